Source: an optimization exercise on an open RTL-to-GDS flow (aim: small area, a short achievable clock period and few clock cycles per item). Production flows keep margins and buffers that such runs may drop.
Only simulation tests tie the RTL to the original design; equivalence was not proved.
Runs are listed by start time; runs that overlapped did not see each other's results, and the first one shown may already differ from the original design.
Not every run is shown, and edits may drop behaviour that the tests do not exercise.

--- flow/run.sh ---
#!/bin/bash
# synth_recipe.tcl (not shown) runs the flow's synth.tcl, then flattens the netlist and writes it again
# the make line also repeats each setting of config.mk as NAME=value (left out here)
make -C /OpenROAD-flow-scripts/flow DESIGN_CONFIG=/design/flow/config.mk WORK_HOME=/design/flow/orfs CLKGATE_MAP_FILE= SYNTH_SCRIPT=/design/flow/synth_recipe.tcl finish
--- flow/config.mk ---
export PLATFORM = sky130hd
export DESIGN_NAME = dual_wheel_incremental_pid_drive
export DESIGN_NICKNAME = dual_wheel_incremental_pid_drive
export VERILOG_FILES = /design/flow/design.v
export SDC_FILE = /design/flow/constraint.sdc
export NUM_CORES = 4
export LEC_CHECK = 0
export CAP_MARGIN = 20
export CORE_MARGIN = 2
export CORE_UTILIZATION = 40
export SLEW_MARGIN = 20
--- flow/constraint.sdc ---
create_clock -name core_clock -period 12.0 [get_ports {clk}]
set_input_delay 2.4000 -clock core_clock [delete_from_list [all_inputs] [get_ports {clk}]]
set_output_delay 2.4000 -clock core_clock [all_outputs]
set_load 0.01 [all_outputs]
--- flow/design.v ---
package dwpid_pkg;
	localparam int TICK_BITS = 16;
	localparam int DIV_NUM_BITS = 32;
	localparam int DIV_DEN_BITS = 16;
	localparam logic [2:0] CMD_FORWARD  = 3'd0;
	localparam logic [2:0] CMD_BACKWARD = 3'd1;
	localparam logic [2:0] CMD_LEFT     = 3'd2;
	localparam logic [2:0] CMD_RIGHT    = 3'd3;
	localparam logic [2:0] CMD_STOP     = 3'd4;
	localparam logic [1:0] DIR_STOP     = 2'd0;
	localparam logic [1:0] DIR_FORWARD  = 2'd1;
	localparam logic [1:0] DIR_BACKWARD = 2'd2;
	localparam logic [2:0] REG_KP    = 3'd0;
	localparam logic [2:0] REG_KI    = 3'd1;
	localparam logic [2:0] REG_KD    = 3'd2;
	localparam logic [2:0] REG_SCALE = 3'd3;
	localparam logic [2:0] REG_PWM   = 3'd4;
	localparam logic [2:0] REG_LIMIT = 3'd5;
	localparam logic [15:0] KP_RESET    = 16'd410;
	localparam logic [15:0] KI_RESET    = 16'd15;
	localparam logic [15:0] KD_RESET    = 16'd0;
	localparam logic [15:0] SCALE_RESET = 16'd256;
	localparam logic [15:0] PWM_RESET   = 16'd1000;
	localparam logic [14:0] LIMIT_RESET = 15'd670;
	typedef struct packed {
		logic [15:0] kp_centi;
		logic [15:0] ki_centi;
		logic [15:0] kd_centi;
		logic [15:0] velocity_scale;
		logic [15:0] pwm_max;
		logic [14:0] full_speed_limit;
	} cfg_t;
	typedef struct packed {
		logic [15:0]        duty;
		logic [1:0]         dir;
		logic signed [15:0] speed;
		logic signed [31:0] odometry;
	} lane_res_t;
endpackage
module dwpid_div #(
	parameter int NUM_BITS = dwpid_pkg::DIV_NUM_BITS,
	parameter int DEN_BITS = dwpid_pkg::DIV_DEN_BITS
) (
	input  logic                clk,
	input  logic                arst_n,
	input  logic                start,
	input  logic [NUM_BITS-1:0] dividend,
	input  logic [DEN_BITS-1:0] divisor,
	output logic                done,
	output logic [NUM_BITS-1:0] quotient
);
	localparam int CW = $clog2(NUM_BITS) + 1;
	logic                busy_q;
	logic [CW-1:0]       cnt_q;
	logic [NUM_BITS-1:0] num_q;
	logic [DEN_BITS-1:0] rem_q;
	logic [DEN_BITS-1:0] den_q;
	logic [DEN_BITS:0]   trial;
	logic                fit;
	assign trial = {rem_q, num_q[NUM_BITS-1]};
	assign fit   = trial >= {1'b0, den_q};
	assign quotient = num_q;
	always_ff @(posedge clk or negedge arst_n) begin
		if (!arst_n) begin
			busy_q <= 1'b0;
			done   <= 1'b0;
			cnt_q  <= '0;
		end else begin
			done <= 1'b0;
			if (start) begin
				busy_q <= 1'b1;
				cnt_q  <= CW'(NUM_BITS);
				num_q  <= dividend;
				den_q  <= divisor;
				rem_q  <= '0;
			end else if (busy_q) begin
				rem_q <= fit ? DEN_BITS'(trial - {1'b0, den_q}) : DEN_BITS'(trial);
				num_q <= {num_q[NUM_BITS-2:0], fit};
				cnt_q <= cnt_q - CW'(1);
				if (cnt_q == CW'(1)) begin
					busy_q <= 1'b0;
					done   <= 1'b1;
				end
			end
		end
	end
endmodule
module dwpid_lane #(
	parameter int TICK_BITS = dwpid_pkg::TICK_BITS
) (
	input  logic                    clk,
	input  logic                    arst_n,
	input  logic                    start,
	input  logic                    run,
	input  logic signed [TICK_BITS:0] delta,
	input  logic signed [16:0]      target,
	input  dwpid_pkg::cfg_t         cfg,
	output logic                    done,
	output dwpid_pkg::lane_res_t    res
);
	localparam int DW  = TICK_BITS + 1;
	localparam int MA  = (DW > 19) ? DW : 19;
	localparam int MB  = 17;
	localparam int PW  = MA + MB;
	localparam int SW  = 40;
	localparam int ACW = SW + 2;
	localparam int NB  = dwpid_pkg::DIV_NUM_BITS;
	localparam int DB  = dwpid_pkg::DIV_DEN_BITS;
	localparam logic [22:0] RECIP_100 = 23'd5368710;
	typedef enum logic [3:0] {
		ST_IDLE, ST_MMUL, ST_MEAS, ST_ERR, ST_P, ST_I, ST_D, ST_ACC,
		ST_D1, ST_PM, ST_D2, ST_W2, ST_DONE
	} st_t;
	st_t state_q;
	logic signed [DW-1:0]  delta_q;
	logic signed [16:0]    target_q;
	logic                  run_q;
	logic signed [PW-1:0]  prod_q;
	logic signed [SW-1:0]  sum_q;
	logic signed [15:0]    meas_q;
	logic signed [31:0]    total_q;
	logic signed [16:0]    e_q, e1_q, e2_q;
	logic signed [23:0]    accum_q;
	logic [14:0]           omag_q;
	logic [15:0]           duty_q;
	logic [1:0]            dir_q;
	logic signed [MA-1:0]  mul_a;
	logic signed [MB-1:0]  mul_b;
	logic signed [PW-1:0]  mul_p;
	logic signed [PW:0]    rnd;
	logic signed [PW:0]    shq;
	logic signed [15:0]    meas_sat;
	logic signed [17:0]    diff;
	logic signed [16:0]    e_sat;
	logic [14:0]           lim;
	logic [21:0]           lim100;
	logic signed [ACW-1:0] nacc;
	logic signed [ACW-1:0] hl;
	logic signed [23:0]    acc_clamp;
	logic [23:0]           amag;
	logic [46:0]           rprod;
	logic signed [63:0]    delta_ext;
	logic                  div_start;
	logic [NB-1:0]         div_num;
	logic [DB-1:0]         div_den;
	logic                  div_done;
	logic [NB-1:0]         div_quo;
	logic [15:0]           pwm_mag;
	always_comb begin
		mul_a = '0;
		mul_b = '0;
		case (state_q)
			ST_MMUL: begin
				mul_a = MA'(delta_q);
				mul_b = $signed({1'b0, cfg.velocity_scale});
			end
			ST_P: begin
				mul_a = MA'(e_q) - MA'(e1_q);
				mul_b = $signed({1'b0, cfg.kp_centi});
			end
			ST_I: begin
				mul_a = MA'(e_q);
				mul_b = $signed({1'b0, cfg.ki_centi});
			end
			ST_D: begin
				mul_a = MA'(e_q) - (MA'(e1_q) <<< 1) + MA'(e2_q);
				mul_b = $signed({1'b0, cfg.kd_centi});
			end
			ST_PM: begin
				mul_a = MA'($signed({1'b0, omag_q}));
				mul_b = $signed({1'b0, cfg.pwm_max});
			end
			default: begin
				mul_a = '0;
				mul_b = '0;
			end
		endcase
	end
	assign mul_p = PW'(mul_a) * PW'(mul_b);
	assign rnd = (PW+1)'(prod_q) + (prod_q[PW-1] ? (PW+1)'(255) : (PW+1)'(0));
	assign shq = rnd >>> 8;
	assign meas_sat = (shq > (PW+1)'(32'sd32767))  ? 16'sd32767 :
	                  (shq < (PW+1)'(-32'sd32768)) ? -16'sd32768 : 16'(shq);
	assign diff  = 18'(target_q) - 18'(meas_q);
	assign e_sat = (diff > 18'sd65535)  ? 17'sd65535 :
	               (diff < -18'sd65536) ? -17'sd65536 : 17'(diff);
	assign lim    = (cfg.full_speed_limit == '0) ? 15'd1 : cfg.full_speed_limit;
	assign lim100 = (22'(lim) << 6) + (22'(lim) << 5) + (22'(lim) << 2);
	assign hl     = ACW'($signed({1'b0, lim100}));
	assign nacc   = ACW'(accum_q) + ACW'(sum_q) + ACW'(prod_q);
	assign acc_clamp = (nacc > hl) ? 24'(hl) : (nacc < -hl) ? 24'(-hl) : 24'(nacc);
	assign amag      = accum_q[23] ? 24'(-accum_q) : 24'(accum_q);
	assign rprod     = 47'(amag) * 47'(RECIP_100);
	assign delta_ext = 64'(delta_q);
	assign div_start = (state_q == ST_D2);
	assign div_num   = NB'(prod_q[31:0]);
	assign div_den   = DB'(lim);
	assign pwm_mag   = (div_quo > NB'(cfg.pwm_max)) ? cfg.pwm_max : div_quo[15:0];
	dwpid_div u_div (
		.clk      (clk),
		.arst_n   (arst_n),
		.start    (div_start),
		.dividend (div_num),
		.divisor  (div_den),
		.done     (div_done),
		.quotient (div_quo)
	);
	always_ff @(posedge clk or negedge arst_n) begin
		if (!arst_n) begin
			state_q <= ST_IDLE;
			done    <= 1'b0;
			total_q <= '0;
			accum_q <= '0;
			e1_q    <= '0;
			e2_q    <= '0;
			duty_q  <= '0;
			dir_q   <= dwpid_pkg::DIR_STOP;
		end else begin
			done <= 1'b0;
			unique case (state_q)
				ST_IDLE: begin
					if (start) begin
						delta_q  <= delta;
						target_q <= target;
						run_q    <= run;
						state_q  <= ST_MMUL;
					end
				end
				ST_MMUL: begin
					prod_q  <= mul_p;
					state_q <= ST_MEAS;
				end
				ST_MEAS: begin
					meas_q  <= meas_sat;
					total_q <= total_q + delta_ext[31:0];
					if (run_q) begin
						state_q <= ST_ERR;
					end else begin
						duty_q  <= '0;
						dir_q   <= dwpid_pkg::DIR_STOP;
						state_q <= ST_DONE;
					end
				end
				ST_ERR: begin
					e_q     <= e_sat;
					state_q <= ST_P;
				end
				ST_P: begin
					prod_q  <= mul_p;
					sum_q   <= '0;
					state_q <= ST_I;
				end
				ST_I: begin
					sum_q   <= sum_q + SW'(prod_q);
					prod_q  <= mul_p;
					state_q <= ST_D;
				end
				ST_D: begin
					sum_q   <= sum_q + SW'(prod_q);
					prod_q  <= mul_p;
					state_q <= ST_ACC;
				end
				ST_ACC: begin
					accum_q <= acc_clamp;
					e2_q    <= e1_q;
					e1_q    <= e_q;
					state_q <= ST_D1;
				end
				ST_D1: begin
					omag_q  <= 15'(rprod >> 29);
					state_q <= ST_PM;
				end
				ST_PM: begin
					prod_q  <= mul_p;
					state_q <= ST_D2;
				end
				ST_D2: state_q <= ST_W2;
				ST_W2: begin
					if (div_done) begin
						duty_q <= pwm_mag;
						if (pwm_mag == '0) begin
							dir_q <= dwpid_pkg::DIR_STOP;
						end else if (accum_q[23]) begin
							dir_q <= dwpid_pkg::DIR_BACKWARD;
						end else begin
							dir_q <= dwpid_pkg::DIR_FORWARD;
						end
						state_q <= ST_DONE;
					end
				end
				ST_DONE: begin
					done    <= 1'b1;
					state_q <= ST_IDLE;
				end
				default: state_q <= ST_IDLE;
			endcase
		end
	end
	assign res.duty     = duty_q;
	assign res.dir      = dir_q;
	assign res.speed    = meas_q;
	assign res.odometry = total_q;
endmodule
module dual_wheel_incremental_pid_drive #(
	parameter int TICK_BITS = dwpid_pkg::TICK_BITS
) (
	input  logic                        clk,
	input  logic                        arst_n,
	input  logic                        psel,
	input  logic                        penable,
	input  logic                        pwrite,
	input  logic [4:0]                  paddr,
	input  logic [31:0]                 pwdata,
	output logic [31:0]                 prdata,
	output logic                        pready,
	input  logic                        in_valid,
	output logic                        in_stall,
	input  logic [2:0]                  cmd,
	input  logic signed [15:0]          speed,
	input  logic signed [TICK_BITS-1:0] left_ticks,
	input  logic signed [TICK_BITS-1:0] right_ticks,
	output logic                        out_valid,
	input  logic                        out_stall,
	output logic [15:0]                 left_duty,
	output logic [1:0]                  left_dir,
	output logic [15:0]                 right_duty,
	output logic [1:0]                  right_dir,
	output logic signed [15:0]          left_speed,
	output logic signed [15:0]          right_speed,
	output logic signed [31:0]          left_odometry,
	output logic signed [31:0]          right_odometry
);
	localparam int DW = TICK_BITS + 1;
	dwpid_pkg::cfg_t      cfg_q;
	dwpid_pkg::lane_res_t lres, rres;
	logic                 busy_q, ldone_q, rdone_q, out_valid_q;
	logic                 lane_start, run, ldone, rdone, finish;
	logic signed [DW-1:0] ldelta, rdelta;
	logic signed [16:0]   spd, ltgt, rtgt;
	logic                 in_xfer;
	assign pready   = 1'b1;
	assign in_stall = busy_q;
	assign in_xfer  = in_valid && !busy_q;
	assign lane_start = in_xfer;
	always_ff @(posedge clk or negedge arst_n) begin
		if (!arst_n) begin
			cfg_q.kp_centi         <= dwpid_pkg::KP_RESET;
			cfg_q.ki_centi         <= dwpid_pkg::KI_RESET;
			cfg_q.kd_centi         <= dwpid_pkg::KD_RESET;
			cfg_q.velocity_scale   <= dwpid_pkg::SCALE_RESET;
			cfg_q.pwm_max          <= dwpid_pkg::PWM_RESET;
			cfg_q.full_speed_limit <= dwpid_pkg::LIMIT_RESET;
		end else if (psel && penable && pwrite) begin
			unique case (paddr[4:2])
				dwpid_pkg::REG_KP:    cfg_q.kp_centi         <= pwdata[15:0];
				dwpid_pkg::REG_KI:    cfg_q.ki_centi         <= pwdata[15:0];
				dwpid_pkg::REG_KD:    cfg_q.kd_centi         <= pwdata[15:0];
				dwpid_pkg::REG_SCALE: cfg_q.velocity_scale   <= pwdata[15:0];
				dwpid_pkg::REG_PWM:   cfg_q.pwm_max          <= pwdata[15:0];
				dwpid_pkg::REG_LIMIT: cfg_q.full_speed_limit <= pwdata[14:0];
				default: ;
			endcase
		end
	end
	always_comb begin
		unique case (paddr[4:2])
			dwpid_pkg::REG_KP:    prdata = 32'(cfg_q.kp_centi);
			dwpid_pkg::REG_KI:    prdata = 32'(cfg_q.ki_centi);
			dwpid_pkg::REG_KD:    prdata = 32'(cfg_q.kd_centi);
			dwpid_pkg::REG_SCALE: prdata = 32'(cfg_q.velocity_scale);
			dwpid_pkg::REG_PWM:   prdata = 32'(cfg_q.pwm_max);
			dwpid_pkg::REG_LIMIT: prdata = 32'(cfg_q.full_speed_limit);
			default:              prdata = '0;
		endcase
	end
	assign ldelta = -(DW'(left_ticks));
	assign rdelta = DW'(right_ticks);
	assign spd    = 17'(speed);
	assign run    = cmd <= dwpid_pkg::CMD_RIGHT;
	assign ltgt   = (cmd == dwpid_pkg::CMD_BACKWARD || cmd == dwpid_pkg::CMD_LEFT) ? -spd : spd;
	assign rtgt   = (cmd == dwpid_pkg::CMD_BACKWARD || cmd == dwpid_pkg::CMD_RIGHT) ? -spd : spd;
	dwpid_lane #(.TICK_BITS(TICK_BITS)) u_left (
		.clk    (clk),
		.arst_n (arst_n),
		.start  (lane_start),
		.run    (run),
		.delta  (ldelta),
		.target (ltgt),
		.cfg    (cfg_q),
		.done   (ldone),
		.res    (lres)
	);
	dwpid_lane #(.TICK_BITS(TICK_BITS)) u_right (
		.clk    (clk),
		.arst_n (arst_n),
		.start  (lane_start),
		.run    (run),
		.delta  (rdelta),
		.target (rtgt),
		.cfg    (cfg_q),
		.done   (rdone),
		.res    (rres)
	);
	assign finish = (ldone_q || ldone) && (rdone_q || rdone) && busy_q
	                && (!out_valid_q || !out_stall);
	always_ff @(posedge clk or negedge arst_n) begin
		if (!arst_n) begin
			busy_q      <= 1'b0;
			ldone_q     <= 1'b0;
			rdone_q     <= 1'b0;
			out_valid_q <= 1'b0;
		end else begin
			if (out_valid_q && !out_stall) begin
				out_valid_q <= 1'b0;
			end
			if (in_xfer) begin
				busy_q <= 1'b1;
			end else if (finish) begin
				busy_q      <= 1'b0;
				ldone_q     <= 1'b0;
				rdone_q     <= 1'b0;
				out_valid_q <= 1'b1;
			end else begin
				if (ldone) ldone_q <= 1'b1;
				if (rdone) rdone_q <= 1'b1;
			end
		end
	end
	always_ff @(posedge clk) begin
		if (finish) begin
			left_duty      <= lres.duty;
			left_dir       <= lres.dir;
			left_speed     <= lres.speed;
			left_odometry  <= lres.odometry;
			right_duty     <= rres.duty;
			right_dir      <= rres.dir;
			right_speed    <= rres.speed;
			right_odometry <= rres.odometry;
		end
	end
	assign out_valid = out_valid_q;
endmodule
==> summary.md, run 1 <==
| Metric | Value |
|---|---|
| RR Endpoint | `u_right.prod_q[35]` |
| DPL Wire Length | `265 mm` |
| Status | `complete, no violations` |
| Antenna violations before repair | `17` |
| Unique masters post-synth | `between 90 and 100` |
| Slew HR | `19.7%` |
| Routability cong. | `about 0.98` |
| Clock Path Buffers | `3` |
| Die area | `about 260,000 sq um` |
| Ys async rst share | `37.2%` |
| Yosys reg bits | `around 900` |
| DR vias/cell | `~5.5` |
| Aggregate global-route resource usage | `between 20% and 30%` |
| Skew-Pair Late Insertion Delay | `slightly above 800 ps` |
| DRT iter0 DRCs | `5,961` |
| Syn-to-layout area delta | `10.8%` |
| Crit-path slowest cell | `fa_1` |
| CTS Sinks | `approximately 900` |
| Layout cell share with drive strength beyond 1 | `under 10%` |
| Clock Skew | `81.7 ps` |
| Hold Buf Count CTS | `0` |
| IO buf count | `226` |
| Htree depth | `3` |
| Vias | `78,600` |
| Pins Over Slew Limit | `0` |
| Post-CTS setup buffers | `0` |
| Synth warnings | `3` |
| Vias in the first global route | `around 80,000` |
| FMAX | `~0.093 GHz` |
| Netlist Area Pre-Place | `around 100,000 sq um` |
| Worst reg2reg setup slack | `between 1000 and 1500 ps` |
| Worst Hold Launch | `u_left.duty_q[11]` |
| WS Path Type | `reg -> reg` |
| Hold Crit Class | `reg -> reg` |
| Final hold vios | `0` |
| Rows | `about 190` |
| Setup crit start | `u_right.e_q[2]` |
| Total CTS buffers | `~110` |
| CTS tree | `done` |
| Dominant synthesized flop cell | `edfxtp_1` |
| Clk root buf | `clkbuf_16` |
| Sequential element share of the synthesized area | `about a quarter` |
| Gate Count Post-Synth | `approximately 11,000` |
| PostCTS Resize Cnt | `0` |
| Number of placed I/O pins | `262` |
| Worst-path clk slew | `approximately 60 ps` |
| Antenna Nets Post-Route | `0` |
| Worst path arrival time | `roughly 11,000 ps` |
| Initial Utilization | `~40%` |
| Post-Route WL | `around 320 mm` |
| Post-synth EDFFs | `~580` |
| First-pass GRT wire length | `between 400 and 500 mm` |
| Total grt overflow | `0` |
| Slew at the pin closest to its max-slew limit | `about 1200 ps` |
| Reg2reg path depth | `34` |
| CP max FO | `15` |
| Min Tclk post-route | `about 11,000 ps` |
| Worst Hold End | `left_duty[11]` |
| Setup Viol. Count Final | `0` |
| Crit path largest cell delay | `about 920 ps` |
| Hold path depth | `0` |
| Die Wd | `roughly 510 um` |
| Avg WL per Cell | `between 20 and 25 um` |
| Synth Area per Inst | `between 9 and 10 sq um` |
| CP required | `12,490 ps` |
| Drt first pass iters | `8` |
| Layout Nets | `13,300` |
| Largest net degree at the start of global routing | `slightly above 80` |
| Die height | `around 510 um` |
| Unrepaired setup endpoints after global routing | `no` |
| CP Launch Type | `register` |
| Max cap viols | `0` |
| Setup crit end kind | `register` |
| Core area | `around 260,000 sq um` |
| Remaining routing DRC violations | `0` |
| Final period utilization | `about nine tenths` |
| FF-to-FF Start | `u_right.e_q[2]` |
| Setup TNS | `0 ps` |
## area by class of cell
type / instances / area [sq um]
antenna: 12 / 30.0
clock buffer: 137 / 3000
clock inverter: 71 / 968
fill: 24300 / 142000
inverter: 1655 / 6210
multi-input combinational: 7730 / 70200
sequential: 916 / 25800
tap: 3384 / 4230
timing repair buffer: 425 / 3790
## synthesized netlist by cell type (25+ instances only)
master	n	area [sq um]
nor2_1	760	2850
xnor2_1	324	2840
o21bai_1	40	300
or3_1	65	407
ha_1	1200	15000
nand2_1	1039	3900
a31oi_1	53	332
nor2b_1	72	450
or2_2	32	200
a21o_1	219	1640
o31ai_1	47	353
fa_1	1134	22700
inv_1	1655	6210
and3_1	76	475
dfrtp_1	319	7980
o21ai_1	29	145
and2_1	38	238
edfxtp_1	575	17300
a21boi_0	38	285
mux2_2	139	1570
nand3_1	126	631
a221oi_1	28	245
nor4_1	49	307
mux2i_1	125	1250
clkbuf_1	270	1010
xor2_1	216	1890
nand4_1	88	551
o21a_1	74	556
a221o_1	32	320
nand2b_1	99	619
a211oi_1	50	375
and4_1	28	245
a22oi_1	46	345
a21oi_1	413	2070
o211ai_1	39	293
nor3_1	145	726
o21ai_0	517	2590
a222oi_1	25	250
## worst max-delay path: cells and delay by family (launching register included)
family                   cells  cell delay [ps]
buffers and inverters        5              390
AO/OA/AOI/OAI               16             4530
adder cells (fa/ha/maj)      8             4250
AND/OR/NAND/NOR              2              370
flip-flops                   1              420
XOR/XNOR                     3              460
## flip-flops by register name, summed over array words and instances, names as in the netlist, 36 cells and up
signal          flops
u_left.prod_q      36
u_right.prod_q     36
u_left.sum_q       40
cfg_q              95
u_right.sum_q      40
## stage by stage
step	hold WS [ps]	worst slack, ps	std cells	util (%)	area, sq um
after global placement	435	1360	14100	42.9	110000
after global routing	454	608	14300	44.5	114000
after floorplan	425	2140	10600	-	103000
after CTS	447	1260	14300	44.5	114000
after detailed placement	432	1320	14100	42.9	110000
final	444	1260	14300	44.5	114000
## metal layers
layer  up-vias  share of wire (%)  track usage, %
li1      36200                  -               -
met1     39200                 42            31.9
met2      2541                 46            39.8
met3       616                6.4            3.45
met4        10                6.0            13.1
met5         -              0.017               0
## worst max-delay path by stage
stage / slack, ps / to
final: 1260 / u_right.prod_q[35]
after global routing: 610 / u_right.prod_q[35]
after CTS: 1260 / u_right.prod_q[35]
after detailed placement: 1320 / u_right.prod_q[35]
after global placement: 1360 / u_right.prod_q[35]
after floorplan: 2140 / u_right.prod_q[35]
## layout by cell type (no fill, tap or decap), types with 224 or more instances in the layout
master / instances
o21ai_0: 515
inv_1: 1655
clkdlybuf4s50_1: 224
dfrtp_1: 317
xnor2_1: 324
ha_1: 1200
a21oi_1: 411
fa_1: 1134
edfxtp_1: 575
nor2_1: 741
nand2_1: 1037
## logic make-up after synthesis
logic type               count (synthesis)  share of synthesized area, %
multiplexers                           268                          2.81
flip-flops                             916                          25.1
XOR/XNOR                               540                          4.59
buffers and inverters                 1965                          7.25
AND/OR/NAND/NOR                       2694                          11.9
adder cells (fa/ha/maj)               2345                          36.7
AO/OA/AOI/OAI                         1866                          11.7
other                                    2                       0.00729
Testbench counts, summed over its fixed seeds: cycles 89,255, items 2,048.
Power of run 1 is not shown: default switching activity piles up to over one toggle a cycle in this logic, so the estimate is an artifact.
==> run 2, diff against run 1 <==
==> flow/design.v (replaced) <==
package dwpid_pkg;
	localparam int TICK_BITS = 16;
	localparam logic [2:0] CMD_FORWARD  = 3'd0;
	localparam logic [2:0] CMD_BACKWARD = 3'd1;
	localparam logic [2:0] CMD_LEFT     = 3'd2;
	localparam logic [2:0] CMD_RIGHT    = 3'd3;
	localparam logic [2:0] CMD_STOP     = 3'd4;
	localparam logic [1:0] DIR_STOP     = 2'd0;
	localparam logic [1:0] DIR_FORWARD  = 2'd1;
	localparam logic [1:0] DIR_BACKWARD = 2'd2;
	localparam logic [2:0] REG_KP    = 3'd0;
	localparam logic [2:0] REG_KI    = 3'd1;
	localparam logic [2:0] REG_KD    = 3'd2;
	localparam logic [2:0] REG_SCALE = 3'd3;
	localparam logic [2:0] REG_PWM   = 3'd4;
	localparam logic [2:0] REG_LIMIT = 3'd5;
	localparam logic [15:0] KP_RESET    = 16'd410;
	localparam logic [15:0] KI_RESET    = 16'd15;
	localparam logic [15:0] KD_RESET    = 16'd0;
	localparam logic [15:0] SCALE_RESET = 16'd256;
	localparam logic [15:0] PWM_RESET   = 16'd1000;
	localparam logic [14:0] LIMIT_RESET = 15'd670;
	localparam logic [31:0] PWM_MUL_RESET = 32'd50081242;
	localparam logic [22:0] RECIP_100 = 23'd5368710;
	typedef struct packed {
		logic [15:0] kp_centi;
		logic [15:0] ki_centi;
		logic [15:0] kd_centi;
		logic [15:0] velocity_scale;
		logic [15:0] pwm_max;
		logic [14:0] full_speed_limit;
	} cfg_t;
endpackage
module dwpid_div #(
	parameter int STEPS = 4
) (
	input  logic        clk,
	input  logic        arst_n,
	input  logic        start,       
	input  logic [15:0] pwm_max,
	input  logic [14:0] lnorm,
	output logic [4:0]  remain,
	output logic [31:0] pwm_mul
);
	localparam int NCYC = 32 / STEPS;
	logic        load_q, busy_q;
	logic [3:0]  cnt_q;
	logic [14:0] den_q;
	logic [14:0] rem_q;
	logic [14:0] rem_n;
	logic [31:0] quo_n;
	always_comb begin
		logic [15:0] trial;
		rem_n = rem_q;
		quo_n = pwm_mul;
		for (int k = 0; k < STEPS; k++) begin
			trial = {rem_n, quo_n[31]};
			quo_n = {quo_n[30:0], 1'b0};
			if (trial >= {1'b0, den_q}) begin
				rem_n    = 15'(trial - {1'b0, den_q});
				quo_n[0] = 1'b1;
			end else begin
				rem_n = trial[14:0];
			end
		end
	end
	always_ff @(posedge clk or negedge arst_n) begin
		if (!arst_n) begin
			load_q  <= 1'b0;
			busy_q  <= 1'b0;
			cnt_q   <= '0;
			pwm_mul <= dwpid_pkg::PWM_MUL_RESET;
		end else begin
			load_q <= start;
			if (load_q) begin
				busy_q  <= 1'b1;
				cnt_q   <= 4'(NCYC);
				pwm_mul <= {pwm_max[1:0], 15'd0, lnorm};
			end else if (busy_q) begin
				pwm_mul <= quo_n;
				cnt_q   <= cnt_q - 4'd1;
				if (cnt_q == 4'd1) busy_q <= 1'b0;
			end
		end
	end
	always_ff @(posedge clk) begin
		if (load_q) begin
			den_q <= lnorm;
			rem_q <= {1'b0, pwm_max[15:2]};
		end else if (busy_q) begin
			rem_q <= rem_n;
		end
	end
	assign remain = load_q ? 5'(NCYC + 1) : (busy_q ? 5'(cnt_q) : 5'd0);
endmodule
module dwpid_lane #(
	parameter bit NEG = 1'b0       
) (
	input  logic               clk,
	input  logic               arst_n,
	input  logic               adv,
	input  logic               upd_e,
	input  logic               upd_acc,
	input  logic               upd_out,
	input  logic               run5,
	input  logic [15:0]        tk0,
	input  logic signed [16:0] tgt0,
	input  logic [15:0]        scale,
	input  logic [17:0]        g0,
	input  logic [17:0]        g1,
	input  logic [15:0]        g2,
	input  logic [21:0]        hlim,
	input  logic [3:0]         sh,
	input  logic [31:0]        pwm_mul,
	output logic [15:0]        duty,
	output logic [1:0]         dir,
	output logic signed [15:0] speed,
	output logic signed [31:0] odo
);
	logic signed [15:0] tks;
	logic               dneg;
	logic signed [33:0] pm;
	logic signed [25:0] pq;
	logic signed [15:0] meas_c;
	assign tks  = NEG ? ~tk0 : tk0;
	assign dneg = NEG ? (!tk0[15] && tk0 != 16'd0) : tk0[15];
	assign pm   = $signed(tks) * $signed({1'b0, scale})
	            + $signed({18'd0, NEG ? scale : 16'd0})
	            + $signed({26'd0, dneg ? 8'd255 : 8'd0});
	assign pq   = 26'(pm >>> 8);
	assign meas_c = (pq > 26'sd32767) ? 16'sd32767 :
	                (pq < -26'sd32768) ? -16'sd32768 : 16'(pq);
	logic signed [15:0] meas1, meas2, meas3, meas4, meas5;
	logic signed [16:0] tgt1;
	logic [15:0]        tk1, tk2, tk3, tk4, tk5;
	logic signed [17:0] diff;
	logic signed [16:0] e_c;
	logic signed [16:0] e1_q, e2_q;
	logic signed [35:0] pp_c;
	assign diff = 18'(tgt1) - 18'(meas1);
	assign e_c  = (diff > 18'sd65535) ? 17'sd65535 : 17'(diff);
	assign pp_c = $signed({1'b0, g2}) * 36'(e2_q) - $signed({1'b0, g1}) * 36'(e1_q);
	logic signed [16:0] e2r;
	logic signed [35:0] pp2;
	logic signed [36:0] dd;
	logic signed [24:0] dd_c;
	assign dd   = $signed({1'b0, g0}) * 37'(e2r) + 37'(pp2);
	assign dd_c = (dd > 37'sd16777215) ? 25'sd16777215 :
	              (dd < -37'sd16777216) ? -25'sd16777216 : 25'(dd);
	logic signed [24:0] dd3;
	logic signed [22:0] acc_q;
	logic signed [25:0] asum;
	logic signed [25:0] hs;
	logic signed [22:0] acc_c;
	assign hs    = $signed({4'd0, hlim});
	assign asum  = 26'(acc_q) + 26'(dd3);
	assign acc_c = (asum > hs) ? 23'(hs) : (asum < -hs) ? 23'(-hs) : 23'(asum);
	logic [21:0] amag;
	logic [44:0] oprod;
	logic [14:0] o_c;
	logic [14:0] ol_c;
	assign amag  = acc_q[22] ? ~acc_q[21:0] : acc_q[21:0];
	assign oprod = 45'(amag) * 45'(dwpid_pkg::RECIP_100)
	             + (acc_q[22] ? 45'(dwpid_pkg::RECIP_100) : 45'd0);
	assign o_c   = oprod[43:29];
	assign ol_c  = o_c << sh;
	logic [14:0] ol5;
	logic        neg5;
	logic [46:0] dprod;
	logic [15:0] q_c;
	assign dprod = 47'(ol5) * 47'(pwm_mul);
	assign q_c   = dprod[45:30];
	always_ff @(posedge clk) begin
		if (adv) begin
			meas1 <= meas_c;
			tgt1  <= tgt0;
			tk1   <= tk0;
			meas2 <= meas1;
			tk2   <= tk1;
			e2r   <= e_c;
			pp2   <= pp_c;
			meas3 <= meas2;
			tk3   <= tk2;
			dd3   <= dd_c;
			meas4 <= meas3;
			tk4   <= tk3;
			meas5 <= meas4;
			tk5   <= tk4;
			ol5   <= ol_c;
			neg5  <= acc_q[22];
		end
		if (upd_out) begin
			duty  <= run5 ? q_c : 16'd0;
			dir   <= (!run5 || q_c == 16'd0) ? dwpid_pkg::DIR_STOP :
			         neg5 ? dwpid_pkg::DIR_BACKWARD : dwpid_pkg::DIR_FORWARD;
			speed <= meas5;
		end
	end
	always_ff @(posedge clk or negedge arst_n) begin
		if (!arst_n) begin
			e1_q  <= '0;
			e2_q  <= '0;
			acc_q <= '0;
			odo   <= '0;
		end else begin
			if (upd_e) begin
				e1_q <= e_c;
				e2_q <= e1_q;
			end
			if (upd_acc) acc_q <= acc_c;
			if (upd_out) odo <= NEG ? odo - 32'($signed(tk5)) : odo + 32'($signed(tk5));
		end
	end
endmodule
module dual_wheel_incremental_pid_drive #(
	parameter int TICK_BITS = dwpid_pkg::TICK_BITS
) (
	input  logic                        clk,
	input  logic                        arst_n,
	input  logic                        psel,
	input  logic                        penable,
	input  logic                        pwrite,
	input  logic [4:0]                  paddr,
	input  logic [31:0]                 pwdata,
	output logic [31:0]                 prdata,
	output logic                        pready,
	input  logic                        in_valid,
	output logic                        in_stall,
	input  logic [2:0]                  cmd,
	input  logic signed [15:0]          speed,
	input  logic signed [TICK_BITS-1:0] left_ticks,
	input  logic signed [TICK_BITS-1:0] right_ticks,
	output logic                        out_valid,
	input  logic                        out_stall,
	output logic [15:0]                 left_duty,
	output logic [1:0]                  left_dir,
	output logic [15:0]                 right_duty,
	output logic [1:0]                  right_dir,
	output logic signed [15:0]          left_speed,
	output logic signed [15:0]          right_speed,
	output logic signed [31:0]          left_odometry,
	output logic signed [31:0]          right_odometry
);
	localparam int PWM_STAGE = 5;
	dwpid_pkg::cfg_t cfg_q;
	logic            wr;
	assign pready = 1'b1;
	assign wr     = psel && penable && pwrite;
	always_ff @(posedge clk or negedge arst_n) begin
		if (!arst_n) begin
			cfg_q.kp_centi         <= dwpid_pkg::KP_RESET;
			cfg_q.ki_centi         <= dwpid_pkg::KI_RESET;
			cfg_q.kd_centi         <= dwpid_pkg::KD_RESET;
			cfg_q.velocity_scale   <= dwpid_pkg::SCALE_RESET;
			cfg_q.pwm_max          <= dwpid_pkg::PWM_RESET;
			cfg_q.full_speed_limit <= dwpid_pkg::LIMIT_RESET;
		end else if (wr) begin
			unique case (paddr[4:2])
				dwpid_pkg::REG_KP:    cfg_q.kp_centi         <= pwdata[15:0];
				dwpid_pkg::REG_KI:    cfg_q.ki_centi         <= pwdata[15:0];
				dwpid_pkg::REG_KD:    cfg_q.kd_centi         <= pwdata[15:0];
				dwpid_pkg::REG_SCALE: cfg_q.velocity_scale   <= pwdata[15:0];
				dwpid_pkg::REG_PWM:   cfg_q.pwm_max          <= pwdata[15:0];
				dwpid_pkg::REG_LIMIT: cfg_q.full_speed_limit <= pwdata[14:0];
				default: ;
			endcase
		end
	end
	logic [15:0] rd_q;
	always_ff @(posedge clk) begin
		unique case (paddr[4:2])
			dwpid_pkg::REG_KP:    rd_q <= cfg_q.kp_centi;
			dwpid_pkg::REG_KI:    rd_q <= cfg_q.ki_centi;
			dwpid_pkg::REG_KD:    rd_q <= cfg_q.kd_centi;
			dwpid_pkg::REG_SCALE: rd_q <= cfg_q.velocity_scale;
			dwpid_pkg::REG_PWM:   rd_q <= cfg_q.pwm_max;
			dwpid_pkg::REG_LIMIT: rd_q <= {1'b0, cfg_q.full_speed_limit};
			default:              rd_q <= '0;
		endcase
	end
	assign prdata = {16'd0, rd_q};
	logic [14:0] lim;
	logic [3:0]  sh_c;
	logic [14:0] lnorm;
	logic [17:0] g0_q, g1_q;
	logic [21:0] hlim_q;
	logic [3:0]  sh_q;
	assign lim = (cfg_q.full_speed_limit == '0) ? 15'd1 : cfg_q.full_speed_limit;
	always_comb begin
		sh_c = 4'd0;
		for (int i = 0; i < 15; i++) begin
			if (lim[i]) sh_c = 4'(14 - i);
		end
	end
	assign lnorm = lim << sh_c;
	always_ff @(posedge clk) begin
		g0_q   <= 18'(cfg_q.kp_centi) + 18'(cfg_q.ki_centi) + 18'(cfg_q.kd_centi);
		g1_q   <= 18'(cfg_q.kp_centi) + (18'(cfg_q.kd_centi) << 1);
		hlim_q <= 22'(lim) * 22'd100;
		sh_q   <= sh_c;
	end
	logic [4:0]  div_remain;
	logic [31:0] pwm_mul;
	dwpid_div u_div (
		.clk     (clk),
		.arst_n  (arst_n),
		.start   (wr && (paddr[4:2] == dwpid_pkg::REG_PWM || paddr[4:2] == dwpid_pkg::REG_LIMIT)),
		.pwm_max (cfg_q.pwm_max),
		.lnorm   (lnorm),
		.remain  (div_remain),
		.pwm_mul (pwm_mul)
	);
	logic        adv;
	logic        v0_q, vs_q;
	logic [2:0]  cmd0, cmds;
	logic [15:0] spd0, spds, lt0, lts, rt0, rts;
	logic        accept, ld0;
	assign in_stall = vs_q || (div_remain > 5'(PWM_STAGE + 1));
	assign accept   = in_valid && !in_stall;
	assign ld0      = adv || !v0_q;
	always_ff @(posedge clk or negedge arst_n) begin
		if (!arst_n) begin
			v0_q <= 1'b0;
			vs_q <= 1'b0;
		end else if (ld0) begin
			v0_q <= vs_q || accept;
			vs_q <= 1'b0;
		end else if (accept) begin
			vs_q <= 1'b1;
		end
	end
	always_ff @(posedge clk) begin
		if (ld0) begin
			cmd0 <= vs_q ? cmds : cmd;
			spd0 <= vs_q ? spds : speed;
			lt0  <= vs_q ? lts : left_ticks;
			rt0  <= vs_q ? rts : right_ticks;
		end else if (accept) begin
			cmds <= cmd;
			spds <= speed;
			lts  <= left_ticks;
			rts  <= right_ticks;
		end
	end
	logic v1_q, v2_q, v3_q, v4_q, v5_q, ov_q;
	logic run1_q, run2_q, run3_q, run4_q, run5_q;
	logic run0;
	assign adv  = !(ov_q && out_stall);
	assign run0 = cmd0 <= dwpid_pkg::CMD_RIGHT;
	always_ff @(posedge clk or negedge arst_n) begin
		if (!arst_n) begin
			{v1_q, v2_q, v3_q, v4_q, v5_q, ov_q} <= '0;
		end else if (adv) begin
			{v1_q, v2_q, v3_q, v4_q, v5_q, ov_q} <= {v0_q, v1_q, v2_q, v3_q, v4_q, v5_q};
		end
	end
	always_ff @(posedge clk) begin
		if (adv) begin
			{run1_q, run2_q, run3_q, run4_q, run5_q} <= {run0, run1_q, run2_q, run3_q, run4_q};
		end
	end
	assign out_valid = ov_q;
	logic signed [16:0] spd, ltgt, rtgt;
	assign spd  = 17'($signed(spd0));
	assign ltgt = (cmd0 == dwpid_pkg::CMD_BACKWARD || cmd0 == dwpid_pkg::CMD_LEFT) ? -spd : spd;
	assign rtgt = (cmd0 == dwpid_pkg::CMD_BACKWARD || cmd0 == dwpid_pkg::CMD_RIGHT) ? -spd : spd;
	logic upd_e, upd_acc, upd_out;
	assign upd_e   = adv && v1_q && run1_q;
	assign upd_acc = adv && v3_q && run3_q;
	assign upd_out = adv && v5_q;
	dwpid_lane #(.NEG(1'b1)) u_left (
		.clk     (clk),
		.arst_n  (arst_n),
		.adv     (adv),
		.upd_e   (upd_e),
		.upd_acc (upd_acc),
		.upd_out (upd_out),
		.run5    (run5_q),
		.tk0     (lt0),
		.tgt0    (ltgt),
		.scale   (cfg_q.velocity_scale),
		.g0      (g0_q),
		.g1      (g1_q),
		.g2      (cfg_q.kd_centi),
		.hlim    (hlim_q),
		.sh      (sh_q),
		.pwm_mul (pwm_mul),
		.duty    (left_duty),
		.dir     (left_dir),
		.speed   (left_speed),
		.odo     (left_odometry)
	);
	dwpid_lane #(.NEG(1'b0)) u_right (
		.clk     (clk),
		.arst_n  (arst_n),
		.adv     (adv),
		.upd_e   (upd_e),
		.upd_acc (upd_acc),
		.upd_out (upd_out),
		.run5    (run5_q),
		.tk0     (rt0),
		.tgt0    (rtgt),
		.scale   (cfg_q.velocity_scale),
		.g0      (g0_q),
		.g1      (g1_q),
		.g2      (cfg_q.kd_centi),
		.hlim    (hlim_q),
		.sh      (sh_q),
		.pwm_mul (pwm_mul),
		.duty    (right_duty),
		.dir     (right_dir),
		.speed   (right_speed),
		.odo     (right_odometry)
	);
endmodule
==> run 2 against run 1 <==
Net effect: clock skew rose by 44 ps; critical path depth rose by 3; synthesized area rose by 82%; worst hold slack got worse by 43 ps; synthesized cell count rose by 84%; fmax fell by 4.5%; count of clock-buffer cells in the layout rose by 54; sequential cell count rose by 225; global-route usage fell by 2.7 points; still clean; die area rose by 81%.
==> summary.md, run 2 <==
| Metric | Value |
|---|---|
| Post-synthesis compound-gate area fraction | `7.05% (-4.7 points)` |
| Skew-Pair Late Insertion Delay | `920 ps (+90 ps)` |
| Mux share of post-synthesis cell area | `2.03% (-0.79 points)` |
| Setup Viol. Count Final | `0 (unchanged)` |
| Antenna Nets Post-Route | `0 (unchanged)` |
| Worst Hold End | `u_left.tk5[4]` |
| Clock Skew | `126 ps (+44.0 ps)` |
| CP max FO | `17 (+2)` |
| Gate Count Post-Synth | `19,500 (+84%)` |
| Largest regs | `cfg_q: 95 flops, u_left.pp2: 36 flops, u_right.pp2: 36 flops` |
| Xor/xnor share of the synthesized area | `2.95% (-1.6 points)` |
| Synth Area per Inst | `9.63 sq um (-1.0%)` |
| Commonest cells in the netlist | `4,006 x inv_1, 3,084 x fa_1, 2,120 x ha_1` |
| Dominant cells by area after synthesis | `fa_1 33%, ha_1 14%, edfxtp_1 12%` |
| Cell with the most instances after synthesis | `inv_1` |
| Post-synth EDFFs | `745 (+30%)` |
| Register with the most flip-flops | `cfg_q` |
| Drt first pass iters | `6 (-2)` |
| Setup crit end kind | `register` |
| Storage cell area | `32,000 sq um (+24%)` |
| Syn-to-layout area delta | `7.58%` |
| Routed length on met1 | `210 mm (+56%)` |
| Slew at the pin closest to its max-slew limit | `1210 ps (+11.4 ps)` |
| Fillers | `45,200 (+86%)` |
| Total CTS buffers | `148 (+36%)` |
| Worst path arrival time | `11,880 ps (+650 ps)` |
| Dominant synthesized flop cell | `edfxtp_1` |
| DPL Wire Length | `406 mm (+53%)` |
| Pins Over Slew Limit | `0 (unchanged)` |
| Vias in the first global route | `140,000 (+75%)` |
| Most common cell type on the critical path | `fa_1` |
| Vias | `132,000 (+68%)` |
| DRT iter0 DRCs | `7,629 (+28%)` |
| Layout cell share with drive strength beyond 1 | `4.55% (-1.6 points)` |
| Layout Nets | `24,600 (+86%)` |
| Setup TNS | `0 ps (unchanged)` |
| Total grt overflow | `0 (unchanged)` |
| Crit-path slowest cell | `dfrtp_1` |
| Core area | `467,000 sq um (+82%)` |
| Avg WL per Cell | `19.8 um (-12%)` |
| Final hold vios | `0 (unchanged)` |
| Max cap viols | `0 (unchanged)` |
| Aggregate global-route resource usage | `21.8% (-2.7 points)` |
| Most frequent cells in the layout | `4,005 x inv_1, 3,084 x fa_1, 2,120 x ha_1` |
| Routability cong. | `0.909 (-6.9%)` |
| Met3 WL | `23.2 mm (+12%)` |
| Die height | `688 um (+35%)` |
| Hold Buf Count CTS | `0 (unchanged)` |
| Simple-gate portion of the synthesized area | `14.1% (+2.3 points)` |
| Min Tclk post-route | `11,250 ps (+508 ps)` |
| Clock Path Buffers | `4 (+1)` |
| Slew HR | `18.2% (-1.5 points)` |
| Max reg flops | `95 (unchanged)` |
| Yosys reg bits | `1,141 (+25%)` |
| Met2 WL | `250 mm (+69%)` |
| Hold path depth | `0 (unchanged)` |
| Status | `complete, no violations` |
| Reg2reg path depth | `37 (+8.8%)` |
| Unique masters post-synth | `112 (+18%)` |
| Worst reg2reg setup slack | `750 ps (-510 ps)` |
| CTS Sinks | `1,141 (+25%)` |
| Worst-path clk slew | `60 ps (about the same)` |
| Hold Crit Class | `reg -> reg` |
| Number of placed I/O pins | `262 (unchanged)` |
| Antenna violations before repair | `32 (+15)` |
| FF-to-FF Start | `u_right.e2_q[3]` |
| Die Wd | `688 um (+35%)` |
| Post-Route WL | `508 mm (+57%)` |
| Top sig layer | `met5` |
| Ys async rst share | `28.0% (-9.3 points)` |
| First-pass GRT wire length | `805 mm (+64%)` |
| Die area | `474,000 sq um (+81%)` |
| DR vias/cell | `5.13 (-6.5%)` |
| FMAX | `0.0889 GHz (-4.5%)` |
| Rows | `251 (+35%)` |
| Clk root buf | `clkbuf_16` |
| Largest net degree at the start of global routing | `86 (+3.6%)` |
| Initial Utilization | `40.1% (-0.052 points)` |
| Area of the multi-input gates | `138,000 sq um (+96%)` |
| CP Launch Type | `register` |
| Synth warnings | `4 (+1)` |
| CTS tree | `done` |
| IO buf count | `226 (unchanged)` |
| Final period utilization | `93.7% (+4.2 points)` |
| Largest family of logic cells by synthesized area | `adder cells` |
| Area leader, netlist | `fa_1` |
| Remaining routing DRC violations | `0 (unchanged)` |
| CP required | `12,630 ps (+140 ps)` |
| Top-area cell type share of the netlist area | `32.9% (+11 points)` |
| Worst Hold Launch | `u_left.tk4[4]` |
| Adder-cell area share of the yosys netlist | `47.1% (+10 points)` |
| Most common cell after layout, fill and taps aside | `inv_1` |
| Sequential element share of the synthesized area | `17.0% (-8.0 points)` |
| RR Endpoint | `u_right.pp2[34]` |
| Htree depth | `4 (+1)` |
| Crit path largest cell delay | `640 ps (-280 ps)` |
| WS Path Type | `reg -> reg` |
| Netlist Area Pre-Place | `187,000 sq um (+82%)` |
## run 2: changes by cell type after synthesis, moves of 96 or more
cell,delta
edfxtp_1,+170
and2_1,+1464
nand2_1,+1018
ha_1,+920
fa_1,+1950
inv_1,+2351
nor2b_1,+139
nor2_1,-193
nand2b_1,+170
clkbuf_1,+471
a21oi_1,+96
## run 2: worst max-delay path by stage
stage	start	end	slack, ps	depth (start not counted)
2_1_floorplan	out_stall	u_left.e1_q[10]	740	6
3_3_place_gp	u_div.den_q[0]	u_div.rem_q[1]	90	53
3_5_place_dp	u_div.den_q[0]	u_div.rem_q[0]	-40	53
4_1_cts	u_div.den_q[0]	u_div.rem_q[0]	1	53
5_1_grt	u_div.pwm_mul[31]	u_div.rem_q[0]	-6	52
6_report	u_right.e2_q[3]	u_right.pp2[34]	750	37
## run 2: through the flow
stage	hold slack [ps]	area (sq um)	setup WS, ps	cells	utilization [%]
floorplan	382	187000	743	19500	-
global placement	401	197000	89.4	25400	42.1
detailed placement	404	197000	-43.2	25400	42.1
CTS	407	201000	1.05	25600	43.1
global route	417	202000	-5.95	25700	43.2
finish	401	202000	750	25700	43.2
## run 2: timing repair
| item | in CTS | in global routing |
|---|---|---|
| cloned | 0 | 2 |
| gates resized for setup | 1 | 20 |
| setup buffers | 0 | 4 |
| pin swaps | 0 | 5 |
| endpoints found under the setup margin | 3 | 17 |
## run 2: kinds of logic (layout without fill, tap and decap cells)
logic type                 Yosys count  in the layout
AOI/OAI and AO/OA                 2029           2029
and+or+nand+nor                   5301           5301
xor gates and xnor gates           630            630
adders and majority gates         5204           5204
buffers and inverters             4809           4781
other                                2             31
muxes                              351            353
DFF                               1141           1141
## run 2: area by class of cell
type                    instances  share of cell area (%)
clock buffers                 191                    1.96
flip-flops and latches       1141                    15.9
multi-input cells           13500                    68.2
diodes                         14                  0.0174
clock inverters                75                   0.426
inverters                    4010                    7.47
well taps                    6198                    3.85
repair buffers                505                    2.18
## run 2: layer usage
| metal | up-vias | global-route usage (%) |
|---|---|---|
| li1 | 60700 | - |
| met1 | 67100 | 27.4 |
| met2 | 3073 | 38.4 |
| met3 | 809 | 2.24 |
| met4 | 18 | 8.89 |
| met5 | - | 0 |
## run 2: critical path: cells and delay by family, from the launching register on
family	cells	cell delay [ps]
AO/OA/AOI/OAI	15	3390
XOR/XNOR	2	170
adder cells (fa/ha/maj)	12	5750
buffers and inverters	6	440
flip-flops	1	640
AND/OR/NAND/NOR	2	630
Testbench counts for the RTL of run 2, summed over its fixed seeds: cycles 2,104, items 2,048.
Power of run 2 is left out for the same reason.
==> run 3, diff against run 2 <==
--- a/flow/design.v
+++ b/flow/design.v
@@ -32,7 +32,7 @@
 	} cfg_t;
 endpackage
 module dwpid_div #(
-	parameter int STEPS = 4
+	parameter int STEPS = 3
 ) (
 	input  logic        clk,
 	input  logic        arst_n,
@@ -42,20 +42,22 @@
 	output logic [4:0]  remain,
 	output logic [31:0] pwm_mul
 );
-	localparam int NCYC = 32 / STEPS;
+	localparam int NCYC = (32 + STEPS - 1) / STEPS;
+	localparam int QB   = NCYC * STEPS;
 	logic        load_q, busy_q;
 	logic [3:0]  cnt_q;
 	logic [14:0] den_q;
 	logic [14:0] rem_q;
 	logic [14:0] rem_n;
-	logic [31:0] quo_n;
+	logic [QB-1:0] quo_q;
+	logic [QB-1:0] quo_n;
 	always_comb begin
 		logic [15:0] trial;
 		rem_n = rem_q;
-		quo_n = pwm_mul;
+		quo_n = quo_q;
 		for (int k = 0; k < STEPS; k++) begin
-			trial = {rem_n, quo_n[31]};
-			quo_n = {quo_n[30:0], 1'b0};
+			trial = {rem_n, quo_n[QB-1]};
+			quo_n = {quo_n[QB-2:0], 1'b0};
 			if (trial >= {1'b0, den_q}) begin
 				rem_n    = 15'(trial - {1'b0, den_q});
 				quo_n[0] = 1'b1;
@@ -69,15 +71,15 @@
 			load_q  <= 1'b0;
 			busy_q  <= 1'b0;
 			cnt_q   <= '0;
-			pwm_mul <= dwpid_pkg::PWM_MUL_RESET;
+			quo_q   <= QB'(dwpid_pkg::PWM_MUL_RESET);
 		end else begin
 			load_q <= start;
 			if (load_q) begin
 				busy_q  <= 1'b1;
 				cnt_q   <= 4'(NCYC);
-				pwm_mul <= {pwm_max[1:0], 15'd0, lnorm};
+				quo_q   <= QB'({pwm_max[QB-31:0], 15'd0, lnorm});
 			end else if (busy_q) begin
-				pwm_mul <= quo_n;
+				quo_q   <= quo_n;
 				cnt_q   <= cnt_q - 4'd1;
 				if (cnt_q == 4'd1) busy_q <= 1'b0;
 			end
@@ -86,11 +88,12 @@
 	always_ff @(posedge clk) begin
 		if (load_q) begin
 			den_q <= lnorm;
-			rem_q <= {1'b0, pwm_max[15:2]};
+			rem_q <= 15'(pwm_max >> (QB - 30));
 		end else if (busy_q) begin
 			rem_q <= rem_n;
 		end
 	end
+	assign pwm_mul = quo_q[31:0];
 	assign remain = load_q ? 5'(NCYC + 1) : (busy_q ? 5'(cnt_q) : 5'd0);
 endmodule
 module dwpid_lane #(
@@ -99,10 +102,13 @@
 	input  logic               clk,
 	input  logic               arst_n,
 	input  logic               adv,
-	input  logic               upd_e,
-	input  logic               upd_acc,
-	input  logic               upd_out,
-	input  logic               run5,
+	input  logic               upd_pid,    
+	input  logic               upd_prod,   
+	input  logic               inj_e2,     
+	input  logic               inj_e1,     
+	input  logic               upd_acc,    
+	input  logic               upd_out,    
+	input  logic               run8,
 	input  logic [15:0]        tk0,
 	input  logic signed [16:0] tgt0,
 	input  logic [15:0]        scale,
@@ -117,98 +123,140 @@
 	output logic signed [15:0] speed,
 	output logic signed [31:0] odo
 );
-	logic signed [15:0] tks;
-	logic               dneg;
-	logic signed [33:0] pm;
-	logic signed [25:0] pq;
-	logic signed [15:0] meas_c;
+	logic [15:0] tks;
+	logic        dneg;
+	logic [24:0] pa_c;
 	assign tks  = NEG ? ~tk0 : tk0;
 	assign dneg = NEG ? (!tk0[15] && tk0 != 16'd0) : tk0[15];
-	assign pm   = $signed(tks) * $signed({1'b0, scale})
-	            + $signed({18'd0, NEG ? scale : 16'd0})
-	            + $signed({26'd0, dneg ? 8'd255 : 8'd0});
-	assign pq   = 26'(pm >>> 8);
-	assign meas_c = (pq > 26'sd32767) ? 16'sd32767 :
-	                (pq < -26'sd32768) ? -16'sd32768 : 16'(pq);
-	logic signed [15:0] meas1, meas2, meas3, meas4, meas5;
-	logic signed [16:0] tgt1;
-	logic [15:0]        tk1, tk2, tk3, tk4, tk5;
+	assign pa_c = 25'(tks[7:0]) * 25'(scale) + 25'(NEG ? scale : 16'd0)
+	            + 25'(dneg ? 8'd255 : 8'd0);
+	logic [24:0]        pa1;
+	logic signed [7:0]  th1;
+	logic signed [16:0] tgt1, tgt2;
+	logic [15:0]        tk1, tk2, tk3, tk4, tk5, tk6, tk7, tk8;
+	logic signed [24:0] pq_c;
+	assign pq_c = 25'(th1) * $signed({1'b0, scale}) + $signed({8'd0, pa1[24:8]});
+	logic signed [24:0] pq2;
+	logic signed [15:0] meas_c;
 	logic signed [17:0] diff;
 	logic signed [16:0] e_c;
+	assign meas_c = (pq2 > 25'sd32767) ? 16'sd32767 :
+	                (pq2 < -25'sd32768) ? -16'sd32768 : 16'(pq2);
+	assign diff   = 18'(tgt2) - 18'(meas_c);
+	assign e_c    = (diff > 18'sd65535) ? 17'sd65535 : 17'(diff);
+	logic signed [15:0] meas3, meas4, meas5, meas6, meas7, meas8;
+	logic signed [16:0] e3;
 	logic signed [16:0] e1_q, e2_q;
-	logic signed [35:0] pp_c;
-	assign diff = 18'(tgt1) - 18'(meas1);
-	assign e_c  = (diff > 18'sd65535) ? 17'sd65535 : 17'(diff);
-	assign pp_c = $signed({1'b0, g2}) * 36'(e2_q) - $signed({1'b0, g1}) * 36'(e1_q);
-	logic signed [16:0] e2r;
-	logic signed [35:0] pp2;
-	logic signed [36:0] dd;
+	logic [26:0] pl0_c, pl1_c;
+	logic [24:0] pl2_c;
+	assign pl0_c = 27'(g0) * 27'(e3[8:0]);
+	assign pl1_c = 27'(g1) * 27'(e3[8:0]);
+	assign pl2_c = 25'(g2) * 25'(e3[8:0]);
+	logic [26:0]       pl0, pl1;
+	logic [24:0]       pl2;
+	logic signed [7:0] eh4;
+	logic [8:0]        el4;
+	logic signed [35:0] p1_c;
+	logic signed [33:0] p2_c;
+	logic signed [37:0] dd;
 	logic signed [24:0] dd_c;
-	assign dd   = $signed({1'b0, g0}) * 37'(e2r) + 37'(pp2);
-	assign dd_c = (dd > 37'sd16777215) ? 25'sd16777215 :
-	              (dd < -37'sd16777216) ? -25'sd16777216 : 25'(dd);
-	logic signed [24:0] dd3;
+	logic signed [35:0] b1_q;
+	logic signed [33:0] c1_q, c2_q;
+	assign p1_c = ($signed({1'b0, g1}) * 36'(eh4) <<< 9) + $signed({9'd0, pl1});
+	assign p2_c = ($signed({1'b0, g2}) * 34'(eh4) <<< 9) + $signed({9'd0, pl2});
+	assign dd   = ($signed({1'b0, g0}) * 38'(eh4) <<< 9) + $signed({11'd0, pl0})
+	            - 38'(b1_q) + 38'(c2_q);
+	assign dd_c = (dd > 38'sd16777215) ? 25'sd16777215 :
+	              (dd < -38'sd16777216) ? -25'sd16777216 : 25'(dd);
+	logic signed [24:0] dd5;
 	logic signed [22:0] acc_q;
 	logic signed [25:0] asum;
 	logic signed [25:0] hs;
 	logic signed [22:0] acc_c;
 	assign hs    = $signed({4'd0, hlim});
-	assign asum  = 26'(acc_q) + 26'(dd3);
+	assign asum  = 26'(acc_q) + 26'(dd5);
 	assign acc_c = (asum > hs) ? 23'(hs) : (asum < -hs) ? 23'(-hs) : 23'(asum);
 	logic [21:0] amag;
-	logic [44:0] oprod;
+	logic [25:0] osum;
 	logic [14:0] o_c;
+	assign amag = acc_q[22] ? 22'(-acc_q) : 22'(acc_q);
+	assign osum = (26'(amag) << 3) + (26'(amag) << 1) + 26'(amag >> 2) + 26'(amag >> 17)
+	            - 26'(amag >> 7) - 26'(amag >> 9) - 26'(amag >> 12) + 26'd7;
+	assign o_c  = osum[24:10];
+	logic [14:0] o7;
+	logic        neg7, neg8;
 	logic [14:0] ol_c;
-	assign amag  = acc_q[22] ? ~acc_q[21:0] : acc_q[21:0];
-	assign oprod = 45'(amag) * 45'(dwpid_pkg::RECIP_100)
-	             + (acc_q[22] ? 45'(dwpid_pkg::RECIP_100) : 45'd0);
-	assign o_c   = oprod[43:29];
-	assign ol_c  = o_c << sh;
-	logic [14:0] ol5;
-	logic        neg5;
-	logic [46:0] dprod;
+	logic [38:0] ra_c;
+	assign ol_c = o7 << sh;
+	assign ra_c = 39'(ol_c[6:0]) * 39'(pwm_mul);
+	logic [31:0] ra8;
+	logic [7:0]  oh8;
+	logic [39:0] rb_c;
 	logic [15:0] q_c;
-	assign dprod = 47'(ol5) * 47'(pwm_mul);
-	assign q_c   = dprod[45:30];
+	assign rb_c = 40'(oh8) * 40'(pwm_mul) + 40'(ra8);
+	assign q_c  = rb_c[38:23];
 	always_ff @(posedge clk) begin
 		if (adv) begin
-			meas1 <= meas_c;
+			pa1   <= pa_c;
+			th1   <= tks[15:8];
 			tgt1  <= tgt0;
 			tk1   <= tk0;
-			meas2 <= meas1;
+			pq2   <= pq_c;
+			tgt2  <= tgt1;
 			tk2   <= tk1;
-			e2r   <= e_c;
-			pp2   <= pp_c;
-			meas3 <= meas2;
+			meas3 <= meas_c;
+			e3    <= inj_e2 ? e2_q : inj_e1 ? e1_q : e_c;
 			tk3   <= tk2;
-			dd3   <= dd_c;
+			pl0   <= pl0_c;
+			pl1   <= pl1_c;
+			pl2   <= pl2_c;
+			eh4   <= e3[16:9];
+			el4   <= e3[8:0];
 			meas4 <= meas3;
 			tk4   <= tk3;
+			dd5   <= dd_c;
 			meas5 <= meas4;
 			tk5   <= tk4;
-			ol5   <= ol_c;
-			neg5  <= acc_q[22];
+			meas6 <= meas5;
+			tk6   <= tk5;
+			o7    <= o_c;
+			neg7  <= acc_q[22];
+			meas7 <= meas6;
+			tk7   <= tk6;
+			ra8   <= ra_c[38:7];
+			oh8   <= ol_c[14:7];
+			neg8  <= neg7;
+			meas8 <= meas7;
+			tk8   <= tk7;
 		end
 		if (upd_out) begin
-			duty  <= run5 ? q_c : 16'd0;
-			dir   <= (!run5 || q_c == 16'd0) ? dwpid_pkg::DIR_STOP :
-			         neg5 ? dwpid_pkg::DIR_BACKWARD : dwpid_pkg::DIR_FORWARD;
-			speed <= meas5;
+			duty  <= run8 ? q_c : 16'd0;
+			dir   <= (!run8 || q_c == 16'd0) ? dwpid_pkg::DIR_STOP :
+			         neg8 ? dwpid_pkg::DIR_BACKWARD : dwpid_pkg::DIR_FORWARD;
+			speed <= meas8;
 		end
 	end
 	always_ff @(posedge clk or negedge arst_n) begin
 		if (!arst_n) begin
 			e1_q  <= '0;
 			e2_q  <= '0;
+			b1_q  <= '0;
+			c1_q  <= '0;
+			c2_q  <= '0;
 			acc_q <= '0;
 			odo   <= '0;
 		end else begin
-			if (upd_e) begin
-				e1_q <= e_c;
+			if (upd_pid) begin
+				e1_q <= {eh4, el4};
 				e2_q <= e1_q;
 			end
+			if (upd_prod) begin
+				b1_q <= p1_c;
+				c1_q <= p2_c;
+				c2_q <= c1_q;
+			end
 			if (upd_acc) acc_q <= acc_c;
-			if (upd_out) odo <= NEG ? odo - 32'($signed(tk5)) : odo + 32'($signed(tk5));
+			if (upd_out) odo <= NEG ? odo - 32'($signed(tk8)) : odo + 32'($signed(tk8));
 		end
 	end
 endmodule
@@ -241,7 +289,7 @@
 	output logic signed [31:0]          left_odometry,
 	output logic signed [31:0]          right_odometry
 );
-	localparam int PWM_STAGE = 5;
+	localparam int PWM_STAGE = 7;
 	dwpid_pkg::cfg_t cfg_q;
 	logic            wr;
 	assign pready = 1'b1;
@@ -342,40 +390,60 @@
 			rts  <= right_ticks;
 		end
 	end
-	logic v1_q, v2_q, v3_q, v4_q, v5_q, ov_q;
-	logic run1_q, run2_q, run3_q, run4_q, run5_q;
-	logic run0;
-	assign adv  = !(ov_q && out_stall);
+	localparam int NST = 9;    
+	logic [NST:1]   v_q;
+	logic [NST-1:1] run_q;
+	logic           run0;
+	assign adv  = !(v_q[NST] && out_stall);
 	assign run0 = cmd0 <= dwpid_pkg::CMD_RIGHT;
 	always_ff @(posedge clk or negedge arst_n) begin
 		if (!arst_n) begin
-			{v1_q, v2_q, v3_q, v4_q, v5_q, ov_q} <= '0;
+			v_q <= '0;
 		end else if (adv) begin
-			{v1_q, v2_q, v3_q, v4_q, v5_q, ov_q} <= {v0_q, v1_q, v2_q, v3_q, v4_q, v5_q};
+			v_q <= {v_q[NST-1:1], v0_q};
 		end
 	end
 	always_ff @(posedge clk) begin
 		if (adv) begin
-			{run1_q, run2_q, run3_q, run4_q, run5_q} <= {run0, run1_q, run2_q, run3_q, run4_q};
+			run_q <= {run_q[NST-2:1], run0};
 		end
 	end
-	assign out_valid = ov_q;
+	assign out_valid = v_q[NST];
 	logic signed [16:0] spd, ltgt, rtgt;
 	assign spd  = 17'($signed(spd0));
 	assign ltgt = (cmd0 == dwpid_pkg::CMD_BACKWARD || cmd0 == dwpid_pkg::CMD_LEFT) ? -spd : spd;
 	assign rtgt = (cmd0 == dwpid_pkg::CMD_BACKWARD || cmd0 == dwpid_pkg::CMD_RIGHT) ? -spd : spd;
-	logic upd_e, upd_acc, upd_out;
-	assign upd_e   = adv && v1_q && run1_q;
-	assign upd_acc = adv && v3_q && run3_q;
-	assign upd_out = adv && v5_q;
+	logic [3:1] ref_q;
+	logic [4:3] rf_q;
+	logic       inj_e2, inj_e1;
+	always_ff @(posedge clk or negedge arst_n) begin
+		if (!arst_n) begin
+			ref_q <= '0;
+			rf_q  <= '0;
+		end else begin
+			ref_q <= {ref_q[2:1], wr && (paddr[4:2] == dwpid_pkg::REG_KP
+			                             || paddr[4:2] == dwpid_pkg::REG_KD)};
+			rf_q  <= {rf_q[3], inj_e2 || inj_e1};
+		end
+	end
+	assign inj_e2 = ref_q[2];
+	assign inj_e1 = ref_q[3];
+	logic upd_pid, upd_prod, upd_acc, upd_out;
+	assign upd_pid  = adv && v_q[4] && run_q[4];
+	assign upd_prod = upd_pid || rf_q[4];
+	assign upd_acc = adv && v_q[5] && run_q[5];
+	assign upd_out = adv && v_q[8];
 	dwpid_lane #(.NEG(1'b1)) u_left (
 		.clk     (clk),
 		.arst_n  (arst_n),
 		.adv     (adv),
-		.upd_e   (upd_e),
+		.upd_pid (upd_pid),
+		.upd_prod(upd_prod),
+		.inj_e2  (inj_e2),
+		.inj_e1  (inj_e1),
 		.upd_acc (upd_acc),
 		.upd_out (upd_out),
-		.run5    (run5_q),
+		.run8    (run_q[8]),
 		.tk0     (lt0),
 		.tgt0    (ltgt),
 		.scale   (cfg_q.velocity_scale),
@@ -394,10 +462,13 @@
 		.clk     (clk),
 		.arst_n  (arst_n),
 		.adv     (adv),
-		.upd_e   (upd_e),
+		.upd_pid (upd_pid),
+		.upd_prod(upd_prod),
+		.inj_e2  (inj_e2),
+		.inj_e1  (inj_e1),
 		.upd_acc (upd_acc),
 		.upd_out (upd_out),
-		.run5    (run5_q),
+		.run8    (run_q[8]),
 		.tk0     (rt0),
 		.tgt0    (rtgt),
 		.scale   (cfg_q.velocity_scale),
==> run 3 against run 2 <==
Net effect: final cell count grew 2.0%; count of clock-buffer cells in the layout grew 71; highest routed layer unchanged; still clean; synthesized area grew 4.2%; largest cell class unchanged; die area grew 4.2%.
==> summary.md, run 3 <==
| Metric | Value |
|---|---|
| DR vias/cell | `5.18 (+0.91%)` |
| Number of placed I/O pins | `262 (unchanged)` |
| Grt met2 use | `37.2% (-1.2 points)` |
| DPL Wire Length | `403 mm (-0.83%)` |
| Layout cell share with drive strength beyond 1 | `5.78% (+1.2 points)` |
| Gate Count Post-Synth | `19,600 (+0.60%)` |
| Vias in the first global route | `142,000 (+0.84%)` |
| Most frequent cells in the layout | `3,413 x inv_1, 2,554 x fa_1, 2,336 x nand2_1` |
| PostCTS Resize Cnt | `0 (-1)` |
| Reg2reg path depth | `35 (-5.4%)` |
| Storage cell area | `51,100 sq um (+60%)` |
| Most Crowded Layer GR | `met2` |
| Max cap viols | `0 (unchanged)` |
| Final hold vios | `0 (unchanged)` |
| Core area | `486,000 sq um (+4.1%)` |
| Min Tclk post-route | `10,520 ps (-729 ps)` |
| Sequential element share of the synthesized area | `26.2% (+9.1 points)` |
| Hold path depth | `0 (unchanged)` |
| Area of the multi-input gates | `128,000 sq um (-6.7%)` |
| Htree depth | `4 (unchanged)` |
| Avg WL per Cell | `20.3 um (+2.5%)` |
| CP required | `12,580 ps (-50 ps)` |
| Slew at the pin closest to its max-slew limit | `1180 ps (-30.7 ps)` |
| Vias | `136,000 (+2.9%)` |
| Worst reg2reg setup slack | `1480 ps (+730 ps)` |
| CP Launch Type | `register` |
| Top-area cell type share of the netlist area | `26.2% (-6.8 points)` |
| Area leader, netlist | `fa_1` |
| Setup Viol. Count Final | `0 (unchanged)` |
| Crit-path slowest cell | `edfxtp_1` |
| Hold Buf Count CTS | `0 (unchanged)` |
| Unique masters post-synth | `110 (-1.8%)` |
| Dominant cells by area after synthesis | `fa_1 26%, edfxtp_1 18%, ha_1 12%` |
| Routability cong. | `0.921 (+1.3%)` |
| Crit path largest cell delay | `900 ps (+260 ps)` |
| Cell area after layout | `212,000 sq um (+5.2%)` |
| Total CTS buffers | `215 (+45%)` |
| Clock Path Buffers | `4 (unchanged)` |
| DRT iter0 DRCs | `8,956 (+17%)` |
| Remaining routing DRC violations | `0 (unchanged)` |
| Commonest cells in the netlist | `3,415 x inv_1, 2,554 x fa_1, 2,339 x nand2_1` |
| Die Wd | `703 um (+2.1%)` |
| Clock Skew | `114 ps (-11.3 ps)` |
| Post-CTS setup buffers | `0 (unchanged)` |
| Final Util | `43.6% (+0.46 points)` |
| Netlist Area Pre-Place | `195,000 sq um (+4.2%)` |
| Largest net degree at the start of global routing | `180 (+110%)` |
| Layout Nets | `23,900 (-3.0%)` |
| Synth warnings | `4 (unchanged)` |
| Global-route met1 utilization | `28.2% (+0.85 points)` |
| Antenna violations before repair | `51 (+59%)` |
| CTS tree | `done` |
| Aggregate global-route resource usage | `21.7% (-0.11 points)` |
| Placed cells | `25,700 (+1.2%)` |
| Pins Over Slew Limit | `0 (unchanged)` |
| CTS Sinks | `1,816 (+59%)` |
| Post-synth EDFFs | `1,202 (+61%)` |
| Final period utilization | `87.7% (-6.1 points)` |
| Dominant synthesized flop cell | `edfxtp_1` |
| CP max FO | `24 (+7)` |
| Clk root buf | `clkbuf_16` |
| Total grt overflow | `0 (unchanged)` |
| Antenna Nets Post-Route | `0 (unchanged)` |
| Skew-Pair Late Insertion Delay | `980 ps (+60 ps)` |
| Yosys reg bits | `1,816 (+59%)` |
| First-pass GRT wire length | `832 mm (+3.4%)` |
| Ys async rst share | `29.5% (+1.6 points)` |
| Slew HR | `20.5% (+2.3 points)` |
| Initial Utilization | `40.2% (about the same)` |
| Largest regs | `cfg_q: 95 flops, u_left.b1_q: 36 flops, u_right.b1_q: 36 flops` |
| Setup crit end kind | `register` |
| Drt first pass iters | `8 (+2)` |
| Max reg flops | `95 (unchanged)` |
| Die height | `703 um (+2.1%)` |
| Post-route insts no fill | `26,200 (+2.0%)` |
| Rows | `256 (+2.0%)` |
| Worst-path clk slew | `60 ps (about the same)` |
| Synth Area per Inst | `9.97 sq um (+3.6%)` |
| DP Area | `205,000 sq um (+4.1%)` |
| Fillers | `46,300 (+2.4%)` |
| Setup TNS | `0 ps (unchanged)` |
| Syn-to-layout area delta | `8.65%` |
| Cell with the most instances after synthesis | `inv_1` |
| Hold Crit Class | `reg -> reg` |
| Status | `complete, no violations` |
| Post-Route WL | `531 mm (+4.5%)` |
| Most common cell after layout, fill and taps aside | `inv_1` |
| Register with the most flip-flops | `cfg_q` |
| Worst path arrival time | `11,100 ps (-780 ps)` |
| Unrepaired setup endpoints after global routing | `no` |
| Global routing usage on met3 | `2.72% (+0.47 points)` |
| WS Path Type | `reg -> reg` |
| IO buf count | `226 (unchanged)` |
| FMAX | `0.0950 GHz (+6.9%)` |
| Die area | `494,000 sq um (+4.2%)` |
run 3: final timing paths:
check | start | endpoint
setup / recovery | u_right.eh4[2] | u_right.dd5[1]
hold / removal | rf_q[3] | rf_q[4]
setup reg to reg | u_right.eh4[2] | u_right.dd5[1]
hold reg to reg | rf_q[3] | rf_q[4]
max in group asynchronous | arst_n | vs_q
min in group asynchronous | arst_n | u_right.b1_q[33]
run 3: metal layers:
metal / vias up / share of wire, %
met5: - / 0.011
met4: 10 / 4.1
met3: 741 / 5.3
met2: 3241 / 48
met1: 69100 / 43
li1: 62400 / -
run 3: area by class of cell:
cell class              instances  area share, %
multi-input cells           13500           60.5
flip-flops and latches       1816           24.1
inverters                    3428           6.07
well taps                    6450           3.80
clock buffers                 262           2.73
repair buffers                479           2.01
clock inverters               140          0.711
diodes                         77         0.0908
run 3: critical path: cells and delay by family (launching register included):
family / cells / cell delay [ps]
simple gates: 8 / 1750
compound gates: 12 / 3410
flops: 1 / 900
xor+xnor: 2 / 330
fa+ha+maj: 8 / 3440
buf+inv: 5 / 260
run 3: logic make-up (layout without fill, tap and decap cells):
kind of cell,after synthesis,after routing,synth area share (%)
compound gates,2298,2298,7.54
xor+xnor,841,841,3.77
other cells,2,94,0.00385
mux,503,503,2.89
buf+inv,4258,4309,8.24
fa+ha+maj,4351,4351,37.7
simple gates,5514,5514,13.7
flops,1816,1816,26.2
run 3: through the flow:
step	setup slack, ps	hold WS [ps]
finish	1480	359
global route	854	372
CTS	1530	359
detailed placement	1630	343
global placement	1570	337
floorplan	1880	331
Testbench counts for the RTL of run 3, summed over its fixed seeds: cycles 2,128, items 2,048.
Power of run 3 is left out for the same reason.
==> run 4, diff against run 3 <==
--- a/flow/config.mk
+++ b/flow/config.mk
@@ -7,5 +7,6 @@
 export LEC_CHECK = 0
 export CAP_MARGIN = 20
 export CORE_MARGIN = 2
-export CORE_UTILIZATION = 40
+export CORE_UTILIZATION = 55
+export SETUP_SLACK_MARGIN = 5
 export SLEW_MARGIN = 20
==> run 4 against run 3 <==
Net effect: highest routed layer unchanged; synthesized area did not move; sequential cell count did not move; sequential share of layout area fell by 0.54 points; worst hold slack got worse by 12 ps; synthesized cell count did not move; worst setup slack improved by 1900 ps; clock skew fell by 19 ps; cell area rose by 2.4%; still clean; die area fell by 27%; critical path depth fell by 3; count of clock-buffer cells in the layout rose by 25; core utilization rose by 18 points.
==> summary.md, run 4 <==
| Metric | Value |
|---|---|
| Die Wd | `600 um (-15%)` |
| First-pass GRT wire length | `836 mm (+0.52%)` |
| Final hold vios | `0 (unchanged)` |
| Most common cell after layout, fill and taps aside | `inv_1` |
| FMAX | `0.116 GHz (+22%)` |
| CTS Sinks | `1,816 (unchanged)` |
| Aggregate global-route resource usage | `30.4% (+8.6 points)` |
| Setup Viol. Count Final | `0 (unchanged)` |
| Gate Count Post-Synth | `19,600 (unchanged)` |
| CTS tree | `done` |
| Area of the multi-input gates | `132,000 sq um (+2.5%)` |
| Antenna Nets Post-Route | `0 (unchanged)` |
| Max cap viols | `0 (unchanged)` |
| Syn-to-layout area delta | `11.3%` |
| Avg WL per Cell | `21.7 um (+7.1%)` |
| Sequential element share of the synthesized area | `26.2% (unchanged)` |
| Setup TNS | `0 ps (unchanged)` |
| Htree depth | `4 (unchanged)` |
| Worst path arrival time | `9300 ps (-1800 ps)` |
| Largest family of logic cells by synthesized area | `adder cells` |
| Slew HR | `23.6% (+3.1 points)` |
| Clock Path Buffers | `4 (unchanged)` |
| Top-area cell type share of the netlist area | `26.2% (unchanged)` |
| Min Tclk post-route | `8620 ps (-1900 ps)` |
| Remaining routing DRC violations | `0 (unchanged)` |
| Total grt overflow | `0 (unchanged)` |
| Placed cells | `24,000 (-6.7%)` |
| Max reg flops | `95 (unchanged)` |
| WS Path Type | `reg -> reg` |
| Vias in the first global route | `142,000 (+0.18%)` |
| Total CTS buffers | `215 (unchanged)` |
| Final period utilization | `71.8% (-16 points)` |
| CP max FO | `43 (+79%)` |
| Xor/xnor share of the synthesized area | `3.77% (unchanged)` |
| CP Launch Type | `register` |
| Clock Skew | `95.7 ps (-18.7 ps)` |
| DRT iter0 DRCs | `8,843 (-1.3%)` |
| Post-synthesis compound-gate area fraction | `7.54% (unchanged)` |
| DR vias/cell | `5.53 (+6.9%)` |
| Storage cell area | `51,200 sq um (+0.16%)` |
| Routability cong. | `0.919 (-0.20%)` |
| CP required | `12,690 ps (+110 ps)` |
| Largest regs | `cfg_q: 95 flops, u_left.b1_q: 36 flops, u_right.b1_q: 36 flops` |
| Synth Area per Inst | `9.97 sq um (unchanged)` |
| Most common cell type on the critical path | `fa_1` |
| Slew at the pin closest to its max-slew limit | `1140 ps (-39.4 ps)` |
| Vias | `137,000 (+1.0%)` |
| DPL Wire Length | `396 mm (-1.6%)` |
| Mux share of post-synthesis cell area | `2.89% (unchanged)` |
| Pins Over Slew Limit | `0 (unchanged)` |
| Netlist Area Pre-Place | `195,000 sq um (unchanged)` |
| Fillers | `30,200 (-35%)` |
| Rows | `218 (-15%)` |
| Crit-path slowest cell | `fa_1` |
| Antenna violations before repair | `31 (-39%)` |
| Clk root buf | `clkbuf_16` |
| Synth warnings | `4 (unchanged)` |
| Die height | `600 um (-15%)` |
| Initial Utilization | `55.3% (+15 points)` |
| Area leader, netlist | `fa_1` |
| Layout cell share with drive strength beyond 1 | `9.75% (+4.0 points)` |
| Dominant cells by area after synthesis | `fa_1 26%, edfxtp_1 18%, ha_1 12%` |
| Simple-gate portion of the synthesized area | `13.7% (unchanged)` |
| Core area | `353,000 sq um (-27%)` |
| Hold Buf Count CTS | `0 (unchanged)` |
| Setup crit end kind | `register` |
| Most frequent cells in the layout | `3,379 x inv_1, 2,531 x fa_1, 2,328 x nand2_1` |
| Worst-path clk slew | `60 ps (about the same)` |
| Unrepaired setup endpoints after global routing | `yes` |
| Hold Crit Class | `reg -> reg` |
| Layout Nets | `24,300 (+1.5%)` |
| Largest net degree at the start of global routing | `175 (-2.8%)` |
| Dominant synthesized flop cell | `edfxtp_1` |
| Cell with the most instances after synthesis | `inv_1` |
| Post-route insts no fill | `24,700 (-5.5%)` |
| Ys async rst share | `29.5% (unchanged)` |
| Unique masters post-synth | `110 (unchanged)` |
| Die area | `360,000 sq um (-27%)` |
| Register with the most flip-flops | `cfg_q` |
| Number of placed I/O pins | `262 (unchanged)` |
| IO buf count | `226 (unchanged)` |
| Post-Route WL | `538 mm (+1.3%)` |
| Drt first pass iters | `6 (-2)` |
| Commonest cells in the netlist | `3,415 x inv_1, 2,554 x fa_1, 2,339 x nand2_1` |
| Crit path largest cell delay | `560 ps (-340 ps)` |
| Adder-cell area share of the yosys netlist | `37.7% (unchanged)` |
| Skew-Pair Late Insertion Delay | `970 ps (about the same)` |
| Yosys reg bits | `1,816 (unchanged)` |
| Status | `complete, no violations` |
| Post-synth EDFFs | `1,202 (unchanged)` |
==> run 4: worst paths after layout <==
path | start | end | slack (ps) | cells past startpoint
max reg2reg | u_left.eh4[2] | u_left.dd5[9] | 3380 | 32
min in group asynchronous | arst_n | u_right.odo[2] | 1450 | 1
min reg2reg | rf_q[3] | rf_q[4] | 350 | 0
max in group asynchronous | arst_n | u_right.b1_q[34] | 8330 | 3
max | u_left.eh4[2] | u_left.dd5[9] | 3380 | 32
min | rf_q[3] | rf_q[4] | 350 | 0
==> run 4: stage by stage <==
stage	hold slack, ps	setup WS [ps]	util (%)	area, sq um
CTS	349	3530	60.7	214000
floorplan	331	3890	-	196000
finish	347	3380	61.6	217000
global placement	336	2170	57.4	203000
global route	361	3120	61.6	217000
detailed placement	346	1960	57.4	203000
==> run 4: cell type report <==
| class | count | area share (%) |
|---|---|---|
| multi-input cells | 13500 | 60.5 |
| flip-flops and latches | 1816 | 23.6 |
| inverters | 3428 | 5.95 |
| repair buffers | 819 | 3.88 |
| clock buffers | 287 | 2.76 |
| well taps | 4730 | 2.72 |
| clock inverters | 110 | 0.574 |
| diodes | 24 | 0.0276 |
==> run 4: worst max-delay path, delay by kind of cell (launching register included) <==
kind | cells | cell delay, ps
AOI/OAI and AO/OA | 7 | 1450
xor gates and xnor gates | 2 | 300
adders and majority gates | 8 | 3540
buffers and inverters | 9 | 1200
DFF | 1 | 530
and+or+nand+nor | 6 | 1340
==> run 4: logic make-up after synthesis <==
kind of cell,after synthesis
fa+ha+maj,4351
simple gates,5514
flops,1816
buf+inv,4258
other cells,2
xor+xnor,841
compound gates,2298
mux,503
==> run 4: what timing repair did <==
action | in CTS | in global routing
pin swaps | 170 | 190
setup endpoints to repair | 193 | 150
resized for setup | 511 | 387
setup buffers | 170 | 136
cloned | 30 | 7
==> run 4: layer usage <==
layer  share of wire (%)  up-vias  GRT usage [%]
met2                  48     3181           51.3
met1                  42    69800           39.9
met4                 4.8        2           12.4
met3                 4.9      804           3.46
li1                    -    63200              -
met5              0.0024        -              0
Power of run 4 is left out for the same reason.
==> run 5, diff against run 4 <==
--- a/flow/design.v
+++ b/flow/design.v
@@ -32,7 +32,7 @@
 	} cfg_t;
 endpackage
 module dwpid_div #(
-	parameter int STEPS = 3
+	parameter int STEPS = 2
 ) (
 	input  logic        clk,
 	input  logic        arst_n,
@@ -45,7 +45,7 @@
 	localparam int NCYC = (32 + STEPS - 1) / STEPS;
 	localparam int QB   = NCYC * STEPS;
 	logic        load_q, busy_q;
-	logic [3:0]  cnt_q;
+	logic [4:0]  cnt_q;
 	logic [14:0] den_q;
 	logic [14:0] rem_q;
 	logic [14:0] rem_n;
@@ -76,12 +76,12 @@
 			load_q <= start;
 			if (load_q) begin
 				busy_q  <= 1'b1;
-				cnt_q   <= 4'(NCYC);
+				cnt_q   <= 5'(NCYC);
 				quo_q   <= QB'({pwm_max[QB-31:0], 15'd0, lnorm});
 			end else if (busy_q) begin
 				quo_q   <= quo_n;
-				cnt_q   <= cnt_q - 4'd1;
-				if (cnt_q == 4'd1) busy_q <= 1'b0;
+				cnt_q   <= cnt_q - 5'd1;
+				if (cnt_q == 5'd1) busy_q <= 1'b0;
 			end
 		end
 	end
@@ -108,7 +108,7 @@
 	input  logic               inj_e1,     
 	input  logic               upd_acc,    
 	input  logic               upd_out,    
-	input  logic               run8,
+	input  logic               run9,
 	input  logic [15:0]        tk0,
 	input  logic signed [16:0] tgt0,
 	input  logic [15:0]        scale,
@@ -133,7 +133,7 @@
 	logic [24:0]        pa1;
 	logic signed [7:0]  th1;
 	logic signed [16:0] tgt1, tgt2;
-	logic [15:0]        tk1, tk2, tk3, tk4, tk5, tk6, tk7, tk8;
+	logic [15:0]        tk1, tk2, tk3, tk4, tk5, tk6, tk7, tk8, tk9;
 	logic signed [24:0] pq_c;
 	assign pq_c = 25'(th1) * $signed({1'b0, scale}) + $signed({8'd0, pa1[24:8]});
 	logic signed [24:0] pq2;
@@ -144,7 +144,7 @@
 	                (pq2 < -25'sd32768) ? -16'sd32768 : 16'(pq2);
 	assign diff   = 18'(tgt2) - 18'(meas_c);
 	assign e_c    = (diff > 18'sd65535) ? 17'sd65535 : 17'(diff);
-	logic signed [15:0] meas3, meas4, meas5, meas6, meas7, meas8;
+	logic signed [15:0] meas3, meas4, meas5, meas6, meas7, meas8, meas9;
 	logic signed [16:0] e3;
 	logic signed [16:0] e1_q, e2_q;
 	logic [26:0] pl0_c, pl1_c;
@@ -156,45 +156,51 @@
 	logic [24:0]       pl2;
 	logic signed [7:0] eh4;
 	logic [8:0]        el4;
-	logic signed [35:0] p1_c;
+	logic signed [35:0] p0_c, p1_c;
 	logic signed [33:0] p2_c;
-	logic signed [37:0] dd;
-	logic signed [24:0] dd_c;
-	logic signed [35:0] b1_q;
-	logic signed [33:0] c1_q, c2_q;
+	assign p0_c = ($signed({1'b0, g0}) * 36'(eh4) <<< 9) + $signed({9'd0, pl0});
 	assign p1_c = ($signed({1'b0, g1}) * 36'(eh4) <<< 9) + $signed({9'd0, pl1});
 	assign p2_c = ($signed({1'b0, g2}) * 34'(eh4) <<< 9) + $signed({9'd0, pl2});
-	assign dd   = ($signed({1'b0, g0}) * 38'(eh4) <<< 9) + $signed({11'd0, pl0})
-	            - 38'(b1_q) + 38'(c2_q);
-	assign dd_c = (dd > 38'sd16777215) ? 25'sd16777215 :
-	              (dd < -38'sd16777216) ? -25'sd16777216 : 25'(dd);
-	logic signed [24:0] dd5;
+	logic signed [35:0] p05, p15;
+	logic signed [33:0] p25;
+	logic signed [37:0] dd;
+	logic signed [36:0] kq_q;
+	logic signed [33:0] c1_q;
+	assign dd = 38'(p05) + 38'(kq_q);
+	logic signed [24:0] dd6;
+	logic               ovp6, ovn6;
 	logic signed [22:0] acc_q;
 	logic signed [25:0] asum;
 	logic signed [25:0] hs;
 	logic signed [22:0] acc_c;
+	logic signed [24:0] dds;
+	assign dds   = ovp6 ? 25'sd16777215 : ovn6 ? -25'sd16777216 : dd6;
 	assign hs    = $signed({4'd0, hlim});
-	assign asum  = 26'(acc_q) + 26'(dd5);
+	assign asum  = 26'(acc_q) + 26'(dds);
 	assign acc_c = (asum > hs) ? 23'(hs) : (asum < -hs) ? 23'(-hs) : 23'(asum);
 	logic [21:0] amag;
 	logic [25:0] osum;
 	logic [14:0] o_c;
-	assign amag = acc_q[22] ? 22'(-acc_q) : 22'(acc_q);
+	assign amag = acc_q[21:0] ^ {22{acc_q[22]}};
 	assign osum = (26'(amag) << 3) + (26'(amag) << 1) + 26'(amag >> 2) + 26'(amag >> 17)
-	            - 26'(amag >> 7) - 26'(amag >> 9) - 26'(amag >> 12) + 26'd7;
+	            - 26'(amag >> 7) - 26'(amag >> 9) - 26'(amag >> 12)
+	            + (acc_q[22] ? 26'd18 : 26'd7);
 	assign o_c  = osum[24:10];
-	logic [14:0] o7;
-	logic        neg7, neg8;
+	logic [14:0] o8;
+	logic        neg8, neg9;
 	logic [14:0] ol_c;
 	logic [38:0] ra_c;
-	assign ol_c = o7 << sh;
+	assign ol_c = o8 << sh;
 	assign ra_c = 39'(ol_c[6:0]) * 39'(pwm_mul);
-	logic [31:0] ra8;
-	logic [7:0]  oh8;
+	logic [31:0] ra9;
+	logic [7:0]  oh9;
 	logic [39:0] rb_c;
 	logic [15:0] q_c;
-	assign rb_c = 40'(oh8) * 40'(pwm_mul) + 40'(ra8);
+	logic        neg10;
+	assign rb_c = 40'(oh9) * 40'(pwm_mul) + 40'(ra9);
 	assign q_c  = rb_c[38:23];
+	assign dir = (duty == 16'd0) ? dwpid_pkg::DIR_STOP :
+	             neg10 ? dwpid_pkg::DIR_BACKWARD : dwpid_pkg::DIR_FORWARD;
 	always_ff @(posedge clk) begin
 		if (adv) begin
 			pa1   <= pa_c;
@@ -214,35 +220,40 @@
 			el4   <= e3[8:0];
 			meas4 <= meas3;
 			tk4   <= tk3;
-			dd5   <= dd_c;
+			p05   <= p0_c;
+			p15   <= p1_c;
+			p25   <= p2_c;
 			meas5 <= meas4;
 			tk5   <= tk4;
+			dd6   <= 25'(dd);
+			ovp6  <= !dd[37] && (dd[36:24] != '0);
+			ovn6  <= dd[37] && (dd[36:24] != '1);
 			meas6 <= meas5;
 			tk6   <= tk5;
-			o7    <= o_c;
-			neg7  <= acc_q[22];
 			meas7 <= meas6;
 			tk7   <= tk6;
-			ra8   <= ra_c[38:7];
-			oh8   <= ol_c[14:7];
-			neg8  <= neg7;
+			o8    <= o_c;
+			neg8  <= acc_q[22];
 			meas8 <= meas7;
 			tk8   <= tk7;
+			ra9   <= ra_c[38:7];
+			oh9   <= ol_c[14:7];
+			neg9  <= neg8;
+			meas9 <= meas8;
+			tk9   <= tk8;
 		end
 		if (upd_out) begin
-			duty  <= run8 ? q_c : 16'd0;
-			dir   <= (!run8 || q_c == 16'd0) ? dwpid_pkg::DIR_STOP :
-			         neg8 ? dwpid_pkg::DIR_BACKWARD : dwpid_pkg::DIR_FORWARD;
-			speed <= meas8;
+			duty  <= run9 ? q_c : 16'd0;
+			neg10 <= neg9;
+			speed <= meas9;
 		end
 	end
 	always_ff @(posedge clk or negedge arst_n) begin
 		if (!arst_n) begin
 			e1_q  <= '0;
 			e2_q  <= '0;
-			b1_q  <= '0;
+			kq_q  <= '0;
 			c1_q  <= '0;
-			c2_q  <= '0;
 			acc_q <= '0;
 			odo   <= '0;
 		end else begin
@@ -251,12 +262,11 @@
 				e2_q <= e1_q;
 			end
 			if (upd_prod) begin
-				b1_q <= p1_c;
-				c1_q <= p2_c;
-				c2_q <= c1_q;
+				kq_q <= 37'(c1_q) - 37'(p15);
+				c1_q <= p25;
 			end
 			if (upd_acc) acc_q <= acc_c;
-			if (upd_out) odo <= NEG ? odo - 32'($signed(tk8)) : odo + 32'($signed(tk8));
+			if (upd_out) odo <= NEG ? odo - 32'($signed(tk9)) : odo + 32'($signed(tk9));
 		end
 	end
 endmodule
@@ -289,7 +299,7 @@
 	output logic signed [31:0]          left_odometry,
 	output logic signed [31:0]          right_odometry
 );
-	localparam int PWM_STAGE = 7;
+	localparam int PWM_STAGE = 8;
 	dwpid_pkg::cfg_t cfg_q;
 	logic            wr;
 	assign pready = 1'b1;
@@ -390,7 +400,7 @@
 			rts  <= right_ticks;
 		end
 	end
-	localparam int NST = 9;    
+	localparam int NST = 10;    
 	logic [NST:1]   v_q;
 	logic [NST-1:1] run_q;
 	logic           run0;
@@ -414,7 +424,7 @@
 	assign ltgt = (cmd0 == dwpid_pkg::CMD_BACKWARD || cmd0 == dwpid_pkg::CMD_LEFT) ? -spd : spd;
 	assign rtgt = (cmd0 == dwpid_pkg::CMD_BACKWARD || cmd0 == dwpid_pkg::CMD_RIGHT) ? -spd : spd;
 	logic [3:1] ref_q;
-	logic [4:3] rf_q;
+	logic [5:3] rf_q;
 	logic       inj_e2, inj_e1;
 	always_ff @(posedge clk or negedge arst_n) begin
 		if (!arst_n) begin
@@ -423,16 +433,16 @@
 		end else begin
 			ref_q <= {ref_q[2:1], wr && (paddr[4:2] == dwpid_pkg::REG_KP
 			                             || paddr[4:2] == dwpid_pkg::REG_KD)};
-			rf_q  <= {rf_q[3], inj_e2 || inj_e1};
+			rf_q  <= {rf_q[4:3], inj_e2 || inj_e1};
 		end
 	end
 	assign inj_e2 = ref_q[2];
 	assign inj_e1 = ref_q[3];
 	logic upd_pid, upd_prod, upd_acc, upd_out;
 	assign upd_pid  = adv && v_q[4] && run_q[4];
-	assign upd_prod = upd_pid || rf_q[4];
-	assign upd_acc = adv && v_q[5] && run_q[5];
-	assign upd_out = adv && v_q[8];
+	assign upd_prod = (adv && v_q[5] && run_q[5]) || rf_q[5];
+	assign upd_acc  = adv && v_q[6] && run_q[6];
+	assign upd_out  = adv && v_q[9];
 	dwpid_lane #(.NEG(1'b1)) u_left (
 		.clk     (clk),
 		.arst_n  (arst_n),
@@ -443,7 +453,7 @@
 		.inj_e1  (inj_e1),
 		.upd_acc (upd_acc),
 		.upd_out (upd_out),
-		.run8    (run_q[8]),
+		.run9    (run_q[9]),
 		.tk0     (lt0),
 		.tgt0    (ltgt),
 		.scale   (cfg_q.velocity_scale),
@@ -468,7 +478,7 @@
 		.inj_e1  (inj_e1),
 		.upd_acc (upd_acc),
 		.upd_out (upd_out),
-		.run8    (run_q[8]),
+		.run9    (run_q[9]),
 		.tk0     (rt0),
 		.tgt0    (rtgt),
 		.scale   (cfg_q.velocity_scale),
==> run 5 against run 4 <==
Net effect: register-to-register slack better by 1900 ps; first-iteration DRC count up 0.88%; synthesized area up 4.4%; via count up 2.2%; sequential share of layout area up 2.7 points; highest routed layer unchanged; critical endpoint is now u_right.ra9[28].
==> summary.md, run 5 <==
| Metric | Value |
|---|---|
| Status | `complete, no violations` |
| Core area | `369,000 sq um (+4.5%)` |
| Setup crit start | `sh_q[1]` |
| CTS tree | `done` |
| Worst path arrival time | `7410 ps (-1890 ps)` |
| Hold path depth | `0 (unchanged)` |
| DRT iter0 DRCs | `8,921 (+0.88%)` |
| Clock Path Buffers | `4 (unchanged)` |
| Antenna Nets Post-Route | `0 (unchanged)` |
| DPL Wire Length | `391 mm (-1.3%)` |
| Vias in the first global route | `142,000 (+0.15%)` |
| Gate Count Post-Synth | `20,400 (+4.2%)` |
| Synth Area per Inst | `9.99 sq um (+0.20%)` |
| CTS Sinks | `2,031 (+12%)` |
| Die Wd | `613 um (+2.2%)` |
| Most frequent cells in the layout | `3,472 x inv_1, 2,447 x fa_1, 2,423 x nand2_1` |
| Netlist Area Pre-Place | `204,000 sq um (+4.4%)` |
| Die height | `613 um (+2.2%)` |
| WS Path Type | `reg -> reg` |
| Commonest cells in the netlist | `3,475 x inv_1, 2,447 x fa_1, 2,425 x nand2_1` |
| Worst-path clk slew | `70 ps (about the same)` |
| Htree depth | `4 (unchanged)` |
| Slew HR | `27.2% (+3.6 points)` |
| Worst setup path end | `u_right.ra9[28]` |
| Cell with the most instances after synthesis | `inv_1` |
| Largest regs | `cfg_q: 95 flops, u_left.kq_q: 37 flops, u_right.kq_q: 37 flops` |
| Total CTS buffers | `235 (+9.3%)` |
| Layout Nets | `24,700 (+2.0%)` |
| Clk root buf | `clkbuf_16` |
| Unrepaired setup endpoints after global routing | `yes` |
| Max reg flops | `95 (unchanged)` |
| Layout cell share with drive strength beyond 1 | `6.16% (-3.6 points)` |
| DR vias/cell | `5.49 (-0.87%)` |
| CP max FO | `30 (-30%)` |
| Most common cell after layout, fill and taps aside | `inv_1` |
| Register with the most flip-flops | `cfg_q` |
| RR Endpoint | `u_right.ra9[28]` |
| Number of placed I/O pins | `262 (unchanged)` |
| Avg WL per Cell | `20.3 um (-6.5%)` |
| CP Launch Type | `register` |
| Skew-Pair Late Insertion Delay | `980 ps (about the same)` |
| Die area | `376,000 sq um (+4.4%)` |
| Crit-path slowest cell | `fa_1` |
| Worst reg2reg setup slack | `5260 ps (+1880 ps)` |
| Final period utilization | `56.2% (-16 points)` |
| Max cap viols | `0 (unchanged)` |
| Dominant synthesized flop cell | `edfxtp_1` |
| Setup Viol. Count Final | `0 (unchanged)` |
| Rows | `223 (+2.3%)` |
| Unique masters post-synth | `109 (-0.91%)` |
| Syn-to-layout area delta | `8.43%` |
| Drt first pass iters | `6 (unchanged)` |
| Vias | `140,000 (+2.2%)` |
| Final hold vios | `0 (unchanged)` |
| Slew at the pin closest to its max-slew limit | `1080 ps (-61.3 ps)` |
| Area leader, netlist | `fa_1` |
| Initial Utilization | `55.3% (-0.062 points)` |
| Synth warnings | `4 (unchanged)` |
| FMAX | `0.148 GHz (+28%)` |
| Total grt overflow | `0 (unchanged)` |
| Post-synth EDFFs | `1,482 (+23%)` |
| Setup crit end kind | `register` |
| Reg2reg path depth | `29 (-9.4%)` |
| Aggregate global-route resource usage | `28.1% (-2.3 points)` |
| Ys async rst share | `23.2% (-6.3 points)` |
| Yosys reg bits | `2,031 (+12%)` |
| Hold Crit Class | `reg -> reg` |
| Remaining routing DRC violations | `0 (unchanged)` |
| Pins Over Slew Limit | `0 (unchanged)` |
| Min Tclk post-route | `6740 ps (-1880 ps)` |
| Crit path largest cell delay | `470 ps (-90 ps)` |
| FF-to-FF Start | `sh_q[1]` |
| Setup TNS | `0 ps (unchanged)` |
| Post-Route WL | `518 mm (-3.6%)` |
| Largest net degree at the start of global routing | `172 (-1.7%)` |
| IO buf count | `226 (unchanged)` |
| Top-area cell type share of the netlist area | `24.0% (-2.2 points)` |
| CP required | `12,670 ps (-20 ps)` |
| Sequential element share of the synthesized area | `28.4% (+2.2 points)` |
| Clock Skew | `120 ps (+23.8 ps)` |
| Routability cong. | `0.894 (-2.7%)` |
| Dominant cells by area after synthesis | `fa_1 24%, edfxtp_1 22%, ha_1 11%` |
| First-pass GRT wire length | `820 mm (-2.0%)` |
| Antenna violations before repair | `35 (+13%)` |
## run 5: per-stage QoR
stage	hold WS [ps]	std cells	utilization [%]	cell area, sq um	worst slack [ps]
finish	348	25500	59.9	221000	5260
global route	361	25500	59.9	221000	4900
global placement	336	25000	57.3	211000	4130
detailed placement	335	25000	57.3	211000	4150
CTS	349	25500	59.7	220000	5000
floorplan	331	20400	-	204000	4910
## run 5: worst max-delay path: cells and delay by family (launching register included)
| kind | cells | cell delay [ps] |
|---|---|---|
| adder cells (fa/ha/maj) | 5 | 2220 |
| AO/OA/AOI/OAI | 9 | 2030 |
| buffers and inverters | 7 | 750 |
| AND/OR/NAND/NOR | 6 | 720 |
| flip-flops | 1 | 430 |
| multiplexers | 1 | 230 |
| XOR/XNOR | 1 | 80 |
## run 5: worst min path at each step
stage,start,end,slack (ps)
after floorplan,ref_q[1],ref_q[2],330
after global placement,rf_q[3],rf_q[4],340
after detailed placement,rf_q[3],rf_q[4],330
after CTS,rf_q[3],rf_q[4],350
after global routing,u_left.meas6[5],u_left.meas7[5],360
final,rf_q[3],rf_q[4],350
## run 5: cell type report
class	count	area (sq um)
antenna	16	40.0
clock buffer	285	6430
clock inverter	159	1980
fill	32100	148000
inverter	3486	13100
multi-input combinational	14000	130000
sequential	2031	58000
tap	4950	6190
timing repair buffer	540	5080
timing repair inverter	1	5.00
## run 5: timing repair
| item | 4_1_cts | 5_1_grt |
|---|---|---|
| setup buffers | 29 | 31 |
| hold buffers | 0 | 0 |
| endpoints found under the setup margin | 97 | 96 |
| resized for setup | 61 | 128 |
| gates cloned | 2 | 1 |
| hold endpoints to repair | 0 | 0 |
| pin swaps | 3 | 10 |
## run 5: cell families after synthesis
| family | synth area share [%] |
|---|---|
| XOR/XNOR | 4.11 |
| buffers and inverters | 8.05 |
| AO/OA/AOI/OAI | 8.06 |
| flip-flops | 28.4 |
| other | 0.00368 |
| AND/OR/NAND/NOR | 13.7 |
| multiplexers | 2.34 |
| adder cells (fa/ha/maj) | 35.4 |
## run 5: routing by layer
metal,share of wire (%),up-vias,track usage (%)
met5,0.0081,-,0
met4,3.3,6,7.90
met3,5.9,651,3.71
met2,46,3181,45.0
met1,45,70700,40.3
li1,-,65500,-
Testbench counts for the RTL of run 5, summed over its fixed seeds: cycles 2,152, items 2,048.
Power of run 5 is left out for the same reason.
==> run 6, diff against run 5 <==
--- a/flow/config.mk
+++ b/flow/config.mk
@@ -7,6 +7,6 @@
 export LEC_CHECK = 0
 export CAP_MARGIN = 20
 export CORE_MARGIN = 2
-export CORE_UTILIZATION = 55
+export CORE_UTILIZATION = 70
 export SETUP_SLACK_MARGIN = 5
 export SLEW_MARGIN = 20
==> run 6 against run 5 <==
Net effect: highest routed layer unchanged; count of clock-buffer cells in the layout up 15; first-iteration DRC count up 27%; synthesized cell count unchanged; routed wire length down 2.2%; synthesized area unchanged; still clean on timing, DRC and antenna.
==> summary.md, run 6 <==
| Metric | Value |
|---|---|
| Most frequent cells in the layout | `3,469 x inv_1, 2,447 x fa_1, 2,423 x nand2_1` |
| Die area | `296,000 sq um (-21%)` |
| Final period utilization | `57.0% (+0.88 points)` |
| Commonest cells in the netlist | `3,475 x inv_1, 2,447 x fa_1, 2,425 x nand2_1` |
| Gate Count Post-Synth | `20,400 (unchanged)` |
| Adder-cell area share of the yosys netlist | `35.4% (unchanged)` |
| Drt first pass iters | `6 (unchanged)` |
| Synth Area per Inst | `9.99 sq um (unchanged)` |
| Most common cell after layout, fill and taps aside | `inv_1` |
| Ys async rst share | `23.2% (unchanged)` |
| Layout Nets | `24,700 (-0.13%)` |
| CP required | `12,610 ps (-60 ps)` |
| Max cap viols | `0 (unchanged)` |
| Max reg flops | `95 (unchanged)` |
| DR vias/cell | `5.86 (+6.8%)` |
| IO buf count | `226 (unchanged)` |
| Unrepaired setup endpoints after global routing | `yes` |
| Avg WL per Cell | `20.8 um (+2.2%)` |
| Register with the most flip-flops | `cfg_q` |
| Dominant synthesized flop cell | `edfxtp_1` |
| Skew-Pair Late Insertion Delay | `970 ps (about the same)` |
| First-pass GRT wire length | `801 mm (-2.3%)` |
| Dominant cells by area after synthesis | `fa_1 24%, edfxtp_1 22%, ha_1 11%` |
| Netlist Area Pre-Place | `204,000 sq um (unchanged)` |
| Worst-path clk slew | `60 ps (about the same)` |
| Cell with the most instances after synthesis | `inv_1` |
| Initial Utilization | `70.2% (+15 points)` |
| Unique masters post-synth | `109 (unchanged)` |
| Min Tclk post-route | `6850 ps (+106 ps)` |
| Top-area cell type share of the netlist area | `24.0% (unchanged)` |
| Vias | `143,000 (+2.2%)` |
| Pins Over Slew Limit | `0 (unchanged)` |
| Crit path largest cell delay | `550 ps (+80 ps)` |
| Largest net degree at the start of global routing | `179 (+4.1%)` |
| FMAX | `0.146 GHz (-1.5%)` |
| CP Launch Type | `register` |
| Setup crit end kind | `register` |
| Mux share of post-synthesis cell area | `2.34% (unchanged)` |
| DRT iter0 DRCs | `11,300 (+27%)` |
| Global routing usage on met3 | `7.55% (+3.8 points)` |
| Synth warnings | `4 (unchanged)` |
| Sequential element share of the synthesized area | `28.4% (unchanged)` |
| Worst path arrival time | `7460 ps (+50 ps)` |
| Final hold vios | `0 (unchanged)` |
| Largest family of logic cells by synthesized area | `adder cells` |
| Fillers | `20,800 (-35%)` |
| Clk root buf | `clkbuf_16` |
| CTS Sinks | `2,031 (unchanged)` |
| Die Wd | `544 um (-11%)` |
| Syn-to-layout area delta | `7.24%` |
| Area leader, netlist | `fa_1` |
| Die height | `544 um (-11%)` |
| Slew HR | `17.6% (-9.6 points)` |
| Most Crowded Layer GR | `met2` |
| Hold Crit Class | `reg -> reg` |
| Crit-path slowest cell | `edfxtp_1` |
| Aggregate global-route resource usage | `34.8% (+6.7 points)` |
| Slew at the pin closest to its max-slew limit | `1230 ps (+144 ps)` |
| Core area | `290,000 sq um (-21%)` |
| Status | `complete, no violations` |
| Htree depth | `4 (unchanged)` |
| Layout cell share with drive strength beyond 1 | `5.77% (-0.39 points)` |
| Total CTS buffers | `223 (-5.1%)` |
| Xor/xnor share of the synthesized area | `4.11% (unchanged)` |
| Setup Viol. Count Final | `0 (unchanged)` |
| Number of placed I/O pins | `262 (unchanged)` |
| Clock Path Buffers | `4 (unchanged)` |
| Hold Buf Count CTS | `0 (unchanged)` |
| CP max FO | `42 (+40%)` |
| Simple-gate portion of the synthesized area | `13.7% (unchanged)` |
| Rows | `198 (-11%)` |
| DPL Wire Length | `375 mm (-4.1%)` |
| Antenna Nets Post-Route | `0 (unchanged)` |
| Most common cell type on the critical path | `fa_1` |
| Clock Skew | `121 ps (+1.11 ps)` |
| Global-route met1 utilization | `47.8% (+7.5 points)` |
| Yosys reg bits | `2,031 (unchanged)` |
| Largest regs | `cfg_q: 95 flops, u_left.kq_q: 37 flops, u_right.kq_q: 37 flops` |
| Post-synth EDFFs | `1,482 (unchanged)` |
| Total grt overflow | `0 (unchanged)` |
| CTS tree | `done` |
| WS Path Type | `reg -> reg` |
| Antenna violations before repair | `36 (+2.9%)` |
| Post-synthesis compound-gate area fraction | `8.06% (unchanged)` |
| Vias in the first global route | `146,000 (+2.6%)` |
| Grt met2 use | `55.1% (+10 points)` |
| Post-Route WL | `507 mm (-2.2%)` |
| Routability cong. | `0.941 (+5.2%)` |
| Setup TNS | `0 ps (unchanged)` |
| Remaining routing DRC violations | `0 (unchanged)` |
==> run 6: changes by cell type in the layout (fill, tap and decap cells not counted), moves of 5 or more <==
cell	before	now
bufinv_16	33	20
clkbuf_16	243	231
clkinvlp_4	28	13
clkinv_4	25	12
o21ai_0	499	504
clkbuf_1	22	45
buf_4	256	247
buf_12	18	10
inv_16	0	6
==> run 6: area by class of cell <==
class / count / area, sq um / area share, %
Clock inverter: 121 / 1430 / 0.652
Tap cell: 3900 / 4880 / 2.23
Timing Repair Buffer: 519 / 4790 / 2.19
Clock buffer: 300 / 6260 / 2.86
Antenna cell: 15 / 37.5 / 0.0172
Inverter: 3486 / 13100 / 6.00
Timing Repair inverter: 3 / 15.0 / 0.00687
Multi-Input combinational cell: 14000 / 130000 / 59.5
Sequential cell: 2031 / 57900 / 26.5
==> run 6: per-layer routing <==
metal | vias to the layer above | share of wire, %
li1 | 65400 | -
met1 | 71500 | 41
met2 | 5188 | 46
met3 | 963 | 9.3
met4 | 20 | 3.7
met5 | - | 0.027
==> run 6: stage by stage <==
stage          setup WS (ps)  utilization, %  area (sq um)  hold slack (ps)  cells
4_1_cts                 4900            75.0        218000              358  24400
6_report                5150            75.3        219000              358  24400
3_5_place_dp            4180            72.2        210000              345  23900
5_1_grt                 4860            75.3        219000              359  24400
2_1_floorplan           4910               -        204000              331  20400
3_3_place_gp            4220            72.2        210000              337  23900
==> run 6: worst max-delay path, delay by kind of cell, from the launching register on <==
family                     cells  cell delay, ps
DFF                            1             550
buffers and inverters          3             360
adders and majority gates      6            2520
xor gates and xnor gates       2             250
AOI/OAI and AO/OA              9            1450
and+or+nand+nor                8            1290
==> run 6: cell families (layout without fill, tap and decap cells) <==
kind of cell | count (synthesis) | in the layout
simple gates | 5786 | 5786
buf+inv | 4338 | 4429
fa+ha+maj | 4296 | 4296
compound gates | 2563 | 2563
flops | 2031 | 2031
xor+xnor | 956 | 956
mux | 430 | 430
other cells | 2 | 32
==> run 6: final timing paths <==
path | from | endpoint | slack (ps) | cells after the start
worst max register to register | u_left.eh4[2] | u_left.p15[29] | 5150 | 28
worst min-delay path | rf_q[4] | rf_q[5] | 360 | 0
max in group asynchronous | arst_n | u_left.e2_q[10] | 8980 | 2
worst min register to register | rf_q[4] | rf_q[5] | 360 | 0
min in group asynchronous | arst_n | u_left.c1_q[28] | 1530 | 1
worst max-delay path | u_left.eh4[2] | u_left.p15[29] | 5150 | 28
==> run 6: timing repair <==
item | in CTS | in global routing
setup endpoints to repair | 65 | 97
setup buffers | 26 | 31
pin swaps | 1 | 5
resized for setup | 42 | 113
cloned | 1 | 3
Power of run 6 is left out for the same reason.
==> run 7, diff against run 6 <==
--- a/flow/design.v
+++ b/flow/design.v
@@ -108,7 +108,7 @@
 	input  logic               inj_e1,     
 	input  logic               upd_acc,    
 	input  logic               upd_out,    
-	input  logic               run9,
+	input  logic               run8,
 	input  logic [15:0]        tk0,
 	input  logic signed [16:0] tgt0,
 	input  logic [15:0]        scale,
@@ -133,7 +133,7 @@
 	logic [24:0]        pa1;
 	logic signed [7:0]  th1;
 	logic signed [16:0] tgt1, tgt2;
-	logic [15:0]        tk1, tk2, tk3, tk4, tk5, tk6, tk7, tk8, tk9;
+	logic [15:0]        tk1, tk2, tk3, tk4, tk5, tk6, tk7, tk8;
 	logic signed [24:0] pq_c;
 	assign pq_c = 25'(th1) * $signed({1'b0, scale}) + $signed({8'd0, pa1[24:8]});
 	logic signed [24:0] pq2;
@@ -144,37 +144,28 @@
 	                (pq2 < -25'sd32768) ? -16'sd32768 : 16'(pq2);
 	assign diff   = 18'(tgt2) - 18'(meas_c);
 	assign e_c    = (diff > 18'sd65535) ? 17'sd65535 : 17'(diff);
-	logic signed [15:0] meas3, meas4, meas5, meas6, meas7, meas8, meas9;
+	logic signed [15:0] meas3, meas4, meas5, meas6, meas7, meas8;
 	logic signed [16:0] e3;
 	logic signed [16:0] e1_q, e2_q;
-	logic [26:0] pl0_c, pl1_c;
-	logic [24:0] pl2_c;
-	assign pl0_c = 27'(g0) * 27'(e3[8:0]);
-	assign pl1_c = 27'(g1) * 27'(e3[8:0]);
-	assign pl2_c = 25'(g2) * 25'(e3[8:0]);
-	logic [26:0]       pl0, pl1;
-	logic [24:0]       pl2;
-	logic signed [7:0] eh4;
-	logic [8:0]        el4;
 	logic signed [35:0] p0_c, p1_c;
 	logic signed [33:0] p2_c;
-	assign p0_c = ($signed({1'b0, g0}) * 36'(eh4) <<< 9) + $signed({9'd0, pl0});
-	assign p1_c = ($signed({1'b0, g1}) * 36'(eh4) <<< 9) + $signed({9'd0, pl1});
-	assign p2_c = ($signed({1'b0, g2}) * 34'(eh4) <<< 9) + $signed({9'd0, pl2});
-	logic signed [35:0] p05, p15;
-	logic signed [33:0] p25;
+	assign p0_c = $signed({1'b0, g0}) * 36'(e3);
+	assign p1_c = $signed({1'b0, g1}) * 36'(e3);
+	assign p2_c = $signed({1'b0, g2}) * 34'(e3);
+	logic signed [35:0] p04, p14;
+	logic signed [33:0] p24;
 	logic signed [37:0] dd;
 	logic signed [36:0] kq_q;
 	logic signed [33:0] c1_q;
-	assign dd = 38'(p05) + 38'(kq_q);
-	logic signed [24:0] dd6;
-	logic               ovp6, ovn6;
+	assign dd = 38'(p04) + 38'(kq_q);
+	logic signed [24:0] dd5;
+	logic               ovp5, ovn5;
 	logic signed [22:0] acc_q;
+	logic signed [24:0] dds;
 	logic signed [25:0] asum;
 	logic signed [25:0] hs;
 	logic signed [22:0] acc_c;
-	logic signed [24:0] dds;
-	assign dds   = ovp6 ? 25'sd16777215 : ovn6 ? -25'sd16777216 : dd6;
+	assign dds   = ovp5 ? 25'sd16777215 : ovn5 ? -25'sd16777216 : dd5;
 	assign hs    = $signed({4'd0, hlim});
 	assign asum  = 26'(acc_q) + 26'(dds);
 	assign acc_c = (asum > hs) ? 23'(hs) : (asum < -hs) ? 23'(-hs) : 23'(asum);
@@ -186,21 +177,20 @@
 	            - 26'(amag >> 7) - 26'(amag >> 9) - 26'(amag >> 12)
 	            + (acc_q[22] ? 26'd18 : 26'd7);
 	assign o_c  = osum[24:10];
-	logic [14:0] o8;
-	logic        neg8, neg9;
+	logic [14:0] o7;
+	logic        neg7, neg8, neg9;
 	logic [14:0] ol_c;
 	logic [38:0] ra_c;
-	assign ol_c = o8 << sh;
+	assign ol_c = o7 << sh;
 	assign ra_c = 39'(ol_c[6:0]) * 39'(pwm_mul);
-	logic [31:0] ra9;
-	logic [7:0]  oh9;
+	logic [31:0] ra8;
+	logic [7:0]  oh8;
 	logic [39:0] rb_c;
 	logic [15:0] q_c;
-	logic        neg10;
-	assign rb_c = 40'(oh9) * 40'(pwm_mul) + 40'(ra9);
+	assign rb_c = 40'(oh8) * 40'(pwm_mul) + 40'(ra8);
 	assign q_c  = rb_c[38:23];
 	assign dir = (duty == 16'd0) ? dwpid_pkg::DIR_STOP :
-	             neg10 ? dwpid_pkg::DIR_BACKWARD : dwpid_pkg::DIR_FORWARD;
+	             neg9 ? dwpid_pkg::DIR_BACKWARD : dwpid_pkg::DIR_FORWARD;
 	always_ff @(posedge clk) begin
 		if (adv) begin
 			pa1   <= pa_c;
@@ -213,39 +203,32 @@
 			meas3 <= meas_c;
 			e3    <= inj_e2 ? e2_q : inj_e1 ? e1_q : e_c;
 			tk3   <= tk2;
-			pl0   <= pl0_c;
-			pl1   <= pl1_c;
-			pl2   <= pl2_c;
-			eh4   <= e3[16:9];
-			el4   <= e3[8:0];
+			p04   <= p0_c;
+			p14   <= p1_c;
+			p24   <= p2_c;
 			meas4 <= meas3;
 			tk4   <= tk3;
-			p05   <= p0_c;
-			p15   <= p1_c;
-			p25   <= p2_c;
+			dd5   <= 25'(dd);
+			ovp5  <= !dd[37] && (dd[36:24] != '0);
+			ovn5  <= dd[37] && (dd[36:24] != '1);
 			meas5 <= meas4;
 			tk5   <= tk4;
-			dd6   <= 25'(dd);
-			ovp6  <= !dd[37] && (dd[36:24] != '0);
-			ovn6  <= dd[37] && (dd[36:24] != '1);
 			meas6 <= meas5;
 			tk6   <= tk5;
+			o7    <= o_c;
+			neg7  <= acc_q[22];
 			meas7 <= meas6;
 			tk7   <= tk6;
-			o8    <= o_c;
-			neg8  <= acc_q[22];
+			ra8   <= ra_c[38:7];
+			oh8   <= ol_c[14:7];
+			neg8  <= neg7;
 			meas8 <= meas7;
 			tk8   <= tk7;
-			ra9   <= ra_c[38:7];
-			oh9   <= ol_c[14:7];
-			neg9  <= neg8;
-			meas9 <= meas8;
-			tk9   <= tk8;
 		end
 		if (upd_out) begin
-			duty  <= run9 ? q_c : 16'd0;
-			neg10 <= neg9;
-			speed <= meas9;
+			duty  <= run8 ? q_c : 16'd0;
+			neg9  <= neg8;
+			speed <= meas8;
 		end
 	end
 	always_ff @(posedge clk or negedge arst_n) begin
@@ -258,15 +241,15 @@
 			odo   <= '0;
 		end else begin
 			if (upd_pid) begin
-				e1_q <= {eh4, el4};
+				e1_q <= e3;
 				e2_q <= e1_q;
 			end
 			if (upd_prod) begin
-				kq_q <= 37'(c1_q) - 37'(p15);
-				c1_q <= p25;
+				kq_q <= 37'(c1_q) - 37'(p14);
+				c1_q <= p24;
 			end
 			if (upd_acc) acc_q <= acc_c;
-			if (upd_out) odo <= NEG ? odo - 32'($signed(tk9)) : odo + 32'($signed(tk9));
+			if (upd_out) odo <= NEG ? odo - 32'($signed(tk8)) : odo + 32'($signed(tk8));
 		end
 	end
 endmodule
@@ -299,7 +282,7 @@
 	output logic signed [31:0]          left_odometry,
 	output logic signed [31:0]          right_odometry
 );
-	localparam int PWM_STAGE = 8;
+	localparam int PWM_STAGE = 7;
 	dwpid_pkg::cfg_t cfg_q;
 	logic            wr;
 	assign pready = 1'b1;
@@ -400,7 +383,7 @@
 			rts  <= right_ticks;
 		end
 	end
-	localparam int NST = 10;    
+	localparam int NST = 9;    
 	logic [NST:1]   v_q;
 	logic [NST-1:1] run_q;
 	logic           run0;
@@ -423,26 +406,26 @@
 	assign spd  = 17'($signed(spd0));
 	assign ltgt = (cmd0 == dwpid_pkg::CMD_BACKWARD || cmd0 == dwpid_pkg::CMD_LEFT) ? -spd : spd;
 	assign rtgt = (cmd0 == dwpid_pkg::CMD_BACKWARD || cmd0 == dwpid_pkg::CMD_RIGHT) ? -spd : spd;
-	logic [3:1] ref_q;
-	logic [5:3] rf_q;
+	logic [2:1] ref_q;
+	logic [4:3] rf_q;
 	logic       inj_e2, inj_e1;
 	always_ff @(posedge clk or negedge arst_n) begin
 		if (!arst_n) begin
 			ref_q <= '0;
 			rf_q  <= '0;
 		end else begin
-			ref_q <= {ref_q[2:1], wr && (paddr[4:2] == dwpid_pkg::REG_KP
+			ref_q <= {ref_q[1], wr && (paddr[4:2] == dwpid_pkg::REG_KP
 			                             || paddr[4:2] == dwpid_pkg::REG_KD)};
-			rf_q  <= {rf_q[4:3], inj_e2 || inj_e1};
+			rf_q  <= {rf_q[3], inj_e2 || inj_e1};
 		end
 	end
-	assign inj_e2 = ref_q[2];
-	assign inj_e1 = ref_q[3];
+	assign inj_e2 = ref_q[1];
+	assign inj_e1 = ref_q[2];
 	logic upd_pid, upd_prod, upd_acc, upd_out;
-	assign upd_pid  = adv && v_q[4] && run_q[4];
-	assign upd_prod = (adv && v_q[5] && run_q[5]) || rf_q[5];
-	assign upd_acc  = adv && v_q[6] && run_q[6];
-	assign upd_out  = adv && v_q[9];
+	assign upd_pid  = adv && v_q[3] && run_q[3];
+	assign upd_prod = (adv && v_q[4] && run_q[4]) || rf_q[4];
+	assign upd_acc  = adv && v_q[5] && run_q[5];
+	assign upd_out  = adv && v_q[8];
 	dwpid_lane #(.NEG(1'b1)) u_left (
 		.clk     (clk),
 		.arst_n  (arst_n),
@@ -453,7 +436,7 @@
 		.inj_e1  (inj_e1),
 		.upd_acc (upd_acc),
 		.upd_out (upd_out),
-		.run9    (run_q[9]),
+		.run8    (run_q[8]),
 		.tk0     (lt0),
 		.tgt0    (ltgt),
 		.scale   (cfg_q.velocity_scale),
@@ -478,7 +461,7 @@
 		.inj_e1  (inj_e1),
 		.upd_acc (upd_acc),
 		.upd_out (upd_out),
-		.run9    (run_q[9]),
+		.run8    (run_q[8]),
 		.tk0     (rt0),
 		.tgt0    (rtgt),
 		.scale   (cfg_q.velocity_scale),
--- a/flow/config.mk
+++ b/flow/config.mk
@@ -7,6 +7,6 @@
 export LEC_CHECK = 0
 export CAP_MARGIN = 20
 export CORE_MARGIN = 2
-export CORE_UTILIZATION = 70
+export CORE_UTILIZATION = 55
 export SETUP_SLACK_MARGIN = 5
 export SLEW_MARGIN = 20
==> run 7 against run 6 <==
Net effect: sequential cell count shrank 260; synthesized cell count down 3.8%; via count down 5.4%; routed wire length rose by 1.0%; sequential share of layout area fell by 2.8 points; register-to-register slack hardly changed; final cell count rose by 0.60%.
==> summary.md, run 7 <==
| Metric | Value |
|---|---|
| Most common cell after layout, fill and taps aside | `inv_1` |
| Fin worst setup slack | `5170 ps (+11.8 ps)` |
| Number of placed I/O pins | `262 (unchanged)` |
| Layout Nets | `24,200 (-2.0%)` |
| Unique masters post-synth | `102 (-6.4%)` |
| Yosys reg bits | `1,771 (-13%)` |
| Rows | `218 (+10%)` |
| Syn-to-layout area delta | `9.10%` |
| Cell with the most instances after synthesis | `inv_1` |
| First-pass GRT wire length | `793 mm (-0.94%)` |
| Unrepaired setup endpoints after global routing | `yes` |
| Total grt overflow | `0 (unchanged)` |
| Dpl ws | `3780 ps (-396 ps)` |
| Total CTS buffers | `210 (-5.8%)` |
| Remaining routing DRC violations | `0 (unchanged)` |
| Largest regs | `cfg_q: 95 flops, u_left.kq_q: 37 flops, u_right.kq_q: 37 flops` |
| Status | `complete, no violations` |
| Aggregate global-route resource usage | `28.5% (-6.3 points)` |
| Crit path largest cell delay | `520 ps (-30 ps)` |
| Vias in the first global route | `138,000 (-5.0%)` |
| Die height | `598 um (+10%)` |
| Worst path arrival time | `7470 ps (about the same)` |
| Layout cell share with drive strength beyond 1 | `6.53% (+0.76 points)` |
| Routability cong. | `0.888 (-5.7%)` |
| Max reg flops | `95 (unchanged)` |
| Initial Utilization | `55.2% (-15 points)` |
| Most common cell type on the critical path | `fa_1` |
| Worst reg2reg setup slack | `5170 ps (about the same)` |
| Synth Area per Inst | `9.90 sq um (-0.88%)` |
| Slew HR | `23.0% (+5.3 points)` |
| Avg WL per Cell | `20.8 um (+0.44%)` |
| Setup crit end kind | `register` |
| WP buf/inv | `7 (+4)` |
| Antenna Nets Post-Route | `0 (unchanged)` |
| Hold Crit Class | `reg -> reg` |
| Setup Viol. Count Final | `0 (unchanged)` |
| Most frequent cells in the layout | `3,539 x inv_1, 2,610 x fa_1, 2,525 x nand2_1` |
| Die Wd | `598 um (+10%)` |
| Drt first pass iters | `7 (+1)` |
| CP required | `12,640 ps (+30 ps)` |
| Pins Over Slew Limit | `0 (unchanged)` |
| Vias | `135,000 (-5.4%)` |
| Commonest cells in the netlist | `3,550 x inv_1, 2,610 x fa_1, 2,529 x nand2_1` |
| Die area | `358,000 sq um (+21%)` |
| Worst-path clk slew | `70 ps (about the same)` |
| IO buf count | `226 (unchanged)` |
| Register with the most flip-flops | `cfg_q` |
| Slew at the pin closest to its max-slew limit | `1130 ps (-101 ps)` |
| Post-Route WL | `512 mm (+1.0%)` |
| Final hold vios | `0 (unchanged)` |
| Antenna violations before repair | `59 (+64%)` |
| Sequential element share of the synthesized area | `25.8% (-2.6 points)` |
| Max cap viols | `0 (unchanged)` |
| WS Path Type | `reg -> reg` |
| Largest net degree at the start of global routing | `177 (-1.1%)` |
| Netlist Area Pre-Place | `194,000 sq um (-4.6%)` |
| Clock Path Buffers | `4 (unchanged)` |
| Min Tclk post-route | `6830 ps (-11.8 ps)` |
| Dominant cells by area after synthesis | `fa_1 27%, edfxtp_1 19%, ha_1 12%` |
| Skew-Pair Late Insertion Delay | `980 ps (about the same)` |
| Top-area cell type share of the netlist area | `26.9% (+2.8 points)` |
| Setup TNS | `0 ps (unchanged)` |
| Core area | `352,000 sq um (+21%)` |
| Synth warnings | `4 (unchanged)` |
| DPL Wire Length | `372 mm (-0.75%)` |
| Crit-path slowest cell | `fa_1` |
| Gate Count Post-Synth | `19,600 (-3.8%)` |
| Clk root buf | `clkbuf_16` |
| Fillers | `30,500 (+47%)` |
| Final period utilization | `56.9% (-0.099 points)` |
| Ys async rst share | `26.5% (+3.2 points)` |
| Clock Skew | `88.8 ps (-31.8 ps)` |
| Dominant synthesized flop cell | `edfxtp_1` |
| CP Launch Type | `register` |
| CTS tree | `done` |
| Htree depth | `4 (unchanged)` |
| Largest delay share family, worst path | `adder cells` |
| Area leader, netlist | `fa_1` |
| DRT iter0 DRCs | `9,180 (-19%)` |
| DR vias/cell | `5.51 (-5.9%)` |
| CP max FO | `7 (-83%)` |
| FMAX | `0.146 GHz (+0.17%)` |
| CTS Sinks | `1,771 (-13%)` |
| Post-synth EDFFs | `1,225 (-17%)` |
## run 7: cell families (layout without fill, tap and decap cells)
group / Yosys count / in the layout / share of synthesized area [%]
multiplexers: 375 / 375 / 2.15
flip-flops: 1771 / 1771 / 25.8
other: 2 / 42 / 0.00386
AO/OA/AOI/OAI: 2306 / 2306 / 7.63
AND/OR/NAND/NOR: 5521 / 5521 / 13.5
buffers and inverters: 4417 / 4588 / 8.57
XOR/XNOR: 756 / 756 / 3.41
adder cells (fa/ha/maj): 4480 / 4480 / 38.9
## run 7: through the flow
stage	area, sq um	utilization [%]	cells	hold WS, ps
6_report	212000	60.2	24600	347
2_1_floorplan	194000	-	19600	331
3_3_place_gp	201000	57.2	24000	334
3_5_place_dp	201000	57.2	24000	336
4_1_cts	210000	59.5	24400	348
5_1_grt	212000	60.2	24600	351
## run 7: path summary, 6_finish.rpt
kind | startpoint | to | depth (start not counted)
max | sh_q[1] | u_left.ra8[25] | 29
min | rf_q[3] | rf_q[4] | 0
max reg2reg | sh_q[1] | u_left.ra8[25] | 29
min reg2reg | rf_q[3] | rf_q[4] | 0
max in group asynchronous | arst_n | cfg_q[54] | 3
min in group asynchronous | arst_n | u_left.e1_q[12] | 1
## run 7: area by class of cell
class | count | area [sq um] | share of cell area (%)
multi-input cells | 13500 | 129000 | 60.6
flip-flops and latches | 1771 | 50200 | 23.7
inverters | 3557 | 13400 | 6.32
repair buffers | 638 | 6760 | 3.19
well taps | 4730 | 5920 | 2.79
clock buffers | 255 | 5620 | 2.65
clock inverters | 137 | 1560 | 0.737
diodes | 25 | 62.6 | 0.0295
repair inverters | 1 | 5.00 | 0.00236
## run 7: layer usage
metal / global-route usage [%] / routed length (um) / part of all wire (%) / up-vias
met5: 0 / 83 / 0.016 / -
met4: 7.83 / 16400 / 3.2 / 12
met3: 3.57 / 31100 / 6.1 / 690
met2: 47.0 / 241000 / 47 / 3368
met1: 39.7 / 224000 / 44 / 68800
li1: - / - / - / 62600
## run 7: what timing repair did
item / CTS / global route
pin swaps: 9 / 36
setup buffers: 64 / 82
gates resized for setup: 127 / 293
hold buffers: 0 / 0
cloned: 5 / 27
setup endpoints to repair: 123 / 112
Testbench counts for the RTL of run 7, summed over its fixed seeds: cycles 2,152, items 2,048.
Power of run 7 is left out for the same reason.
==> run 8, diff against run 7 <==
==> flow/flow/run.sh (new file) <==
#!/bin/bash
set -o pipefail
export SETUP_SLACK_MARGIN=6.5
bash standard.sh > standard.log 2>&1
==> flow/standard.sh (new file) <==
#!/bin/bash
# synth_recipe.tcl (not shown) runs the flow's synth.tcl, then flattens the netlist and writes it again
# the make line also repeats each setting of config.mk as NAME=value (left out here)
make -C /OpenROAD-flow-scripts/flow DESIGN_CONFIG=/design/flow/config.mk WORK_HOME=/design/flow/orfs CLKGATE_MAP_FILE= SYNTH_SCRIPT=/design/flow/synth_recipe.tcl "${@:-finish}"
--- a/flow/config.mk
+++ b/flow/config.mk
@@ -8,5 +8,4 @@
 export CAP_MARGIN = 20
 export CORE_MARGIN = 2
 export CORE_UTILIZATION = 55
-export SETUP_SLACK_MARGIN = 5
 export SLEW_MARGIN = 20
removed: flow/run.sh
==> run 8 against run 7 <==
Net effect: worst hold slack improved by 13 ps; register-to-register slack improved by 90 ps; critical path type unchanged; largest cell class unchanged; global-route usage is 2.5 points higher; routed wire length rose by 9.4%; fmax rose by 1.3%; core utilization rose by 4.8 points; non-clock buffer count up 837; first-iteration DRC count grew 11%; via count up 4.7%; count of clock-buffer cells in the layout grew 25; synthesized area unchanged; die area did not move.
==> summary.md, run 8 <==
| Metric | Value |
|---|---|
| Antenna Nets Post-Route | `0 (unchanged)` |
| Fillers | `28,300 (-6.9%)` |
| Largest family of logic cells by synthesized area | `adder cells` |
| CP required | `12,700 ps (+60 ps)` |
| Commonest cells in the netlist | `3,550 x inv_1, 2,610 x fa_1, 2,529 x nand2_1` |
| Post-route insts no fill | `25,400 (+3.4%)` |
| CP max FO | `17 (+10)` |
| Setup TNS | `0 ps (unchanged)` |
| Largest regs | `cfg_q: 95 flops, u_left.kq_q: 37 flops, u_right.kq_q: 37 flops` |
| Worst Hold Launch | `rf_q[3]` |
| Sequential element share of the synthesized area | `25.8% (unchanged)` |
| Mux share of post-synthesis cell area | `2.15% (unchanged)` |
| First-pass GRT wire length | `849 mm (+7.1%)` |
| Hold path depth | `0 (unchanged)` |
| Layout Nets | `25,000 (+3.5%)` |
| Total CTS buffers | `209 (-0.48%)` |
| Vias in the first global route | `143,000 (+3.7%)` |
| Netlist Area Pre-Place | `194,000 sq um (unchanged)` |
| FMAX | `0.148 GHz (+1.3%)` |
| Unique masters post-synth | `102 (unchanged)` |
| Min Tclk post-route | `6750 ps (-85.5 ps)` |
| Final period utilization | `56.2% (-0.71 points)` |
| Post-Route WL | `560 mm (+9.4%)` |
| Worst Hold End | `rf_q[4]` |
| Routability cong. | `0.889 (+0.14%)` |
| Vias | `142,000 (+4.7%)` |
| Setup crit end kind | `register` |
| Status | `complete, no violations` |
| FF-to-FF Start | `g1_q[7]` |
| Reg2reg path depth | `26 (-10%)` |
| Die height | `598 um (unchanged)` |
| Fin worst setup slack | `5250 ps (+85.5 ps)` |
| Largest net degree at the start of global routing | `173 (-2.3%)` |
| Placed cells | `24,000 (+0.0042%)` |
| Ys async rst share | `26.5% (unchanged)` |
| Slew HR | `12.6% (-10 points)` |
| CTS tree | `done` |
| DR vias/cell | `5.58 (+1.3%)` |
| Avg WL per Cell | `22.1 um (+5.8%)` |
| Simple-gate portion of the synthesized area | `13.5% (unchanged)` |
| Dpl ws | `4120 ps (+336 ps)` |
| IO buf count | `226 (unchanged)` |
| CP Launch Type | `register` |
| CTS Sinks | `1,771 (unchanged)` |
| Rows | `218 (unchanged)` |
| Synth Area per Inst | `9.90 sq um (unchanged)` |
| Worst reg2reg setup slack | `5250 ps (+90 ps)` |
| Number of placed I/O pins | `262 (unchanged)` |
| Post-synth EDFFs | `1,225 (unchanged)` |
| Remaining routing DRC violations | `0 (unchanged)` |
| WP buf/inv | `6 (-1)` |
| Largest delay share family, worst path | `adder cells` |
| Total grt overflow | `0 (unchanged)` |
| Setup crit start | `g1_q[7]` |
| Unrepaired setup endpoints after global routing | `yes` |
| Die area | `358,000 sq um (unchanged)` |
| Final hold vios | `0 (unchanged)` |
| DRT iter0 DRCs | `10,200 (+11%)` |
| Top-area cell type share of the netlist area | `26.9% (unchanged)` |
| Pins Over Slew Limit | `0 (unchanged)` |
| Most frequent cells in the layout | `3,418 x inv_1, 2,542 x fa_1, 2,461 x nand2_1` |
| DPL Wire Length | `370 mm (-0.53%)` |
| Crit-path slowest cell | `fa_1` |
| Most common cell after layout, fill and taps aside | `inv_1` |
| Register with the most flip-flops | `cfg_q` |
| Cell with the most instances after synthesis | `inv_1` |
| Clk root buf | `clkbuf_16` |
| Max cap viols | `0 (unchanged)` |
| Slew at the pin closest to its max-slew limit | `1280 ps (+152 ps)` |
| Most common cell type on the critical path | `fa_1` |
| Hold Buf Count CTS | `0 (unchanged)` |
| Htree depth | `4 (unchanged)` |
| Initial Utilization | `55.2% (unchanged)` |
| Clock Path Buffers | `4 (unchanged)` |
| Crit path largest cell delay | `540 ps (+20 ps)` |
| WS Path Type | `reg -> reg` |
| Area leader, netlist | `fa_1` |
| Syn-to-layout area delta | `17.8%` |
| Worst-path clk slew | `70 ps (about the same)` |
| Core area | `352,000 sq um (unchanged)` |
| Xor/xnor share of the synthesized area | `3.41% (unchanged)` |
| Antenna violations before repair | `56 (-5.1%)` |
| Adder-cell area share of the yosys netlist | `38.9% (unchanged)` |
| Synth warnings | `4 (unchanged)` |
| Worst path arrival time | `7450 ps (-20 ps)` |
| Post-synthesis compound-gate area fraction | `7.63% (unchanged)` |
| Die Wd | `598 um (unchanged)` |
| RR Endpoint | `u_right.p14[34]` |
| Dominant synthesized flop cell | `edfxtp_1` |
| Layout cell share with drive strength beyond 1 | `15.2% (+8.7 points)` |
| Aggregate global-route resource usage | `31.0% (+2.5 points)` |
| Max reg flops | `95 (unchanged)` |
| Setup Viol. Count Final | `0 (unchanged)` |
| Hold Crit Class | `reg -> reg` |
| Drt first pass iters | `6 (-1)` |
| Clock Skew | `82.2 ps (-6.68 ps)` |
| Gate Count Post-Synth | `19,600 (unchanged)` |
| Dominant cells by area after synthesis | `fa_1 27%, edfxtp_1 19%, ha_1 12%` |
| Skew-Pair Late Insertion Delay | `950 ps (-30 ps)` |
| Yosys reg bits | `1,771 (unchanged)` |
==> run 8: changes by cell type in the layout (fill, tap and decap cells not counted), sizes merged, moves of 4 or more <==
cell / previous run / this run
buf: 385 / 1197
clkinv: 83 / 71
inv: 3565 / 3561
bufbuf: 3 / 36
clkbuf: 281 / 298
diode: 25 / 19
bufinv: 24 / 13
==> run 8: area by class of cell <==
class | count | area, sq um | share of cell area [%]
timing repair buffer | 1475 | 17200 | 7.51
timing repair inverter | 2 | 12.5 | 0.00546
antenna | 19 | 47.5 | 0.0208
inverter | 3557 | 13400 | 5.87
clock buffer | 280 | 5860 | 2.56
clock inverter | 112 | 1190 | 0.521
multi-input combinational | 13500 | 135000 | 59.0
sequential | 1771 | 50200 | 21.9
tap | 4730 | 5920 | 2.58
==> run 8: cell families after synthesis <==
family / Yosys count
AOI/OAI and AO/OA: 2306
xor gates and xnor gates: 756
adders and majority gates: 4480
buffers and inverters: 4417
DFF: 1771
muxes: 375
other: 2
and+or+nand+nor: 5521
==> run 8: worst max path at each step <==
stage / end / slack, ps / depth (start not counted)
after CTS: u_left.ra8[25] / 5380 / 28
after detailed placement: u_left.ra8[25] / 4120 / 27
after floorplan: u_left.ra8[25] / 5820 / 29
after global placement: u_left.ra8[25] / 4190 / 27
after global routing: u_left.p14[33] / 5060 / 24
final: u_right.p14[34] / 5250 / 26
==> run 8: metal layers <==
metal | track usage [%] | vias up | part of all wire, %
li1 | - | 64200 | -
met1 | 42.2 | 72400 | 42
met2 | 50.4 | 4222 | 46
met3 | 5.74 | 980 | 7.8
met4 | 9.88 | 18 | 3.9
met5 | 0 | - | 0.022
==> run 8: per-stage QoR <==
stage	util (%)	hold slack (ps)	instance area, sq um
floorplan	-	331	195000
global placement	57.2	352	202000
detailed placement	57.2	350	202000
CTS	63.5	362	224000
global route	65.0	369	229000
finish	65.0	360	229000
==> run 8: what timing repair did <==
item	in CTS	in global routing
setup endpoints to repair	386	569
pin swaps	623	575
setup buffers	663	253
gates cloned	82	18
gates resized for setup	1532	698
==> run 8: worst reg2reg max path: cells and delay by family, from the launching register on <==
family / cells / cell delay (ps)
adders and majority gates: 7 / 3220
AOI/OAI and AO/OA: 6 / 1310
and+or+nand+nor: 6 / 870
buffers and inverters: 6 / 700
DFF: 1 / 370
xor gates and xnor gates: 1 / 70
Power of run 8 is left out for the same reason.
--- run 9: outline of the changes from run 8 ---
flow/design.v: 479 -> 5354 lines; modules unchanged: 1
  dwpid_div: edited, 65 -> 70 lines
  dwpid_mul_pa: new, 525 lines, not shown
  dwpid_mul_pq: new, 496 lines, not shown
  dwpid_mul_g18: new, 1031 lines, not shown
  dwpid_mul_g16: new, 911 lines, not shown
  dwpid_mul_ra: new, 383 lines, not shown
  dwpid_mul_rb: new, 1128 lines, shown in part
  dwpid_div100: new, 395 lines
  dwpid_lane: edited, 157 -> 158 lines
==> module dwpid_div as of run 9 <==
module dwpid_div (
	input  logic        clk,
	input  logic        arst_n,
	input  logic        start,       
	input  logic [15:0] pwm_max,
	input  logic [14:0] lnorm,
	output logic [4:0]  remain,
	output logic [31:0] pwm_mul
);
	localparam int NCYC = 16;
	logic        load_q, busy_q;
	logic [4:0]  cnt_q;
	logic [14:0] den_q;
	logic [16:0] den3_q;
	logic [14:0] rem_q;
	logic [31:0] quo_q;
	logic [16:0] trial;
	logic [17:0] s1, s2, s3;
	logic [14:0] rem_n;
	logic [1:0]  qd;
	assign trial = {rem_q, quo_q[31:30]};
	assign s1    = {1'b0, trial} - 18'(den_q);
	assign s2    = {1'b0, trial} - {2'b0, den_q, 1'b0};
	assign s3    = {1'b0, trial} - {1'b0, den3_q};
	always_comb begin
		if (!s3[17]) begin
			qd    = 2'd3;
			rem_n = s3[14:0];
		end else if (!s2[17]) begin
			qd    = 2'd2;
			rem_n = s2[14:0];
		end else if (!s1[17]) begin
			qd    = 2'd1;
			rem_n = s1[14:0];
		end else begin
			qd    = 2'd0;
			rem_n = trial[14:0];
		end
	end
	always_ff @(posedge clk or negedge arst_n) begin
		if (!arst_n) begin
			load_q <= 1'b0;
			busy_q <= 1'b0;
			cnt_q  <= '0;
			quo_q  <= dwpid_pkg::PWM_MUL_RESET;
		end else begin
			load_q <= start;
			if (load_q) begin
				busy_q <= 1'b1;
				cnt_q  <= 5'(NCYC);
				quo_q  <= {pwm_max[1:0], 15'd0, lnorm};
			end else if (busy_q) begin
				quo_q <= {quo_q[29:0], qd};
				cnt_q <= cnt_q - 5'd1;
				if (cnt_q == 5'd1) busy_q <= 1'b0;
			end
		end
	end
	always_ff @(posedge clk) begin
		if (load_q) begin
			den_q  <= lnorm;
			den3_q <= 17'(lnorm) + {1'b0, lnorm, 1'b0};
			rem_q  <= {1'b0, pwm_max[15:2]};
		end else if (busy_q) begin
			rem_q <= rem_n;
		end
	end
	assign pwm_mul = quo_q;
	assign remain = load_q ? 5'(NCYC + 1) : (busy_q ? cnt_q : 5'd0);
endmodule
==> module dwpid_mul_rb as of run 9, first 143 of 1128 lines <==
module dwpid_mul_rb (
	input  logic [31:0] a,
	input  logic [9:0] b,
	input  logic [31:0] k,
	output logic [40:25] y
);
	logic s1;
	logic c2;
	logic s3;
	logic c4;
	logic s5;
	logic c6;
	logic s7;
	logic c8;
	logic s9;
	logic c10;
	logic s11;
	logic c12;
	logic s13;
	logic c14;
	logic s15;
	logic c16;
	logic s17;
	logic c18;
	logic s19;
	logic c20;
	logic s21;
	logic c22;
	logic s23;
	logic c24;
	logic s25;
	logic c26;
	logic s27;
	logic c28;
	logic s29;
	logic c30;
	logic s31;
	logic c32;
	logic s33;
	logic c34;
	logic s35;
	logic c36;
	logic s37;
	logic c38;
	logic s39;
	logic c40;
	logic s41;
	logic c42;
	logic s43;
	logic c44;
	logic s45;
	logic c46;
	logic s47;
	logic c48;
	logic s49;
	logic c50;
	logic s51;
	logic c52;
	logic s53;
	logic c54;
	logic s55;
	logic c56;
	logic s57;
	logic c58;
	logic s59;
	logic c60;
	logic s61;
	logic c62;
	logic s63;
	logic c64;
	logic s65;
	logic c66;
	logic s67;
	logic c68;
	logic s69;
	logic c70;
	logic s71;
	logic c72;
	logic s73;
	logic c74;
	logic s75;
	logic c76;
	logic s77;
	logic c78;
	logic s79;
	logic c80;
	logic s81;
	logic c82;
	logic s83;
	logic c84;
	logic s85;
	logic c86;
	logic s87;
	logic c88;
	logic s89;
	logic c90;
	logic s91;
	logic c92;
	logic s93;
	logic c94;
	logic s95;
	logic c96;
	logic s97;
	logic c98;
	logic s99;
	logic c100;
	logic s101;
	logic c102;
	logic s103;
	logic c104;
	logic s105;
	logic c106;
	logic s107;
	logic c108;
	logic s109;
	logic c110;
	logic s111;
	logic c112;
	logic s113;
	logic c114;
	logic s115;
	logic c116;
	logic s117;
	logic c118;
	logic s119;
	logic c120;
	logic s121;
	logic c122;
	logic s123;
	logic c124;
	logic s125;
	logic c126;
	logic s127;
	logic c128;
	logic s129;
	logic c130;
	logic s131;
	logic c132;
	logic s133;
	logic c134;
	logic s135;
	logic c136;
	logic s137;
==> module dwpid_div100 as of run 9 <==
module dwpid_div100 (
	input  logic [21:0] a,
	input  logic [0:0] neg,
	output logic [25:10] y
);
	logic s1;
	logic c2;
	logic s3;
	logic c4;
	logic s5;
	logic c6;
	logic s7;
	logic c8;
	logic s9;
	logic c10;
	logic s11;
	logic c12;
	logic s13;
	logic c14;
	logic s15;
	logic c16;
	logic s17;
	logic c18;
	logic s19;
	logic c20;
	logic s21;
	logic c22;
	logic s23;
	logic c24;
	logic s25;
	logic c26;
	logic s27;
	logic c28;
	logic s29;
	logic c30;
	logic s31;
	logic c32;
	logic s33;
	logic c34;
	logic s35;
	logic c36;
	logic s37;
	logic c38;
	logic s39;
	logic c40;
	logic s41;
	logic c42;
	logic s43;
	logic c44;
	logic s45;
	logic c46;
	logic s47;
	logic c48;
	logic s49;
	logic c50;
	logic s51;
	logic c52;
	logic s53;
	logic c54;
	logic s55;
	logic c56;
	logic s57;
	logic c58;
	logic s59;
	logic c60;
	logic s61;
	logic c62;
	logic s63;
	logic c64;
	logic s65;
	logic c66;
	logic s67;
	logic c68;
	logic s69;
	logic c70;
	logic s71;
	logic c72;
	logic s73;
	logic c74;
	logic s75;
	logic c76;
	logic s77;
	logic c78;
	logic s79;
	logic c80;
	logic s81;
	logic c82;
	logic s83;
	logic c84;
	logic s85;
	logic c86;
	logic s87;
	logic c88;
	logic s89;
	logic c90;
	logic s91;
	logic c92;
	logic s93;
	logic c94;
	logic s95;
	logic c96;
	logic s97;
	logic c98;
	logic s99;
	logic c100;
	logic s101;
	logic c102;
	logic s103;
	logic c104;
	logic s105;
	logic c106;
	logic s107;
	logic c108;
	logic s109;
	logic c110;
	logic s111;
	logic c112;
	logic s113;
	logic c114;
	logic s115;
	logic c116;
	logic s117;
	logic c118;
	logic s119;
	logic c120;
	logic s121;
	logic c122;
	logic s123;
	logic c124;
	logic s125;
	logic c126;
	logic s127;
	logic c128;
	logic s129;
	logic c130;
	logic s131;
	logic c132;
	logic s133;
	logic c134;
	logic s135;
	logic c136;
	logic s137;
	logic c138;
	logic s139;
	logic c140;
	logic s141;
	logic c142;
	logic s143;
	logic c144;
	logic s145;
	logic c146;
	logic s147;
	logic c148;
	logic s149;
	logic c150;
	logic s151;
	logic c152;
	logic s153;
	logic c154;
	logic s155;
	logic c156;
	logic s157;
	logic c158;
	logic s159;
	logic c160;
	logic s161;
	logic c162;
	logic s163;
	logic c164;
	logic s165;
	logic c166;
	logic s167;
	logic c168;
	logic s169;
	logic c170;
	logic s171;
	logic c172;
	logic s173;
	logic c174;
	logic s175;
	logic c176;
	logic s177;
	logic c178;
	logic s179;
	logic c180;
	logic s181;
	logic c182;
	logic s183;
	logic c184;
	logic s185;
	logic c186;
	logic s187;
	logic c188;
	logic s189;
	logic c190;
	logic s191;
	logic c192;
	logic [25:0] r0, r1, t;
	assign s1 = a[0] ^ a[3] ^ a[18];
	assign c2 = (a[0] & a[3]) | (a[18] & (a[0] ^ a[3]));
	assign s3 = a[1] ^ a[4];
	assign c4 = a[1] & a[4];
	assign s5 = a[0] ^ a[2] ^ a[5];
	assign c6 = (a[0] & a[2]) | (a[5] & (a[0] ^ a[2]));
	assign s7 = a[20] ^ ~a[10] ^ ~a[12];
	assign c8 = (a[20] & ~a[10]) | (~a[12] & (a[20] ^ ~a[10]));
	assign s9 = a[1] ^ a[3] ^ a[6];
	assign c10 = (a[1] & a[3]) | (a[6] & (a[1] ^ a[3]));
	assign s11 = a[21] ^ ~a[11];
	assign c12 = a[21] & ~a[11];
	assign s13 = a[2] ^ a[4] ^ a[7];
	assign c14 = (a[2] & a[4]) | (a[7] & (a[2] ^ a[4]));
	assign s15 = a[3] ^ a[5];
	assign c16 = a[3] & a[5];
	assign s17 = a[4] ^ a[6];
	assign c18 = a[4] & a[6];
	assign s19 = a[5] ^ a[7];
	assign c20 = a[5] & a[7];
	assign s21 = a[6] ^ a[8];
	assign c22 = a[6] & a[8];
	assign s23 = a[7] ^ a[9];
	assign c24 = a[7] & a[9];
	assign s25 = a[8] ^ a[10];
	assign c26 = a[8] & a[10];
	assign s27 = a[9] ^ a[11];
	assign c28 = a[9] & a[11];
	assign s29 = a[2] ^ a[17] ^ ~a[7];
	assign c30 = (a[2] & a[17]) | (~a[7] & (a[2] ^ a[17]));
	assign s31 = s1 ^ ~a[8] ^ ~a[10];
	assign c32 = (s1 & ~a[8]) | (~a[10] & (s1 ^ ~a[8]));
	assign s33 = ~a[13] ^ neg[0];
	assign c34 = ~a[13] & neg[0];
	assign s35 = c2 ^ s3 ^ a[19];
	assign c36 = (c2 & s3) | (a[19] & (c2 ^ s3));
	assign s37 = ~a[9] ^ ~a[11] ^ ~a[14];
	assign c38 = (~a[9] & ~a[11]) | (~a[14] & (~a[9] ^ ~a[11]));
	assign s39 = c4 ^ s5 ^ s7;
	assign c40 = (c4 & s5) | (s7 & (c4 ^ s5));
	assign s41 = ~a[15] ^ neg[0] ^ 1'b1;
	assign c42 = (~a[15] & neg[0]) | (1'b1 & (~a[15] ^ neg[0]));
	assign s43 = c6 ^ c8 ^ s9;
	assign c44 = (c6 & c8) | (s9 & (c6 ^ c8));
	assign s45 = s11 ^ ~a[13] ^ ~a[16];
	assign c46 = (s11 & ~a[13]) | (~a[16] & (s11 ^ ~a[13]));
	assign s47 = c10 ^ c12 ^ s13;
	assign c48 = (c10 & c12) | (s13 & (c10 ^ c12));
	assign s49 = ~a[12] ^ ~a[14] ^ ~a[17];
	assign c50 = (~a[12] & ~a[14]) | (~a[17] & (~a[12] ^ ~a[14]));
	assign s51 = c14 ^ s15 ^ a[8];
	assign c52 = (c14 & s15) | (a[8] & (c14 ^ s15));
	assign s53 = ~a[13] ^ ~a[15] ^ ~a[18];
	assign c54 = (~a[13] & ~a[15]) | (~a[18] & (~a[13] ^ ~a[15]));
	assign s55 = c16 ^ s17 ^ a[9];
	assign c56 = (c16 & s17) | (a[9] & (c16 ^ s17));
	assign s57 = ~a[14] ^ ~a[16] ^ ~a[19];
	assign c58 = (~a[14] & ~a[16]) | (~a[19] & (~a[14] ^ ~a[16]));
	assign s59 = c18 ^ s19 ^ a[10];
	assign c60 = (c18 & s19) | (a[10] & (c18 ^ s19));
	assign s61 = ~a[15] ^ ~a[17] ^ ~a[20];
	assign c62 = (~a[15] & ~a[17]) | (~a[20] & (~a[15] ^ ~a[17]));
	assign s63 = c20 ^ s21 ^ a[11];
	assign c64 = (c20 & s21) | (a[11] & (c20 ^ s21));
	assign s65 = ~a[16] ^ ~a[18] ^ ~a[21];
	assign c66 = (~a[16] & ~a[18]) | (~a[21] & (~a[16] ^ ~a[18]));
	assign s67 = c22 ^ s23 ^ a[12];
	assign c68 = (c22 & s23) | (a[12] & (c22 ^ s23));
	assign s69 = ~a[17] ^ ~a[19] ^ 1'b1;
	assign c70 = (~a[17] & ~a[19]) | (1'b1 & (~a[17] ^ ~a[19]));
	assign s71 = c24 ^ s25 ^ a[13];
	assign c72 = (c24 & s25) | (a[13] & (c24 ^ s25));
	assign s73 = ~a[18] ^ ~a[20] ^ 1'b1;
	assign c74 = (~a[18] & ~a[20]) | (1'b1 & (~a[18] ^ ~a[20]));
	assign s75 = c26 ^ s27 ^ a[14];
	assign c76 = (c26 & s27) | (a[14] & (c26 ^ s27));
	assign s77 = ~a[19] ^ ~a[21] ^ 1'b1;
	assign c78 = (~a[19] & ~a[21]) | (1'b1 & (~a[19] ^ ~a[21]));
	assign s79 = c28 ^ a[10] ^ a[12];
	assign c80 = (c28 & a[10]) | (a[12] & (c28 ^ a[10]));
	assign s81 = a[15] ^ ~a[20];
	assign c82 = a[15] & ~a[20];
	assign s83 = a[11] ^ a[13] ^ a[16];
	assign c84 = (a[11] & a[13]) | (a[16] & (a[11] ^ a[13]));
	assign s85 = ~a[21] ^ 1'b1;
	assign c86 = ~a[21] & 1'b1;
	assign s87 = a[12] ^ a[14];
	assign c88 = a[12] & a[14];
	assign s89 = a[13] ^ a[15];
	assign c90 = a[13] & a[15];
	assign s91 = a[14] ^ a[16];
	assign c92 = a[14] & a[16];
	assign s93 = a[15] ^ a[17];
	assign c94 = a[15] & a[17];
	assign s95 = a[16] ^ a[18];
	assign c96 = a[16] & a[18];
	assign s97 = s29 ^ ~a[9];
	assign c98 = s29 & ~a[9];
	assign s99 = c30 ^ s31 ^ s33;
	assign c100 = (c30 & s31) | (s33 & (c30 ^ s31));
	assign s101 = c32 ^ c34 ^ s35;
	assign c102 = (c32 & c34) | (s35 & (c32 ^ c34));
	assign s103 = c36 ^ c38 ^ s39;
	assign c104 = (c36 & c38) | (s39 & (c36 ^ c38));
	assign s105 = c40 ^ c42 ^ s43;
	assign c106 = (c40 & c42) | (s43 & (c40 ^ c42));
	assign s107 = c44 ^ c46 ^ s47;
	assign c108 = (c44 & c46) | (s47 & (c44 ^ c46));
	assign s109 = c48 ^ c50 ^ s51;
	assign c110 = (c48 & c50) | (s51 & (c48 ^ c50));
	assign s111 = c52 ^ c54 ^ s55;
	assign c112 = (c52 & c54) | (s55 & (c52 ^ c54));
	assign s113 = c56 ^ c58 ^ s59;
	assign c114 = (c56 & c58) | (s59 & (c56 ^ c58));
	assign s115 = c60 ^ c62 ^ s63;
	assign c116 = (c60 & c62) | (s63 & (c60 ^ c62));
	assign s117 = c64 ^ c66 ^ s67;
	assign c118 = (c64 & c66) | (s67 & (c64 ^ c66));
	assign s119 = c68 ^ c70 ^ s71;
	assign c120 = (c68 & c70) | (s71 & (c68 ^ c70));
	assign s121 = c72 ^ c74 ^ s75;
	assign c122 = (c72 & c74) | (s75 & (c72 ^ c74));
	assign s123 = c76 ^ c78 ^ s79;
	assign c124 = (c76 & c78) | (s79 & (c76 ^ c78));
	assign s125 = c80 ^ c82 ^ s83;
	assign c126 = (c80 & c82) | (s83 & (c80 ^ c82));
	assign s127 = c84 ^ c86 ^ s87;
	assign c128 = (c84 & c86) | (s87 & (c84 ^ c86));
	assign s129 = c88 ^ s89 ^ a[18];
	assign c130 = (c88 & s89) | (a[18] & (c88 ^ s89));
	assign s131 = c90 ^ s91 ^ a[19];
	assign c132 = (c90 & s91) | (a[19] & (c90 ^ s91));
	assign s133 = c92 ^ s93 ^ a[20];
	assign c134 = (c92 & s93) | (a[20] & (c92 ^ s93));
	assign s135 = c94 ^ s95 ^ a[21];
	assign c136 = (c94 & s95) | (a[21] & (c94 ^ s95));
	assign s137 = c96 ^ a[17] ^ a[19];
	assign c138 = (c96 & a[17]) | (a[19] & (c96 ^ a[17]));
	assign s139 = a[18] ^ a[20];
	assign c140 = a[18] & a[20];
	assign s141 = a[19] ^ a[21];
	assign c142 = a[19] & a[21];
	assign s143 = s97 ^ ~a[12];
	assign c144 = s97 & ~a[12];
	assign s145 = c98 ^ s99 ^ 1'b1;
	assign c146 = (c98 & s99) | (1'b1 & (c98 ^ s99));
	assign s147 = c100 ^ s101 ^ s37;
	assign c148 = (c100 & s101) | (s37 & (c100 ^ s101));
	assign s149 = c102 ^ s103 ^ s41;
	assign c150 = (c102 & s103) | (s41 & (c102 ^ s103));
	assign s151 = c104 ^ s105 ^ s45;
	assign c152 = (c104 & s105) | (s45 & (c104 ^ s105));
	assign s153 = c106 ^ s107 ^ s49;
	assign c154 = (c106 & s107) | (s49 & (c106 ^ s107));
	assign s155 = c108 ^ s109 ^ s53;
	assign c156 = (c108 & s109) | (s53 & (c108 ^ s109));
	assign s157 = c110 ^ s111 ^ s57;
	assign c158 = (c110 & s111) | (s57 & (c110 ^ s111));
	assign s159 = c112 ^ s113 ^ s61;
	assign c160 = (c112 & s113) | (s61 & (c112 ^ s113));
	assign s161 = c114 ^ s115 ^ s65;
	assign c162 = (c114 & s115) | (s65 & (c114 ^ s115));
	assign s163 = c116 ^ s117 ^ s69;
	assign c164 = (c116 & s117) | (s69 & (c116 ^ s117));
	assign s165 = c118 ^ s119 ^ s73;
	assign c166 = (c118 & s119) | (s73 & (c118 ^ s119));
	assign s167 = c120 ^ s121 ^ s77;
	assign c168 = (c120 & s121) | (s77 & (c120 ^ s121));
	assign s169 = c122 ^ s123 ^ s81;
	assign c170 = (c122 & s123) | (s81 & (c122 ^ s123));
	assign s171 = c124 ^ s125 ^ s85;
	assign c172 = (c124 & s125) | (s85 & (c124 ^ s125));
	assign s173 = c126 ^ s127 ^ a[17];
	assign c174 = (c126 & s127) | (a[17] & (c126 ^ s127));
	assign s175 = c128 ^ s129 ^ 1'b1;
	assign c176 = (c128 & s129) | (1'b1 & (c128 ^ s129));
	assign s177 = c130 ^ s131 ^ 1'b1;
	assign c178 = (c130 & s131) | (1'b1 & (c130 ^ s131));
	assign s179 = c132 ^ s133 ^ 1'b1;
	assign c180 = (c132 & s133) | (1'b1 & (c132 ^ s133));
	assign s181 = c134 ^ s135 ^ 1'b1;
	assign c182 = (c134 & s135) | (1'b1 & (c134 ^ s135));
	assign s183 = c136 ^ s137 ^ 1'b1;
	assign c184 = (c136 & s137) | (1'b1 & (c136 ^ s137));
	assign s185 = c138 ^ s139 ^ 1'b1;
	assign c186 = (c138 & s139) | (1'b1 & (c138 ^ s139));
	assign s187 = c140 ^ s141 ^ 1'b1;
	assign c188 = (c140 & s141) | (1'b1 & (c140 ^ s141));
	assign s189 = c142 ^ a[20] ^ 1'b1;
	assign c190 = (c142 & a[20]) | (1'b1 & (c142 ^ a[20]));
	assign s191 = a[21] ^ 1'b1;
	assign c192 = a[21] & 1'b1;
	assign r0 = {c192, c190, c188, c186, c184, c182, c180, c178, c176, c174, c172, c170, c168, c166, c164, c162, c160, c158, c156, c154, c152, c150, c148, c146, c144, s143};
	assign r1 = {1'b1, s191, s189, s187, s185, s183, s181, s179, s177, s175, s173, s171, s169, s167, s165, s163, s161, s159, s157, s155, s153, s151, s149, s147, s145, neg[0]};
	assign t = r0 + r1;
	assign y = t[25:10];
endmodule
==> module dwpid_lane, changes in run 9 <==
@@ -30,14 +30,19 @@
 	logic [24:0] pa_c;
 	assign tks  = NEG ? ~tk0 : tk0;
 	assign dneg = NEG ? (!tk0[15] && tk0 != 16'd0) : tk0[15];
-	assign pa_c = 25'(tks[7:0]) * 25'(scale) + 25'(NEG ? scale : 16'd0)
-	            + 25'(dneg ? 8'd255 : 8'd0);
+	dwpid_mul_pa u_pa (
+		.a    (scale),
+		.b    (tks[7:0]),
+		.k    (NEG ? scale : 16'd0),
+		.bias (dneg ? 8'd255 : 8'd0),
+		.y    (pa_c)
+	);
 	logic [24:0]        pa1;
 	logic signed [7:0]  th1;
 	logic signed [16:0] tgt1, tgt2;
 	logic [15:0]        tk1, tk2, tk3, tk4, tk5, tk6, tk7, tk8;
 	logic signed [24:0] pq_c;
-	assign pq_c = 25'(th1) * $signed({1'b0, scale}) + $signed({8'd0, pa1[24:8]});
+	dwpid_mul_pq u_pq (.a (scale), .b (th1), .k (pa1[24:8]), .y (pq_c));
 	logic signed [24:0] pq2;
 	logic signed [15:0] meas_c;
 	logic signed [17:0] diff;
@@ -51,9 +56,9 @@
 	logic signed [16:0] e1_q, e2_q;
 	logic signed [35:0] p0_c, p1_c;
 	logic signed [33:0] p2_c;
-	assign p0_c = $signed({1'b0, g0}) * 36'(e3);
-	assign p1_c = $signed({1'b0, g1}) * 36'(e3);
-	assign p2_c = $signed({1'b0, g2}) * 34'(e3);
+	dwpid_mul_g18 u_p0 (.a (g0), .b (e3), .y (p0_c));
+	dwpid_mul_g18 u_p1 (.a (g1), .b (e3), .y (p1_c));
+	dwpid_mul_g16 u_p2 (.a (g2), .b (e3), .y (p2_c));
 	logic signed [35:0] p04, p14;
 	logic signed [33:0] p24;
 	logic signed [37:0] dd;
@@ -71,26 +76,22 @@
 	assign hs    = $signed({4'd0, hlim});
 	assign asum  = 26'(acc_q) + 26'(dds);
 	assign acc_c = (asum > hs) ? 23'(hs) : (asum < -hs) ? 23'(-hs) : 23'(asum);
-	logic [21:0] amag;
-	logic [25:0] osum;
-	logic [14:0] o_c;
+	logic [21:0]  amag;
+	logic [25:10] osum;
+	logic [14:0]  o_c;
 	assign amag = acc_q[21:0] ^ {22{acc_q[22]}};
-	assign osum = (26'(amag) << 3) + (26'(amag) << 1) + 26'(amag >> 2) + 26'(amag >> 17)
-	            - 26'(amag >> 7) - 26'(amag >> 9) - 26'(amag >> 12)
-	            + (acc_q[22] ? 26'd18 : 26'd7);
+	dwpid_div100 u_o (.a (amag), .neg (acc_q[22]), .y (osum));
 	assign o_c  = osum[24:10];
 	logic [14:0] o7;
 	logic        neg7, neg8, neg9;
 	logic [14:0] ol_c;
-	logic [38:0] ra_c;
+	logic [36:5] ra_c;
 	assign ol_c = o7 << sh;
-	assign ra_c = 39'(ol_c[6:0]) * 39'(pwm_mul);
+	dwpid_mul_ra u_ra (.a (pwm_mul), .b (ol_c[4:0]), .y (ra_c));
 	logic [31:0] ra8;
-	logic [7:0]  oh8;
-	logic [39:0] rb_c;
+	logic [9:0]  oh8;
 	logic [15:0] q_c;
-	assign rb_c = 40'(oh8) * 40'(pwm_mul) + 40'(ra8);
-	assign q_c  = rb_c[38:23];
+	dwpid_mul_rb u_rb (.a (pwm_mul), .b (oh8), .k (ra8), .y (q_c));
 	assign dir = (duty == 16'd0) ? dwpid_pkg::DIR_STOP :
 	             neg9 ? dwpid_pkg::DIR_BACKWARD : dwpid_pkg::DIR_FORWARD;
 	always_ff @(posedge clk) begin
@@ -121,8 +122,8 @@
 			neg7  <= acc_q[22];
 			meas7 <= meas6;
 			tk7   <= tk6;
-			ra8   <= ra_c[38:7];
-			oh8   <= ol_c[14:7];
+			ra8   <= ra_c;
+			oh8   <= ol_c[14:5];
 			neg8  <= neg7;
 			meas8 <= meas7;
 			tk8   <= tk7;
removed: flow/flow/run.sh
removed: flow/standard.sh
==> flow/run.sh (new file) <==
#!/bin/bash
# synth_recipe.tcl (not shown) runs the flow's synth.tcl, then flattens the netlist and writes it again
# the make line also repeats each setting of config.mk as NAME=value (left out here)
make -C /OpenROAD-flow-scripts/flow DESIGN_CONFIG=/design/flow/config.mk WORK_HOME=/design/flow/orfs CLKGATE_MAP_FILE= SYNTH_SCRIPT=/design/flow/synth_recipe.tcl finish
--- a/flow/config.mk
+++ b/flow/config.mk
@@ -8,4 +8,5 @@
 export CAP_MARGIN = 20
 export CORE_MARGIN = 2
 export CORE_UTILIZATION = 55
+export SETUP_SLACK_MARGIN = 5
 export SLEW_MARGIN = 20
==> run 9 against run 8 <==
Net effect: still clean; first-iteration DRC count shrank 23%; sequential share of layout area up 2.9 points; global-route usage shrank 0.33 points; worst setup slack gained 34 ps; count of clock-buffer cells in the layout is 2 higher; synthesized cell count is 3.3% lower; core utilization is 5.4 points lower; via count fell by 7.4%; cell area fell by 11%; fmax up 0.51%; non-clock buffer count is 956 lower; sequential cell count rose by 20.
==> summary.md, run 9 <==
| Metric | Value |
|---|---|
| Routability cong. | `0.926 (+4.1%)` |
| Slew at the pin closest to its max-slew limit | `1200 ps (-81.8 ps)` |
| Final period utilization | `56.0% (-0.28 points)` |
| Commonest cells in the netlist | `3,195 x inv_1, 2,657 x fa_1, 2,262 x nand2_1` |
| Reg2reg path depth | `22 (-15%)` |
| Antenna violations before repair | `31 (-45%)` |
| Register with the most flip-flops | `cfg_q` |
| Largest regs | `cfg_q: 95 flops, u_left.kq_q: 37 flops, u_right.kq_q: 37 flops` |
| Largest family of logic cells by synthesized area | `adder cells` |
| Total grt overflow | `0 (unchanged)` |
| Crit path largest cell delay | `540 ps (about the same)` |
| Unique masters post-synth | `106 (+3.9%)` |
| Layout Nets | `22,900 (-8.6%)` |
| Final hold vios | `0 (unchanged)` |
| WP buf/inv | `3 (-3)` |
| Clk root buf | `clkbuf_16` |
| Crit-path cells | `buf_4 -> and2_1 -> ha_1 -> fa_1 -> inv_1 -> fa_1 -> inv_1 -> fa_1 -> fa_1 -> fa_1 -> ha_1 -> a21o_1 -> a21o_1 -> a21o_1 -> a21o_1 -> a21oi_1 -> a31oi_1 -> a21oi_1 -> a21oi_1 -> a21o_1 -> a21o_1 -> xor2_1` |
| Number of placed I/O pins | `262 (unchanged)` |
| Post-synth EDFFs | `1,245 (+1.6%)` |
| Worst Hold Launch | `rf_q[3]` |
| Most common cell type on the critical path | `a21o_1` |
| DRT iter0 DRCs | `7,879 (-23%)` |
| Status | `complete, no violations` |
| Netlist Area Pre-Place | `189,000 sq um (-2.7%)` |
| Most common cell after layout, fill and taps aside | `inv_1` |
| Skew-Pair Late Insertion Delay | `1000 ps (+50 ps)` |
| Clock Skew | `132 ps (+49.4 ps)` |
| Largest net degree at the start of global routing | `170 (-1.7%)` |
| Dominant synthesized flop cell | `edfxtp_1` |
| Setup crit start | `cfg_q[60]` |
| Total CTS buffers | `214 (+2.4%)` |
| CTS Sinks | `1,791 (+1.1%)` |
| DPL Wire Length | `399 mm (+7.7%)` |
| Largest delay share family, worst path | `adder cells` |
| Hold Slack | `365 ps (+5.17 ps)` |
| Yosys reg bits | `1,791 (+1.1%)` |
| Sequential element share of the synthesized area | `26.8% (+1.0 points)` |
| Adder-cell area share of the yosys netlist | `36.7% (-2.2 points)` |
| CP required | `12,740 ps (+40 ps)` |
| Core area | `343,000 sq um (-2.7%)` |
| Pins Over Slew Limit | `0 (unchanged)` |
| Xor/xnor share of the synthesized area | `3.20% (-0.21 points)` |
| Crit-path slowest cell | `fa_1` |
| Antenna Nets Post-Route | `0 (unchanged)` |
| Unrepaired setup endpoints after global routing | `yes` |
| Synth Area per Inst | `9.96 sq um (+0.62%)` |
| CP max FO | `36 (+19)` |
| FF-to-FF Start | `cfg_q[60]` |
| Slew HR | `19.8% (+7.3 points)` |
| Post-synthesis compound-gate area fraction | `8.22% (+0.59 points)` |
| Area leader, netlist | `fa_1` |
| CP Launch Type | `register` |
| Top-area cell type share of the netlist area | `28.1% (+1.2 points)` |
| Setup Viol. Count Final | `0 (unchanged)` |
| Vias | `131,000 (-7.4%)` |
| RR Endpoint | `u_left.p24[31]` |
| Rows | `215 (-1.4%)` |
| Storage cell area | `50,700 sq um (+0.97%)` |
| Worst setup path end | `u_left.p24[31]` |
| Gate Count Post-Synth | `19,000 (-3.3%)` |
| Cell with the most instances after synthesis | `inv_1` |
| Post-Route WL | `526 mm (-6.1%)` |
| Die area | `349,000 sq um (-2.7%)` |
| Setup crit end kind | `register` |
| Most frequent cells in the layout | `3,193 x inv_1, 2,657 x fa_1, 2,260 x nand2_1` |
| Clock Path Buffers | `4 (unchanged)` |
| Mux share of post-synthesis cell area | `2.08% (-0.075 points)` |
| Area of the multi-input gates | `123,000 sq um (-8.6%)` |
| Drt first pass iters | `6 (unchanged)` |
| Hold Crit Class | `reg -> reg` |
| Simple-gate portion of the synthesized area | `14.9% (+1.3 points)` |
| Dominant cells by area after synthesis | `fa_1 28%, edfxtp_1 20%, ha_1 8.6%` |
| Initial Utilization | `55.2% (about the same)` |
| Max reg flops | `95 (unchanged)` |
| CTS tree | `done` |
| Worst path arrival time | `7450 ps (about the same)` |
| Max cap viols | `0 (unchanged)` |
| Vias in the first global route | `137,000 (-4.6%)` |
| WS Path Type | `reg -> reg` |
| Layout cell share with drive strength beyond 1 | `5.42% (-9.8 points)` |
| Die height | `590 um (-1.4%)` |
| Ys async rst share | `26.2% (-0.30 points)` |
| DR vias/cell | `5.56 (-0.32%)` |
| Synth warnings | `4 (unchanged)` |
| Worst-path clk slew | `60 ps (about the same)` |
| Setup TNS | `0 ps (unchanged)` |
| Remaining routing DRC violations | `0 (unchanged)` |
| FMAX | `0.149 GHz (+0.51%)` |
| First-pass GRT wire length | `816 mm (-3.9%)` |
| Avg WL per Cell | `22.3 um (+1.1%)` |
| Hold Buf Count CTS | `0 (unchanged)` |
| Syn-to-layout area delta | `8.02%` |
| Htree depth | `4 (unchanged)` |
| IO buf count | `226 (unchanged)` |
| Min Tclk post-route | `6710 ps (-34.1 ps)` |
| Die Wd | `590 um (-1.4%)` |
| Fillers | `29,700 (+4.8%)` |
| Aggregate global-route resource usage | `30.7% (-0.33 points)` |
| Worst reg2reg setup slack | `5290 ps (+30 ps)` |
| Stages on worst setup path | `22 (-15%)` |
==> run 9: kinds of logic (layout without fill, tap and decap cells) <==
group | count (synthesis) | in the layout
xor gates and xnor gates | 691 | 691
AOI/OAI and AO/OA | 2391 | 2391
adders and majority gates | 3951 | 3951
buffers and inverters | 4080 | 4120
muxes | 362 | 362
DFF | 1791 | 1791
other | 2 | 28
and+or+nand+nor | 5709 | 5709
==> run 9: cell type report <==
| class | instances | share of cell area [%] |
|---|---|---|
| Antenna cell | 11 | 0.0135 |
| Tap cell | 4557 | 2.79 |
| Sequential cell | 1791 | 24.8 |
| Multi-Input combinational cell | 13100 | 60.4 |
| Clock buffer | 282 | 2.95 |
| Clock inverter | 119 | 0.692 |
| Inverter | 3200 | 5.88 |
| Timing Repair Buffer | 519 | 2.40 |
==> run 9: what timing repair did <==
item	in CTS	in global routing
setup endpoints to repair	48	56
setup buffers	4	14
pin swaps	0	6
gates resized for setup	41	99
cloned	0	2
hold endpoints to repair	0	0
==> run 9: how the worst min path moves through the flow <==
stage	end	slack, ps	cells after the start
2_1_floorplan	rf_q[4]	330	0
3_3_place_gp	rf_q[4]	340	0
3_5_place_dp	rf_q[4]	360	0
4_1_cts	u_right.tk7[2]	370	0
5_1_grt	rf_q[4]	380	0
6_report	rf_q[4]	370	0
==> run 9: routing by layer <==
metal	vias to the layer above	part of all wire, %	track usage (%)	wire length, um
met4	12	5.7	14.5	29800
met2	3174	48	52.6	254000
met1	66900	41	38.8	214000
met5	-	0.017	0	92
li1	60300	-	-	-
met3	934	5.3	3.84	27600
==> run 9: metrics by stage <==
step                util [%]  cell area [sq um]  setup slack (ps)  cells
global route            59.6             204000              4990  23600
CTS                     59.4             204000              5000  23600
global placement        57.2             196000              4340  23200
finish                  59.6             204000              5290  23600
floorplan                  -             189000              5180  19000
detailed placement      57.2             196000              4350  23200
Testbench counts for the RTL of run 9, summed over its fixed seeds: cycles 2,152, items 2,048.
Power of run 9 is left out for the same reason.
==> run 10, diff against run 9 <==
--- a/flow/design.v
+++ b/flow/design.v
@@ -40,36 +40,30 @@
 	output logic [4:0]  remain,
 	output logic [31:0] pwm_mul
 );
-	localparam int NCYC = 16;
+	localparam int NCYC = 8;
 	logic        load_q, busy_q;
-	logic [4:0]  cnt_q;
+	logic [3:0]  cnt_q;
 	logic [14:0] den_q;
 	logic [16:0] den3_q;
 	logic [14:0] rem_q;
 	logic [31:0] quo_q;
-	logic [16:0] trial;
-	logic [17:0] s1, s2, s3;
-	logic [14:0] rem_n;
-	logic [1:0]  qd;
-	assign trial = {rem_q, quo_q[31:30]};
-	assign s1    = {1'b0, trial} - 18'(den_q);
-	assign s2    = {1'b0, trial} - {2'b0, den_q, 1'b0};
-	assign s3    = {1'b0, trial} - {1'b0, den3_q};
-	always_comb begin
-		if (!s3[17]) begin
-			qd    = 2'd3;
-			rem_n = s3[14:0];
-		end else if (!s2[17]) begin
-			qd    = 2'd2;
-			rem_n = s2[14:0];
-		end else if (!s1[17]) begin
-			qd    = 2'd1;
-			rem_n = s1[14:0];
-		end else begin
-			qd    = 2'd0;
-			rem_n = trial[14:0];
-		end
-	end
+	logic [14:0] rem_a, rem_b;
+	logic [1:0]  qd_a, qd_b;
+	function automatic logic [16:0] step4(input logic [14:0] r, input logic [1:0] d,
+			input logic [14:0] den, input logic [16:0] den3);
+		logic [16:0] trial;
+		logic [17:0] s1, s2, s3;
+		trial = {r, d};
+		s1    = {1'b0, trial} - 18'(den);
+		s2    = {1'b0, trial} - {2'b0, den, 1'b0};
+		s3    = {1'b0, trial} - {1'b0, den3};
+		if (!s3[17])      step4 = {2'd3, s3[14:0]};
+		else if (!s2[17]) step4 = {2'd2, s2[14:0]};
+		else if (!s1[17]) step4 = {2'd1, s1[14:0]};
+		else              step4 = {2'd0, trial[14:0]};
+	endfunction
+	assign {qd_a, rem_a} = step4(rem_q, quo_q[31:30], den_q, den3_q);
+	assign {qd_b, rem_b} = step4(rem_a, quo_q[29:28], den_q, den3_q);
 	always_ff @(posedge clk or negedge arst_n) begin
 		if (!arst_n) begin
 			load_q <= 1'b0;
@@ -80,12 +74,12 @@
 			load_q <= start;
 			if (load_q) begin
 				busy_q <= 1'b1;
-				cnt_q  <= 5'(NCYC);
+				cnt_q  <= 4'(NCYC);
 				quo_q  <= {pwm_max[1:0], 15'd0, lnorm};
 			end else if (busy_q) begin
-				quo_q <= {quo_q[29:0], qd};
-				cnt_q <= cnt_q - 5'd1;
-				if (cnt_q == 5'd1) busy_q <= 1'b0;
+				quo_q <= {quo_q[27:0], qd_a, qd_b};
+				cnt_q <= cnt_q - 4'd1;
+				if (cnt_q == 4'd1) busy_q <= 1'b0;
 			end
 		end
 	end
@@ -95,11 +89,11 @@
 			den3_q <= 17'(lnorm) + {1'b0, lnorm, 1'b0};
 			rem_q  <= {1'b0, pwm_max[15:2]};
 		end else if (busy_q) begin
-			rem_q <= rem_n;
+			rem_q <= rem_b;
 		end
 	end
 	assign pwm_mul = quo_q;
-	assign remain = load_q ? 5'(NCYC + 1) : (busy_q ? cnt_q : 5'd0);
+	assign remain = load_q ? 5'(NCYC + 1) : (busy_q ? 5'(cnt_q) : 5'd0);
 endmodule
 module dwpid_mul_pa (
 	input  logic [15:0] a,
==> run 10 against run 9 <==
Net effect: still clean; via count grew 0.70%; fmax shrank 2.1%; core utilization grew 0.091 points; synthesized area grew 0.71%; worst setup slack lost 140 ps; final cell count shrank 0.17%; first-iteration DRC count grew 16%; non-clock buffer count grew 31; die area grew 0.70%; synthesized cell count shrank 0.67%; largest cell class unchanged; highest routed layer unchanged.
==> summary.md, run 10 <==
| Metric | Value |
|---|---|
| Commonest cells in the netlist | `3,127 x inv_1, 2,660 x fa_1, 1,984 x nand2_1` |
| Antenna Nets Post-Route | `0 (unchanged)` |
| Die Wd | `592 um (+0.35%)` |
| Number of placed I/O pins | `262 (unchanged)` |
| Layout Nets | `22,900 (-0.11%)` |
| Core area | `345,000 sq um (+0.78%)` |
| Syn-to-layout area delta | `8.27%` |
| Setup Viol. Count Final | `0 (unchanged)` |
| Most common cell type on the critical path | `fa_1` |
| Largest net degree at the start of global routing | `187 (+10%)` |
| Die area | `351,000 sq um (+0.70%)` |
| Aggregate global-route resource usage | `30.4% (-0.28 points)` |
| CP max FO | `6 (-83%)` |
| Min Tclk post-route | `6860 ps (+144 ps)` |
| Vias | `132,000 (+0.70%)` |
| Pins Over Slew Limit | `0 (unchanged)` |
| Status | `complete, no violations` |
| CTS Sinks | `1,790 (-0.056%)` |
| Cell with the most instances after synthesis | `inv_1` |
| Skew-Pair Late Insertion Delay | `970 ps (-30 ps)` |
| Worst path arrival time | `7510 ps (+60 ps)` |
| Most common cell after layout, fill and taps aside | `inv_1` |
| Largest regs | `cfg_q: 95 flops, u_left.kq_q: 37 flops, u_right.kq_q: 37 flops` |
| Most frequent cells in the layout | `3,122 x inv_1, 2,656 x fa_1, 1,980 x nand2_1` |
| Top-area cell type share of the netlist area | `28.0% (-0.17 points)` |
| CP Launch Type | `register` |
| First-pass GRT wire length | `812 mm (-0.45%)` |
| DPL Wire Length | `392 mm (-1.6%)` |
| Post-Route WL | `530 mm (+0.71%)` |
| Ys async rst share | `26.1% (-0.041 points)` |
| Clock Path Buffers | `4 (unchanged)` |
| Final period utilization | `57.2% (+1.2 points)` |
| Clk root buf | `clkbuf_16` |
| Unrepaired setup endpoints after global routing | `yes` |
| Synth warnings | `4 (unchanged)` |
| Setup crit end kind | `register` |
| Setup TNS | `0 ps (unchanged)` |
| Dominant cells by area after synthesis | `fa_1 28%, edfxtp_1 20%, ha_1 8.8%` |
| WP buf/inv | `8 (+5)` |
| FMAX | `0.146 GHz (-2.1%)` |
| DRT iter0 DRCs | `9,130 (+16%)` |
| Slew at the pin closest to its max-slew limit | `1180 ps (-17.4 ps)` |
| Dominant synthesized flop cell | `edfxtp_1` |
| Total grt overflow | `0 (unchanged)` |
| Htree depth | `4 (unchanged)` |
| Clock Skew | `96.4 ps (-35.1 ps)` |
| Area leader, netlist | `fa_1` |
| Crit-path slowest cell | `edfxtp_1` |
| Largest delay share family, worst path | `adder cells` |
| DR vias/cell | `5.61 (+0.86%)` |
| Max reg flops | `95 (unchanged)` |
| Remaining routing DRC violations | `0 (unchanged)` |
| Final hold vios | `0 (unchanged)` |
| Rows | `216 (+0.47%)` |
| Register with the most flip-flops | `cfg_q` |
| Synth Area per Inst | `10.1 sq um (+1.4%)` |
| Hold Crit Class | `reg -> reg` |
| WS Path Type | `reg -> reg` |
| Die height | `592 um (+0.35%)` |
| CTS tree | `done` |
| Slew HR | `21.0% (+1.1 points)` |
| Netlist Area Pre-Place | `190,000 sq um (+0.71%)` |
| Worst-path clk slew | `70 ps (about the same)` |
| Fillers | `29,900 (+0.80%)` |
| Routability cong. | `0.896 (-3.2%)` |
| Total CTS buffers | `210 (-1.9%)` |
| Layout cell share with drive strength beyond 1 | `6.63% (+1.2 points)` |
| Vias in the first global route | `135,000 (-1.5%)` |
| Sequential element share of the synthesized area | `26.6% (-0.20 points)` |
| Max cap viols | `0 (unchanged)` |
| Yosys reg bits | `1,790 (-0.056%)` |
| Post-synth EDFFs | `1,245 (unchanged)` |
| Antenna violations before repair | `17 (-45%)` |
| Gate Count Post-Synth | `18,900 (-0.67%)` |
| Unique masters post-synth | `110 (+3.8%)` |
| IO buf count | `226 (unchanged)` |
| Avg WL per Cell | `22.5 um (+0.88%)` |
| CP required | `12,650 ps (-90 ps)` |
| Initial Utilization | `55.1% (about the same)` |
| Drt first pass iters | `8 (+2)` |
| Crit path largest cell delay | `530 ps (about the same)` |
-- run 10: cell count changes in the layout (fill, tap and decap cells not counted), moves of 20 or more --
cell / delta
and2_1: +82
diode_2: +22
ha_1: +39
inv_1: -71
mux2_2: +105
mux2i_1: -27
nand2_1: -280
nor2_1: -63
nor3_1: -22
o211ai_1: -24
o21ai_0: +124
o21ai_1: -86
xnor2_1: +20
xor2_1: +24
-- run 10: area by class of cell --
cell class                 count  area [sq um]  share of cell area [%]
multi-input combinational  13100        125000                    60.9
sequential                  1790         50700                    24.6
inverter                    3132         11800                    5.71
tap                         4578          5730                    2.78
clock buffer                 251          5490                    2.66
timing repair buffer         550          5410                    2.62
clock inverter               139          1480                   0.716
antenna                       33          82.6                  0.0401
-- run 10: routing by layer --
metal	up-vias	wire, um	global-route usage, %
met5	-	24	0
met1	67400	221000	40.2
met4	2	26800	12.9
met3	900	29900	4.11
met2	3618	252000	50.5
li1	60300	-	-
-- run 10: final timing paths --
kind | start | end | slack [ps] | depth (start not counted)
min reg2reg | u_right.tk2[0] | u_right.tk3[0] | 350 | 0
max | u_left.e3[7] | u_left.p04[34] | 5140 | 25
max in group asynchronous | arst_n | u_right.e1_q[16] | 8630 | 3
max reg2reg | u_left.e3[7] | u_left.p04[34] | 5140 | 25
min in group asynchronous | arst_n | u_right.acc_q[0] | 1410 | 1
min | u_right.tk2[0] | u_right.tk3[0] | 350 | 0
-- run 10: through the flow --
stage | worst slack [ps] | util [%] | std cells | instance area, sq um | hold WS (ps)
after floorplan | 5180 | - | 18900 | 191000 | 331
after global placement | 3890 | 57.2 | 23100 | 198000 | 339
after detailed placement | 3820 | 57.2 | 23100 | 198000 | 340
after CTS | 4960 | 59.4 | 23500 | 205000 | 343
after global routing | 4890 | 59.7 | 23600 | 206000 | 359
final | 5140 | 59.7 | 23600 | 206000 | 354
-- run 10: repair_timing --
action,in CTS,in global routing
pin swaps,5,18
cloned,1,8
setup endpoints to repair,81,75
setup buffers,21,22
hold buffers,0,0
resized for setup,92,165
-- run 10: logic make-up after synthesis --
| kind of cell | after synthesis | share of synthesized area [%] |
|---|---|---|
| AO/OA/AOI/OAI | 2444 | 8.37 |
| XOR/XNOR | 738 | 3.39 |
| adder cells (fa/ha/maj) | 4000 | 36.8 |
| buffers and inverters | 3989 | 7.93 |
| flip-flops | 1790 | 26.6 |
| multiplexers | 445 | 2.61 |
| other | 2 | 0.00394 |
| AND/OR/NAND/NOR | 5442 | 14.3 |
-- run 10: worst reg2reg max path, stage by stage (launching register included) --
cell       delay (ps)
edfxtp_1          530
buf_12            190
buf_4             200
buf_4             250
nand2_1           100
fa_1              480
fa_1              510
inv_1              50
fa_1              380
fa_1              490
fa_1              490
inv_1              50
fa_1              490
inv_1              40
ha_1              390
nand3_2           140
nor2_2            160
nand4_1           140
inv_1             120
a41oi_1           240
a211oi_2          430
and4_1            300
a2111oi_4          70
buf_4             160
a21oi_2           120
o22ai_1            80
Testbench counts for the RTL of run 10, summed over its fixed seeds: cycles 2,128, items 2,048.
Power of run 10 is left out for the same reason.
==> run 11: too many edits to list; what changed since run 10 <==
flow/design.v: 5348 -> 8593 lines; modules unchanged: 8
  dwpid_mul_pid: new, 3285 lines, shown in part
  dwpid_lane: edited, 158 -> 143 lines
  dual_wheel_incremental_pid_drive: edited, 224 -> 199 lines
==> module dwpid_mul_pid as of run 11, first 139 of 3285 lines <==
module dwpid_mul_pid (
	input  logic [15:0] kp,
	input  logic [15:0] ki,
	input  logic [15:0] kd,
	input  logic [17:0] d1,
	input  logic [16:0] e,
	input  logic [18:0] d2,
	output logic [37:0] r0,
	output logic [37:0] r1
);
	logic s1;
	logic c2;
	logic s3;
	logic c4;
	logic s5;
	logic c6;
	logic s7;
	logic c8;
	logic s9;
	logic c10;
	logic s11;
	logic c12;
	logic s13;
	logic c14;
	logic s15;
	logic c16;
	logic s17;
	logic c18;
	logic s19;
	logic c20;
	logic s21;
	logic c22;
	logic s23;
	logic c24;
	logic s25;
	logic c26;
	logic s27;
	logic c28;
	logic s29;
	logic c30;
	logic s31;
	logic c32;
	logic s33;
	logic c34;
	logic s35;
	logic c36;
	logic s37;
	logic c38;
	logic s39;
	logic c40;
	logic s41;
	logic c42;
	logic s43;
	logic c44;
	logic s45;
	logic c46;
	logic s47;
	logic c48;
	logic s49;
	logic c50;
	logic s51;
	logic c52;
	logic s53;
	logic c54;
	logic s55;
	logic c56;
	logic s57;
	logic c58;
	logic s59;
	logic c60;
	logic s61;
	logic c62;
	logic s63;
	logic c64;
	logic s65;
	logic c66;
	logic s67;
	logic c68;
	logic s69;
	logic c70;
	logic s71;
	logic c72;
	logic s73;
	logic c74;
	logic s75;
	logic c76;
	logic s77;
	logic c78;
	logic s79;
	logic c80;
	logic s81;
	logic c82;
	logic s83;
	logic c84;
	logic s85;
	logic c86;
	logic s87;
	logic c88;
	logic s89;
	logic c90;
	logic s91;
	logic c92;
	logic s93;
	logic c94;
	logic s95;
	logic c96;
	logic s97;
	logic c98;
	logic s99;
	logic c100;
	logic s101;
	logic c102;
	logic s103;
	logic c104;
	logic s105;
	logic c106;
	logic s107;
	logic c108;
	logic s109;
	logic c110;
	logic s111;
	logic c112;
	logic s113;
	logic c114;
	logic s115;
	logic c116;
	logic s117;
	logic c118;
	logic s119;
	logic c120;
	logic s121;
	logic c122;
	logic s123;
	logic c124;
	logic s125;
	logic c126;
	logic s127;
	logic c128;
	logic s129;
==> module dwpid_lane as of run 11 <==
module dwpid_lane #(
	parameter bit NEG = 1'b0       
) (
	input  logic               clk,
	input  logic               arst_n,
	input  logic               adv,
	input  logic               upd_pid,    
	input  logic               upd_acc,    
	input  logic               upd_out,    
	input  logic               run7,
	input  logic [15:0]        tk0,
	input  logic signed [16:0] tgt0,
	input  logic [15:0]        scale,
	input  logic [15:0]        kp,
	input  logic [15:0]        ki,
	input  logic [15:0]        kd,
	input  logic [21:0]        hlim,
	input  logic [3:0]         sh,
	input  logic [31:0]        pwm_mul,
	output logic [15:0]        duty,
	output logic [1:0]         dir,
	output logic signed [15:0] speed,
	output logic signed [31:0] odo
);
	logic [15:0] tks;
	logic        dneg;
	logic [24:0] pa_c;
	assign tks  = NEG ? ~tk0 : tk0;
	assign dneg = NEG ? (!tk0[15] && tk0 != 16'd0) : tk0[15];
	dwpid_mul_pa u_pa (
		.a    (scale),
		.b    (tks[7:0]),
		.k    (NEG ? scale : 16'd0),
		.bias (dneg ? 8'd255 : 8'd0),
		.y    (pa_c)
	);
	logic [24:0]        pa1;
	logic signed [7:0]  th1;
	logic signed [16:0] tgt1, tgt2;
	logic [15:0]        tk1, tk2, tk3, tk4, tk5, tk6, tk7;
	logic signed [24:0] pq_c;
	dwpid_mul_pq u_pq (.a (scale), .b (th1), .k (pa1[24:8]), .y (pq_c));
	logic signed [24:0] pq2;
	logic signed [15:0] meas_c;
	logic               eclip;
	logic signed [16:0] e_c;
	logic signed [17:0] d1_c;
	logic signed [18:0] d2_c;
	logic signed [16:0] e1_q;
	logic signed [17:0] g1_q;      
	assign meas_c = (pq2 > 25'sd32767) ? 16'sd32767 :
	                (pq2 < -25'sd32768) ? -16'sd32768 : 16'(pq2);
	assign eclip  = (tgt2 == 17'sd32768) && (meas_c == -16'sd32768);
	assign e_c    = 17'(18'(tgt2) - 18'(meas_c) - 18'(eclip));
	assign d1_c   = 18'(tgt2) - 18'(meas_c) - 18'(eclip) - 18'(e1_q);
	assign d2_c   = 19'(tgt2) - 19'(meas_c) - 19'(eclip) - 19'(e1_q) - 19'(g1_q);
	logic signed [15:0] meas3, meas4, meas5, meas6, meas7;
	logic signed [16:0] e3;
	logic signed [17:0] d13;
	logic signed [18:0] d23;
	logic [37:0] dr0_c, dr1_c;
	dwpid_mul_pid u_pid (
		.kp (kp), .ki (ki), .kd (kd), .d1 (d13), .e (e3), .d2 (d23),
		.r0 (dr0_c), .r1 (dr1_c)
	);
	logic [37:0] dr04, dr14;
	logic signed [22:0] acc_q;
	logic signed [37:0] asum, ahi, alo;
	logic signed [22:0] acc_c;
	assign asum  = 38'(acc_q) + dr04 + dr14;
	assign ahi   = 38'(acc_q) + dr04 + dr14 - 38'(hlim) - 38'd1;
	assign alo   = 38'(acc_q) + dr04 + dr14 + 38'(hlim);
	assign acc_c = !ahi[37] ? 23'(hlim) : alo[37] ? -(23'(hlim)) : 23'(asum);
	logic [21:0]  amag;
	logic [25:10] osum;
	logic [14:0]  o_c;
	assign amag = acc_q[21:0] ^ {22{acc_q[22]}};
	dwpid_div100 u_o (.a (amag), .neg (acc_q[22]), .y (osum));
	assign o_c  = osum[24:10];
	logic [14:0] o6;
	logic        neg6, neg7, neg8;
	logic [14:0] ol_c;
	logic [36:5] ra_c;
	assign ol_c = o6 << sh;
	dwpid_mul_ra u_ra (.a (pwm_mul), .b (ol_c[4:0]), .y (ra_c));
	logic [31:0] ra7;
	logic [9:0]  oh7;
	logic [15:0] q_c;
	dwpid_mul_rb u_rb (.a (pwm_mul), .b (oh7), .k (ra7), .y (q_c));
	assign dir = (duty == 16'd0) ? dwpid_pkg::DIR_STOP :
	             neg8 ? dwpid_pkg::DIR_BACKWARD : dwpid_pkg::DIR_FORWARD;
	always_ff @(posedge clk) begin
		if (adv) begin
			pa1   <= pa_c;
			th1   <= tks[15:8];
			tgt1  <= tgt0;
			tk1   <= tk0;
			pq2   <= pq_c;
			tgt2  <= tgt1;
			tk2   <= tk1;
			meas3 <= meas_c;
			e3    <= e_c;
			d13   <= d1_c;
			d23   <= d2_c;
			tk3   <= tk2;
			dr04  <= dr0_c;
			dr14  <= dr1_c;
			meas4 <= meas3;
			tk4   <= tk3;
			meas5 <= meas4;
			tk5   <= tk4;
			o6    <= o_c;
			neg6  <= acc_q[22];
			meas6 <= meas5;
			tk6   <= tk5;
			ra7   <= ra_c;
			oh7   <= ol_c[14:5];
			neg7  <= neg6;
			meas7 <= meas6;
			tk7   <= tk6;
		end
		if (upd_out) begin
			duty  <= run7 ? q_c : 16'd0;
			neg8  <= neg7;
			speed <= meas7;
		end
	end
	always_ff @(posedge clk or negedge arst_n) begin
		if (!arst_n) begin
			e1_q  <= '0;
			g1_q  <= '0;
			acc_q <= '0;
			odo   <= '0;
		end else begin
			if (upd_pid) begin
				e1_q <= e_c;
				g1_q <= d1_c;
			end
			if (upd_acc) acc_q <= acc_c;
			if (upd_out) odo <= NEG ? odo - 32'($signed(tk7)) : odo + 32'($signed(tk7));
		end
	end
endmodule
==> module dual_wheel_incremental_pid_drive, changes in run 11 <==
@@ -27,7 +27,7 @@
 	output logic signed [31:0]          left_odometry,
 	output logic signed [31:0]          right_odometry
 );
-	localparam int PWM_STAGE = 7;
+	localparam int PWM_STAGE = 6;
 	dwpid_pkg::cfg_t cfg_q;
 	logic            wr;
 	assign pready = 1'b1;
@@ -68,7 +68,6 @@
 	logic [14:0] lim;
 	logic [3:0]  sh_c;
 	logic [14:0] lnorm;
-	logic [17:0] g0_q, g1_q;
 	logic [21:0] hlim_q;
 	logic [3:0]  sh_q;
 	assign lim = (cfg_q.full_speed_limit == '0) ? 15'd1 : cfg_q.full_speed_limit;
@@ -80,8 +79,6 @@
 	end
 	assign lnorm = lim << sh_c;
 	always_ff @(posedge clk) begin
-		g0_q   <= 18'(cfg_q.kp_centi) + 18'(cfg_q.ki_centi) + 18'(cfg_q.kd_centi);
-		g1_q   <= 18'(cfg_q.kp_centi) + (18'(cfg_q.kd_centi) << 1);
 		hlim_q <= 22'(lim) * 22'd100;
 		sh_q   <= sh_c;
 	end
@@ -128,7 +125,7 @@
 			rts  <= right_ticks;
 		end
 	end
-	localparam int NST = 9;    
+	localparam int NST = 8;    
 	logic [NST:1]   v_q;
 	logic [NST-1:1] run_q;
 	logic           run0;
@@ -151,43 +148,24 @@
 	assign spd  = 17'($signed(spd0));
 	assign ltgt = (cmd0 == dwpid_pkg::CMD_BACKWARD || cmd0 == dwpid_pkg::CMD_LEFT) ? -spd : spd;
 	assign rtgt = (cmd0 == dwpid_pkg::CMD_BACKWARD || cmd0 == dwpid_pkg::CMD_RIGHT) ? -spd : spd;
-	logic [2:1] ref_q;
-	logic [4:3] rf_q;
-	logic       inj_e2, inj_e1;
-	always_ff @(posedge clk or negedge arst_n) begin
-		if (!arst_n) begin
-			ref_q <= '0;
-			rf_q  <= '0;
-		end else begin
-			ref_q <= {ref_q[1], wr && (paddr[4:2] == dwpid_pkg::REG_KP
-			                             || paddr[4:2] == dwpid_pkg::REG_KD)};
-			rf_q  <= {rf_q[3], inj_e2 || inj_e1};
-		end
-	end
-	assign inj_e2 = ref_q[1];
-	assign inj_e1 = ref_q[2];
-	logic upd_pid, upd_prod, upd_acc, upd_out;
-	assign upd_pid  = adv && v_q[3] && run_q[3];
-	assign upd_prod = (adv && v_q[4] && run_q[4]) || rf_q[4];
-	assign upd_acc  = adv && v_q[5] && run_q[5];
-	assign upd_out  = adv && v_q[8];
+	logic upd_pid, upd_acc, upd_out;
+	assign upd_pid = adv && v_q[2] && run_q[2];
+	assign upd_acc = adv && v_q[4] && run_q[4];
+	assign upd_out = adv && v_q[7];
 	dwpid_lane #(.NEG(1'b1)) u_left (
 		.clk     (clk),
 		.arst_n  (arst_n),
 		.adv     (adv),
 		.upd_pid (upd_pid),
-		.upd_prod(upd_prod),
-		.inj_e2  (inj_e2),
-		.inj_e1  (inj_e1),
 		.upd_acc (upd_acc),
 		.upd_out (upd_out),
-		.run8    (run_q[8]),
+		.run7    (run_q[7]),
 		.tk0     (lt0),
 		.tgt0    (ltgt),
 		.scale   (cfg_q.velocity_scale),
-		.g0      (g0_q),
-		.g1      (g1_q),
-		.g2      (cfg_q.kd_centi),
+		.kp      (cfg_q.kp_centi),
+		.ki      (cfg_q.ki_centi),
+		.kd      (cfg_q.kd_centi),
 		.hlim    (hlim_q),
 		.sh      (sh_q),
 		.pwm_mul (pwm_mul),
@@ -201,18 +179,15 @@
 		.arst_n  (arst_n),
 		.adv     (adv),
 		.upd_pid (upd_pid),
-		.upd_prod(upd_prod),
-		.inj_e2  (inj_e2),
-		.inj_e1  (inj_e1),
 		.upd_acc (upd_acc),
 		.upd_out (upd_out),
-		.run8    (run_q[8]),
+		.run7    (run_q[7]),
 		.tk0     (rt0),
 		.tgt0    (rtgt),
 		.scale   (cfg_q.velocity_scale),
-		.g0      (g0_q),
-		.g1      (g1_q),
-		.g2      (cfg_q.kd_centi),
+		.kp      (cfg_q.kp_centi),
+		.ki      (cfg_q.ki_centi),
+		.kd      (cfg_q.kd_centi),
 		.hlim    (hlim_q),
 		.sh      (sh_q),
 		.pwm_mul (pwm_mul),
==> run 11 against run 10 <==
Net effect: now fails the layout checks on max-capacitance violations, max-slew violations; core utilization increased by 0.79 points; fmax decreased by 1.4%; synthesized cell count decreased by 7.9%; synthesized area decreased by 6.8%; routed wire length increased by 0.71%; clock skew decreased by 16 ps; count of clock-buffer cells in the layout decreased by 25; sequential cell count decreased by 298; critical path depth increased by 10.
==> summary.md, run 11 <==
| Metric | Value |
|---|---|
| Worst reg2reg setup slack | `5040 ps (-100 ps)` |
| Rows | `208 (-3.7%)` |
| Total grt overflow | `0 (unchanged)` |
| Unique masters post-synth | `110 (unchanged)` |
| Dominant cells by area after synthesis | `fa_1 33%, edfxtp_1 19%, ha_1 8.4%` |
| CTS Sinks | `1,492 (-17%)` |
| DPL Wire Length | `391 mm (-0.33%)` |
| Netlist Area Pre-Place | `178,000 sq um (-6.8%)` |
| WS Path Type | `reg -> reg` |
| Synth warnings | `4 (unchanged)` |
| Setup Viol. Count Final | `0 (unchanged)` |
| Slew HR | `-0.183% (-21 points)` |
| Clk root buf | `clkbuf_16` |
| Number of placed I/O pins | `262 (unchanged)` |
| Clock Path Buffers | `4 (unchanged)` |
| CP Launch Type | `register` |
| Post-Route WL | `534 mm (+0.71%)` |
| Sequential element share of the synthesized area | `24.1% (-2.5 points)` |
| FMAX | `0.144 GHz (-1.4%)` |
| Max reg flops | `95 (unchanged)` |
| Final period utilization | `58.0% (+0.81 points)` |
| Hold Crit Class | `reg -> reg` |
| Most frequent cells in the layout | `3,105 x inv_1, 2,886 x fa_1, 2,069 x and2_1` |
| FF-to-FF Start | `u_right.dr04[1]` |
| Die height | `572 um (-3.4%)` |
| CP max FO | `5 (-1)` |
| Layout Nets | `21,600 (-5.3%)` |
| Area leader, netlist | `fa_1` |
| Avg WL per Cell | `24.3 um (+8.0%)` |
| Remaining routing DRC violations | `0 (unchanged)` |
| Largest net degree at the start of global routing | `149 (-20%)` |
| Yosys reg bits | `1,492 (-17%)` |
| Worst setup path end | `u_right.acc_q[17]` |
| CTS tree | `done` |
| RR Endpoint | `u_right.acc_q[17]` |
| Pins Over Slew Limit | `1 (+1)` |
| Min Tclk post-route | `6960 ps (+97.5 ps)` |
| First-pass GRT wire length | `802 mm (-1.2%)` |
| Initial Utilization | `55.3% (+0.14 points)` |
| Unrepaired setup endpoints after global routing | `yes` |
| Clock Skew | `80.1 ps (-16.2 ps)` |
| Most common cell type on the critical path | `a21oi_2` |
| Worst-path clk slew | `60 ps (about the same)` |
| Crit-path slowest cell | `edfxtp_1` |
| Setup crit start | `u_right.dr04[1]` |
| Synth Area per Inst | `10.2 sq um (+1.2%)` |
| DRT iter0 DRCs | `8,802 (-3.6%)` |
| CP required | `12,790 ps (+140 ps)` |
| Antenna Nets Post-Route | `0 (unchanged)` |
| IO buf count | `226 (unchanged)` |
| Max cap viols | `1 (+1)` |
| Hold Buf Count CTS | `0 (unchanged)` |
| Core area | `321,000 sq um (-7.0%)` |
| Status | `complete, but fails checks` |
| Ys async rst share | `21.6% (-4.5 points)` |
| Top-area cell type share of the netlist area | `32.6% (+4.6 points)` |
| Layout cell share with drive strength beyond 1 | `7.44% (+0.80 points)` |
| Worst path arrival time | `7750 ps (+240 ps)` |
| Cell with the most instances after synthesis | `inv_1` |
| Dominant synthesized flop cell | `edfxtp_1` |
| Total CTS buffers | `180 (-14%)` |
| Htree depth | `4 (unchanged)` |
| DR vias/cell | `5.65 (+0.62%)` |
| Setup crit end kind | `register` |
| Gate Count Post-Synth | `17,400 (-7.9%)` |
| Slew at the pin closest to its max-slew limit | `1480 ps (+304 ps)` |
| Die area | `327,000 sq um (-6.7%)` |
| Drt first pass iters | `5 (-3)` |
| Register with the most flip-flops | `cfg_q` |
| Final hold vios | `0 (unchanged)` |
| Commonest cells in the netlist | `3,110 x inv_1, 2,890 x fa_1, 2,070 x and2_1` |
| Syn-to-layout area delta | `9.41%` |
| Most common cell after layout, fill and taps aside | `inv_1` |
| Die Wd | `572 um (-3.4%)` |
| Vias | `124,000 (-6.2%)` |
| Aggregate global-route resource usage | `33.0% (+2.5 points)` |
| Vias in the first global route | `129,000 (-4.3%)` |
| Violated Checks | `max-capacitance violations, max-slew violations` |
| Crit path largest cell delay | `440 ps (-90 ps)` |
| Setup TNS | `0 ps (unchanged)` |
| Reg2reg path depth | `35 (+40%)` |
| Antenna violations before repair | `47 (+30)` |
| Routability cong. | `0.938 (+4.8%)` |
| Skew-Pair Late Insertion Delay | `910 ps (-60 ps)` |
| Post-synth EDFFs | `1,128 (-9.4%)` |
[run 11: worst min-delay path by stage]
| stage | endpoint | cells past startpoint | startpoint |
|---|---|---|---|
| 2_1_floorplan | run_q[2] | 0 | run_q[1] |
| 3_3_place_gp | run_q[4] | 0 | run_q[3] |
| 3_5_place_dp | u_left.meas4[10] | 0 | u_left.meas3[10] |
| 4_1_cts | u_right.tk6[14] | 0 | u_right.tk5[14] |
| 5_1_grt | u_right.tk6[14] | 0 | u_right.tk5[14] |
| 6_report | u_right.tk6[14] | 0 | u_right.tk5[14] |
[run 11: stage by stage]
step	hold WS (ps)	cells	util, %	worst slack (ps)	area, sq um
2_1_floorplan	400	17400	-	5040	178000
3_3_place_gp	400	21400	57.4	3180	184000
3_5_place_dp	405	21400	57.4	3260	184000
4_1_cts	363	21800	59.7	5010	192000
5_1_grt	376	21900	60.5	4760	194000
6_report	378	22000	60.5	5040	194000
[run 11: layer usage]
layer / part of all wire (%) / track usage (%) / up-vias
met5: 0.036 / 0 / -
met4: 5.9 / 16.2 / 18
met3: 6.7 / 5.34 / 1382
met2: 48 / 55.7 / 4445
met1: 39 / 41.2 / 63300
li1: - / - / 54900
[run 11: timing repair]
item	4_1_cts	5_1_grt
resized for setup	165	278
setup buffers	43	104
gates cloned	7	5
endpoints found under the setup margin	108	108
pin swaps	43	145
[run 11: final cells by class]
class                   count  area, sq um
fillers                 27500       127000
multi-input cells       12000       122000
flip-flops and latches   1492        42900
inverters                3113        11700
repair buffers            647         5970
well taps                4305         5390
clock buffers             226         4890
clock inverters           104         1230
diodes                     37         92.6
[run 11: kinds of logic after synthesis]
logic type                 Yosys count  share of synthesized area [%]
xor gates and xnor gates           605                           2.99
other                                2                        0.00423
and+or+nand+nor                   5076                           14.8
buffers and inverters             3860                           8.25
muxes                              301                           1.87
DFF                               1492                           24.1
adders and majority gates         4081                           41.0
AOI/OAI and AO/OA                 1951                           7.00
[run 11: worst max-delay path, delay by kind of cell (launching register included)]
kind / cells / cell delay (ps)
AO/OA/AOI/OAI: 16 / 3070
AND/OR/NAND/NOR: 9 / 1390
adder cells (fa/ha/maj): 3 / 950
buffers and inverters: 5 / 690
flip-flops: 1 / 440
XOR/XNOR: 2 / 340
Testbench counts for the RTL of run 11, summed over its fixed seeds: cycles 2,120, items 2,048.
Power of run 11 is left out for the same reason.
==> run 12, diff against run 11 <==
--- a/flow/design.v
+++ b/flow/design.v
@@ -95,12 +95,12 @@
 	assign pwm_mul = quo_q;
 	assign remain = load_q ? 5'(NCYC + 1) : (busy_q ? 5'(cnt_q) : 5'd0);
 endmodule
-module dwpid_mul_pa (
+module dwpid_mul_meas (
 	input  logic [15:0] a,
-	input  logic [7:0] b,
+	input  logic [15:0] b,
 	input  logic [15:0] k,
 	input  logic [7:0] bias,
-	output logic [24:0] y
+	output logic [33:8] y
 );
 	logic s1;
 	logic c2;
@@ -358,763 +358,687 @@
 	logic c254;
 	logic s255;
 	logic c256;
-	logic [24:0] r0, r1, t;
-	assign s1 = (a[7] & b[0]) ^ (a[6] & b[1]);
-	assign c2 = (a[7] & b[0]) & (a[6] & b[1]);
-	assign s3 = (a[8] & b[0]) ^ (a[7] & b[1]);
-	assign c4 = (a[8] & b[0]) & (a[7] & b[1]);
-	assign s5 = (a[9] & b[0]) ^ (a[8] & b[1]);
-	assign c6 = (a[9] & b[0]) & (a[8] & b[1]);
-	assign s7 = (a[10] & b[0]) ^ (a[9] & b[1]);
-	assign c8 = (a[10] & b[0]) & (a[9] & b[1]);
-	assign s9 = (a[11] & b[0]) ^ (a[10] & b[1]);
-	assign c10 = (a[11] & b[0]) & (a[10] & b[1]);
-	assign s11 = (a[12] & b[0]) ^ (a[11] & b[1]);
-	assign c12 = (a[12] & b[0]) & (a[11] & b[1]);
-	assign s13 = (a[13] & b[0]) ^ (a[12] & b[1]);
-	assign c14 = (a[13] & b[0]) & (a[12] & b[1]);
-	assign s15 = (a[14] & b[0]) ^ (a[13] & b[1]);
-	assign c16 = (a[14] & b[0]) & (a[13] & b[1]);
-	assign s17 = (a[15] & b[0]) ^ (a[14] & b[1]);
-	assign c18 = (a[15] & b[0]) & (a[14] & b[1]);
-	assign s19 = (a[4] & b[0]) ^ (a[3] & b[1]);
-	assign c20 = (a[4] & b[0]) & (a[3] & b[1]);
-	assign s21 = (a[5] & b[0]) ^ (a[4] & b[1]) ^ (a[3] & b[2]);
-	assign c22 = ((a[5] & b[0]) & (a[4] & b[1])) | ((a[3] & b[2]) & ((a[5] & b[0]) ^ (a[4] & b[1])));
-	assign s23 = (a[2] & b[3]) ^ (a[1] & b[4]);
-	assign c24 = (a[2] & b[3]) & (a[1] & b[4]);
-	assign s25 = (a[6] & b[0]) ^ (a[5] & b[1]) ^ (a[4] & b[2]);
-	assign c26 = ((a[6] & b[0]) & (a[5] & b[1])) | ((a[4] & b[2]) & ((a[6] & b[0]) ^ (a[5] & b[1])));
-	assign s27 = (a[3] & b[3]) ^ (a[2] & b[4]) ^ (a[1] & b[5]);
-	assign c28 = ((a[3] & b[3]) & (a[2] & b[4])) | ((a[1] & b[5]) & ((a[3] & b[3]) ^ (a[2] & b[4])));
-	assign s29 = (a[0] & b[6]) ^ k[6];
-	assign c30 = (a[0] & b[6]) & k[6];
-	assign s31 = s1 ^ (a[5] & b[2]) ^ (a[4] & b[3]);
-	assign c32 = (s1 & (a[5] & b[2])) | ((a[4] & b[3]) & (s1 ^ (a[5] & b[2])));
-	assign s33 = (a[3] & b[4]) ^ (a[2] & b[5]) ^ (a[1] & b[6]);
-	assign c34 = ((a[3] & b[4]) & (a[2] & b[5])) | ((a[1] & b[6]) & ((a[3] & b[4]) ^ (a[2] & b[5])));
-	assign s35 = (a[0] & b[7]) ^ k[7] ^ bias[7];
-	assign c36 = ((a[0] & b[7]) & k[7]) | (bias[7] & ((a[0] & b[7]) ^ k[7]));
-	assign s37 = c2 ^ s3 ^ (a[6] & b[2]);
-	assign c38 = (c2 & s3) | ((a[6] & b[2]) & (c2 ^ s3));
-	assign s39 = (a[5] & b[3]) ^ (a[4] & b[4]) ^ (a[3] & b[5]);
-	assign c40 = ((a[5] & b[3]) & (a[4] & b[4])) | ((a[3] & b[5]) & ((a[5] & b[3]) ^ (a[4] & b[4])));
-	assign s41 = (a[2] & b[6]) ^ (a[1] & b[7]) ^ k[8];
-	assign c42 = ((a[2] & b[6]) & (a[1] & b[7])) | (k[8] & ((a[2] & b[6]) ^ (a[1] & b[7])));
-	assign s43 = c4 ^ s5 ^ (a[7] & b[2]);
-	assign c44 = (c4 & s5) | ((a[7] & b[2]) & (c4 ^ s5));
-	assign s45 = (a[6] & b[3]) ^ (a[5] & b[4]) ^ (a[4] & b[5]);
-	assign c46 = ((a[6] & b[3]) & (a[5] & b[4])) | ((a[4] & b[5]) & ((a[6] & b[3]) ^ (a[5] & b[4])));
-	assign s47 = (a[3] & b[6]) ^ (a[2] & b[7]) ^ k[9];
-	assign c48 = ((a[3] & b[6]) & (a[2] & b[7])) | (k[9] & ((a[3] & b[6]) ^ (a[2] & b[7])));
-	assign s49 = c6 ^ s7 ^ (a[8] & b[2]);
-	assign c50 = (c6 & s7) | ((a[8] & b[2]) & (c6 ^ s7));
-	assign s51 = (a[7] & b[3]) ^ (a[6] & b[4]) ^ (a[5] & b[5]);
-	assign c52 = ((a[7] & b[3]) & (a[6] & b[4])) | ((a[5] & b[5]) & ((a[7] & b[3]) ^ (a[6] & b[4])));
-	assign s53 = (a[4] & b[6]) ^ (a[3] & b[7]) ^ k[10];
-	assign c54 = ((a[4] & b[6]) & (a[3] & b[7])) | (k[10] & ((a[4] & b[6]) ^ (a[3] & b[7])));
-	assign s55 = c8 ^ s9 ^ (a[9] & b[2]);
-	assign c56 = (c8 & s9) | ((a[9] & b[2]) & (c8 ^ s9));
-	assign s57 = (a[8] & b[3]) ^ (a[7] & b[4]) ^ (a[6] & b[5]);
-	assign c58 = ((a[8] & b[3]) & (a[7] & b[4])) | ((a[6] & b[5]) & ((a[8] & b[3]) ^ (a[7] & b[4])));
-	assign s59 = (a[5] & b[6]) ^ (a[4] & b[7]) ^ k[11];
-	assign c60 = ((a[5] & b[6]) & (a[4] & b[7])) | (k[11] & ((a[5] & b[6]) ^ (a[4] & b[7])));
-	assign s61 = c10 ^ s11 ^ (a[10] & b[2]);
-	assign c62 = (c10 & s11) | ((a[10] & b[2]) & (c10 ^ s11));
-	assign s63 = (a[9] & b[3]) ^ (a[8] & b[4]) ^ (a[7] & b[5]);
-	assign c64 = ((a[9] & b[3]) & (a[8] & b[4])) | ((a[7] & b[5]) & ((a[9] & b[3]) ^ (a[8] & b[4])));
-	assign s65 = (a[6] & b[6]) ^ (a[5] & b[7]) ^ k[12];
-	assign c66 = ((a[6] & b[6]) & (a[5] & b[7])) | (k[12] & ((a[6] & b[6]) ^ (a[5] & b[7])));
-	assign s67 = c12 ^ s13 ^ (a[11] & b[2]);
-	assign c68 = (c12 & s13) | ((a[11] & b[2]) & (c12 ^ s13));
-	assign s69 = (a[10] & b[3]) ^ (a[9] & b[4]) ^ (a[8] & b[5]);
-	assign c70 = ((a[10] & b[3]) & (a[9] & b[4])) | ((a[8] & b[5]) & ((a[10] & b[3]) ^ (a[9] & b[4])));
-	assign s71 = (a[7] & b[6]) ^ (a[6] & b[7]) ^ k[13];
-	assign c72 = ((a[7] & b[6]) & (a[6] & b[7])) | (k[13] & ((a[7] & b[6]) ^ (a[6] & b[7])));
-	assign s73 = c14 ^ s15 ^ (a[12] & b[2]);
-	assign c74 = (c14 & s15) | ((a[12] & b[2]) & (c14 ^ s15));
-	assign s75 = (a[11] & b[3]) ^ (a[10] & b[4]) ^ (a[9] & b[5]);
-	assign c76 = ((a[11] & b[3]) & (a[10] & b[4])) | ((a[9] & b[5]) & ((a[11] & b[3]) ^ (a[10] & b[4])));
-	assign s77 = (a[8] & b[6]) ^ (a[7] & b[7]) ^ k[14];
-	assign c78 = ((a[8] & b[6]) & (a[7] & b[7])) | (k[14] & ((a[8] & b[6]) ^ (a[7] & b[7])));
-	assign s79 = c16 ^ s17 ^ (a[13] & b[2]);
-	assign c80 = (c16 & s17) | ((a[13] & b[2]) & (c16 ^ s17));
-	assign s81 = (a[12] & b[3]) ^ (a[11] & b[4]) ^ (a[10] & b[5]);
-	assign c82 = ((a[12] & b[3]) & (a[11] & b[4])) | ((a[10] & b[5]) & ((a[12] & b[3]) ^ (a[11] & b[4])));
-	assign s83 = (a[9] & b[6]) ^ (a[8] & b[7]) ^ k[15];
-	assign c84 = ((a[9] & b[6]) & (a[8] & b[7])) | (k[15] & ((a[9] & b[6]) ^ (a[8] & b[7])));
-	assign s85 = c18 ^ (a[15] & b[1]) ^ (a[14] & b[2]);
-	assign c86 = (c18 & (a[15] & b[1])) | ((a[14] & b[2]) & (c18 ^ (a[15] & b[1])));
-	assign s87 = (a[13] & b[3]) ^ (a[12] & b[4]) ^ (a[11] & b[5]);
-	assign c88 = ((a[13] & b[3]) & (a[12] & b[4])) | ((a[11] & b[5]) & ((a[13] & b[3]) ^ (a[12] & b[4])));
-	assign s89 = (a[10] & b[6]) ^ (a[9] & b[7]);
-	assign c90 = (a[10] & b[6]) & (a[9] & b[7]);
-	assign s91 = (a[15] & b[2]) ^ (a[14] & b[3]) ^ (a[13] & b[4]);
-	assign c92 = ((a[15] & b[2]) & (a[14] & b[3])) | ((a[13] & b[4]) & ((a[15] & b[2]) ^ (a[14] & b[3])));
-	assign s93 = (a[12] & b[5]) ^ (a[11] & b[6]);
-	assign c94 = (a[12] & b[5]) & (a[11] & b[6]);
-	assign s95 = (a[15] & b[3]) ^ (a[14] & b[4]);
-	assign c96 = (a[15] & b[3]) & (a[14] & b[4]);
-	assign s97 = (a[2] & b[0]) ^ (a[1] & b[1]);
-	assign c98 = (a[2] & b[0]) & (a[1] & b[1]);
-	assign s99 = (a[3] & b[0]) ^ (a[2] & b[1]) ^ (a[1] & b[2]);
-	assign c100 = ((a[3] & b[0]) & (a[2] & b[1])) | ((a[1] & b[2]) & ((a[3] & b[0]) ^ (a[2] & b[1])));
-	assign s101 = (a[0] & b[3]) ^ k[3];
-	assign c102 = (a[0] & b[3]) & k[3];
-	assign s103 = s19 ^ (a[2] & b[2]) ^ (a[1] & b[3]);
-	assign c104 = (s19 & (a[2] & b[2])) | ((a[1] & b[3]) & (s19 ^ (a[2] & b[2])));
-	assign s105 = (a[0] & b[4]) ^ k[4] ^ bias[4];
-	assign c106 = ((a[0] & b[4]) & k[4]) | (bias[4] & ((a[0] & b[4]) ^ k[4]));
-	assign s107 = c20 ^ s21 ^ s23;
-	assign c108 = (c20 & s21) | (s23 & (c20 ^ s21));
-	assign s109 = (a[0] & b[5]) ^ k[5] ^ bias[5];
-	assign c110 = ((a[0] & b[5]) & k[5]) | (bias[5] & ((a[0] & b[5]) ^ k[5]));
-	assign s111 = c22 ^ c24 ^ s25;
-	assign c112 = (c22 & c24) | (s25 & (c22 ^ c24));
-	assign s113 = s27 ^ s29 ^ bias[6];
-	assign c114 = (s27 & s29) | (bias[6] & (s27 ^ s29));
-	assign s115 = c26 ^ c28 ^ c30;
-	assign c116 = (c26 & c28) | (c30 & (c26 ^ c28));
-	assign s117 = s31 ^ s33 ^ s35;
-	assign c118 = (s31 & s33) | (s35 & (s31 ^ s33));
-	assign s119 = c32 ^ c34 ^ c36;
-	assign c120 = (c32 & c34) | (c36 & (c32 ^ c34));
-	assign s121 = s37 ^ s39 ^ s41;
-	assign c122 = (s37 & s39) | (s41 & (s37 ^ s39));
-	assign s123 = c38 ^ c40 ^ c42;
-	assign c124 = (c38 & c40) | (c42 & (c38 ^ c40));
-	assign s125 = s43 ^ s45 ^ s47;
-	assign c126 = (s43 & s45) | (s47 & (s43 ^ s45));
-	assign s127 = c44 ^ c46 ^ c48;
-	assign c128 = (c44 & c46) | (c48 & (c44 ^ c46));
-	assign s129 = s49 ^ s51 ^ s53;
-	assign c130 = (s49 & s51) | (s53 & (s49 ^ s51));
-	assign s131 = c50 ^ c52 ^ c54;
-	assign c132 = (c50 & c52) | (c54 & (c50 ^ c52));
-	assign s133 = s55 ^ s57 ^ s59;
-	assign c134 = (s55 & s57) | (s59 & (s55 ^ s57));
-	assign s135 = c56 ^ c58 ^ c60;
-	assign c136 = (c56 & c58) | (c60 & (c56 ^ c58));
-	assign s137 = s61 ^ s63 ^ s65;
-	assign c138 = (s61 & s63) | (s65 & (s61 ^ s63));
-	assign s139 = c62 ^ c64 ^ c66;
-	assign c140 = (c62 & c64) | (c66 & (c62 ^ c64));
-	assign s141 = s67 ^ s69 ^ s71;
-	assign c142 = (s67 & s69) | (s71 & (s67 ^ s69));
-	assign s143 = c68 ^ c70 ^ c72;
-	assign c144 = (c68 & c70) | (c72 & (c68 ^ c70));
-	assign s145 = s73 ^ s75 ^ s77;
-	assign c146 = (s73 & s75) | (s77 & (s73 ^ s75));
-	assign s147 = c74 ^ c76 ^ c78;
-	assign c148 = (c74 & c76) | (c78 & (c74 ^ c76));
-	assign s149 = s79 ^ s81 ^ s83;
-	assign c150 = (s79 & s81) | (s83 & (s79 ^ s81));
-	assign s151 = c80 ^ c82 ^ c84;
-	assign c152 = (c80 & c82) | (c84 & (c80 ^ c82));
-	assign s153 = s85 ^ s87 ^ s89;
-	assign c154 = (s85 & s87) | (s89 & (s85 ^ s87));
-	assign s155 = c86 ^ c88 ^ c90;
-	assign c156 = (c86 & c88) | (c90 & (c86 ^ c88));
-	assign s157 = s91 ^ s93 ^ (a[10] & b[7]);
-	assign c158 = (s91 & s93) | ((a[10] & b[7]) & (s91 ^ s93));
-	assign s159 = c92 ^ c94 ^ s95;
-	assign c160 = (c92 & c94) | (s95 & (c92 ^ c94));
-	assign s161 = (a[13] & b[5]) ^ (a[12] & b[6]) ^ (a[11] & b[7]);
-	assign c162 = ((a[13] & b[5]) & (a[12] & b[6])) | ((a[11] & b[7]) & ((a[13] & b[5]) ^ (a[12] & b[6])));
-	assign s163 = c96 ^ (a[15] & b[4]) ^ (a[14] & b[5]);
-	assign c164 = (c96 & (a[15] & b[4])) | ((a[14] & b[5]) & (c96 ^ (a[15] & b[4])));
-	assign s165 = (a[13] & b[6]) ^ (a[12] & b[7]);
-	assign c166 = (a[13] & b[6]) & (a[12] & b[7]);
-	assign s167 = (a[15] & b[5]) ^ (a[14] & b[6]);
-	assign c168 = (a[15] & b[5]) & (a[14] & b[6]);
-	assign s169 = (a[1] & b[0]) ^ (a[0] & b[1]);
-	assign c170 = (a[1] & b[0]) & (a[0] & b[1]);
-	assign s171 = s97 ^ (a[0] & b[2]) ^ k[2];
-	assign c172 = (s97 & (a[0] & b[2])) | (k[2] & (s97 ^ (a[0] & b[2])));
-	assign s173 = c98 ^ s99 ^ s101;
-	assign c174 = (c98 & s99) | (s101 & (c98 ^ s99));
-	assign s175 = c100 ^ c102 ^ s103;
-	assign c176 = (c100 & c102) | (s103 & (c100 ^ c102));
-	assign s177 = c104 ^ c106 ^ s107;
-	assign c178 = (c104 & c106) | (s107 & (c104 ^ c106));
-	assign s179 = c108 ^ c110 ^ s111;
-	assign c180 = (c108 & c110) | (s111 & (c108 ^ c110));
-	assign s181 = c112 ^ c114 ^ s115;
-	assign c182 = (c112 & c114) | (s115 & (c112 ^ c114));
-	assign s183 = c116 ^ c118 ^ s119;
-	assign c184 = (c116 & c118) | (s119 & (c116 ^ c118));
-	assign s185 = c120 ^ c122 ^ s123;
-	assign c186 = (c120 & c122) | (s123 & (c120 ^ c122));
-	assign s187 = c124 ^ c126 ^ s127;
-	assign c188 = (c124 & c126) | (s127 & (c124 ^ c126));
-	assign s189 = c128 ^ c130 ^ s131;
-	assign c190 = (c128 & c130) | (s131 & (c128 ^ c130));
-	assign s191 = c132 ^ c134 ^ s135;
-	assign c192 = (c132 & c134) | (s135 & (c132 ^ c134));
-	assign s193 = c136 ^ c138 ^ s139;
-	assign c194 = (c136 & c138) | (s139 & (c136 ^ c138));
-	assign s195 = c140 ^ c142 ^ s143;
-	assign c196 = (c140 & c142) | (s143 & (c140 ^ c142));
-	assign s197 = c144 ^ c146 ^ s147;
-	assign c198 = (c144 & c146) | (s147 & (c144 ^ c146));
-	assign s199 = c148 ^ c150 ^ s151;
-	assign c200 = (c148 & c150) | (s151 & (c148 ^ c150));
-	assign s201 = c152 ^ c154 ^ s155;
-	assign c202 = (c152 & c154) | (s155 & (c152 ^ c154));
-	assign s203 = c156 ^ c158 ^ s159;
-	assign c204 = (c156 & c158) | (s159 & (c156 ^ c158));
-	assign s205 = c160 ^ c162 ^ s163;
-	assign c206 = (c160 & c162) | (s163 & (c160 ^ c162));
-	assign s207 = c164 ^ c166 ^ s167;
-	assign c208 = (c164 & c166) | (s167 & (c164 ^ c166));
-	assign s209 = c168 ^ (a[15] & b[6]);
-	assign c210 = c168 & (a[15] & b[6]);
-	assign s211 = (a[0] & b[0]) ^ k[0];
-	assign c212 = (a[0] & b[0]) & k[0];
-	assign s213 = s169 ^ k[1] ^ bias[1];
-	assign c214 = (s169 & k[1]) | (bias[1] & (s169 ^ k[1]));
-	assign s215 = c170 ^ s171 ^ bias[2];
-	assign c216 = (c170 & s171) | (bias[2] & (c170 ^ s171));
-	assign s217 = c172 ^ s173 ^ bias[3];
-	assign c218 = (c172 & s173) | (bias[3] & (c172 ^ s173));
-	assign s219 = c174 ^ s175 ^ s105;
-	assign c220 = (c174 & s175) | (s105 & (c174 ^ s175));
-	assign s221 = c176 ^ s177 ^ s109;
-	assign c222 = (c176 & s177) | (s109 & (c176 ^ s177));
-	assign s223 = c178 ^ s179 ^ s113;
-	assign c224 = (c178 & s179) | (s113 & (c178 ^ s179));
-	assign s225 = c180 ^ s181 ^ s117;
-	assign c226 = (c180 & s181) | (s117 & (c180 ^ s181));
-	assign s227 = c182 ^ s183 ^ s121;
-	assign c228 = (c182 & s183) | (s121 & (c182 ^ s183));
-	assign s229 = c184 ^ s185 ^ s125;
-	assign c230 = (c184 & s185) | (s125 & (c184 ^ s185));
-	assign s231 = c186 ^ s187 ^ s129;
-	assign c232 = (c186 & s187) | (s129 & (c186 ^ s187));
-	assign s233 = c188 ^ s189 ^ s133;
-	assign c234 = (c188 & s189) | (s133 & (c188 ^ s189));
-	assign s235 = c190 ^ s191 ^ s137;
-	assign c236 = (c190 & s191) | (s137 & (c190 ^ s191));
-	assign s237 = c192 ^ s193 ^ s141;
-	assign c238 = (c192 & s193) | (s141 & (c192 ^ s193));
-	assign s239 = c194 ^ s195 ^ s145;
-	assign c240 = (c194 & s195) | (s145 & (c194 ^ s195));
-	assign s241 = c196 ^ s197 ^ s149;
-	assign c242 = (c196 & s197) | (s149 & (c196 ^ s197));
-	assign s243 = c198 ^ s199 ^ s153;
-	assign c244 = (c198 & s199) | (s153 & (c198 ^ s199));
-	assign s245 = c200 ^ s201 ^ s157;
-	assign c246 = (c200 & s201) | (s157 & (c200 ^ s201));
-	assign s247 = c202 ^ s203 ^ s161;
-	assign c248 = (c202 & s203) | (s161 & (c202 ^ s203));
-	assign s249 = c204 ^ s205 ^ s165;
-	assign c250 = (c204 & s205) | (s165 & (c204 ^ s205));
-	assign s251 = c206 ^ s207 ^ (a[13] & b[7]);
-	assign c252 = (c206 & s207) | ((a[13] & b[7]) & (c206 ^ s207));
-	assign s253 = c208 ^ s209 ^ (a[14] & b[7]);
-	assign c254 = (c208 & s209) | ((a[14] & b[7]) & (c208 ^ s209));
-	assign s255 = c210 ^ (a[15] & b[7]);
-	assign c256 = c210 & (a[15] & b[7]);
-	assign r0 = {1'b0, c256, c254, c252, c250, c248, c246, c244, c242, c240, c238, c236, c234, c232, c230, c228, c226, c224, c222, c220, c218, c216, c214, c212, s211};
-	assign r1 = {1'b0, 1'b0, s255, s253, s251, s249, s247, s245, s243, s241, s239, s237, s235, s233, s231, s229, s227, s225, s223, s221, s219, s217, s215, s213, bias[0]};
-	assign t = r0 + r1;
-	assign y = t[24:0];
-endmodule
-module dwpid_mul_pq (
-	input  logic [15:0] a,
-	input  logic [7:0] b,
-	input  logic [16:0] k,
-	output logic [24:0] y
-);
-	logic s1;
-	logic c2;
-	logic s3;
-	logic c4;
-	logic s5;
-	logic c6;
-	logic s7;
-	logic c8;
-	logic s9;
-	logic c10;
-	logic s11;
-	logic c12;
-	logic s13;
-	logic c14;
-	logic s15;
-	logic c16;
-	logic s17;
-	logic c18;
-	logic s19;
-	logic c20;
-	logic s21;
-	logic c22;
-	logic s23;
-	logic c24;
-	logic s25;
-	logic c26;
-	logic s27;
-	logic c28;
-	logic s29;
-	logic c30;
-	logic s31;
-	logic c32;
-	logic s33;
-	logic c34;
-	logic s35;
-	logic c36;
-	logic s37;
-	logic c38;
-	logic s39;
-	logic c40;
-	logic s41;
-	logic c42;
-	logic s43;
-	logic c44;
-	logic s45;
-	logic c46;
-	logic s47;
-	logic c48;
-	logic s49;
-	logic c50;
-	logic s51;
-	logic c52;
-	logic s53;
-	logic c54;
-	logic s55;
-	logic c56;
-	logic s57;
-	logic c58;
-	logic s59;
-	logic c60;
-	logic s61;
-	logic c62;
-	logic s63;
-	logic c64;
-	logic s65;
-	logic c66;
-	logic s67;
-	logic c68;
-	logic s69;
-	logic c70;
-	logic s71;
-	logic c72;
-	logic s73;
-	logic c74;
-	logic s75;
-	logic c76;
-	logic s77;
-	logic c78;
-	logic s79;
-	logic c80;
-	logic s81;
-	logic c82;
-	logic s83;
-	logic c84;
-	logic s85;
-	logic c86;
-	logic s87;
-	logic c88;
-	logic s89;
-	logic c90;
-	logic s91;
-	logic c92;
-	logic s93;
-	logic c94;
-	logic s95;
-	logic c96;
-	logic s97;
-	logic c98;
-	logic s99;
-	logic c100;
-	logic s101;
-	logic c102;
-	logic s103;
-	logic c104;
-	logic s105;
-	logic c106;
-	logic s107;
-	logic c108;
-	logic s109;
-	logic c110;
-	logic s111;
-	logic c112;
-	logic s113;
-	logic c114;
-	logic s115;
-	logic c116;
-	logic s117;
-	logic c118;
-	logic s119;
-	logic c120;
-	logic s121;
-	logic c122;
-	logic s123;
-	logic c124;
-	logic s125;
-	logic c126;
-	logic s127;
-	logic c128;
-	logic s129;
-	logic c130;
-	logic s131;
-	logic c132;
-	logic s133;
-	logic c134;
-	logic s135;
-	logic c136;
-	logic s137;
-	logic c138;
-	logic s139;
-	logic c140;
-	logic s141;
-	logic c142;
-	logic s143;
-	logic c144;
-	logic s145;
-	logic c146;
-	logic s147;
-	logic c148;
-	logic s149;
-	logic c150;
-	logic s151;
-	logic c152;
-	logic s153;
-	logic c154;
-	logic s155;
-	logic c156;
-	logic s157;
-	logic c158;
-	logic s159;
-	logic c160;
-	logic s161;
-	logic c162;
-	logic s163;
-	logic c164;
-	logic s165;
-	logic c166;
-	logic s167;
-	logic c168;
-	logic s169;
-	logic c170;
-	logic s171;
-	logic c172;
-	logic s173;
-	logic c174;
-	logic s175;
-	logic c176;
-	logic s177;
-	logic c178;
-	logic s179;
-	logic c180;
-	logic s181;
-	logic c182;
-	logic s183;
-	logic c184;
-	logic s185;
-	logic c186;
-	logic s187;
-	logic c188;
-	logic s189;
-	logic c190;
-	logic s191;
-	logic c192;
-	logic s193;
-	logic c194;
-	logic s195;
-	logic c196;
-	logic s197;
-	logic c198;
-	logic s199;
-	logic c200;
-	logic s201;
-	logic c202;
-	logic s203;
-	logic c204;
-	logic s205;
-	logic c206;
-	logic s207;
-	logic c208;
-	logic s209;
-	logic c210;
-	logic s211;
-	logic c212;
-	logic s213;
-	logic c214;
-	logic s215;
-	logic c216;
-	logic s217;
-	logic c218;
-	logic s219;
-	logic c220;
-	logic s221;
-	logic c222;
-	logic s223;
-	logic c224;
-	logic s225;
-	logic c226;
-	logic s227;
-	logic c228;
-	logic s229;
-	logic c230;
-	logic s231;
-	logic c232;
-	logic s233;
-	logic c234;
-	logic s235;
-	logic c236;
-	logic s237;
-	logic c238;
-	logic s239;
-	logic c240;
-	logic s241;
-	logic c242;
-	logic [24:0] r0, r1, t;
-	assign s1 = (a[7] & b[0]) ^ (a[6] & b[1]);
-	assign c2 = (a[7] & b[0]) & (a[6] & b[1]);
-	assign s3 = (a[8] & b[0]) ^ (a[7] & b[1]);
-	assign c4 = (a[8] & b[0]) & (a[7] & b[1]);
-	assign s5 = (a[9] & b[0]) ^ (a[8] & b[1]);
-	assign c6 = (a[9] & b[0]) & (a[8] & b[1]);
-	assign s7 = (a[10] & b[0]) ^ (a[9] & b[1]);
-	assign c8 = (a[10] & b[0]) & (a[9] & b[1]);
-	assign s9 = (a[11] & b[0]) ^ (a[10] & b[1]);
-	assign c10 = (a[11] & b[0]) & (a[10] & b[1]);
-	assign s11 = (a[12] & b[0]) ^ (a[11] & b[1]);
-	assign c12 = (a[12] & b[0]) & (a[11] & b[1]);
-	assign s13 = (a[13] & b[0]) ^ (a[12] & b[1]);
-	assign c14 = (a[13] & b[0]) & (a[12] & b[1]);
-	assign s15 = (a[14] & b[0]) ^ (a[13] & b[1]);
-	assign c16 = (a[14] & b[0]) & (a[13] & b[1]);
-	assign s17 = (a[15] & b[0]) ^ (a[14] & b[1]);
-	assign c18 = (a[15] & b[0]) & (a[14] & b[1]);
-	assign s19 = (a[5] & b[0]) ^ (a[4] & b[1]);
-	assign c20 = (a[5] & b[0]) & (a[4] & b[1]);
-	assign s21 = (a[6] & b[0]) ^ (a[5] & b[1]) ^ (a[4] & b[2]);
-	assign c22 = ((a[6] & b[0]) & (a[5] & b[1])) | ((a[4] & b[2]) & ((a[6] & b[0]) ^ (a[5] & b[1])));
-	assign s23 = (a[3] & b[3]) ^ (a[2] & b[4]);
-	assign c24 = (a[3] & b[3]) & (a[2] & b[4]);
-	assign s25 = s1 ^ (a[5] & b[2]) ^ (a[4] & b[3]);
-	assign c26 = (s1 & (a[5] & b[2])) | ((a[4] & b[3]) & (s1 ^ (a[5] & b[2])));
-	assign s27 = (a[3] & b[4]) ^ (a[2] & b[5]) ^ (a[1] & b[6]);
-	assign c28 = ((a[3] & b[4]) & (a[2] & b[5])) | ((a[1] & b[6]) & ((a[3] & b[4]) ^ (a[2] & b[5])));
-	assign s29 = ~(a[0] & b[7]) ^ k[7];
-	assign c30 = ~(a[0] & b[7]) & k[7];
-	assign s31 = c2 ^ s3 ^ (a[6] & b[2]);
-	assign c32 = (c2 & s3) | ((a[6] & b[2]) & (c2 ^ s3));
-	assign s33 = (a[5] & b[3]) ^ (a[4] & b[4]) ^ (a[3] & b[5]);
-	assign c34 = ((a[5] & b[3]) & (a[4] & b[4])) | ((a[3] & b[5]) & ((a[5] & b[3]) ^ (a[4] & b[4])));
-	assign s35 = (a[2] & b[6]) ^ ~(a[1] & b[7]) ^ k[8];
-	assign c36 = ((a[2] & b[6]) & ~(a[1] & b[7])) | (k[8] & ((a[2] & b[6]) ^ ~(a[1] & b[7])));
-	assign s37 = c4 ^ s5 ^ (a[7] & b[2]);
-	assign c38 = (c4 & s5) | ((a[7] & b[2]) & (c4 ^ s5));
-	assign s39 = (a[6] & b[3]) ^ (a[5] & b[4]) ^ (a[4] & b[5]);
-	assign c40 = ((a[6] & b[3]) & (a[5] & b[4])) | ((a[4] & b[5]) & ((a[6] & b[3]) ^ (a[5] & b[4])));
-	assign s41 = (a[3] & b[6]) ^ ~(a[2] & b[7]) ^ k[9];
-	assign c42 = ((a[3] & b[6]) & ~(a[2] & b[7])) | (k[9] & ((a[3] & b[6]) ^ ~(a[2] & b[7])));
-	assign s43 = c6 ^ s7 ^ (a[8] & b[2]);
-	assign c44 = (c6 & s7) | ((a[8] & b[2]) & (c6 ^ s7));
-	assign s45 = (a[7] & b[3]) ^ (a[6] & b[4]) ^ (a[5] & b[5]);
-	assign c46 = ((a[7] & b[3]) & (a[6] & b[4])) | ((a[5] & b[5]) & ((a[7] & b[3]) ^ (a[6] & b[4])));
-	assign s47 = (a[4] & b[6]) ^ ~(a[3] & b[7]) ^ k[10];
-	assign c48 = ((a[4] & b[6]) & ~(a[3] & b[7])) | (k[10] & ((a[4] & b[6]) ^ ~(a[3] & b[7])));
-	assign s49 = c8 ^ s9 ^ (a[9] & b[2]);
-	assign c50 = (c8 & s9) | ((a[9] & b[2]) & (c8 ^ s9));
-	assign s51 = (a[8] & b[3]) ^ (a[7] & b[4]) ^ (a[6] & b[5]);
-	assign c52 = ((a[8] & b[3]) & (a[7] & b[4])) | ((a[6] & b[5]) & ((a[8] & b[3]) ^ (a[7] & b[4])));
-	assign s53 = (a[5] & b[6]) ^ ~(a[4] & b[7]) ^ k[11];
-	assign c54 = ((a[5] & b[6]) & ~(a[4] & b[7])) | (k[11] & ((a[5] & b[6]) ^ ~(a[4] & b[7])));
-	assign s55 = c10 ^ s11 ^ (a[10] & b[2]);
-	assign c56 = (c10 & s11) | ((a[10] & b[2]) & (c10 ^ s11));
-	assign s57 = (a[9] & b[3]) ^ (a[8] & b[4]) ^ (a[7] & b[5]);
-	assign c58 = ((a[9] & b[3]) & (a[8] & b[4])) | ((a[7] & b[5]) & ((a[9] & b[3]) ^ (a[8] & b[4])));
-	assign s59 = (a[6] & b[6]) ^ ~(a[5] & b[7]) ^ k[12];
-	assign c60 = ((a[6] & b[6]) & ~(a[5] & b[7])) | (k[12] & ((a[6] & b[6]) ^ ~(a[5] & b[7])));
-	assign s61 = c12 ^ s13 ^ (a[11] & b[2]);
-	assign c62 = (c12 & s13) | ((a[11] & b[2]) & (c12 ^ s13));
-	assign s63 = (a[10] & b[3]) ^ (a[9] & b[4]) ^ (a[8] & b[5]);
-	assign c64 = ((a[10] & b[3]) & (a[9] & b[4])) | ((a[8] & b[5]) & ((a[10] & b[3]) ^ (a[9] & b[4])));
-	assign s65 = (a[7] & b[6]) ^ ~(a[6] & b[7]) ^ k[13];
-	assign c66 = ((a[7] & b[6]) & ~(a[6] & b[7])) | (k[13] & ((a[7] & b[6]) ^ ~(a[6] & b[7])));
-	assign s67 = c14 ^ s15 ^ (a[12] & b[2]);
-	assign c68 = (c14 & s15) | ((a[12] & b[2]) & (c14 ^ s15));
-	assign s69 = (a[11] & b[3]) ^ (a[10] & b[4]) ^ (a[9] & b[5]);
-	assign c70 = ((a[11] & b[3]) & (a[10] & b[4])) | ((a[9] & b[5]) & ((a[11] & b[3]) ^ (a[10] & b[4])));
-	assign s71 = (a[8] & b[6]) ^ ~(a[7] & b[7]) ^ k[14];
-	assign c72 = ((a[8] & b[6]) & ~(a[7] & b[7])) | (k[14] & ((a[8] & b[6]) ^ ~(a[7] & b[7])));
-	assign s73 = c16 ^ s17 ^ (a[13] & b[2]);
-	assign c74 = (c16 & s17) | ((a[13] & b[2]) & (c16 ^ s17));
-	assign s75 = (a[12] & b[3]) ^ (a[11] & b[4]) ^ (a[10] & b[5]);
-	assign c76 = ((a[12] & b[3]) & (a[11] & b[4])) | ((a[10] & b[5]) & ((a[12] & b[3]) ^ (a[11] & b[4])));
-	assign s77 = (a[9] & b[6]) ^ ~(a[8] & b[7]) ^ k[15];
-	assign c78 = ((a[9] & b[6]) & ~(a[8] & b[7])) | (k[15] & ((a[9] & b[6]) ^ ~(a[8] & b[7])));
-	assign s79 = c18 ^ (a[15] & b[1]) ^ (a[14] & b[2]);
-	assign c80 = (c18 & (a[15] & b[1])) | ((a[14] & b[2]) & (c18 ^ (a[15] & b[1])));
-	assign s81 = (a[13] & b[3]) ^ (a[12] & b[4]) ^ (a[11] & b[5]);
-	assign c82 = ((a[13] & b[3]) & (a[12] & b[4])) | ((a[11] & b[5]) & ((a[13] & b[3]) ^ (a[12] & b[4])));
-	assign s83 = (a[10] & b[6]) ^ ~(a[9] & b[7]) ^ k[16];
-	assign c84 = ((a[10] & b[6]) & ~(a[9] & b[7])) | (k[16] & ((a[10] & b[6]) ^ ~(a[9] & b[7])));
-	assign s85 = (a[15] & b[2]) ^ (a[14] & b[3]) ^ (a[13] & b[4]);
-	assign c86 = ((a[15] & b[2]) & (a[14] & b[3])) | ((a[13] & b[4]) & ((a[15] & b[2]) ^ (a[14] & b[3])));
-	assign s87 = (a[12] & b[5]) ^ (a[11] & b[6]);
-	assign c88 = (a[12] & b[5]) & (a[11] & b[6]);
-	assign s89 = (a[15] & b[3]) ^ (a[14] & b[4]);
-	assign c90 = (a[15] & b[3]) & (a[14] & b[4]);
-	assign s91 = (a[3] & b[0]) ^ (a[2] & b[1]);
-	assign c92 = (a[3] & b[0]) & (a[2] & b[1]);
-	assign s93 = (a[4] & b[0]) ^ (a[3] & b[1]) ^ (a[2] & b[2]);
-	assign c94 = ((a[4] & b[0]) & (a[3] & b[1])) | ((a[2] & b[2]) & ((a[4] & b[0]) ^ (a[3] & b[1])));
-	assign s95 = (a[1] & b[3]) ^ (a[0] & b[4]);
-	assign c96 = (a[1] & b[3]) & (a[0] & b[4]);
-	assign s97 = s19 ^ (a[3] & b[2]) ^ (a[2] & b[3]);
-	assign c98 = (s19 & (a[3] & b[2])) | ((a[2] & b[3]) & (s19 ^ (a[3] & b[2])));
-	assign s99 = (a[1] & b[4]) ^ (a[0] & b[5]) ^ k[5];
-	assign c100 = ((a[1] & b[4]) & (a[0] & b[5])) | (k[5] & ((a[1] & b[4]) ^ (a[0] & b[5])));
-	assign s101 = c20 ^ s21 ^ s23;
-	assign c102 = (c20 & s21) | (s23 & (c20 ^ s21));
-	assign s103 = (a[1] & b[5]) ^ (a[0] & b[6]) ^ k[6];
-	assign c104 = ((a[1] & b[5]) & (a[0] & b[6])) | (k[6] & ((a[1] & b[5]) ^ (a[0] & b[6])));
-	assign s105 = c22 ^ c24 ^ s25;
-	assign c106 = (c22 & c24) | (s25 & (c22 ^ c24));
-	assign s107 = s27 ^ s29 ^ 1'b1;
-	assign c108 = (s27 & s29) | (1'b1 & (s27 ^ s29));
-	assign s109 = c26 ^ c28 ^ c30;
-	assign c110 = (c26 & c28) | (c30 & (c26 ^ c28));
-	assign s111 = s31 ^ s33 ^ s35;
-	assign c112 = (s31 & s33) | (s35 & (s31 ^ s33));
-	assign s113 = c32 ^ c34 ^ c36;
-	assign c114 = (c32 & c34) | (c36 & (c32 ^ c34));
-	assign s115 = s37 ^ s39 ^ s41;
-	assign c116 = (s37 & s39) | (s41 & (s37 ^ s39));
-	assign s117 = c38 ^ c40 ^ c42;
-	assign c118 = (c38 & c40) | (c42 & (c38 ^ c40));
-	assign s119 = s43 ^ s45 ^ s47;
-	assign c120 = (s43 & s45) | (s47 & (s43 ^ s45));
-	assign s121 = c44 ^ c46 ^ c48;
-	assign c122 = (c44 & c46) | (c48 & (c44 ^ c46));
-	assign s123 = s49 ^ s51 ^ s53;
-	assign c124 = (s49 & s51) | (s53 & (s49 ^ s51));
-	assign s125 = c50 ^ c52 ^ c54;
-	assign c126 = (c50 & c52) | (c54 & (c50 ^ c52));
-	assign s127 = s55 ^ s57 ^ s59;
-	assign c128 = (s55 & s57) | (s59 & (s55 ^ s57));
-	assign s129 = c56 ^ c58 ^ c60;
-	assign c130 = (c56 & c58) | (c60 & (c56 ^ c58));
-	assign s131 = s61 ^ s63 ^ s65;
-	assign c132 = (s61 & s63) | (s65 & (s61 ^ s63));
-	assign s133 = c62 ^ c64 ^ c66;
-	assign c134 = (c62 & c64) | (c66 & (c62 ^ c64));
-	assign s135 = s67 ^ s69 ^ s71;
-	assign c136 = (s67 & s69) | (s71 & (s67 ^ s69));
-	assign s137 = c68 ^ c70 ^ c72;
-	assign c138 = (c68 & c70) | (c72 & (c68 ^ c70));
-	assign s139 = s73 ^ s75 ^ s77;
-	assign c140 = (s73 & s75) | (s77 & (s73 ^ s75));
-	assign s141 = c74 ^ c76 ^ c78;
-	assign c142 = (c74 & c76) | (c78 & (c74 ^ c76));
-	assign s143 = s79 ^ s81 ^ s83;
-	assign c144 = (s79 & s81) | (s83 & (s79 ^ s81));
-	assign s145 = c80 ^ c82 ^ c84;
-	assign c146 = (c80 & c82) | (c84 & (c80 ^ c82));
-	assign s147 = s85 ^ s87 ^ ~(a[10] & b[7]);
-	assign c148 = (s85 & s87) | (~(a[10] & b[7]) & (s85 ^ s87));
-	assign s149 = c86 ^ c88 ^ s89;
-	assign c150 = (c86 & c88) | (s89 & (c86 ^ c88));
-	assign s151 = (a[13] & b[5]) ^ (a[12] & b[6]) ^ ~(a[11] & b[7]);
-	assign c152 = ((a[13] & b[5]) & (a[12] & b[6])) | (~(a[11] & b[7]) & ((a[13] & b[5]) ^ (a[12] & b[6])));
-	assign s153 = c90 ^ (a[15] & b[4]) ^ (a[14] & b[5]);
-	assign c154 = (c90 & (a[15] & b[4])) | ((a[14] & b[5]) & (c90 ^ (a[15] & b[4])));
-	assign s155 = (a[13] & b[6]) ^ ~(a[12] & b[7]);
-	assign c156 = (a[13] & b[6]) & ~(a[12] & b[7]);
-	assign s157 = (a[15] & b[5]) ^ (a[14] & b[6]);
-	assign c158 = (a[15] & b[5]) & (a[14] & b[6]);
-	assign s159 = (a[2] & b[0]) ^ (a[1] & b[1]);
-	assign c160 = (a[2] & b[0]) & (a[1] & b[1]);
-	assign s161 = s91 ^ (a[1] & b[2]) ^ (a[0] & b[3]);
-	assign c162 = (s91 & (a[1] & b[2])) | ((a[0] & b[3]) & (s91 ^ (a[1] & b[2])));
-	assign s163 = c92 ^ s93 ^ s95;
-	assign c164 = (c92 & s93) | (s95 & (c92 ^ s93));
-	assign s165 = c94 ^ c96 ^ s97;
-	assign c166 = (c94 & c96) | (s97 & (c94 ^ c96));
-	assign s167 = c98 ^ c100 ^ s101;
-	assign c168 = (c98 & c100) | (s101 & (c98 ^ c100));
-	assign s169 = c102 ^ c104 ^ s105;
-	assign c170 = (c102 & c104) | (s105 & (c102 ^ c104));
-	assign s171 = c106 ^ c108 ^ s109;
-	assign c172 = (c106 & c108) | (s109 & (c106 ^ c108));
-	assign s173 = c110 ^ c112 ^ s113;
-	assign c174 = (c110 & c112) | (s113 & (c110 ^ c112));
-	assign s175 = c114 ^ c116 ^ s117;
-	assign c176 = (c114 & c116) | (s117 & (c114 ^ c116));
-	assign s177 = c118 ^ c120 ^ s121;
-	assign c178 = (c118 & c120) | (s121 & (c118 ^ c120));
-	assign s179 = c122 ^ c124 ^ s125;
-	assign c180 = (c122 & c124) | (s125 & (c122 ^ c124));
-	assign s181 = c126 ^ c128 ^ s129;
-	assign c182 = (c126 & c128) | (s129 & (c126 ^ c128));
-	assign s183 = c130 ^ c132 ^ s133;
-	assign c184 = (c130 & c132) | (s133 & (c130 ^ c132));
-	assign s185 = c134 ^ c136 ^ s137;
-	assign c186 = (c134 & c136) | (s137 & (c134 ^ c136));
-	assign s187 = c138 ^ c140 ^ s141;
-	assign c188 = (c138 & c140) | (s141 & (c138 ^ c140));
-	assign s189 = c142 ^ c144 ^ s145;
-	assign c190 = (c142 & c144) | (s145 & (c142 ^ c144));
-	assign s191 = c146 ^ c148 ^ s149;
-	assign c192 = (c146 & c148) | (s149 & (c146 ^ c148));
-	assign s193 = c150 ^ c152 ^ s153;
-	assign c194 = (c150 & c152) | (s153 & (c150 ^ c152));
-	assign s195 = c154 ^ c156 ^ s157;
-	assign c196 = (c154 & c156) | (s157 & (c154 ^ c156));
-	assign s197 = c158 ^ (a[15] & b[6]);
-	assign c198 = c158 & (a[15] & b[6]);
-	assign s199 = (a[1] & b[0]) ^ (a[0] & b[1]);
-	assign c200 = (a[1] & b[0]) & (a[0] & b[1]);
-	assign s201 = s159 ^ (a[0] & b[2]) ^ k[2];
-	assign c202 = (s159 & (a[0] & b[2])) | (k[2] & (s159 ^ (a[0] & b[2])));
-	assign s203 = c160 ^ s161 ^ k[3];
-	assign c204 = (c160 & s161) | (k[3] & (c160 ^ s161));
-	assign s205 = c162 ^ s163 ^ k[4];
-	assign c206 = (c162 & s163) | (k[4] & (c162 ^ s163));
-	assign s207 = c164 ^ s165 ^ s99;
-	assign c208 = (c164 & s165) | (s99 & (c164 ^ s165));
-	assign s209 = c166 ^ s167 ^ s103;
-	assign c210 = (c166 & s167) | (s103 & (c166 ^ s167));
-	assign s211 = c168 ^ s169 ^ s107;
-	assign c212 = (c168 & s169) | (s107 & (c168 ^ s169));
-	assign s213 = c170 ^ s171 ^ s111;
-	assign c214 = (c170 & s171) | (s111 & (c170 ^ s171));
-	assign s215 = c172 ^ s173 ^ s115;
-	assign c216 = (c172 & s173) | (s115 & (c172 ^ s173));
-	assign s217 = c174 ^ s175 ^ s119;
-	assign c218 = (c174 & s175) | (s119 & (c174 ^ s175));
-	assign s219 = c176 ^ s177 ^ s123;
-	assign c220 = (c176 & s177) | (s123 & (c176 ^ s177));
-	assign s221 = c178 ^ s179 ^ s127;
-	assign c222 = (c178 & s179) | (s127 & (c178 ^ s179));
-	assign s223 = c180 ^ s181 ^ s131;
-	assign c224 = (c180 & s181) | (s131 & (c180 ^ s181));
-	assign s225 = c182 ^ s183 ^ s135;
-	assign c226 = (c182 & s183) | (s135 & (c182 ^ s183));
-	assign s227 = c184 ^ s185 ^ s139;
-	assign c228 = (c184 & s185) | (s139 & (c184 ^ s185));
-	assign s229 = c186 ^ s187 ^ s143;
-	assign c230 = (c186 & s187) | (s143 & (c186 ^ s187));
-	assign s231 = c188 ^ s189 ^ s147;
-	assign c232 = (c188 & s189) | (s147 & (c188 ^ s189));
-	assign s233 = c190 ^ s191 ^ s151;
-	assign c234 = (c190 & s191) | (s151 & (c190 ^ s191));
-	assign s235 = c192 ^ s193 ^ s155;
-	assign c236 = (c192 & s193) | (s155 & (c192 ^ s193));
-	assign s237 = c194 ^ s195 ^ ~(a[13] & b[7]);
-	assign c238 = (c194 & s195) | (~(a[13] & b[7]) & (c194 ^ s195));
-	assign s239 = c196 ^ s197 ^ ~(a[14] & b[7]);
-	assign c240 = (c196 & s197) | (~(a[14] & b[7]) & (c196 ^ s197));
-	assign s241 = c198 ^ ~(a[15] & b[7]);
-	assign c242 = c198 & ~(a[15] & b[7]);
-	assign r0 = {1'b1, c242, c240, c238, c236, c234, c232, c230, c228, c226, c224, c222, c220, c218, c216, c214, c212, c210, c208, c206, c204, c202, c200, s199, (a[0] & b[0])};
-	assign r1 = {1'b0, 1'b1, s241, s239, s237, s235, s233, s231, s229, s227, s225, s223, s221, s219, s217, s215, s213, s211, s209, s207, s205, s203, s201, k[1], k[0]};
+	logic s257;
+	logic c258;
+	logic s259;
+	logic c260;
+	logic s261;
+	logic c262;
+	logic s263;
+	logic c264;
+	logic s265;
+	logic c266;
+	logic s267;
+	logic c268;
+	logic s269;
+	logic c270;
+	logic s271;
+	logic c272;
+	logic s273;
+	logic c274;
+	logic s275;
+	logic c276;
+	logic s277;
+	logic c278;
+	logic s279;
+	logic c280;
+	logic s281;
+	logic c282;
+	logic s283;
+	logic c284;
+	logic s285;
+	logic c286;
+	logic s287;
+	logic c288;
+	logic s289;
+	logic c290;
+	logic s291;
+	logic c292;
+	logic s293;
+	logic c294;
+	logic s295;
+	logic c296;
+	logic s297;
+	logic c298;
+	logic s299;
+	logic c300;
+	logic s301;
+	logic c302;
+	logic s303;
+	logic c304;
+	logic s305;
+	logic c306;
+	logic s307;
+	logic c308;
+	logic s309;
+	logic c310;
+	logic s311;
+	logic c312;
+	logic s313;
+	logic c314;
+	logic s315;
+	logic c316;
+	logic s317;
+	logic c318;
+	logic s319;
+	logic c320;
+	logic s321;
+	logic c322;
+	logic s323;
+	logic c324;
+	logic s325;
+	logic c326;
+	logic s327;
+	logic c328;
+	logic s329;
+	logic c330;
+	logic s331;
+	logic c332;
+	logic s333;
+	logic c334;
+	logic s335;
+	logic c336;
+	logic s337;
+	logic c338;
+	logic s339;
+	logic c340;
+	logic s341;
+	logic c342;
+	logic s343;
+	logic c344;
+	logic s345;
+	logic c346;
+	logic s347;
+	logic c348;
+	logic s349;
+	logic c350;
+	logic s351;
+	logic c352;
+	logic s353;
+	logic c354;
+	logic s355;
+	logic c356;
+	logic s357;
+	logic c358;
+	logic s359;
+	logic c360;
+	logic s361;
+	logic c362;
+	logic s363;
+	logic c364;
+	logic s365;
+	logic c366;
+	logic s367;
+	logic c368;
+	logic s369;
+	logic c370;
+	logic s371;
+	logic c372;
+	logic s373;
+	logic c374;
+	logic s375;
+	logic c376;
+	logic s377;
+	logic c378;
+	logic s379;
+	logic c380;
+	logic s381;
+	logic c382;
+	logic s383;
+	logic c384;
+	logic s385;
+	logic c386;
+	logic s387;
+	logic c388;
+	logic s389;
+	logic c390;
+	logic s391;
+	logic c392;
+	logic s393;
+	logic c394;
+	logic s395;
+	logic c396;
+	logic s397;
+	logic c398;
+	logic s399;
+	logic c400;
+	logic s401;
+	logic c402;
+	logic s403;
+	logic c404;
+	logic s405;
+	logic c406;
+	logic s407;
+	logic c408;
+	logic s409;
+	logic c410;
+	logic s411;
+	logic c412;
+	logic s413;
+	logic c414;
+	logic s415;
+	logic c416;
+	logic s417;
+	logic c418;
+	logic s419;
+	logic c420;
+	logic s421;
+	logic c422;
+	logic s423;
+	logic c424;
+	logic s425;
+	logic c426;
+	logic s427;
+	logic c428;
+	logic s429;
+	logic c430;
+	logic s431;
+	logic c432;
+	logic s433;
+	logic c434;
+	logic s435;
+	logic c436;
+	logic s437;
+	logic c438;
+	logic s439;
+	logic c440;
+	logic s441;
+	logic c442;
+	logic s443;
+	logic c444;
+	logic s445;
+	logic c446;
+	logic s447;
+	logic c448;
+	logic s449;
+	logic c450;
+	logic s451;
+	logic c452;
+	logic s453;
+	logic c454;
+	logic s455;
+	logic c456;
+	logic s457;
+	logic c458;
+	logic s459;
+	logic c460;
+	logic s461;
+	logic c462;
+	logic s463;
+	logic c464;
+	logic s465;
+	logic c466;
+	logic [33:0] r0, r1, t;
+	assign s1 = (a[12] & b[0]) ^ (a[11] & b[1]);
+	assign c2 = (a[12] & b[0]) & (a[11] & b[1]);
+	assign s3 = (a[13] & b[0]) ^ (a[12] & b[1]) ^ (a[11] & b[2]);
+	assign c4 = ((a[13] & b[0]) & (a[12] & b[1])) | ((a[11] & b[2]) & ((a[13] & b[0]) ^ (a[12] & b[1])));
+	assign s5 = (a[10] & b[3]) ^ (a[9] & b[4]);
+	assign c6 = (a[10] & b[3]) & (a[9] & b[4]);
+	assign s7 = (a[14] & b[0]) ^ (a[13] & b[1]) ^ (a[12] & b[2]);
+	assign c8 = ((a[14] & b[0]) & (a[13] & b[1])) | ((a[12] & b[2]) & ((a[14] & b[0]) ^ (a[13] & b[1])));
+	assign s9 = (a[11] & b[3]) ^ (a[10] & b[4]) ^ (a[9] & b[5]);
+	assign c10 = ((a[11] & b[3]) & (a[10] & b[4])) | ((a[9] & b[5]) & ((a[11] & b[3]) ^ (a[10] & b[4])));
+	assign s11 = (a[8] & b[6]) ^ (a[7] & b[7]);
+	assign c12 = (a[8] & b[6]) & (a[7] & b[7]);
+	assign s13 = (a[15] & b[0]) ^ (a[14] & b[1]) ^ (a[13] & b[2]);
+	assign c14 = ((a[15] & b[0]) & (a[14] & b[1])) | ((a[13] & b[2]) & ((a[15] & b[0]) ^ (a[14] & b[1])));
+	assign s15 = (a[12] & b[3]) ^ (a[11] & b[4]) ^ (a[10] & b[5]);
+	assign c16 = ((a[12] & b[3]) & (a[11] & b[4])) | ((a[10] & b[5]) & ((a[12] & b[3]) ^ (a[11] & b[4])));
+	assign s17 = (a[9] & b[6]) ^ (a[8] & b[7]) ^ (a[7] & b[8]);
+	assign c18 = ((a[9] & b[6]) & (a[8] & b[7])) | ((a[7] & b[8]) & ((a[9] & b[6]) ^ (a[8] & b[7])));
+	assign s19 = (a[6] & b[9]) ^ (a[5] & b[10]) ^ (a[4] & b[11]);
+	assign c20 = ((a[6] & b[9]) & (a[5] & b[10])) | ((a[4] & b[11]) & ((a[6] & b[9]) ^ (a[5] & b[10])));
+	assign s21 = (a[15] & b[1]) ^ (a[14] & b[2]) ^ (a[13] & b[3]);
+	assign c22 = ((a[15] & b[1]) & (a[14] & b[2])) | ((a[13] & b[3]) & ((a[15] & b[1]) ^ (a[14] & b[2])));
+	assign s23 = (a[12] & b[4]) ^ (a[11] & b[5]) ^ (a[10] & b[6]);
+	assign c24 = ((a[12] & b[4]) & (a[11] & b[5])) | ((a[10] & b[6]) & ((a[12] & b[4]) ^ (a[11] & b[5])));
+	assign s25 = (a[9] & b[7]) ^ (a[8] & b[8]) ^ (a[7] & b[9]);
+	assign c26 = ((a[9] & b[7]) & (a[8] & b[8])) | ((a[7] & b[9]) & ((a[9] & b[7]) ^ (a[8] & b[8])));
+	assign s27 = (a[15] & b[2]) ^ (a[14] & b[3]) ^ (a[13] & b[4]);
+	assign c28 = ((a[15] & b[2]) & (a[14] & b[3])) | ((a[13] & b[4]) & ((a[15] & b[2]) ^ (a[14] & b[3])));
+	assign s29 = (a[12] & b[5]) ^ (a[11] & b[6]) ^ (a[10] & b[7]);
+	assign c30 = ((a[12] & b[5]) & (a[11] & b[6])) | ((a[10] & b[7]) & ((a[12] & b[5]) ^ (a[11] & b[6])));
+	assign s31 = (a[15] & b[3]) ^ (a[14] & b[4]) ^ (a[13] & b[5]);
+	assign c32 = ((a[15] & b[3]) & (a[14] & b[4])) | ((a[13] & b[5]) & ((a[15] & b[3]) ^ (a[14] & b[4])));
+	assign s33 = (a[7] & b[0]) ^ (a[6] & b[1]);
+	assign c34 = (a[7] & b[0]) & (a[6] & b[1]);
+	assign s35 = (a[8] & b[0]) ^ (a[7] & b[1]) ^ (a[6] & b[2]);
+	assign c36 = ((a[8] & b[0]) & (a[7] & b[1])) | ((a[6] & b[2]) & ((a[8] & b[0]) ^ (a[7] & b[1])));
+	assign s37 = (a[9] & b[0]) ^ (a[8] & b[1]) ^ (a[7] & b[2]);
+	assign c38 = ((a[9] & b[0]) & (a[8] & b[1])) | ((a[7] & b[2]) & ((a[9] & b[0]) ^ (a[8] & b[1])));
+	assign s39 = (a[6] & b[3]) ^ (a[5] & b[4]);
+	assign c40 = (a[6] & b[3]) & (a[5] & b[4]);
+	assign s41 = (a[10] & b[0]) ^ (a[9] & b[1]) ^ (a[8] & b[2]);
+	assign c42 = ((a[10] & b[0]) & (a[9] & b[1])) | ((a[8] & b[2]) & ((a[10] & b[0]) ^ (a[9] & b[1])));
+	assign s43 = (a[7] & b[3]) ^ (a[6] & b[4]) ^ (a[5] & b[5]);
+	assign c44 = ((a[7] & b[3]) & (a[6] & b[4])) | ((a[5] & b[5]) & ((a[7] & b[3]) ^ (a[6] & b[4])));
+	assign s45 = (a[4] & b[6]) ^ (a[3] & b[7]);
+	assign c46 = (a[4] & b[6]) & (a[3] & b[7]);
+	assign s47 = (a[11] & b[0]) ^ (a[10] & b[1]) ^ (a[9] & b[2]);
+	assign c48 = ((a[11] & b[0]) & (a[10] & b[1])) | ((a[9] & b[2]) & ((a[11] & b[0]) ^ (a[10] & b[1])));
+	assign s49 = (a[8] & b[3]) ^ (a[7] & b[4]) ^ (a[6] & b[5]);
+	assign c50 = ((a[8] & b[3]) & (a[7] & b[4])) | ((a[6] & b[5]) & ((a[8] & b[3]) ^ (a[7] & b[4])));
+	assign s51 = (a[5] & b[6]) ^ (a[4] & b[7]) ^ (a[3] & b[8]);
+	assign c52 = ((a[5] & b[6]) & (a[4] & b[7])) | ((a[3] & b[8]) & ((a[5] & b[6]) ^ (a[4] & b[7])));
+	assign s53 = (a[2] & b[9]) ^ (a[1] & b[10]);
+	assign c54 = (a[2] & b[9]) & (a[1] & b[10]);
+	assign s55 = s1 ^ (a[10] & b[2]) ^ (a[9] & b[3]);
+	assign c56 = (s1 & (a[10] & b[2])) | ((a[9] & b[3]) & (s1 ^ (a[10] & b[2])));
+	assign s57 = (a[8] & b[4]) ^ (a[7] & b[5]) ^ (a[6] & b[6]);
+	assign c58 = ((a[8] & b[4]) & (a[7] & b[5])) | ((a[6] & b[6]) & ((a[8] & b[4]) ^ (a[7] & b[5])));
+	assign s59 = (a[5] & b[7]) ^ (a[4] & b[8]) ^ (a[3] & b[9]);
+	assign c60 = ((a[5] & b[7]) & (a[4] & b[8])) | ((a[3] & b[9]) & ((a[5] & b[7]) ^ (a[4] & b[8])));
+	assign s61 = (a[2] & b[10]) ^ (a[1] & b[11]) ^ (a[0] & b[12]);
+	assign c62 = ((a[2] & b[10]) & (a[1] & b[11])) | ((a[0] & b[12]) & ((a[2] & b[10]) ^ (a[1] & b[11])));
+	assign s63 = c2 ^ s3 ^ s5;
+	assign c64 = (c2 & s3) | (s5 & (c2 ^ s3));
+	assign s65 = (a[8] & b[5]) ^ (a[7] & b[6]) ^ (a[6] & b[7]);
+	assign c66 = ((a[8] & b[5]) & (a[7] & b[6])) | ((a[6] & b[7]) & ((a[8] & b[5]) ^ (a[7] & b[6])));
+	assign s67 = (a[5] & b[8]) ^ (a[4] & b[9]) ^ (a[3] & b[10]);
+	assign c68 = ((a[5] & b[8]) & (a[4] & b[9])) | ((a[3] & b[10]) & ((a[5] & b[8]) ^ (a[4] & b[9])));
+	assign s69 = (a[2] & b[11]) ^ (a[1] & b[12]) ^ (a[0] & b[13]);
+	assign c70 = ((a[2] & b[11]) & (a[1] & b[12])) | ((a[0] & b[13]) & ((a[2] & b[11]) ^ (a[1] & b[12])));
+	assign s71 = c4 ^ c6 ^ s7;
+	assign c72 = (c4 & c6) | (s7 & (c4 ^ c6));
+	assign s73 = s9 ^ s11 ^ (a[6] & b[8]);
+	assign c74 = (s9 & s11) | ((a[6] & b[8]) & (s9 ^ s11));
+	assign s75 = (a[5] & b[9]) ^ (a[4] & b[10]) ^ (a[3] & b[11]);
+	assign c76 = ((a[5] & b[9]) & (a[4] & b[10])) | ((a[3] & b[11]) & ((a[5] & b[9]) ^ (a[4] & b[10])));
+	assign s77 = (a[2] & b[12]) ^ (a[1] & b[13]) ^ (a[0] & b[14]);
+	assign c78 = ((a[2] & b[12]) & (a[1] & b[13])) | ((a[0] & b[14]) & ((a[2] & b[12]) ^ (a[1] & b[13])));
+	assign s79 = c8 ^ c10 ^ c12;
+	assign c80 = (c8 & c10) | (c12 & (c8 ^ c10));
+	assign s81 = s13 ^ s15 ^ s17;
+	assign c82 = (s13 & s15) | (s17 & (s13 ^ s15));
+	assign s83 = s19 ^ (a[3] & b[12]) ^ (a[2] & b[13]);
+	assign c84 = (s19 & (a[3] & b[12])) | ((a[2] & b[13]) & (s19 ^ (a[3] & b[12])));
+	assign s85 = (a[1] & b[14]) ^ ~(a[0] & b[15]) ^ k[15];
+	assign c86 = ((a[1] & b[14]) & ~(a[0] & b[15])) | (k[15] & ((a[1] & b[14]) ^ ~(a[0] & b[15])));
+	assign s87 = c14 ^ c16 ^ c18;
+	assign c88 = (c14 & c16) | (c18 & (c14 ^ c16));
+	assign s89 = c20 ^ s21 ^ s23;
+	assign c90 = (c20 & s21) | (s23 & (c20 ^ s21));
+	assign s91 = s25 ^ (a[6] & b[10]) ^ (a[5] & b[11]);
+	assign c92 = (s25 & (a[6] & b[10])) | ((a[5] & b[11]) & (s25 ^ (a[6] & b[10])));
+	assign s93 = (a[4] & b[12]) ^ (a[3] & b[13]) ^ (a[2] & b[14]);
+	assign c94 = ((a[4] & b[12]) & (a[3] & b[13])) | ((a[2] & b[14]) & ((a[4] & b[12]) ^ (a[3] & b[13])));
+	assign s95 = c22 ^ c24 ^ c26;
+	assign c96 = (c22 & c24) | (c26 & (c22 ^ c24));
+	assign s97 = s27 ^ s29 ^ (a[9] & b[8]);
+	assign c98 = (s27 & s29) | ((a[9] & b[8]) & (s27 ^ s29));
+	assign s99 = (a[8] & b[9]) ^ (a[7] & b[10]) ^ (a[6] & b[11]);
+	assign c100 = ((a[8] & b[9]) & (a[7] & b[10])) | ((a[6] & b[11]) & ((a[8] & b[9]) ^ (a[7] & b[10])));
+	assign s101 = (a[5] & b[12]) ^ (a[4] & b[13]) ^ (a[3] & b[14]);
+	assign c102 = ((a[5] & b[12]) & (a[4] & b[13])) | ((a[3] & b[14]) & ((a[5] & b[12]) ^ (a[4] & b[13])));
+	assign s103 = c28 ^ c30 ^ s31;
+	assign c104 = (c28 & c30) | (s31 & (c28 ^ c30));
+	assign s105 = (a[12] & b[6]) ^ (a[11] & b[7]) ^ (a[10] & b[8]);
+	assign c106 = ((a[12] & b[6]) & (a[11] & b[7])) | ((a[10] & b[8]) & ((a[12] & b[6]) ^ (a[11] & b[7])));
+	assign s107 = (a[9] & b[9]) ^ (a[8] & b[10]) ^ (a[7] & b[11]);
+	assign c108 = ((a[9] & b[9]) & (a[8] & b[10])) | ((a[7] & b[11]) & ((a[9] & b[9]) ^ (a[8] & b[10])));
+	assign s109 = (a[6] & b[12]) ^ (a[5] & b[13]) ^ (a[4] & b[14]);
+	assign c110 = ((a[6] & b[12]) & (a[5] & b[13])) | ((a[4] & b[14]) & ((a[6] & b[12]) ^ (a[5] & b[13])));
+	assign s111 = c32 ^ (a[15] & b[4]) ^ (a[14] & b[5]);
+	assign c112 = (c32 & (a[15] & b[4])) | ((a[14] & b[5]) & (c32 ^ (a[15] & b[4])));
+	assign s113 = (a[13] & b[6]) ^ (a[12] & b[7]) ^ (a[11] & b[8]);
+	assign c114 = ((a[13] & b[6]) & (a[12] & b[7])) | ((a[11] & b[8]) & ((a[13] & b[6]) ^ (a[12] & b[7])));
+	assign s115 = (a[10] & b[9]) ^ (a[9] & b[10]) ^ (a[8] & b[11]);
+	assign c116 = ((a[10] & b[9]) & (a[9] & b[10])) | ((a[8] & b[11]) & ((a[10] & b[9]) ^ (a[9] & b[10])));
+	assign s117 = (a[7] & b[12]) ^ (a[6] & b[13]) ^ (a[5] & b[14]);
+	assign c118 = ((a[7] & b[12]) & (a[6] & b[13])) | ((a[5] & b[14]) & ((a[7] & b[12]) ^ (a[6] & b[13])));
+	assign s119 = (a[15] & b[5]) ^ (a[14] & b[6]) ^ (a[13] & b[7]);
+	assign c120 = ((a[15] & b[5]) & (a[14] & b[6])) | ((a[13] & b[7]) & ((a[15] & b[5]) ^ (a[14] & b[6])));
+	assign s121 = (a[12] & b[8]) ^ (a[11] & b[9]) ^ (a[10] & b[10]);
+	assign c122 = ((a[12] & b[8]) & (a[11] & b[9])) | ((a[10] & b[10]) & ((a[12] & b[8]) ^ (a[11] & b[9])));
+	assign s123 = (a[9] & b[11]) ^ (a[8] & b[12]) ^ (a[7] & b[13]);
+	assign c124 = ((a[9] & b[11]) & (a[8] & b[12])) | ((a[7] & b[13]) & ((a[9] & b[11]) ^ (a[8] & b[12])));
+	assign s125 = (a[15] & b[6]) ^ (a[14] & b[7]) ^ (a[13] & b[8]);
+	assign c126 = ((a[15] & b[6]) & (a[14] & b[7])) | ((a[13] & b[8]) & ((a[15] & b[6]) ^ (a[14] & b[7])));
+	assign s127 = (a[12] & b[9]) ^ (a[11] & b[10]) ^ (a[10] & b[11]);
+	assign c128 = ((a[12] & b[9]) & (a[11] & b[10])) | ((a[10] & b[11]) & ((a[12] & b[9]) ^ (a[11] & b[10])));
+	assign s129 = (a[15] & b[7]) ^ (a[14] & b[8]) ^ (a[13] & b[9]);
+	assign c130 = ((a[15] & b[7]) & (a[14] & b[8])) | ((a[13] & b[9]) & ((a[15] & b[7]) ^ (a[14] & b[8])));
+	assign s131 = (a[4] & b[0]) ^ (a[3] & b[1]);
+	assign c132 = (a[4] & b[0]) & (a[3] & b[1]);
+	assign s133 = (a[5] & b[0]) ^ (a[4] & b[1]) ^ (a[3] & b[2]);
+	assign c134 = ((a[5] & b[0]) & (a[4] & b[1])) | ((a[3] & b[2]) & ((a[5] & b[0]) ^ (a[4] & b[1])));
+	assign s135 = (a[2] & b[3]) ^ (a[1] & b[4]);
+	assign c136 = (a[2] & b[3]) & (a[1] & b[4]);
+	assign s137 = (a[6] & b[0]) ^ (a[5] & b[1]) ^ (a[4] & b[2]);
+	assign c138 = ((a[6] & b[0]) & (a[5] & b[1])) | ((a[4] & b[2]) & ((a[6] & b[0]) ^ (a[5] & b[1])));
+	assign s139 = (a[3] & b[3]) ^ (a[2] & b[4]) ^ (a[1] & b[5]);
+	assign c140 = ((a[3] & b[3]) & (a[2] & b[4])) | ((a[1] & b[5]) & ((a[3] & b[3]) ^ (a[2] & b[4])));
+	assign s141 = (a[0] & b[6]) ^ k[6];
+	assign c142 = (a[0] & b[6]) & k[6];
+	assign s143 = s33 ^ (a[5] & b[2]) ^ (a[4] & b[3]);
+	assign c144 = (s33 & (a[5] & b[2])) | ((a[4] & b[3]) & (s33 ^ (a[5] & b[2])));
+	assign s145 = (a[3] & b[4]) ^ (a[2] & b[5]) ^ (a[1] & b[6]);
+	assign c146 = ((a[3] & b[4]) & (a[2] & b[5])) | ((a[1] & b[6]) & ((a[3] & b[4]) ^ (a[2] & b[5])));
+	assign s147 = (a[0] & b[7]) ^ k[7] ^ bias[7];
+	assign c148 = ((a[0] & b[7]) & k[7]) | (bias[7] & ((a[0] & b[7]) ^ k[7]));
+	assign s149 = c34 ^ s35 ^ (a[5] & b[3]);
+	assign c150 = (c34 & s35) | ((a[5] & b[3]) & (c34 ^ s35));
+	assign s151 = (a[4] & b[4]) ^ (a[3] & b[5]) ^ (a[2] & b[6]);
+	assign c152 = ((a[4] & b[4]) & (a[3] & b[5])) | ((a[2] & b[6]) & ((a[4] & b[4]) ^ (a[3] & b[5])));
+	assign s153 = (a[1] & b[7]) ^ (a[0] & b[8]) ^ k[8];
+	assign c154 = ((a[1] & b[7]) & (a[0] & b[8])) | (k[8] & ((a[1] & b[7]) ^ (a[0] & b[8])));
+	assign s155 = c36 ^ s37 ^ s39;
+	assign c156 = (c36 & s37) | (s39 & (c36 ^ s37));
+	assign s157 = (a[4] & b[5]) ^ (a[3] & b[6]) ^ (a[2] & b[7]);
+	assign c158 = ((a[4] & b[5]) & (a[3] & b[6])) | ((a[2] & b[7]) & ((a[4] & b[5]) ^ (a[3] & b[6])));
+	assign s159 = (a[1] & b[8]) ^ (a[0] & b[9]) ^ k[9];
+	assign c160 = ((a[1] & b[8]) & (a[0] & b[9])) | (k[9] & ((a[1] & b[8]) ^ (a[0] & b[9])));
+	assign s161 = c38 ^ c40 ^ s41;
+	assign c162 = (c38 & c40) | (s41 & (c38 ^ c40));
+	assign s163 = s43 ^ s45 ^ (a[2] & b[8]);
+	assign c164 = (s43 & s45) | ((a[2] & b[8]) & (s43 ^ s45));
+	assign s165 = (a[1] & b[9]) ^ (a[0] & b[10]) ^ k[10];
+	assign c166 = ((a[1] & b[9]) & (a[0] & b[10])) | (k[10] & ((a[1] & b[9]) ^ (a[0] & b[10])));
+	assign s167 = c42 ^ c44 ^ c46;
+	assign c168 = (c42 & c44) | (c46 & (c42 ^ c44));
+	assign s169 = s47 ^ s49 ^ s51;
+	assign c170 = (s47 & s49) | (s51 & (s47 ^ s49));
+	assign s171 = s53 ^ (a[0] & b[11]) ^ k[11];
+	assign c172 = (s53 & (a[0] & b[11])) | (k[11] & (s53 ^ (a[0] & b[11])));
+	assign s173 = c48 ^ c50 ^ c52;
+	assign c174 = (c48 & c50) | (c52 & (c48 ^ c50));
+	assign s175 = c54 ^ s55 ^ s57;
+	assign c176 = (c54 & s55) | (s57 & (c54 ^ s55));
+	assign s177 = s59 ^ s61 ^ k[12];
+	assign c178 = (s59 & s61) | (k[12] & (s59 ^ s61));
+	assign s179 = c56 ^ c58 ^ c60;
+	assign c180 = (c56 & c58) | (c60 & (c56 ^ c58));
+	assign s181 = c62 ^ s63 ^ s65;
+	assign c182 = (c62 & s63) | (s65 & (c62 ^ s63));
+	assign s183 = s67 ^ s69 ^ k[13];
+	assign c184 = (s67 & s69) | (k[13] & (s67 ^ s69));
+	assign s185 = c64 ^ c66 ^ c68;
+	assign c186 = (c64 & c66) | (c68 & (c64 ^ c66));
+	assign s187 = c70 ^ s71 ^ s73;
+	assign c188 = (c70 & s71) | (s73 & (c70 ^ s71));
+	assign s189 = s75 ^ s77 ^ k[14];
+	assign c190 = (s75 & s77) | (k[14] & (s75 ^ s77));
+	assign s191 = c72 ^ c74 ^ c76;
+	assign c192 = (c72 & c74) | (c76 & (c72 ^ c74));
+	assign s193 = c78 ^ s79 ^ s81;
+	assign c194 = (c78 & s79) | (s81 & (c78 ^ s79));
+	assign s195 = s83 ^ s85 ^ 1'b1;
+	assign c196 = (s83 & s85) | (1'b1 & (s83 ^ s85));
+	assign s197 = c80 ^ c82 ^ c84;
+	assign c198 = (c80 & c82) | (c84 & (c80 ^ c82));
+	assign s199 = c86 ^ s87 ^ s89;
+	assign c200 = (c86 & s87) | (s89 & (c86 ^ s87));
+	assign s201 = s91 ^ s93 ^ ~(a[1] & b[15]);
+	assign c202 = (s91 & s93) | (~(a[1] & b[15]) & (s91 ^ s93));
+	assign s203 = c88 ^ c90 ^ c92;
+	assign c204 = (c88 & c90) | (c92 & (c88 ^ c90));
+	assign s205 = c94 ^ s95 ^ s97;
+	assign c206 = (c94 & s95) | (s97 & (c94 ^ s95));
+	assign s207 = s99 ^ s101 ^ ~(a[2] & b[15]);
+	assign c208 = (s99 & s101) | (~(a[2] & b[15]) & (s99 ^ s101));
+	assign s209 = c96 ^ c98 ^ c100;
+	assign c210 = (c96 & c98) | (c100 & (c96 ^ c98));
+	assign s211 = c102 ^ s103 ^ s105;
+	assign c212 = (c102 & s103) | (s105 & (c102 ^ s103));
+	assign s213 = s107 ^ s109 ^ ~(a[3] & b[15]);
+	assign c214 = (s107 & s109) | (~(a[3] & b[15]) & (s107 ^ s109));
+	assign s215 = c104 ^ c106 ^ c108;
+	assign c216 = (c104 & c106) | (c108 & (c104 ^ c106));
+	assign s217 = c110 ^ s111 ^ s113;
+	assign c218 = (c110 & s111) | (s113 & (c110 ^ s111));
+	assign s219 = s115 ^ s117 ^ ~(a[4] & b[15]);
+	assign c220 = (s115 & s117) | (~(a[4] & b[15]) & (s115 ^ s117));
+	assign s221 = c112 ^ c114 ^ c116;
+	assign c222 = (c112 & c114) | (c116 & (c112 ^ c114));
+	assign s223 = c118 ^ s119 ^ s121;
+	assign c224 = (c118 & s119) | (s121 & (c118 ^ s119));
+	assign s225 = s123 ^ (a[6] & b[14]) ^ ~(a[5] & b[15]);
+	assign c226 = (s123 & (a[6] & b[14])) | (~(a[5] & b[15]) & (s123 ^ (a[6] & b[14])));
+	assign s227 = c120 ^ c122 ^ c124;
+	assign c228 = (c120 & c122) | (c124 & (c120 ^ c122));
+	assign s229 = s125 ^ s127 ^ (a[9] & b[12]);
+	assign c230 = (s125 & s127) | ((a[9] & b[12]) & (s125 ^ s127));
+	assign s231 = (a[8] & b[13]) ^ (a[7] & b[14]) ^ ~(a[6] & b[15]);
+	assign c232 = ((a[8] & b[13]) & (a[7] & b[14])) | (~(a[6] & b[15]) & ((a[8] & b[13]) ^ (a[7] & b[14])));
+	assign s233 = c126 ^ c128 ^ s129;
+	assign c234 = (c126 & c128) | (s129 & (c126 ^ c128));
+	assign s235 = (a[12] & b[10]) ^ (a[11] & b[11]) ^ (a[10] & b[12]);
+	assign c236 = ((a[12] & b[10]) & (a[11] & b[11])) | ((a[10] & b[12]) & ((a[12] & b[10]) ^ (a[11] & b[11])));
+	assign s237 = (a[9] & b[13]) ^ (a[8] & b[14]) ^ ~(a[7] & b[15]);
+	assign c238 = ((a[9] & b[13]) & (a[8] & b[14])) | (~(a[7] & b[15]) & ((a[9] & b[13]) ^ (a[8] & b[14])));
+	assign s239 = c130 ^ (a[15] & b[8]) ^ (a[14] & b[9]);
+	assign c240 = (c130 & (a[15] & b[8])) | ((a[14] & b[9]) & (c130 ^ (a[15] & b[8])));
+	assign s241 = (a[13] & b[10]) ^ (a[12] & b[11]) ^ (a[11] & b[12]);
+	assign c242 = ((a[13] & b[10]) & (a[12] & b[11])) | ((a[11] & b[12]) & ((a[13] & b[10]) ^ (a[12] & b[11])));
+	assign s243 = (a[10] & b[13]) ^ (a[9] & b[14]) ^ ~(a[8] & b[15]);
+	assign c244 = ((a[10] & b[13]) & (a[9] & b[14])) | (~(a[8] & b[15]) & ((a[10] & b[13]) ^ (a[9] & b[14])));
+	assign s245 = (a[15] & b[9]) ^ (a[14] & b[10]) ^ (a[13] & b[11]);
+	assign c246 = ((a[15] & b[9]) & (a[14] & b[10])) | ((a[13] & b[11]) & ((a[15] & b[9]) ^ (a[14] & b[10])));
+	assign s247 = (a[12] & b[12]) ^ (a[11] & b[13]) ^ (a[10] & b[14]);
+	assign c248 = ((a[12] & b[12]) & (a[11] & b[13])) | ((a[10] & b[14]) & ((a[12] & b[12]) ^ (a[11] & b[13])));
+	assign s249 = (a[15] & b[10]) ^ (a[14] & b[11]) ^ (a[13] & b[12]);
+	assign c250 = ((a[15] & b[10]) & (a[14] & b[11])) | ((a[13] & b[12]) & ((a[15] & b[10]) ^ (a[14] & b[11])));
+	assign s251 = (a[2] & b[0]) ^ (a[1] & b[1]);
+	assign c252 = (a[2] & b[0]) & (a[1] & b[1]);
+	assign s253 = (a[3] & b[0]) ^ (a[2] & b[1]) ^ (a[1] & b[2]);
+	assign c254 = ((a[3] & b[0]) & (a[2] & b[1])) | ((a[1] & b[2]) & ((a[3] & b[0]) ^ (a[2] & b[1])));
+	assign s255 = (a[0] & b[3]) ^ k[3];
+	assign c256 = (a[0] & b[3]) & k[3];
+	assign s257 = s131 ^ (a[2] & b[2]) ^ (a[1] & b[3]);
+	assign c258 = (s131 & (a[2] & b[2])) | ((a[1] & b[3]) & (s131 ^ (a[2] & b[2])));
+	assign s259 = (a[0] & b[4]) ^ k[4] ^ bias[4];
+	assign c260 = ((a[0] & b[4]) & k[4]) | (bias[4] & ((a[0] & b[4]) ^ k[4]));
+	assign s261 = c132 ^ s133 ^ s135;
+	assign c262 = (c132 & s133) | (s135 & (c132 ^ s133));
+	assign s263 = (a[0] & b[5]) ^ k[5] ^ bias[5];
+	assign c264 = ((a[0] & b[5]) & k[5]) | (bias[5] & ((a[0] & b[5]) ^ k[5]));
+	assign s265 = c134 ^ c136 ^ s137;
+	assign c266 = (c134 & c136) | (s137 & (c134 ^ c136));
+	assign s267 = s139 ^ s141 ^ bias[6];
+	assign c268 = (s139 & s141) | (bias[6] & (s139 ^ s141));
+	assign s269 = c138 ^ c140 ^ c142;
+	assign c270 = (c138 & c140) | (c142 & (c138 ^ c140));
+	assign s271 = s143 ^ s145 ^ s147;
+	assign c272 = (s143 & s145) | (s147 & (s143 ^ s145));
+	assign s273 = c144 ^ c146 ^ c148;
+	assign c274 = (c144 & c146) | (c148 & (c144 ^ c146));
+	assign s275 = s149 ^ s151 ^ s153;
+	assign c276 = (s149 & s151) | (s153 & (s149 ^ s151));
+	assign s277 = c150 ^ c152 ^ c154;
+	assign c278 = (c150 & c152) | (c154 & (c150 ^ c152));
+	assign s279 = s155 ^ s157 ^ s159;
+	assign c280 = (s155 & s157) | (s159 & (s155 ^ s157));
+	assign s281 = c156 ^ c158 ^ c160;
+	assign c282 = (c156 & c158) | (c160 & (c156 ^ c158));
+	assign s283 = s161 ^ s163 ^ s165;
+	assign c284 = (s161 & s163) | (s165 & (s161 ^ s163));
+	assign s285 = c162 ^ c164 ^ c166;
+	assign c286 = (c162 & c164) | (c166 & (c162 ^ c164));
+	assign s287 = s167 ^ s169 ^ s171;
+	assign c288 = (s167 & s169) | (s171 & (s167 ^ s169));
+	assign s289 = c168 ^ c170 ^ c172;
+	assign c290 = (c168 & c170) | (c172 & (c168 ^ c170));
+	assign s291 = s173 ^ s175 ^ s177;
+	assign c292 = (s173 & s175) | (s177 & (s173 ^ s175));
+	assign s293 = c174 ^ c176 ^ c178;
+	assign c294 = (c174 & c176) | (c178 & (c174 ^ c176));
+	assign s295 = s179 ^ s181 ^ s183;
+	assign c296 = (s179 & s181) | (s183 & (s179 ^ s181));
+	assign s297 = c180 ^ c182 ^ c184;
+	assign c298 = (c180 & c182) | (c184 & (c180 ^ c182));
+	assign s299 = s185 ^ s187 ^ s189;
+	assign c300 = (s185 & s187) | (s189 & (s185 ^ s187));
+	assign s301 = c186 ^ c188 ^ c190;
+	assign c302 = (c186 & c188) | (c190 & (c186 ^ c188));
+	assign s303 = s191 ^ s193 ^ s195;
+	assign c304 = (s191 & s193) | (s195 & (s191 ^ s193));
+	assign s305 = c192 ^ c194 ^ c196;
+	assign c306 = (c192 & c194) | (c196 & (c192 ^ c194));
+	assign s307 = s197 ^ s199 ^ s201;
+	assign c308 = (s197 & s199) | (s201 & (s197 ^ s199));
+	assign s309 = c198 ^ c200 ^ c202;
+	assign c310 = (c198 & c200) | (c202 & (c198 ^ c200));
+	assign s311 = s203 ^ s205 ^ s207;
+	assign c312 = (s203 & s205) | (s207 & (s203 ^ s205));
+	assign s313 = c204 ^ c206 ^ c208;
+	assign c314 = (c204 & c206) | (c208 & (c204 ^ c206));
+	assign s315 = s209 ^ s211 ^ s213;
+	assign c316 = (s209 & s211) | (s213 & (s209 ^ s211));
+	assign s317 = c210 ^ c212 ^ c214;
+	assign c318 = (c210 & c212) | (c214 & (c210 ^ c212));
+	assign s319 = s215 ^ s217 ^ s219;
+	assign c320 = (s215 & s217) | (s219 & (s215 ^ s217));
+	assign s321 = c216 ^ c218 ^ c220;
+	assign c322 = (c216 & c218) | (c220 & (c216 ^ c218));
+	assign s323 = s221 ^ s223 ^ s225;
+	assign c324 = (s221 & s223) | (s225 & (s221 ^ s223));
+	assign s325 = c222 ^ c224 ^ c226;
+	assign c326 = (c222 & c224) | (c226 & (c222 ^ c224));
+	assign s327 = s227 ^ s229 ^ s231;
+	assign c328 = (s227 & s229) | (s231 & (s227 ^ s229));
+	assign s329 = c228 ^ c230 ^ c232;
+	assign c330 = (c228 & c230) | (c232 & (c228 ^ c230));
+	assign s331 = s233 ^ s235 ^ s237;
+	assign c332 = (s233 & s235) | (s237 & (s233 ^ s235));
+	assign s333 = c234 ^ c236 ^ c238;
+	assign c334 = (c234 & c236) | (c238 & (c234 ^ c236));
+	assign s335 = s239 ^ s241 ^ s243;
+	assign c336 = (s239 & s241) | (s243 & (s239 ^ s241));
+	assign s337 = c240 ^ c242 ^ c244;
+	assign c338 = (c240 & c242) | (c244 & (c240 ^ c242));
+	assign s339 = s245 ^ s247 ^ ~(a[9] & b[15]);
+	assign c340 = (s245 & s247) | (~(a[9] & b[15]) & (s245 ^ s247));
+	assign s341 = c246 ^ c248 ^ s249;
+	assign c342 = (c246 & c248) | (s249 & (c246 ^ c248));
+	assign s343 = (a[12] & b[13]) ^ (a[11] & b[14]) ^ ~(a[10] & b[15]);
+	assign c344 = ((a[12] & b[13]) & (a[11] & b[14])) | (~(a[10] & b[15]) & ((a[12] & b[13]) ^ (a[11] & b[14])));
+	assign s345 = c250 ^ (a[15] & b[11]) ^ (a[14] & b[12]);
+	assign c346 = (c250 & (a[15] & b[11])) | ((a[14] & b[12]) & (c250 ^ (a[15] & b[11])));
+	assign s347 = (a[13] & b[13]) ^ (a[12] & b[14]) ^ ~(a[11] & b[15]);
+	assign c348 = ((a[13] & b[13]) & (a[12] & b[14])) | (~(a[11] & b[15]) & ((a[13] & b[13]) ^ (a[12] & b[14])));
+	assign s349 = (a[15] & b[12]) ^ (a[14] & b[13]) ^ (a[13] & b[14]);
+	assign c350 = ((a[15] & b[12]) & (a[14] & b[13])) | ((a[13] & b[14]) & ((a[15] & b[12]) ^ (a[14] & b[13])));
+	assign s351 = (a[1] & b[0]) ^ (a[0] & b[1]);
+	assign c352 = (a[1] & b[0]) & (a[0] & b[1]);
+	assign s353 = s251 ^ (a[0] & b[2]) ^ k[2];
+	assign c354 = (s251 & (a[0] & b[2])) | (k[2] & (s251 ^ (a[0] & b[2])));
+	assign s355 = c252 ^ s253 ^ s255;
+	assign c356 = (c252 & s253) | (s255 & (c252 ^ s253));
+	assign s357 = c254 ^ c256 ^ s257;
+	assign c358 = (c254 & c256) | (s257 & (c254 ^ c256));
+	assign s359 = c258 ^ c260 ^ s261;
+	assign c360 = (c258 & c260) | (s261 & (c258 ^ c260));
+	assign s361 = c262 ^ c264 ^ s265;
+	assign c362 = (c262 & c264) | (s265 & (c262 ^ c264));
+	assign s363 = c266 ^ c268 ^ s269;
+	assign c364 = (c266 & c268) | (s269 & (c266 ^ c268));
+	assign s365 = c270 ^ c272 ^ s273;
+	assign c366 = (c270 & c272) | (s273 & (c270 ^ c272));
+	assign s367 = c274 ^ c276 ^ s277;
+	assign c368 = (c274 & c276) | (s277 & (c274 ^ c276));
+	assign s369 = c278 ^ c280 ^ s281;
+	assign c370 = (c278 & c280) | (s281 & (c278 ^ c280));
+	assign s371 = c282 ^ c284 ^ s285;
+	assign c372 = (c282 & c284) | (s285 & (c282 ^ c284));
+	assign s373 = c286 ^ c288 ^ s289;
+	assign c374 = (c286 & c288) | (s289 & (c286 ^ c288));
+	assign s375 = c290 ^ c292 ^ s293;
+	assign c376 = (c290 & c292) | (s293 & (c290 ^ c292));
+	assign s377 = c294 ^ c296 ^ s297;
+	assign c378 = (c294 & c296) | (s297 & (c294 ^ c296));
+	assign s379 = c298 ^ c300 ^ s301;
+	assign c380 = (c298 & c300) | (s301 & (c298 ^ c300));
+	assign s381 = c302 ^ c304 ^ s305;
+	assign c382 = (c302 & c304) | (s305 & (c302 ^ c304));
+	assign s383 = c306 ^ c308 ^ s309;
+	assign c384 = (c306 & c308) | (s309 & (c306 ^ c308));
+	assign s385 = c310 ^ c312 ^ s313;
+	assign c386 = (c310 & c312) | (s313 & (c310 ^ c312));
+	assign s387 = c314 ^ c316 ^ s317;
+	assign c388 = (c314 & c316) | (s317 & (c314 ^ c316));
+	assign s389 = c318 ^ c320 ^ s321;
+	assign c390 = (c318 & c320) | (s321 & (c318 ^ c320));
+	assign s391 = c322 ^ c324 ^ s325;
+	assign c392 = (c322 & c324) | (s325 & (c322 ^ c324));
+	assign s393 = c326 ^ c328 ^ s329;
+	assign c394 = (c326 & c328) | (s329 & (c326 ^ c328));
+	assign s395 = c330 ^ c332 ^ s333;
+	assign c396 = (c330 & c332) | (s333 & (c330 ^ c332));
+	assign s397 = c334 ^ c336 ^ s337;
+	assign c398 = (c334 & c336) | (s337 & (c334 ^ c336));
+	assign s399 = c338 ^ c340 ^ s341;
+	assign c400 = (c338 & c340) | (s341 & (c338 ^ c340));
+	assign s401 = c342 ^ c344 ^ s345;
+	assign c402 = (c342 & c344) | (s345 & (c342 ^ c344));
+	assign s403 = c346 ^ c348 ^ s349;
+	assign c404 = (c346 & c348) | (s349 & (c346 ^ c348));
+	assign s405 = c350 ^ (a[15] & b[13]) ^ (a[14] & b[14]);
+	assign c406 = (c350 & (a[15] & b[13])) | ((a[14] & b[14]) & (c350 ^ (a[15] & b[13])));
+	assign s407 = (a[0] & b[0]) ^ k[0];
+	assign c408 = (a[0] & b[0]) & k[0];
+	assign s409 = s351 ^ k[1] ^ bias[1];
+	assign c410 = (s351 & k[1]) | (bias[1] & (s351 ^ k[1]));
+	assign s411 = c352 ^ s353 ^ bias[2];
+	assign c412 = (c352 & s353) | (bias[2] & (c352 ^ s353));
+	assign s413 = c354 ^ s355 ^ bias[3];
+	assign c414 = (c354 & s355) | (bias[3] & (c354 ^ s355));
+	assign s415 = c356 ^ s357 ^ s259;
+	assign c416 = (c356 & s357) | (s259 & (c356 ^ s357));
+	assign s417 = c358 ^ s359 ^ s263;
+	assign c418 = (c358 & s359) | (s263 & (c358 ^ s359));
+	assign s419 = c360 ^ s361 ^ s267;
+	assign c420 = (c360 & s361) | (s267 & (c360 ^ s361));
+	assign s421 = c362 ^ s363 ^ s271;
+	assign c422 = (c362 & s363) | (s271 & (c362 ^ s363));
+	assign s423 = c364 ^ s365 ^ s275;
+	assign c424 = (c364 & s365) | (s275 & (c364 ^ s365));
+	assign s425 = c366 ^ s367 ^ s279;
+	assign c426 = (c366 & s367) | (s279 & (c366 ^ s367));
+	assign s427 = c368 ^ s369 ^ s283;
+	assign c428 = (c368 & s369) | (s283 & (c368 ^ s369));
+	assign s429 = c370 ^ s371 ^ s287;
+	assign c430 = (c370 & s371) | (s287 & (c370 ^ s371));
+	assign s431 = c372 ^ s373 ^ s291;
+	assign c432 = (c372 & s373) | (s291 & (c372 ^ s373));
+	assign s433 = c374 ^ s375 ^ s295;
+	assign c434 = (c374 & s375) | (s295 & (c374 ^ s375));
+	assign s435 = c376 ^ s377 ^ s299;
+	assign c436 = (c376 & s377) | (s299 & (c376 ^ s377));
+	assign s437 = c378 ^ s379 ^ s303;
+	assign c438 = (c378 & s379) | (s303 & (c378 ^ s379));
+	assign s439 = c380 ^ s381 ^ s307;
+	assign c440 = (c380 & s381) | (s307 & (c380 ^ s381));
+	assign s441 = c382 ^ s383 ^ s311;
+	assign c442 = (c382 & s383) | (s311 & (c382 ^ s383));
+	assign s443 = c384 ^ s385 ^ s315;
+	assign c444 = (c384 & s385) | (s315 & (c384 ^ s385));
+	assign s445 = c386 ^ s387 ^ s319;
+	assign c446 = (c386 & s387) | (s319 & (c386 ^ s387));
+	assign s447 = c388 ^ s389 ^ s323;
+	assign c448 = (c388 & s389) | (s323 & (c388 ^ s389));
+	assign s449 = c390 ^ s391 ^ s327;
+	assign c450 = (c390 & s391) | (s327 & (c390 ^ s391));
+	assign s451 = c392 ^ s393 ^ s331;
+	assign c452 = (c392 & s393) | (s331 & (c392 ^ s393));
+	assign s453 = c394 ^ s395 ^ s335;
+	assign c454 = (c394 & s395) | (s335 & (c394 ^ s395));
+	assign s455 = c396 ^ s397 ^ s339;
+	assign c456 = (c396 & s397) | (s339 & (c396 ^ s397));
+	assign s457 = c398 ^ s399 ^ s343;
+	assign c458 = (c398 & s399) | (s343 & (c398 ^ s399));
+	assign s459 = c400 ^ s401 ^ s347;
+	assign c460 = (c400 & s401) | (s347 & (c400 ^ s401));
+	assign s461 = c402 ^ s403 ^ ~(a[12] & b[15]);
+	assign c462 = (c402 & s403) | (~(a[12] & b[15]) & (c402 ^ s403));
+	assign s463 = c404 ^ s405 ^ ~(a[13] & b[15]);
+	assign c464 = (c404 & s405) | (~(a[13] & b[15]) & (c404 ^ s405));
+	assign s465 = c406 ^ (a[15] & b[14]) ^ ~(a[14] & b[15]);
+	assign c466 = (c406 & (a[15] & b[14])) | (~(a[14] & b[15]) & (c406 ^ (a[15] & b[14])));
+	assign r0 = {1'b1, 1'b1, 1'b1, c466, c464, c462, c460, c458, c456, c454, c452, c450, c448, c446, c444, c442, c440, c438, c436, c434, c432, c430, c428, c426, c424, c422, c420, c418, c416, c414, c412, c410, c408, s407};
+	assign r1 = {1'b0, 1'b0, 1'b0, ~(a[15] & b[15]), s465, s463, s461, s459, s457, s455, s453, s451, s449, s447, s445, s443, s441, s439, s437, s435, s433, s431, s429, s427, s425, s423, s421, s419, s417, s415, s413, s411, s409, bias[0]};
 	assign t = r0 + r1;
-	assign y = t[24:0];
+	assign y = t[33:8];
 endmodule
 module dwpid_mul_g18 (
 	input  logic [17:0] a,
@@ -8258,7 +8182,7 @@
 	input  logic               upd_pid,    
 	input  logic               upd_acc,    
 	input  logic               upd_out,    
-	input  logic               run7,
+	input  logic               run6,
 	input  logic [15:0]        tk0,
 	input  logic signed [16:0] tgt0,
 	input  logic [15:0]        scale,
@@ -8273,25 +8197,22 @@
 	output logic signed [15:0] speed,
 	output logic signed [31:0] odo
 );
-	logic [15:0] tks;
-	logic        dneg;
-	logic [24:0] pa_c;
+	logic [15:0]        tks;
+	logic               dneg;
+	logic signed [25:0] pq;
 	assign tks  = NEG ? ~tk0 : tk0;
 	assign dneg = NEG ? (!tk0[15] && tk0 != 16'd0) : tk0[15];
-	dwpid_mul_pa u_pa (
+	dwpid_mul_meas u_meas (
 		.a    (scale),
-		.b    (tks[7:0]),
+		.b    (tks),
 		.k    (NEG ? scale : 16'd0),
 		.bias (dneg ? 8'd255 : 8'd0),
-		.y    (pa_c)
+		.y    (pq)
 	);
-	logic [24:0]        pa1;
-	logic signed [7:0]  th1;
-	logic signed [16:0] tgt1, tgt2;
-	logic [15:0]        tk1, tk2, tk3, tk4, tk5, tk6, tk7;
-	logic signed [24:0] pq_c;
-	dwpid_mul_pq u_pq (.a (scale), .b (th1), .k (pa1[24:8]), .y (pq_c));
-	logic signed [24:0] pq2;
+	logic signed [25:0] pq1;
+	logic signed [15:0] meas2, meas3, meas4, meas5, meas6;
+	logic signed [16:0] tgt1;
+	logic [15:0]        tk1, tk2, tk3, tk4, tk5, tk6;
 	logic signed [15:0] meas_c;
 	logic               eclip;
 	logic signed [16:0] e_c;
@@ -8299,28 +8220,27 @@
 	logic signed [18:0] d2_c;
 	logic signed [16:0] e1_q;
 	logic signed [17:0] g1_q;      
-	assign meas_c = (pq2 > 25'sd32767) ? 16'sd32767 :
-	                (pq2 < -25'sd32768) ? -16'sd32768 : 16'(pq2);
-	assign eclip  = (tgt2 == 17'sd32768) && (meas_c == -16'sd32768);
-	assign e_c    = 17'(18'(tgt2) - 18'(meas_c) - 18'(eclip));
-	assign d1_c   = 18'(tgt2) - 18'(meas_c) - 18'(eclip) - 18'(e1_q);
-	assign d2_c   = 19'(tgt2) - 19'(meas_c) - 19'(eclip) - 19'(e1_q) - 19'(g1_q);
-	logic signed [15:0] meas3, meas4, meas5, meas6, meas7;
-	logic signed [16:0] e3;
-	logic signed [17:0] d13;
-	logic signed [18:0] d23;
+	assign meas_c = (pq1 > 26'sd32767) ? 16'sd32767 :
+	                (pq1 < -26'sd32768) ? -16'sd32768 : 16'(pq1);
+	assign eclip  = (tgt1 == 17'sd32768) && (meas_c == -16'sd32768);
+	assign e_c    = 17'(18'(tgt1) - 18'(meas_c) - 18'(eclip));
+	assign d1_c   = 18'(tgt1) - 18'(meas_c) - 18'(eclip) - 18'(e1_q);
+	assign d2_c   = 19'(tgt1) - 19'(meas_c) - 19'(eclip) - 19'(e1_q) - 19'(g1_q);
+	logic signed [16:0] e2;
+	logic signed [17:0] d12;
+	logic signed [18:0] d22;
 	logic [37:0] dr0_c, dr1_c;
 	dwpid_mul_pid u_pid (
-		.kp (kp), .ki (ki), .kd (kd), .d1 (d13), .e (e3), .d2 (d23),
+		.kp (kp), .ki (ki), .kd (kd), .d1 (d12), .e (e2), .d2 (d22),
 		.r0 (dr0_c), .r1 (dr1_c)
 	);
-	logic [37:0] dr04, dr14;
+	logic [37:0] dr03, dr13;
 	logic signed [22:0] acc_q;
 	logic signed [37:0] asum, ahi, alo;
 	logic signed [22:0] acc_c;
-	assign asum  = 38'(acc_q) + dr04 + dr14;
-	assign ahi   = 38'(acc_q) + dr04 + dr14 - 38'(hlim) - 38'd1;
-	assign alo   = 38'(acc_q) + dr04 + dr14 + 38'(hlim);
+	assign asum  = 38'(acc_q) + dr03 + dr13;
+	assign ahi   = 38'(acc_q) + dr03 + dr13 - 38'(hlim) - 38'd1;
+	assign alo   = 38'(acc_q) + dr03 + dr13 + 38'(hlim);
 	assign acc_c = !ahi[37] ? 23'(hlim) : alo[37] ? -(23'(hlim)) : 23'(asum);
 	logic [21:0]  amag;
 	logic [25:10] osum;
@@ -8328,52 +8248,48 @@
 	assign amag = acc_q[21:0] ^ {22{acc_q[22]}};
 	dwpid_div100 u_o (.a (amag), .neg (acc_q[22]), .y (osum));
 	assign o_c  = osum[24:10];
-	logic [14:0] o6;
-	logic        neg6, neg7, neg8;
+	logic [14:0] o5;
+	logic        neg5, neg6, neg7;
 	logic [14:0] ol_c;
 	logic [36:5] ra_c;
-	assign ol_c = o6 << sh;
+	assign ol_c = o5 << sh;
 	dwpid_mul_ra u_ra (.a (pwm_mul), .b (ol_c[4:0]), .y (ra_c));
-	logic [31:0] ra7;
-	logic [9:0]  oh7;
+	logic [31:0] ra6;
+	logic [9:0]  oh6;
 	logic [15:0] q_c;
-	dwpid_mul_rb u_rb (.a (pwm_mul), .b (oh7), .k (ra7), .y (q_c));
+	dwpid_mul_rb u_rb (.a (pwm_mul), .b (oh6), .k (ra6), .y (q_c));
 	assign dir = (duty == 16'd0) ? dwpid_pkg::DIR_STOP :
-	             neg8 ? dwpid_pkg::DIR_BACKWARD : dwpid_pkg::DIR_FORWARD;
+	             neg7 ? dwpid_pkg::DIR_BACKWARD : dwpid_pkg::DIR_FORWARD;
 	always_ff @(posedge clk) begin
 		if (adv) begin
-			pa1   <= pa_c;
-			th1   <= tks[15:8];
+			pq1   <= pq;
 			tgt1  <= tgt0;
 			tk1   <= tk0;
-			pq2   <= pq_c;
-			tgt2  <= tgt1;
+			e2    <= e_c;
+			d12   <= d1_c;
+			d22   <= d2_c;
+			meas2 <= meas_c;
 			tk2   <= tk1;
-			meas3 <= meas_c;
-			e3    <= e_c;
-			d13   <= d1_c;
-			d23   <= d2_c;
+			dr03  <= dr0_c;
+			dr13  <= dr1_c;
+			meas3 <= meas2;
 			tk3   <= tk2;
-			dr04  <= dr0_c;
-			dr14  <= dr1_c;
 			meas4 <= meas3;
 			tk4   <= tk3;
+			o5    <= o_c;
+			neg5  <= acc_q[22];
 			meas5 <= meas4;
 			tk5   <= tk4;
-			o6    <= o_c;
-			neg6  <= acc_q[22];
+			ra6   <= ra_c;
+			oh6   <= ol_c[14:5];
+			neg6  <= neg5;
 			meas6 <= meas5;
 			tk6   <= tk5;
-			ra7   <= ra_c;
-			oh7   <= ol_c[14:5];
-			neg7  <= neg6;
-			meas7 <= meas6;
-			tk7   <= tk6;
 		end
 		if (upd_out) begin
-			duty  <= run7 ? q_c : 16'd0;
-			neg8  <= neg7;
-			speed <= meas7;
+			duty  <= run6 ? q_c : 16'd0;
+			neg7  <= neg6;
+			speed <= meas6;
 		end
 	end
 	always_ff @(posedge clk or negedge arst_n) begin
@@ -8388,7 +8304,7 @@
 				g1_q <= d1_c;
 			end
 			if (upd_acc) acc_q <= acc_c;
-			if (upd_out) odo <= NEG ? odo - 32'($signed(tk7)) : odo + 32'($signed(tk7));
+			if (upd_out) odo <= NEG ? odo - 32'($signed(tk6)) : odo + 32'($signed(tk6));
 		end
 	end
 endmodule
@@ -8421,7 +8337,7 @@
 	output logic signed [31:0]          left_odometry,
 	output logic signed [31:0]          right_odometry
 );
-	localparam int PWM_STAGE = 6;
+	localparam int PWM_STAGE = 5;
 	dwpid_pkg::cfg_t cfg_q;
 	logic            wr;
 	assign pready = 1'b1;
@@ -8519,7 +8435,7 @@
 			rts  <= right_ticks;
 		end
 	end
-	localparam int NST = 8;    
+	localparam int NST = 7;    
 	logic [NST:1]   v_q;
 	logic [NST-1:1] run_q;
 	logic           run0;
@@ -8543,9 +8459,9 @@
 	assign ltgt = (cmd0 == dwpid_pkg::CMD_BACKWARD || cmd0 == dwpid_pkg::CMD_LEFT) ? -spd : spd;
 	assign rtgt = (cmd0 == dwpid_pkg::CMD_BACKWARD || cmd0 == dwpid_pkg::CMD_RIGHT) ? -spd : spd;
 	logic upd_pid, upd_acc, upd_out;
-	assign upd_pid = adv && v_q[2] && run_q[2];
-	assign upd_acc = adv && v_q[4] && run_q[4];
-	assign upd_out = adv && v_q[7];
+	assign upd_pid = adv && v_q[1] && run_q[1];
+	assign upd_acc = adv && v_q[3] && run_q[3];
+	assign upd_out = adv && v_q[6];
 	dwpid_lane #(.NEG(1'b1)) u_left (
 		.clk     (clk),
 		.arst_n  (arst_n),
@@ -8553,7 +8469,7 @@
 		.upd_pid (upd_pid),
 		.upd_acc (upd_acc),
 		.upd_out (upd_out),
-		.run7    (run_q[7]),
+		.run6    (run_q[6]),
 		.tk0     (lt0),
 		.tgt0    (ltgt),
 		.scale   (cfg_q.velocity_scale),
@@ -8575,7 +8491,7 @@
 		.upd_pid (upd_pid),
 		.upd_acc (upd_acc),
 		.upd_out (upd_out),
-		.run7    (run_q[7]),
+		.run6    (run_q[6]),
 		.tk0     (rt0),
 		.tgt0    (rtgt),
 		.scale   (cfg_q.velocity_scale),
==> run 12 against run 11 <==
Net effect: now clean on timing, DRC and antenna; synthesized area is 3.4% lower; sequential share of layout area is 1.0 points lower; register-to-register slack worse by 90 ps; die area is 3.4% lower; via count is 3.2% lower; synthesized cell count is 3.4% lower; first-iteration DRC count is 5.1% higher; non-clock buffer count is 65 higher; cell area is 3.0% lower; final cell count is 3.1% lower; clock skew is 37 ps lower; critical path type unchanged.
==> summary.md, run 12 <==
| Metric | Value |
|---|---|
| Worst path arrival time | `7850 ps (+100 ps)` |
| CP Launch Type | `register` |
| Drt first pass iters | `6 (+1)` |
| Max reg flops | `95 (unchanged)` |
| Rows | `205 (-1.4%)` |
| Ys async rst share | `23.3% (+1.6 points)` |
| Die Wd | `562 um (-1.7%)` |
| Fin worst setup slack | `4950 ps (-91.5 ps)` |
| Hold Crit Class | `reg -> reg` |
| Dominant cells by area after synthesis | `fa_1 34%, edfxtp_1 18%, ha_1 8.0%` |
| Status | `complete, no violations` |
| FMAX | `0.142 GHz (-1.3%)` |
| Htree depth | `4 (unchanged)` |
| Most common cell type on the critical path | `buf_12` |
| DPL Wire Length | `376 mm (-3.8%)` |
| Initial Utilization | `55.1% (-0.16 points)` |
| WP buf/inv | `6 (+1)` |
| Area leader, netlist | `fa_1` |
| Unique masters post-synth | `105 (-4.5%)` |
| DRT iter0 DRCs | `9,248 (+5.1%)` |
| Final hold vios | `0 (unchanged)` |
| Core area | `311,000 sq um (-3.1%)` |
| Layout Nets | `21,100 (-2.7%)` |
| Commonest cells in the netlist | `2,972 x inv_1, 2,915 x fa_1, 2,004 x and2_1` |
| Dpl ws | `3380 ps (+124 ps)` |
| Hold Slack | `392 ps (+13.7 ps)` |
| Yosys reg bits | `1,383 (-7.3%)` |
| Synth Area per Inst | `10.2 sq um (about the same)` |
| Sequential element share of the synthesized area | `23.1% (-1.1 points)` |
| Layout cell share with drive strength beyond 1 | `8.04% (+0.61 points)` |
| WS Path Type | `reg -> reg` |
| Top-area cell type share of the netlist area | `34.0% (+1.4 points)` |
| Min Tclk post-route | `7050 ps (+91.5 ps)` |
| Remaining routing DRC violations | `0 (unchanged)` |
| Post-synth EDFFs | `1,020 (-9.6%)` |
| Aggregate global-route resource usage | `33.2% (+0.27 points)` |
| Most common cell after layout, fill and taps aside | `inv_1` |
| Total grt overflow | `0 (unchanged)` |
| Post-Route WL | `520 mm (-2.5%)` |
| Pins Over Slew Limit | `0 (-1)` |
| Dominant synthesized flop cell | `edfxtp_1` |
| Largest delay share family, worst path | `simple AND/OR/NAND/NOR gates` |
| Clk root buf | `clkbuf_16` |
| CP required | `12,800 ps (about the same)` |
| Cell with the most instances after synthesis | `inv_1` |
| Die area | `316,000 sq um (-3.4%)` |
| Crit-path slowest cell | `or4b_4` |
| Clock Path Buffers | `4 (unchanged)` |
| Setup Viol. Count Final | `0 (unchanged)` |
| Max cap viols | `0 (-1)` |
| Netlist Area Pre-Place | `171,000 sq um (-3.4%)` |
| Most frequent cells in the layout | `2,965 x inv_1, 2,911 x fa_1, 1,999 x and2_1` |
| Slew HR | `8.90% (+9.1 points)` |
| Antenna Nets Post-Route | `0 (unchanged)` |
| Clock Skew | `43.4 ps (-36.8 ps)` |
| Setup TNS | `0 ps (unchanged)` |
| Routability cong. | `0.951 (+1.3%)` |
| Antenna violations before repair | `62 (+32%)` |
| Setup crit end kind | `register` |
| CTS tree | `done` |
| Final period utilization | `58.7% (+0.76 points)` |
| Register with the most flip-flops | `cfg_q` |
| Unrepaired setup endpoints after global routing | `yes` |
| Largest net degree at the start of global routing | `160 (+7.4%)` |
| DP Area | `178,000 sq um (-3.3%)` |
| Vias in the first global route | `125,000 (-3.2%)` |
| Avg WL per Cell | `24.5 um (+0.67%)` |
| Fillers | `26,600 (-3.2%)` |
| Vias | `120,000 (-3.2%)` |
| CP max FO | `8 (+3)` |
| IO buf count | `226 (unchanged)` |
| Die height | `562 um (-1.7%)` |
| Number of placed I/O pins | `262 (unchanged)` |
| Crit path largest cell delay | `480 ps (+40 ps)` |
| Cell area after layout | `188,000 sq um (-3.0%)` |
| Slew at the pin closest to its max-slew limit | `1370 ps (-117 ps)` |
| First-pass GRT wire length | `781 mm (-2.6%)` |
| Worst-path clk slew | `60 ps (about the same)` |
| Total CTS buffers | `169 (-6.1%)` |
| DR vias/cell | `5.64 (about the same)` |
| Syn-to-layout area delta | `9.83%` |
| Synth warnings | `4 (unchanged)` |
| Gate Count Post-Synth | `16,800 (-3.4%)` |
| CTS Sinks | `1,383 (-7.3%)` |
| Skew-Pair Late Insertion Delay | `870 ps (-40 ps)` |
## run 12: cell types whose count changed after synthesis, sizes merged, moves of 68 or more
cell / change
and2: -68
edfxtp: -108
ha: -92
inv: -139
nand2: -127
nand2b: +71
nor2: +105
## run 12: logic make-up after synthesis
logic type	count (synthesis)	share of synthesized area (%)
AO/OA/AOI/OAI	1821	6.84
XOR/XNOR	541	2.77
adder cells (fa/ha/maj)	4014	42.0
buffers and inverters	3711	8.20
flip-flops	1383	23.1
multiplexers	319	2.04
other	2	0.00438
AND/OR/NAND/NOR	4985	15.0
## run 12: path summary, 6_finish.rpt
| kind | to | depth (start not counted) | slack (ps) | from |
|---|---|---|---|---|
| max | u_left.acc_q[8] | 33 | 4950 | u_left.acc_q[0] |
| min | u_left.tk4[4] | 0 | 390 | u_left.tk3[4] |
| max reg2reg | u_left.acc_q[8] | 33 | 4950 | u_left.acc_q[0] |
| min reg2reg | u_left.tk4[4] | 0 | 390 | u_left.tk3[4] |
| max in group asynchronous | u_left.acc_q[22] | 3 | 8430 | arst_n |
| min in group asynchronous | u_right.odo[10] | 1 | 1540 | arst_n |
## run 12: metal layers
metal	track usage (%)	wire length, um
met2	55.3	247000
met3	6.26	40900
met4	14.8	28600
met5	0	211
met1	42.4	204000
## run 12: area by class of cell
cell class | instances | area [sq um] | area share, %
multi-input cells | 11700 | 120000 | 63.6
flip-flops and latches | 1383 | 39700 | 21.1
inverters | 2979 | 11200 | 5.95
repair buffers | 712 | 6640 | 3.53
well taps | 4140 | 5180 | 2.75
clock buffers | 207 | 4600 | 2.44
clock inverters | 101 | 1190 | 0.634
diodes | 52 | 130 | 0.0691
## run 12: through the flow
step / std cells / utilization, %
3_3_place_gp: 20700 / 57.4
3_5_place_dp: 20700 / 57.4
2_1_floorplan: 16800 / -
5_1_grt: 21200 / 60.5
6_report: 21300 / 60.5
4_1_cts: 21100 / 59.8
## run 12: worst register-to-register path, delay by kind of cell, from the launching register on
kind                       cells  cell delay (ps)
AOI/OAI and AO/OA             10             1700
xor gates and xnor gates       2              570
adders and majority gates      4             1250
buffers and inverters          6              780
DFF                            1              380
muxes                          1               80
and+or+nand+nor               10             2220
## run 12: timing repair
item,4_1_cts,5_1_grt
pin swaps,59,145
setup buffers,72,107
gates resized for setup,204,285
hold buffers,0,0
setup endpoints to repair,121,113
cloned,7,6
endpoints found under the hold margin,0,0
Testbench counts for the RTL of run 12, summed over its fixed seeds: cycles 2,112, items 2,048.
Power of run 12 is left out for the same reason.
==> run 13, diff against run 12 <==
--- a/flow/design.v
+++ b/flow/design.v
@@ -8190,6 +8190,7 @@
 	input  logic [15:0]        ki,
 	input  logic [15:0]        kd,
 	input  logic [21:0]        hlim,
+	input  logic signed [22:0] nhlim,      
 	input  logic [3:0]         sh,
 	input  logic [31:0]        pwm_mul,
 	output logic [15:0]        duty,
@@ -8236,12 +8237,19 @@
 	);
 	logic [37:0] dr03, dr13;
 	logic signed [22:0] acc_q;
-	logic signed [37:0] asum, ahi, alo;
+	logic [37:0]        dd;
+	logic               big_pos, big_neg;
+	logic signed [25:0] asum;
+	logic               above, below;
 	logic signed [22:0] acc_c;
-	assign asum  = 38'(acc_q) + dr03 + dr13;
-	assign ahi   = 38'(acc_q) + dr03 + dr13 - 38'(hlim) - 38'd1;
-	assign alo   = 38'(acc_q) + dr03 + dr13 + 38'(hlim);
-	assign acc_c = !ahi[37] ? 23'(hlim) : alo[37] ? -(23'(hlim)) : 23'(asum);
+	assign dd      = dr03 + dr13;
+	assign big_pos = !dd[37] && (dd[36:24] != '0);
+	assign big_neg = dd[37] && (dd[36:24] != '1);
+	assign asum    = 26'(acc_q) + dr03[25:0] + dr13[25:0];
+	assign above   = asum > $signed({4'd0, hlim});
+	assign below   = asum < 26'(nhlim);
+	assign acc_c   = (big_pos || (!big_neg && above)) ? 23'(hlim) :
+	                 (big_neg || below) ? nhlim : 23'(asum);
 	logic [21:0]  amag;
 	logic [25:10] osum;
 	logic [14:0]  o_c;
@@ -8379,6 +8387,7 @@
 	logic [3:0]  sh_c;
 	logic [14:0] lnorm;
 	logic [21:0] hlim_q;
+	logic [22:0] nhlim_q;
 	logic [3:0]  sh_q;
 	assign lim = (cfg_q.full_speed_limit == '0) ? 15'd1 : cfg_q.full_speed_limit;
 	always_comb begin
@@ -8389,7 +8398,8 @@
 	end
 	assign lnorm = lim << sh_c;
 	always_ff @(posedge clk) begin
-		hlim_q <= 22'(lim) * 22'd100;
+		hlim_q  <= 22'(lim) * 22'd100;
+		nhlim_q <= 23'd0 - 23'(lim) * 23'd100;
 		sh_q   <= sh_c;
 	end
 	logic [4:0]  div_remain;
@@ -8477,6 +8487,7 @@
 		.ki      (cfg_q.ki_centi),
 		.kd      (cfg_q.kd_centi),
 		.hlim    (hlim_q),
+		.nhlim   (nhlim_q),
 		.sh      (sh_q),
 		.pwm_mul (pwm_mul),
 		.duty    (left_duty),
@@ -8499,6 +8510,7 @@
 		.ki      (cfg_q.ki_centi),
 		.kd      (cfg_q.kd_centi),
 		.hlim    (hlim_q),
+		.nhlim   (nhlim_q),
 		.sh      (sh_q),
 		.pwm_mul (pwm_mul),
 		.duty    (right_duty),
==> run 13 against run 12 <==
Net effect: still clean; non-clock buffer count shrank 129; clock skew grew 30 ps; sequential share of layout area grew 0.55 points; first-iteration DRC count grew 0.95%; worst setup slack gained 340 ps; count of clock-buffer cells in the layout shrank 12; worst hold slack gained 6.5 ps; sequential cell count grew 20; die area shrank 0.31%; critical path type unchanged.
==> summary.md, run 13 <==
| Metric | Value |
|---|---|
| Status | `complete, no violations` |
| DR vias/cell | `5.67 (+0.40%)` |
| Vias | `118,000 (-2.0%)` |
| Setup Viol. Count Final | `0 (unchanged)` |
| Setup TNS | `0 ps (unchanged)` |
| CTS tree | `done` |
| Slew HR | `11.4% (+2.5 points)` |
| Reg2reg path depth | `21 (-36%)` |
| Final hold vios | `0 (unchanged)` |
| Unique masters post-synth | `108 (+2.9%)` |
| Initial Utilization | `55.3% (+0.19 points)` |
| CTS Sinks | `1,403 (+1.4%)` |
| CP required | `12,610 ps (-190 ps)` |
| Final period utilization | `55.9% (-2.8 points)` |
| Cell with the most instances after synthesis | `fa_1` |
| Netlist Area Pre-Place | `171,000 sq um (-0.31%)` |
| Worst-path clk slew | `60 ps (about the same)` |
| FMAX | `0.149 GHz (+5.1%)` |
| WS Path Type | `reg -> reg` |
| Antenna Nets Post-Route | `0 (unchanged)` |
| RR Endpoint | `u_right.duty[9]` |
| Pins Over Slew Limit | `0 (unchanged)` |
| Clock Path Buffers | `4 (unchanged)` |
| Cell area after layout | `185,000 sq um (-1.7%)` |
| Yosys reg bits | `1,403 (+1.4%)` |
| Dominant synthesized flop cell | `edfxtp_1` |
| Fin worst setup slack | `5290 ps (+339 ps)` |
| Remaining routing DRC violations | `0 (unchanged)` |
| Most common cell after layout, fill and taps aside | `fa_1` |
| Synth Area per Inst | `10.4 sq um (+1.8%)` |
| Commonest cells in the netlist | `2,963 x fa_1, 2,883 x inv_1, 1,957 x and2_1` |
| Drt first pass iters | `6 (unchanged)` |
| Layout cell share with drive strength beyond 1 | `6.66% (-1.4 points)` |
| First-pass GRT wire length | `772 mm (-1.2%)` |
| DRT iter0 DRCs | `9,336 (+0.95%)` |
| Clk root buf | `clkbuf_16` |
| Sequential element share of the synthesized area | `23.4% (+0.31 points)` |
| Post-synth EDFFs | `1,020 (unchanged)` |
| Worst reg2reg setup slack | `5290 ps (+340 ps)` |
| Syn-to-layout area delta | `8.34%` |
| DPL Wire Length | `369 mm (-2.0%)` |
| DP Area | `178,000 sq um (-0.41%)` |
| Setup crit start | `u_div.quo_q[13]` |
| Worst Hold Launch | `u_left.tk4[3]` |
| Die area | `315,000 sq um (-0.31%)` |
| Worst path arrival time | `7320 ps (-530 ps)` |
| Hold Buf Count CTS | `0 (unchanged)` |
| Total grt overflow | `0 (unchanged)` |
| Die height | `562 um (-0.15%)` |
| Worst setup path end | `u_right.duty[9]` |
| Hold Crit Class | `reg -> reg` |
| Core area | `309,000 sq um (-0.65%)` |
| Slew at the pin closest to its max-slew limit | `1330 ps (-37.3 ps)` |
| Post-Route WL | `511 mm (-1.8%)` |
| Hold Slack | `399 ps (+6.53 ps)` |
| IO buf count | `226 (unchanged)` |
| Vias in the first global route | `123,000 (-1.6%)` |
| Clock Skew | `73.0 ps (+29.6 ps)` |
| Most frequent cells in the layout | `2,961 x fa_1, 2,880 x inv_1, 1,957 x and2_1` |
| Die Wd | `562 um (-0.15%)` |
| Rows | `204 (-0.49%)` |
| Setup crit end kind | `register` |
| Unrepaired setup endpoints after global routing | `yes` |
| Register with the most flip-flops | `cfg_q` |
| Area leader, netlist | `fa_1` |
| Htree depth | `4 (unchanged)` |
| Top-area cell type share of the netlist area | `34.7% (+0.67 points)` |
| Min Tclk post-route | `6710 ps (-339 ps)` |
| Number of placed I/O pins | `262 (unchanged)` |
| Dominant cells by area after synthesis | `fa_1 35%, edfxtp_1 18%, ha_1 7.8%` |
| Skew-Pair Late Insertion Delay | `880 ps (about the same)` |
| Max reg flops | `95 (unchanged)` |
| Dpl ws | `3650 ps (+268 ps)` |
| Avg WL per Cell | `24.6 um (+0.62%)` |
| Aggregate global-route resource usage | `32.9% (-0.32 points)` |
| Total CTS buffers | `169 (unchanged)` |
| Largest net degree at the start of global routing | `162 (+1.3%)` |
| CP max FO | `6 (-2)` |
| CP Launch Type | `register` |
| Synth warnings | `4 (unchanged)` |
| Fillers | `26,500 (-0.58%)` |
| Antenna violations before repair | `59 (-4.8%)` |
| Ys async rst share | `23.0% (-0.33 points)` |
| Layout Nets | `20,600 (-2.2%)` |
| FF-to-FF Start | `u_div.quo_q[13]` |
| Gate Count Post-Synth | `16,400 (-2.1%)` |
| Max cap viols | `0 (unchanged)` |
| Routability cong. | `0.946 (-0.58%)` |
[run 13: changes by cell type in the layout (fill, tap and decap cells not counted), sizes merged, moves of 26 or more]
cell / change
nor2: -142
buf: -126
o21ai: -87
inv: -82
and2: -48
fa: +48
nand2: -43
ha: -35
mux2: +34
o311ai: +33
a21oi: -26
o21a: -26
[run 13: area by class of cell]
cell class                 instances  area, sq um  share of cell area (%)
clock inverter                   112         1190                   0.642
clock buffer                     195         4410                    2.38
inverter                        2890        10900                    5.87
tap                             4120         5150                    2.78
timing repair buffer             583         5410                    2.92
antenna                           41          103                  0.0554
sequential                      1403        40000                    21.6
multi-input combinational      11400       118000                    63.7
[run 13: kinds of logic after synthesis]
kind of cell / count (synthesis) / share of synthesized area (%)
AO/OA/AOI/OAI: 1687 / 6.46
XOR/XNOR: 518 / 2.65
adder cells (fa/ha/maj): 4027 / 42.5
buffers and inverters: 3627 / 8.04
flip-flops: 1403 / 23.4
multiplexers: 335 / 2.21
other: 2 / 0.00439
AND/OR/NAND/NOR: 4826 / 14.8
[run 13: per-layer routing]
metal	GRT usage, %	up-vias	routed length [um]
met2	52.7	4599	235000
met3	6.96	1073	44700
met5	0.151	-	313
met1	43.6	60200	206000
met4	13.9	36	24700
li1	-	51700	-
[run 13: worst min-delay path by stage]
stage	end	cells after the start
after global placement	u_left.tk3[1]	0
after global routing	u_left.tk5[3]	0
after CTS	u_left.tk6[2]	0
after detailed placement	u_left.meas5[3]	0
final	u_left.tk5[3]	0
after floorplan	run_q[3]	0
[run 13: timing repair]
action | 4_1_cts | 5_1_grt
setup endpoints to repair | 82 | 109
cloned | 0 | 4
pin swaps | 6 | 19
setup buffers | 24 | 59
gates resized for setup | 71 | 134
[run 13: critical path, cell delays in order (launching register included)]
cell      delay, ps
dfstp_4         720
buf_4           180
nand2_1          80
fa_1            490
fa_1            550
inv_1            50
fa_1            410
fa_1            440
fa_1            490
ha_1            300
a21o_1          180
a21o_1          190
a21o_1          180
o21ai_0         560
or4_1           200
a21oi_1          90
o21ai_0         390
a21boi_0        200
or2_2           320
a21oi_1         180
xor2_1          180
nor2_1           50
[run 13: stage by stage]
stage / util [%] / std cells
finish: 59.9 / 20800
CTS: 59.5 / 20700
detailed placement: 57.5 / 20300
global placement: 57.5 / 20300
global route: 59.9 / 20700
floorplan: - / 16400
Testbench counts for the RTL of run 13, summed over its fixed seeds: cycles 2,112, items 2,048.
Power of run 13 is left out for the same reason.
--- run 14: outline of the changes from run 13 ---
flow/design.v: 8521 -> 8526 lines; modules unchanged: 7
  dwpid_mul_ra: edited, 383 -> 259 lines
  dwpid_mul_rb: edited, 1128 -> 1252 lines, shown in part
  dwpid_lane: edited, 143 -> 148 lines
==> module dwpid_mul_ra as of run 14 <==
module dwpid_mul_ra (
	input  logic [31:0] a,
	input  logic [3:0] b,
	output logic [35:4] y
);
	logic s1;
	logic c2;
	logic s3;
	logic c4;
	logic s5;
	logic c6;
	logic s7;
	logic c8;
	logic s9;
	logic c10;
	logic s11;
	logic c12;
	logic s13;
	logic c14;
	logic s15;
	logic c16;
	logic s17;
	logic c18;
	logic s19;
	logic c20;
	logic s21;
	logic c22;
	logic s23;
	logic c24;
	logic s25;
	logic c26;
	logic s27;
	logic c28;
	logic s29;
	logic c30;
	logic s31;
	logic c32;
	logic s33;
	logic c34;
	logic s35;
	logic c36;
	logic s37;
	logic c38;
	logic s39;
	logic c40;
	logic s41;
	logic c42;
	logic s43;
	logic c44;
	logic s45;
	logic c46;
	logic s47;
	logic c48;
	logic s49;
	logic c50;
	logic s51;
	logic c52;
	logic s53;
	logic c54;
	logic s55;
	logic c56;
	logic s57;
	logic c58;
	logic s59;
	logic c60;
	logic s61;
	logic c62;
	logic s63;
	logic c64;
	logic s65;
	logic c66;
	logic s67;
	logic c68;
	logic s69;
	logic c70;
	logic s71;
	logic c72;
	logic s73;
	logic c74;
	logic s75;
	logic c76;
	logic s77;
	logic c78;
	logic s79;
	logic c80;
	logic s81;
	logic c82;
	logic s83;
	logic c84;
	logic s85;
	logic c86;
	logic s87;
	logic c88;
	logic s89;
	logic c90;
	logic s91;
	logic c92;
	logic s93;
	logic c94;
	logic s95;
	logic c96;
	logic s97;
	logic c98;
	logic s99;
	logic c100;
	logic s101;
	logic c102;
	logic s103;
	logic c104;
	logic s105;
	logic c106;
	logic s107;
	logic c108;
	logic s109;
	logic c110;
	logic s111;
	logic c112;
	logic s113;
	logic c114;
	logic s115;
	logic c116;
	logic s117;
	logic c118;
	logic s119;
	logic c120;
	logic s121;
	logic c122;
	logic s123;
	logic c124;
	logic [35:0] r0, r1, t;
	assign s1 = (a[3] & b[0]) ^ (a[2] & b[1]);
	assign c2 = (a[3] & b[0]) & (a[2] & b[1]);
	assign s3 = (a[4] & b[0]) ^ (a[3] & b[1]) ^ (a[2] & b[2]);
	assign c4 = ((a[4] & b[0]) & (a[3] & b[1])) | ((a[2] & b[2]) & ((a[4] & b[0]) ^ (a[3] & b[1])));
	assign s5 = (a[5] & b[0]) ^ (a[4] & b[1]) ^ (a[3] & b[2]);
	assign c6 = ((a[5] & b[0]) & (a[4] & b[1])) | ((a[3] & b[2]) & ((a[5] & b[0]) ^ (a[4] & b[1])));
	assign s7 = (a[6] & b[0]) ^ (a[5] & b[1]) ^ (a[4] & b[2]);
	assign c8 = ((a[6] & b[0]) & (a[5] & b[1])) | ((a[4] & b[2]) & ((a[6] & b[0]) ^ (a[5] & b[1])));
	assign s9 = (a[7] & b[0]) ^ (a[6] & b[1]) ^ (a[5] & b[2]);
	assign c10 = ((a[7] & b[0]) & (a[6] & b[1])) | ((a[5] & b[2]) & ((a[7] & b[0]) ^ (a[6] & b[1])));
	assign s11 = (a[8] & b[0]) ^ (a[7] & b[1]) ^ (a[6] & b[2]);
	assign c12 = ((a[8] & b[0]) & (a[7] & b[1])) | ((a[6] & b[2]) & ((a[8] & b[0]) ^ (a[7] & b[1])));
	assign s13 = (a[9] & b[0]) ^ (a[8] & b[1]) ^ (a[7] & b[2]);
	assign c14 = ((a[9] & b[0]) & (a[8] & b[1])) | ((a[7] & b[2]) & ((a[9] & b[0]) ^ (a[8] & b[1])));
	assign s15 = (a[10] & b[0]) ^ (a[9] & b[1]) ^ (a[8] & b[2]);
	assign c16 = ((a[10] & b[0]) & (a[9] & b[1])) | ((a[8] & b[2]) & ((a[10] & b[0]) ^ (a[9] & b[1])));
	assign s17 = (a[11] & b[0]) ^ (a[10] & b[1]) ^ (a[9] & b[2]);
	assign c18 = ((a[11] & b[0]) & (a[10] & b[1])) | ((a[9] & b[2]) & ((a[11] & b[0]) ^ (a[10] & b[1])));
	assign s19 = (a[12] & b[0]) ^ (a[11] & b[1]) ^ (a[10] & b[2]);
	assign c20 = ((a[12] & b[0]) & (a[11] & b[1])) | ((a[10] & b[2]) & ((a[12] & b[0]) ^ (a[11] & b[1])));
	assign s21 = (a[13] & b[0]) ^ (a[12] & b[1]) ^ (a[11] & b[2]);
	assign c22 = ((a[13] & b[0]) & (a[12] & b[1])) | ((a[11] & b[2]) & ((a[13] & b[0]) ^ (a[12] & b[1])));
	assign s23 = (a[14] & b[0]) ^ (a[13] & b[1]) ^ (a[12] & b[2]);
	assign c24 = ((a[14] & b[0]) & (a[13] & b[1])) | ((a[12] & b[2]) & ((a[14] & b[0]) ^ (a[13] & b[1])));
	assign s25 = (a[15] & b[0]) ^ (a[14] & b[1]) ^ (a[13] & b[2]);
	assign c26 = ((a[15] & b[0]) & (a[14] & b[1])) | ((a[13] & b[2]) & ((a[15] & b[0]) ^ (a[14] & b[1])));
	assign s27 = (a[16] & b[0]) ^ (a[15] & b[1]) ^ (a[14] & b[2]);
	assign c28 = ((a[16] & b[0]) & (a[15] & b[1])) | ((a[14] & b[2]) & ((a[16] & b[0]) ^ (a[15] & b[1])));
	assign s29 = (a[17] & b[0]) ^ (a[16] & b[1]) ^ (a[15] & b[2]);
	assign c30 = ((a[17] & b[0]) & (a[16] & b[1])) | ((a[15] & b[2]) & ((a[17] & b[0]) ^ (a[16] & b[1])));
	assign s31 = (a[18] & b[0]) ^ (a[17] & b[1]) ^ (a[16] & b[2]);
	assign c32 = ((a[18] & b[0]) & (a[17] & b[1])) | ((a[16] & b[2]) & ((a[18] & b[0]) ^ (a[17] & b[1])));
	assign s33 = (a[19] & b[0]) ^ (a[18] & b[1]) ^ (a[17] & b[2]);
	assign c34 = ((a[19] & b[0]) & (a[18] & b[1])) | ((a[17] & b[2]) & ((a[19] & b[0]) ^ (a[18] & b[1])));
	assign s35 = (a[20] & b[0]) ^ (a[19] & b[1]) ^ (a[18] & b[2]);
	assign c36 = ((a[20] & b[0]) & (a[19] & b[1])) | ((a[18] & b[2]) & ((a[20] & b[0]) ^ (a[19] & b[1])));
	assign s37 = (a[21] & b[0]) ^ (a[20] & b[1]) ^ (a[19] & b[2]);
	assign c38 = ((a[21] & b[0]) & (a[20] & b[1])) | ((a[19] & b[2]) & ((a[21] & b[0]) ^ (a[20] & b[1])));
	assign s39 = (a[22] & b[0]) ^ (a[21] & b[1]) ^ (a[20] & b[2]);
	assign c40 = ((a[22] & b[0]) & (a[21] & b[1])) | ((a[20] & b[2]) & ((a[22] & b[0]) ^ (a[21] & b[1])));
	assign s41 = (a[23] & b[0]) ^ (a[22] & b[1]) ^ (a[21] & b[2]);
	assign c42 = ((a[23] & b[0]) & (a[22] & b[1])) | ((a[21] & b[2]) & ((a[23] & b[0]) ^ (a[22] & b[1])));
	assign s43 = (a[24] & b[0]) ^ (a[23] & b[1]) ^ (a[22] & b[2]);
	assign c44 = ((a[24] & b[0]) & (a[23] & b[1])) | ((a[22] & b[2]) & ((a[24] & b[0]) ^ (a[23] & b[1])));
	assign s45 = (a[25] & b[0]) ^ (a[24] & b[1]) ^ (a[23] & b[2]);
	assign c46 = ((a[25] & b[0]) & (a[24] & b[1])) | ((a[23] & b[2]) & ((a[25] & b[0]) ^ (a[24] & b[1])));
	assign s47 = (a[26] & b[0]) ^ (a[25] & b[1]) ^ (a[24] & b[2]);
	assign c48 = ((a[26] & b[0]) & (a[25] & b[1])) | ((a[24] & b[2]) & ((a[26] & b[0]) ^ (a[25] & b[1])));
	assign s49 = (a[27] & b[0]) ^ (a[26] & b[1]) ^ (a[25] & b[2]);
	assign c50 = ((a[27] & b[0]) & (a[26] & b[1])) | ((a[25] & b[2]) & ((a[27] & b[0]) ^ (a[26] & b[1])));
	assign s51 = (a[28] & b[0]) ^ (a[27] & b[1]) ^ (a[26] & b[2]);
	assign c52 = ((a[28] & b[0]) & (a[27] & b[1])) | ((a[26] & b[2]) & ((a[28] & b[0]) ^ (a[27] & b[1])));
	assign s53 = (a[29] & b[0]) ^ (a[28] & b[1]) ^ (a[27] & b[2]);
	assign c54 = ((a[29] & b[0]) & (a[28] & b[1])) | ((a[27] & b[2]) & ((a[29] & b[0]) ^ (a[28] & b[1])));
	assign s55 = (a[30] & b[0]) ^ (a[29] & b[1]) ^ (a[28] & b[2]);
	assign c56 = ((a[30] & b[0]) & (a[29] & b[1])) | ((a[28] & b[2]) & ((a[30] & b[0]) ^ (a[29] & b[1])));
	assign s57 = (a[31] & b[0]) ^ (a[30] & b[1]) ^ (a[29] & b[2]);
	assign c58 = ((a[31] & b[0]) & (a[30] & b[1])) | ((a[29] & b[2]) & ((a[31] & b[0]) ^ (a[30] & b[1])));
	assign s59 = (a[31] & b[1]) ^ (a[30] & b[2]);
	assign c60 = (a[31] & b[1]) & (a[30] & b[2]);
	assign s61 = (a[2] & b[0]) ^ (a[1] & b[1]);
	assign c62 = (a[2] & b[0]) & (a[1] & b[1]);
	assign s63 = s1 ^ (a[1] & b[2]) ^ (a[0] & b[3]);
	assign c64 = (s1 & (a[1] & b[2])) | ((a[0] & b[3]) & (s1 ^ (a[1] & b[2])));
	assign s65 = c2 ^ s3 ^ (a[1] & b[3]);
	assign c66 = (c2 & s3) | ((a[1] & b[3]) & (c2 ^ s3));
	assign s67 = c4 ^ s5 ^ (a[2] & b[3]);
	assign c68 = (c4 & s5) | ((a[2] & b[3]) & (c4 ^ s5));
	assign s69 = c6 ^ s7 ^ (a[3] & b[3]);
	assign c70 = (c6 & s7) | ((a[3] & b[3]) & (c6 ^ s7));
	assign s71 = c8 ^ s9 ^ (a[4] & b[3]);
	assign c72 = (c8 & s9) | ((a[4] & b[3]) & (c8 ^ s9));
	assign s73 = c10 ^ s11 ^ (a[5] & b[3]);
	assign c74 = (c10 & s11) | ((a[5] & b[3]) & (c10 ^ s11));
	assign s75 = c12 ^ s13 ^ (a[6] & b[3]);
	assign c76 = (c12 & s13) | ((a[6] & b[3]) & (c12 ^ s13));
	assign s77 = c14 ^ s15 ^ (a[7] & b[3]);
	assign c78 = (c14 & s15) | ((a[7] & b[3]) & (c14 ^ s15));
	assign s79 = c16 ^ s17 ^ (a[8] & b[3]);
	assign c80 = (c16 & s17) | ((a[8] & b[3]) & (c16 ^ s17));
	assign s81 = c18 ^ s19 ^ (a[9] & b[3]);
	assign c82 = (c18 & s19) | ((a[9] & b[3]) & (c18 ^ s19));
	assign s83 = c20 ^ s21 ^ (a[10] & b[3]);
	assign c84 = (c20 & s21) | ((a[10] & b[3]) & (c20 ^ s21));
	assign s85 = c22 ^ s23 ^ (a[11] & b[3]);
	assign c86 = (c22 & s23) | ((a[11] & b[3]) & (c22 ^ s23));
	assign s87 = c24 ^ s25 ^ (a[12] & b[3]);
	assign c88 = (c24 & s25) | ((a[12] & b[3]) & (c24 ^ s25));
	assign s89 = c26 ^ s27 ^ (a[13] & b[3]);
	assign c90 = (c26 & s27) | ((a[13] & b[3]) & (c26 ^ s27));
	assign s91 = c28 ^ s29 ^ (a[14] & b[3]);
	assign c92 = (c28 & s29) | ((a[14] & b[3]) & (c28 ^ s29));
	assign s93 = c30 ^ s31 ^ (a[15] & b[3]);
	assign c94 = (c30 & s31) | ((a[15] & b[3]) & (c30 ^ s31));
	assign s95 = c32 ^ s33 ^ (a[16] & b[3]);
	assign c96 = (c32 & s33) | ((a[16] & b[3]) & (c32 ^ s33));
	assign s97 = c34 ^ s35 ^ (a[17] & b[3]);
	assign c98 = (c34 & s35) | ((a[17] & b[3]) & (c34 ^ s35));
	assign s99 = c36 ^ s37 ^ (a[18] & b[3]);
	assign c100 = (c36 & s37) | ((a[18] & b[3]) & (c36 ^ s37));
	assign s101 = c38 ^ s39 ^ (a[19] & b[3]);
	assign c102 = (c38 & s39) | ((a[19] & b[3]) & (c38 ^ s39));
	assign s103 = c40 ^ s41 ^ (a[20] & b[3]);
	assign c104 = (c40 & s41) | ((a[20] & b[3]) & (c40 ^ s41));
	assign s105 = c42 ^ s43 ^ (a[21] & b[3]);
	assign c106 = (c42 & s43) | ((a[21] & b[3]) & (c42 ^ s43));
	assign s107 = c44 ^ s45 ^ (a[22] & b[3]);
	assign c108 = (c44 & s45) | ((a[22] & b[3]) & (c44 ^ s45));
	assign s109 = c46 ^ s47 ^ (a[23] & b[3]);
	assign c110 = (c46 & s47) | ((a[23] & b[3]) & (c46 ^ s47));
	assign s111 = c48 ^ s49 ^ (a[24] & b[3]);
	assign c112 = (c48 & s49) | ((a[24] & b[3]) & (c48 ^ s49));
	assign s113 = c50 ^ s51 ^ (a[25] & b[3]);
	assign c114 = (c50 & s51) | ((a[25] & b[3]) & (c50 ^ s51));
	assign s115 = c52 ^ s53 ^ (a[26] & b[3]);
	assign c116 = (c52 & s53) | ((a[26] & b[3]) & (c52 ^ s53));
	assign s117 = c54 ^ s55 ^ (a[27] & b[3]);
	assign c118 = (c54 & s55) | ((a[27] & b[3]) & (c54 ^ s55));
	assign s119 = c56 ^ s57 ^ (a[28] & b[3]);
	assign c120 = (c56 & s57) | ((a[28] & b[3]) & (c56 ^ s57));
	assign s121 = c58 ^ s59 ^ (a[29] & b[3]);
	assign c122 = (c58 & s59) | ((a[29] & b[3]) & (c58 ^ s59));
	assign s123 = c60 ^ (a[31] & b[2]) ^ (a[30] & b[3]);
	assign c124 = (c60 & (a[31] & b[2])) | ((a[30] & b[3]) & (c60 ^ (a[31] & b[2])));
	assign r0 = {1'b0, c124, c122, c120, c118, c116, c114, c112, c110, c108, c106, c104, c102, c100, c98, c96, c94, c92, c90, c88, c86, c84, c82, c80, c78, c76, c74, c72, c70, c68, c66, c64, c62, s61, (a[1] & b[0]), (a[0] & b[0])};
	assign r1 = {1'b0, (a[31] & b[3]), s123, s121, s119, s117, s115, s113, s111, s109, s107, s105, s103, s101, s99, s97, s95, s93, s91, s89, s87, s85, s83, s81, s79, s77, s75, s73, s71, s69, s67, s65, s63, (a[0] & b[2]), (a[0] & b[1]), 1'b0};
	assign t = r0 + r1;
	assign y = t[35:4];
endmodule
==> module dwpid_mul_rb, changes in run 14, first 87 of 1252 lines <==
@@ -1,8 +1,8 @@
 module dwpid_mul_rb (
 	input  logic [31:0] a,
-	input  logic [9:0] b,
+	input  logic [10:0] b,
 	input  logic [31:0] k,
-	output logic [40:25] y
+	output logic [41:26] y
 );
 	logic s1;
 	logic c2;
@@ -562,7 +562,69 @@
 	logic c556;
 	logic s557;
 	logic c558;
-	logic [40:0] r0, r1, t;
+	logic s559;
+	logic c560;
+	logic s561;
+	logic c562;
+	logic s563;
+	logic c564;
+	logic s565;
+	logic c566;
+	logic s567;
+	logic c568;
+	logic s569;
+	logic c570;
+	logic s571;
+	logic c572;
+	logic s573;
+	logic c574;
+	logic s575;
+	logic c576;
+	logic s577;
+	logic c578;
+	logic s579;
+	logic c580;
+	logic s581;
+	logic c582;
+	logic s583;
+	logic c584;
+	logic s585;
+	logic c586;
+	logic s587;
+	logic c588;
+	logic s589;
+	logic c590;
+	logic s591;
+	logic c592;
+	logic s593;
+	logic c594;
+	logic s595;
+	logic c596;
+	logic s597;
+	logic c598;
+	logic s599;
+	logic c600;
+	logic s601;
+	logic c602;
+	logic s603;
+	logic c604;
+	logic s605;
+	logic c606;
+	logic s607;
+	logic c608;
+	logic s609;
+	logic c610;
+	logic s611;
+	logic c612;
+	logic s613;
+	logic c614;
+	logic s615;
+	logic c616;
+	logic s617;
+	logic c618;
+	logic s619;
+	logic c620;
+	logic [41:0] r0, r1, t;
 	assign s1 = (a[8] & b[0]) ^ (a[7] & b[1]);
 	assign c2 = (a[8] & b[0]) & (a[7] & b[1]);
 	assign s3 = (a[9] & b[0]) ^ (a[8] & b[1]) ^ (a[7] & b[2]);
@@ -573,556 +635,618 @@
 	assign c8 = ((a[10] & b[0]) & (a[9] & b[1])) | ((a[8] & b[2]) & ((a[10] & b[0]) ^ (a[9] & b[1])));
 	assign s9 = (a[7] & b[3]) ^ (a[6] & b[4]) ^ (a[5] & b[5]);
 	assign c10 = ((a[7] & b[3]) & (a[6] & b[4])) | ((a[5] & b[5]) & ((a[7] & b[3]) ^ (a[6] & b[4])));
-	assign s11 = (a[11] & b[0]) ^ (a[10] & b[1]) ^ (a[9] & b[2]);
==> module dwpid_lane, changes in run 14 <==
@@ -62,6 +62,7 @@
 	);
 	logic [37:0] dr03, dr13;
 	logic signed [22:0] acc_q;
+	logic [21:0]        amag_q;    
 	logic [37:0]        dd;
 	logic               big_pos, big_neg;
 	logic signed [25:0] asum;
@@ -78,17 +79,17 @@
 	logic [21:0]  amag;
 	logic [25:10] osum;
 	logic [14:0]  o_c;
-	assign amag = acc_q[21:0] ^ {22{acc_q[22]}};
+	assign amag = amag_q;
 	dwpid_div100 u_o (.a (amag), .neg (acc_q[22]), .y (osum));
 	assign o_c  = osum[24:10];
 	logic [14:0] o5;
 	logic        neg5, neg6, neg7;
 	logic [14:0] ol_c;
-	logic [36:5] ra_c;
+	logic [35:4] ra_c;
 	assign ol_c = o5 << sh;
-	dwpid_mul_ra u_ra (.a (pwm_mul), .b (ol_c[4:0]), .y (ra_c));
+	dwpid_mul_ra u_ra (.a (pwm_mul), .b (ol_c[3:0]), .y (ra_c));
 	logic [31:0] ra6;
-	logic [9:0]  oh6;
+	logic [10:0] oh6;
 	logic [15:0] q_c;
 	dwpid_mul_rb u_rb (.a (pwm_mul), .b (oh6), .k (ra6), .y (q_c));
 	assign dir = (duty == 16'd0) ? dwpid_pkg::DIR_STOP :
@@ -114,7 +115,7 @@
 			meas5 <= meas4;
 			tk5   <= tk4;
 			ra6   <= ra_c;
-			oh6   <= ol_c[14:5];
+			oh6   <= ol_c[14:4];
 			neg6  <= neg5;
 			meas6 <= meas5;
 			tk6   <= tk5;
@@ -129,14 +130,18 @@
 		if (!arst_n) begin
 			e1_q  <= '0;
 			g1_q  <= '0;
-			acc_q <= '0;
+			acc_q  <= '0;
+			amag_q <= '0;
 			odo   <= '0;
 		end else begin
 			if (upd_pid) begin
 				e1_q <= e_c;
 				g1_q <= d1_c;
 			end
-			if (upd_acc) acc_q <= acc_c;
+			if (upd_acc) begin
+				acc_q  <= acc_c;
+				amag_q <= acc_c[21:0] ^ {22{acc_c[22]}};
+			end
 			if (upd_out) odo <= NEG ? odo - 32'($signed(tk6)) : odo + 32'($signed(tk6));
 		end
 	end
==> run 14 against run 13 <==
Net effect: still clean on timing, DRC and antenna; register-to-register slack got worse by 30 ps; non-clock buffer count grew 14; final cell count increased by 3.5%; global-route usage is 0.84 points higher; die area up 2.4%; first-iteration DRC count grew 5.4%; synthesized cell count rose by 3.3%; fmax shrank 0.42%; cell area rose by 2.6%; count of clock-buffer cells in the layout grew 19; synthesized area up 2.4%.
==> summary.md, run 14 <==
| Metric | Value |
|---|---|
| IO buf count | `226 (unchanged)` |
| Most common cell after layout, fill and taps aside | `fa_1` |
| Unrepaired setup endpoints after global routing | `yes` |
| Post-synth EDFFs | `1,022 (+0.20%)` |
| Top sig layer | `met5` |
| Die Wd | `568 um (+1.2%)` |
| Antenna violations before repair | `56 (-5.1%)` |
| Setup Viol. Count Final | `0 (unchanged)` |
| Cell area after layout | `190,000 sq um (+2.6%)` |
| FMAX | `0.148 GHz (-0.42%)` |
| Hold Buf Count CTS | `0 (unchanged)` |
| Synth warnings | `4 (unchanged)` |
| Post-Route WL | `535 mm (+4.7%)` |
| Register with the most flip-flops | `cfg_q` |
| Top-area cell type share of the netlist area | `33.9% (-0.81 points)` |
| Met3 WL | `42.4 mm (-5.2%)` |
| Slew at the pin closest to its max-slew limit | `1290 ps (-36.5 ps)` |
| Largest delay share family, worst path | `adder cells` |
| Status | `complete, no violations` |
| WP buf/inv | `5 (+3)` |
| Layout cell share with drive strength beyond 1 | `6.19% (-0.47 points)` |
| CP required | `12,540 ps (-70 ps)` |
| Cell with the most instances after synthesis | `fa_1` |
| Vias in the first global route | `128,000 (+4.2%)` |
| Routed length on met1 | `212 mm (+2.8%)` |
| Crit-path slowest cell | `dfrtp_1` |
| Drt first pass iters | `6 (unchanged)` |
| Most frequent cells in the layout | `2,963 x fa_1, 2,927 x inv_1, 2,214 x and2_1` |
| Worst-path clk slew | `60 ps (about the same)` |
| Layout Nets | `21,100 (+2.7%)` |
| Avg WL per Cell | `24.9 um (+1.1%)` |
| Yosys reg bits | `1,449 (+3.3%)` |
| Synth Area per Inst | `10.3 sq um (-0.86%)` |
| Fin worst setup slack | `5260 ps (-28.2 ps)` |
| Netlist Area Pre-Place | `175,000 sq um (+2.4%)` |
| Fillers | `27,300 (+3.1%)` |
| WS Path Type | `reg -> reg` |
| Total grt overflow | `0 (unchanged)` |
| Skew-Pair Late Insertion Delay | `920 ps (+40 ps)` |
| Initial Utilization | `55.2% (-0.16 points)` |
| Slew HR | `13.8% (+2.4 points)` |
| CP max FO | `29 (+23)` |
| Pins Over Slew Limit | `0 (unchanged)` |
| Clock Path Buffers | `4 (unchanged)` |
| Gate Count Post-Synth | `17,000 (+3.3%)` |
| DPL Wire Length | `390 mm (+5.7%)` |
| Crit path largest cell delay | `770 ps (+50 ps)` |
| Max reg flops | `95 (unchanged)` |
| Sequential element share of the synthesized area | `23.5% (+0.11 points)` |
| Worst path arrival time | `7270 ps (-50 ps)` |
| Antenna Nets Post-Route | `0 (unchanged)` |
| Die area | `323,000 sq um (+2.4%)` |
| Min Tclk post-route | `6740 ps (+28.2 ps)` |
| Met2 WL | `249 mm (+5.7%)` |
| Final hold vios | `0 (unchanged)` |
| Htree depth | `4 (unchanged)` |
| Area leader, netlist | `fa_1` |
| Clk root buf | `clkbuf_16` |
| CTS Sinks | `1,449 (+3.3%)` |
| Clock Skew | `87.7 ps (+14.7 ps)` |
| Hold Crit Class | `reg -> reg` |
| Max cap viols | `0 (unchanged)` |
| Syn-to-layout area delta | `8.56%` |
| CP Launch Type | `register` |
| CTS tree | `done` |
| Final period utilization | `56.1% (+0.24 points)` |
| Crit-path cells | `buf_4 -> and2_1 -> fa_1 -> fa_1 -> inv_1 -> fa_1 -> fa_1 -> fa_1 -> inv_1 -> fa_1 -> inv_1 -> fa_1 -> inv_1 -> fa_1 -> fa_1` |
| Commonest cells in the netlist | `2,964 x fa_1, 2,928 x inv_1, 2,214 x and2_1` |
| Setup crit end kind | `register` |
| Number of placed I/O pins | `262 (unchanged)` |
| DRT iter0 DRCs | `9,841 (+5.4%)` |
| Ys async rst share | `25.3% (+2.3 points)` |
| Remaining routing DRC violations | `0 (unchanged)` |
| Total CTS buffers | `179 (+5.9%)` |
| Vias | `122,000 (+3.7%)` |
| Routability cong. | `0.943 (-0.24%)` |
| Dpl ws | `4120 ps (+471 ps)` |
| Largest net degree at the start of global routing | `161 (-0.62%)` |
| DR vias/cell | `5.68 (+0.20%)` |
| Dominant cells by area after synthesis | `fa_1 34%, edfxtp_1 18%, and2_1 7.9%` |
| Setup TNS | `0 ps (unchanged)` |
| Most common cell type on the critical path | `fa_1` |
| First-pass GRT wire length | `809 mm (+4.8%)` |
| DP Area | `182,000 sq um (+2.5%)` |
| Dominant synthesized flop cell | `edfxtp_1` |
| Core area | `318,000 sq um (+2.7%)` |
| Rows | `207 (+1.5%)` |
| Die height | `568 um (+1.2%)` |
| Aggregate global-route resource usage | `33.8% (+0.84 points)` |
| Unique masters post-synth | `100 (-7.4%)` |
==> run 14: stage by stage <==
stage | hold WS (ps) | util (%) | cells
floorplan | 400 | - | 17000
global route | 384 | 59.9 | 21500
finish | 376 | 59.9 | 21500
detailed placement | 405 | 57.4 | 20900
global placement | 401 | 57.4 | 20900
CTS | 363 | 59.5 | 21300
==> run 14: cells by family after synthesis <==
kind of cell	share of synthesized area [%]
compound gates	6.96
fa+ha+maj	41.6
other cells	0.00429
simple gates	15.4
mux	2.01
flops	23.5
xor+xnor	2.62
buf+inv	7.99
==> run 14: what timing repair did <==
action                                  CTS  global route
gates cloned                              1             2
endpoints found under the setup margin   69           141
setup buffers                            32            36
pin swaps                                11            18
resized for setup                        59            89
==> run 14: area by class of cell <==
cell class                      count  area, sq um  area share, %
Timing Repair Buffer              597         5270           2.77
Multi-Input combinational cell  11800       121000           63.5
Clock buffer                      214         4770           2.51
Sequential cell                  1449        41200           21.6
Inverter                         2939        11000           5.81
Tap cell                         4180         5230           2.75
Antenna cell                      154          385          0.203
Clock inverter                    114         1480          0.777
==> run 14: final timing paths <==
kind,from,to,slack (ps),cells past startpoint
setup reg to reg,cfg_q[92],u_left.dr13[15],5260,15
hold reg to reg,u_right.tk3[15],u_right.tk4[15],380,0
hold / removal,u_right.tk3[15],u_right.tk4[15],380,0
min in group asynchronous,arst_n,u_right.e1_q[3],1520,1
setup / recovery,cfg_q[92],u_left.dr13[15],5260,15
max in group asynchronous,arst_n,u_right.odo[8],8310,3
==> run 14: routing by layer <==
metal	global-route usage, %	vias to the layer above
li1	-	53800
met1	43.7	62300
met2	54.4	4669
met3	6.44	1228
met4	17.0	14
met5	0	-
Testbench counts for the RTL of run 14, summed over its fixed seeds: cycles 2,112, items 2,048.
Power of run 14 is left out for the same reason.
==> run 15, diff against run 14 <==
==> flow/flow/run.sh (new file) <==
#!/bin/bash
set -o pipefail
export SETUP_SLACK_MARGIN=5.8
bash standard.sh > standard.log 2>&1
==> flow/standard.sh (new file) <==
#!/bin/bash
# synth_recipe.tcl (not shown) runs the flow's synth.tcl, then flattens the netlist and writes it again
# the make line also repeats each setting of config.mk as NAME=value (left out here)
make -C /OpenROAD-flow-scripts/flow DESIGN_CONFIG=/design/flow/config.mk WORK_HOME=/design/flow/orfs CLKGATE_MAP_FILE= SYNTH_SCRIPT=/design/flow/synth_recipe.tcl "${@:-finish}"
--- a/flow/config.mk
+++ b/flow/config.mk
@@ -8,5 +8,4 @@
 export CAP_MARGIN = 20
 export CORE_MARGIN = 2
 export CORE_UTILIZATION = 55
-export SETUP_SLACK_MARGIN = 5
 export SLEW_MARGIN = 20
removed: flow/run.sh
==> run 15 against run 14 <==
Net effect: still clean; critical path type unchanged; highest routed layer unchanged; cell area grew 2.7%; sequential share of layout area down 0.55 points; die area unchanged; worst hold slack improved by 32 ps; largest cell class unchanged; global-route usage is 0.46 points higher; count of clock-buffer cells in the layout is 1 lower; sequential cell count stayed put; register-to-register slack better by 98 ps; critical path depth rose by 15; worst setup slack better by 98 ps; critical endpoint is now u_right.g1_q[17].
==> summary.md, run 15 <==
| Metric | Value |
|---|---|
| Status | `complete, no violations` |
| Worst setup path end | `u_right.g1_q[17]` |
| WS Path Type | `reg -> reg` |
| Core area | `318,000 sq um (unchanged)` |
| FMAX | `0.151 GHz (+1.5%)` |
| DRT iter0 DRCs | `9,781 (-0.61%)` |
| Vias in the first global route | `129,000 (+0.99%)` |
| IO buf count | `226 (unchanged)` |
| Largest net degree at the start of global routing | `163 (+1.2%)` |
| Synth warnings | `4 (unchanged)` |
| Worst-path clk slew | `60 ps (about the same)` |
| Sequential element share of the synthesized area | `23.5% (unchanged)` |
| Die Wd | `568 um (unchanged)` |
| Area leader, netlist | `fa_1` |
| Clock Path Buffers | `4 (unchanged)` |
| Die area | `323,000 sq um (unchanged)` |
| FF-to-FF Start | `u_right.tgt1[2]` |
| Storage cell area | `41,200 sq um (about the same)` |
| Setup crit start | `u_right.tgt1[2]` |
| Unique masters post-synth | `100 (unchanged)` |
| Final period utilization | `55.3% (-0.82 points)` |
| Worst reg2reg setup slack | `5360 ps (+100 ps)` |
| Layout Nets | `21,400 (+1.3%)` |
| Vias | `124,000 (+1.6%)` |
| Slew at the pin closest to its max-slew limit | `1350 ps (+54.3 ps)` |
| Total CTS buffers | `179 (unchanged)` |
| Final hold vios | `0 (unchanged)` |
| Slew HR | `10.2% (-3.6 points)` |
| Hold Buf Count CTS | `0 (unchanged)` |
| CP required | `12,780 ps (+240 ps)` |
| Routed length on met1 | `216 mm (+1.9%)` |
| Die height | `568 um (unchanged)` |
| Setup Viol. Count Final | `0 (unchanged)` |
| Clock Skew | `81.9 ps (-5.83 ps)` |
| Met2 WL | `253 mm (+1.8%)` |
| Antenna Nets Post-Route | `0 (unchanged)` |
| Most frequent cells in the layout | `2,907 x inv_1, 2,897 x fa_1, 2,203 x and2_1` |
| Initial Utilization | `55.2% (unchanged)` |
| CP max FO | `3 (-90%)` |
| DR vias/cell | `5.70 (+0.47%)` |
| Crit path largest cell delay | `620 ps (-150 ps)` |
| Crit-path slowest cell | `or4_4` |
| Max cap viols | `0 (unchanged)` |
| Avg WL per Cell | `25.1 um (+0.69%)` |
| Number of placed I/O pins | `262 (unchanged)` |
| DPL Wire Length | `384 mm (-1.4%)` |
| Cell with the most instances after synthesis | `fa_1` |
| Gate Count Post-Synth | `17,000 (unchanged)` |
| Most common cell after layout, fill and taps aside | `inv_1` |
| Netlist Area Pre-Place | `175,000 sq um (unchanged)` |
| Met3 WL | `44.0 mm (+3.9%)` |
| Routability cong. | `0.944 (about the same)` |
| Pins Over Slew Limit | `0 (unchanged)` |
| Post-Route WL | `544 mm (+1.8%)` |
| Total grt overflow | `0 (unchanged)` |
| Aggregate global-route resource usage | `34.2% (+0.46 points)` |
| First-pass GRT wire length | `819 mm (+1.3%)` |
| Unrepaired setup endpoints after global routing | `yes` |
| Reg2reg path depth | `30 (+15)` |
| Setup crit end kind | `register` |
| Commonest cells in the netlist | `2,964 x fa_1, 2,928 x inv_1, 2,214 x and2_1` |
| Setup TNS | `0 ps (unchanged)` |
| Register with the most flip-flops | `cfg_q` |
| Layout cell share with drive strength beyond 1 | `9.78% (+3.6 points)` |
| Dominant cells by area after synthesis | `fa_1 34%, edfxtp_1 18%, and2_1 7.9%` |
| Min Tclk post-route | `6640 ps (-98.5 ps)` |
| Top-area cell type share of the netlist area | `33.9% (unchanged)` |
| Post-synth EDFFs | `1,022 (unchanged)` |
| Worst path arrival time | `7420 ps (+150 ps)` |
| Yosys reg bits | `1,449 (unchanged)` |
| Max reg flops | `95 (unchanged)` |
| Syn-to-layout area delta | `11.5%` |
| Clk root buf | `clkbuf_16` |
| Dominant synthesized flop cell | `edfxtp_1` |
| CTS tree | `done` |
| Fillers | `26,700 (-2.2%)` |
| Skew-Pair Late Insertion Delay | `900 ps (-20 ps)` |
| Hold Crit Class | `reg -> reg` |
| Area of the multi-input gates | `123,000 sq um (+1.6%)` |
| Htree depth | `4 (unchanged)` |
| Top sig layer | `met5` |
| Drt first pass iters | `5 (-1)` |
| CP Launch Type | `register` |
| Antenna violations before repair | `61 (+8.9%)` |
| Rows | `207 (unchanged)` |
| Ys async rst share | `25.3% (unchanged)` |
| RR Endpoint | `u_right.g1_q[17]` |
| Synth Area per Inst | `10.3 sq um (unchanged)` |
| CTS Sinks | `1,449 (unchanged)` |
| Remaining routing DRC violations | `0 (unchanged)` |
==> run 15: how the worst min path moves through the flow <==
| stage | cells past startpoint | startpoint | end | slack [ps] |
|---|---|---|---|---|
| finish | 0 | run_q[5] | run_q[6] | 410 |
| global route | 0 | u_left.tk5[2] | u_left.tk6[2] | 410 |
| CTS | 0 | run_q[5] | run_q[6] | 400 |
| detailed placement | 0 | u_left.meas2[7] | u_left.meas3[7] | 400 |
| global placement | 0 | u_right.tk1[10] | u_right.tk2[10] | 400 |
| floorplan | 0 | run_q[2] | run_q[3] | 400 |
==> run 15: through the flow <==
step / hold WS (ps) / utilization, % / worst slack [ps] / cell area [sq um] / instances
global placement: 400 / 57.4 / 4160 / 182000 / 20900
floorplan: 400 / - / 5540 / 175000 / 17000
detailed placement: 405 / 57.4 / 4190 / 182000 / 20900
global route: 410 / 61.4 / 5100 / 195000 / 21700
finish: 408 / 61.5 / 5360 / 195000 / 21700
CTS: 400 / 60.6 / 5300 / 192000 / 21500
==> run 15: final cells by class <==
type | instances | share of cell area, %
flip-flops and latches | 1449 | 21.1
inverters | 2939 | 5.68
clock inverters | 116 | 0.677
diodes | 111 | 0.142
clock buffers | 213 | 2.46
multi-input cells | 11800 | 62.9
repair buffers | 874 | 4.40
well taps | 4180 | 2.68
==> run 15: worst max-delay path: cells and delay by family (launching register included) <==
kind	cells	cell delay [ps]
AOI/OAI and AO/OA	12	1790
xor gates and xnor gates	3	520
adders and majority gates	4	1340
buffers and inverters	1	90
DFF	1	400
muxes	1	260
and+or+nand+nor	9	2110
==> run 15: cells by family (layout without fill, tap and decap cells) <==
kind of cell    Yosys count  count (layout)  share of synthesized area, %
compound gates         1876            1876                          6.96
xor+xnor                522             522                          2.62
fa+ha+maj              4042            4042                          41.6
buf+inv                3701            4142                          7.99
flops                  1449            1449                          23.5
mux                     324             324                          2.01
other cells               2             128                       0.00429
simple gates           5055            5058                          15.4
==> run 15: timing repair <==
item	CTS	global route
endpoints found under the setup margin	295	216
pin swaps	162	211
setup buffers	202	124
endpoints found under the hold margin	0	0
gates resized for setup	419	355
cloned	15	7
==> run 15: metal layers <==
layer | vias up | GRT usage (%)
met3 | 1210 | 6.22
met2 | 4938 | 54.8
met5 | - | 0
met1 | 63400 | 44.7
met4 | 10 | 17.6
li1 | 54300 | -
Power of run 15 is left out for the same reason.
==> run 16, diff against run 15 <==
==> flow/design.v: back to that of run 13 <==
==> flow/run.sh (new file) <==
#!/bin/bash
# synth_recipe.tcl (not shown) runs the flow's synth.tcl, then flattens the netlist and writes it again
# the make line also repeats each setting of config.mk as NAME=value (left out here)
make -C /OpenROAD-flow-scripts/flow DESIGN_CONFIG=/design/flow/config.mk WORK_HOME=/design/flow/orfs CLKGATE_MAP_FILE= SYNTH_SCRIPT=/design/flow/synth_recipe.tcl finish
--- a/flow/config.mk
+++ b/flow/config.mk
@@ -7,5 +7,7 @@
 export LEC_CHECK = 0
 export CAP_MARGIN = 20
 export CORE_MARGIN = 2
-export CORE_UTILIZATION = 55
+export CORE_UTILIZATION = 60
+export PLACE_DENSITY = 0.7
+export SETUP_SLACK_MARGIN = 5
 export SLEW_MARGIN = 20
removed: flow/flow/run.sh
removed: flow/standard.sh
==> run 16 against run 15 <==
Net effect: still clean; die area decreased by 10%; sequential cell count fell by 46; final cell count fell by 6.4%; fmax down 2.1%; worst setup slack lost 140 ps; synthesized cell count shrank 3.2%; first-iteration DRC count is 0.27% higher; critical path depth decreased by 15; critical endpoint is now u_left.dr13[16]; largest cell class unchanged.
==> summary.md, run 16 <==
| Metric | Value |
|---|---|
| Status | `complete, no violations` |
| Remaining routing DRC violations | `0 (unchanged)` |
| Final period utilization | `56.5% (+1.2 points)` |
| DRT iter0 DRCs | `9,807 (+0.27%)` |
| Vias in the first global route | `125,000 (-3.5%)` |
| Final hold vios | `0 (unchanged)` |
| DPL Wire Length | `354 mm (-7.8%)` |
| Unique masters post-synth | `108 (+8.0%)` |
| Synth warnings | `4 (unchanged)` |
| Pins Over Slew Limit | `0 (unchanged)` |
| Clock Skew | `76.1 ps (-5.81 ps)` |
| Cell with the most instances after synthesis | `fa_1` |
| Post-synth EDFFs | `1,020 (-0.20%)` |
| Dominant synthesized flop cell | `edfxtp_1` |
| Post-Route WL | `489 mm (-10%)` |
| Max reg flops | `95 (unchanged)` |
| Layout cell share with drive strength beyond 1 | `6.29% (-3.5 points)` |
| Worst-path clk slew | `60 ps (about the same)` |
| CP Launch Type | `register` |
| Setup crit end kind | `register` |
| CTS tree | `done` |
| IO buf count | `226 (unchanged)` |
| Dominant cells by area after synthesis | `fa_1 35%, edfxtp_1 18%, ha_1 7.8%` |
| CP required | `12,540 ps (-240 ps)` |
| Area of the multi-input gates | `118,000 sq um (-3.9%)` |
| Ys async rst share | `23.0% (-2.3 points)` |
| Most Crowded Layer GR | `met2` |
| Max cap viols | `0 (unchanged)` |
| Netlist Area Pre-Place | `171,000 sq um (-2.4%)` |
| Die area | `289,000 sq um (-10%)` |
| Hold Crit Class | `reg -> reg` |
| Area leader, netlist | `fa_1` |
| First-pass GRT wire length | `748 mm (-8.6%)` |
| Clock Path Buffers | `4 (unchanged)` |
| Layout Nets | `20,500 (-4.1%)` |
| Skew-Pair Late Insertion Delay | `890 ps (about the same)` |
| Rows | `195 (-5.8%)` |
| CTS Sinks | `1,403 (-3.2%)` |
| Most common cell after layout, fill and taps aside | `fa_1` |
| Syn-to-layout area delta | `7.66%` |
| DR vias/cell | `5.86 (+2.6%)` |
| Worst path arrival time | `7320 ps (-100 ps)` |
| Top-area cell type share of the netlist area | `34.7% (+0.81 points)` |
| Total grt overflow | `0 (unchanged)` |
| Largest net degree at the start of global routing | `156 (-4.3%)` |
| Antenna violations before repair | `50 (-18%)` |
| Die height | `538 um (-5.4%)` |
| Yosys reg bits | `1,403 (-3.2%)` |
| Initial Utilization | `60.5% (+5.3 points)` |
| CP max FO | `29 (+26)` |
| Global-route met1 utilization | `44.4% (-0.30 points)` |
| Slew at the pin closest to its max-slew limit | `1350 ps (+4.15 ps)` |
| Commonest cells in the netlist | `2,963 x fa_1, 2,883 x inv_1, 1,957 x and2_1` |
| Register with the most flip-flops | `cfg_q` |
| Unrepaired setup endpoints after global routing | `yes` |
| Storage cell area | `40,000 sq um (-2.9%)` |
| Number of placed I/O pins | `262 (unchanged)` |
| Setup Viol. Count Final | `0 (unchanged)` |
| Core area | `283,000 sq um (-11%)` |
| Vias | `119,000 (-3.9%)` |
| Total CTS buffers | `165 (-7.8%)` |
| Hold Buf Count CTS | `0 (unchanged)` |
| Routability cong. | `0.972 (+2.9%)` |
| Global routing usage on met3 | `8.25% (+2.0 points)` |
| Fillers | `22,500 (-16%)` |
| FMAX | `0.148 GHz (-2.1%)` |
| Gate Count Post-Synth | `16,400 (-3.2%)` |
| Aggregate global-route resource usage | `34.6% (+0.41 points)` |
| Slew HR | `9.92% (-0.28 points)` |
| Grt met2 use | `55.0% (+0.13 points)` |
| Drt first pass iters | `6 (+1)` |
| Setup TNS | `0 ps (unchanged)` |
| Antenna Nets Post-Route | `0 (unchanged)` |
| Die Wd | `538 um (-5.4%)` |
| Min Tclk post-route | `6780 ps (+142 ps)` |
| Most frequent cells in the layout | `2,961 x fa_1, 2,881 x inv_1, 1,957 x and2_1` |
| Htree depth | `4 (unchanged)` |
| Clk root buf | `clkbuf_16` |
| Synth Area per Inst | `10.4 sq um (+0.87%)` |
| Avg WL per Cell | `24.1 um (-4.0%)` |
| Sequential element share of the synthesized area | `23.4% (-0.11 points)` |
| WS Path Type | `reg -> reg` |
-- run 16: cell types whose count changed in the layout (fill, tap and decap cells not counted), sizes merged, moves of 43 or more --
cell	delta
inv	-43
buf	-320
xnor2	-43
dfrtp	-44
o21ai	-99
o211ai	-48
mux2	+44
and2	-258
diode	-75
nand2	+145
-- run 16: kinds of logic (layout without fill, tap and decap cells) --
group	count (synthesis)	after routing	synth area share, %
buffers and inverters	3627	3732	8.04
adder cells (fa/ha/maj)	4027	4027	42.5
XOR/XNOR	518	518	2.65
flip-flops	1403	1403	23.4
AO/OA/AOI/OAI	1687	1689	6.46
other	2	53	0.00439
multiplexers	335	335	2.21
AND/OR/NAND/NOR	4826	4826	14.8
-- run 16: cell type report --
type	instances	share of cell area (%)
clock buffers	205	2.37
multi-input cells	11400	64.1
well taps	3743	2.54
inverters	2890	5.90
repair buffers	540	2.68
flip-flops and latches	1403	21.7
clock inverters	97	0.626
diodes	36	0.0489
-- run 16: final timing paths --
| check | from | endpoint | slack [ps] | depth (start not counted) |
|---|---|---|---|---|
| max in group asynchronous | arst_n | u_left.g1_q[12] | 8240 | 3 |
| min in group asynchronous | arst_n | u_right.odo[9] | 1600 | 1 |
| worst max-delay path | cfg_q[85] | u_left.dr13[16] | 5220 | 15 |
| worst min register to register | u_right.tk5[3] | u_right.tk6[3] | 400 | 0 |
| worst max register to register | cfg_q[85] | u_left.dr13[16] | 5220 | 15 |
| worst min-delay path | u_right.tk5[3] | u_right.tk6[3] | 400 | 0 |
-- run 16: metal layers --
| metal | vias to the layer above | part of all wire [%] |
|---|---|---|
| met1 | 60400 | 38 |
| met4 | 30 | 6.3 |
| met2 | 5561 | 46 |
| met3 | 1458 | 9.6 |
| met5 | - | 0.045 |
| li1 | 51500 | - |
-- run 16: timing repair --
action	CTS	global route
pin swaps	1	15
resized for setup	59	122
gates cloned	0	4
setup buffers	23	27
endpoints found under the setup margin	65	96
-- run 16: metrics by stage --
stage | setup slack (ps) | std cells | area (sq um) | utilization (%) | hold WS [ps]
after floorplan | 5180 | 16400 | 171000 | - | 400
after global placement | 3840 | 19900 | 177000 | 62.7 | 401
after detailed placement | 3880 | 19900 | 177000 | 62.7 | 405
after CTS | 4970 | 20300 | 183000 | 64.8 | 394
after global routing | 4850 | 20300 | 184000 | 65.1 | 412
final | 5220 | 20300 | 184000 | 65.1 | 397
-- run 16: worst max-delay path, cell delays in order, from the launching register on --
cell and delay, ps:
dfrtp_1 870, buf_4 570, and2_1 260, fa_1 410
inv_1 80, fa_1 470, fa_1 540, fa_1 460
fa_1 580, inv_1 70, fa_1 500, inv_1 50
fa_1 350, inv_1 80, fa_1 480, fa_1 600
Testbench counts for the RTL of run 16, summed over its fixed seeds: cycles 2,112, items 2,048.
Power of run 16 is left out for the same reason.
==> run 17, diff against run 16 <==
--- a/flow/design.v
+++ b/flow/design.v
@@ -8219,14 +8219,16 @@
 	logic signed [16:0] e_c;
 	logic signed [17:0] d1_c;
 	logic signed [18:0] d2_c;
+	logic signed [18:0] x_c;
 	logic signed [16:0] e1_q;
-	logic signed [17:0] g1_q;      
+	logic signed [18:0] x1_q;      
 	assign meas_c = (pq1 > 26'sd32767) ? 16'sd32767 :
 	                (pq1 < -26'sd32768) ? -16'sd32768 : 16'(pq1);
 	assign eclip  = (tgt1 == 17'sd32768) && (meas_c == -16'sd32768);
 	assign e_c    = 17'(18'(tgt1) - 18'(meas_c) - 18'(eclip));
 	assign d1_c   = 18'(tgt1) - 18'(meas_c) - 18'(eclip) - 18'(e1_q);
-	assign d2_c   = 19'(tgt1) - 19'(meas_c) - 19'(eclip) - 19'(e1_q) - 19'(g1_q);
+	assign d2_c   = 19'(tgt1) - 19'(meas_c) - 19'(eclip) - x1_q;
+	assign x_c    = (19'(tgt1) - 19'(meas_c) - 19'(eclip)) * 19'sd2 - 19'(e1_q);
 	logic signed [16:0] e2;
 	logic signed [17:0] d12;
 	logic signed [18:0] d22;
@@ -8303,13 +8305,13 @@
 	always_ff @(posedge clk or negedge arst_n) begin
 		if (!arst_n) begin
 			e1_q  <= '0;
-			g1_q  <= '0;
+			x1_q  <= '0;
 			acc_q <= '0;
 			odo   <= '0;
 		end else begin
 			if (upd_pid) begin
 				e1_q <= e_c;
-				g1_q <= d1_c;
+				x1_q <= x_c;
 			end
 			if (upd_acc) acc_q <= acc_c;
 			if (upd_out) odo <= NEG ? odo - 32'($signed(tk6)) : odo + 32'($signed(tk6));
--- a/flow/config.mk
+++ b/flow/config.mk
@@ -7,7 +7,6 @@
 export LEC_CHECK = 0
 export CAP_MARGIN = 20
 export CORE_MARGIN = 2
-export CORE_UTILIZATION = 60
-export PLACE_DENSITY = 0.7
+export CORE_UTILIZATION = 55
 export SETUP_SLACK_MARGIN = 5
 export SLEW_MARGIN = 20
==> run 17 against run 16 <==
Net effect: still clean; core utilization decreased by 5.1 points; sequential cell count increased by 2; worst hold slack got worse by 28 ps; count of clock-buffer cells in the layout increased by 10; non-clock buffer count increased by 69; worst setup slack got worse by 28 ps; first-iteration DRC count decreased by 5.9%; clock skew increased by 47 ps.
==> summary.md, run 17 <==
| Metric | Value |
|---|---|
| Unrepaired setup endpoints after global routing | `yes` |
| DR vias/cell | `5.64 (-3.6%)` |
| CTS Sinks | `1,405 (+0.14%)` |
| Drt first pass iters | `8 (+2)` |
| CP required | `12,480 ps (-60 ps)` |
| Syn-to-layout area delta | `8.54%` |
| Post-Route WL | `512 mm (+4.8%)` |
| Core area | `312,000 sq um (+10%)` |
| Max reg flops | `95 (unchanged)` |
| Rows | `205 (+5.1%)` |
| Htree depth | `4 (unchanged)` |
| Synth Area per Inst | `10.3 sq um (-0.75%)` |
| Hold Crit Class | `reg -> reg` |
| Slew HR | `14.0% (+4.1 points)` |
| Setup TNS | `0 ps (unchanged)` |
| Setup crit end kind | `register` |
| Min Tclk post-route | `6810 ps (+28.0 ps)` |
| Avg WL per Cell | `24.3 um (+1.2%)` |
| Gate Count Post-Synth | `16,700 (+1.5%)` |
| Unique masters post-synth | `124 (+15%)` |
| Total grt overflow | `0 (unchanged)` |
| Die area | `318,000 sq um (+9.8%)` |
| Largest net degree at the start of global routing | `146 (-6.4%)` |
| Remaining routing DRC violations | `0 (unchanged)` |
| Number of placed I/O pins | `262 (unchanged)` |
| Skew-Pair Late Insertion Delay | `900 ps (about the same)` |
| Status | `complete, no violations` |
| Routability cong. | `0.938 (-3.4%)` |
| Top-area cell type share of the netlist area | `34.0% (-0.66 points)` |
| Most frequent cells in the layout | `2,924 x fa_1, 2,833 x inv_1, 1,977 x and2_1` |
| DPL Wire Length | `372 mm (+4.9%)` |
| Area leader, netlist | `fa_1` |
| Antenna violations before repair | `50 (unchanged)` |
| CP max FO | `26 (-10%)` |
| Aggregate global-route resource usage | `33.0% (-1.6 points)` |
| Hold Buf Count CTS | `0 (unchanged)` |
| Cell with the most instances after synthesis | `fa_1` |
| Dominant cells by area after synthesis | `fa_1 34%, edfxtp_1 18%, ha_1 7.8%` |
| WS Path Type | `reg -> reg` |
| Final hold vios | `0 (unchanged)` |
| Netlist Area Pre-Place | `172,000 sq um (+0.72%)` |
| Post-synth EDFFs | `1,020 (unchanged)` |
| Worst-path clk slew | `60 ps (about the same)` |
| Vias | `119,000 (-0.19%)` |
| Dominant synthesized flop cell | `edfxtp_1` |
| Slew at the pin closest to its max-slew limit | `1290 ps (-61.2 ps)` |
| Max cap viols | `0 (unchanged)` |
| Pins Over Slew Limit | `0 (unchanged)` |
| Clock Skew | `123 ps (+46.5 ps)` |
| Final period utilization | `56.7% (+0.23 points)` |
| Synth warnings | `4 (unchanged)` |
| Ys async rst share | `23.1% (+0.11 points)` |
| FMAX | `0.147 GHz (-0.41%)` |
| Fillers | `27,000 (+20%)` |
| Antenna Nets Post-Route | `0 (unchanged)` |
| Initial Utilization | `55.3% (-5.2 points)` |
| Commonest cells in the netlist | `2,928 x fa_1, 2,837 x inv_1, 1,977 x and2_1` |
| Clk root buf | `clkbuf_16` |
| Die Wd | `564 um (+4.8%)` |
| Yosys reg bits | `1,405 (+0.14%)` |
| Layout Nets | `20,800 (+1.5%)` |
| IO buf count | `226 (unchanged)` |
| CP Launch Type | `register` |
| Die height | `564 um (+4.8%)` |
| Hold Slack | `369 ps (-28.0 ps)` |
| Register with the most flip-flops | `cfg_q` |
| First-pass GRT wire length | `779 mm (+4.2%)` |
| CTS tree | `done` |
| Clock Path Buffers | `4 (unchanged)` |
| DRT iter0 DRCs | `9,232 (-5.9%)` |
| Sequential element share of the synthesized area | `23.2% (-0.14 points)` |
| Most common cell after layout, fill and taps aside | `fa_1` |
| Setup Viol. Count Final | `0 (unchanged)` |
| Vias in the first global route | `125,000 (+0.22%)` |
| Total CTS buffers | `173 (+4.8%)` |
| Worst path arrival time | `7280 ps (-40 ps)` |
| Layout cell share with drive strength beyond 1 | `6.72% (+0.43 points)` |
## run 17: cell count changes in the layout (fill, tap and decap cells not counted), moves of 21 or more
cell,before,now
o21ai_0,312,388
a21o_1,195,174
xor2_1,203,231
mux2i_1,104,129
nor3_1,131,157
nor2_1,465,502
nand2_1,1423,1499
inv_1,2881,2833
fa_1,2961,2924
buf_4,276,327
mux2_1,1,25
## run 17: area by class of cell
type / count / area, sq um / share of cell area, %
timing repair buffer: 609 / 5610 / 3.00
inverter: 2842 / 10700 / 5.72
sequential: 1405 / 40100 / 21.4
antenna: 21 / 52.6 / 0.0281
clock inverter: 104 / 1270 / 0.681
multi-input combinational: 11700 / 119000 / 63.9
tap: 4140 / 5180 / 2.77
timing repair inverter: 1 / 5.00 / 0.00268
clock buffer: 215 / 4640 / 2.48
## run 17: stage by stage
stage | cells | instance area, sq um | worst slack [ps] | utilization (%)
6_report | 21100 | 187000 | 5190 | 60.0
2_1_floorplan | 16700 | 172000 | 5180 | -
4_1_cts | 21000 | 186000 | 4990 | 59.6
3_3_place_gp | 20600 | 179000 | 3950 | 57.5
5_1_grt | 21000 | 187000 | 4960 | 60.0
3_5_place_dp | 20600 | 179000 | 3940 | 57.5
## run 17: metal layers
metal  global-route usage [%]  share of wire, %  vias up
li1                         -                 -    52700
met1                     43.5                40    60600
met2                     53.7                47     4466
met3                     6.61               8.5     1012
met4                     13.1               4.6        8
met5                        0            0.0090        -
## run 17: critical path, stage by stage (launching register included)
cell and delay (ps):
dfrtp_1 820, buf_4 580, and2_1 230, fa_1 440
fa_1 550, inv_1 50, fa_1 470, fa_1 520
fa_1 550, inv_1 70, fa_1 530, inv_1 50
fa_1 360, inv_1 80, fa_1 430, fa_1 620
## run 17: repair_timing
action                                  CTS  global route
setup buffers                            41            51
cloned                                    2             3
pin swaps                                16            33
gates resized for setup                  79           127
endpoints found under the setup margin   78            87
## run 17: final timing paths
| kind | startpoint | endpoint | slack, ps | depth (start not counted) |
|---|---|---|---|---|
| setup / recovery | cfg_q[91] | u_left.dr13[16] | 5190 | 15 |
| hold / removal | u_right.tk3[2] | u_right.tk4[2] | 370 | 0 |
| setup reg to reg | cfg_q[91] | u_left.dr13[16] | 5190 | 15 |
| hold reg to reg | u_right.tk3[2] | u_right.tk4[2] | 370 | 0 |
| max in group asynchronous | arst_n | u_left.odo[31] | 8230 | 3 |
| min in group asynchronous | arst_n | cfg_q[46] | 1530 | 1 |
## run 17: kinds of logic (layout without fill, tap and decap cells)
logic type | after synthesis | count (layout) | synth area share, %
other cells | 2 | 38 | 0.00436
compound gates | 1744 | 1744 | 6.55
flops | 1405 | 1405 | 23.2
fa+ha+maj | 4004 | 4004 | 41.9
xor+xnor | 573 | 573 | 2.93
simple gates | 5003 | 5004 | 15.2
buf+inv | 3564 | 3771 | 7.86
mux | 374 | 374 | 2.40
Testbench counts for the RTL of run 17, summed over its fixed seeds: cycles 2,112, items 2,048.
Power of run 17 is left out for the same reason.
==> run 18, diff against run 17 <==
--- a/flow/design.v
+++ b/flow/design.v
@@ -8184,7 +8184,8 @@
 	input  logic               upd_out,    
 	input  logic               run6,
 	input  logic [15:0]        tk0,
-	input  logic signed [16:0] tgt0,
+	input  logic signed [15:0] spd1,       
+	input  logic               tneg0,      
 	input  logic [15:0]        scale,
 	input  logic [15:0]        kp,
 	input  logic [15:0]        ki,
@@ -8212,7 +8213,7 @@
 	);
 	logic signed [25:0] pq1;
 	logic signed [15:0] meas2, meas3, meas4, meas5, meas6;
-	logic signed [16:0] tgt1;
+	logic               tneg1;
 	logic [15:0]        tk1, tk2, tk3, tk4, tk5, tk6;
 	logic signed [15:0] meas_c;
 	logic               eclip;
@@ -8224,11 +8225,13 @@
 	logic signed [18:0] x1_q;      
 	assign meas_c = (pq1 > 26'sd32767) ? 16'sd32767 :
 	                (pq1 < -26'sd32768) ? -16'sd32768 : 16'(pq1);
-	assign eclip  = (tgt1 == 17'sd32768) && (meas_c == -16'sd32768);
-	assign e_c    = 17'(18'(tgt1) - 18'(meas_c) - 18'(eclip));
-	assign d1_c   = 18'(tgt1) - 18'(meas_c) - 18'(eclip) - 18'(e1_q);
-	assign d2_c   = 19'(tgt1) - 19'(meas_c) - 19'(eclip) - x1_q;
-	assign x_c    = (19'(tgt1) - 19'(meas_c) - 19'(eclip)) * 19'sd2 - 19'(e1_q);
+	logic signed [18:0] tx;
+	assign tx     = 19'(spd1) ^ {19{tneg1}};
+	assign eclip  = tneg1 && (spd1 == -16'sd32768) && (meas_c == -16'sd32768);
+	assign e_c    = 17'(tx + 19'(tneg1) - 19'(meas_c) - 19'(eclip));
+	assign d1_c   = 18'(tx + 19'(tneg1) - 19'(meas_c) - 19'(eclip) - 19'(e1_q));
+	assign d2_c   = tx + 19'(tneg1) - 19'(meas_c) - 19'(eclip) - x1_q;
+	assign x_c    = (tx + 19'(tneg1) - 19'(meas_c) - 19'(eclip)) * 19'sd2 - 19'(e1_q);
 	logic signed [16:0] e2;
 	logic signed [17:0] d12;
 	logic signed [18:0] d22;
@@ -8273,7 +8276,7 @@
 	always_ff @(posedge clk) begin
 		if (adv) begin
 			pq1   <= pq;
-			tgt1  <= tgt0;
+			tneg1 <= tneg0;
 			tk1   <= tk0;
 			e2    <= e_c;
 			d12   <= d1_c;
@@ -8466,10 +8469,13 @@
 		end
 	end
 	assign out_valid = v_q[NST];
-	logic signed [16:0] spd, ltgt, rtgt;
-	assign spd  = 17'($signed(spd0));
-	assign ltgt = (cmd0 == dwpid_pkg::CMD_BACKWARD || cmd0 == dwpid_pkg::CMD_LEFT) ? -spd : spd;
-	assign rtgt = (cmd0 == dwpid_pkg::CMD_BACKWARD || cmd0 == dwpid_pkg::CMD_RIGHT) ? -spd : spd;
+	logic signed [15:0] spd1;
+	logic               lneg, rneg;
+	assign lneg = cmd0 == dwpid_pkg::CMD_BACKWARD || cmd0 == dwpid_pkg::CMD_LEFT;
+	assign rneg = cmd0 == dwpid_pkg::CMD_BACKWARD || cmd0 == dwpid_pkg::CMD_RIGHT;
+	always_ff @(posedge clk) begin
+		if (adv) spd1 <= spd0;
+	end
 	logic upd_pid, upd_acc, upd_out;
 	assign upd_pid = adv && v_q[1] && run_q[1];
 	assign upd_acc = adv && v_q[3] && run_q[3];
@@ -8483,7 +8489,8 @@
 		.upd_out (upd_out),
 		.run6    (run_q[6]),
 		.tk0     (lt0),
-		.tgt0    (ltgt),
+		.spd1    (spd1),
+		.tneg0   (lneg),
 		.scale   (cfg_q.velocity_scale),
 		.kp      (cfg_q.kp_centi),
 		.ki      (cfg_q.ki_centi),
@@ -8506,7 +8513,8 @@
 		.upd_out (upd_out),
 		.run6    (run_q[6]),
 		.tk0     (rt0),
-		.tgt0    (rtgt),
+		.spd1    (spd1),
+		.tneg0   (rneg),
 		.scale   (cfg_q.velocity_scale),
 		.kp      (cfg_q.kp_centi),
 		.ki      (cfg_q.ki_centi),
==> run 18 against run 17 <==
Net effect: first-iteration DRC count down 11%; cell area down 1.7%; routed wire length fell by 4.8%; count of clock-buffer cells in the layout increased by 9; global-route usage down 1.3 points; worst setup slack got worse by 18 ps; register-to-register slack worse by 20 ps; non-clock buffer count shrank 80; still clean on timing, DRC and antenna; core utilization is 0.32 points lower; critical path depth grew 7; synthesized cell count shrank 1.7%.
==> summary.md, run 18 <==
| Metric | Value |
|---|---|
| Die height | `560 um (-0.68%)` |
| CP max FO | `21 (-19%)` |
| Clk root buf | `clkbuf_16` |
| Hold Buf Count CTS | `0 (unchanged)` |
| Largest family of logic cells by synthesized area | `adder cells` |
| Clock Skew | `96.4 ps (-26.2 ps)` |
| Worst path arrival time | `7560 ps (+280 ps)` |
| Dominant synthesized flop cell | `edfxtp_1` |
| Most frequent cells in the layout | `2,930 x fa_1, 2,776 x inv_1, 1,961 x and2_1` |
| Synth Area per Inst | `10.4 sq um (+0.34%)` |
| Cell area after layout | `184,000 sq um (-1.7%)` |
| Routability cong. | `0.914 (-2.6%)` |
| WP buf/inv | `0 (-5)` |
| Initial Utilization | `55.1% (-0.13 points)` |
| Crit-path cells | `fa_1 -> ha_1 -> a2111o_1 -> o21bai_1 -> a221oi_2 -> o21ai_1 -> o21a_1 -> nor2_1 -> nor2b_1 -> o21ai_0 -> nand2b_1 -> xor2_1 -> ha_1 -> nand4_1 -> nor2_1 -> o311ai_0 -> a22oi_2 -> nor3_1 -> a21oi_1 -> o221a_2 -> nand3_1 -> o311ai_1` |
| Yosys reg bits | `1,390 (-1.1%)` |
| Final hold vios | `0 (unchanged)` |
| Worst Hold Launch | `u_left.tk1[2]` |
| Pins Over Slew Limit | `0 (unchanged)` |
| Remaining routing DRC violations | `0 (unchanged)` |
| Aggregate global-route resource usage | `31.6% (-1.3 points)` |
| Vias | `116,000 (-2.2%)` |
| Slew HR | `14.8% (+0.77 points)` |
| Setup crit start | `u_right.acc_q[5]` |
| Clock Path Buffers | `4 (unchanged)` |
| Crit path largest cell delay | `710 ps (-110 ps)` |
| Worst-path clk slew | `60 ps (about the same)` |
| WS Path Type | `reg -> reg` |
| CTS Sinks | `1,390 (-1.1%)` |
| Min Tclk post-route | `6830 ps (+18.4 ps)` |
| Total grt overflow | `0 (unchanged)` |
| Largest delay share family, worst path | `compound AO/OA/AOI/OAI gates` |
| Fillers | `26,600 (-1.8%)` |
| Die Wd | `560 um (-0.68%)` |
| Most common cell after layout, fill and taps aside | `fa_1` |
| Layout cell share with drive strength beyond 1 | `6.16% (-0.56 points)` |
| CP required | `12,730 ps (+250 ps)` |
| First-pass GRT wire length | `751 mm (-3.7%)` |
| Sequential element share of the synthesized area | `23.3% (+0.058 points)` |
| Slew at the pin closest to its max-slew limit | `1270 ps (-16.3 ps)` |
| Skew-Pair Late Insertion Delay | `900 ps (about the same)` |
| Status | `complete, no violations` |
| DP Area | `176,000 sq um (-1.5%)` |
| FF-to-FF Start | `u_right.acc_q[5]` |
| Largest net degree at the start of global routing | `177 (+21%)` |
| Total CTS buffers | `170 (-1.7%)` |
| Unique masters post-synth | `104 (-16%)` |
| Syn-to-layout area delta | `8.20%` |
| Dominant cells by area after synthesis | `fa_1 35%, edfxtp_1 18%, ha_1 7.8%` |
| Post-synthesis compound-gate area fraction | `6.74% (+0.19 points)` |
| Layout Nets | `20,500 (-1.9%)` |
| Antenna violations before repair | `41 (-18%)` |
| Final period utilization | `56.9% (+0.15 points)` |
| Crit-path slowest cell | `o221a_2` |
| Max cap viols | `0 (unchanged)` |
| Xor/xnor share of the synthesized area | `2.62% (-0.31 points)` |
| Netlist Area Pre-Place | `170,000 sq um (-1.4%)` |
| Synth warnings | `4 (unchanged)` |
| CTS tree | `done` |
| CP Launch Type | `register` |
| Setup crit end kind | `register` |
| Top-area cell type share of the netlist area | `34.6% (+0.52 points)` |
| Register with the most flip-flops | `cfg_q` |
| Die area | `313,000 sq um (-1.4%)` |
| DRT iter0 DRCs | `8,251 (-11%)` |
| Cell with the most instances after synthesis | `fa_1` |
| Mux share of post-synthesis cell area | `2.17% (-0.24 points)` |
| Antenna Nets Post-Route | `0 (unchanged)` |
| Max reg flops | `95 (unchanged)` |
| Vias in the first global route | `123,000 (-2.0%)` |
| DPL Wire Length | `362 mm (-2.6%)` |
| Commonest cells in the netlist | `2,932 x fa_1, 2,779 x inv_1, 1,963 x and2_1` |
| FMAX | `0.146 GHz (-0.27%)` |
| Htree depth | `4 (unchanged)` |
| Core area | `308,000 sq um (-1.1%)` |
| Avg WL per Cell | `23.6 um (-3.0%)` |
| Simple-gate portion of the synthesized area | `15.0% (-0.16 points)` |
| Gate Count Post-Synth | `16,400 (-1.7%)` |
| Setup Viol. Count Final | `0 (unchanged)` |
| Ys async rst share | `23.3% (+0.25 points)` |
| Rows | `204 (-0.49%)` |
| Area leader, netlist | `fa_1` |
| Unrepaired setup endpoints after global routing | `yes` |
| Post-synth EDFFs | `1,005 (-1.5%)` |
| Number of placed I/O pins | `262 (unchanged)` |
| Hold Crit Class | `reg -> reg` |
| Adder-cell area share of the yosys netlist | `42.3% (+0.48 points)` |
| IO buf count | `226 (unchanged)` |
| Drt first pass iters | `5 (-3)` |
| Post-Route WL | `488 mm (-4.8%)` |
| Setup TNS | `0 ps (unchanged)` |
| DR vias/cell | `5.62 (-0.41%)` |
run 18: cell families after synthesis:
family | Yosys count
DFF | 1390
AOI/OAI and AO/OA | 1748
xor gates and xnor gates | 505
adders and majority gates | 3988
buffers and inverters | 3515
and+or+nand+nor | 4906
muxes | 331
other | 2
run 18: worst paths after layout:
kind	depth (start not counted)	endpoint	slack (ps)
max in group asynchronous	3	u_left.acc_q[22]	8080
min	0	u_left.tk2[2]	400
min reg2reg	0	u_left.tk2[2]	400
max	22	u_right.acc_q[15]	5170
max reg2reg	22	u_right.acc_q[15]	5170
min in group asynchronous	1	u_left.x1_q[14]	1510
run 18: final cells by class:
class | instances | area, sq um | share of cell area (%)
Antenna cell | 37 | 92.6 | 0.0504
Timing Repair Buffer | 529 | 4750 | 2.59
Clock buffer | 224 | 4800 | 2.61
Inverter | 2787 | 10500 | 5.70
Multi-Input combinational cell | 11500 | 118000 | 64.1
Tap cell | 4120 | 5150 | 2.81
Sequential cell | 1390 | 39600 | 21.6
Clock inverter | 90 | 1140 | 0.623
run 18: worst register-to-register path: cells and delay by family, from the launching register on:
kind / cells / cell delay, ps
adders and majority gates: 3 / 1130
DFF: 1 / 450
and+or+nand+nor: 7 / 960
xor gates and xnor gates: 1 / 480
AOI/OAI and AO/OA: 11 / 3720
run 18: layer usage:
metal | routed length [um] | track usage, %
met1 | 203000 | 43.3
met4 | 19800 | 10.7
met5 | 65 | 0
met3 | 36300 | 5.29
met2 | 228000 | 51.3
run 18: timing repair:
action	in CTS	in global routing
pin swaps	2	20
setup endpoints to repair	48	115
resized for setup	37	116
hold endpoints to repair	0	0
setup buffers	1	53
cloned	0	2
run 18: stage by stage:
stage	utilization, %	instances	setup WS [ps]	hold slack [ps]
3_5_place_dp	57.3	20300	4660	405
6_report	59.6	20700	5170	402
5_1_grt	59.6	20700	4850	413
2_1_floorplan	-	16400	5180	400
3_3_place_gp	57.3	20300	4690	400
4_1_cts	59.3	20600	4890	400
Testbench counts for the RTL of run 18, summed over its fixed seeds: cycles 2,112, items 2,048.
Power of run 18 is left out for the same reason.
==> run 19, diff against run 18 <==
==> flow/flow/run.sh (new file) <==
#!/bin/bash
set -o pipefail
export SETUP_SLACK_MARGIN=5.6
export TNS_END_PERCENT=10
bash standard.sh > standard.log 2>&1
==> flow/standard.sh (new file) <==
#!/bin/bash
# synth_recipe.tcl (not shown) runs the flow's synth.tcl, then flattens the netlist and writes it again
# the make line also repeats each setting of config.mk as NAME=value (left out here)
make -C /OpenROAD-flow-scripts/flow DESIGN_CONFIG=/design/flow/config.mk WORK_HOME=/design/flow/orfs CLKGATE_MAP_FILE= SYNTH_SCRIPT=/design/flow/synth_recipe.tcl "${@:-finish}"
--- a/flow/config.mk
+++ b/flow/config.mk
@@ -8,5 +8,4 @@
 export CAP_MARGIN = 20
 export CORE_MARGIN = 2
 export CORE_UTILIZATION = 55
-export SETUP_SLACK_MARGIN = 5
 export SLEW_MARGIN = 20
removed: flow/run.sh
==> run 19 against run 18 <==
Net effect: via count grew 0.62%; synthesized cell count unchanged; global-route usage increased by 0.33 points; still clean on timing, DRC and antenna; non-clock buffer count increased by 137; critical path type unchanged.
==> summary.md, run 19 <==
| Metric | Value |
|---|---|
| Total CTS buffers | `170 (unchanged)` |
| Gate Count Post-Synth | `16,400 (unchanged)` |
| Hold Buf Count CTS | `0 (unchanged)` |
| Area leader, netlist | `fa_1` |
| Post-synth EDFFs | `1,005 (unchanged)` |
| Cell area after layout | `186,000 sq um (+1.5%)` |
| Netlist Area Pre-Place | `170,000 sq um (unchanged)` |
| Hold Slack | `403 ps (+1.11 ps)` |
| Post-Route WL | `498 mm (+2.0%)` |
| Sequential element share of the synthesized area | `23.3% (unchanged)` |
| Total grt overflow | `0 (unchanged)` |
| Register with the most flip-flops | `cfg_q` |
| Die Wd | `560 um (unchanged)` |
| Yosys reg bits | `1,390 (unchanged)` |
| Synth warnings | `4 (unchanged)` |
| Skew-Pair Late Insertion Delay | `900 ps (about the same)` |
| CTS tree | `done` |
| Worst Hold Launch | `u_left.tk2[1]` |
| Worst Hold End | `u_left.tk3[1]` |
| Htree depth | `4 (unchanged)` |
| Syn-to-layout area delta | `9.80%` |
| Worst path arrival time | `6960 ps (-600 ps)` |
| Most frequent cells in the layout | `2,919 x fa_1, 2,773 x inv_1, 1,961 x and2_1` |
| Avg WL per Cell | `23.9 um (+1.3%)` |
| Die area | `313,000 sq um (unchanged)` |
| FF-to-FF Start | `cfg_q[87]` |
| Most common cell after layout, fill and taps aside | `fa_1` |
| Min Tclk post-route | `6440 ps (-382 ps)` |
| Hold path depth | `0 (unchanged)` |
| Aggregate global-route resource usage | `32.0% (+0.33 points)` |
| CP max FO | `25 (+19%)` |
| DP Area | `176,000 sq um (unchanged)` |
| Slew HR | `14.7% (-0.091 points)` |
| Remaining routing DRC violations | `0 (unchanged)` |
| Clk root buf | `clkbuf_16` |
| Reg2reg path depth | `15 (-32%)` |
| Max cap viols | `0 (unchanged)` |
| Final hold vios | `0 (unchanged)` |
| Synth Area per Inst | `10.4 sq um (unchanged)` |
| Status | `complete, no violations` |
| Unique masters post-synth | `104 (unchanged)` |
| IO buf count | `226 (unchanged)` |
| WS Path Type | `reg -> reg` |
| Fillers | `26,300 (-0.94%)` |
| Antenna Nets Post-Route | `0 (unchanged)` |
| Worst reg2reg setup slack | `5560 ps (+380 ps)` |
| Largest net degree at the start of global routing | `177 (unchanged)` |
| Clock Skew | `97.6 ps (+1.15 ps)` |
| Hold Crit Class | `reg -> reg` |
| Core area | `308,000 sq um (unchanged)` |
| Vias in the first global route | `123,000 (+0.71%)` |
| Final period utilization | `53.7% (-3.2 points)` |
| Drt first pass iters | `5 (unchanged)` |
| Slew at the pin closest to its max-slew limit | `1280 ps (+6.07 ps)` |
| Pins Over Slew Limit | `0 (unchanged)` |
| Dominant synthesized flop cell | `edfxtp_1` |
| Area of the multi-input gates | `119,000 sq um (+0.87%)` |
| Vias | `117,000 (+0.62%)` |
| Number of placed I/O pins | `262 (unchanged)` |
| Setup TNS | `0 ps (unchanged)` |
| Clock Path Buffers | `4 (unchanged)` |
| Die height | `560 um (unchanged)` |
| CTS Sinks | `1,390 (unchanged)` |
| RR Endpoint | `u_left.dr13[19]` |
| First-pass GRT wire length | `757 mm (+0.90%)` |
| DPL Wire Length | `362 mm (unchanged)` |
| Layout Nets | `20,600 (+0.68%)` |
| Ys async rst share | `23.3% (unchanged)` |
| DRT iter0 DRCs | `8,400 (+1.8%)` |
| Worst-path clk slew | `60 ps (about the same)` |
| Layout cell share with drive strength beyond 1 | `7.76% (+1.6 points)` |
| Setup Viol. Count Final | `0 (unchanged)` |
| Setup crit end kind | `register` |
| Rows | `204 (unchanged)` |
| Cell with the most instances after synthesis | `fa_1` |
| Top-area cell type share of the netlist area | `34.6% (unchanged)` |
| FMAX | `0.155 GHz (+5.9%)` |
| Antenna violations before repair | `46 (+12%)` |
| Initial Utilization | `55.1% (unchanged)` |
| Routability cong. | `0.914 (unchanged)` |
| Dominant cells by area after synthesis | `fa_1 35%, edfxtp_1 18%, ha_1 7.8%` |
| Commonest cells in the netlist | `2,932 x fa_1, 2,779 x inv_1, 1,963 x and2_1` |
| CP required | `12,520 ps (-210 ps)` |
| DR vias/cell | `5.62 (about the same)` |
| CP Launch Type | `register` |
| Unrepaired setup endpoints after global routing | `yes` |
| Storage cell area | `39,600 sq um (about the same)` |
| Max reg flops | `95 (unchanged)` |
## run 19: cell count changes in the layout (fill, tap and decap cells not counted), moves of 14 or more
cell | before | now
a21oi_2 | 8 | 32
a21oi_1 | 398 | 373
buf_6 | 12 | 26
ha_1 | 1052 | 1037
buf_4 | 275 | 358
o21ai_0 | 421 | 404
clkbuf_16 | 179 | 193
buf_12 | 8 | 23
ha_4 | 3 | 18
## run 19: critical path: stages (launching register included)
cell     delay (ps)
dfstp_4         810
buf_4           420
and2_1          220
fa_1            420
inv_1            80
fa_1            460
fa_1            580
fa_1            450
fa_1            540
inv_1            60
fa_1            500
inv_1            50
fa_1            350
inv_1            80
fa_1            440
fa_1            630
## run 19: what timing repair did
item,CTS,global route
gates cloned,4,13
setup endpoints to repair,198,169
pin swaps,38,80
setup buffers,107,71
resized for setup,209,212
## run 19: cell type report
class | count | share of cell area, %
antenna | 26 | 0.0349
clock buffer | 224 | 2.57
clock inverter | 90 | 0.614
inverter | 2787 | 5.62
multi-input combinational | 11500 | 63.7
sequential | 1390 | 21.3
tap | 4120 | 2.76
timing repair buffer | 666 | 3.44
## run 19: metal layers
metal	vias to the layer above	GRT usage, %	share of wire, %
met5	-	0	0.018
met1	60200	43.6	41
met3	875	5.55	7.7
met2	3896	51.8	47
met4	12	11.2	4.1
li1	51900	-	-
## run 19: how the worst max path moves through the flow
stage | endpoint | slack [ps] | cells past startpoint | from
global placement | u_left.d22[18] | 4690 | 28 | u_left.pq1[20]
CTS | u_left.acc_q[11] | 5500 | 24 | u_left.acc_q[1]
detailed placement | u_left.d22[18] | 4660 | 28 | u_left.pq1[20]
floorplan | cmds[0] | 5180 | 2 | out_stall
global route | u_left.d22[18] | 5410 | 29 | u_left.pq1[20]
finish | u_left.dr13[19] | 5560 | 15 | cfg_q[87]
## run 19: cells by family (layout without fill, tap and decap cells)
| family | Yosys count | after routing | synth area share [%] |
|---|---|---|---|
| AO/OA/AOI/OAI | 1748 | 1752 | 6.74 |
| adder cells (fa/ha/maj) | 3988 | 3988 | 42.3 |
| AND/OR/NAND/NOR | 4906 | 4906 | 15.0 |
| other | 2 | 43 | 0.00442 |
| XOR/XNOR | 505 | 505 | 2.62 |
| flip-flops | 1390 | 1390 | 23.3 |
| multiplexers | 331 | 331 | 2.17 |
| buffers and inverters | 3515 | 3767 | 7.84 |
## run 19: stage by stage
| stage | setup slack [ps] | cells | util, % |
|---|---|---|---|
| 2_1_floorplan | 5180 | 16400 | - |
| 3_3_place_gp | 4690 | 20300 | 57.3 |
| 3_5_place_dp | 4660 | 20300 | 57.3 |
| 4_1_cts | 5500 | 20700 | 59.8 |
| 5_1_grt | 5410 | 20800 | 60.5 |
| 6_report | 5560 | 20800 | 60.5 |
Power of run 19 is left out for the same reason.
==> run 20, diff against run 19 <==
==> flow/design.v: back to that of run 13 <==
==> flow/run.sh (new file) <==
#!/bin/bash
# synth_recipe.tcl (not shown) runs the flow's synth.tcl, then flattens the netlist and writes it again
# the make line also repeats each setting of config.mk as NAME=value (left out here)
make -C /OpenROAD-flow-scripts/flow DESIGN_CONFIG=/design/flow/config.mk WORK_HOME=/design/flow/orfs CLKGATE_MAP_FILE= SYNTH_SCRIPT=/design/flow/synth_recipe.tcl finish
--- a/flow/config.mk
+++ b/flow/config.mk
@@ -8,4 +8,6 @@
 export CAP_MARGIN = 20
 export CORE_MARGIN = 2
 export CORE_UTILIZATION = 55
+export SETUP_SLACK_MARGIN = 5
 export SLEW_MARGIN = 20
+export TNS_END_PERCENT = 10
removed: flow/flow/run.sh
removed: flow/standard.sh
==> run 20 against run 19 <==
Net effect: count of clock-buffer cells in the layout fell by 29; worst setup slack got worse by 500 ps; register-to-register slack got worse by 500 ps; via count rose by 0.36%; cell area fell by 1.1%.
==> summary.md, run 20 <==
| Metric | Value |
|---|---|
| Synth Area per Inst | `10.4 sq um (+0.42%)` |
| Max reg flops | `95 (unchanged)` |
| Avg WL per Cell | `24.6 um (+2.6%)` |
| Setup Viol. Count Final | `0 (unchanged)` |
| Layout cell share with drive strength beyond 1 | `6.29% (-1.5 points)` |
| Unrepaired setup endpoints after global routing | `yes` |
| Fin worst setup slack | `5050 ps (-505 ps)` |
| Hold Crit Class | `reg -> reg` |
| Dpl ws | `3650 ps (-1010 ps)` |
| Rows | `204 (unchanged)` |
| First-pass GRT wire length | `771 mm (+1.8%)` |
| Worst Hold Launch | `u_left.tk4[3]` |
| Routability cong. | `0.946 (+3.5%)` |
| Setup crit end kind | `register` |
| Vias | `117,000 (+0.36%)` |
| Register with the most flip-flops | `cfg_q` |
| Skew-Pair Late Insertion Delay | `880 ps (-20 ps)` |
| Max cap viols | `0 (unchanged)` |
| DPL Wire Length | `369 mm (+1.9%)` |
| DR vias/cell | `5.67 (+0.82%)` |
| Aggregate global-route resource usage | `32.9% (+0.93 points)` |
| Most common cell after layout, fill and taps aside | `fa_1` |
| Setup TNS | `0 ps (unchanged)` |
| Clk root buf | `clkbuf_16` |
| Most common cell type on the critical path | `fa_1` |
| Cell with the most instances after synthesis | `fa_1` |
| Top-area cell type share of the netlist area | `34.7% (+0.13 points)` |
| Unique masters post-synth | `108 (+3.8%)` |
| Die height | `562 um (+0.33%)` |
| Core area | `309,000 sq um (+0.33%)` |
| Worst path arrival time | `7540 ps (+580 ps)` |
| Crit-path cells | `buf_6 -> mux2i_1 -> o22ai_1 -> and2_1 -> buf_4 -> nand2_1 -> fa_1 -> fa_1 -> inv_1 -> fa_1 -> ha_1 -> a21o_1 -> a21o_1 -> a21oi_1 -> nor2b_1 -> nor3_1 -> nand3_1 -> a41oi_1 -> o21bai_1 -> nand4_1 -> nor2_1 -> o21a_1 -> o31ai_1 -> o21bai_1` |
| Synth warnings | `4 (unchanged)` |
| Largest net degree at the start of global routing | `162 (-8.5%)` |
| RR Endpoint | `u_left.ra6[31]` |
| Hold path depth | `0 (unchanged)` |
| Pins Over Slew Limit | `0 (unchanged)` |
| Stages on worst setup path | `24 (+9)` |
| Number of placed I/O pins | `262 (unchanged)` |
| Min Tclk post-route | `6950 ps (+505 ps)` |
| Slew at the pin closest to its max-slew limit | `1300 ps (+19.1 ps)` |
| Netlist Area Pre-Place | `171,000 sq um (+0.66%)` |
| Total grt overflow | `0 (unchanged)` |
| Largest delay share family, worst path | `compound AO/OA/AOI/OAI gates` |
| Post-synth EDFFs | `1,020 (+1.5%)` |
| Gate Count Post-Synth | `16,400 (+0.24%)` |
| Area leader, netlist | `fa_1` |
| Worst reg2reg setup slack | `5050 ps (-500 ps)` |
| WP buf/inv | `3 (-2)` |
| CP required | `12,590 ps (+70 ps)` |
| Dominant cells by area after synthesis | `fa_1 35%, edfxtp_1 18%, ha_1 7.8%` |
| Yosys reg bits | `1,403 (+0.94%)` |
| FMAX | `0.144 GHz (-7.3%)` |
| Syn-to-layout area delta | `7.92%` |
| CP Launch Type | `register` |
| Die area | `315,000 sq um (+0.66%)` |
| CTS tree | `done` |
| CP max FO | `36 (+44%)` |
| Reg2reg path depth | `24 (+9)` |
| Most frequent cells in the layout | `2,963 x fa_1, 2,880 x inv_1, 1,957 x and2_1` |
| Crit path largest cell delay | `520 ps (-290 ps)` |
| Dominant synthesized flop cell | `edfxtp_1` |
| Final period utilization | `57.9% (+4.2 points)` |
| Initial Utilization | `55.3% (+0.18 points)` |
| Worst Hold End | `u_left.tk5[3]` |
| DRT iter0 DRCs | `9,094 (+8.3%)` |
| FF-to-FF Start | `sh_q[1]` |
| Remaining routing DRC violations | `0 (unchanged)` |
| WS Path Type | `reg -> reg` |
| Antenna violations before repair | `58 (+26%)` |
| Htree depth | `4 (unchanged)` |
| Clock Skew | `70.3 ps (-27.3 ps)` |
| CTS Sinks | `1,403 (+0.94%)` |
| Post-Route WL | `508 mm (+2.2%)` |
| Layout Nets | `20,500 (-0.28%)` |
| Total CTS buffers | `169 (-0.59%)` |
| Final hold vios | `0 (unchanged)` |
| IO buf count | `226 (unchanged)` |
| Sequential element share of the synthesized area | `23.4% (+0.080 points)` |
| Ys async rst share | `23.0% (-0.36 points)` |
| Die Wd | `562 um (+0.33%)` |
| Vias in the first global route | `123,000 (-0.51%)` |
| Crit-path slowest cell | `fa_1` |
| Antenna Nets Post-Route | `0 (unchanged)` |
| Status | `complete, no violations` |
| Commonest cells in the netlist | `2,963 x fa_1, 2,883 x inv_1, 1,957 x and2_1` |
| Worst-path clk slew | `60 ps (about the same)` |
| Clock Path Buffers | `4 (unchanged)` |
| Drt first pass iters | `6 (+1)` |
| Slew HR | `13.4% (-1.3 points)` |
## run 20: changes by cell type in the layout (fill, tap and decap cells not counted), sizes merged, moves of 23 or more
cell	delta
mux2	+36
clkbuf	-45
o21ai	-91
mux2i	-33
o21bai	+28
inv	+102
a21oi	+63
nand2	-94
clkinv	+23
buf	-107
nand3	-26
fa	+31
## run 20: how the worst max path moves through the flow
stage,from,end,slack [ps]
finish,sh_q[1],u_left.ra6[31],5050
global route,u_div.quo_q[11],u_left.duty[15],4790
CTS,u_left.pq1[21],u_left.g1_q[17],4820
detailed placement,u_div.quo_q[31],u_div.rem_q[12],3650
global placement,u_div.quo_q[31],u_div.rem_q[8],3720
floorplan,out_stall,cmds[0],5180
## run 20: metrics by stage
step	hold WS, ps	cells	utilization (%)	instance area [sq um]
after global routing	408	20700	59.7	184000
after detailed placement	405	20300	57.5	178000
after floorplan	400	16400	-	171000
after global placement	400	20300	57.5	178000
final	399	20700	59.7	184000
after CTS	403	20600	59.5	184000
## run 20: kinds of logic after synthesis
kind of cell | after synthesis | synth area share [%]
multiplexers | 335 | 2.21
buffers and inverters | 3627 | 8.04
AO/OA/AOI/OAI | 1687 | 6.46
other | 2 | 0.00439
flip-flops | 1403 | 23.4
adder cells (fa/ha/maj) | 4027 | 42.5
AND/OR/NAND/NOR | 4826 | 14.8
XOR/XNOR | 518 | 2.65
## run 20: cell type report
class / count / area, sq um
Sequential cell: 1403 / 40000
Timing Repair Buffer: 542 / 4880
Inverter: 2890 / 10900
Clock inverter: 112 / 1190
Fill cell: 26600 / 125000
Multi-Input combinational cell: 11400 / 118000
Tap cell: 4120 / 5150
Clock buffer: 195 / 4410
Antenna cell: 32 / 80.1
## run 20: per-layer routing
metal,vias up,global-route usage (%),wire length (um)
met5,-,0.151,324
met3,1084,6.95,43900
met4,38,14.0,25300
li1,51600,-,-
met2,4489,52.6,234000
met1,60100,43.6,205000
## run 20: what timing repair did
action                     in CTS  in global routing
hold buffers                    0                  0
resized for setup              60                 92
gates cloned                    0                  2
setup endpoints to repair      82                123
setup buffers                  17                 26
pin swaps                       3                 13
Testbench counts for the RTL of run 20, summed over its fixed seeds: cycles 2,112, items 2,048.
Power of run 20 is left out for the same reason.
==> run 21, diff against run 20 <==
==> flow/flow/run.sh (new file) <==
#!/bin/bash
set -o pipefail
export SETUP_SLACK_MARGIN=5.6
export TNS_END_PERCENT=10
bash standard.sh > standard.log 2>&1
==> flow/standard.sh (new file) <==
#!/bin/bash
# synth_recipe.tcl (not shown) runs the flow's synth.tcl, then flattens the netlist and writes it again
# the make line also repeats each setting of config.mk as NAME=value (left out here)
make -C /OpenROAD-flow-scripts/flow DESIGN_CONFIG=/design/flow/config.mk WORK_HOME=/design/flow/orfs CLKGATE_MAP_FILE= SYNTH_SCRIPT=/design/flow/synth_recipe.tcl "${@:-finish}"
--- a/flow/config.mk
+++ b/flow/config.mk
@@ -8,6 +8,4 @@
 export CAP_MARGIN = 20
 export CORE_MARGIN = 2
 export CORE_UTILIZATION = 55
-export SETUP_SLACK_MARGIN = 5
 export SLEW_MARGIN = 20
-export TNS_END_PERCENT = 10
removed: flow/run.sh
==> run 21 against run 20 <==
Net effect: die area stayed put; synthesized area stayed put; non-clock buffer count up 169; fmax rose by 5.5%; critical path depth decreased by 9; cell area up 1.7%; final cell count increased by 0.82%; clock skew decreased by 0.89 ps; first-iteration DRC count decreased by 2.1%; register-to-register slack better by 360 ps; worst setup slack better by 360 ps; critical endpoint is now u_left.dr13[16]; largest cell class unchanged; highest routed layer unchanged.
==> summary.md, run 21 <==
| Metric | Value |
|---|---|
| Skew-Pair Late Insertion Delay | `880 ps (about the same)` |
| Die height | `562 um (unchanged)` |
| Antenna violations before repair | `59 (+1.7%)` |
| Most common cell after layout, fill and taps aside | `fa_1` |
| Gate Count Post-Synth | `16,400 (unchanged)` |
| CP required | `12,540 ps (-50 ps)` |
| Sequential element share of the synthesized area | `23.4% (unchanged)` |
| Cell area after layout | `188,000 sq um (+1.7%)` |
| Hold path depth | `0 (unchanged)` |
| Initial Utilization | `55.3% (unchanged)` |
| Setup TNS | `0 ps (unchanged)` |
| Hold Crit Class | `reg -> reg` |
| Netlist Area Pre-Place | `171,000 sq um (unchanged)` |
| DR vias/cell | `5.66 (-0.11%)` |
| Most frequent cells in the layout | `2,951 x fa_1, 2,876 x inv_1, 1,957 x and2_1` |
| WP buf/inv | `5 (+2)` |
| Syn-to-layout area delta | `9.78%` |
| Min Tclk post-route | `6590 ps (-360 ps)` |
| First-pass GRT wire length | `781 mm (+1.3%)` |
| Final period utilization | `54.9% (-3.0 points)` |
| Max cap viols | `0 (unchanged)` |
| CTS tree | `done` |
| Post-synth EDFFs | `1,020 (unchanged)` |
| Total grt overflow | `0 (unchanged)` |
| Dominant synthesized flop cell | `edfxtp_1` |
| Aggregate global-route resource usage | `33.4% (+0.50 points)` |
| Slew at the pin closest to its max-slew limit | `1360 ps (+61.3 ps)` |
| Vias in the first global route | `124,000 (+0.66%)` |
| FF-to-FF Start | `cfg_q[87]` |
| Worst-path clk slew | `60 ps (about the same)` |
| Setup Viol. Count Final | `0 (unchanged)` |
| Total CTS buffers | `169 (unchanged)` |
| DRT iter0 DRCs | `8,905 (-2.1%)` |
| Clock Path Buffers | `4 (unchanged)` |
| RR Endpoint | `u_left.dr13[16]` |
| Reg2reg path depth | `15 (-38%)` |
| Worst reg2reg setup slack | `5410 ps (+360 ps)` |
| Max reg flops | `95 (unchanged)` |
| Pins Over Slew Limit | `0 (unchanged)` |
| Clock Skew | `69.4 ps (-0.890 ps)` |
| CTS Sinks | `1,403 (unchanged)` |
| Register with the most flip-flops | `cfg_q` |
| Crit path largest cell delay | `850 ps (+330 ps)` |
| Clk root buf | `clkbuf_16` |
| Antenna Nets Post-Route | `0 (unchanged)` |
| Drt first pass iters | `6 (unchanged)` |
| Synth warnings | `4 (unchanged)` |
| Post-Route WL | `517 mm (+1.8%)` |
| Worst Hold End | `u_left.tk5[3]` |
| WS Path Type | `reg -> reg` |
| Unrepaired setup endpoints after global routing | `yes` |
| Remaining routing DRC violations | `0 (unchanged)` |
| Rows | `204 (unchanged)` |
| Synth Area per Inst | `10.4 sq um (unchanged)` |
| Unique masters post-synth | `108 (unchanged)` |
| Worst path arrival time | `7120 ps (-420 ps)` |
| Crit-path slowest cell | `dfstp_2` |
| Yosys reg bits | `1,403 (unchanged)` |
| CP Launch Type | `register` |
| Die Wd | `562 um (unchanged)` |
| Cell with the most instances after synthesis | `fa_1` |
| Crit-path cells | `buf_4 -> and2_1 -> fa_1 -> inv_1 -> fa_1 -> fa_1 -> fa_1 -> fa_1 -> inv_1 -> fa_1 -> inv_1 -> fa_1 -> inv_1 -> fa_1 -> fa_1` |
| Htree depth | `4 (unchanged)` |
| Final hold vios | `0 (unchanged)` |
| Avg WL per Cell | `24.8 um (+0.95%)` |
| Layout Nets | `20,700 (+0.82%)` |
| Most common cell type on the critical path | `fa_1` |
| Top-area cell type share of the netlist area | `34.7% (unchanged)` |
| Largest net degree at the start of global routing | `162 (unchanged)` |
| Routability cong. | `0.946 (unchanged)` |
| Vias | `118,000 (+0.71%)` |
| Commonest cells in the netlist | `2,963 x fa_1, 2,883 x inv_1, 1,957 x and2_1` |
| Setup crit end kind | `register` |
| Dominant cells by area after synthesis | `fa_1 35%, edfxtp_1 18%, ha_1 7.8%` |
| Core area | `309,000 sq um (unchanged)` |
| Hold Slack | `399 ps (+0.286 ps)` |
| Ys async rst share | `23.0% (unchanged)` |
| Area leader, netlist | `fa_1` |
| Layout cell share with drive strength beyond 1 | `8.22% (+1.9 points)` |
| CP max FO | `26 (-28%)` |
| Worst Hold Launch | `u_left.tk4[3]` |
| DP Area | `178,000 sq um (unchanged)` |
| Slew HR | `9.32% (-4.1 points)` |
| Status | `complete, no violations` |
| DPL Wire Length | `369 mm (unchanged)` |
| Die area | `315,000 sq um (unchanged)` |
| IO buf count | `226 (unchanged)` |
| Number of placed I/O pins | `262 (unchanged)` |
| Largest delay share family, worst path | `adder cells` |
| FMAX | `0.152 GHz (+5.5%)` |
-- run 21: cell counts after synthesis --
No cell type changed its count.
-- run 21: area by class of cell --
cell class	instances	area, sq um
antenna	33	82.6
timing repair buffer	711	6830
multi-input combinational	11400	119000
inverter	2890	10900
fill	26200	121000
sequential	1403	40000
clock inverter	112	1190
clock buffer	195	4410
tap	4120	5150
-- run 21: timing repair --
| item | CTS | global route |
|---|---|---|
| resized for setup | 259 | 233 |
| hold buffers | 0 | 0 |
| pin swaps | 50 | 95 |
| setup buffers | 134 | 71 |
| gates cloned | 7 | 3 |
| endpoints found under the setup margin | 212 | 213 |
-- run 21: logic make-up after synthesis --
family,Yosys count,synth area share [%]
adders and majority gates,4027,42.5
AOI/OAI and AO/OA,1687,6.46
DFF,1403,23.4
xor gates and xnor gates,518,2.65
and+or+nand+nor,4826,14.8
muxes,335,2.21
other,2,0.00439
buffers and inverters,3627,8.04
-- run 21: stage by stage --
step	std cells	utilization (%)	setup WS, ps
after detailed placement	20300	57.5	3650
after CTS	20800	60.1	5490
after global placement	20300	57.5	3720
final	20900	60.7	5410
after floorplan	16400	-	5180
after global routing	20800	60.7	5300
-- run 21: metal layers --
| metal | vias up | global-route usage (%) | wire (um) |
|---|---|---|---|
| met2 | 4544 | 53.3 | 237000 |
| met3 | 1090 | 7.07 | 45200 |
| met4 | 28 | 14.7 | 27300 |
| met5 | - | 0 | 231 |
| li1 | 51900 | - | - |
| met1 | 60600 | 44.2 | 207000 |
-- run 21: worst max-delay path by stage --
| stage | from | slack (ps) | end | cells after the start |
|---|---|---|---|---|
| 2_1_floorplan | out_stall | 5180 | cmds[0] | 2 |
| 5_1_grt | u_left.pq1[21] | 5300 | u_left.g1_q[17] | 32 |
| 3_5_place_dp | u_div.quo_q[31] | 3650 | u_div.rem_q[12] | 29 |
| 3_3_place_gp | u_div.quo_q[31] | 3720 | u_div.rem_q[8] | 29 |
| 4_1_cts | u_right.acc_q[22] | 5490 | u_right.o5[14] | 24 |
| 6_report | cfg_q[87] | 5410 | u_left.dr13[16] | 15 |
Power of run 21 is left out for the same reason.
==> run 22, diff against run 21 <==
==> flow/design.v: back to that of run 18 <==
==> flow/flow/run.sh (replaced) <==
#!/bin/bash
set -o pipefail
export SETUP_SLACK_MARGIN=6.0
export TNS_END_PERCENT=5
bash standard.sh > standard.log 2>&1
==> run 22 against run 21 <==
Net effect: synthesized area shrank 0.66%; first-iteration DRC count is 8.5% lower; cell area up 0.42%; worst hold slack gained 4.6 ps; via count down 0.33%; die area shrank 0.65%; final cell count increased by 0.23%; worst setup slack gained 170 ps; fmax up 2.6%; global-route usage down 1.0 points; critical path type unchanged; highest routed layer unchanged.
==> summary.md, run 22 <==
| Metric | Value |
|---|---|
| Status | `complete, no violations` |
| Adder-cell area share of the yosys netlist | `42.3% (-0.14 points)` |
| Avg WL per Cell | `23.9 um (-3.4%)` |
| Aggregate global-route resource usage | `32.4% (-1.0 points)` |
| Ys async rst share | `23.3% (+0.36 points)` |
| Dominant synthesized flop cell | `edfxtp_1` |
| CP required | `12,520 ps (-20 ps)` |
| Pins Over Slew Limit | `0 (unchanged)` |
| Post-synth EDFFs | `1,005 (-1.5%)` |
| Antenna Nets Post-Route | `0 (unchanged)` |
| Clock Path Buffers | `4 (unchanged)` |
| Most common cell after layout, fill and taps aside | `fa_1` |
| Syn-to-layout area delta | `11.0%` |
| Commonest cells in the netlist | `2,932 x fa_1, 2,779 x inv_1, 1,963 x and2_1` |
| Storage cell area | `39,600 sq um (-0.99%)` |
| Vias in the first global route | `124,000 (+0.51%)` |
| Hold Crit Class | `reg -> reg` |
| CTS tree | `done` |
| Largest net degree at the start of global routing | `177 (+9.3%)` |
| Hold Buf Count CTS | `0 (unchanged)` |
| Min Tclk post-route | `6420 ps (-170 ps)` |
| Max reg flops | `95 (unchanged)` |
| Slew HR | `15.1% (+5.8 points)` |
| Layout cell share with drive strength beyond 1 | `9.20% (+0.98 points)` |
| DR vias/cell | `5.63 (-0.56%)` |
| WS Path Type | `reg -> reg` |
| Dominant cells by area after synthesis | `fa_1 35%, edfxtp_1 18%, ha_1 7.8%` |
| Largest family of logic cells by synthesized area | `adder cells` |
| Setup crit start | `u_right.d12[2]` |
| Clk root buf | `clkbuf_16` |
| IO buf count | `226 (unchanged)` |
| Crit path largest cell delay | `1130 ps (+280 ps)` |
| Max cap viols | `0 (unchanged)` |
| Worst-path clk slew | `60 ps (about the same)` |
| Layout Nets | `20,700 (+0.039%)` |
| Total grt overflow | `0 (unchanged)` |
| Fillers | `26,200 (-0.25%)` |
| Die height | `560 um (-0.33%)` |
| Yosys reg bits | `1,390 (-0.93%)` |
| Unique masters post-synth | `104 (-3.7%)` |
| Vias | `118,000 (-0.33%)` |
| Routability cong. | `0.914 (-3.4%)` |
| Post-synthesis compound-gate area fraction | `6.74% (+0.29 points)` |
| Area of the multi-input gates | `120,000 sq um (+0.44%)` |
| Top-area cell type share of the netlist area | `34.6% (-0.13 points)` |
| Xor/xnor share of the synthesized area | `2.62% (-0.033 points)` |
| Netlist Area Pre-Place | `170,000 sq um (-0.66%)` |
| Antenna violations before repair | `44 (-25%)` |
| Slew at the pin closest to its max-slew limit | `1270 ps (-87.3 ps)` |
| Most common cell type on the critical path | `fa_1` |
| FMAX | `0.156 GHz (+2.6%)` |
| Rows | `204 (unchanged)` |
| Setup Viol. Count Final | `0 (unchanged)` |
| Setup crit end kind | `register` |
| Setup TNS | `0 ps (unchanged)` |
| Final period utilization | `53.5% (-1.4 points)` |
| Final hold vios | `0 (unchanged)` |
| Most frequent cells in the layout | `2,898 x fa_1, 2,766 x inv_1, 1,958 x and2_1` |
| Core area | `308,000 sq um (-0.33%)` |
| DPL Wire Length | `362 mm (-1.9%)` |
| Gate Count Post-Synth | `16,400 (-0.24%)` |
| Total CTS buffers | `170 (+0.59%)` |
| Cell with the most instances after synthesis | `fa_1` |
| First-pass GRT wire length | `766 mm (-2.0%)` |
| DRT iter0 DRCs | `8,148 (-8.5%)` |
| Die Wd | `560 um (-0.33%)` |
| Largest delay share family, worst path | `adder cells` |
| Remaining routing DRC violations | `0 (unchanged)` |
| Synth Area per Inst | `10.4 sq um (-0.42%)` |
| Crit-path cells | `and2_1 -> fa_1 -> fa_1 -> inv_1 -> fa_1 -> fa_1 -> fa_1 -> inv_1 -> fa_1 -> inv_1 -> fa_1 -> inv_1 -> fa_1 -> fa_1` |
| Initial Utilization | `55.1% (-0.18 points)` |
| Clock Skew | `98.2 ps (+28.8 ps)` |
| WP buf/inv | `4 (-1)` |
| Worst Hold Launch | `u_left.meas6[8]` |
| Synth warnings | `4 (unchanged)` |
| Post-Route WL | `501 mm (-3.2%)` |
| Worst path arrival time | `6940 ps (-180 ps)` |
| Unrepaired setup endpoints after global routing | `yes` |
| Crit-path slowest cell | `edfxtp_1` |
| Die area | `313,000 sq um (-0.65%)` |
| Drt first pass iters | `6 (unchanged)` |
| Simple-gate portion of the synthesized area | `15.0% (+0.21 points)` |
| Skew-Pair Late Insertion Delay | `900 ps (+20 ps)` |
| CTS Sinks | `1,390 (-0.93%)` |
| Area leader, netlist | `fa_1` |
| FF-to-FF Start | `u_right.d12[2]` |
| Mux share of post-synthesis cell area | `2.17% (-0.041 points)` |
| Htree depth | `4 (unchanged)` |
| Sequential element share of the synthesized area | `23.3% (-0.080 points)` |
| CP max FO | `16 (-38%)` |
| CP Launch Type | `register` |
| Number of placed I/O pins | `262 (unchanged)` |
| Register with the most flip-flops | `cfg_q` |
## run 22: final cells by class
class,count,area share (%)
inverter,2787,5.56
antenna,29,0.0385
clock buffer,224,2.55
multi-input combinational,11500,63.5
tap,4120,2.74
timing repair buffer,786,4.00
clock inverter,90,0.607
sequential,1390,21.0
## run 22: cell families after synthesis
group                    after synthesis
buffers and inverters               3515
other                                  2
multiplexers                         331
AO/OA/AOI/OAI                       1748
flip-flops                          1390
adder cells (fa/ha/maj)             3988
XOR/XNOR                             505
AND/OR/NAND/NOR                     4906
## run 22: worst reg2reg max path, stage by stage (launching register included)
cell and delay, ps:
edfxtp_1 1130, and2_1 270, fa_1 440, fa_1 540
inv_1 60, fa_1 470, fa_1 530, fa_1 530
inv_1 60, fa_1 540, inv_1 60, fa_1 370
inv_1 90, fa_1 430, fa_1 600
## run 22: final timing paths
path	end	slack, ps	cells after the start
min	u_left.speed[8]	400	0
max reg2reg	u_right.dr13[16]	5580	14
max in group asynchronous	u_left.acc_q[1]	8060	3
max	u_right.dr13[16]	5580	14
min in group asynchronous	u_left.x1_q[16]	1520	1
min reg2reg	u_left.speed[8]	400	0
## run 22: timing repair
| item | 4_1_cts | 5_1_grt |
|---|---|---|
| setup buffers | 193 | 105 |
| gates cloned | 14 | 4 |
| resized for setup | 409 | 203 |
| pin swaps | 112 | 122 |
| setup endpoints to repair | 294 | 238 |
## run 22: metal layers
| metal | global-route usage, % | share of wire [%] | vias up |
|---|---|---|---|
| met1 | 44.1 | 41 | 60700 |
| li1 | - | - | 52100 |
| met2 | 52.4 | 47 | 4048 |
| met4 | 11.2 | 4.1 | 8 |
| met3 | 5.78 | 7.9 | 910 |
| met5 | 0 | 0.012 | - |
## run 22: stage by stage
stage	instances	area (sq um)	hold slack (ps)	utilization (%)	setup slack, ps
2_1_floorplan	16400	170000	400	-	5180
3_3_place_gp	20300	176000	400	57.3	4690
3_5_place_dp	20300	176000	405	57.3	4660
4_1_cts	20800	186000	400	60.5	5700
5_1_grt	20900	188000	413	61.2	5310
6_report	20900	188000	404	61.2	5580
Testbench counts for the RTL of run 22, summed over its fixed seeds: cycles 2,112, items 2,048.
Power of run 22 is left out for the same reason.
==> run 23, diff against run 22 <==
==> flow/flow/run.sh (replaced) <==
#!/bin/bash
set -o pipefail
export SETUP_SLACK_MARGIN=5.6
export TNS_END_PERCENT=10
bash standard.sh > standard.log 2>&1
--- a/flow/config.mk
+++ b/flow/config.mk
@@ -7,5 +7,5 @@
 export LEC_CHECK = 0
 export CAP_MARGIN = 20
 export CORE_MARGIN = 2
-export CORE_UTILIZATION = 55
+export CORE_UTILIZATION = 65
 export SLEW_MARGIN = 20
==> run 23 against run 22 <==
Net effect: critical endpoint is now u_right.dr13[18]; worst hold slack lost 43 ps; non-clock buffer count fell by 203; cell area shrank 2.1%; synthesized cell count stayed put; via count up 3.1%; first-iteration DRC count rose by 31%; fmax fell by 1.8%; global-route usage grew 5.7 points; final cell count fell by 4.5%; register-to-register slack worse by 120 ps; core utilization is 9.9 points higher.
==> summary.md, run 23 <==
| Metric | Value |
|---|---|
| Most common cell after layout, fill and taps aside | `fa_1` |
| Storage cell area | `39,700 sq um (about the same)` |
| Most frequent cells in the layout | `2,926 x fa_1, 2,772 x inv_1, 1,959 x and2_1` |
| Most common cell type on the critical path | `fa_1` |
| Crit path largest cell delay | `800 ps (-330 ps)` |
| Layout Nets | `20,500 (-1.0%)` |
| Fillers | `18,900 (-28%)` |
| Pins Over Slew Limit | `0 (unchanged)` |
| WS Path Type | `reg -> reg` |
| Aggregate global-route resource usage | `38.1% (+5.7 points)` |
| Number of placed I/O pins | `262 (unchanged)` |
| Worst Hold Launch | `spd0[14]` |
| Setup Viol. Count Final | `0 (unchanged)` |
| Synth warnings | `4 (unchanged)` |
| Crit-path slowest cell | `dfstp_2` |
| CP max FO | `28 (+12)` |
| Area of the multi-input gates | `119,000 sq um (-0.77%)` |
| First-pass GRT wire length | `760 mm (-0.70%)` |
| Setup crit end kind | `register` |
| Hold Buf Count CTS | `0 (unchanged)` |
| Slew at the pin closest to its max-slew limit | `1280 ps (+7.21 ps)` |
| Vias | `121,000 (+3.1%)` |
| Max cap viols | `0 (unchanged)` |
| Final hold vios | `0 (unchanged)` |
| Drt first pass iters | `7 (+1)` |
| Die area | `265,000 sq um (-15%)` |
| CP required | `12,530 ps (about the same)` |
| RR Endpoint | `u_right.dr13[18]` |
| IO buf count | `226 (unchanged)` |
| Largest net degree at the start of global routing | `120 (-32%)` |
| Dominant cells by area after synthesis | `fa_1 35%, edfxtp_1 18%, ha_1 7.8%` |
| Initial Utilization | `65.4% (+10 points)` |
| Worst path arrival time | `7070 ps (+130 ps)` |
| Area leader, netlist | `fa_1` |
| CTS Sinks | `1,390 (unchanged)` |
| CTS tree | `done` |
| Post-Route WL | `498 mm (-0.61%)` |
| Clock Path Buffers | `3 (-1)` |
| Post-synth EDFFs | `1,005 (unchanged)` |
| Final period utilization | `54.5% (+0.99 points)` |
| Vias in the first global route | `131,000 (+5.1%)` |
| Avg WL per Cell | `24.9 um (+4.0%)` |
| Max reg flops | `95 (unchanged)` |
| Register with the most flip-flops | `cfg_q` |
| Gate Count Post-Synth | `16,400 (unchanged)` |
| Ys async rst share | `23.3% (unchanged)` |
| Synth Area per Inst | `10.4 sq um (unchanged)` |
| Total CTS buffers | `160 (-5.9%)` |
| Setup TNS | `0 ps (unchanged)` |
| Routability cong. | `0.972 (+6.4%)` |
| Core area | `260,000 sq um (-16%)` |
| DRT iter0 DRCs | `10,700 (+31%)` |
| FMAX | `0.153 GHz (-1.8%)` |
| Cell with the most instances after synthesis | `fa_1` |
| Hold path depth | `0 (unchanged)` |
| Rows | `187 (-8.3%)` |
| Crit-path cells | `buf_4 -> and2_1 -> fa_1 -> inv_1 -> fa_1 -> fa_1 -> fa_1 -> fa_1 -> inv_1 -> fa_1 -> inv_1 -> fa_1 -> inv_1 -> fa_1 -> fa_1` |
| Die Wd | `515 um (-8.0%)` |
| Worst Hold End | `spd1[14]` |
| Reg2reg path depth | `15 (+1)` |
| Syn-to-layout area delta | `8.61%` |
| Dominant synthesized flop cell | `edfxtp_1` |
| Yosys reg bits | `1,390 (unchanged)` |
| DR vias/cell | `6.07 (+7.9%)` |
| Clk root buf | `clkbuf_16` |
| Hold Slack | `361 ps (-42.6 ps)` |
| Layout cell share with drive strength beyond 1 | `7.27% (-1.9 points)` |
| DPL Wire Length | `364 mm (+0.64%)` |
| Unrepaired setup endpoints after global routing | `yes` |
| Sequential element share of the synthesized area | `23.3% (unchanged)` |
| Worst-path clk slew | `60 ps (about the same)` |
| FF-to-FF Start | `cfg_q[86]` |
| Commonest cells in the netlist | `2,932 x fa_1, 2,779 x inv_1, 1,963 x and2_1` |
| Clock Skew | `86.2 ps (-12.1 ps)` |
| CP Launch Type | `register` |
| Hold Crit Class | `reg -> reg` |
| Worst reg2reg setup slack | `5460 ps (-120 ps)` |
| Die height | `515 um (-8.0%)` |
| Top-area cell type share of the netlist area | `34.6% (unchanged)` |
| Unique masters post-synth | `104 (unchanged)` |
| Status | `complete, no violations` |
| Total grt overflow | `0 (unchanged)` |
| Antenna violations before repair | `50 (+14%)` |
| Htree depth | `4 (unchanged)` |
| Skew-Pair Late Insertion Delay | `890 ps (about the same)` |
| Slew HR | `14.7% (-0.48 points)` |
| Netlist Area Pre-Place | `170,000 sq um (unchanged)` |
| Min Tclk post-route | `6540 ps (+119 ps)` |
| Remaining routing DRC violations | `0 (unchanged)` |
| Antenna Nets Post-Route | `0 (unchanged)` |
==> run 23: logic make-up (layout without fill, tap and decap cells) <==
group | count (synthesis) | after routing | share of synthesized area [%]
multiplexers | 331 | 331 | 2.17
buffers and inverters | 3515 | 3671 | 7.84
AND/OR/NAND/NOR | 4906 | 4907 | 15.0
XOR/XNOR | 505 | 505 | 2.62
adder cells (fa/ha/maj) | 3988 | 3988 | 42.3
flip-flops | 1390 | 1390 | 23.3
AO/OA/AOI/OAI | 1748 | 1751 | 6.74
other | 2 | 46 | 0.00442
==> run 23: worst max path at each step <==
stage / cells after the start / startpoint / end
5_1_grt: 29 / u_left.pq1[20] / u_left.d12[17]
2_1_floorplan: 2 / out_stall / cmds[0]
3_3_place_gp: 24 / u_div.quo_q[30] / u_div.rem_q[8]
4_1_cts: 30 / cfg_q[2] / u_div.den3_q[15]
3_5_place_dp: 24 / u_div.quo_q[30] / u_div.rem_q[8]
6_report: 15 / cfg_q[86] / u_right.dr13[18]
==> run 23: per-layer routing <==
layer,vias to the layer above,wire [um],GRT usage (%),share of wire (%)
met5,-,107,0,0.021
met4,18,27100,17.9,5.4
met3,1487,51600,9.75,10
met2,6165,232000,60.4,47
met1,62000,187000,49.2,38
li1,51700,-,-,-
==> run 23: layout make-up <==
class / instances / share of cell area, %
multi-input combinational: 11500 / 64.3
timing repair buffer: 583 / 3.01
inverter: 2787 / 5.68
sequential: 1390 / 21.5
antenna: 29 / 0.0393
tap: 3402 / 2.31
clock inverter: 92 / 0.718
clock buffer: 209 / 2.40
==> run 23: what timing repair did <==
action,4_1_cts,5_1_grt
gates cloned,3,4
setup buffers,56,108
pin swaps,27,72
resized for setup,166,236
endpoints found under the setup margin,219,208
==> run 23: through the flow <==
stage | setup WS (ps) | cells | area (sq um) | utilization [%]
after floorplan | 5180 | 16400 | 170000 | -
after global placement | 4360 | 19500 | 175000 | 67.4
after detailed placement | 4190 | 19500 | 175000 | 67.4
after CTS | 5460 | 19800 | 182000 | 70.1
after global routing | 5110 | 20000 | 184000 | 71.0
final | 5460 | 20000 | 184000 | 71.0
==> run 23: critical path: cells and delay by family (launching register included) <==
family	cells	cell delay [ps]
AND/OR/NAND/NOR	1	230
flip-flops	1	800
buffers and inverters	5	750
adder cells (fa/ha/maj)	9	4380
Power of run 23 is left out for the same reason.
==> run 24, diff against run 23 <==
==> flow/flow/run.sh (replaced) <==
#!/bin/bash
set -o pipefail
export SETUP_SLACK_MARGIN=5.8
export TNS_END_PERCENT=10
bash standard.sh > standard.log 2>&1
--- a/flow/config.mk
+++ b/flow/config.mk
@@ -7,5 +7,5 @@
 export LEC_CHECK = 0
 export CAP_MARGIN = 20
 export CORE_MARGIN = 2
-export CORE_UTILIZATION = 65
+export CORE_UTILIZATION = 55
 export SLEW_MARGIN = 20
==> run 24 against run 23 <==
Net effect: fmax up 2.0%; highest routed layer unchanged; sequential share of layout area down 0.37 points; count of clock-buffer cells in the layout up 15; still clean.
==> summary.md, run 24 <==
| Metric | Value |
|---|---|
| Status | `complete, no violations` |
| Vias | `118,000 (-3.1%)` |
| Worst reg2reg setup slack | `5590 ps (+130 ps)` |
| CTS Sinks | `1,390 (unchanged)` |
| Register with the most flip-flops | `cfg_q` |
| Pins Over Slew Limit | `0 (unchanged)` |
| Hold path depth | `0 (unchanged)` |
| Routed length on met1 | `207 mm (+11%)` |
| Adder-cell area share of the yosys netlist | `42.3% (unchanged)` |
| Worst Hold End | `u_left.tk2[2]` |
| IO buf count | `226 (unchanged)` |
| Setup Viol. Count Final | `0 (unchanged)` |
| Largest family of logic cells by synthesized area | `adder cells` |
| Commonest cells in the netlist | `2,932 x fa_1, 2,779 x inv_1, 1,963 x and2_1` |
| Top-area cell type share of the netlist area | `34.6% (unchanged)` |
| DPL Wire Length | `362 mm (-0.64%)` |
| Netlist Area Pre-Place | `170,000 sq um (unchanged)` |
| Initial Utilization | `55.1% (-10 points)` |
| Post-synth EDFFs | `1,005 (unchanged)` |
| Unrepaired setup endpoints after global routing | `yes` |
| Cell with the most instances after synthesis | `fa_1` |
| Final period utilization | `53.4% (-1.0 points)` |
| Aggregate global-route resource usage | `32.2% (-5.9 points)` |
| Largest delay share family, worst path | `adder cells` |
| Layout Nets | `20,700 (+0.84%)` |
| Clock Skew | `95.1 ps (+8.92 ps)` |
| Met2 WL | `235 mm (+1.2%)` |
| Antenna violations before repair | `45 (-10%)` |
| Gate Count Post-Synth | `16,400 (unchanged)` |
| Synth warnings | `4 (unchanged)` |
| Remaining routing DRC violations | `0 (unchanged)` |
| Skew-Pair Late Insertion Delay | `900 ps (about the same)` |
| Max cap viols | `0 (unchanged)` |
| Drt first pass iters | `6 (-1)` |
| Fillers | `26,200 (+39%)` |
| Avg WL per Cell | `24.0 um (-3.6%)` |
| Max reg flops | `95 (unchanged)` |
| Die height | `560 um (+8.6%)` |
| Total CTS buffers | `170 (+6.3%)` |
| Setup crit end kind | `register` |
| Top sig layer | `met5` |
| Crit path largest cell delay | `630 ps (-170 ps)` |
| WP buf/inv | `6 (+1)` |
| FMAX | `0.156 GHz (+2.0%)` |
| First-pass GRT wire length | `762 mm (+0.26%)` |
| Clock Path Buffers | `4 (+1)` |
| Reg2reg path depth | `16 (+1)` |
| Layout cell share with drive strength beyond 1 | `8.50% (+1.2 points)` |
| WS Path Type | `reg -> reg` |
| Routability cong. | `0.914 (-6.0%)` |
| Ys async rst share | `23.3% (unchanged)` |
| Number of placed I/O pins | `262 (unchanged)` |
| Dominant cells by area after synthesis | `fa_1 35%, edfxtp_1 18%, ha_1 7.8%` |
| Syn-to-layout area delta | `10.5%` |
| Slew at the pin closest to its max-slew limit | `1230 ps (-45.2 ps)` |
| Simple-gate portion of the synthesized area | `15.0% (unchanged)` |
| Most frequent cells in the layout | `2,917 x fa_1, 2,770 x inv_1, 1,958 x and2_1` |
| Final hold vios | `0 (unchanged)` |
| Htree depth | `4 (unchanged)` |
| Worst path arrival time | `6930 ps (-140 ps)` |
| Crit-path cells | `buf_4 -> nand2_1 -> fa_1 -> inv_1 -> fa_1 -> inv_1 -> fa_1 -> fa_1 -> fa_1 -> inv_1 -> fa_1 -> inv_1 -> fa_1 -> inv_1 -> fa_1 -> fa_1` |
| Die area | `313,000 sq um (+18%)` |
| CP required | `12,510 ps (-20 ps)` |
| RR Endpoint | `u_left.dr13[19]` |
| Met3 WL | `39.0 mm (-24%)` |
| CTS tree | `done` |
| Unique masters post-synth | `104 (unchanged)` |
| Rows | `204 (+9.1%)` |
| Worst-path clk slew | `60 ps (about the same)` |
| Xor/xnor share of the synthesized area | `2.62% (unchanged)` |
| Min Tclk post-route | `6410 ps (-126 ps)` |
| Total grt overflow | `0 (unchanged)` |
| Most common cell type on the critical path | `fa_1` |
| Synth Area per Inst | `10.4 sq um (unchanged)` |
| Most common cell after layout, fill and taps aside | `fa_1` |
| Yosys reg bits | `1,390 (unchanged)` |
| Area leader, netlist | `fa_1` |
| Post-synthesis compound-gate area fraction | `6.74% (unchanged)` |
| Sequential element share of the synthesized area | `23.3% (unchanged)` |
| CP Launch Type | `register` |
| Setup TNS | `0 ps (unchanged)` |
| CP max FO | `38 (+36%)` |
| Mux share of post-synthesis cell area | `2.17% (unchanged)` |
| Clk root buf | `clkbuf_16` |
| Hold Crit Class | `reg -> reg` |
| Largest net degree at the start of global routing | `177 (+48%)` |
| Worst Hold Launch | `u_left.tk1[2]` |
| Core area | `308,000 sq um (+19%)` |
| DR vias/cell | `5.63 (-7.2%)` |
| Dominant synthesized flop cell | `edfxtp_1` |
| Vias in the first global route | `124,000 (-5.2%)` |
| Slew HR | `17.7% (+3.0 points)` |
| DRT iter0 DRCs | `8,676 (-19%)` |
| Crit-path slowest cell | `fa_1` |
| Die Wd | `560 um (+8.6%)` |
| FF-to-FF Start | `cfg_q[82]` |
| Post-Route WL | `502 mm (+0.72%)` |
| Antenna Nets Post-Route | `0 (unchanged)` |
-- run 24: cell count changes in the layout (fill, tap and decap cells not counted), sizes merged --
cell,change
buf,+145
clkbuf,+28
bufbuf,+6
clkinv,-2
diode,+2
clkdlybuf4s15,-1
clkinvlp,+1
inv,-1
nor2,-1
-- run 24: worst max path at each step --
stage,cells past startpoint,start,to,slack (ps)
2_1_floorplan,2,out_stall,cmds[0],5180
3_3_place_gp,28,u_left.pq1[20],u_left.d22[18],4690
3_5_place_dp,28,u_left.pq1[20],u_left.d22[18],4660
4_1_cts,22,cfg_q[40],u_right.pq1[22],5660
5_1_grt,22,u_right.acc_q[5],u_right.acc_q[2],5400
6_report,16,cfg_q[82],u_left.dr13[19],5590
-- run 24: logic make-up after synthesis --
kind of cell	after synthesis
AOI/OAI and AO/OA	1748
xor gates and xnor gates	505
adders and majority gates	3988
buffers and inverters	3515
DFF	1390
muxes	331
other	2
and+or+nand+nor	4906
-- run 24: per-layer routing --
| metal | track usage [%] | up-vias |
|---|---|---|
| met5 | 0 | - |
| li1 | - | 52000 |
| met1 | 43.9 | 60700 |
| met3 | 5.69 | 936 |
| met4 | 11.1 | 8 |
| met2 | 52.2 | 3964 |
-- run 24: per-stage QoR --
step | setup slack [ps] | hold WS, ps | utilization, % | instance area, sq um | cells
after floorplan | 5180 | 400 | - | 170000 | 16400
after global placement | 4690 | 400 | 57.3 | 176000 | 20300
after detailed placement | 4660 | 405 | 57.3 | 176000 | 20300
after CTS | 5660 | 400 | 60.2 | 185000 | 20700
after global routing | 5400 | 413 | 60.9 | 188000 | 20900
final | 5590 | 405 | 60.9 | 188000 | 20900
-- run 24: worst reg2reg max path, cell delays in order, from the launching register on --
cell and delay (ps):
dfstp_2 510, buf_4 510, nand2_1 270, fa_1 560, inv_1 50, fa_1 500, inv_1 50, fa_1 530
fa_1 450, fa_1 540, inv_1 60, fa_1 500, inv_1 50, fa_1 350, inv_1 80, fa_1 440
fa_1 630
-- run 24: cell type report --
| cell class | count | area [sq um] | share of cell area, % |
|---|---|---|---|
| Timing Repair Buffer | 746 | 7240 | 3.86 |
| Tap cell | 4120 | 5150 | 2.75 |
| Clock inverter | 90 | 1140 | 0.610 |
| Antenna cell | 31 | 77.6 | 0.0413 |
| Clock buffer | 224 | 4800 | 2.56 |
| Sequential cell | 1390 | 39600 | 21.1 |
| Multi-Input combinational cell | 11500 | 119000 | 63.5 |
| Inverter | 2787 | 10500 | 5.59 |
-- run 24: what timing repair did --
item,4_1_cts,5_1_grt
gates resized for setup,325,203
gates cloned,10,12
endpoints found under the hold margin,0,0
pin swaps,66,122
setup endpoints to repair,250,201
setup buffers,155,97
hold buffers,0,0
Power of run 24 is left out for the same reason.

-- port drivers added, routing unchanged --
The results above use ideal ports. As a check the final layouts listed here were re-extracted and re-timed, cells and wires unchanged. Step 1 sets driving cells, clkbuf_16 on the clock port and buf_2 on the other inputs (assumed; they add their load-dependent delay and slew). Step 2 times the ports against the registers' clock, not the clock port: input delays grow and output delays shrink by t, the midpoint of the rising clock arrivals with the driver on. a / b / c = ideal ports / drivers / drivers and shift; a / b = the first two.
| run | t, ns | setup slack, ns | worst hold slack (ns) | latest minus earliest clock arrival (ns) | pins driven straight from the clock port |
|---|---|---|---|---|---|
| run 1 | 0.891 | 1.258 / 1.258 / 1.258 | 0.444 / 0.444 / 0.444 | 0.089 / 0.089 | 1 |
| run 2 | 0.966 | 0.750 / 0.750 / 0.750 | 0.401 / 0.401 / 0.401 | 0.130 / 0.129 | 1 |
| run 3 | 1.047 | 1.479 / 1.479 / 1.479 | 0.359 / 0.359 / 0.359 | 0.127 / 0.127 | 1 |
| run 4 | 1.036 | 3.382 / 3.382 / 3.382 | 0.347 / 0.347 / 0.347 | 0.097 / 0.097 | 1 |
| run 5 | 1.050 | 5.260 / 5.260 / 5.260 | 0.348 / 0.348 / 0.348 | 0.148 / 0.149 | 1 |
| run 6 | 1.020 | 5.154 / 5.154 / 4.862 | 0.358 / 0.358 / 0.358 | 0.133 / 0.133 | 1 |
| run 7 | 1.037 | 5.166 / 5.166 / 5.166 | 0.347 / 0.347 / 0.347 | 0.100 / 0.100 | 1 |
| run 8 | 1.028 | 5.252 / 5.252 / 5.252 | 0.360 / 0.360 / 0.360 | 0.097 / 0.097 | 1 |
| run 9 | 1.042 | 5.286 / 5.286 / 5.286 | 0.365 / 0.365 / 0.365 | 0.144 / 0.145 | 1 |
| run 10 | 1.029 | 5.142 / 5.142 / 5.142 | 0.354 / 0.354 / 0.354 | 0.111 / 0.112 | 1 |
| run 11 | 0.972 | 5.044 / 5.044 / 5.044 | 0.378 / 0.378 / 0.378 | 0.083 / 0.083 | 1 |
| run 12 | 0.959 | 4.953 / 4.953 / 4.953 | 0.392 / 0.392 / 0.392 | 0.056 / 0.056 | 1 |
| run 13 | 0.951 | 5.292 / 5.292 / 5.292 | 0.399 / 0.399 / 0.399 | 0.082 / 0.082 | 1 |
| run 14 | 0.994 | 5.264 / 5.264 / 5.264 | 0.376 / 0.376 / 0.376 | 0.088 / 0.088 | 1 |
| run 15 | 0.977 | 5.362 / 5.362 / 5.362 | 0.408 / 0.408 / 0.408 | 0.083 / 0.082 | 1 |
| run 16 | 0.955 | 5.220 / 5.220 / 5.220 | 0.397 / 0.397 / 0.397 | 0.077 / 0.077 | 1 |
| run 17 | 0.956 | 5.192 / 5.192 / 5.192 | 0.369 / 0.369 / 0.369 | 0.123 / 0.123 | 1 |
| run 18 | 0.968 | 5.174 / 5.174 / 5.174 | 0.402 / 0.402 / 0.402 | 0.113 / 0.112 | 1 |
| run 19 | 0.968 | 5.556 / 5.556 / 5.556 | 0.403 / 0.403 / 0.403 | 0.113 / 0.113 | 1 |
| run 20 | 0.950 | 5.051 / 5.051 / 5.051 | 0.399 / 0.399 / 0.399 | 0.079 / 0.079 | 1 |
| run 21 | 0.945 | 5.411 / 5.411 / 5.411 | 0.399 / 0.399 / 0.399 | 0.081 / 0.080 | 1 |
| run 22 | 0.966 | 5.581 / 5.581 / 5.581 | 0.404 / 0.404 / 0.404 | 0.110 / 0.110 | 1 |
| run 23 | 0.961 | 5.462 / 5.462 / 5.462 | 0.361 / 0.361 / 0.361 | 0.090 / 0.090 | 1 |
| run 24 | 0.969 | 5.588 / 5.588 / 5.588 | 0.405 / 0.405 / 0.405 | 0.107 / 0.108 | 1 |
For run 6, which loses most, drivers alone change the setup slack by 0.000 ns; drivers and shift together by -0.292 ns.
